This is an optimization exercise on Yosys and OpenROAD, whose aim is small area, not a production implementation.
Where RTL was checked, it was by simulation tests only, not by an equivalence proof against the original.
Runs are listed by start time; runs that overlapped did not see each other's results, and the first one shown may already differ from the original design.
Not every run is shown, and edits may drop behaviour that the tests do not exercise.
Function not checked in runs 2, 3, 5 to 8, 12, 13, 19 to 23, 26 to 28, 30 and 33: the RTL went through the layout flow alone.
Power and IR drop assume default switching activity.

**run.sh**
```bash
#!/bin/bash
# synth_recipe.tcl (not shown) runs the flow's synth.tcl, then flattens the netlist and writes it again
# the make line also repeats each setting of config.mk as NAME=value (left out here)
make -C /OpenROAD-flow-scripts/flow DESIGN_CONFIG=/design/flow/config.mk WORK_HOME=/design/flow/orfs CLKGATE_MAP_FILE= SYNTH_SCRIPT=/design/flow/synth_recipe.tcl finish
```
**config.mk**
```make
export PLATFORM = sky130hd
export DESIGN_NAME = tnr_blend_top
export DESIGN_NICKNAME = tnr_blend_top
export VERILOG_FILES = /design/flow/design.v
export SDC_FILE = /design/flow/constraint.sdc
export NUM_CORES = 4
export LEC_CHECK = 0
export CAP_MARGIN = 20
export CORE_MARGIN = 2
export CORE_UTILIZATION = 40
export SLEW_MARGIN = 20
```
**constraint.sdc**
```tcl
create_clock -name core_clock -period 5.0 [get_ports {clk}]
set_input_delay 1.0000 -clock core_clock [delete_from_list [all_inputs] [get_ports {clk}]]
set_output_delay 1.0000 -clock core_clock [all_outputs]
set_load 0.01 [all_outputs]
```
**design.v**
```verilog
`default_nettype none
package tnr_pkg;
    localparam int pixel_width = 12;
    localparam int thr_width = 9;
    localparam int weight_width = 9;
    localparam int frac_bits = 8;
    typedef struct packed {
        logic [pixel_width-1:0] cur;
        logic [pixel_width-1:0] prev;
        logic [pixel_width-1:0] diff;
        logic [thr_width-1:0]   blend_th0;
        logic [thr_width-1:0]   blend_th1;
    } diff_item_t;
    typedef struct packed {
        logic [pixel_width-1:0]  cur;
        logic [pixel_width-1:0]  prev;
        logic [weight_width-1:0] w_s;
        logic [weight_width-1:0] w_f;
    } weight_item_t;
endpackage
`default_nettype wire
`timescale 1ns/1ps
`default_nettype none
module pixel_diff (
    input  logic                              clk,
    input  logic                              reset,
    input  logic                              in_valid,
    input  logic [tnr_pkg::pixel_width-1:0]   cur,
    input  logic [tnr_pkg::pixel_width-1:0]   prev,
    input  logic [tnr_pkg::thr_width-1:0]     blend_th0,
    input  logic [tnr_pkg::thr_width-1:0]     blend_th1,
    output logic                              diff_valid,
    output tnr_pkg::diff_item_t               diff_item
);
    logic [tnr_pkg::pixel_width-1:0] abs_diff;
    logic                            cur_ge_prev;
    always_comb begin
        cur_ge_prev = cur >= prev;
        if (cur_ge_prev) begin
            abs_diff = cur - prev;
        end else begin
            abs_diff = prev - cur;
        end
    end
    always_ff @(posedge clk) begin
        if (reset) begin
            diff_valid <= 1'b0;
        end else begin
            diff_valid <= in_valid;
        end
    end
    always_ff @(posedge clk) begin
        diff_item.cur       <= cur;
        diff_item.prev      <= prev;
        diff_item.diff      <= abs_diff;
        diff_item.blend_th0 <= blend_th0;
        diff_item.blend_th1 <= blend_th1;
    end
endmodule
`default_nettype wire
`timescale 1ns/1ps
`default_nettype none
module restoring_divider #(
    parameter int dividend_width = 17,
    parameter int divisor_width  = 9
) (
    input  logic                      clk,
    input  logic                      reset,
    input  logic                      start,
    input  logic [dividend_width-1:0] dividend,
    input  logic [divisor_width-1:0]  divisor,
    input  tnr_pkg::weight_item_t     tag,
    output logic                      done,
    output logic [divisor_width-1:0]  quotient,
    output tnr_pkg::weight_item_t     tag_out
);
    localparam int quot_width = divisor_width;
    for (genvar i = 0; i < quot_width; i++) begin : g_stage
        logic                     vld_in;
        logic [divisor_width-1:0] rem_in;
        logic [quot_width-1:0]    low_in;
        logic [quot_width-1:0]    quot_in;
        logic [divisor_width-1:0] dsr_in;
        tnr_pkg::weight_item_t    tag_in;
        logic [divisor_width:0]   shifted;
        logic [divisor_width:0]   trial;
        logic                     borrow;
        logic                     vld_q;
        logic [quot_width-1:0]    quot_q;
        tnr_pkg::weight_item_t    tag_q;
        if (i == 0) begin : g_head
            assign vld_in  = start;
            assign rem_in  = divisor_width'(dividend >> quot_width);
            assign low_in  = dividend[quot_width-1:0];
            assign quot_in = '0;
            assign dsr_in  = divisor;
            assign tag_in  = tag;
        end else begin : g_body
            assign vld_in  = g_stage[i-1].vld_q;
            assign rem_in  = g_stage[i-1].g_carry.rem_q;
            assign low_in  = g_stage[i-1].g_carry.low_q;
            assign quot_in = g_stage[i-1].quot_q;
            assign dsr_in  = g_stage[i-1].g_carry.dsr_q;
            assign tag_in  = g_stage[i-1].tag_q;
        end
        assign shifted = {rem_in, low_in[quot_width-1]};
        assign trial   = shifted - {1'b0, dsr_in};
        assign borrow  = trial[divisor_width];
        always_ff @(posedge clk) begin
            if (reset) begin
                vld_q <= 1'b0;
            end else begin
                vld_q <= vld_in;
            end
        end
        always_ff @(posedge clk) begin
            quot_q <= {quot_in[quot_width-2:0], ~borrow};
            tag_q  <= tag_in;
        end
        if (i < quot_width - 1) begin : g_carry
            logic [divisor_width-1:0] rem_q;
            logic [quot_width-1:0]    low_q;
            logic [divisor_width-1:0] dsr_q;
            always_ff @(posedge clk) begin
                rem_q <= borrow ? shifted[divisor_width-1:0] : trial[divisor_width-1:0];
                low_q <= low_in << 1;
                dsr_q <= dsr_in;
            end
        end
    end
    assign done     = g_stage[quot_width-1].vld_q;
    assign quotient = g_stage[quot_width-1].quot_q;
    assign tag_out  = g_stage[quot_width-1].tag_q;
endmodule
`default_nettype wire
`timescale 1ns/1ps
`default_nettype none
module blend_weight #(
    parameter int dividend_width = 17,
    parameter int divisor_width  = 9
) (
    input  logic                  clk,
    input  logic                  reset,
    input  logic                  diff_valid,
    input  tnr_pkg::diff_item_t   diff_item,
    output logic                  weight_valid,
    output tnr_pkg::weight_item_t weight_item
);
    localparam logic [tnr_pkg::weight_width-1:0] full_weight =
        tnr_pkg::weight_width'(1 << tnr_pkg::frac_bits);
    logic [tnr_pkg::pixel_width-1:0] th0_ext;
    logic [tnr_pkg::pixel_width-1:0] th1_ext;
    logic [tnr_pkg::pixel_width-1:0] diff_off;
    logic                            below_th0;
    logic                            in_band;
    logic [dividend_width-1:0]       dvd_d;
    logic [divisor_width-1:0]        dsr_d;
    tnr_pkg::weight_item_t           cls_d;
    always_comb begin
        th0_ext   = tnr_pkg::pixel_width'(diff_item.blend_th0);
        th1_ext   = tnr_pkg::pixel_width'(diff_item.blend_th1);
        below_th0 = diff_item.diff < th0_ext;
        in_band   = (diff_item.blend_th1 > diff_item.blend_th0) && !below_th0 &&
                    (diff_item.diff <= th1_ext);
        diff_off  = diff_item.diff - th0_ext;
        cls_d.cur  = diff_item.cur;
        cls_d.prev = diff_item.prev;
        cls_d.w_s  = tnr_pkg::weight_width'(in_band);
        cls_d.w_f  = below_th0 ? '0 : full_weight;
        if (in_band) begin
            dvd_d = dividend_width'(diff_off) << tnr_pkg::frac_bits;
            dsr_d = divisor_width'(diff_item.blend_th1 - diff_item.blend_th0);
        end else begin
            dvd_d = '0;
            dsr_d = divisor_width'(1);
        end
    end
    logic                      s1_valid;
    logic [dividend_width-1:0] s1_dvd;
    logic [divisor_width-1:0]  s1_dsr;
    tnr_pkg::weight_item_t     s1_cls;
    always_ff @(posedge clk) begin
        if (reset) begin
            s1_valid <= 1'b0;
        end else begin
            s1_valid <= diff_valid;
        end
    end
    always_ff @(posedge clk) begin
        s1_dvd <= dvd_d;
        s1_dsr <= dsr_d;
        s1_cls <= cls_d;
    end
    logic                     div_done;
    logic [divisor_width-1:0] div_quot;
    tnr_pkg::weight_item_t    div_tag;
    restoring_divider #(
        .dividend_width (dividend_width),
        .divisor_width  (divisor_width)
    ) i_restoring_divider (
        .clk      (clk),
        .reset    (reset),
        .start    (s1_valid),
        .dividend (s1_dvd),
        .divisor  (s1_dsr),
        .tag      (s1_cls),
        .done     (div_done),
        .quotient (div_quot),
        .tag_out  (div_tag)
    );
    logic [tnr_pkg::weight_width-1:0] w_f_sel;
    assign w_f_sel = div_tag.w_s[0] ? tnr_pkg::weight_width'(div_quot) : div_tag.w_f;
    always_ff @(posedge clk) begin
        if (reset) begin
            weight_valid <= 1'b0;
        end else begin
            weight_valid <= div_done;
        end
    end
    always_ff @(posedge clk) begin
        weight_item.cur  <= div_tag.cur;
        weight_item.prev <= div_tag.prev;
        weight_item.w_f  <= w_f_sel;
        weight_item.w_s  <= full_weight - w_f_sel;
    end
endmodule
`default_nettype wire
`timescale 1ns/1ps
`default_nettype none
module pixel_blend (
    input  logic                            clk,
    input  logic                            reset,
    input  logic                            weight_valid,
    input  tnr_pkg::weight_item_t           weight_item,
    output logic                            out_valid,
    output logic [tnr_pkg::pixel_width-1:0] out_pixel
);
    localparam int prod_width  = tnr_pkg::pixel_width + tnr_pkg::weight_width;
    localparam int round_const = 1 << (tnr_pkg::frac_bits - 1);
    logic                  mul_valid;
    logic [prod_width-1:0] prod_s;
    logic [prod_width-1:0] prod_f;
    always_ff @(posedge clk) begin
        if (reset) begin
            mul_valid <= 1'b0;
        end else begin
            mul_valid <= weight_valid;
        end
    end
    always_ff @(posedge clk) begin
        prod_s <= weight_item.w_s * weight_item.prev;
        prod_f <= weight_item.w_f * weight_item.cur;
    end
    logic [prod_width:0] sum;
    assign sum = {1'b0, prod_s} + {1'b0, prod_f} + (prod_width + 1)'(round_const);
    always_ff @(posedge clk) begin
        if (reset) begin
            out_valid <= 1'b0;
        end else begin
            out_valid <= mul_valid;
        end
    end
    always_ff @(posedge clk) begin
        out_pixel <= sum[tnr_pkg::frac_bits +: tnr_pkg::pixel_width];
    end
endmodule
`default_nettype wire
`timescale 1ns/1ps
`default_nettype none
module tnr_blend_top (
    input  logic                            clk,
    input  logic                            reset,
    input  logic                            in_valid,
    input  logic [tnr_pkg::pixel_width-1:0] cur,
    input  logic [tnr_pkg::pixel_width-1:0] prev,
    input  logic [tnr_pkg::thr_width-1:0]   blend_th0,
    input  logic [tnr_pkg::thr_width-1:0]   blend_th1,
    output logic                            out_valid,
    output logic [tnr_pkg::pixel_width-1:0] out_pixel
);
    localparam int div_dividend_width = tnr_pkg::thr_width + tnr_pkg::frac_bits;
    localparam int div_divisor_width  = tnr_pkg::thr_width;
    logic                  diff_valid;
    tnr_pkg::diff_item_t   diff_item;
    logic                  weight_valid;
    tnr_pkg::weight_item_t weight_item;
    pixel_diff i_pixel_diff (
        .clk        (clk),
        .reset      (reset),
        .in_valid   (in_valid),
        .cur        (cur),
        .prev       (prev),
        .blend_th0  (blend_th0),
        .blend_th1  (blend_th1),
        .diff_valid (diff_valid),
        .diff_item  (diff_item)
    );
    blend_weight #(
        .dividend_width (div_dividend_width),
        .divisor_width  (div_divisor_width)
    ) i_blend_weight (
        .clk          (clk),
        .reset        (reset),
        .diff_valid   (diff_valid),
        .diff_item    (diff_item),
        .weight_valid (weight_valid),
        .weight_item  (weight_item)
    );
    pixel_blend i_pixel_blend (
        .clk          (clk),
        .reset        (reset),
        .weight_valid (weight_valid),
        .weight_item  (weight_item),
        .out_valid    (out_valid),
        .out_pixel    (out_pixel)
    );
endmodule
`default_nettype wire
```
==> notes.md, run 1 <==
unrepaired setup endpoints after global routing = no
mean post-synth cell area = 10.9 um2
# DRC = 0
Post-CTS Setup Bufs = 0
Final Skew = 0.0363 ns
routed wire length per instance = 13.3 um
CP Class = flip-flop to flip-flop
CP delay by family, top = adder cells
count of cell types in the netlist = 66
gr usage total = 14.0%
Starting Density = 40.4%
Max-Cap Viols = 0
post-synthesis mux area share = 2.94%
Leakage = 0.0139 uW
minimum clock period after layout = 4.66 ns
final worst setup slack = 0.336 ns
Synthesis Warnings = 4
final wirelength = 46100 um
ys flop type = dfxtp_1
die area = 68500 um2
Antenna Nets Post-Route = 0
CP peak stage delay = 0.56 ns
via count = 15787
synthesis-to-finish area growth = 14.6%
Hold WS = 0.317 ns
CP Capture Type = flip-flop
RD Place Congestion = 0.863
core region area = 65700 um2
cell mode on critical path = fa_1
vias per cell = 4.57
first-pass GRT wire length = 78400 um
async set-reset flop share out of synthesis = 0%
Setup-failing EPs final = 0
total gr overflow = 0
Layout Utilization = 46.3%
Max Fanout on Critical Path = 14
Reg2Reg Launch Point = i_blend_weight.weight_item[9]
clk sink count = 628
crit path from = i_blend_weight.weight_item[9]
HPWL after detailed placement = 35900 um
n_diodes = 0
final hold violations = 0
Slew Viols, Final = 0
Max Buffers Root-to-Sink = 3
clk root buf = clkbuf_16
fmax = 0.214 GHz
Yosys reg bits = 628
pre-CTS setup slack = 0.240 ns
fraction of the mapped netlist area in simple logic gates = 11.0%
fin crit share = 93.3%
Seq/Total Area, Yosys = 47.3%
Die W = 262 um
CP startpoint kind = flip-flop
post-synthesis adder-cell area fraction = 22.6%
share of layout cells above drive strength 1 = 7.64%
combinational family with the most area after synthesis = adder cells
DRT Pass-1 Iters = 5
Syn Inst Count = 2444
vias in the first global route = 16342
Slowest-stage cell, CP = fa_1
Critical Path AT = 5.14 ns
CTS Hold Buffers Added = 0
Total Nets Final = 2975
critical-path cell list = buf_12 -> nand2_1 -> fa_1 -> inv_1 -> fa_1 -> fa_1 -> inv_1 -> fa_1 -> inv_1 -> ha_1 -> a21o_1 -> a21oi_1 -> nand2_1 -> a31o_2 -> a41oi_1 -> a21oi_1 -> xor2_1
# IOs = 58
Design Area, Final = 30400 um2
initial antenna violation count = 0
Buf/Inv on CP = 4
max_slew headroom = 36.9%
Clock Latency Late Sink = 0.60 ns
setup TNS = 0 ns
mapped cell area = 26600 um2
CP required = 5.47 ns
Port Buffer Count = 57
Power Density = 574 nW/um2
total CTS buffers = 66
die height = 262 um
clk slew on worst S/H paths = 0.06 ns
Worst Tran Pin Value = 0.942 ns
largest net degree at the start of global routing = 19
CTS resizes = 0
First DRT Iteration DRCs = 532
row count = 94
Hold WC Path Type = flip-flop to flip-flop
placed cell areas = 28200 um2
H-tree depth = 3
status = timing/DRC/antenna clean
Compound-Gate Fraction of Synth Area = 6.81%
CTS tree = done
XOR/XNOR Fraction of Synth Area = 3.82%
Post-synth EDFFs = 0
Max VDD drop = 0.276 mV
## metrics by stage
stage / power [uW] / instances
final: 17500 / 3457
after global routing: 18800 / 3457
after CTS: 17700 / 3457
after detailed placement: 12700 / 3337
after global placement: 12500 / 3337
after floorplan: 11200 / 2444
## cells in the mapped netlist, types with 4 or more instances
master     number  area (um2)
dfxtp_1       628       12600
inv_1         349        1310
ha_1          237        2970
nand2_1       154         578
fa_1          152        3040
and2_1        125         782
nor2_1        121         454
xnor2_1        84         736
o21ai_0        75         375
a21oi_1        61         305
nor2b_1        60         375
mux2_2         57         642
clkbuf_1       37         139
nor3_1         36         180
xor2_1         32         280
a21o_1         24         180
o21a_1         22         165
nand3_1        19        95.1
nand2b_1       17         106
mux2i_1        14         140
or3_1          14        87.6
a21boi_0       13        97.6
nand4_1        10        62.6
a2111oi_0       8        70.1
and3_1          7        43.8
o211ai_1        7        52.6
a211oi_1        6        45.0
o41a_1          6        67.6
o311ai_2        5        81.3
a41oi_1         4        35.0
nor4b_1         4        35.0
o21bai_1        4        30.0
## sequential cells by signal (all words and copies together), names as in the netlist
register	flops
i_blend_weight.s1_dsr	9
i_pixel_blend.out_valid	1
i_blend_weight.weight_valid	1
i_pixel_blend.prod_f	20
i_pixel_blend.mul_valid	1
i_pixel_diff.diff_valid	1
i_pixel_blend.prod_s	20
i_pixel_diff.diff_item	54
i_blend_weight.weight_item	41
i_blend_weight.i_restoring_divider.g_stage.g_carry.rem_q	72
i_blend_weight.s1_dvd	9
i_blend_weight.i_restoring_divider.g_stage.g_carry.dsr_q	72
i_pixel_blend.out_pixel	12
i_blend_weight.s1_cls	26
i_blend_weight.i_restoring_divider.g_stage.vld_q	9
i_blend_weight.s1_valid	1
i_blend_weight.i_restoring_divider.g_stage.quot_q	45
i_blend_weight.i_restoring_divider.g_stage.tag_q	234
## path summary, 6_finish.rpt
path / slack [ns] / end / cells past startpoint
hold reg to reg: 0.32 / flip-flop / 0
hold / removal: 0.32 / flip-flop / 0
setup reg to reg: 0.34 / i_pixel_blend.prod_s[16] / 17
setup / recovery: 0.34 / i_pixel_blend.prod_s[16] / 17
## routing by layer
| metal | track usage (%) | routed length [um] |
|---|---|---|
| met5 | 0 | 0 |
| met4 | 5.32 | 1180 |
| met3 | 2.65 | 1850 |
| met2 | 24.3 | 21900 |
| met1 | 17.4 | 21100 |
## placed cells by master, fill, tap and decap left out, types with 10 or more instances in the layout
cell type and n:
buf_4 10, fa_1 152, nor2_1 121, clkbuf_16 66, or3_1 14, xnor2_1 84
clkinv_2 10, a21oi_1 61, nand4_1 10, nor3_1 36, nand2b_1 17, o21a_1 22
clkdlybuf4s50_1 57, nor2b_1 60, a21boi_0 13, nand3_1 19, mux2_2 57, a21o_1 24
dfxtp_1 626, clkbuf_8 15, nand2_1 154, mux2i_1 14, inv_1 349, ha_1 237
and2_1 125, xor2_1 32, o21ai_0 75
## worst reg2reg max path: stages, from the launching register on
cell and delay (ns):
dfxtp_2 0.41, buf_12 0.16, nand2_1 0.09, fa_1 0.55, inv_1 0.06, fa_1 0.49, fa_1 0.56, inv_1 0.06
fa_1 0.48, inv_1 0.04, ha_1 0.34, a21o_1 0.18, a21oi_1 0.22, nand2_1 0.08, a31o_2 0.25, a41oi_1 0.31
a21oi_1 0.13, xor2_1 0.16
## area by class of cell
type | count | area (um2)
Multi-Input combinational cell | 1428 | 12500
Inverter | 349 | 1310
Clock buffer | 89 | 1890
Tap cell | 864 | 1080
Clock inverter | 31 | 388
Timing Repair Buffer | 68 | 666
Sequential cell | 628 | 12600
Fill cell | 5963 | 35300
## logic make-up after synthesis
kind of cell	count (synthesis)
AO/OA/AOI/OAI	269
XOR/XNOR	116
adder cells (fa/ha/maj)	389
buffers and inverters	388
flip-flops	628
multiplexers	71
AND/OR/NAND/NOR	583
## power breakdown
part	switching [uW]	leakage, uW	internal (uW)
Clock	1990	0.00111	2910
Sequential	457	0.00524	5980
Combinational	3120	0.00750	3010
Total	5560	0.0139	11900
==> run 2, diff against run 1 <==
==> design.v (replaced) <==
`timescale 1ns/1ps
`default_nettype none
module tnr_blend_top (
    input  logic        clk,
    input  logic        reset,
    input  logic        in_valid,
    input  logic [11:0] cur,
    input  logic [11:0] prev,
    input  logic [8:0]  blend_th0,
    input  logic [8:0]  blend_th1,
    output logic        out_valid,
    output logic [11:0] out_pixel
);
    wire [12:0] t    = {1'b0, cur} - {1'b0, prev};
    wire        s    = t[12];
    wire [8:0]  d9   = s ? 9'(-t[8:0]) : t[8:0];
    wire        big  = s ? !(&t[11:9] && |t[8:0]) : |t[11:9];
    wire [9:0]  n_x  = {1'b0, d9} - {1'b0, blend_th0};
    wire [9:0]  d_x  = {1'b0, d9} - {1'b0, blend_th1};
    wire        blend     = !big && !n_x[9] && d_x[9];
    wire        take_prev = !big && (n_x[9] || d_x[9]);
    wire [11:0] f_base = take_prev ? prev : cur;
    wire [9:0]  f_tm   = blend ? t[9:0] : 10'd0;
    wire [8:0]  f_r    = n_x[8:0];
    wire [8:0]  f_dv   = 9'(blend_th1 - blend_th0);
    logic c0_v;
    logic [11:0] c0_base;
    logic [9:0] c0_tm;
    logic [8:0] c0_r;
    logic [8:0] c0_dv;
    always_ff @(posedge clk) begin
        if (reset) c0_v <= 1'b0;
        else       c0_v <= in_valid;
    end
    always_ff @(posedge clk) begin
        c0_base <= f_base;
        c0_tm   <= f_tm;
        c0_r    <= f_r;
        c0_dv   <= f_dv;
    end
    wire [8:0] r1;
    wire qb1;
    wire [9:0] s1_a = {c0_r, 1'b0};
    wire [9:0] s1_d = {1'b0, c0_dv};
    wire [9:0] s1_g0 = ~s1_a & s1_d;
    wire [9:0] s1_p0 = ~(s1_a ^ s1_d);
    wire [9:0] s1_g1, s1_p1;
    assign s1_g1[0] = s1_g0[0];
    assign s1_p1[0] = s1_p0[0];
    assign s1_g1[1] = s1_g0[1] | (s1_p0[1] & s1_g0[0]);
    assign s1_p1[1] = s1_p0[1] & s1_p0[0];
    assign s1_g1[2] = s1_g0[2];
    assign s1_p1[2] = s1_p0[2];
    assign s1_g1[3] = s1_g0[3] | (s1_p0[3] & s1_g0[2]);
    assign s1_p1[3] = s1_p0[3] & s1_p0[2];
    assign s1_g1[4] = s1_g0[4];
    assign s1_p1[4] = s1_p0[4];
    assign s1_g1[5] = s1_g0[5] | (s1_p0[5] & s1_g0[4]);
    assign s1_p1[5] = s1_p0[5] & s1_p0[4];
    assign s1_g1[6] = s1_g0[6];
    assign s1_p1[6] = s1_p0[6];
    assign s1_g1[7] = s1_g0[7] | (s1_p0[7] & s1_g0[6]);
    assign s1_p1[7] = s1_p0[7] & s1_p0[6];
    assign s1_g1[8] = s1_g0[8];
    assign s1_p1[8] = s1_p0[8];
    assign s1_g1[9] = s1_g0[9] | (s1_p0[9] & s1_g0[8]);
    assign s1_p1[9] = s1_p0[9] & s1_p0[8];
    wire [9:0] s1_g2, s1_p2;
    assign s1_g2[0] = s1_g1[0];
    assign s1_p2[0] = s1_p1[0];
    assign s1_g2[1] = s1_g1[1];
    assign s1_p2[1] = s1_p1[1];
    assign s1_g2[2] = s1_g1[2] | (s1_p1[2] & s1_g1[1]);
    assign s1_p2[2] = s1_p1[2] & s1_p1[1];
    assign s1_g2[3] = s1_g1[3] | (s1_p1[3] & s1_g1[1]);
    assign s1_p2[3] = s1_p1[3] & s1_p1[1];
    assign s1_g2[4] = s1_g1[4];
    assign s1_p2[4] = s1_p1[4];
    assign s1_g2[5] = s1_g1[5];
    assign s1_p2[5] = s1_p1[5];
    assign s1_g2[6] = s1_g1[6] | (s1_p1[6] & s1_g1[5]);
    assign s1_p2[6] = s1_p1[6] & s1_p1[5];
    assign s1_g2[7] = s1_g1[7] | (s1_p1[7] & s1_g1[5]);
    assign s1_p2[7] = s1_p1[7] & s1_p1[5];
    assign s1_g2[8] = s1_g1[8];
    assign s1_p2[8] = s1_p1[8];
    assign s1_g2[9] = s1_g1[9];
    assign s1_p2[9] = s1_p1[9];
    wire [9:0] s1_g3, s1_p3;
    assign s1_g3[0] = s1_g2[0];
    assign s1_p3[0] = s1_p2[0];
    assign s1_g3[1] = s1_g2[1];
    assign s1_p3[1] = s1_p2[1];
    assign s1_g3[2] = s1_g2[2];
    assign s1_p3[2] = s1_p2[2];
    assign s1_g3[3] = s1_g2[3];
    assign s1_p3[3] = s1_p2[3];
    assign s1_g3[4] = s1_g2[4] | (s1_p2[4] & s1_g2[3]);
    assign s1_p3[4] = s1_p2[4] & s1_p2[3];
    assign s1_g3[5] = s1_g2[5] | (s1_p2[5] & s1_g2[3]);
    assign s1_p3[5] = s1_p2[5] & s1_p2[3];
    assign s1_g3[6] = s1_g2[6] | (s1_p2[6] & s1_g2[3]);
    assign s1_p3[6] = s1_p2[6] & s1_p2[3];
    assign s1_g3[7] = s1_g2[7] | (s1_p2[7] & s1_g2[3]);
    assign s1_p3[7] = s1_p2[7] & s1_p2[3];
    assign s1_g3[8] = s1_g2[8];
    assign s1_p3[8] = s1_p2[8];
    assign s1_g3[9] = s1_g2[9];
    assign s1_p3[9] = s1_p2[9];
    wire [9:0] s1_g4, s1_p4;
    assign s1_g4[0] = s1_g3[0];
    assign s1_p4[0] = s1_p3[0];
    assign s1_g4[1] = s1_g3[1];
    assign s1_p4[1] = s1_p3[1];
    assign s1_g4[2] = s1_g3[2];
    assign s1_p4[2] = s1_p3[2];
    assign s1_g4[3] = s1_g3[3];
    assign s1_p4[3] = s1_p3[3];
    assign s1_g4[4] = s1_g3[4];
    assign s1_p4[4] = s1_p3[4];
    assign s1_g4[5] = s1_g3[5];
    assign s1_p4[5] = s1_p3[5];
    assign s1_g4[6] = s1_g3[6];
    assign s1_p4[6] = s1_p3[6];
    assign s1_g4[7] = s1_g3[7];
    assign s1_p4[7] = s1_p3[7];
    assign s1_g4[8] = s1_g3[8] | (s1_p3[8] & s1_g3[7]);
    assign s1_p4[8] = s1_p3[8] & s1_p3[7];
    assign s1_g4[9] = s1_g3[9] | (s1_p3[9] & s1_g3[7]);
    assign s1_p4[9] = s1_p3[9] & s1_p3[7];
    wire [9:0] s1_bin = {s1_g4[8:0], 1'b0};
    assign qb1 = ~s1_g4[9];
    assign r1 = s1_a[8:0] ^ ({9{qb1}} & (s1_d[8:0] ^ s1_bin[8:0]));
    wire [8:0] r2;
    wire qb2;
    wire [9:0] s2_a = {r1, 1'b0};
    wire [9:0] s2_d = {1'b0, c0_dv};
    wire [9:0] s2_g0 = ~s2_a & s2_d;
    wire [9:0] s2_p0 = ~(s2_a ^ s2_d);
    wire [9:0] s2_g1, s2_p1;
    assign s2_g1[0] = s2_g0[0];
    assign s2_p1[0] = s2_p0[0];
    assign s2_g1[1] = s2_g0[1] | (s2_p0[1] & s2_g0[0]);
    assign s2_p1[1] = s2_p0[1] & s2_p0[0];
    assign s2_g1[2] = s2_g0[2];
    assign s2_p1[2] = s2_p0[2];
    assign s2_g1[3] = s2_g0[3] | (s2_p0[3] & s2_g0[2]);
    assign s2_p1[3] = s2_p0[3] & s2_p0[2];
    assign s2_g1[4] = s2_g0[4];
    assign s2_p1[4] = s2_p0[4];
    assign s2_g1[5] = s2_g0[5] | (s2_p0[5] & s2_g0[4]);
    assign s2_p1[5] = s2_p0[5] & s2_p0[4];
    assign s2_g1[6] = s2_g0[6];
    assign s2_p1[6] = s2_p0[6];
    assign s2_g1[7] = s2_g0[7] | (s2_p0[7] & s2_g0[6]);
    assign s2_p1[7] = s2_p0[7] & s2_p0[6];
    assign s2_g1[8] = s2_g0[8];
    assign s2_p1[8] = s2_p0[8];
    assign s2_g1[9] = s2_g0[9] | (s2_p0[9] & s2_g0[8]);
    assign s2_p1[9] = s2_p0[9] & s2_p0[8];
    wire [9:0] s2_g2, s2_p2;
    assign s2_g2[0] = s2_g1[0];
    assign s2_p2[0] = s2_p1[0];
    assign s2_g2[1] = s2_g1[1];
    assign s2_p2[1] = s2_p1[1];
    assign s2_g2[2] = s2_g1[2] | (s2_p1[2] & s2_g1[1]);
    assign s2_p2[2] = s2_p1[2] & s2_p1[1];
    assign s2_g2[3] = s2_g1[3] | (s2_p1[3] & s2_g1[1]);
    assign s2_p2[3] = s2_p1[3] & s2_p1[1];
    assign s2_g2[4] = s2_g1[4];
    assign s2_p2[4] = s2_p1[4];
    assign s2_g2[5] = s2_g1[5];
    assign s2_p2[5] = s2_p1[5];
    assign s2_g2[6] = s2_g1[6] | (s2_p1[6] & s2_g1[5]);
    assign s2_p2[6] = s2_p1[6] & s2_p1[5];
    assign s2_g2[7] = s2_g1[7] | (s2_p1[7] & s2_g1[5]);
    assign s2_p2[7] = s2_p1[7] & s2_p1[5];
    assign s2_g2[8] = s2_g1[8];
    assign s2_p2[8] = s2_p1[8];
    assign s2_g2[9] = s2_g1[9];
    assign s2_p2[9] = s2_p1[9];
    wire [9:0] s2_g3, s2_p3;
    assign s2_g3[0] = s2_g2[0];
    assign s2_p3[0] = s2_p2[0];
    assign s2_g3[1] = s2_g2[1];
    assign s2_p3[1] = s2_p2[1];
    assign s2_g3[2] = s2_g2[2];
    assign s2_p3[2] = s2_p2[2];
    assign s2_g3[3] = s2_g2[3];
    assign s2_p3[3] = s2_p2[3];
    assign s2_g3[4] = s2_g2[4] | (s2_p2[4] & s2_g2[3]);
    assign s2_p3[4] = s2_p2[4] & s2_p2[3];
    assign s2_g3[5] = s2_g2[5] | (s2_p2[5] & s2_g2[3]);
    assign s2_p3[5] = s2_p2[5] & s2_p2[3];
    assign s2_g3[6] = s2_g2[6] | (s2_p2[6] & s2_g2[3]);
    assign s2_p3[6] = s2_p2[6] & s2_p2[3];
    assign s2_g3[7] = s2_g2[7] | (s2_p2[7] & s2_g2[3]);
    assign s2_p3[7] = s2_p2[7] & s2_p2[3];
    assign s2_g3[8] = s2_g2[8];
    assign s2_p3[8] = s2_p2[8];
    assign s2_g3[9] = s2_g2[9];
    assign s2_p3[9] = s2_p2[9];
    wire [9:0] s2_g4, s2_p4;
    assign s2_g4[0] = s2_g3[0];
    assign s2_p4[0] = s2_p3[0];
    assign s2_g4[1] = s2_g3[1];
    assign s2_p4[1] = s2_p3[1];
    assign s2_g4[2] = s2_g3[2];
    assign s2_p4[2] = s2_p3[2];
    assign s2_g4[3] = s2_g3[3];
    assign s2_p4[3] = s2_p3[3];
    assign s2_g4[4] = s2_g3[4];
    assign s2_p4[4] = s2_p3[4];
    assign s2_g4[5] = s2_g3[5];
    assign s2_p4[5] = s2_p3[5];
    assign s2_g4[6] = s2_g3[6];
    assign s2_p4[6] = s2_p3[6];
    assign s2_g4[7] = s2_g3[7];
    assign s2_p4[7] = s2_p3[7];
    assign s2_g4[8] = s2_g3[8] | (s2_p3[8] & s2_g3[7]);
    assign s2_p4[8] = s2_p3[8] & s2_p3[7];
    assign s2_g4[9] = s2_g3[9] | (s2_p3[9] & s2_g3[7]);
    assign s2_p4[9] = s2_p3[9] & s2_p3[7];
    wire [9:0] s2_bin = {s2_g4[8:0], 1'b0};
    assign qb2 = ~s2_g4[9];
    assign r2 = s2_a[8:0] ^ ({9{qb2}} & (s2_d[8:0] ^ s2_bin[8:0]));
    wire [8:0] r3;
    wire qb3;
    wire [9:0] s3_a = {r2, 1'b0};
    wire [9:0] s3_d = {1'b0, c0_dv};
    wire [9:0] s3_g0 = ~s3_a & s3_d;
    wire [9:0] s3_p0 = ~(s3_a ^ s3_d);
    wire [9:0] s3_g1, s3_p1;
    assign s3_g1[0] = s3_g0[0];
    assign s3_p1[0] = s3_p0[0];
    assign s3_g1[1] = s3_g0[1] | (s3_p0[1] & s3_g0[0]);
    assign s3_p1[1] = s3_p0[1] & s3_p0[0];
    assign s3_g1[2] = s3_g0[2];
    assign s3_p1[2] = s3_p0[2];
    assign s3_g1[3] = s3_g0[3] | (s3_p0[3] & s3_g0[2]);
    assign s3_p1[3] = s3_p0[3] & s3_p0[2];
    assign s3_g1[4] = s3_g0[4];
    assign s3_p1[4] = s3_p0[4];
    assign s3_g1[5] = s3_g0[5] | (s3_p0[5] & s3_g0[4]);
    assign s3_p1[5] = s3_p0[5] & s3_p0[4];
    assign s3_g1[6] = s3_g0[6];
    assign s3_p1[6] = s3_p0[6];
    assign s3_g1[7] = s3_g0[7] | (s3_p0[7] & s3_g0[6]);
    assign s3_p1[7] = s3_p0[7] & s3_p0[6];
    assign s3_g1[8] = s3_g0[8];
    assign s3_p1[8] = s3_p0[8];
    assign s3_g1[9] = s3_g0[9] | (s3_p0[9] & s3_g0[8]);
    assign s3_p1[9] = s3_p0[9] & s3_p0[8];
    wire [9:0] s3_g2, s3_p2;
    assign s3_g2[0] = s3_g1[0];
    assign s3_p2[0] = s3_p1[0];
    assign s3_g2[1] = s3_g1[1];
    assign s3_p2[1] = s3_p1[1];
    assign s3_g2[2] = s3_g1[2] | (s3_p1[2] & s3_g1[1]);
    assign s3_p2[2] = s3_p1[2] & s3_p1[1];
    assign s3_g2[3] = s3_g1[3] | (s3_p1[3] & s3_g1[1]);
    assign s3_p2[3] = s3_p1[3] & s3_p1[1];
    assign s3_g2[4] = s3_g1[4];
    assign s3_p2[4] = s3_p1[4];
    assign s3_g2[5] = s3_g1[5];
    assign s3_p2[5] = s3_p1[5];
    assign s3_g2[6] = s3_g1[6] | (s3_p1[6] & s3_g1[5]);
    assign s3_p2[6] = s3_p1[6] & s3_p1[5];
    assign s3_g2[7] = s3_g1[7] | (s3_p1[7] & s3_g1[5]);
    assign s3_p2[7] = s3_p1[7] & s3_p1[5];
    assign s3_g2[8] = s3_g1[8];
    assign s3_p2[8] = s3_p1[8];
    assign s3_g2[9] = s3_g1[9];
    assign s3_p2[9] = s3_p1[9];
    wire [9:0] s3_g3, s3_p3;
    assign s3_g3[0] = s3_g2[0];
    assign s3_p3[0] = s3_p2[0];
    assign s3_g3[1] = s3_g2[1];
    assign s3_p3[1] = s3_p2[1];
    assign s3_g3[2] = s3_g2[2];
    assign s3_p3[2] = s3_p2[2];
    assign s3_g3[3] = s3_g2[3];
    assign s3_p3[3] = s3_p2[3];
    assign s3_g3[4] = s3_g2[4] | (s3_p2[4] & s3_g2[3]);
    assign s3_p3[4] = s3_p2[4] & s3_p2[3];
    assign s3_g3[5] = s3_g2[5] | (s3_p2[5] & s3_g2[3]);
    assign s3_p3[5] = s3_p2[5] & s3_p2[3];
    assign s3_g3[6] = s3_g2[6] | (s3_p2[6] & s3_g2[3]);
    assign s3_p3[6] = s3_p2[6] & s3_p2[3];
    assign s3_g3[7] = s3_g2[7] | (s3_p2[7] & s3_g2[3]);
    assign s3_p3[7] = s3_p2[7] & s3_p2[3];
    assign s3_g3[8] = s3_g2[8];
    assign s3_p3[8] = s3_p2[8];
    assign s3_g3[9] = s3_g2[9];
    assign s3_p3[9] = s3_p2[9];
    wire [9:0] s3_g4, s3_p4;
    assign s3_g4[0] = s3_g3[0];
    assign s3_p4[0] = s3_p3[0];
    assign s3_g4[1] = s3_g3[1];
    assign s3_p4[1] = s3_p3[1];
    assign s3_g4[2] = s3_g3[2];
    assign s3_p4[2] = s3_p3[2];
    assign s3_g4[3] = s3_g3[3];
    assign s3_p4[3] = s3_p3[3];
    assign s3_g4[4] = s3_g3[4];
    assign s3_p4[4] = s3_p3[4];
    assign s3_g4[5] = s3_g3[5];
    assign s3_p4[5] = s3_p3[5];
    assign s3_g4[6] = s3_g3[6];
    assign s3_p4[6] = s3_p3[6];
    assign s3_g4[7] = s3_g3[7];
    assign s3_p4[7] = s3_p3[7];
    assign s3_g4[8] = s3_g3[8] | (s3_p3[8] & s3_g3[7]);
    assign s3_p4[8] = s3_p3[8] & s3_p3[7];
    assign s3_g4[9] = s3_g3[9] | (s3_p3[9] & s3_g3[7]);
    assign s3_p4[9] = s3_p3[9] & s3_p3[7];
    wire [9:0] s3_bin = {s3_g4[8:0], 1'b0};
    assign qb3 = ~s3_g4[9];
    assign r3 = s3_a[8:0] ^ ({9{qb3}} & (s3_d[8:0] ^ s3_bin[8:0]));
    logic c3_v;
    logic [11:0] c3_base;
    logic [9:0] c3_tm;
    logic [8:0] c3_r;
    logic [8:0] c3_dv;
    logic [2:0] c3_q;
    always_ff @(posedge clk) begin
        if (reset) c3_v <= 1'b0;
        else       c3_v <= c0_v;
    end
    always_ff @(posedge clk) begin
        c3_base <= c0_base;
        c3_tm   <= c0_tm;
        c3_r    <= r3;
        c3_dv   <= c0_dv;
        c3_q    <= {qb1, qb2, qb3};
    end
    wire [8:0] r4;
    wire qb4;
    wire [9:0] s4_a = {c3_r, 1'b0};
    wire [9:0] s4_d = {1'b0, c3_dv};
    wire [9:0] s4_g0 = ~s4_a & s4_d;
    wire [9:0] s4_p0 = ~(s4_a ^ s4_d);
    wire [9:0] s4_g1, s4_p1;
    assign s4_g1[0] = s4_g0[0];
    assign s4_p1[0] = s4_p0[0];
    assign s4_g1[1] = s4_g0[1] | (s4_p0[1] & s4_g0[0]);
    assign s4_p1[1] = s4_p0[1] & s4_p0[0];
    assign s4_g1[2] = s4_g0[2];
    assign s4_p1[2] = s4_p0[2];
    assign s4_g1[3] = s4_g0[3] | (s4_p0[3] & s4_g0[2]);
    assign s4_p1[3] = s4_p0[3] & s4_p0[2];
    assign s4_g1[4] = s4_g0[4];
    assign s4_p1[4] = s4_p0[4];
    assign s4_g1[5] = s4_g0[5] | (s4_p0[5] & s4_g0[4]);
    assign s4_p1[5] = s4_p0[5] & s4_p0[4];
    assign s4_g1[6] = s4_g0[6];
    assign s4_p1[6] = s4_p0[6];
    assign s4_g1[7] = s4_g0[7] | (s4_p0[7] & s4_g0[6]);
    assign s4_p1[7] = s4_p0[7] & s4_p0[6];
    assign s4_g1[8] = s4_g0[8];
    assign s4_p1[8] = s4_p0[8];
    assign s4_g1[9] = s4_g0[9] | (s4_p0[9] & s4_g0[8]);
    assign s4_p1[9] = s4_p0[9] & s4_p0[8];
    wire [9:0] s4_g2, s4_p2;
    assign s4_g2[0] = s4_g1[0];
    assign s4_p2[0] = s4_p1[0];
    assign s4_g2[1] = s4_g1[1];
    assign s4_p2[1] = s4_p1[1];
    assign s4_g2[2] = s4_g1[2] | (s4_p1[2] & s4_g1[1]);
    assign s4_p2[2] = s4_p1[2] & s4_p1[1];
    assign s4_g2[3] = s4_g1[3] | (s4_p1[3] & s4_g1[1]);
    assign s4_p2[3] = s4_p1[3] & s4_p1[1];
    assign s4_g2[4] = s4_g1[4];
    assign s4_p2[4] = s4_p1[4];
    assign s4_g2[5] = s4_g1[5];
    assign s4_p2[5] = s4_p1[5];
    assign s4_g2[6] = s4_g1[6] | (s4_p1[6] & s4_g1[5]);
    assign s4_p2[6] = s4_p1[6] & s4_p1[5];
    assign s4_g2[7] = s4_g1[7] | (s4_p1[7] & s4_g1[5]);
    assign s4_p2[7] = s4_p1[7] & s4_p1[5];
    assign s4_g2[8] = s4_g1[8];
    assign s4_p2[8] = s4_p1[8];
    assign s4_g2[9] = s4_g1[9];
    assign s4_p2[9] = s4_p1[9];
    wire [9:0] s4_g3, s4_p3;
    assign s4_g3[0] = s4_g2[0];
    assign s4_p3[0] = s4_p2[0];
    assign s4_g3[1] = s4_g2[1];
    assign s4_p3[1] = s4_p2[1];
    assign s4_g3[2] = s4_g2[2];
    assign s4_p3[2] = s4_p2[2];
    assign s4_g3[3] = s4_g2[3];
    assign s4_p3[3] = s4_p2[3];
    assign s4_g3[4] = s4_g2[4] | (s4_p2[4] & s4_g2[3]);
    assign s4_p3[4] = s4_p2[4] & s4_p2[3];
    assign s4_g3[5] = s4_g2[5] | (s4_p2[5] & s4_g2[3]);
    assign s4_p3[5] = s4_p2[5] & s4_p2[3];
    assign s4_g3[6] = s4_g2[6] | (s4_p2[6] & s4_g2[3]);
    assign s4_p3[6] = s4_p2[6] & s4_p2[3];
    assign s4_g3[7] = s4_g2[7] | (s4_p2[7] & s4_g2[3]);
    assign s4_p3[7] = s4_p2[7] & s4_p2[3];
    assign s4_g3[8] = s4_g2[8];
    assign s4_p3[8] = s4_p2[8];
    assign s4_g3[9] = s4_g2[9];
    assign s4_p3[9] = s4_p2[9];
    wire [9:0] s4_g4, s4_p4;
    assign s4_g4[0] = s4_g3[0];
    assign s4_p4[0] = s4_p3[0];
    assign s4_g4[1] = s4_g3[1];
    assign s4_p4[1] = s4_p3[1];
    assign s4_g4[2] = s4_g3[2];
    assign s4_p4[2] = s4_p3[2];
    assign s4_g4[3] = s4_g3[3];
    assign s4_p4[3] = s4_p3[3];
    assign s4_g4[4] = s4_g3[4];
    assign s4_p4[4] = s4_p3[4];
    assign s4_g4[5] = s4_g3[5];
    assign s4_p4[5] = s4_p3[5];
    assign s4_g4[6] = s4_g3[6];
    assign s4_p4[6] = s4_p3[6];
    assign s4_g4[7] = s4_g3[7];
    assign s4_p4[7] = s4_p3[7];
    assign s4_g4[8] = s4_g3[8] | (s4_p3[8] & s4_g3[7]);
    assign s4_p4[8] = s4_p3[8] & s4_p3[7];
    assign s4_g4[9] = s4_g3[9] | (s4_p3[9] & s4_g3[7]);
    assign s4_p4[9] = s4_p3[9] & s4_p3[7];
    wire [9:0] s4_bin = {s4_g4[8:0], 1'b0};
    assign qb4 = ~s4_g4[9];
    assign r4 = s4_a[8:0] ^ ({9{qb4}} & (s4_d[8:0] ^ s4_bin[8:0]));
    wire [8:0] r5;
    wire qb5;
    wire [9:0] s5_a = {r4, 1'b0};
    wire [9:0] s5_d = {1'b0, c3_dv};
    wire [9:0] s5_g0 = ~s5_a & s5_d;
    wire [9:0] s5_p0 = ~(s5_a ^ s5_d);
    wire [9:0] s5_g1, s5_p1;
    assign s5_g1[0] = s5_g0[0];
    assign s5_p1[0] = s5_p0[0];
    assign s5_g1[1] = s5_g0[1] | (s5_p0[1] & s5_g0[0]);
    assign s5_p1[1] = s5_p0[1] & s5_p0[0];
    assign s5_g1[2] = s5_g0[2];
    assign s5_p1[2] = s5_p0[2];
    assign s5_g1[3] = s5_g0[3] | (s5_p0[3] & s5_g0[2]);
    assign s5_p1[3] = s5_p0[3] & s5_p0[2];
    assign s5_g1[4] = s5_g0[4];
    assign s5_p1[4] = s5_p0[4];
    assign s5_g1[5] = s5_g0[5] | (s5_p0[5] & s5_g0[4]);
    assign s5_p1[5] = s5_p0[5] & s5_p0[4];
    assign s5_g1[6] = s5_g0[6];
    assign s5_p1[6] = s5_p0[6];
    assign s5_g1[7] = s5_g0[7] | (s5_p0[7] & s5_g0[6]);
    assign s5_p1[7] = s5_p0[7] & s5_p0[6];
    assign s5_g1[8] = s5_g0[8];
    assign s5_p1[8] = s5_p0[8];
    assign s5_g1[9] = s5_g0[9] | (s5_p0[9] & s5_g0[8]);
    assign s5_p1[9] = s5_p0[9] & s5_p0[8];
    wire [9:0] s5_g2, s5_p2;
    assign s5_g2[0] = s5_g1[0];
    assign s5_p2[0] = s5_p1[0];
    assign s5_g2[1] = s5_g1[1];
    assign s5_p2[1] = s5_p1[1];
    assign s5_g2[2] = s5_g1[2] | (s5_p1[2] & s5_g1[1]);
    assign s5_p2[2] = s5_p1[2] & s5_p1[1];
    assign s5_g2[3] = s5_g1[3] | (s5_p1[3] & s5_g1[1]);
    assign s5_p2[3] = s5_p1[3] & s5_p1[1];
    assign s5_g2[4] = s5_g1[4];
    assign s5_p2[4] = s5_p1[4];
    assign s5_g2[5] = s5_g1[5];
    assign s5_p2[5] = s5_p1[5];
    assign s5_g2[6] = s5_g1[6] | (s5_p1[6] & s5_g1[5]);
    assign s5_p2[6] = s5_p1[6] & s5_p1[5];
    assign s5_g2[7] = s5_g1[7] | (s5_p1[7] & s5_g1[5]);
    assign s5_p2[7] = s5_p1[7] & s5_p1[5];
    assign s5_g2[8] = s5_g1[8];
    assign s5_p2[8] = s5_p1[8];
    assign s5_g2[9] = s5_g1[9];
    assign s5_p2[9] = s5_p1[9];
    wire [9:0] s5_g3, s5_p3;
    assign s5_g3[0] = s5_g2[0];
    assign s5_p3[0] = s5_p2[0];
    assign s5_g3[1] = s5_g2[1];
    assign s5_p3[1] = s5_p2[1];
    assign s5_g3[2] = s5_g2[2];
    assign s5_p3[2] = s5_p2[2];
    assign s5_g3[3] = s5_g2[3];
    assign s5_p3[3] = s5_p2[3];
    assign s5_g3[4] = s5_g2[4] | (s5_p2[4] & s5_g2[3]);
    assign s5_p3[4] = s5_p2[4] & s5_p2[3];
    assign s5_g3[5] = s5_g2[5] | (s5_p2[5] & s5_g2[3]);
    assign s5_p3[5] = s5_p2[5] & s5_p2[3];
    assign s5_g3[6] = s5_g2[6] | (s5_p2[6] & s5_g2[3]);
    assign s5_p3[6] = s5_p2[6] & s5_p2[3];
    assign s5_g3[7] = s5_g2[7] | (s5_p2[7] & s5_g2[3]);
    assign s5_p3[7] = s5_p2[7] & s5_p2[3];
    assign s5_g3[8] = s5_g2[8];
    assign s5_p3[8] = s5_p2[8];
    assign s5_g3[9] = s5_g2[9];
    assign s5_p3[9] = s5_p2[9];
    wire [9:0] s5_g4, s5_p4;
    assign s5_g4[0] = s5_g3[0];
    assign s5_p4[0] = s5_p3[0];
    assign s5_g4[1] = s5_g3[1];
    assign s5_p4[1] = s5_p3[1];
    assign s5_g4[2] = s5_g3[2];
    assign s5_p4[2] = s5_p3[2];
    assign s5_g4[3] = s5_g3[3];
    assign s5_p4[3] = s5_p3[3];
    assign s5_g4[4] = s5_g3[4];
    assign s5_p4[4] = s5_p3[4];
    assign s5_g4[5] = s5_g3[5];
    assign s5_p4[5] = s5_p3[5];
    assign s5_g4[6] = s5_g3[6];
    assign s5_p4[6] = s5_p3[6];
    assign s5_g4[7] = s5_g3[7];
    assign s5_p4[7] = s5_p3[7];
    assign s5_g4[8] = s5_g3[8] | (s5_p3[8] & s5_g3[7]);
    assign s5_p4[8] = s5_p3[8] & s5_p3[7];
    assign s5_g4[9] = s5_g3[9] | (s5_p3[9] & s5_g3[7]);
    assign s5_p4[9] = s5_p3[9] & s5_p3[7];
    wire [9:0] s5_bin = {s5_g4[8:0], 1'b0};
    assign qb5 = ~s5_g4[9];
    assign r5 = s5_a[8:0] ^ ({9{qb5}} & (s5_d[8:0] ^ s5_bin[8:0]));
    wire [8:0] r6;
    wire qb6;
    wire [9:0] s6_a = {r5, 1'b0};
    wire [9:0] s6_d = {1'b0, c3_dv};
    wire [9:0] s6_g0 = ~s6_a & s6_d;
    wire [9:0] s6_p0 = ~(s6_a ^ s6_d);
    wire [9:0] s6_g1, s6_p1;
    assign s6_g1[0] = s6_g0[0];
    assign s6_p1[0] = s6_p0[0];
    assign s6_g1[1] = s6_g0[1] | (s6_p0[1] & s6_g0[0]);
    assign s6_p1[1] = s6_p0[1] & s6_p0[0];
    assign s6_g1[2] = s6_g0[2];
    assign s6_p1[2] = s6_p0[2];
    assign s6_g1[3] = s6_g0[3] | (s6_p0[3] & s6_g0[2]);
    assign s6_p1[3] = s6_p0[3] & s6_p0[2];
    assign s6_g1[4] = s6_g0[4];
    assign s6_p1[4] = s6_p0[4];
    assign s6_g1[5] = s6_g0[5] | (s6_p0[5] & s6_g0[4]);
    assign s6_p1[5] = s6_p0[5] & s6_p0[4];
    assign s6_g1[6] = s6_g0[6];
    assign s6_p1[6] = s6_p0[6];
    assign s6_g1[7] = s6_g0[7] | (s6_p0[7] & s6_g0[6]);
    assign s6_p1[7] = s6_p0[7] & s6_p0[6];
    assign s6_g1[8] = s6_g0[8];
    assign s6_p1[8] = s6_p0[8];
    assign s6_g1[9] = s6_g0[9] | (s6_p0[9] & s6_g0[8]);
    assign s6_p1[9] = s6_p0[9] & s6_p0[8];
    wire [9:0] s6_g2, s6_p2;
    assign s6_g2[0] = s6_g1[0];
    assign s6_p2[0] = s6_p1[0];
    assign s6_g2[1] = s6_g1[1];
    assign s6_p2[1] = s6_p1[1];
    assign s6_g2[2] = s6_g1[2] | (s6_p1[2] & s6_g1[1]);
    assign s6_p2[2] = s6_p1[2] & s6_p1[1];
    assign s6_g2[3] = s6_g1[3] | (s6_p1[3] & s6_g1[1]);
    assign s6_p2[3] = s6_p1[3] & s6_p1[1];
    assign s6_g2[4] = s6_g1[4];
    assign s6_p2[4] = s6_p1[4];
    assign s6_g2[5] = s6_g1[5];
    assign s6_p2[5] = s6_p1[5];
    assign s6_g2[6] = s6_g1[6] | (s6_p1[6] & s6_g1[5]);
    assign s6_p2[6] = s6_p1[6] & s6_p1[5];
    assign s6_g2[7] = s6_g1[7] | (s6_p1[7] & s6_g1[5]);
    assign s6_p2[7] = s6_p1[7] & s6_p1[5];
    assign s6_g2[8] = s6_g1[8];
    assign s6_p2[8] = s6_p1[8];
    assign s6_g2[9] = s6_g1[9];
    assign s6_p2[9] = s6_p1[9];
    wire [9:0] s6_g3, s6_p3;
    assign s6_g3[0] = s6_g2[0];
    assign s6_p3[0] = s6_p2[0];
    assign s6_g3[1] = s6_g2[1];
    assign s6_p3[1] = s6_p2[1];
    assign s6_g3[2] = s6_g2[2];
    assign s6_p3[2] = s6_p2[2];
    assign s6_g3[3] = s6_g2[3];
    assign s6_p3[3] = s6_p2[3];
    assign s6_g3[4] = s6_g2[4] | (s6_p2[4] & s6_g2[3]);
    assign s6_p3[4] = s6_p2[4] & s6_p2[3];
    assign s6_g3[5] = s6_g2[5] | (s6_p2[5] & s6_g2[3]);
    assign s6_p3[5] = s6_p2[5] & s6_p2[3];
    assign s6_g3[6] = s6_g2[6] | (s6_p2[6] & s6_g2[3]);
    assign s6_p3[6] = s6_p2[6] & s6_p2[3];
    assign s6_g3[7] = s6_g2[7] | (s6_p2[7] & s6_g2[3]);
    assign s6_p3[7] = s6_p2[7] & s6_p2[3];
    assign s6_g3[8] = s6_g2[8];
    assign s6_p3[8] = s6_p2[8];
    assign s6_g3[9] = s6_g2[9];
    assign s6_p3[9] = s6_p2[9];
    wire [9:0] s6_g4, s6_p4;
    assign s6_g4[0] = s6_g3[0];
    assign s6_p4[0] = s6_p3[0];
    assign s6_g4[1] = s6_g3[1];
    assign s6_p4[1] = s6_p3[1];
    assign s6_g4[2] = s6_g3[2];
    assign s6_p4[2] = s6_p3[2];
    assign s6_g4[3] = s6_g3[3];
    assign s6_p4[3] = s6_p3[3];
    assign s6_g4[4] = s6_g3[4];
    assign s6_p4[4] = s6_p3[4];
    assign s6_g4[5] = s6_g3[5];
    assign s6_p4[5] = s6_p3[5];
    assign s6_g4[6] = s6_g3[6];
    assign s6_p4[6] = s6_p3[6];
    assign s6_g4[7] = s6_g3[7];
    assign s6_p4[7] = s6_p3[7];
    assign s6_g4[8] = s6_g3[8] | (s6_p3[8] & s6_g3[7]);
    assign s6_p4[8] = s6_p3[8] & s6_p3[7];
    assign s6_g4[9] = s6_g3[9] | (s6_p3[9] & s6_g3[7]);
    assign s6_p4[9] = s6_p3[9] & s6_p3[7];
    wire [9:0] s6_bin = {s6_g4[8:0], 1'b0};
    assign qb6 = ~s6_g4[9];
    assign r6 = s6_a[8:0] ^ ({9{qb6}} & (s6_d[8:0] ^ s6_bin[8:0]));
    logic c6_v;
    logic [11:0] c6_base;
    logic [9:0] c6_tm;
    logic [8:0] c6_r;
    logic [8:0] c6_dv;
    logic [5:0] c6_q;
    always_ff @(posedge clk) begin
        if (reset) c6_v <= 1'b0;
        else       c6_v <= c3_v;
    end
    always_ff @(posedge clk) begin
        c6_base <= c3_base;
        c6_tm   <= c3_tm;
        c6_r    <= r6;
        c6_dv   <= c3_dv;
        c6_q    <= {c3_q[2], c3_q[1], c3_q[0], qb4, qb5, qb6};
    end
    wire [8:0] r7;
    wire qb7;
    wire [9:0] s7_a = {c6_r, 1'b0};
    wire [9:0] s7_d = {1'b0, c6_dv};
    wire [9:0] s7_g0 = ~s7_a & s7_d;
    wire [9:0] s7_p0 = ~(s7_a ^ s7_d);
    wire [9:0] s7_g1, s7_p1;
    assign s7_g1[0] = s7_g0[0];
    assign s7_p1[0] = s7_p0[0];
    assign s7_g1[1] = s7_g0[1] | (s7_p0[1] & s7_g0[0]);
    assign s7_p1[1] = s7_p0[1] & s7_p0[0];
    assign s7_g1[2] = s7_g0[2];
    assign s7_p1[2] = s7_p0[2];
    assign s7_g1[3] = s7_g0[3] | (s7_p0[3] & s7_g0[2]);
    assign s7_p1[3] = s7_p0[3] & s7_p0[2];
    assign s7_g1[4] = s7_g0[4];
    assign s7_p1[4] = s7_p0[4];
    assign s7_g1[5] = s7_g0[5] | (s7_p0[5] & s7_g0[4]);
    assign s7_p1[5] = s7_p0[5] & s7_p0[4];
    assign s7_g1[6] = s7_g0[6];
    assign s7_p1[6] = s7_p0[6];
    assign s7_g1[7] = s7_g0[7] | (s7_p0[7] & s7_g0[6]);
    assign s7_p1[7] = s7_p0[7] & s7_p0[6];
    assign s7_g1[8] = s7_g0[8];
    assign s7_p1[8] = s7_p0[8];
    assign s7_g1[9] = s7_g0[9] | (s7_p0[9] & s7_g0[8]);
    assign s7_p1[9] = s7_p0[9] & s7_p0[8];
    wire [9:0] s7_g2, s7_p2;
    assign s7_g2[0] = s7_g1[0];
    assign s7_p2[0] = s7_p1[0];
    assign s7_g2[1] = s7_g1[1];
    assign s7_p2[1] = s7_p1[1];
    assign s7_g2[2] = s7_g1[2] | (s7_p1[2] & s7_g1[1]);
    assign s7_p2[2] = s7_p1[2] & s7_p1[1];
    assign s7_g2[3] = s7_g1[3] | (s7_p1[3] & s7_g1[1]);
    assign s7_p2[3] = s7_p1[3] & s7_p1[1];
    assign s7_g2[4] = s7_g1[4];
    assign s7_p2[4] = s7_p1[4];
    assign s7_g2[5] = s7_g1[5];
    assign s7_p2[5] = s7_p1[5];
    assign s7_g2[6] = s7_g1[6] | (s7_p1[6] & s7_g1[5]);
    assign s7_p2[6] = s7_p1[6] & s7_p1[5];
    assign s7_g2[7] = s7_g1[7] | (s7_p1[7] & s7_g1[5]);
    assign s7_p2[7] = s7_p1[7] & s7_p1[5];
    assign s7_g2[8] = s7_g1[8];
    assign s7_p2[8] = s7_p1[8];
    assign s7_g2[9] = s7_g1[9];
    assign s7_p2[9] = s7_p1[9];
    wire [9:0] s7_g3, s7_p3;
    assign s7_g3[0] = s7_g2[0];
    assign s7_p3[0] = s7_p2[0];
    assign s7_g3[1] = s7_g2[1];
    assign s7_p3[1] = s7_p2[1];
    assign s7_g3[2] = s7_g2[2];
    assign s7_p3[2] = s7_p2[2];
    assign s7_g3[3] = s7_g2[3];
    assign s7_p3[3] = s7_p2[3];
    assign s7_g3[4] = s7_g2[4] | (s7_p2[4] & s7_g2[3]);
    assign s7_p3[4] = s7_p2[4] & s7_p2[3];
    assign s7_g3[5] = s7_g2[5] | (s7_p2[5] & s7_g2[3]);
    assign s7_p3[5] = s7_p2[5] & s7_p2[3];
    assign s7_g3[6] = s7_g2[6] | (s7_p2[6] & s7_g2[3]);
    assign s7_p3[6] = s7_p2[6] & s7_p2[3];
    assign s7_g3[7] = s7_g2[7] | (s7_p2[7] & s7_g2[3]);
    assign s7_p3[7] = s7_p2[7] & s7_p2[3];
    assign s7_g3[8] = s7_g2[8];
    assign s7_p3[8] = s7_p2[8];
    assign s7_g3[9] = s7_g2[9];
    assign s7_p3[9] = s7_p2[9];
    wire [9:0] s7_g4, s7_p4;
    assign s7_g4[0] = s7_g3[0];
    assign s7_p4[0] = s7_p3[0];
    assign s7_g4[1] = s7_g3[1];
    assign s7_p4[1] = s7_p3[1];
    assign s7_g4[2] = s7_g3[2];
    assign s7_p4[2] = s7_p3[2];
    assign s7_g4[3] = s7_g3[3];
    assign s7_p4[3] = s7_p3[3];
    assign s7_g4[4] = s7_g3[4];
    assign s7_p4[4] = s7_p3[4];
    assign s7_g4[5] = s7_g3[5];
    assign s7_p4[5] = s7_p3[5];
    assign s7_g4[6] = s7_g3[6];
    assign s7_p4[6] = s7_p3[6];
    assign s7_g4[7] = s7_g3[7];
    assign s7_p4[7] = s7_p3[7];
    assign s7_g4[8] = s7_g3[8] | (s7_p3[8] & s7_g3[7]);
    assign s7_p4[8] = s7_p3[8] & s7_p3[7];
    assign s7_g4[9] = s7_g3[9] | (s7_p3[9] & s7_g3[7]);
    assign s7_p4[9] = s7_p3[9] & s7_p3[7];
    wire [9:0] s7_bin = {s7_g4[8:0], 1'b0};
    assign qb7 = ~s7_g4[9];
    assign r7 = s7_a[8:0] ^ ({9{qb7}} & (s7_d[8:0] ^ s7_bin[8:0]));
    wire [8:0] r8;
    wire qb8;
    wire [9:0] s8_a = {r7, 1'b0};
    wire [9:0] s8_d = {1'b0, c6_dv};
    wire [9:0] s8_g0 = ~s8_a & s8_d;
    wire [9:0] s8_p0 = ~(s8_a ^ s8_d);
    wire [9:0] s8_g1, s8_p1;
    assign s8_g1[0] = s8_g0[0];
    assign s8_p1[0] = s8_p0[0];
    assign s8_g1[1] = s8_g0[1] | (s8_p0[1] & s8_g0[0]);
    assign s8_p1[1] = s8_p0[1] & s8_p0[0];
    assign s8_g1[2] = s8_g0[2];
    assign s8_p1[2] = s8_p0[2];
    assign s8_g1[3] = s8_g0[3] | (s8_p0[3] & s8_g0[2]);
    assign s8_p1[3] = s8_p0[3] & s8_p0[2];
    assign s8_g1[4] = s8_g0[4];
    assign s8_p1[4] = s8_p0[4];
    assign s8_g1[5] = s8_g0[5] | (s8_p0[5] & s8_g0[4]);
    assign s8_p1[5] = s8_p0[5] & s8_p0[4];
    assign s8_g1[6] = s8_g0[6];
    assign s8_p1[6] = s8_p0[6];
    assign s8_g1[7] = s8_g0[7] | (s8_p0[7] & s8_g0[6]);
    assign s8_p1[7] = s8_p0[7] & s8_p0[6];
    assign s8_g1[8] = s8_g0[8];
    assign s8_p1[8] = s8_p0[8];
    assign s8_g1[9] = s8_g0[9] | (s8_p0[9] & s8_g0[8]);
    assign s8_p1[9] = s8_p0[9] & s8_p0[8];
    wire [9:0] s8_g2, s8_p2;
    assign s8_g2[0] = s8_g1[0];
    assign s8_p2[0] = s8_p1[0];
    assign s8_g2[1] = s8_g1[1];
    assign s8_p2[1] = s8_p1[1];
    assign s8_g2[2] = s8_g1[2] | (s8_p1[2] & s8_g1[1]);
    assign s8_p2[2] = s8_p1[2] & s8_p1[1];
    assign s8_g2[3] = s8_g1[3] | (s8_p1[3] & s8_g1[1]);
    assign s8_p2[3] = s8_p1[3] & s8_p1[1];
    assign s8_g2[4] = s8_g1[4];
    assign s8_p2[4] = s8_p1[4];
    assign s8_g2[5] = s8_g1[5];
    assign s8_p2[5] = s8_p1[5];
    assign s8_g2[6] = s8_g1[6] | (s8_p1[6] & s8_g1[5]);
    assign s8_p2[6] = s8_p1[6] & s8_p1[5];
    assign s8_g2[7] = s8_g1[7] | (s8_p1[7] & s8_g1[5]);
    assign s8_p2[7] = s8_p1[7] & s8_p1[5];
    assign s8_g2[8] = s8_g1[8];
    assign s8_p2[8] = s8_p1[8];
    assign s8_g2[9] = s8_g1[9];
    assign s8_p2[9] = s8_p1[9];
    wire [9:0] s8_g3, s8_p3;
    assign s8_g3[0] = s8_g2[0];
    assign s8_p3[0] = s8_p2[0];
    assign s8_g3[1] = s8_g2[1];
    assign s8_p3[1] = s8_p2[1];
    assign s8_g3[2] = s8_g2[2];
    assign s8_p3[2] = s8_p2[2];
    assign s8_g3[3] = s8_g2[3];
    assign s8_p3[3] = s8_p2[3];
    assign s8_g3[4] = s8_g2[4] | (s8_p2[4] & s8_g2[3]);
    assign s8_p3[4] = s8_p2[4] & s8_p2[3];
    assign s8_g3[5] = s8_g2[5] | (s8_p2[5] & s8_g2[3]);
    assign s8_p3[5] = s8_p2[5] & s8_p2[3];
    assign s8_g3[6] = s8_g2[6] | (s8_p2[6] & s8_g2[3]);
    assign s8_p3[6] = s8_p2[6] & s8_p2[3];
    assign s8_g3[7] = s8_g2[7] | (s8_p2[7] & s8_g2[3]);
    assign s8_p3[7] = s8_p2[7] & s8_p2[3];
    assign s8_g3[8] = s8_g2[8];
    assign s8_p3[8] = s8_p2[8];
    assign s8_g3[9] = s8_g2[9];
    assign s8_p3[9] = s8_p2[9];
    wire [9:0] s8_g4, s8_p4;
    assign s8_g4[0] = s8_g3[0];
    assign s8_p4[0] = s8_p3[0];
    assign s8_g4[1] = s8_g3[1];
    assign s8_p4[1] = s8_p3[1];
    assign s8_g4[2] = s8_g3[2];
    assign s8_p4[2] = s8_p3[2];
    assign s8_g4[3] = s8_g3[3];
    assign s8_p4[3] = s8_p3[3];
    assign s8_g4[4] = s8_g3[4];
    assign s8_p4[4] = s8_p3[4];
    assign s8_g4[5] = s8_g3[5];
    assign s8_p4[5] = s8_p3[5];
    assign s8_g4[6] = s8_g3[6];
    assign s8_p4[6] = s8_p3[6];
    assign s8_g4[7] = s8_g3[7];
    assign s8_p4[7] = s8_p3[7];
    assign s8_g4[8] = s8_g3[8] | (s8_p3[8] & s8_g3[7]);
    assign s8_p4[8] = s8_p3[8] & s8_p3[7];
    assign s8_g4[9] = s8_g3[9] | (s8_p3[9] & s8_g3[7]);
    assign s8_p4[9] = s8_p3[9] & s8_p3[7];
    wire [9:0] s8_bin = {s8_g4[8:0], 1'b0};
    assign qb8 = ~s8_g4[9];
    assign r8 = s8_a[8:0] ^ ({9{qb8}} & (s8_d[8:0] ^ s8_bin[8:0]));
    logic c8_v;
    logic [11:0] c8_base;
    logic [9:0] c8_tm;
    logic [7:0] c8_q;
    always_ff @(posedge clk) begin
        if (reset) c8_v <= 1'b0;
        else       c8_v <= c6_v;
    end
    always_ff @(posedge clk) begin
        c8_base <= c6_base;
        c8_tm   <= c6_tm;
        c8_q    <= {c6_q[5], c6_q[4], c6_q[3], c6_q[2], c6_q[1], c6_q[0], qb7, qb8};
    end
    wire [7:0] fq = {c8_q[7], c8_q[6], c8_q[5], c8_q[4], c8_q[3], c8_q[2], c8_q[1], c8_q[0]};
    wire [11:0] fo;
    wire pp_0_0 = fq[0] & c8_tm[0];
    wire pp_0_1 = fq[0] & c8_tm[1];
    wire pp_0_2 = fq[0] & c8_tm[2];
    wire pp_0_3 = fq[0] & c8_tm[3];
    wire pp_0_4 = fq[0] & c8_tm[4];
    wire pp_0_5 = fq[0] & c8_tm[5];
    wire pp_0_6 = fq[0] & c8_tm[6];
    wire pp_0_7 = fq[0] & c8_tm[7];
    wire pp_0_8 = fq[0] & c8_tm[8];
    wire ppn_0 = ~(fq[0] & c8_tm[9]);
    wire pp_1_0 = fq[1] & c8_tm[0];
    wire pp_1_1 = fq[1] & c8_tm[1];
    wire pp_1_2 = fq[1] & c8_tm[2];
    wire pp_1_3 = fq[1] & c8_tm[3];
    wire pp_1_4 = fq[1] & c8_tm[4];
    wire pp_1_5 = fq[1] & c8_tm[5];
    wire pp_1_6 = fq[1] & c8_tm[6];
    wire pp_1_7 = fq[1] & c8_tm[7];
    wire pp_1_8 = fq[1] & c8_tm[8];
    wire ppn_1 = ~(fq[1] & c8_tm[9]);
    wire pp_2_0 = fq[2] & c8_tm[0];
    wire pp_2_1 = fq[2] & c8_tm[1];
    wire pp_2_2 = fq[2] & c8_tm[2];
    wire pp_2_3 = fq[2] & c8_tm[3];
    wire pp_2_4 = fq[2] & c8_tm[4];
    wire pp_2_5 = fq[2] & c8_tm[5];
    wire pp_2_6 = fq[2] & c8_tm[6];
    wire pp_2_7 = fq[2] & c8_tm[7];
    wire pp_2_8 = fq[2] & c8_tm[8];
    wire ppn_2 = ~(fq[2] & c8_tm[9]);
    wire pp_3_0 = fq[3] & c8_tm[0];
    wire pp_3_1 = fq[3] & c8_tm[1];
    wire pp_3_2 = fq[3] & c8_tm[2];
    wire pp_3_3 = fq[3] & c8_tm[3];
    wire pp_3_4 = fq[3] & c8_tm[4];
    wire pp_3_5 = fq[3] & c8_tm[5];
    wire pp_3_6 = fq[3] & c8_tm[6];
    wire pp_3_7 = fq[3] & c8_tm[7];
    wire pp_3_8 = fq[3] & c8_tm[8];
    wire ppn_3 = ~(fq[3] & c8_tm[9]);
    wire pp_4_0 = fq[4] & c8_tm[0];
    wire pp_4_1 = fq[4] & c8_tm[1];
    wire pp_4_2 = fq[4] & c8_tm[2];
    wire pp_4_3 = fq[4] & c8_tm[3];
    wire pp_4_4 = fq[4] & c8_tm[4];
    wire pp_4_5 = fq[4] & c8_tm[5];
    wire pp_4_6 = fq[4] & c8_tm[6];
    wire pp_4_7 = fq[4] & c8_tm[7];
    wire pp_4_8 = fq[4] & c8_tm[8];
    wire ppn_4 = ~(fq[4] & c8_tm[9]);
    wire pp_5_0 = fq[5] & c8_tm[0];
    wire pp_5_1 = fq[5] & c8_tm[1];
    wire pp_5_2 = fq[5] & c8_tm[2];
    wire pp_5_3 = fq[5] & c8_tm[3];
    wire pp_5_4 = fq[5] & c8_tm[4];
    wire pp_5_5 = fq[5] & c8_tm[5];
    wire pp_5_6 = fq[5] & c8_tm[6];
    wire pp_5_7 = fq[5] & c8_tm[7];
    wire pp_5_8 = fq[5] & c8_tm[8];
    wire ppn_5 = ~(fq[5] & c8_tm[9]);
    wire pp_6_0 = fq[6] & c8_tm[0];
    wire pp_6_1 = fq[6] & c8_tm[1];
    wire pp_6_2 = fq[6] & c8_tm[2];
    wire pp_6_3 = fq[6] & c8_tm[3];
    wire pp_6_4 = fq[6] & c8_tm[4];
    wire pp_6_5 = fq[6] & c8_tm[5];
    wire pp_6_6 = fq[6] & c8_tm[6];
    wire pp_6_7 = fq[6] & c8_tm[7];
    wire pp_6_8 = fq[6] & c8_tm[8];
    wire ppn_6 = ~(fq[6] & c8_tm[9]);
    wire pp_7_0 = fq[7] & c8_tm[0];
    wire pp_7_1 = fq[7] & c8_tm[1];
    wire pp_7_2 = fq[7] & c8_tm[2];
    wire pp_7_3 = fq[7] & c8_tm[3];
    wire pp_7_4 = fq[7] & c8_tm[4];
    wire pp_7_5 = fq[7] & c8_tm[5];
    wire pp_7_6 = fq[7] & c8_tm[6];
    wire pp_7_7 = fq[7] & c8_tm[7];
    wire pp_7_8 = fq[7] & c8_tm[8];
    wire ppn_7 = ~(fq[7] & c8_tm[9]);
    wire fb_1 = ppn_0 ^ pp_1_8;
    wire fb_2 = ppn_0 & pp_1_8;
    wire fb_3 = pp_0_6 ^ pp_1_5;
    wire fb_4 = pp_0_6 & pp_1_5;
    wire fb_5 = pp_0_7 ^ pp_1_6 ^ pp_2_5;
    wire fb_6 = (pp_0_7 & pp_1_6) | (pp_0_7 & pp_2_5) | (pp_1_6 & pp_2_5);
    wire fb_7 = pp_3_4 ^ pp_4_3 ^ pp_5_2;
    wire fb_8 = (pp_3_4 & pp_4_3) | (pp_3_4 & pp_5_2) | (pp_4_3 & pp_5_2);
    wire fb_9 = pp_0_8 ^ pp_1_7 ^ pp_2_6;
    wire fb_10 = (pp_0_8 & pp_1_7) | (pp_0_8 & pp_2_6) | (pp_1_7 & pp_2_6);
    wire fb_11 = pp_3_5 ^ pp_4_4 ^ pp_5_3;
    wire fb_12 = (pp_3_5 & pp_4_4) | (pp_3_5 & pp_5_3) | (pp_4_4 & pp_5_3);
    wire fb_13 = pp_6_2 ^ pp_7_1;
    wire fb_14 = pp_6_2 & pp_7_1;
    wire fb_15 = pp_2_7 ^ pp_3_6 ^ pp_4_5;
    wire fb_16 = (pp_2_7 & pp_3_6) | (pp_2_7 & pp_4_5) | (pp_3_6 & pp_4_5);
    wire fb_17 = pp_5_4 ^ pp_6_3 ^ pp_7_2;
    wire fb_18 = (pp_5_4 & pp_6_3) | (pp_5_4 & pp_7_2) | (pp_6_3 & pp_7_2);
    wire fb_19 = c8_base[1] ^ 1'b1 ^ fb_1;
    wire fb_20 = (c8_base[1] & 1'b1) | (c8_base[1] & fb_1) | (1'b1 & fb_1);
    wire fb_21 = ppn_1 ^ pp_2_8 ^ pp_3_7;
    wire fb_22 = (ppn_1 & pp_2_8) | (ppn_1 & pp_3_7) | (pp_2_8 & pp_3_7);
    wire fb_23 = pp_4_6 ^ pp_5_5 ^ pp_6_4;
    wire fb_24 = (pp_4_6 & pp_5_5) | (pp_4_6 & pp_6_4) | (pp_5_5 & pp_6_4);
    wire fb_25 = pp_7_3 ^ c8_base[2] ^ fb_2;
    wire fb_26 = (pp_7_3 & c8_base[2]) | (pp_7_3 & fb_2) | (c8_base[2] & fb_2);
    wire fb_27 = ppn_2 ^ pp_3_8 ^ pp_4_7;
    wire fb_28 = (ppn_2 & pp_3_8) | (ppn_2 & pp_4_7) | (pp_3_8 & pp_4_7);
    wire fb_29 = pp_5_6 ^ pp_6_5 ^ pp_7_4;
    wire fb_30 = (pp_5_6 & pp_6_5) | (pp_5_6 & pp_7_4) | (pp_6_5 & pp_7_4);
    wire fb_31 = ppn_3 ^ pp_4_8 ^ pp_5_7;
    wire fb_32 = (ppn_3 & pp_4_8) | (ppn_3 & pp_5_7) | (pp_4_8 & pp_5_7);
    wire fb_33 = pp_0_4 ^ pp_1_3;
    wire fb_34 = pp_0_4 & pp_1_3;
    wire fb_35 = pp_0_5 ^ pp_1_4 ^ pp_2_3;
    wire fb_36 = (pp_0_5 & pp_1_4) | (pp_0_5 & pp_2_3) | (pp_1_4 & pp_2_3);
    wire fb_37 = pp_3_2 ^ pp_4_1;
    wire fb_38 = pp_3_2 & pp_4_1;
    wire fb_39 = pp_2_4 ^ pp_3_3 ^ pp_4_2;
    wire fb_40 = (pp_2_4 & pp_3_3) | (pp_2_4 & pp_4_2) | (pp_3_3 & pp_4_2);
    wire fb_41 = pp_5_1 ^ pp_6_0 ^ fb_3;
    wire fb_42 = (pp_5_1 & pp_6_0) | (pp_5_1 & fb_3) | (pp_6_0 & fb_3);
    wire fb_43 = pp_6_1 ^ pp_7_0 ^ 1'b1;
    wire fb_44 = (pp_6_1 & pp_7_0) | (pp_6_1 & 1'b1) | (pp_7_0 & 1'b1);
    wire fb_45 = fb_4 ^ fb_5 ^ fb_7;
    wire fb_46 = (fb_4 & fb_5) | (fb_4 & fb_7) | (fb_5 & fb_7);
    wire fb_47 = c8_base[0] ^ fb_6 ^ fb_8;
    wire fb_48 = (c8_base[0] & fb_6) | (c8_base[0] & fb_8) | (fb_6 & fb_8);
    wire fb_49 = fb_9 ^ fb_11 ^ fb_13;
    wire fb_50 = (fb_9 & fb_11) | (fb_9 & fb_13) | (fb_11 & fb_13);
    wire fb_51 = fb_10 ^ fb_12 ^ fb_14;
    wire fb_52 = (fb_10 & fb_12) | (fb_10 & fb_14) | (fb_12 & fb_14);
    wire fb_53 = fb_15 ^ fb_17 ^ fb_19;
    wire fb_54 = (fb_15 & fb_17) | (fb_15 & fb_19) | (fb_17 & fb_19);
    wire fb_55 = fb_16 ^ fb_18 ^ fb_20;
    wire fb_56 = (fb_16 & fb_18) | (fb_16 & fb_20) | (fb_18 & fb_20);
    wire fb_57 = fb_21 ^ fb_23 ^ fb_25;
    wire fb_58 = (fb_21 & fb_23) | (fb_21 & fb_25) | (fb_23 & fb_25);
    wire fb_59 = c8_base[3] ^ fb_22 ^ fb_24;
    wire fb_60 = (c8_base[3] & fb_22) | (c8_base[3] & fb_24) | (fb_22 & fb_24);
    wire fb_61 = fb_26 ^ fb_27 ^ fb_29;
    wire fb_62 = (fb_26 & fb_27) | (fb_26 & fb_29) | (fb_27 & fb_29);
    wire fb_63 = pp_6_6 ^ pp_7_5 ^ c8_base[4];
    wire fb_64 = (pp_6_6 & pp_7_5) | (pp_6_6 & c8_base[4]) | (pp_7_5 & c8_base[4]);
    wire fb_65 = fb_28 ^ fb_30 ^ fb_31;
    wire fb_66 = (fb_28 & fb_30) | (fb_28 & fb_31) | (fb_30 & fb_31);
    wire fb_67 = ppn_4 ^ pp_5_8 ^ pp_6_7;
    wire fb_68 = (ppn_4 & pp_5_8) | (ppn_4 & pp_6_7) | (pp_5_8 & pp_6_7);
    wire fb_69 = pp_7_6 ^ c8_base[5] ^ fb_32;
    wire fb_70 = (pp_7_6 & c8_base[5]) | (pp_7_6 & fb_32) | (c8_base[5] & fb_32);
    wire fb_71 = ppn_5 ^ pp_6_8 ^ pp_7_7;
    wire fb_72 = (ppn_5 & pp_6_8) | (ppn_5 & pp_7_7) | (pp_6_8 & pp_7_7);
    wire fb_73 = pp_0_3 ^ pp_1_2;
    wire fb_74 = pp_0_3 & pp_1_2;
    wire fb_75 = pp_2_2 ^ pp_3_1 ^ pp_4_0;
    wire fb_76 = (pp_2_2 & pp_3_1) | (pp_2_2 & pp_4_0) | (pp_3_1 & pp_4_0);
    wire fb_77 = pp_5_0 ^ fb_34 ^ fb_35;
    wire fb_78 = (pp_5_0 & fb_34) | (pp_5_0 & fb_35) | (fb_34 & fb_35);
    wire fb_79 = fb_36 ^ fb_38 ^ fb_39;
    wire fb_80 = (fb_36 & fb_38) | (fb_36 & fb_39) | (fb_38 & fb_39);
    wire fb_81 = fb_40 ^ fb_42 ^ fb_43;
    wire fb_82 = (fb_40 & fb_42) | (fb_40 & fb_43) | (fb_42 & fb_43);
    wire fb_83 = fb_44 ^ fb_46 ^ fb_47;
    wire fb_84 = (fb_44 & fb_46) | (fb_44 & fb_47) | (fb_46 & fb_47);
    wire fb_85 = fb_48 ^ fb_50 ^ fb_51;
    wire fb_86 = (fb_48 & fb_50) | (fb_48 & fb_51) | (fb_50 & fb_51);
    wire fb_87 = fb_52 ^ fb_54 ^ fb_55;
    wire fb_88 = (fb_52 & fb_54) | (fb_52 & fb_55) | (fb_54 & fb_55);
    wire fb_89 = fb_56 ^ fb_58 ^ fb_59;
    wire fb_90 = (fb_56 & fb_58) | (fb_56 & fb_59) | (fb_58 & fb_59);
    wire fb_91 = fb_60 ^ fb_62 ^ fb_63;
    wire fb_92 = (fb_60 & fb_62) | (fb_60 & fb_63) | (fb_62 & fb_63);
    wire fb_93 = fb_64 ^ fb_66 ^ fb_67;
    wire fb_94 = (fb_64 & fb_66) | (fb_64 & fb_67) | (fb_66 & fb_67);
    wire fb_95 = c8_base[6] ^ fb_68 ^ fb_70;
    wire fb_96 = (c8_base[6] & fb_68) | (c8_base[6] & fb_70) | (fb_68 & fb_70);
    wire fb_97 = ppn_6 ^ pp_7_8 ^ c8_base[7];
    wire fb_98 = (ppn_6 & pp_7_8) | (ppn_6 & c8_base[7]) | (pp_7_8 & c8_base[7]);
    wire fb_99 = pp_0_2 ^ pp_1_1;
    wire fb_100 = pp_0_2 & pp_1_1;
    wire fb_101 = pp_2_1 ^ pp_3_0 ^ fb_73;
    wire fb_102 = (pp_2_1 & pp_3_0) | (pp_2_1 & fb_73) | (pp_3_0 & fb_73);
    wire fb_103 = fb_33 ^ fb_74 ^ fb_75;
    wire fb_104 = (fb_33 & fb_74) | (fb_33 & fb_75) | (fb_74 & fb_75);
    wire fb_105 = fb_37 ^ fb_76 ^ fb_77;
    wire fb_106 = (fb_37 & fb_76) | (fb_37 & fb_77) | (fb_76 & fb_77);
    wire fb_107 = fb_41 ^ fb_78 ^ fb_79;
    wire fb_108 = (fb_41 & fb_78) | (fb_41 & fb_79) | (fb_78 & fb_79);
    wire fb_109 = fb_45 ^ fb_80 ^ fb_81;
    wire fb_110 = (fb_45 & fb_80) | (fb_45 & fb_81) | (fb_80 & fb_81);
    wire fb_111 = fb_49 ^ fb_82 ^ fb_83;
    wire fb_112 = (fb_49 & fb_82) | (fb_49 & fb_83) | (fb_82 & fb_83);
    wire fb_113 = fb_53 ^ fb_84 ^ fb_85;
    wire fb_114 = (fb_53 & fb_84) | (fb_53 & fb_85) | (fb_84 & fb_85);
    wire fb_115 = fb_57 ^ fb_86 ^ fb_87;
    wire fb_116 = (fb_57 & fb_86) | (fb_57 & fb_87) | (fb_86 & fb_87);
    wire fb_117 = fb_61 ^ fb_88 ^ fb_89;
    wire fb_118 = (fb_61 & fb_88) | (fb_61 & fb_89) | (fb_88 & fb_89);
    wire fb_119 = fb_65 ^ fb_90 ^ fb_91;
    wire fb_120 = (fb_65 & fb_90) | (fb_65 & fb_91) | (fb_90 & fb_91);
    wire fb_121 = fb_69 ^ fb_92 ^ fb_93;
    wire fb_122 = (fb_69 & fb_92) | (fb_69 & fb_93) | (fb_92 & fb_93);
    wire fb_123 = fb_71 ^ fb_94 ^ fb_95;
    wire fb_124 = (fb_71 & fb_94) | (fb_71 & fb_95) | (fb_94 & fb_95);
    wire fb_125 = fb_72 ^ fb_96 ^ fb_97;
    wire fb_126 = (fb_72 & fb_96) | (fb_72 & fb_97) | (fb_96 & fb_97);
    wire fb_127 = ppn_7 ^ c8_base[8] ^ fb_98;
    wire fb_128 = (ppn_7 & c8_base[8]) | (ppn_7 & fb_98) | (c8_base[8] & fb_98);
    wire fb_129 = c8_base[9] ^ 1'b1;
    wire fb_130 = c8_base[9] & 1'b1;
    wire fb_131 = c8_base[10] ^ 1'b1;
    wire fb_132 = c8_base[10] & 1'b1;
    wire fb_133 = c8_base[11] ^ 1'b1;
    wire fb_134 = c8_base[11] & 1'b1;
    wire [19:0] fb_ra = {fb_132, fb_130, fb_128, fb_126, fb_124, fb_122, fb_120, fb_118, fb_116, fb_114, fb_112, fb_110, fb_108, fb_106, fb_104, fb_102, fb_100, pp_2_0, pp_0_1, pp_0_0};
    wire [19:0] fb_rb = {fb_133, fb_131, fb_129, fb_127, fb_125, fb_123, fb_121, fb_119, fb_117, fb_115, fb_113, fb_111, fb_109, fb_107, fb_105, fb_103, fb_101, fb_99, pp_1_0, 1'b0};
    wire [19:0] fb_y = fb_ra + fb_rb;
    assign fo = fb_y[19:8];
    always_ff @(posedge clk) begin
        if (reset) out_valid <= 1'b0;
        else       out_valid <= c8_v;
    end
    always_ff @(posedge clk) begin
        out_pixel <= fo;
    end
endmodule
`default_nettype wire
==> run 2 against run 1 <==
Net effect:
- now fails the layout checks on setup timing
- hold slack gained 0.0014 ns
- area after synthesis shrank 58%
- synthesized cell count shrank 52%
- largest cell class is now multi-input combinational cells
==> notes.md, run 2 <==
Hold WC Path Type = flip-flop to flip-flop (unchanged)
gr usage total = 17.2% (was 14.0%)
share of layout cells above drive strength 1 = 27.7% (was 7.64%)
layout check fault list = setup timing
cell mode on critical path = a21o_1 (was fa_1)
Worst R2R End = c6_r[8] (was i_pixel_blend.prod_s[16])
minimum clock period after layout = 5.17 ns (was 4.66 ns)
CP startpoint kind = flip-flop (unchanged)
async set-reset flop share out of synthesis = 0% (unchanged)
clk root buf = clkbuf_16 (unchanged)
synthesis-to-finish area growth = 37.0% (was 14.6%)
Post-synth EDFFs = 0 (unchanged)
WHS Endpoint = c8_base[4]
Synth top cells by count = dfxtp_1 (176), inv_1 (171), ha_1 (129), nand2_1 (109), xnor2_1 (68) (was dfxtp_1 (628), inv_1 (349), ha_1 (237), nand2_1 (154), fa_1 (152))
post-synth top area cell = dfxtp_1 (unchanged)
Port Buffer Count = 57 (unchanged)
fmax = 0.193 GHz (was 0.214 GHz)
clk slew on worst S/H paths = 0.09 ns (was 0.06 ns)
largest net degree at the start of global routing = 22 (was 19)
final worst setup slack = -0.168 ns (was 0.336 ns)
Max-Cap Viols = 0 (unchanged)
DRT Pass-1 Iters = 4 (was 5)
Setup-failing EPs final = 18 (was 0)
CP Capture Type = flip-flop (unchanged)
CP peak stage delay = 0.34 ns (was 0.56 ns)
CTS Hold Buffers Added = 0 (unchanged)
final wirelength = 24200 um (was 46100 um)
mapped cell area = 11100 um2 (was 26600 um2)
Total Nets Final = 1686 (was 2975)
Fillers = 2475 (was 5963)
final hold violations = 0 (unchanged)
initial antenna violation count = 0 (unchanged)
hold path start = c6_base[4]
mean post-synth cell area = 9.51 um2 (was 10.9 um2)
synth top area cells = dfxtp_1 (32%), ha_1 (14%), fa_1 (10%) (was dfxtp_1 (47%), fa_1 (11%), ha_1 (11%))
clk sink count = 176 (was 628)
most frequent cells in the layout = buf_4 (203), inv_1 (163), dfxtp_1 (161) (was dfxtp_1 (626), inv_1 (349), ha_1 (237))
H-tree depth = 4 (was 3)
max_slew headroom = 30.8% (was 36.9%)
core region area = 27600 um2 (was 65700 um2)
total gr overflow = 0 (unchanged)
# DRC = 0 (unchanged)
CTS tree = done (unchanged)
# IOs = 58 (unchanged)
unrepaired setup endpoints after global routing = yes (was no)
Final Skew = 0.0200 ns (was 0.0363 ns)
pre-CTS setup slack = -0.868 ns (was 0.240 ns)
HPWL after detailed placement = 17800 um (was 35900 um)
First DRT Iteration DRCs = 245 (was 532)
count of cell types in the netlist = 64 (was 66)
total CTS buffers = 17 (was 66)
count leader, synth = dfxtp_1 (unchanged)
Synthesis Warnings = 1 (was 4)
Register-to-Register Setup Slack = -0.17 ns (was 0.34 ns)
vias per cell = 4.73 (was 4.57)
Slew Viols, Final = 0 (unchanged)
first-pass GRT wire length = 40300 um (was 78400 um)
Reg2Reg Launch Point = c3_r[0] (was i_blend_weight.weight_item[9])
n_diodes = 0 (unchanged)
post-synth top area share = 31.6% (was 47.3%)
Yosys reg bits = 176 (was 628)
vias in the first global route = 9028 (was 16342)
RD Place Congestion = 0.841 (was 0.863)
row count = 61 (was 94)
Seq/Total Area, Yosys = 31.6% (was 47.3%)
die area = 29200 um2 (was 68500 um2)
Syn Inst Count = 1172 (was 2444)
status = finished with violations (was timing/DRC/antenna clean)
Critical Path AT = 5.48 ns (was 5.14 ns)
most common cell after layout, fill and taps aside = buf_4 (was dfxtp_1)
fin crit share = 103% (was 93.3%)
Max Buffers Root-to-Sink = 2 (was 3)
Max Fanout on Critical Path = 5 (was 14)
R2R depth = 26 (was 17)
Starting Density = 40.3% (was 40.4%)
CP required = 5.31 ns (was 5.47 ns)
Slowest-stage cell, CP = o41ai_4 (was fa_1)
CP Class = flip-flop to flip-flop (unchanged)
Clock Latency Late Sink = 0.44 ns (was 0.60 ns)
ys flop type = dfxtp_1 (unchanged)
Worst Tran Pin Value = 1.02 ns (was 0.942 ns)
Antenna Nets Post-Route = 0 (unchanged)
die height = 171 um (was 262 um)
routed wire length per instance = 13.1 um (was 13.3 um)
via count = 8725 (was 15787)
Die W = 171 um (was 262 um)
worst hold stages = 0 (unchanged)
## run 2: cell families after synthesis
family	share of synthesized area (%)
AOI/OAI and AO/OA	12.5
xor gates and xnor gates	10.1
adders and majority gates	24.9
buffers and inverters	6.35
DFF	31.6
muxes	1.77
and+or+nand+nor	12.7
## run 2: timing repair
item,4_1_cts,5_1_grt
setup endpoints to repair,32,43
pin swaps,59,70
gates resized for setup,58,85
cloned,3,2
setup buffers,33,16
## run 2: critical path, delay by kind of cell (launching register included)
| kind | cells | cell delay, ns |
|---|---|---|
| and+or+nand+nor | 6 | 0.65 |
| DFF | 1 | 0.32 |
| muxes | 1 | 0.31 |
| AOI/OAI and AO/OA | 13 | 2.77 |
| buffers and inverters | 2 | 0.10 |
| adders and majority gates | 3 | 0.71 |
| xor gates and xnor gates | 1 | 0.17 |
## run 2: layout make-up
| cell class | instances | area (um2) | share of cell area [%] |
|---|---|---|---|
| well taps | 378 | 473 | 3.10 |
| clock buffers | 17 | 425 | 2.79 |
| inverters | 173 | 659 | 4.32 |
| repair buffers | 270 | 2240 | 14.7 |
| multi-input cells | 816 | 7720 | 50.5 |
| clock inverters | 15 | 204 | 1.34 |
| flip-flops and latches | 176 | 3550 | 23.2 |
## run 2: routing by layer
| metal | track usage [%] | share of wire (%) | wire length (um) | vias up |
|---|---|---|---|---|
| met5 | 0 | 0 | 0 | - |
| met2 | 32.1 | 52 | 12500 | 126 |
| met1 | 19.7 | 44 | 10500 | 4129 |
| li1 | - | - | - | 4429 |
| met3 | 3.03 | 2.3 | 555 | 41 |
| met4 | 5.53 | 2.4 | 584 | 0 |
## run 2: how the worst max path moves through the flow
stage / from / endpoint / slack (ns) / depth (start not counted)
floorplan: c3_r[0] / c6_r[4] / 0.002 / 26
global placement: prev[1] / c0_base[2] / -0.78 / 21
detailed placement: prev[1] / c0_base[3] / -0.87 / 21
CTS: c3_r[3] / c6_r[8] / -0.24 / 26
global route: c0_r[1] / c3_r[8] / -0.41 / 29
finish: c3_r[0] / c6_r[8] / -0.17 / 26
## run 2: metrics by stage
step	cell area [um2]	TNS, ns	hold WS, ns	std cells	util, %
2_1_floorplan	11300	0	0.310	1172	-
3_3_place_gp	13500	-16.65	0.311	1762	49.0
3_5_place_dp	13500	-19.53	0.312	1762	49.0
4_1_cts	14700	-3.67	0.318	1829	53.3
5_1_grt	15300	-7.57	0.322	1845	55.3
6_report	15300	-2.21	0.318	1845	55.3
Power of run 2 is left out: the tool's default activity adds up to more than one toggle a clock period on the data nets, which glitch-free logic cannot reach.
==> run 3, diff against run 2 <==
--- a/config.mk
+++ b/config.mk
@@ -9,3 +9,4 @@
 export CORE_MARGIN = 2
-export CORE_UTILIZATION = 40
+export CORE_UTILIZATION = 60
+export GPL_TIMING_DRIVEN = 0
 export SLEW_MARGIN = 20
==> run 3 against run 2 <==
Net effect:
- still fails the layout checks on setup timing
- global-route usage grew 6.5 points
- critical path depth grew 2
- clock skew decreased by 0.0046 ns
- critical endpoint is now c3_r[3]
- sequential share of layout area increased by 1.2 points
==> notes.md, run 3 <==
post-synthesis adder-cell area fraction = 24.9% (unchanged)
Max Buffers Root-to-Sink = 2 (unchanged)
synth top area cells = dfxtp_1 (32%), ha_1 (14%), fa_1 (10%) (unchanged)
Yosys reg bits = 176 (unchanged)
fin crit share = 107% (was 103%)
Compound-Gate Fraction of Synth Area = 12.5% (unchanged)
Antenna Nets Post-Route = 0 (unchanged)
crit path from = c0_r[1] (was c3_r[0])
Seq/Total Area, Yosys = 31.6% (unchanged)
Die W = 140 um (was 171 um)
n_diodes = 0 (unchanged)
gr usage total = 23.7% (was 17.2%)
Hold WS = 0.317 ns (was 0.318 ns)
fraction of the mapped netlist area in simple logic gates = 12.7% (unchanged)
CTS tree = done (unchanged)
Final Skew = 0.0154 ns (was 0.0200 ns)
share of layout cells above drive strength 1 = 24.4% (was 27.7%)
post-synth top area share = 31.6% (unchanged)
vias in the first global route = 8400 (was 9028)
post-synthesis mux area share = 1.77% (unchanged)
Synthesis Warnings = 1 (unchanged)
clk root buf = clkbuf_16 (unchanged)
Slowest-stage cell, CP = ha_1 (was o41ai_4)
Syn Inst Count = 1172 (unchanged)
via count = 8428 (was 8725)
final hold violations = 0 (unchanged)
Total Nets Final = 1569 (was 1686)
CP Class = flip-flop to flip-flop (unchanged)
# DRC = 0 (unchanged)
post-synth top area cell = dfxtp_1 (unchanged)
die height = 140 um (was 171 um)
Synth top cells by count = dfxtp_1 (176), inv_1 (171), ha_1 (129), nand2_1 (109), xnor2_1 (68) (unchanged)
row count = 49 (was 61)
total gr overflow = 0 (unchanged)
CP peak stage delay = 0.35 ns (was 0.34 ns)
First DRT Iteration DRCs = 334 (was 245)
# IOs = 58 (unchanged)
status = finished with violations (unchanged)
ys flop type = dfxtp_1 (unchanged)
RD Place Congestion = 0.828 (was 0.841)
fmax = 0.187 GHz (was 0.193 GHz)
most common cell after layout, fill and taps aside = dfxtp_1 (was buf_4)
vias per cell = 5.34 (was 4.73)
Setup-failing EPs final = 20 (was 18)
async set-reset flop share out of synthesis = 0% (unchanged)
XOR/XNOR Fraction of Synth Area = 10.1% (unchanged)
max_slew headroom = 47.2% (was 30.8%)
Layout Utilization = 80.6% (was 55.3%)
count of cell types in the netlist = 64 (unchanged)
Max Fanout on Critical Path = 8 (was 5)
final worst setup slack = -0.344 ns (was -0.168 ns)
synthesis-to-finish area growth = 30.8% (was 37.0%)
count leader, synth = dfxtp_1 (unchanged)
mean post-synth cell area = 9.51 um2 (unchanged)
Max-Cap Viols = 0 (unchanged)
HPWL after detailed placement = 15200 um (was 17800 um)
Worst Tran Pin Value = 0.782 ns (was 1.02 ns)
CP startpoint kind = flip-flop (unchanged)
Reg2Reg Launch Point = c0_r[1] (was c3_r[0])
Starting Density = 61.6% (was 40.3%)
most frequent cells in the layout = dfxtp_1 (160), inv_1 (159), ha_1 (99) (was buf_4 (203), inv_1 (163), dfxtp_1 (161))
R2R depth = 28 (was 26)
layout check fault list = setup timing (unchanged)
Post-synth EDFFs = 0 (unchanged)
setup TNS = -5.51 ns (was -2.21 ns)
die area = 19700 um2 (was 29200 um2)
DRT Pass-1 Iters = 5 (was 4)
combinational family with the most area after synthesis = adder cells (unchanged)
unrepaired setup endpoints after global routing = yes (unchanged)
Slew Viols, Final = 0 (unchanged)
initial antenna violation count = 0 (unchanged)
Clock Latency Late Sink = 0.44 ns (about the same)
Critical Path AT = 5.66 ns (was 5.48 ns)
clk slew on worst S/H paths = 0.07 ns (was 0.09 ns)
critical path endpoint = c3_r[3] (was c6_r[8])
largest net degree at the start of global routing = 22 (unchanged)
clk sink count = 176 (unchanged)
minimum clock period after layout = 5.34 ns (was 5.17 ns)
CP required = 5.31 ns (about the same)
mapped cell area = 11100 um2 (unchanged)
first-pass GRT wire length = 38100 um (was 40300 um)
Hold WC Path Type = flip-flop to flip-flop (unchanged)
final wirelength = 24700 um (was 24200 um)
Register-to-Register Setup Slack = -0.34 ns (was -0.17 ns)
hold path start = c3_q[0] (was c6_base[4])
Worst R2R End = c3_r[3] (was c6_r[8])
Port Buffer Count = 57 (unchanged)
routed wire length per instance = 15.6 um (was 13.1 um)
total CTS buffers = 17 (unchanged)
core region area = 18100 um2 (was 27600 um2)
H-tree depth = 4 (unchanged)
CP Capture Type = flip-flop (unchanged)
-- run 3: cell type report --
class                           instances  area, um2
Sequential cell                       176       3560
Clock buffer                           17        425
Multi-Input combinational cell        814       8090
Inverter                              173        662
Tap cell                              229        287
Timing Repair Buffer                  148       1290
Fill cell                            1119       3500
Clock inverter                         15        201
Buffer                                  7       60.1
-- run 3: worst min-delay path by stage --
stage / cells after the start / slack [ns] / to
finish: 0 / 0.32 / c6_q[3]
floorplan: 0 / 0.31 / c3_base[0]
global route: 0 / 0.33 / c8_base[8]
detailed placement: 0 / 0.31 / c6_base[7]
global placement: 0 / 0.31 / c8_tm[8]
CTS: 0 / 0.32 / c6_q[3]
-- run 3: layer usage --
metal / track usage (%) / part of all wire (%)
met5: 0 / 0
met4: 8.98 / 2.9
met3: 3.35 / 2.7
met2: 42.1 / 53
met1: 29.2 / 42
-- run 3: timing repair --
action,4_1_cts,5_1_grt
setup buffers,61,28
gates cloned,4,0
pin swaps,99,73
setup endpoints to repair,42,45
hold buffers,0,0
resized for setup,116,107
-- run 3: logic make-up after synthesis --
group                    count (synthesis)
buffers and inverters                  184
flip-flops                             176
AO/OA/AOI/OAI                          186
multiplexers                            18
adder cells (fa/ha/maj)                187
XOR/XNOR                               129
AND/OR/NAND/NOR                        292
-- run 3: critical path, delay by kind of cell (launching register included) --
kind,cells,cell delay (ns)
flip-flops,1,0.34
XOR/XNOR,2,0.21
buffers and inverters,2,0.16
AND/OR/NAND/NOR,8,0.85
adder cells (fa/ha/maj),3,0.97
AO/OA/AOI/OAI,12,2.33
multiplexers,1,0.33
-- run 3: metrics by stage --
step                instance area, um2  setup WS [ns]  std cells
finish                           14600         -0.344       1579
global route                     14600         -0.518       1579
CTS                              13800         -0.329       1555
detailed placement               12200          -1.20       1458
global placement                 12200          -1.20       1458
floorplan                        11300        0.00213       1172
Power of run 3 is left out for the same reason.
==> run 4, diff against run 3 <==
--- a/design.v
+++ b/design.v
@@ -226,6 +226,23 @@
     assign r2 = s2_a[8:0] ^ ({9{qb2}} & (s2_d[8:0] ^ s2_bin[8:0]));
+    logic c2_v;
+    logic [11:0] c2_base;
+    logic [9:0] c2_tm;
+    logic [8:0] c2_r;
+    logic [8:0] c2_dv;
+    logic [1:0] c2_q;
+    always_ff @(posedge clk) begin
+        if (reset) c2_v <= 1'b0;
+        else       c2_v <= c0_v;
+    end
+    always_ff @(posedge clk) begin
+        c2_base <= c0_base;
+        c2_tm   <= c0_tm;
+        c2_r    <= r2;
+        c2_dv   <= c0_dv;
+        c2_q    <= {qb1, qb2};
+    end
     wire [8:0] r3;
     wire qb3;
-    wire [9:0] s3_a = {r2, 1'b0};
-    wire [9:0] s3_d = {1'b0, c0_dv};
+    wire [9:0] s3_a = {c2_r, 1'b0};
+    wire [9:0] s3_d = {1'b0, c2_dv};
     wire [9:0] s3_g0 = ~s3_a & s3_d;
@@ -319,23 +336,6 @@
     assign r3 = s3_a[8:0] ^ ({9{qb3}} & (s3_d[8:0] ^ s3_bin[8:0]));
-    logic c3_v;
-    logic [11:0] c3_base;
-    logic [9:0] c3_tm;
-    logic [8:0] c3_r;
-    logic [8:0] c3_dv;
-    logic [2:0] c3_q;
-    always_ff @(posedge clk) begin
-        if (reset) c3_v <= 1'b0;
-        else       c3_v <= c0_v;
-    end
-    always_ff @(posedge clk) begin
-        c3_base <= c0_base;
-        c3_tm   <= c0_tm;
-        c3_r    <= r3;
-        c3_dv   <= c0_dv;
-        c3_q    <= {qb1, qb2, qb3};
-    end
     wire [8:0] r4;
     wire qb4;
-    wire [9:0] s4_a = {c3_r, 1'b0};
-    wire [9:0] s4_d = {1'b0, c3_dv};
+    wire [9:0] s4_a = {r3, 1'b0};
+    wire [9:0] s4_d = {1'b0, c2_dv};
     wire [9:0] s4_g0 = ~s4_a & s4_d;
@@ -429,6 +429,23 @@
     assign r4 = s4_a[8:0] ^ ({9{qb4}} & (s4_d[8:0] ^ s4_bin[8:0]));
+    logic c4_v;
+    logic [11:0] c4_base;
+    logic [9:0] c4_tm;
+    logic [8:0] c4_r;
+    logic [8:0] c4_dv;
+    logic [3:0] c4_q;
+    always_ff @(posedge clk) begin
+        if (reset) c4_v <= 1'b0;
+        else       c4_v <= c2_v;
+    end
+    always_ff @(posedge clk) begin
+        c4_base <= c2_base;
+        c4_tm   <= c2_tm;
+        c4_r    <= r4;
+        c4_dv   <= c2_dv;
+        c4_q    <= {c2_q[1], c2_q[0], qb3, qb4};
+    end
     wire [8:0] r5;
     wire qb5;
-    wire [9:0] s5_a = {r4, 1'b0};
-    wire [9:0] s5_d = {1'b0, c3_dv};
+    wire [9:0] s5_a = {c4_r, 1'b0};
+    wire [9:0] s5_d = {1'b0, c4_dv};
     wire [9:0] s5_g0 = ~s5_a & s5_d;
@@ -525,3 +542,3 @@
     wire [9:0] s6_a = {r5, 1'b0};
-    wire [9:0] s6_d = {1'b0, c3_dv};
+    wire [9:0] s6_d = {1'b0, c4_dv};
     wire [9:0] s6_g0 = ~s6_a & s6_d;
@@ -623,10 +640,10 @@
         if (reset) c6_v <= 1'b0;
-        else       c6_v <= c3_v;
+        else       c6_v <= c4_v;
     end
     always_ff @(posedge clk) begin
-        c6_base <= c3_base;
-        c6_tm   <= c3_tm;
+        c6_base <= c4_base;
+        c6_tm   <= c4_tm;
         c6_r    <= r6;
-        c6_dv   <= c3_dv;
-        c6_q    <= {c3_q[2], c3_q[1], c3_q[0], qb4, qb5, qb6};
+        c6_dv   <= c4_dv;
+        c6_q    <= {c4_q[3], c4_q[2], c4_q[1], c4_q[0], qb5, qb6};
     end
==> run 4 against run 3 <==
Net effect:
- the run now finishes clean
- die area is 4.3% higher
- routed wire length down 25%
- sequential cell count grew 44
- area after synthesis increased by 4.4%
- clock-buffer cell count up 12
- critical path type is now primary input to flip-flop
- largest cell class unchanged
- core utilization is 8.4 points lower
- hold slack got worse by 0.011 ns
- critical endpoint is now c0_base[2]
==> notes.md, run 4 <==
fin crit share = 96.9% (was 107%)
Max Buffers Root-to-Sink = 3 (was 2)
Starting Density = 61.6% (about the same)
status = timing/DRC/antenna clean (was finished with violations)
CTS tree = done (unchanged)
final hold violations = 0 (unchanged)
hold path start = c4_tm[2] (was c3_q[0])
Register-to-Register Setup Slack = 0.27 ns (was -0.34 ns)
Syn Inst Count = 1175 (was 1172)
DRT Pass-1 Iters = 4 (was 5)
die height = 143 um (was 140 um)
RD Place Congestion = 0.820 (was 0.828)
Setup-failing EPs final = 0 (was 20)
Slowest-stage cell, CP = clkdlybuf4s50_1 (was ha_1)
Critical Path AT = 5.24 ns (was 5.66 ns)
fin cells = 1544 (was 1579)
First DRT Iteration DRCs = 175 (was 334)
Clock Latency Late Sink = 0.51 ns (was 0.44 ns)
Antenna Nets Post-Route = 0 (unchanged)
post-synth top area share = 37.8% (was 31.6%)
synth top area cells = dfxtp_1 (38%), ha_1 (14%), fa_1 (10%) (was dfxtp_1 (32%), ha_1 (14%), fa_1 (10%))
initial antenna violation count = 0 (unchanged)
n_diodes = 0 (unchanged)
clk sink count = 220 (was 176)
# DRC = 0 (unchanged)
Synth top cells by count = dfxtp_1 (220), inv_1 (171), ha_1 (129), nand2_1 (112), xnor2_1 (77) (was dfxtp_1 (176), inv_1 (171), ha_1 (129), nand2_1 (109), xnor2_1 (68))
gr usage total = 18.8% (was 23.7%)
Fillers = 1475 (was 1119)
Max-Cap Viols = 0 (unchanged)
async set-reset flop share out of synthesis = 0% (unchanged)
share of layout cells above drive strength 1 = 8.80% (was 24.4%)
die area = 20500 um2 (was 19700 um2)
total gr overflow = 0 (unchanged)
Hold WC Path Type = flip-flop to flip-flop (unchanged)
Synthesis Warnings = 1 (unchanged)
core region area = 18900 um2 (was 18100 um2)
mean post-synth cell area = 9.91 um2 (was 9.51 um2)
row count = 50 (was 49)
Yosys reg bits = 220 (was 176)
worst hold stages = 0 (unchanged)
DP Cell Count = 1492 (was 1458)
setup TNS = 0 ns (was -5.51 ns)
CP Class = primary input to flip-flop (was flip-flop to flip-flop)
Worst Tran Pin Value = 0.806 ns (was 0.782 ns)
Layout Utilization = 72.2% (was 80.6%)
final wirelength = 18400 um (was 24700 um)
CTS Hold Buffers Added = 0 (unchanged)
crit path from = prev[4] (was c0_r[1])
post-synth top area cell = dfxtp_1 (unchanged)
most frequent cells in the layout = dfxtp_1 (210), inv_1 (171), ha_1 (128) (was dfxtp_1 (160), inv_1 (159), ha_1 (99))
Port Buffer Count = 57 (unchanged)
clk slew on worst S/H paths = 0.07 ns (about the same)
first-pass GRT wire length = 31900 um (was 38100 um)
largest net degree at the start of global routing = 17 (was 22)
Sequential Area = 4420 um2 (was 3560 um2)
Total Nets Final = 1499 (was 1569)
mapped cell area = 11600 um2 (was 11100 um2)
count of cell types in the netlist = 47 (was 64)
Reg2Reg Launch Point = c8_tm[7] (was c0_r[1])
via count = 7526 (was 8428)
routed wire length per instance = 11.9 um (was 15.6 um)
H-tree depth = 1 (was 4)
minimum clock period after layout = 4.84 ns (was 5.34 ns)
placed cell areas = 12500 um2 (was 12200 um2)
Worst R2R End = out_pixel[8] (was c3_r[3])
CP peak stage delay = 0.50 ns (was 0.35 ns)
Seq/Total Area, Yosys = 37.8% (was 31.6%)
R2R depth = 18 (was 28)
max_slew headroom = 46.0% (was 47.2%)
total CTS buffers = 23 (was 17)
vias in the first global route = 7354 (was 8400)
Die W = 143 um (was 140 um)
Design Area, Final = 13600 um2 (was 14600 um2)
clk root buf = clkbuf_16 (unchanged)
# IOs = 58 (unchanged)
ys flop type = dfxtp_1 (unchanged)
Max Fanout on Critical Path = 7 (was 8)
Post-synth EDFFs = 0 (unchanged)
CP required = 5.39 ns (was 5.31 ns)
area occupied by multi-input gates = 6710 um2 (was 8090 um2)
count leader, synth = dfxtp_1 (unchanged)
critical-path cell list = clkdlybuf4s50_1 -> inv_1 -> ha_1 -> o21ai_1 -> o21a_1 -> o31ai_2 -> nor4_2 -> a21oi_2 -> mux2_4 -> ha_1 -> nor2b_1 -> o21ai_1 -> a21boi_1 -> o21ai_1 -> nand2b_1 -> a31oi_4 -> o21ai_4 -> a21boi_4 -> buf_6 -> mux2_4
fmax = 0.206 GHz (was 0.187 GHz)
CP startpoint kind = primary input (was flip-flop)
CP Capture Type = flip-flop (unchanged)
HPWL after detailed placement = 14200 um (was 15200 um)
Slew Viols, Final = 0 (unchanged)
synthesis-to-finish area growth = 17.2% (was 30.8%)
critical path endpoint = c0_base[2] (was c3_r[3])
vias per cell = 4.87 (was 5.34)
Final Skew = 0.0181 ns (was 0.0154 ns)
most common cell after layout, fill and taps aside = dfxtp_1 (unchanged)
cell mode on critical path = o21ai_1
[run 4: cell count changes in the layout (fill, tap and decap cells not counted), sizes merged, moves of 9 or more]
cell / before / now
and2: 50 / 41
buf: 96 / 21
clkbuf: 19 / 32
dfxtp: 176 / 220
nor2b: 14 / 33
nor3: 29 / 15
o21a: 20 / 7
xnor2: 68 / 77
[run 4: layout make-up]
type	count	area share [%]
inverter	171	4.70
sequential	220	32.4
tap	260	2.38
buffer	8	0.394
clock buffer	29	4.60
clock inverter	13	1.17
multi-input combinational	770	49.2
timing repair buffer	73	5.15
[run 4: what timing repair did]
item | in CTS | in global routing
setup buffers | 3 | 12
pin swaps | 5 | 20
resized for setup | 15 | 54
gates cloned | 1 | 0
setup endpoints to repair | 39 | 48
[run 4: logic make-up after synthesis]
family	after synthesis	share of synthesized area (%)
and+or+nand+nor	275	11.2
DFF	220	37.8
adders and majority gates	187	23.8
buffers and inverters	185	6.13
AOI/OAI and AO/OA	152	8.93
xor gates and xnor gates	139	10.5
muxes	17	1.60
[run 4: per-stage QoR]
stage	worst slack, ns	hold slack, ns
3_3_place_gp	-1.07	0.311
6_report	0.157	0.306
5_1_grt	-0.0193	0.310
2_1_floorplan	0.0360	0.310
3_5_place_dp	-1.12	0.312
4_1_cts	0.0121	0.300
[run 4: critical path, delay by kind of cell]
family                     cells  cell delay (ns)
buffers and inverters          3             0.72
adders and majority gates      2             0.66
and+or+nand+nor                3             0.35
AOI/OAI and AO/OA             10             1.81
muxes                          2             0.69
[run 4: worst min-delay path by stage]
| stage | endpoint | slack [ns] |
|---|---|---|
| after floorplan | c2_base[0] | 0.31 |
| after global placement | c6_q[4] | 0.31 |
| after detailed placement | c2_base[6] | 0.31 |
| after CTS | c6_tm[2] | 0.30 |
| after global routing | c6_tm[2] | 0.31 |
| final | c6_tm[2] | 0.31 |
[run 4: routing by layer]
metal  global-route usage, %  part of all wire (%)  vias to the layer above
li1                        -                     -                     3953
met1                    24.1                    47                     3426
met2                    33.0                    47                      123
met3                    2.92                   4.0                       24
met4                    5.47                   2.1                        0
met5                       0                     0                        -
Power of run 4 is not shown: the default activity estimate is doubtful for this run.
--- run 5: outline of the changes from run 4 ---
design.v: 1077 -> 1050 lines; modules unchanged: 0
  tnr_front: new, 619 lines, shown in part
  tnr_step: new, 99 lines, not shown
  tnr_mix: new, 225 lines, not shown
  tnr_blend_top: edited, 1074 -> 104 lines, not shown
==> module tnr_front as of run 5, first 44 of 619 lines <==
module tnr_front (
    input  logic [11:0] cur,
    input  logic [11:0] prev,
    input  logic [8:0]  blend_th0,
    input  logic [8:0]  blend_th1,
    output logic [11:0] base,
    output logic [9:0]  tm,
    output logic [8:0]  r,
    output logic [8:0]  dv
);
    wire [11:0] ft_a = {cur[11], cur[10], cur[9], cur[8], cur[7], cur[6], cur[5], cur[4], cur[3], cur[2], cur[1], cur[0]};
    wire [11:0] ft_b = {prev[11], prev[10], prev[9], prev[8], prev[7], prev[6], prev[5], prev[4], prev[3], prev[2], prev[1], prev[0]};
    wire [11:0] ft_g = ~ft_a & ft_b;
    wire [11:0] ft_pp = ~(ft_a ^ ft_b);
    wire [11:0] ft_G1, ft_P1;
    assign ft_G1[0] = ft_g[0];
    assign ft_P1[0] = ft_pp[0];
    assign ft_G1[1] = ft_g[1] | (ft_pp[1] & ft_g[0]);
    assign ft_P1[1] = ft_pp[1] & ft_pp[0];
    assign ft_G1[2] = ft_g[2];
    assign ft_P1[2] = ft_pp[2];
    assign ft_G1[3] = ft_g[3] | (ft_pp[3] & ft_g[2]);
    assign ft_P1[3] = ft_pp[3] & ft_pp[2];
    assign ft_G1[4] = ft_g[4];
    assign ft_P1[4] = ft_pp[4];
    assign ft_G1[5] = ft_g[5] | (ft_pp[5] & ft_g[4]);
    assign ft_P1[5] = ft_pp[5] & ft_pp[4];
    assign ft_G1[6] = ft_g[6];
    assign ft_P1[6] = ft_pp[6];
    assign ft_G1[7] = ft_g[7] | (ft_pp[7] & ft_g[6]);
    assign ft_P1[7] = ft_pp[7] & ft_pp[6];
    assign ft_G1[8] = ft_g[8];
    assign ft_P1[8] = ft_pp[8];
    assign ft_G1[9] = ft_g[9] | (ft_pp[9] & ft_g[8]);
    assign ft_P1[9] = ft_pp[9] & ft_pp[8];
    assign ft_G1[10] = ft_g[10];
    assign ft_P1[10] = ft_pp[10];
    assign ft_G1[11] = ft_g[11] | (ft_pp[11] & ft_g[10]);
    assign ft_P1[11] = ft_pp[11] & ft_pp[10];
    wire [11:0] ft_G2, ft_P2;
    assign ft_G2[0] = ft_G1[0];
    assign ft_P2[0] = ft_P1[0];
    assign ft_G2[1] = ft_G1[1];
    assign ft_P2[1] = ft_P1[1];
--- a/config.mk
+++ b/config.mk
@@ -12 +12,2 @@
 export SLEW_MARGIN = 20
+export SYNTH_HIERARCHICAL = 1
==> run 5 against run 4 <==
Net effect:
- routed wire length rose by 36%
- critical path type is now flip-flop to flip-flop
- sequential share of layout area is 13 points lower
- largest cell class unchanged
- synthesized cell count increased by 8.9%
- now fails the layout checks on setup timing
- via count grew 22%
==> notes.md, run 5 <==
First DRT Iteration DRCs = 541 (was 175)
Antenna Nets Post-Route = 0 (unchanged)
Hold WC Path Type = flip-flop to flip-flop (unchanged)
vias in the first global route = 8588 (was 7354)
Max Fanout on Critical Path = 8 (was 7)
RD Place Congestion = 0.897 (was 0.820)
clk root buf = clkbuf_16 (unchanged)
minimum clock period after layout = 5.21 ns (was 4.84 ns)
Final Skew = 0.00776 ns (was 0.0181 ns)
fin crit share = 104% (was 96.9%)
initial antenna violation count = 0 (unchanged)
synthesis-to-finish area growth = 24.0% (was 17.2%)
unrepaired setup endpoints after global routing = yes
total CTS buffers = 17 (was 23)
Die W = 141 um (was 143 um)
largest net degree at the start of global routing = 30 (was 17)
Worst Tran Pin Value = 0.554 ns (was 0.806 ns)
final hold violations = 0 (unchanged)
die height = 141 um (was 143 um)
gr usage total = 25.0% (was 18.8%)
H-tree depth = 4 (was 1)
# IOs = 58 (unchanged)
DP Cell Count = 1571 (was 1492)
core region area = 18500 um2 (was 18900 um2)
clk slew on worst S/H paths = 0.06 ns (was 0.07 ns)
CTS Hold Buffers Added = 0 (unchanged)
first-pass GRT wire length = 40400 um (was 31900 um)
CP Capture Type = flip-flop (unchanged)
crit path from = c0_dv[0] (was prev[4])
max_slew headroom = 63.1% (was 46.0%)
# DRC = 0 (unchanged)
mapped cell area = 11200 um2 (was 11600 um2)
CP startpoint kind = flip-flop (was primary input)
Worst R2R End = c4_r[8] (was out_pixel[8])
Sequential Area = 2660 um2 (was 4420 um2)
Max Buffers Root-to-Sink = 2 (was 3)
CTS tree = done (unchanged)
Port Buffer Count = 57 (unchanged)
Register-to-Register Setup Slack = -0.21 ns (was 0.27 ns)
Critical Path AT = 5.50 ns (was 5.24 ns)
DRT Pass-1 Iters = 7 (was 4)
final worst setup slack = -0.208 ns (was 0.157 ns)
Starting Density = 60.6% (was 61.6%)
final wirelength = 25100 um (was 18400 um)
die area = 19800 um2 (was 20500 um2)
R2R depth = 24 (was 18)
CP Class = flip-flop to flip-flop (was primary input to flip-flop)
via count = 9168 (was 7526)
Slew Viols, Final = 0 (unchanged)
area occupied by multi-input gates = 8540 um2 (was 6710 um2)
status = finished with violations (was timing/DRC/antenna clean)
fmax = 0.192 GHz (was 0.206 GHz)
Total Nets Final = 1602 (was 1499)
Clock Latency Late Sink = 0.41 ns (was 0.51 ns)
Reg2Reg Launch Point = c0_dv[0] (was c8_tm[7])
Max-Cap Viols = 0 (unchanged)
Synthesis Warnings = 7 (was 1)
routed wire length per instance = 15.1 um (was 11.9 um)
total gr overflow = 0 (unchanged)
share of layout cells above drive strength 1 = 22.7% (was 8.80%)
critical path endpoint = c4_r[8] (was c0_base[2])
fin cells = 1655 (was 1544)
CP required = 5.29 ns (was 5.39 ns)
row count = 50 (unchanged)
mean post-synth cell area = 8.77 um2 (was 9.91 um2)
layout check fault list = setup timing
Syn Inst Count = 1280 (was 1175)
most common cell after layout, fill and taps aside = inv_1 (was dfxtp_1)
Fillers = 1369 (was 1475)
n_diodes = 0 (unchanged)
HPWL after detailed placement = 18000 um (was 14200 um)
Setup-failing EPs final = 9 (was 0)
most frequent cells in the layout = inv_1 (160), dfxtp_1 (107), nor2_1 (94) (was dfxtp_1 (210), inv_1 (171), ha_1 (128))
clk sink count = 130 (was 220)
vias per cell = 5.54 (was 4.87)
run 5: cell type report:
type                       count  area share [%]
tap                          234            2.10
multi-input combinational    966            61.4
buffer                        19            1.11
timing repair buffer         110            7.01
clock inverter                11            1.41
clock buffer                  21            3.45
sequential                   130            19.1
inverter                     164            4.42
run 5: worst min path at each step:
stage,end,startpoint,cells after the start
after CTS,c8_q[6],c4_q[2],0
after detailed placement,c4_base[7],c0_base[7],0
after global placement,c8_base[5],c4_base[5],0
after global routing,c8_base[6],c4_base[6],0
final,c8_q[6],c4_q[2],0
after floorplan,c4_base[0],c0_base[0],0
run 5: metal layers:
metal / up-vias / global-route usage (%) / routed length (um)
met2: 223 / 43.2 / 12600
met4: 0 / 7.05 / 295
met5: - / 0 / 0
li1: 4597 / - / -
met3: 26 / 4.14 / 957
met1: 4322 / 32.6 / 11200
run 5: metrics by stage:
| stage | cell area [um2] | worst slack [ns] | hold slack [ns] | setup TNS [ns] | utilization, % |
|---|---|---|---|---|---|
| 2_1_floorplan | 11300 | 0.0167 | 0.310 | 0 | - |
| 3_3_place_gp | 12100 | -0.764 | 0.310 | -12.26 | 65.5 |
| 3_5_place_dp | 12100 | -0.847 | 0.312 | -14.24 | 65.5 |
| 4_1_cts | 13200 | -0.128 | 0.322 | -0.680 | 71.5 |
| 5_1_grt | 13900 | -0.470 | 0.323 | -4.08 | 75.1 |
| 6_report | 13900 | -0.208 | 0.321 | -1.00 | 75.1 |
run 5: repair_timing:
item                                    in CTS  in global routing
pin swaps                                   32                 53
setup buffers                               26                 27
gates resized for setup                     68                104
endpoints found under the setup margin      16                 24
run 5: critical path: stages (launching register included):
cell and delay (ns):
dfxtp_4 0.34, maj3_2 0.35, o211ai_4 0.20, a211oi_2 0.10, o21a_4 0.28, nor2_4 0.17
xor2_4 0.21, o22a_1 0.21, o211ai_2 0.13, a211oi_2 0.27, o21a_4 0.27, nor2_4 0.07
xor2_4 0.20, a31oi_1 0.17, nor2_1 0.09, maj3_2 0.31, o21a_4 0.29, inv_2 0.09
nand2_2 0.07, maj3_2 0.36, o211ai_2 0.23, a21oi_2 0.08, nor2_1 0.12, xnor2_1 0.16
mux2_4 0.32
Power of run 5 is left out: the tool's default activity adds up to more than one toggle a clock period on the data nets, which glitch-free logic cannot reach.
==> run 6, diff against run 5 <==
--- a/config.mk
+++ b/config.mk
@@ -10,3 +10,2 @@
 export CORE_UTILIZATION = 60
-export GPL_TIMING_DRIVEN = 0
 export SLEW_MARGIN = 20
==> run 6 against run 5 <==
Net effect:
- still fails the layout checks on setup timing
- sequential cell count stayed put
- largest cell class unchanged
- core utilization is 1.6 points higher
- die area unchanged
- setup slack improved by 0.081 ns
- area after synthesis unchanged
- first-iteration DRC count up 3.0%
- synthesized cell count is the same
- cell count grew 4.8%
- maximum frequency up 1.6%
- non-clock buffer count is 81 higher
- via count increased by 2.0%
- global-route usage fell by 0.065 points
==> notes.md, run 6 <==
status = finished with violations (unchanged)
layout check fault list = setup timing (unchanged)
clk slew on worst S/H paths = 0.05 ns (was 0.06 ns)
minimum clock period after layout = 5.13 ns (was 5.21 ns)
final worst setup slack = -0.126 ns (was -0.208 ns)
row count = 50 (unchanged)
total gr overflow = 0 (unchanged)
CP startpoint kind = flip-flop (unchanged)
die area = 19800 um2 (unchanged)
synthesis-to-finish area growth = 26.6% (was 24.0%)
Hold WS = 0.319 ns (was 0.321 ns)
CP Class = flip-flop to flip-flop (unchanged)
Die W = 141 um (unchanged)
fin crit share = 103% (was 104%)
share of layout cells above drive strength 1 = 25.5% (was 22.7%)
clk sink count = 130 (unchanged)
First DRT Iteration DRCs = 557 (was 541)
mean post-synth cell area = 8.77 um2 (unchanged)
Clock Latency Late Sink = 0.41 ns (about the same)
Synthesis Warnings = 7 (unchanged)
CTS tree = done (unchanged)
HPWL after detailed placement = 19300 um (was 18000 um)
Design Area, Final = 14200 um2 (was 13900 um2)
total CTS buffers = 17 (unchanged)
fin cells = 1735 (was 1655)
Max Fanout on Critical Path = 8 (unchanged)
Sequential Area = 2620 um2 (was 2660 um2)
vias per cell = 5.39 (was 5.54)
die height = 141 um (unchanged)
Port Buffer Count = 57 (unchanged)
most frequent cells in the layout = inv_1 (161), buf_4 (150), dfxtp_1 (119) (was inv_1 (160), dfxtp_1 (107), nor2_1 (94))
H-tree depth = 4 (unchanged)
largest net degree at the start of global routing = 28 (was 30)
core region area = 18500 um2 (unchanged)
Total Nets Final = 1683 (was 1602)
final hold violations = 0 (unchanged)
Max Buffers Root-to-Sink = 2 (unchanged)
Starting Density = 60.6% (unchanged)
clk root buf = clkbuf_16 (unchanged)
Slowest-stage cell, CP = maj3_2 (unchanged)
critical-path cell list = maj3_2 -> o211ai_4 -> a211oi_2 -> o21a_4 -> nor2_1 -> xnor2_2 -> a31oi_1 -> nor2_1 -> maj3_2 -> o21a_4 -> nor2_2 -> xor2_2 -> a21oi_1 -> nor2_1 -> maj3_2 -> o21a_4 -> inv_2 -> nand2_1 -> maj3_2 -> o211ai_2 -> a21oi_2 -> nor2_1 -> xnor2_1 -> mux2_1 (was maj3_2 -> o211ai_4 -> a211oi_2 -> o21a_4 -> nor2_4 -> xor2_4 -> o22a_1 -> o211ai_2 -> a211oi_2 -> o21a_4 -> nor2_4 -> xor2_4 -> a31oi_1 -> nor2_1 -> maj3_2 -> o21a_4 -> inv_2 -> nand2_2 -> maj3_2 -> o211ai_2 -> a21oi_2 -> nor2_1 -> xnor2_1 -> mux2_4)
# IOs = 58 (unchanged)
Max-Cap Viols = 0 (unchanged)
via count = 9350 (was 9168)
max_slew headroom = 59.9% (was 63.1%)
CP peak stage delay = 0.36 ns (about the same)
Slew Viols, Final = 0 (unchanged)
Final Skew = 0.00701 ns (was 0.00776 ns)
CP required = 5.29 ns (about the same)
most common cell after layout, fill and taps aside = inv_1 (unchanged)
routed wire length per instance = 14.3 um (was 15.1 um)
n_diodes = 0 (unchanged)
final wirelength = 24900 um (was 25100 um)
unrepaired setup endpoints after global routing = yes (unchanged)
Antenna Nets Post-Route = 0 (unchanged)
mapped cell area = 11200 um2 (unchanged)
Critical Path AT = 5.41 ns (was 5.50 ns)
placed cell areas = 12800 um2 (was 12100 um2)
Fillers = 1353 (was 1369)
DRT Pass-1 Iters = 5 (was 7)
fmax = 0.195 GHz (was 0.192 GHz)
Hold WC Path Type = flip-flop to flip-flop (unchanged)
first-pass GRT wire length = 40900 um (was 40400 um)
# DRC = 0 (unchanged)
CP Capture Type = flip-flop (unchanged)
Syn Inst Count = 1280 (unchanged)
area occupied by multi-input gates = 8350 um2 (was 8540 um2)
initial antenna violation count = 0 (unchanged)
vias in the first global route = 8881 (was 8588)
gr usage total = 24.9% (was 25.0%)
Worst Tran Pin Value = 0.597 ns (was 0.554 ns)
CTS Hold Buffers Added = 0 (unchanged)
DP Cell Count = 1664 (was 1571)
Setup-failing EPs final = 9 (unchanged)
RD Place Congestion = 0.930 (was 0.897)
[run 6: worst paths after layout]
path / from / endpoint / slack [ns] / cells past startpoint
max: c0_dv[1] / c4_r[8] / -0.13 / 24
min: c0_tm[4] / c4_tm[4] / 0.32 / 0
max reg2reg: c0_dv[1] / c4_r[8] / -0.13 / 24
min reg2reg: c0_tm[4] / c4_tm[4] / 0.32 / 0
[run 6: cell type report]
type                            instances  area share (%)
Sequential cell                       130            18.4
Clock inverter                         11           0.907
Clock buffer                           20            3.28
Timing Repair Buffer                  210            12.2
Tap cell                              234            2.06
Multi-Input combinational cell        966            58.7
Inverter                              164            4.33
[run 6: repair_timing]
item,in CTS,in global routing
gates cloned,0,0
pin swaps,2,84
setup endpoints to repair,8,23
gates resized for setup,14,106
setup buffers,3,37
[run 6: layer usage]
layer,up-vias,routed length [um],GRT usage (%)
met5,-,0,0
met4,0,382,6.63
met3,28,717,3.57
met2,154,12300,43.4
met1,4431,11400,32.7
li1,4737,-,-
[run 6: through the flow]
step                setup TNS, ns  util (%)  setup WS, ns
floorplan                       0         -        0.0167
global placement            -3.45      69.2        -0.290
detailed placement          -3.44      69.2        -0.305
CTS                       -0.0128      72.8       -0.0128
global route                -3.69      76.7        -0.394
finish                     -0.689      76.7        -0.126
[run 6: critical path: cells and delay by family, from the launching register on]
| kind | cells | cell delay [ns] |
|---|---|---|
| AOI/OAI and AO/OA | 9 | 1.77 |
| adders and majority gates | 4 | 1.34 |
| and+or+nand+nor | 6 | 0.80 |
| xor gates and xnor gates | 3 | 0.38 |
| muxes | 1 | 0.33 |
| DFF | 1 | 0.32 |
| buffers and inverters | 1 | 0.07 |
Power of run 6 is left out for the same reason.
==> run 7, diff against run 6 <==
--- a/design.v
+++ b/design.v
@@ -806,136 +806,136 @@
     wire ppn_7 = ~(q[7] & tm[9]);
-    wire fb_1 = ppn_0 ^ pp_1_8;
-    wire fb_2 = ppn_0 & pp_1_8;
-    wire fb_3 = pp_0_6 ^ pp_1_5;
-    wire fb_4 = pp_0_6 & pp_1_5;
-    wire fb_5 = pp_0_7 ^ pp_1_6 ^ pp_2_5;
-    wire fb_6 = (pp_0_7 & pp_1_6) | (pp_0_7 & pp_2_5) | (pp_1_6 & pp_2_5);
-    wire fb_7 = pp_3_4 ^ pp_4_3 ^ pp_5_2;
-    wire fb_8 = (pp_3_4 & pp_4_3) | (pp_3_4 & pp_5_2) | (pp_4_3 & pp_5_2);
-    wire fb_9 = pp_0_8 ^ pp_1_7 ^ pp_2_6;
-    wire fb_10 = (pp_0_8 & pp_1_7) | (pp_0_8 & pp_2_6) | (pp_1_7 & pp_2_6);
-    wire fb_11 = pp_3_5 ^ pp_4_4 ^ pp_5_3;
-    wire fb_12 = (pp_3_5 & pp_4_4) | (pp_3_5 & pp_5_3) | (pp_4_4 & pp_5_3);
-    wire fb_13 = pp_6_2 ^ pp_7_1;
-    wire fb_14 = pp_6_2 & pp_7_1;
-    wire fb_15 = pp_2_7 ^ pp_3_6 ^ pp_4_5;
-    wire fb_16 = (pp_2_7 & pp_3_6) | (pp_2_7 & pp_4_5) | (pp_3_6 & pp_4_5);
-    wire fb_17 = pp_5_4 ^ pp_6_3 ^ pp_7_2;
-    wire fb_18 = (pp_5_4 & pp_6_3) | (pp_5_4 & pp_7_2) | (pp_6_3 & pp_7_2);
-    wire fb_19 = base[1] ^ 1'b1 ^ fb_1;
-    wire fb_20 = (base[1] & 1'b1) | (base[1] & fb_1) | (1'b1 & fb_1);
-    wire fb_21 = ppn_1 ^ pp_2_8 ^ pp_3_7;
-    wire fb_22 = (ppn_1 & pp_2_8) | (ppn_1 & pp_3_7) | (pp_2_8 & pp_3_7);
-    wire fb_23 = pp_4_6 ^ pp_5_5 ^ pp_6_4;
-    wire fb_24 = (pp_4_6 & pp_5_5) | (pp_4_6 & pp_6_4) | (pp_5_5 & pp_6_4);
-    wire fb_25 = pp_7_3 ^ base[2] ^ fb_2;
-    wire fb_26 = (pp_7_3 & base[2]) | (pp_7_3 & fb_2) | (base[2] & fb_2);
-    wire fb_27 = ppn_2 ^ pp_3_8 ^ pp_4_7;
-    wire fb_28 = (ppn_2 & pp_3_8) | (ppn_2 & pp_4_7) | (pp_3_8 & pp_4_7);
-    wire fb_29 = pp_5_6 ^ pp_6_5 ^ pp_7_4;
-    wire fb_30 = (pp_5_6 & pp_6_5) | (pp_5_6 & pp_7_4) | (pp_6_5 & pp_7_4);
-    wire fb_31 = ppn_3 ^ pp_4_8 ^ pp_5_7;
-    wire fb_32 = (ppn_3 & pp_4_8) | (ppn_3 & pp_5_7) | (pp_4_8 & pp_5_7);
-    wire fb_33 = pp_0_4 ^ pp_1_3;
-    wire fb_34 = pp_0_4 & pp_1_3;
-    wire fb_35 = pp_0_5 ^ pp_1_4 ^ pp_2_3;
-    wire fb_36 = (pp_0_5 & pp_1_4) | (pp_0_5 & pp_2_3) | (pp_1_4 & pp_2_3);
-    wire fb_37 = pp_3_2 ^ pp_4_1;
-    wire fb_38 = pp_3_2 & pp_4_1;
-    wire fb_39 = pp_2_4 ^ pp_3_3 ^ pp_4_2;
-    wire fb_40 = (pp_2_4 & pp_3_3) | (pp_2_4 & pp_4_2) | (pp_3_3 & pp_4_2);
-    wire fb_41 = pp_5_1 ^ pp_6_0 ^ fb_3;
-    wire fb_42 = (pp_5_1 & pp_6_0) | (pp_5_1 & fb_3) | (pp_6_0 & fb_3);
-    wire fb_43 = pp_6_1 ^ pp_7_0 ^ 1'b1;
-    wire fb_44 = (pp_6_1 & pp_7_0) | (pp_6_1 & 1'b1) | (pp_7_0 & 1'b1);
-    wire fb_45 = fb_4 ^ fb_5 ^ fb_7;
-    wire fb_46 = (fb_4 & fb_5) | (fb_4 & fb_7) | (fb_5 & fb_7);
-    wire fb_47 = base[0] ^ fb_6 ^ fb_8;
-    wire fb_48 = (base[0] & fb_6) | (base[0] & fb_8) | (fb_6 & fb_8);
-    wire fb_49 = fb_9 ^ fb_11 ^ fb_13;
-    wire fb_50 = (fb_9 & fb_11) | (fb_9 & fb_13) | (fb_11 & fb_13);
-    wire fb_51 = fb_10 ^ fb_12 ^ fb_14;
-    wire fb_52 = (fb_10 & fb_12) | (fb_10 & fb_14) | (fb_12 & fb_14);
-    wire fb_53 = fb_15 ^ fb_17 ^ fb_19;
-    wire fb_54 = (fb_15 & fb_17) | (fb_15 & fb_19) | (fb_17 & fb_19);
-    wire fb_55 = fb_16 ^ fb_18 ^ fb_20;
-    wire fb_56 = (fb_16 & fb_18) | (fb_16 & fb_20) | (fb_18 & fb_20);
-    wire fb_57 = fb_21 ^ fb_23 ^ fb_25;
-    wire fb_58 = (fb_21 & fb_23) | (fb_21 & fb_25) | (fb_23 & fb_25);
-    wire fb_59 = base[3] ^ fb_22 ^ fb_24;
-    wire fb_60 = (base[3] & fb_22) | (base[3] & fb_24) | (fb_22 & fb_24);
-    wire fb_61 = fb_26 ^ fb_27 ^ fb_29;
-    wire fb_62 = (fb_26 & fb_27) | (fb_26 & fb_29) | (fb_27 & fb_29);
-    wire fb_63 = pp_6_6 ^ pp_7_5 ^ base[4];
-    wire fb_64 = (pp_6_6 & pp_7_5) | (pp_6_6 & base[4]) | (pp_7_5 & base[4]);
-    wire fb_65 = fb_28 ^ fb_30 ^ fb_31;
-    wire fb_66 = (fb_28 & fb_30) | (fb_28 & fb_31) | (fb_30 & fb_31);
-    wire fb_67 = ppn_4 ^ pp_5_8 ^ pp_6_7;
-    wire fb_68 = (ppn_4 & pp_5_8) | (ppn_4 & pp_6_7) | (pp_5_8 & pp_6_7);
-    wire fb_69 = pp_7_6 ^ base[5] ^ fb_32;
-    wire fb_70 = (pp_7_6 & base[5]) | (pp_7_6 & fb_32) | (base[5] & fb_32);
-    wire fb_71 = ppn_5 ^ pp_6_8 ^ pp_7_7;
-    wire fb_72 = (ppn_5 & pp_6_8) | (ppn_5 & pp_7_7) | (pp_6_8 & pp_7_7);
-    wire fb_73 = pp_0_3 ^ pp_1_2;
-    wire fb_74 = pp_0_3 & pp_1_2;
-    wire fb_75 = pp_2_2 ^ pp_3_1 ^ pp_4_0;
-    wire fb_76 = (pp_2_2 & pp_3_1) | (pp_2_2 & pp_4_0) | (pp_3_1 & pp_4_0);
-    wire fb_77 = pp_5_0 ^ fb_34 ^ fb_35;
-    wire fb_78 = (pp_5_0 & fb_34) | (pp_5_0 & fb_35) | (fb_34 & fb_35);
-    wire fb_79 = fb_36 ^ fb_38 ^ fb_39;
-    wire fb_80 = (fb_36 & fb_38) | (fb_36 & fb_39) | (fb_38 & fb_39);
-    wire fb_81 = fb_40 ^ fb_42 ^ fb_43;
-    wire fb_82 = (fb_40 & fb_42) | (fb_40 & fb_43) | (fb_42 & fb_43);
-    wire fb_83 = fb_44 ^ fb_46 ^ fb_47;
-    wire fb_84 = (fb_44 & fb_46) | (fb_44 & fb_47) | (fb_46 & fb_47);
-    wire fb_85 = fb_48 ^ fb_50 ^ fb_51;
-    wire fb_86 = (fb_48 & fb_50) | (fb_48 & fb_51) | (fb_50 & fb_51);
-    wire fb_87 = fb_52 ^ fb_54 ^ fb_55;
-    wire fb_88 = (fb_52 & fb_54) | (fb_52 & fb_55) | (fb_54 & fb_55);
-    wire fb_89 = fb_56 ^ fb_58 ^ fb_59;
-    wire fb_90 = (fb_56 & fb_58) | (fb_56 & fb_59) | (fb_58 & fb_59);
-    wire fb_91 = fb_60 ^ fb_62 ^ fb_63;
-    wire fb_92 = (fb_60 & fb_62) | (fb_60 & fb_63) | (fb_62 & fb_63);
-    wire fb_93 = fb_64 ^ fb_66 ^ fb_67;
-    wire fb_94 = (fb_64 & fb_66) | (fb_64 & fb_67) | (fb_66 & fb_67);
-    wire fb_95 = base[6] ^ fb_68 ^ fb_70;
-    wire fb_96 = (base[6] & fb_68) | (base[6] & fb_70) | (fb_68 & fb_70);
-    wire fb_97 = ppn_6 ^ pp_7_8 ^ base[7];
-    wire fb_98 = (ppn_6 & pp_7_8) | (ppn_6 & base[7]) | (pp_7_8 & base[7]);
-    wire fb_99 = pp_0_2 ^ pp_1_1;
-    wire fb_100 = pp_0_2 & pp_1_1;
-    wire fb_101 = pp_2_1 ^ pp_3_0 ^ fb_73;
-    wire fb_102 = (pp_2_1 & pp_3_0) | (pp_2_1 & fb_73) | (pp_3_0 & fb_73);
-    wire fb_103 = fb_33 ^ fb_74 ^ fb_75;
-    wire fb_104 = (fb_33 & fb_74) | (fb_33 & fb_75) | (fb_74 & fb_75);
-    wire fb_105 = fb_37 ^ fb_76 ^ fb_77;
-    wire fb_106 = (fb_37 & fb_76) | (fb_37 & fb_77) | (fb_76 & fb_77);
-    wire fb_107 = fb_41 ^ fb_78 ^ fb_79;
-    wire fb_108 = (fb_41 & fb_78) | (fb_41 & fb_79) | (fb_78 & fb_79);
-    wire fb_109 = fb_45 ^ fb_80 ^ fb_81;
-    wire fb_110 = (fb_45 & fb_80) | (fb_45 & fb_81) | (fb_80 & fb_81);
-    wire fb_111 = fb_49 ^ fb_82 ^ fb_83;
-    wire fb_112 = (fb_49 & fb_82) | (fb_49 & fb_83) | (fb_82 & fb_83);
-    wire fb_113 = fb_53 ^ fb_84 ^ fb_85;
-    wire fb_114 = (fb_53 & fb_84) | (fb_53 & fb_85) | (fb_84 & fb_85);
-    wire fb_115 = fb_57 ^ fb_86 ^ fb_87;
-    wire fb_116 = (fb_57 & fb_86) | (fb_57 & fb_87) | (fb_86 & fb_87);
-    wire fb_117 = fb_61 ^ fb_88 ^ fb_89;
-    wire fb_118 = (fb_61 & fb_88) | (fb_61 & fb_89) | (fb_88 & fb_89);
-    wire fb_119 = fb_65 ^ fb_90 ^ fb_91;
-    wire fb_120 = (fb_65 & fb_90) | (fb_65 & fb_91) | (fb_90 & fb_91);
-    wire fb_121 = fb_69 ^ fb_92 ^ fb_93;
-    wire fb_122 = (fb_69 & fb_92) | (fb_69 & fb_93) | (fb_92 & fb_93);
-    wire fb_123 = fb_71 ^ fb_94 ^ fb_95;
-    wire fb_124 = (fb_71 & fb_94) | (fb_71 & fb_95) | (fb_94 & fb_95);
-    wire fb_125 = fb_72 ^ fb_96 ^ fb_97;
-    wire fb_126 = (fb_72 & fb_96) | (fb_72 & fb_97) | (fb_96 & fb_97);
-    wire fb_127 = ppn_7 ^ base[8] ^ fb_98;
-    wire fb_128 = (ppn_7 & base[8]) | (ppn_7 & fb_98) | (base[8] & fb_98);
-    wire fb_129 = base[9] ^ 1'b1;
-    wire fb_130 = base[9] & 1'b1;
-    wire fb_131 = base[10] ^ 1'b1;
-    wire fb_132 = base[10] & 1'b1;
-    wire fb_133 = base[11] ^ 1'b1;
-    wire fb_134 = base[11] & 1'b1;
+    wire fb_1, fb_2;
+    assign {fb_2, fb_1} = {1'b0, ppn_0} + {1'b0, pp_1_8};
+    wire fb_3, fb_4;
+    assign {fb_4, fb_3} = {1'b0, pp_0_6} + {1'b0, pp_1_5};
+    wire fb_5, fb_6;
+    assign {fb_6, fb_5} = {1'b0, pp_0_7} + {1'b0, pp_1_6} + {1'b0, pp_2_5};
+    wire fb_7, fb_8;
+    assign {fb_8, fb_7} = {1'b0, pp_3_4} + {1'b0, pp_4_3} + {1'b0, pp_5_2};
+    wire fb_9, fb_10;
+    assign {fb_10, fb_9} = {1'b0, pp_0_8} + {1'b0, pp_1_7} + {1'b0, pp_2_6};
+    wire fb_11, fb_12;
+    assign {fb_12, fb_11} = {1'b0, pp_3_5} + {1'b0, pp_4_4} + {1'b0, pp_5_3};
+    wire fb_13, fb_14;
+    assign {fb_14, fb_13} = {1'b0, pp_6_2} + {1'b0, pp_7_1};
+    wire fb_15, fb_16;
+    assign {fb_16, fb_15} = {1'b0, pp_2_7} + {1'b0, pp_3_6} + {1'b0, pp_4_5};
+    wire fb_17, fb_18;
+    assign {fb_18, fb_17} = {1'b0, pp_5_4} + {1'b0, pp_6_3} + {1'b0, pp_7_2};
+    wire fb_19, fb_20;
+    assign {fb_20, fb_19} = {1'b0, base[1]} + {1'b0, 1'b1} + {1'b0, fb_1};
+    wire fb_21, fb_22;
+    assign {fb_22, fb_21} = {1'b0, ppn_1} + {1'b0, pp_2_8} + {1'b0, pp_3_7};
+    wire fb_23, fb_24;
+    assign {fb_24, fb_23} = {1'b0, pp_4_6} + {1'b0, pp_5_5} + {1'b0, pp_6_4};
+    wire fb_25, fb_26;
+    assign {fb_26, fb_25} = {1'b0, pp_7_3} + {1'b0, base[2]} + {1'b0, fb_2};
+    wire fb_27, fb_28;
+    assign {fb_28, fb_27} = {1'b0, ppn_2} + {1'b0, pp_3_8} + {1'b0, pp_4_7};
+    wire fb_29, fb_30;
+    assign {fb_30, fb_29} = {1'b0, pp_5_6} + {1'b0, pp_6_5} + {1'b0, pp_7_4};
+    wire fb_31, fb_32;
+    assign {fb_32, fb_31} = {1'b0, ppn_3} + {1'b0, pp_4_8} + {1'b0, pp_5_7};
+    wire fb_33, fb_34;
+    assign {fb_34, fb_33} = {1'b0, pp_0_4} + {1'b0, pp_1_3};
+    wire fb_35, fb_36;
+    assign {fb_36, fb_35} = {1'b0, pp_0_5} + {1'b0, pp_1_4} + {1'b0, pp_2_3};
+    wire fb_37, fb_38;
+    assign {fb_38, fb_37} = {1'b0, pp_3_2} + {1'b0, pp_4_1};
+    wire fb_39, fb_40;
+    assign {fb_40, fb_39} = {1'b0, pp_2_4} + {1'b0, pp_3_3} + {1'b0, pp_4_2};
+    wire fb_41, fb_42;
+    assign {fb_42, fb_41} = {1'b0, pp_5_1} + {1'b0, pp_6_0} + {1'b0, fb_3};
+    wire fb_43, fb_44;
+    assign {fb_44, fb_43} = {1'b0, pp_6_1} + {1'b0, pp_7_0} + {1'b0, 1'b1};
+    wire fb_45, fb_46;
+    assign {fb_46, fb_45} = {1'b0, fb_4} + {1'b0, fb_5} + {1'b0, fb_7};
+    wire fb_47, fb_48;
+    assign {fb_48, fb_47} = {1'b0, base[0]} + {1'b0, fb_6} + {1'b0, fb_8};
+    wire fb_49, fb_50;
+    assign {fb_50, fb_49} = {1'b0, fb_9} + {1'b0, fb_11} + {1'b0, fb_13};
+    wire fb_51, fb_52;
+    assign {fb_52, fb_51} = {1'b0, fb_10} + {1'b0, fb_12} + {1'b0, fb_14};
+    wire fb_53, fb_54;
+    assign {fb_54, fb_53} = {1'b0, fb_15} + {1'b0, fb_17} + {1'b0, fb_19};
+    wire fb_55, fb_56;
+    assign {fb_56, fb_55} = {1'b0, fb_16} + {1'b0, fb_18} + {1'b0, fb_20};
+    wire fb_57, fb_58;
+    assign {fb_58, fb_57} = {1'b0, fb_21} + {1'b0, fb_23} + {1'b0, fb_25};
+    wire fb_59, fb_60;
+    assign {fb_60, fb_59} = {1'b0, base[3]} + {1'b0, fb_22} + {1'b0, fb_24};
+    wire fb_61, fb_62;
+    assign {fb_62, fb_61} = {1'b0, fb_26} + {1'b0, fb_27} + {1'b0, fb_29};
+    wire fb_63, fb_64;
+    assign {fb_64, fb_63} = {1'b0, pp_6_6} + {1'b0, pp_7_5} + {1'b0, base[4]};
+    wire fb_65, fb_66;
+    assign {fb_66, fb_65} = {1'b0, fb_28} + {1'b0, fb_30} + {1'b0, fb_31};
+    wire fb_67, fb_68;
+    assign {fb_68, fb_67} = {1'b0, ppn_4} + {1'b0, pp_5_8} + {1'b0, pp_6_7};
+    wire fb_69, fb_70;
+    assign {fb_70, fb_69} = {1'b0, pp_7_6} + {1'b0, base[5]} + {1'b0, fb_32};
+    wire fb_71, fb_72;
+    assign {fb_72, fb_71} = {1'b0, ppn_5} + {1'b0, pp_6_8} + {1'b0, pp_7_7};
+    wire fb_73, fb_74;
+    assign {fb_74, fb_73} = {1'b0, pp_0_3} + {1'b0, pp_1_2};
+    wire fb_75, fb_76;
+    assign {fb_76, fb_75} = {1'b0, pp_2_2} + {1'b0, pp_3_1} + {1'b0, pp_4_0};
+    wire fb_77, fb_78;
+    assign {fb_78, fb_77} = {1'b0, pp_5_0} + {1'b0, fb_34} + {1'b0, fb_35};
+    wire fb_79, fb_80;
+    assign {fb_80, fb_79} = {1'b0, fb_36} + {1'b0, fb_38} + {1'b0, fb_39};
+    wire fb_81, fb_82;
+    assign {fb_82, fb_81} = {1'b0, fb_40} + {1'b0, fb_42} + {1'b0, fb_43};
+    wire fb_83, fb_84;
+    assign {fb_84, fb_83} = {1'b0, fb_44} + {1'b0, fb_46} + {1'b0, fb_47};
+    wire fb_85, fb_86;
+    assign {fb_86, fb_85} = {1'b0, fb_48} + {1'b0, fb_50} + {1'b0, fb_51};
+    wire fb_87, fb_88;
+    assign {fb_88, fb_87} = {1'b0, fb_52} + {1'b0, fb_54} + {1'b0, fb_55};
+    wire fb_89, fb_90;
+    assign {fb_90, fb_89} = {1'b0, fb_56} + {1'b0, fb_58} + {1'b0, fb_59};
+    wire fb_91, fb_92;
+    assign {fb_92, fb_91} = {1'b0, fb_60} + {1'b0, fb_62} + {1'b0, fb_63};
+    wire fb_93, fb_94;
+    assign {fb_94, fb_93} = {1'b0, fb_64} + {1'b0, fb_66} + {1'b0, fb_67};
+    wire fb_95, fb_96;
+    assign {fb_96, fb_95} = {1'b0, base[6]} + {1'b0, fb_68} + {1'b0, fb_70};
+    wire fb_97, fb_98;
+    assign {fb_98, fb_97} = {1'b0, ppn_6} + {1'b0, pp_7_8} + {1'b0, base[7]};
+    wire fb_99, fb_100;
+    assign {fb_100, fb_99} = {1'b0, pp_0_2} + {1'b0, pp_1_1};
+    wire fb_101, fb_102;
+    assign {fb_102, fb_101} = {1'b0, pp_2_1} + {1'b0, pp_3_0} + {1'b0, fb_73};
+    wire fb_103, fb_104;
+    assign {fb_104, fb_103} = {1'b0, fb_33} + {1'b0, fb_74} + {1'b0, fb_75};
+    wire fb_105, fb_106;
+    assign {fb_106, fb_105} = {1'b0, fb_37} + {1'b0, fb_76} + {1'b0, fb_77};
+    wire fb_107, fb_108;
+    assign {fb_108, fb_107} = {1'b0, fb_41} + {1'b0, fb_78} + {1'b0, fb_79};
+    wire fb_109, fb_110;
+    assign {fb_110, fb_109} = {1'b0, fb_45} + {1'b0, fb_80} + {1'b0, fb_81};
+    wire fb_111, fb_112;
+    assign {fb_112, fb_111} = {1'b0, fb_49} + {1'b0, fb_82} + {1'b0, fb_83};
+    wire fb_113, fb_114;
+    assign {fb_114, fb_113} = {1'b0, fb_53} + {1'b0, fb_84} + {1'b0, fb_85};
+    wire fb_115, fb_116;
+    assign {fb_116, fb_115} = {1'b0, fb_57} + {1'b0, fb_86} + {1'b0, fb_87};
+    wire fb_117, fb_118;
+    assign {fb_118, fb_117} = {1'b0, fb_61} + {1'b0, fb_88} + {1'b0, fb_89};
+    wire fb_119, fb_120;
+    assign {fb_120, fb_119} = {1'b0, fb_65} + {1'b0, fb_90} + {1'b0, fb_91};
+    wire fb_121, fb_122;
+    assign {fb_122, fb_121} = {1'b0, fb_69} + {1'b0, fb_92} + {1'b0, fb_93};
+    wire fb_123, fb_124;
+    assign {fb_124, fb_123} = {1'b0, fb_71} + {1'b0, fb_94} + {1'b0, fb_95};
+    wire fb_125, fb_126;
+    assign {fb_126, fb_125} = {1'b0, fb_72} + {1'b0, fb_96} + {1'b0, fb_97};
+    wire fb_127, fb_128;
+    assign {fb_128, fb_127} = {1'b0, ppn_7} + {1'b0, base[8]} + {1'b0, fb_98};
+    wire fb_129, fb_130;
+    assign {fb_130, fb_129} = {1'b0, base[9]} + {1'b0, 1'b1};
+    wire fb_131, fb_132;
+    assign {fb_132, fb_131} = {1'b0, base[10]} + {1'b0, 1'b1};
+    wire fb_133, fb_134;
+    assign {fb_134, fb_133} = {1'b0, base[11]} + {1'b0, 1'b1};
     wire [19:0] fb_ra = {fb_132, fb_130, fb_128, fb_126, fb_124, fb_122, fb_120, fb_118, fb_116, fb_114, fb_112, fb_110, fb_108, fb_106, fb_104, fb_102, fb_100, pp_2_0, pp_0_1, pp_0_0};
--- a/config.mk
+++ b/config.mk
@@ -10,2 +10,4 @@
 export CORE_UTILIZATION = 60
+export GPL_TIMING_DRIVEN = 0
+export SETUP_SLACK_MARGIN = 0.3
 export SLEW_MARGIN = 20
==> run 7 against run 6 <==
Net effect:
- still fails the layout checks on setup timing
- highest routed layer unchanged
- non-clock buffer count decreased by 79
- synthesized cell count decreased by 2.4%
- maximum frequency decreased by 3.2%
- hold slack improved by 0.0015 ns
- cell area decreased by 4.0%
==> notes.md, run 7 <==
CP Capture Type = flip-flop (unchanged)
Max Fanout on Critical Path = 8 (unchanged)
Clock Latency Late Sink = 0.42 ns (was 0.41 ns)
n_diodes = 0 (unchanged)
fmax = 0.189 GHz (was 0.195 GHz)
Die W = 140 um (was 141 um)
mean post-synth cell area = 8.90 um2 (was 8.77 um2)
minimum clock period after layout = 5.30 ns (was 5.13 ns)
Setup-failing EPs final = 10 (was 9)
Worst Tran Pin Value = 0.752 ns (was 0.597 ns)
HPWL after detailed placement = 18600 um (was 19300 um)
Slowest-stage cell, CP = maj3_2 (unchanged)
Slew Viols, Final = 0 (unchanged)
# DRC = 0 (unchanged)
clk slew on worst S/H paths = 0.06 ns (was 0.05 ns)
initial antenna violation count = 0 (unchanged)
first-pass GRT wire length = 41800 um (was 40900 um)
most frequent cells in the layout = inv_1 (142), dfxtp_1 (112), nor2_1 (97) (was inv_1 (161), buf_4 (150), dfxtp_1 (119))
Hold WC Path Type = flip-flop to flip-flop (unchanged)
Synthesis Warnings = 7 (unchanged)
Total Nets Final = 1573 (was 1683)
mapped cell area = 11100 um2 (was 11200 um2)
largest net degree at the start of global routing = 24 (was 28)
First DRT Iteration DRCs = 460 (was 557)
synthesis-to-finish area growth = 22.8% (was 26.6%)
Starting Density = 61.5% (was 60.6%)
CTS tree = done (unchanged)
Syn Inst Count = 1249 (was 1280)
Max Buffers Root-to-Sink = 2 (unchanged)
gr usage total = 26.3% (was 24.9%)
Critical Path AT = 5.59 ns (was 5.41 ns)
total gr overflow = 0 (unchanged)
via count = 9200 (was 9350)
clk sink count = 130 (unchanged)
RD Place Congestion = 0.879 (was 0.930)
CP startpoint kind = flip-flop (unchanged)
final worst setup slack = -0.298 ns (was -0.126 ns)
Max-Cap Viols = 0 (unchanged)
row count = 49 (was 50)
Hold WS = 0.321 ns (was 0.319 ns)
vias per cell = 5.68 (was 5.39)
Final Skew = 0.00984 ns (was 0.00701 ns)
CP delay by family, top = compound AO/OA/AOI/OAI gates (unchanged)
Buf/Inv on CP = 2 (was 1)
status = finished with violations (unchanged)
most common cell after layout, fill and taps aside = inv_1 (unchanged)
routed wire length per instance = 16.0 um (was 14.3 um)
Antenna Nets Post-Route = 0 (unchanged)
DRT Pass-1 Iters = 20 (was 5)
CP peak stage delay = 0.36 ns (about the same)
CP required = 5.29 ns (about the same)
share of layout cells above drive strength 1 = 21.6% (was 25.5%)
clk root buf = clkbuf_16 (unchanged)
Port Buffer Count = 57 (unchanged)
die height = 140 um (was 141 um)
total CTS buffers = 17 (unchanged)
die area = 19600 um2 (was 19800 um2)
CP Class = flip-flop to flip-flop (unchanged)
final wirelength = 25900 um (was 24900 um)
core region area = 18100 um2 (was 18500 um2)
layout check fault list = setup timing (unchanged)
CTS Hold Buffers Added = 0 (unchanged)
final hold violations = 0 (unchanged)
unrepaired setup endpoints after global routing = yes (unchanged)
Register-to-Register Setup Slack = -0.30 ns (was -0.13 ns)
vias in the first global route = 8910 (was 8881)
fin crit share = 106% (was 103%)
# IOs = 58 (unchanged)
H-tree depth = 4 (unchanged)
max_slew headroom = 49.5% (was 59.9%)
[run 7: through the flow]
stage | worst slack, ns | area (um2) | setup TNS, ns | std cells | util [%]
after global placement | -0.533 | 12200 | -10.44 | 1535 | 67.3
final | -0.298 | 13600 | -2.64 | 1621 | 75.5
after CTS | -0.154 | 13300 | -0.861 | 1603 | 73.4
after floorplan | 0.150 | 11300 | 0 | 1249 | -
after detailed placement | -0.560 | 12200 | -12.29 | 1535 | 67.3
after global routing | -0.496 | 13600 | -4.93 | 1621 | 75.5
[run 7: what timing repair did]
item | in CTS | in global routing
endpoints found under the setup margin | 35 | 31
resized for setup | 62 | 70
setup buffers | 36 | 18
pin swaps | 39 | 30
hold endpoints to repair | 0 | 0
[run 7: layer usage]
layer	vias to the layer above	part of all wire (%)	global-route usage [%]	wire, um
li1	4497	-	-	-
met1	4439	44	33.7	11400
met2	230	51	46.3	13100
met3	34	4.2	4.14	1080
met4	0	1.3	7.07	348
met5	-	0	0	0
[run 7: layout make-up]
cell class	count	area, um2
sequential	130	2650
inverter	144	541
timing repair buffer	111	971
clock buffer	18	439
fill	1289	4440
buffer	20	173
multi-input combinational	955	8440
clock inverter	14	150
tap	229	287
[run 7: final timing paths]
path,from,endpoint,depth (start not counted)
worst max register to register,c0_r[0],c4_r[7],26
worst max-delay path,c0_r[0],c4_r[7],26
worst min-delay path,c4_tm[4],c8_tm[4],0
worst min register to register,c4_tm[4],c8_tm[4],0
Power of run 7 is left out for the same reason.
==> run 8, diff against run 7 <==
--- a/design.v
+++ b/design.v
@@ -994,34 +994,51 @@
     tnr_step i_step3 (.r(r2), .dv(c0_dv), .rn(r3), .q(qb3));
+    logic        c3_v;
+    logic [11:0] c3_base;
+    logic [9:0]  c3_tm;
+    logic [8:0]  c3_r;
+    logic [8:0]  c3_dv;
+    logic [2:0]  c3_q;
+    always_ff @(posedge clk) begin
+        if (reset) c3_v <= 1'b0;
+        else       c3_v <= c0_v;
+    end
+    always_ff @(posedge clk) begin
+        c3_base <= c0_base;
+        c3_tm   <= c0_tm;
+        c3_r    <= r3;
+        c3_dv   <= c0_dv;
+        c3_q    <= {qb1, qb2, qb3};
+    end
     logic [8:0] r4;
     logic       qb4;
-    tnr_step i_step4 (.r(r3), .dv(c0_dv), .rn(r4), .q(qb4));
-    logic        c4_v;
-    logic [11:0] c4_base;
-    logic [9:0]  c4_tm;
-    logic [8:0]  c4_r;
-    logic [8:0]  c4_dv;
-    logic [3:0]  c4_q;
-    always_ff @(posedge clk) begin
-        if (reset) c4_v <= 1'b0;
-        else       c4_v <= c0_v;
-    end
-    always_ff @(posedge clk) begin
-        c4_base <= c0_base;
-        c4_tm   <= c0_tm;
-        c4_r    <= r4;
-        c4_dv   <= c0_dv;
-        c4_q    <= {qb1, qb2, qb3, qb4};
-    end
+    tnr_step i_step4 (.r(c3_r), .dv(c3_dv), .rn(r4), .q(qb4));
     logic [8:0] r5;
     logic       qb5;
-    tnr_step i_step5 (.r(c4_r), .dv(c4_dv), .rn(r5), .q(qb5));
+    tnr_step i_step5 (.r(r4), .dv(c3_dv), .rn(r5), .q(qb5));
     logic [8:0] r6;
     logic       qb6;
-    tnr_step i_step6 (.r(r5), .dv(c4_dv), .rn(r6), .q(qb6));
+    tnr_step i_step6 (.r(r5), .dv(c3_dv), .rn(r6), .q(qb6));
+    logic        c6_v;
+    logic [11:0] c6_base;
+    logic [9:0]  c6_tm;
+    logic [8:0]  c6_r;
+    logic [8:0]  c6_dv;
+    logic [5:0]  c6_q;
+    always_ff @(posedge clk) begin
+        if (reset) c6_v <= 1'b0;
+        else       c6_v <= c3_v;
+    end
+    always_ff @(posedge clk) begin
+        c6_base <= c3_base;
+        c6_tm   <= c3_tm;
+        c6_r    <= r6;
+        c6_dv   <= c3_dv;
+        c6_q    <= {c3_q[2], c3_q[1], c3_q[0], qb4, qb5, qb6};
+    end
     logic [8:0] r7;
     logic       qb7;
-    tnr_step i_step7 (.r(r6), .dv(c4_dv), .rn(r7), .q(qb7));
+    tnr_step i_step7 (.r(c6_r), .dv(c6_dv), .rn(r7), .q(qb7));
     logic [8:0] r8;
     logic       qb8;
-    tnr_step i_step8 (.r(r7), .dv(c4_dv), .rn(r8), .q(qb8));
+    tnr_step i_step8 (.r(r7), .dv(c6_dv), .rn(r8), .q(qb8));
     logic        c8_v;
@@ -1032,8 +1049,8 @@
         if (reset) c8_v <= 1'b0;
-        else       c8_v <= c4_v;
+        else       c8_v <= c6_v;
     end
     always_ff @(posedge clk) begin
-        c8_base <= c4_base;
-        c8_tm   <= c4_tm;
-        c8_q    <= {c4_q[3], c4_q[2], c4_q[1], c4_q[0], qb5, qb6, qb7, qb8};
+        c8_base <= c6_base;
+        c8_tm   <= c6_tm;
+        c8_q    <= {c6_q[5], c6_q[4], c6_q[3], c6_q[2], c6_q[1], c6_q[0], qb7, qb8};
     end
--- a/config.mk
+++ b/config.mk
@@ -11,3 +11,2 @@
 export GPL_TIMING_DRIVEN = 0
-export SETUP_SLACK_MARGIN = 0.3
 export SLEW_MARGIN = 20
==> run 8 against run 7 <==
Net effect:
- area after synthesis up 7.5%
- non-clock buffer count fell by 48
- global-route usage down 3.3 points
- core utilization down 6.1 points
- sequential share of layout area grew 6.6 points
- now clean on timing, DRC and antenna
- largest cell class unchanged
- cell area decreased by 0.71%
- clock-buffer cell count stayed put
==> notes.md, run 8 <==
status = timing/DRC/antenna clean (was finished with violations)
fin cells = 1635 (was 1621)
mapped cell area = 12000 um2 (was 11100 um2)
Synthesis Warnings = 7 (unchanged)
Total Nets Final = 1551 (was 1573)
# DRC = 0 (unchanged)
Reg2Reg Launch Point = c3_dv[7] (was c0_r[0])
area occupied by multi-input gates = 7790 um2 (was 8440 um2)
CP Capture Type = flip-flop (unchanged)
die height = 145 um (was 140 um)
Max Buffers Root-to-Sink = 2 (unchanged)
via count = 8689 (was 9200)
row count = 51 (was 49)
DP Cell Count = 1597 (was 1535)
Critical Path AT = 5.07 ns (was 5.59 ns)
most common cell after layout, fill and taps aside = dfxtp_1 (was inv_1)
hold path start = c0_base[1] (was c4_tm[4])
clk slew on worst S/H paths = 0.06 ns (about the same)
critical path endpoint = c0_base[8] (was c4_r[7])
Antenna Nets Post-Route = 0 (unchanged)
setup TNS = 0 ns (was -2.64 ns)
Sequential Area = 3530 um2 (was 2650 um2)
first-pass GRT wire length = 39900 um (was 41800 um)
H-tree depth = 4 (unchanged)
CTS Hold Buffers Added = 0 (unchanged)
total gr overflow = 0 (unchanged)
routed wire length per instance = 14.3 um (was 16.0 um)
die area = 21100 um2 (was 19600 um2)
gr usage total = 23.0% (was 26.3%)
unrepaired setup endpoints after global routing = no (was yes)
GR Util met3 = 3.84% (was 4.14%)
final hold violations = 0 (unchanged)
R2R depth = 17 (was 26)
clk sink count = 176 (was 130)
CP startpoint kind = primary input (was flip-flop)
vias per cell = 5.31 (was 5.68)
Worst R2R End = c6_r[7] (was c4_r[7])
Setup-failing EPs final = 0 (was 10)
synthesis-to-finish area growth = 13.4% (was 22.8%)
Hold WS = 0.324 ns (was 0.321 ns)
crit path from = prev[1] (was c0_r[0])
Starting Density = 61.2% (was 61.5%)
First DRT Iteration DRCs = 345 (was 460)
Design Area, Final = 13600 um2 (about the same)
RD Place Congestion = 0.836 (was 0.879)
CTS tree = done (unchanged)
total CTS buffers = 17 (unchanged)
fin crit share = 95.3% (was 106%)
Slew Viols, Final = 0 (unchanged)
met1 usage = 31.3% (was 33.7%)
max_slew headroom = 53.0% (was 49.5%)
Register-to-Register Setup Slack = 0.39 ns (was -0.30 ns)
initial antenna violation count = 0 (unchanged)
Final Skew = 0.0111 ns (was 0.00984 ns)
n_diodes = 0 (unchanged)
clk root buf = clkbuf_16 (unchanged)
Die W = 145 um (was 140 um)
met2 Track Usage GR = 38.3% (was 46.3%)
worst hold stages = 0 (unchanged)
Port Buffer Count = 57 (unchanged)
GRT busiest layer = met2 (unchanged)
minimum clock period after layout = 4.76 ns (was 5.30 ns)
fmax = 0.210 GHz (was 0.189 GHz)
HPWL after detailed placement = 18400 um (was 18600 um)
most frequent cells in the layout = dfxtp_1 (172), inv_1 (139), nor2_1 (116) (was inv_1 (142), dfxtp_1 (112), nor2_1 (97))
core region area = 19500 um2 (was 18100 um2)
Clock Latency Late Sink = 0.43 ns (was 0.42 ns)
share of layout cells above drive strength 1 = 11.4% (was 21.6%)
mean post-synth cell area = 9.38 um2 (was 8.90 um2)
Max-Cap Viols = 0 (unchanged)
CP required = 5.31 ns (was 5.29 ns)
Max Fanout on Critical Path = 3 (was 8)
placed cell areas = 12900 um2 (was 12200 um2)
largest net degree at the start of global routing = 23 (was 24)
# IOs = 58 (unchanged)
Worst Tran Pin Value = 0.704 ns (was 0.752 ns)
Fillers = 1553 (was 1289)
DRT Pass-1 Iters = 5 (was 20)
CP Class = primary input to flip-flop (was flip-flop to flip-flop)
Hold WC Path Type = flip-flop to flip-flop (unchanged)
Syn Inst Count = 1275 (was 1249)
final wirelength = 23300 um (was 25900 um)
vias in the first global route = 8529 (was 8910)
[run 8: worst min-delay path by stage]
stage                  to
4_1_cts        c3_base[1]
2_1_floorplan  c3_base[0]
6_report       c3_base[1]
3_3_place_gp     c6_tm[6]
3_5_place_dp   c3_base[1]
5_1_grt          c6_tm[8]
[run 8: through the flow]
step,setup WS [ns],utilization (%)
final,0.235,69.4
after detailed placement,-0.665,65.8
after floorplan,0.370,-
after global placement,-0.634,65.8
after CTS,0.0353,69.2
after global routing,0.000202,69.4
[run 8: final cells by class]
type / count / share of cell area [%]
clock inverters: 14 / 1.06
well taps: 265 / 2.45
plain buffers: 20 / 1.17
repair buffers: 63 / 4.70
clock buffers: 18 / 3.24
flip-flops and latches: 176 / 26.0
multi-input cells: 939 / 57.5
inverters: 140 / 3.88
[run 8: routing by layer]
| metal | vias to the layer above | share of wire, % |
|---|---|---|
| li1 | 4473 | - |
| met1 | 4079 | 48 |
| met2 | 115 | 48 |
| met3 | 22 | 2.8 |
| met4 | 0 | 0.99 |
| met5 | - | 0 |
[run 8: worst max-delay path: stages]
cell,delay (ns)
clkdlybuf4s50_1,0.52
inv_1,0.09
fa_1,0.42
a21o_1,0.23
a21oi_2,0.19
fa_1,0.45
inv_1,0.11
ha_1,0.24
a21oi_1,0.14
o21ai_0,0.10
a2bb2oi_1,0.16
maj3_2,0.34
a311oi_2,0.28
a31oi_1,0.10
o21ai_2,0.23
buf_4,0.15
mux2_2,0.33
[run 8: what timing repair did]
item	in CTS	in global routing
gates resized for setup	5	15
setup endpoints to repair	13	31
pin swaps	5	5
setup buffers	6	0
Power of run 8 is not shown: the default activity estimate is doubtful for this run.
--- run 9: outline of the changes from run 8 ---
design.v: 1067 -> 1015 lines; modules unchanged: 2
  tnr_front: edited, 619 -> 582 lines, shown in part
  tnr_blend_top: edited, 121 -> 106 lines, not shown
==> module tnr_front as of run 9, first 44 of 582 lines <==
module tnr_front (
    input  logic [11:0] cur,
    input  logic [11:0] prev,
    input  logic [8:0]  blend_th0,
    input  logic [8:0]  blend_th1,
    output logic [11:0] base,
    output logic [9:0]  tm,
    output logic [8:0]  r,
    output logic [8:0]  dv
);
    wire [11:0] ft_a = {cur[11], cur[10], cur[9], cur[8], cur[7], cur[6], cur[5], cur[4], cur[3], cur[2], cur[1], cur[0]};
    wire [11:0] ft_b = {prev[11], prev[10], prev[9], prev[8], prev[7], prev[6], prev[5], prev[4], prev[3], prev[2], prev[1], prev[0]};
    wire [11:0] ft_g = ~ft_a & ft_b;
    wire [11:0] ft_pp = ~(ft_a ^ ft_b);
    wire [11:0] ft_G1, ft_P1;
    assign ft_G1[0] = ft_g[0];
    assign ft_P1[0] = ft_pp[0];
    assign ft_G1[1] = ft_g[1] | (ft_pp[1] & ft_g[0]);
    assign ft_P1[1] = ft_pp[1] & ft_pp[0];
    assign ft_G1[2] = ft_g[2];
    assign ft_P1[2] = ft_pp[2];
    assign ft_G1[3] = ft_g[3] | (ft_pp[3] & ft_g[2]);
    assign ft_P1[3] = ft_pp[3] & ft_pp[2];
    assign ft_G1[4] = ft_g[4];
    assign ft_P1[4] = ft_pp[4];
    assign ft_G1[5] = ft_g[5] | (ft_pp[5] & ft_g[4]);
    assign ft_P1[5] = ft_pp[5] & ft_pp[4];
    assign ft_G1[6] = ft_g[6];
    assign ft_P1[6] = ft_pp[6];
    assign ft_G1[7] = ft_g[7] | (ft_pp[7] & ft_g[6]);
    assign ft_P1[7] = ft_pp[7] & ft_pp[6];
    assign ft_G1[8] = ft_g[8];
    assign ft_P1[8] = ft_pp[8];
    assign ft_G1[9] = ft_g[9] | (ft_pp[9] & ft_g[8]);
    assign ft_P1[9] = ft_pp[9] & ft_pp[8];
    assign ft_G1[10] = ft_g[10];
    assign ft_P1[10] = ft_pp[10];
    assign ft_G1[11] = ft_g[11] | (ft_pp[11] & ft_g[10]);
    assign ft_P1[11] = ft_pp[11] & ft_pp[10];
    wire [11:0] ft_G2, ft_P2;
    assign ft_G2[0] = ft_G1[0];
    assign ft_P2[0] = ft_P1[0];
    assign ft_G2[1] = ft_G1[1];
    assign ft_P2[1] = ft_P1[1];
==> run 9 against run 8 <==
Net effect:
- core utilization grew 2.0 points
- sequential share of layout area shrank 6.4 points
- synthesized cell count shrank 0.31%
- critical path type unchanged
- setup slack lost 0.096 ns
- hold slack lost 0.0048 ns
- still clean on timing, DRC and antenna
==> notes.md, run 9 <==
status = timing/DRC/antenna clean (unchanged)
CP Class = primary input to flip-flop (unchanged)
Die W = 143 um (was 145 um)
# IOs = 58 (unchanged)
n_diodes = 0 (unchanged)
H-tree depth = 4 (unchanged)
max_slew headroom = 46.7% (was 53.0%)
R2R depth = 23 (was 17)
Max Fanout on Critical Path = 5 (was 3)
GR Util met3 = 3.35% (was 3.84%)
final wirelength = 22500 um (was 23300 um)
largest net degree at the start of global routing = 24 (was 23)
share of layout cells above drive strength 1 = 14.6% (was 11.4%)
Reg2Reg Launch Point = c4_dv[0] (was c3_dv[7])
fmax = 0.206 GHz (was 0.210 GHz)
most frequent cells in the layout = inv_1 (158), dfxtp_1 (122), nor2_1 (108) (was dfxtp_1 (172), inv_1 (139), nor2_1 (116))
met2 Track Usage GR = 38.0% (was 38.3%)
Worst Tran Pin Value = 0.794 ns (was 0.704 ns)
Synthesis Warnings = 7 (unchanged)
clk root buf = clkbuf_16 (unchanged)
Hold WC Path Type = flip-flop to flip-flop (unchanged)
mean post-synth cell area = 9.11 um2 (was 9.38 um2)
DRT Pass-1 Iters = 5 (unchanged)
worst hold stages = 0 (unchanged)
CTS tree = done (unchanged)
Max-Cap Viols = 0 (unchanged)
Total Nets Final = 1580 (was 1551)
HPWL after detailed placement = 18200 um (was 18400 um)
most common cell after layout, fill and taps aside = inv_1 (was dfxtp_1)
CP Capture Type = flip-flop (unchanged)
unrepaired setup endpoints after global routing = yes (was no)
total CTS buffers = 17 (unchanged)
CP startpoint kind = primary input (unchanged)
clk sink count = 131 (was 176)
GRT busiest layer = met2 (unchanged)
Port Buffer Count = 57 (unchanged)
minimum clock period after layout = 4.86 ns (was 4.76 ns)
vias per cell = 5.35 (was 5.31)
RD Place Congestion = 0.843 (was 0.836)
synthesis-to-finish area growth = 16.2% (was 13.4%)
Starting Density = 61.5% (was 61.2%)
final hold violations = 0 (unchanged)
Slew Viols, Final = 0 (unchanged)
WHS Endpoint = c8_base[5] (was c3_base[1])
gr usage total = 23.0% (about the same)
CP required = 5.29 ns (was 5.31 ns)
Setup-failing EPs final = 0 (unchanged)
First DRT Iteration DRCs = 330 (was 345)
Antenna Nets Post-Route = 0 (unchanged)
# DRC = 0 (unchanged)
via count = 8741 (was 8689)
Register-to-Register Setup Slack = 0.20 ns (was 0.39 ns)
vias in the first global route = 8318 (was 8529)
die height = 143 um (was 145 um)
Max Buffers Root-to-Sink = 2 (unchanged)
first-pass GRT wire length = 38100 um (was 39900 um)
mapped cell area = 11600 um2 (was 12000 um2)
clk slew on worst S/H paths = 0.06 ns (about the same)
Final Skew = 0.00861 ns (was 0.0111 ns)
Syn Inst Count = 1271 (was 1275)
initial antenna violation count = 0 (unchanged)
row count = 50 (was 51)
Critical Path AT = 5.15 ns (was 5.07 ns)
routed wire length per instance = 13.8 um (was 14.3 um)
Layout Utilization = 71.4% (was 69.4%)
die area = 20400 um2 (was 21100 um2)
hold path start = c4_base[5] (was c0_base[1])
core region area = 18800 um2 (was 19500 um2)
total gr overflow = 0 (unchanged)
fin crit share = 97.2% (was 95.3%)
Worst R2R End = c8_q[0] (was c6_r[7])
Clock Latency Late Sink = 0.40 ns (was 0.43 ns)
met1 usage = 31.1% (was 31.3%)
==> run 9: worst max-delay path by stage <==
stage / startpoint / to / slack, ns / cells after the start
6_report: cur[3] / c1_base[10] / 0.14 / 17
5_1_grt: c4_dv[0] / c8_q[0] / -0.07 / 23
4_1_cts: c4_dv[6] / c8_q[0] / 0.004 / 24
3_5_place_dp: cur[0] / c1_r[7] / -0.68 / 17
3_3_place_gp: cur[0] / c1_r[7] / -0.64 / 16
2_1_floorplan: c4_dv[3] / c8_q[0] / 0.31 / 23
==> run 9: metal layers <==
metal	vias to the layer above	part of all wire [%]
li1	4405	-
met1	4139	47
met2	166	48
met3	31	2.8
met4	0	2.5
met5	-	0
==> run 9: cell type report <==
class / count / area [um2]
buffer: 14 / 139
clock buffer: 19 / 443
clock inverter: 11 / 154
fill: 1478 / 5380
inverter: 162 / 608
multi-input combinational: 964 / 8440
sequential: 131 / 2640
tap: 260 / 325
timing repair buffer: 73 / 701
==> run 9: timing repair <==
item                                    in CTS  in global routing
hold buffers                                 0                  0
gates resized for setup                     18                 55
pin swaps                                    2                 21
setup buffers                                4                 11
gates cloned                                 0                  1
endpoints found under the setup margin      23                 36
==> run 9: critical path, cell delays in order <==
cell and delay, ns:
clkdlybuf4s50_1 0.58, inv_2 0.11, ha_1 0.35, o21a_1 0.20
o31a_1 0.15, a21o_1 0.20, or2_2 0.29, a21oi_1 0.18
fa_1 0.49, nor2_1 0.11, nand4_1 0.13, o41a_1 0.44
a31oi_2 0.27, a211oi_2 0.05, buf_4 0.16, buf_6 0.14
mux2_4 0.29
==> run 9: per-stage QoR <==
stage | setup slack (ns) | instances | hold WS (ns) | setup TNS, ns | instance area [um2]
after detailed placement | -0.679 | 1588 | 0.312 | -14.89 | 12500
final | 0.139 | 1634 | 0.319 | 0 | 13500
after floorplan | 0.315 | 1271 | 0.310 | 0 | 11600
after global routing | -0.0655 | 1634 | 0.325 | -0.0655 | 13500
after global placement | -0.635 | 1588 | 0.310 | -13.24 | 12500
after CTS | 0.00439 | 1622 | 0.318 | 0 | 13200
Power of run 9 is not shown: the default activity estimate is doubtful for this run.
==> run 10, diff against run 9 <==
--- a/config.mk
+++ b/config.mk
@@ -10,2 +10,3 @@
 export CORE_UTILIZATION = 60
+export CTS_BUF_LIST = sky130_fd_sc_hd__clkbuf_4 sky130_fd_sc_hd__clkbuf_8
 export GPL_TIMING_DRIVEN = 0
==> run 10 against run 9 <==
Net effect:
- still clean on timing, DRC and antenna
- area after synthesis unchanged
- register-to-register slack barely moved
- cell area down 1.8%
- clock-buffer cell count did not move
- die area unchanged
- hold slack worse by 0.00073 ns
- sequential cell count unchanged
- critical endpoint unchanged
==> notes.md, run 10 <==
crit path from = prev[2] (was cur[3])
HPWL after detailed placement = 18200 um (unchanged)
fin crit share = 97.0% (was 97.2%)
CP delay by family, top = compound AO/OA/AOI/OAI gates (unchanged)
Final Skew = 0.0145 ns (was 0.00861 ns)
Worst R2R End = c8_q[0] (unchanged)
fmax = 0.206 GHz (about the same)
CP Capture Type = flip-flop (unchanged)
Max-Cap Viols = 0 (unchanged)
via count = 8655 (was 8741)
critical-path cell list = clkdlybuf4s50_1 -> ha_1 -> nor2b_1 -> o31a_1 -> a21o_1 -> or2_2 -> a21oi_1 -> fa_1 -> nor2_1 -> nand4_1 -> o41a_1 -> a31oi_2 -> a211oi_2 -> buf_4 -> buf_6 -> mux2_4 (was clkdlybuf4s50_1 -> inv_2 -> ha_1 -> o21a_1 -> o31a_1 -> a21o_1 -> or2_2 -> a21oi_1 -> fa_1 -> nor2_1 -> nand4_1 -> o41a_1 -> a31oi_2 -> a211oi_2 -> buf_4 -> buf_6 -> mux2_4)
Max Buffers Root-to-Sink = 2 (unchanged)
Slew Viols, Final = 0 (unchanged)
CP peak stage delay = 0.64 ns (was 0.58 ns)
Register-to-Register Setup Slack = 0.20 ns (about the same)
status = timing/DRC/antenna clean (unchanged)
Max Fanout on Critical Path = 10 (was 5)
First DRT Iteration DRCs = 327 (was 330)
most common cell after layout, fill and taps aside = inv_1 (unchanged)
most frequent cells in the layout = inv_1 (158), dfxtp_1 (122), nor2_1 (109) (was inv_1 (158), dfxtp_1 (122), nor2_1 (108))
CP required = 5.31 ns (was 5.29 ns)
initial antenna violation count = 0 (unchanged)
vias per cell = 5.31 (was 5.35)
mean post-synth cell area = 9.11 um2 (unchanged)
Reg2Reg Launch Point = c4_dv[1] (was c4_dv[0])
first-pass GRT wire length = 38100 um (about the same)
routed wire length per instance = 13.7 um (was 13.8 um)
share of layout cells above drive strength 1 = 14.2% (was 14.6%)
final hold violations = 0 (unchanged)
mapped cell area = 11600 um2 (unchanged)
CP Class = primary input to flip-flop (unchanged)
setup TNS = 0 ns (unchanged)
final wirelength = 22400 um (was 22500 um)
die area = 20400 um2 (unchanged)
Starting Density = 61.5% (unchanged)
placed cell areas = 12500 um2 (unchanged)
Design Area, Final = 13200 um2 (was 13500 um2)
Setup-failing EPs final = 0 (unchanged)
Antenna Nets Post-Route = 0 (unchanged)
synthesis-to-finish area growth = 14.1% (was 16.2%)
total gr overflow = 0 (unchanged)
vias in the first global route = 8292 (was 8318)
core region area = 18800 um2 (unchanged)
row count = 50 (unchanged)
clk root buf = clkbuf_8 (was clkbuf_16)
CTS tree = done (unchanged)
Slowest-stage cell, CP = clkdlybuf4s50_1 (unchanged)
clk slew on worst S/H paths = 0.07 ns (was 0.06 ns)
Critical Path AT = 5.16 ns (was 5.15 ns)
Buf/Inv on CP = 3 (was 4)
H-tree depth = 4 (unchanged)
Port Buffer Count = 57 (unchanged)
critical path endpoint = c1_base[10] (unchanged)
Die W = 143 um (unchanged)
Worst Tran Pin Value = 0.854 ns (was 0.794 ns)
total CTS buffers = 17 (unchanged)
# DRC = 0 (unchanged)
max_slew headroom = 42.6% (was 46.7%)
clk sink count = 131 (unchanged)
n_diodes = 0 (unchanged)
Syn Inst Count = 1271 (unchanged)
gr usage total = 22.9% (was 23.0%)
cell depth of the worst setup path = 16 (was 17)
DRT Pass-1 Iters = 5 (unchanged)
hold path start = c4_q[3] (was c4_base[5])
RD Place Congestion = 0.843 (unchanged)
Total Nets Final = 1577 (was 1580)
CP startpoint kind = primary input (unchanged)
# IOs = 58 (unchanged)
unrepaired setup endpoints after global routing = yes (unchanged)
R2R depth = 24 (was 23)
Clock Latency Late Sink = 0.43 ns (was 0.40 ns)
Hold WC Path Type = flip-flop to flip-flop (unchanged)
largest net degree at the start of global routing = 24 (unchanged)
Synthesis Warnings = 7 (unchanged)
die height = 143 um (unchanged)
minimum clock period after layout = 4.85 ns (was 4.86 ns)
run 10: worst min path at each step:
stage	end	slack, ns	cells after the start
finish	c8_q[7]	0.32	0
global route	c8_q[7]	0.33	0
CTS	c8_q[7]	0.32	0
detailed placement	c4_base[3]	0.31	0
global placement	c8_tm[4]	0.31	0
floorplan	c4_base[0]	0.31	0
run 10: worst reg2reg max path: cells and delay by family (launching register included):
kind,cells,cell delay (ns)
buffers and inverters,2,0.19
AO/OA/AOI/OAI,13,2.52
adder cells (fa/ha/maj),2,0.67
AND/OR/NAND/NOR,4,0.48
XOR/XNOR,3,0.49
flip-flops,1,0.39
run 10: metal layers:
metal  global-route usage [%]  vias to the layer above  share of wire (%)
met5                        0                        -                  0
met4                     6.36                        0                1.8
met3                     3.12                       29                2.7
met2                     38.5                      131                 48
met1                     31.1                     4100                 47
li1                         -                     4395                  -
run 10: layout make-up:
class,count,area [um2]
tap,260,325
inverter,162,608
fill,1514,5620
timing repair buffer,70,682
clock inverter,11,154
sequential,131,2640
clock buffer,19,255
multi-input combinational,964,8410
buffer,14,139
run 10: what timing repair did:
| action | in CTS | in global routing |
|---|---|---|
| pin swaps | 1 | 20 |
| setup buffers | 2 | 11 |
| setup endpoints to repair | 23 | 37 |
| hold buffers | 0 | 0 |
| resized for setup | 16 | 53 |
| gates cloned | 0 | 0 |
run 10: metrics by stage:
step	instances	utilization [%]	worst slack [ns]	hold slack (ns)
3_3_place_gp	1588	66.2	-0.635	0.310
2_1_floorplan	1271	-	0.315	0.310
4_1_cts	1620	68.8	-0.0343	0.317
5_1_grt	1631	70.2	-0.0870	0.326
3_5_place_dp	1588	66.2	-0.679	0.312
6_report	1631	70.2	0.149	0.318
Power of run 10 is not shown: the default activity estimate is doubtful for this run.
==> run 11, diff against run 10 <==
--- a/config.mk
+++ b/config.mk
@@ -10,3 +10,5 @@
 export CORE_UTILIZATION = 60
-export CTS_BUF_LIST = sky130_fd_sc_hd__clkbuf_4 sky130_fd_sc_hd__clkbuf_8
+export CTS_BUF_LIST = sky130_fd_sc_hd__clkbuf_8
+export CTS_CLUSTER_DIAMETER = 100
+export CTS_CLUSTER_SIZE = 40
 export GPL_TIMING_DRIVEN = 0
==> run 11 against run 10 <==
Net effect:
- still clean on timing, DRC and antenna
- core utilization hardly changed
- critical path depth did not move
- die area unchanged
- maximum frequency about the same
- cell area barely moved
- hold slack did not move
- routed wire length hardly changed
- cell count unchanged
- sequential cell count is the same
- non-clock buffer count unchanged
- clock-buffer cell count decreased by 1
- area after synthesis is the same
- critical endpoint unchanged
==> notes.md, run 11 <==
CP Class = primary input to flip-flop (unchanged)
Max Buffers Root-to-Sink = 2 (unchanged)
DRT Pass-1 Iters = 4 (was 5)
Setup-failing EPs final = 0 (unchanged)
Clock Latency Late Sink = 0.43 ns (about the same)
mean post-synth cell area = 9.11 um2 (unchanged)
WHS Endpoint = c8_q[7] (unchanged)
vias in the first global route = 8290 (was 8292)
Antenna Nets Post-Route = 0 (unchanged)
initial antenna violation count = 0 (unchanged)
total CTS buffers = 17 (unchanged)
Slew Viols, Final = 0 (unchanged)
vias per cell = 5.30 (was 5.31)
Final Skew = 0.0145 ns (about the same)
Worst R2R End = c8_q[0] (unchanged)
minimum clock period after layout = 4.85 ns (about the same)
CP required = 5.31 ns (about the same)
gr usage total = 22.9% (unchanged)
fmax = 0.206 GHz (about the same)
pre-CTS setup slack = -0.679 ns (unchanged)
clk slew on worst S/H paths = 0.07 ns (about the same)
H-tree depth = 4 (unchanged)
routed wire length per instance = 13.7 um (about the same)
Port Buffer Count = 57 (unchanged)
most frequent cells in the layout = inv_1 (159), dfxtp_1 (122), nor2_1 (109) (was inv_1 (158), dfxtp_1 (122), nor2_1 (109))
Max-Cap Viols = 0 (unchanged)
synthesis-to-finish area growth = 14.1% (about the same)
final hold violations = 0 (unchanged)
# DRC = 0 (unchanged)
Critical Path AT = 5.16 ns (about the same)
Max Fanout on Critical Path = 10 (unchanged)
CTS Hold Buffers Added = 0 (unchanged)
via count = 8640 (was 8655)
HPWL after detailed placement = 18200 um (unchanged)
total gr overflow = 0 (unchanged)
# IOs = 58 (unchanged)
final wirelength = 22400 um (about the same)
mapped cell area = 11600 um2 (unchanged)
Reg2Reg Launch Point = c4_dv[1] (unchanged)
Synthesis Warnings = 7 (unchanged)
CP Capture Type = flip-flop (unchanged)
fin crit share = 97.0% (about the same)
worst hold stages = 0 (unchanged)
die area = 20400 um2 (unchanged)
status = timing/DRC/antenna clean (unchanged)
CP startpoint kind = primary input (unchanged)
row count = 50 (unchanged)
clk root buf = clkbuf_8 (unchanged)
final worst setup slack = 0.152 ns (was 0.149 ns)
die height = 143 um (unchanged)
Starting Density = 61.5% (unchanged)
hold path start = c4_q[3] (unchanged)
largest net degree at the start of global routing = 24 (unchanged)
core region area = 18800 um2 (unchanged)
first-pass GRT wire length = 38100 um (unchanged)
Syn Inst Count = 1271 (unchanged)
CTS tree = done (unchanged)
share of layout cells above drive strength 1 = 14.1% (was 14.2%)
most common cell after layout, fill and taps aside = inv_1 (unchanged)
Register-to-Register Setup Slack = 0.20 ns (about the same)
RD Place Congestion = 0.843 (unchanged)
n_diodes = 0 (unchanged)
unrepaired setup endpoints after global routing = yes (unchanged)
clk sink count = 131 (unchanged)
First DRT Iteration DRCs = 340 (was 327)
max_slew headroom = 42.6% (unchanged)
Fillers = 1515 (was 1514)
Die W = 143 um (unchanged)
Hold WC Path Type = flip-flop to flip-flop (unchanged)
Worst Tran Pin Value = 0.854 ns (unchanged)
Total Nets Final = 1577 (unchanged)
R2R depth = 24 (unchanged)
-- run 11: worst max-delay path: stages --
cell and delay, ns:
clkdlybuf4s50_1 0.64, ha_1 0.28, nor2b_1 0.14, o31a_1 0.30, a21o_1 0.20, or2_2 0.29
a21oi_1 0.18, fa_1 0.49, nor2_1 0.11, nand4_1 0.13, o41a_1 0.43, a31oi_2 0.27
a211oi_2 0.07, buf_4 0.15, buf_6 0.15, mux2_4 0.29
-- run 11: worst max path at each step --
stage	endpoint	start	cells after the start	slack [ns]
2_1_floorplan	c8_q[0]	c4_dv[3]	23	0.31
3_3_place_gp	c1_r[7]	cur[0]	16	-0.64
3_5_place_dp	c1_r[7]	cur[0]	17	-0.68
4_1_cts	c8_q[0]	c4_dv[6]	24	-0.03
5_1_grt	c8_q[0]	c4_dv[1]	23	-0.09
6_report	c1_base[10]	prev[2]	16	0.15
-- run 11: layer usage --
layer  wire length, um  global-route usage, %  vias to the layer above  share of wire (%)
met1             10600                   31.1                     4090                 47
met4               412                   6.36                        0                1.8
met2             10800                   38.5                      129                 48
met3               590                   3.12                       27                2.6
met5                 0                      0                        -                  0
li1                  -                      -                     4394                  -
-- run 11: stage by stage --
stage | std cells | hold WS [ns] | instance area, um2 | TNS [ns] | util [%]
global route | 1631 | 0.326 | 13200 | -0.0870 | 70.2
detailed placement | 1588 | 0.312 | 12500 | -14.89 | 66.2
global placement | 1588 | 0.310 | 12500 | -13.24 | 66.2
floorplan | 1271 | 0.310 | 11600 | 0 | -
finish | 1631 | 0.318 | 13200 | 0 | 70.2
CTS | 1620 | 0.317 | 12900 | -0.0343 | 68.8
-- run 11: area by class of cell --
| type | instances | area, um2 | area share, % |
|---|---|---|---|
| Inverter | 162 | 608 | 4.60 |
| Timing Repair Buffer | 70 | 682 | 5.16 |
| Sequential cell | 131 | 2640 | 20.0 |
| Multi-Input combinational cell | 964 | 8410 | 63.7 |
| Clock buffer | 18 | 248 | 1.88 |
| Clock inverter | 12 | 158 | 1.19 |
| Buffer | 14 | 139 | 1.05 |
| Tap cell | 260 | 325 | 2.46 |
-- run 11: repair_timing --
item | CTS | global route
setup endpoints to repair | 23 | 37
gates resized for setup | 16 | 53
setup buffers | 2 | 11
pin swaps | 1 | 20
Power of run 11 is not shown: the default activity estimate is doubtful for this run.
==> run 12: too many edits to list; what changed since run 11 <==
design.v: 1015 -> 1078 lines; modules unchanged: 2
  tnr_front: edited, 582 -> 601 lines, not shown
  tnr_step_small: new, 44 lines, not shown
  tnr_blend_top: edited, 106 -> 106 lines
==> module tnr_blend_top, changes in run 12 <==
@@ -27,3 +27,3 @@
     logic       qb1;
-    tnr_step i_step1 (.r(f_r), .dv(f_dv), .rn(r1), .q(qb1));
+    tnr_step_small i_step1 (.r(f_r), .dv(f_dv), .rn(r1), .q(qb1));
     logic        c1_v;
@@ -47,9 +47,9 @@
     logic       qb2;
-    tnr_step i_step2 (.r(c1_r), .dv(c1_dv), .rn(r2), .q(qb2));
+    tnr_step_small i_step2 (.r(c1_r), .dv(c1_dv), .rn(r2), .q(qb2));
     logic [8:0] r3;
     logic       qb3;
-    tnr_step i_step3 (.r(r2), .dv(c1_dv), .rn(r3), .q(qb3));
+    tnr_step_small i_step3 (.r(r2), .dv(c1_dv), .rn(r3), .q(qb3));
     logic [8:0] r4;
     logic       qb4;
-    tnr_step i_step4 (.r(r3), .dv(c1_dv), .rn(r4), .q(qb4));
+    tnr_step_small i_step4 (.r(r3), .dv(c1_dv), .rn(r4), .q(qb4));
     logic        c4_v;
--- a/config.mk
+++ b/config.mk
@@ -11,4 +11,2 @@
 export CTS_BUF_LIST = sky130_fd_sc_hd__clkbuf_8
-export CTS_CLUSTER_DIAMETER = 100
-export CTS_CLUSTER_SIZE = 40
 export GPL_TIMING_DRIVEN = 0
==> run 12 against run 11 <==
Net effect:
- clock skew shrank 0.0011 ns
- still clean on timing, DRC and antenna
- routed wire length shrank 1.7%
- cell area shrank 1.1%
- largest cell class unchanged
- setup slack lost 0.026 ns
- synthesized cell count shrank 2.3%
- area after synthesis shrank 2.3%
- critical path type is now flip-flop to flip-flop
- first-iteration DRC count grew 11%
- critical endpoint is now c8_q[0]
- non-clock buffer count grew 5
- sequential share of layout area grew 0.28 points
==> notes.md, run 12 <==
status = timing/DRC/antenna clean (unchanged)
synthesis-to-finish area growth = 15.5% (was 14.1%)
Antenna Nets Post-Route = 0 (unchanged)
mapped cell area = 11300 um2 (was 11600 um2)
CP startpoint kind = flip-flop (was primary input)
minimum clock period after layout = 4.87 ns (was 4.85 ns)
Max Buffers Root-to-Sink = 2 (unchanged)
Total Nets Final = 1548 (was 1577)
Register-to-Register Setup Slack = 0.13 ns (was 0.20 ns)
R2R depth = 23 (was 24)
Layout Utilization = 70.3% (was 70.2%)
routed wire length per instance = 13.9 um (was 13.7 um)
mean post-synth cell area = 9.11 um2 (about the same)
Port Buffer Count = 57 (unchanged)
clk root buf = clkbuf_8 (unchanged)
fmax = 0.205 GHz (was 0.206 GHz)
die height = 141 um (was 143 um)
gr usage total = 22.8% (was 22.9%)
Max-Cap Viols = 0 (unchanged)
Critical Path AT = 5.20 ns (was 5.16 ns)
vias in the first global route = 8147 (was 8290)
CTS tree = done (unchanged)
Max Fanout on Critical Path = 10 (unchanged)
final wirelength = 22000 um (was 22400 um)
CP Class = flip-flop to flip-flop (was primary input to flip-flop)
Hold WC Path Type = flip-flop to flip-flop (unchanged)
worst hold stages = 0 (unchanged)
most frequent cells in the layout = inv_1 (145), dfxtp_1 (118), nor2_1 (102) (was inv_1 (159), dfxtp_1 (122), nor2_1 (109))
share of layout cells above drive strength 1 = 15.2% (was 14.1%)
Worst R2R End = c8_q[0] (unchanged)
row count = 50 (unchanged)
final hold violations = 0 (unchanged)
most common cell after layout, fill and taps aside = inv_1 (unchanged)
initial antenna violation count = 0 (unchanged)
clk slew on worst S/H paths = 0.08 ns (was 0.07 ns)
fin crit share = 97.5% (was 97.0%)
total CTS buffers = 17 (unchanged)
CP required = 5.33 ns (was 5.31 ns)
core region area = 18600 um2 (was 18800 um2)
Reg2Reg Launch Point = c4_dv[0] (was c4_dv[1])
CTS Hold Buffers Added = 0 (unchanged)
via count = 8555 (was 8640)
First DRT Iteration DRCs = 378 (was 340)
Slew Viols, Final = 0 (unchanged)
hold path start = c4_base[8] (was c4_q[3])
Final Skew = 0.0134 ns (was 0.0145 ns)
RD Place Congestion = 0.838 (was 0.843)
Setup-failing EPs final = 0 (unchanged)
WHS Endpoint = c8_base[8] (was c8_q[7])
max_slew headroom = 55.6% (was 42.6%)
unrepaired setup endpoints after global routing = yes (unchanged)
Die W = 141 um (was 143 um)
total gr overflow = 0 (unchanged)
first-pass GRT wire length = 37400 um (was 38100 um)
Starting Density = 60.9% (was 61.5%)
# DRC = 0 (unchanged)
die area = 20000 um2 (was 20400 um2)
Worst Tran Pin Value = 0.661 ns (was 0.854 ns)
CP Capture Type = flip-flop (unchanged)
HPWL after detailed placement = 17800 um (was 18200 um)
Syn Inst Count = 1242 (was 1271)
largest net degree at the start of global routing = 24 (unchanged)
vias per cell = 5.41 (was 5.30)
clk sink count = 131 (unchanged)
n_diodes = 0 (unchanged)
DRT Pass-1 Iters = 5 (was 4)
Fillers = 1521 (was 1515)
H-tree depth = 4 (unchanged)
Synthesis Warnings = 7 (unchanged)
# IOs = 58 (unchanged)
Clock Latency Late Sink = 0.43 ns (about the same)
[run 12: cell type report]
type | instances | area, um2 | area share, %
clock buffers | 18 | 248 | 1.90
clock inverters | 14 | 225 | 1.72
plain buffers | 16 | 114 | 0.871
multi-input cells | 949 | 8290 | 63.4
flip-flops and latches | 131 | 2650 | 20.3
well taps | 234 | 293 | 2.24
inverters | 146 | 548 | 4.19
repair buffers | 73 | 703 | 5.38
[run 12: how the worst max path moves through the flow]
stage                          to  startpoint  slack, ns  depth (start not counted)
after global routing      c8_q[0]    c4_dv[0]      -0.16                         23
after global placement    c1_r[7]      cur[5]      -0.92                         15
final                     c8_q[0]    c4_dv[0]       0.13                         23
after detailed placement  c1_r[7]      cur[5]      -0.92                         15
after floorplan           c8_q[0]    c4_dv[3]       0.31                         23
after CTS                 c8_q[0]    c4_dv[6]       0.02                         24
[run 12: layer usage]
metal	share of wire (%)	track usage, %	vias to the layer above
met1	46	30.0	4029
met5	0	0	-
met3	3.8	3.81	22
met2	49	39.2	180
li1	-	-	4324
met4	1.5	6.11	0
[run 12: repair_timing]
action                     in CTS  in global routing
setup endpoints to repair      23                 37
pin swaps                       3                 13
setup buffers                   5                 11
resized for setup              15                 70
gates cloned                    0                  0
[run 12: through the flow]
stage          setup TNS, ns  cell area [um2]  hold WS [ns]  setup slack [ns]  instances
2_1_floorplan              0            11300         0.310             0.315       1242
3_3_place_gp          -17.79            12200         0.310            -0.924       1533
3_5_place_dp          -19.21            12200         0.312            -0.921       1533
4_1_cts                    0            12700         0.319            0.0200       1570
5_1_grt               -0.155            13100         0.323            -0.155       1581
6_report                   0            13100         0.318             0.126       1581
[run 12: critical path, cell delays in order, from the launching register on]
cell,delay [ns]
dfxtp_4,0.39
maj3_2,0.36
o211ai_2,0.19
a211oi_1,0.12
o21a_4,0.25
nor2_2,0.15
xor2_2,0.26
a31o_2,0.22
a21oi_1,0.10
a211oi_2,0.27
o21a_4,0.23
nor2_2,0.07
xor2_2,0.18
a31oi_1,0.18
nor2_1,0.08
maj3_2,0.31
o21a_4,0.25
nor2_1,0.15
xor2_1,0.28
a31o_2,0.21
a21oi_1,0.08
a211oi_2,0.25
o21a_4,0.15
inv_1,0.03
Power of run 12 is not shown: the default activity estimate is doubtful for this run.
==> run 13, diff against run 12 <==
==> flow/run.sh (new file) <==
#!/bin/bash
# The standard layout (standard.sh, all steps) with one change: the
# buffer placed on every input and output port is the smallest buffer,
# sky130_fd_sc_hd__buf_1, instead of the default clkdlybuf4s50_1.
# All tool output goes to standard.log in this folder; ORFS keeps its own
# per-step logs under orfs/logs/.
export BUFFER_PORTS_ARGS="-buffer_cell sky130_fd_sc_hd__buf_1"
bash standard.sh > standard.log 2>&1
status=$?
tail -n 30 standard.log
exit $status
==> standard.sh (new file) <==
#!/bin/bash
# synth_recipe.tcl (not shown) runs the flow's synth.tcl, then flattens the netlist and writes it again
# the make line also repeats each setting of config.mk as NAME=value (left out here)
make -C /OpenROAD-flow-scripts/flow DESIGN_CONFIG=/design/flow/config.mk WORK_HOME=/design/flow/orfs CLKGATE_MAP_FILE= SYNTH_SCRIPT=/design/flow/synth_recipe.tcl "${@:-finish}"
removed: run.sh
==> run 13 against run 12 <==
Net effect:
- via count fell by 0.27%
- clock skew rose by 0.0031 ns
- non-clock buffer count rose by 10
- setup slack improved by 0.044 ns
- cell count rose by 0.63%
- sequential share of layout area rose by 0.46 points
- cell area fell by 2.1%
- clock-buffer cell count did not move
- register-to-register slack improved by 0.04 ns
- critical path depth did not move
- sequential cell count did not move
- routed wire length barely moved
- critical endpoint unchanged
==> notes.md, run 13 <==
status = timing/DRC/antenna clean (unchanged)
# DRC = 0 (unchanged)
Synthesis Warnings = 7 (unchanged)
Antenna Nets Post-Route = 0 (unchanged)
routed wire length per instance = 13.8 um (was 13.9 um)
setup TNS = 0 ns (unchanged)
synthesis-to-finish area growth = 13.0% (was 15.5%)
# IOs = 58 (unchanged)
CP startpoint kind = flip-flop (unchanged)
die height = 141 um (unchanged)
vias per cell = 5.36 (was 5.41)
CP required = 5.34 ns (was 5.33 ns)
final hold violations = 0 (unchanged)
CP Class = flip-flop to flip-flop (unchanged)
RD Place Congestion = 0.847 (was 0.838)
mean post-synth cell area = 9.11 um2 (unchanged)
Starting Density = 60.9% (unchanged)
Die W = 141 um (unchanged)
n_diodes = 0 (unchanged)
CP delay by family, top = compound AO/OA/AOI/OAI gates (unchanged)
clk root buf = clkbuf_8 (unchanged)
DRT Pass-1 Iters = 5 (unchanged)
Worst Tran Pin Value = 0.707 ns (was 0.661 ns)
Max Fanout on Critical Path = 8 (was 10)
most frequent cells in the layout = inv_1 (147), dfxtp_1 (118), nor2_1 (100) (was inv_1 (145), dfxtp_1 (118), nor2_1 (102))
share of layout cells above drive strength 1 = 15.9% (was 15.2%)
Setup-failing EPs final = 0 (unchanged)
Total Nets Final = 1558 (was 1548)
Max Buffers Root-to-Sink = 2 (unchanged)
Port Buffer Count = 57 (unchanged)
via count = 8532 (was 8555)
First DRT Iteration DRCs = 329 (was 378)
Slew Viols, Final = 0 (unchanged)
max_slew headroom = 51.5% (was 55.6%)
gr usage total = 23.0% (was 22.8%)
clk slew on worst S/H paths = 0.08 ns (about the same)
fin crit share = 96.6% (was 97.5%)
Buf/Inv on CP = 1 (unchanged)
Critical Path AT = 5.17 ns (was 5.20 ns)
Slowest-stage cell, CP = dfxtp_4 (unchanged)
Hold WC Path Type = flip-flop to flip-flop (unchanged)
total CTS buffers = 17 (unchanged)
HPWL after detailed placement = 17600 um (was 17800 um)
Layout Utilization = 68.8% (was 70.3%)
clk sink count = 131 (unchanged)
minimum clock period after layout = 4.83 ns (was 4.87 ns)
vias in the first global route = 7959 (was 8147)
Hold WS = 0.319 ns (was 0.318 ns)
mapped cell area = 11300 um2 (unchanged)
total gr overflow = 0 (unchanged)
final wirelength = 22000 um (about the same)
Register-to-Register Setup Slack = 0.17 ns (was 0.13 ns)
row count = 50 (unchanged)
H-tree depth = 4 (unchanged)
Syn Inst Count = 1242 (unchanged)
Max-Cap Viols = 0 (unchanged)
Clock Latency Late Sink = 0.44 ns (was 0.43 ns)
CP peak stage delay = 0.38 ns (was 0.39 ns)
first-pass GRT wire length = 37600 um (was 37400 um)
largest net degree at the start of global routing = 24 (unchanged)
die area = 20000 um2 (unchanged)
CTS tree = done (unchanged)
critical-path cell list = maj3_2 -> o211ai_2 -> a211oi_2 -> o21a_4 -> nor2_4 -> xor2_2 -> o22a_1 -> o211ai_4 -> a211oi_2 -> o21a_4 -> nor2_2 -> xor2_2 -> a31oi_1 -> nor2_1 -> maj3_2 -> o21a_4 -> nor2_4 -> xor2_2 -> o22a_1 -> o211ai_2 -> a211oi_2 -> o21a_4 -> inv_1 (was maj3_2 -> o211ai_2 -> a211oi_1 -> o21a_4 -> nor2_2 -> xor2_2 -> a31o_2 -> a21oi_1 -> a211oi_2 -> o21a_4 -> nor2_2 -> xor2_2 -> a31oi_1 -> nor2_1 -> maj3_2 -> o21a_4 -> nor2_1 -> xor2_1 -> a31o_2 -> a21oi_1 -> a211oi_2 -> o21a_4 -> inv_1)
most common cell after layout, fill and taps aside = inv_1 (unchanged)
CP Capture Type = flip-flop (unchanged)
core region area = 18600 um2 (unchanged)
Final Skew = 0.0166 ns (was 0.0134 ns)
fmax = 0.207 GHz (was 0.205 GHz)
initial antenna violation count = 0 (unchanged)
Fillers = 1588 (was 1521)
cell mode on critical path = o21a_4 (unchanged)
[run 13: cell count changes in the layout (fill, tap and decap cells not counted), moves of 3 or more]
cell             change
a21oi_2              -4
buf_4                +9
clkdlybuf4s50_1     -51
buf_1               +56
a21oi_1              +3
xor2_1               -4
dlymetal6s2s_1       -5
xor2_2               +4
nor2_4               +3
[run 13: path summary, 6_finish.rpt]
kind	start	cells past startpoint	endpoint
max reg2reg	c4_dv[1]	23	c8_q[0]
max	c4_dv[1]	23	c8_q[0]
min	c1_base[9]	0	c4_base[9]
min reg2reg	c1_base[9]	0	c4_base[9]
[run 13: worst reg2reg max path, delay by kind of cell, from the launching register on]
kind	cells	cell delay, ns
flip-flops	1	0.38
AND/OR/NAND/NOR	4	0.43
XOR/XNOR	3	0.66
adder cells (fa/ha/maj)	2	0.67
buffers and inverters	1	0.03
AO/OA/AOI/OAI	13	2.56
[run 13: repair_timing]
item | in CTS | in global routing
hold endpoints to repair | 0 | 0
resized for setup | 12 | 69
endpoints found under the setup margin | 16 | 24
pin swaps | 0 | 29
hold buffers | 0 | 0
setup buffers | 0 | 26
[run 13: area by class of cell]
| class | count | area (um2) | share of cell area [%] |
|---|---|---|---|
| Buffer | 16 | 111 | 0.871 |
| Clock buffer | 18 | 248 | 1.94 |
| Clock inverter | 14 | 213 | 1.66 |
| Inverter | 146 | 548 | 4.29 |
| Multi-Input combinational cell | 949 | 8310 | 65.0 |
| Sequential cell | 131 | 2650 | 20.7 |
| Tap cell | 234 | 293 | 2.29 |
| Timing Repair Buffer | 83 | 410 | 3.21 |
[run 13: stage by stage]
step	cells	area (um2)	setup WS, ns
after floorplan	1242	11300	0.315
after global placement	1533	11800	-0.597
after detailed placement	1533	11800	-0.628
after CTS	1565	12300	-0.0818
after global routing	1591	12800	-0.0661
final	1591	12800	0.170
[run 13: per-layer routing]
layer	vias to the layer above	routed length, um	global-route usage (%)	part of all wire [%]
met1	4026	10700	32.2	49
li1	4361	-	-	-
met3	22	571	3.98	2.6
met2	123	10300	36.6	47
met4	0	450	7.42	2.0
met5	-	0	0	0
Power of run 13 is not shown: the default activity estimate is doubtful for this run.
==> run 14, diff against run 13 <==
--- a/design.v
+++ b/design.v
@@ -833,135 +833,135 @@
     wire fb_1, fb_2;
-    assign {fb_2, fb_1} = {1'b0, ppn_0} + {1'b0, pp_1_8};
+    tnr_ha i_fb_1 (.a(ppn_0), .b(pp_1_8), .s(fb_1), .co(fb_2));
     wire fb_3, fb_4;
-    assign {fb_4, fb_3} = {1'b0, pp_0_6} + {1'b0, pp_1_5};
+    tnr_ha i_fb_3 (.a(pp_0_6), .b(pp_1_5), .s(fb_3), .co(fb_4));
     wire fb_5, fb_6;
-    assign {fb_6, fb_5} = {1'b0, pp_0_7} + {1'b0, pp_1_6} + {1'b0, pp_2_5};
+    tnr_fa i_fb_5 (.a(pp_0_7), .b(pp_1_6), .c(pp_2_5), .s(fb_5), .co(fb_6));
     wire fb_7, fb_8;
-    assign {fb_8, fb_7} = {1'b0, pp_3_4} + {1'b0, pp_4_3} + {1'b0, pp_5_2};
+    tnr_fa i_fb_7 (.a(pp_3_4), .b(pp_4_3), .c(pp_5_2), .s(fb_7), .co(fb_8));
     wire fb_9, fb_10;
-    assign {fb_10, fb_9} = {1'b0, pp_0_8} + {1'b0, pp_1_7} + {1'b0, pp_2_6};
+    tnr_fa i_fb_9 (.a(pp_0_8), .b(pp_1_7), .c(pp_2_6), .s(fb_9), .co(fb_10));
     wire fb_11, fb_12;
-    assign {fb_12, fb_11} = {1'b0, pp_3_5} + {1'b0, pp_4_4} + {1'b0, pp_5_3};
+    tnr_fa i_fb_11 (.a(pp_3_5), .b(pp_4_4), .c(pp_5_3), .s(fb_11), .co(fb_12));
     wire fb_13, fb_14;
-    assign {fb_14, fb_13} = {1'b0, pp_6_2} + {1'b0, pp_7_1};
+    tnr_ha i_fb_13 (.a(pp_6_2), .b(pp_7_1), .s(fb_13), .co(fb_14));
     wire fb_15, fb_16;
-    assign {fb_16, fb_15} = {1'b0, pp_2_7} + {1'b0, pp_3_6} + {1'b0, pp_4_5};
+    tnr_fa i_fb_15 (.a(pp_2_7), .b(pp_3_6), .c(pp_4_5), .s(fb_15), .co(fb_16));
     wire fb_17, fb_18;
-    assign {fb_18, fb_17} = {1'b0, pp_5_4} + {1'b0, pp_6_3} + {1'b0, pp_7_2};
+    tnr_fa i_fb_17 (.a(pp_5_4), .b(pp_6_3), .c(pp_7_2), .s(fb_17), .co(fb_18));
     wire fb_19, fb_20;
-    assign {fb_20, fb_19} = {1'b0, base[1]} + {1'b0, 1'b1} + {1'b0, fb_1};
+    tnr_fa i_fb_19 (.a(base[1]), .b(1'b1), .c(fb_1), .s(fb_19), .co(fb_20));
     wire fb_21, fb_22;
-    assign {fb_22, fb_21} = {1'b0, ppn_1} + {1'b0, pp_2_8} + {1'b0, pp_3_7};
+    tnr_fa i_fb_21 (.a(ppn_1), .b(pp_2_8), .c(pp_3_7), .s(fb_21), .co(fb_22));
     wire fb_23, fb_24;
-    assign {fb_24, fb_23} = {1'b0, pp_4_6} + {1'b0, pp_5_5} + {1'b0, pp_6_4};
+    tnr_fa i_fb_23 (.a(pp_4_6), .b(pp_5_5), .c(pp_6_4), .s(fb_23), .co(fb_24));
     wire fb_25, fb_26;
-    assign {fb_26, fb_25} = {1'b0, pp_7_3} + {1'b0, base[2]} + {1'b0, fb_2};
+    tnr_fa i_fb_25 (.a(pp_7_3), .b(base[2]), .c(fb_2), .s(fb_25), .co(fb_26));
     wire fb_27, fb_28;
-    assign {fb_28, fb_27} = {1'b0, ppn_2} + {1'b0, pp_3_8} + {1'b0, pp_4_7};
+    tnr_fa i_fb_27 (.a(ppn_2), .b(pp_3_8), .c(pp_4_7), .s(fb_27), .co(fb_28));
     wire fb_29, fb_30;
-    assign {fb_30, fb_29} = {1'b0, pp_5_6} + {1'b0, pp_6_5} + {1'b0, pp_7_4};
+    tnr_fa i_fb_29 (.a(pp_5_6), .b(pp_6_5), .c(pp_7_4), .s(fb_29), .co(fb_30));
     wire fb_31, fb_32;
-    assign {fb_32, fb_31} = {1'b0, ppn_3} + {1'b0, pp_4_8} + {1'b0, pp_5_7};
+    tnr_fa i_fb_31 (.a(ppn_3), .b(pp_4_8), .c(pp_5_7), .s(fb_31), .co(fb_32));
     wire fb_33, fb_34;
-    assign {fb_34, fb_33} = {1'b0, pp_0_4} + {1'b0, pp_1_3};
+    tnr_ha i_fb_33 (.a(pp_0_4), .b(pp_1_3), .s(fb_33), .co(fb_34));
     wire fb_35, fb_36;
-    assign {fb_36, fb_35} = {1'b0, pp_0_5} + {1'b0, pp_1_4} + {1'b0, pp_2_3};
+    tnr_fa i_fb_35 (.a(pp_0_5), .b(pp_1_4), .c(pp_2_3), .s(fb_35), .co(fb_36));
     wire fb_37, fb_38;
-    assign {fb_38, fb_37} = {1'b0, pp_3_2} + {1'b0, pp_4_1};
+    tnr_ha i_fb_37 (.a(pp_3_2), .b(pp_4_1), .s(fb_37), .co(fb_38));
     wire fb_39, fb_40;
-    assign {fb_40, fb_39} = {1'b0, pp_2_4} + {1'b0, pp_3_3} + {1'b0, pp_4_2};
+    tnr_fa i_fb_39 (.a(pp_2_4), .b(pp_3_3), .c(pp_4_2), .s(fb_39), .co(fb_40));
     wire fb_41, fb_42;
-    assign {fb_42, fb_41} = {1'b0, pp_5_1} + {1'b0, pp_6_0} + {1'b0, fb_3};
+    tnr_fa i_fb_41 (.a(pp_5_1), .b(pp_6_0), .c(fb_3), .s(fb_41), .co(fb_42));
     wire fb_43, fb_44;
-    assign {fb_44, fb_43} = {1'b0, pp_6_1} + {1'b0, pp_7_0} + {1'b0, 1'b1};
+    tnr_fa i_fb_43 (.a(pp_6_1), .b(pp_7_0), .c(1'b1), .s(fb_43), .co(fb_44));
     wire fb_45, fb_46;
-    assign {fb_46, fb_45} = {1'b0, fb_4} + {1'b0, fb_5} + {1'b0, fb_7};
+    tnr_fa i_fb_45 (.a(fb_4), .b(fb_5), .c(fb_7), .s(fb_45), .co(fb_46));
     wire fb_47, fb_48;
-    assign {fb_48, fb_47} = {1'b0, base[0]} + {1'b0, fb_6} + {1'b0, fb_8};
+    tnr_fa i_fb_47 (.a(base[0]), .b(fb_6), .c(fb_8), .s(fb_47), .co(fb_48));
     wire fb_49, fb_50;
-    assign {fb_50, fb_49} = {1'b0, fb_9} + {1'b0, fb_11} + {1'b0, fb_13};
+    tnr_fa i_fb_49 (.a(fb_9), .b(fb_11), .c(fb_13), .s(fb_49), .co(fb_50));
     wire fb_51, fb_52;
-    assign {fb_52, fb_51} = {1'b0, fb_10} + {1'b0, fb_12} + {1'b0, fb_14};
+    tnr_fa i_fb_51 (.a(fb_10), .b(fb_12), .c(fb_14), .s(fb_51), .co(fb_52));
     wire fb_53, fb_54;
-    assign {fb_54, fb_53} = {1'b0, fb_15} + {1'b0, fb_17} + {1'b0, fb_19};
+    tnr_fa i_fb_53 (.a(fb_15), .b(fb_17), .c(fb_19), .s(fb_53), .co(fb_54));
     wire fb_55, fb_56;
-    assign {fb_56, fb_55} = {1'b0, fb_16} + {1'b0, fb_18} + {1'b0, fb_20};
+    tnr_fa i_fb_55 (.a(fb_16), .b(fb_18), .c(fb_20), .s(fb_55), .co(fb_56));
     wire fb_57, fb_58;
-    assign {fb_58, fb_57} = {1'b0, fb_21} + {1'b0, fb_23} + {1'b0, fb_25};
+    tnr_fa i_fb_57 (.a(fb_21), .b(fb_23), .c(fb_25), .s(fb_57), .co(fb_58));
     wire fb_59, fb_60;
-    assign {fb_60, fb_59} = {1'b0, base[3]} + {1'b0, fb_22} + {1'b0, fb_24};
+    tnr_fa i_fb_59 (.a(base[3]), .b(fb_22), .c(fb_24), .s(fb_59), .co(fb_60));
     wire fb_61, fb_62;
-    assign {fb_62, fb_61} = {1'b0, fb_26} + {1'b0, fb_27} + {1'b0, fb_29};
+    tnr_fa i_fb_61 (.a(fb_26), .b(fb_27), .c(fb_29), .s(fb_61), .co(fb_62));
     wire fb_63, fb_64;
-    assign {fb_64, fb_63} = {1'b0, pp_6_6} + {1'b0, pp_7_5} + {1'b0, base[4]};
+    tnr_fa i_fb_63 (.a(pp_6_6), .b(pp_7_5), .c(base[4]), .s(fb_63), .co(fb_64));
     wire fb_65, fb_66;
-    assign {fb_66, fb_65} = {1'b0, fb_28} + {1'b0, fb_30} + {1'b0, fb_31};
+    tnr_fa i_fb_65 (.a(fb_28), .b(fb_30), .c(fb_31), .s(fb_65), .co(fb_66));
     wire fb_67, fb_68;
-    assign {fb_68, fb_67} = {1'b0, ppn_4} + {1'b0, pp_5_8} + {1'b0, pp_6_7};
+    tnr_fa i_fb_67 (.a(ppn_4), .b(pp_5_8), .c(pp_6_7), .s(fb_67), .co(fb_68));
     wire fb_69, fb_70;
-    assign {fb_70, fb_69} = {1'b0, pp_7_6} + {1'b0, base[5]} + {1'b0, fb_32};
+    tnr_fa i_fb_69 (.a(pp_7_6), .b(base[5]), .c(fb_32), .s(fb_69), .co(fb_70));
     wire fb_71, fb_72;
-    assign {fb_72, fb_71} = {1'b0, ppn_5} + {1'b0, pp_6_8} + {1'b0, pp_7_7};
+    tnr_fa i_fb_71 (.a(ppn_5), .b(pp_6_8), .c(pp_7_7), .s(fb_71), .co(fb_72));
     wire fb_73, fb_74;
-    assign {fb_74, fb_73} = {1'b0, pp_0_3} + {1'b0, pp_1_2};
+    tnr_ha i_fb_73 (.a(pp_0_3), .b(pp_1_2), .s(fb_73), .co(fb_74));
     wire fb_75, fb_76;
-    assign {fb_76, fb_75} = {1'b0, pp_2_2} + {1'b0, pp_3_1} + {1'b0, pp_4_0};
+    tnr_fa i_fb_75 (.a(pp_2_2), .b(pp_3_1), .c(pp_4_0), .s(fb_75), .co(fb_76));
     wire fb_77, fb_78;
-    assign {fb_78, fb_77} = {1'b0, pp_5_0} + {1'b0, fb_34} + {1'b0, fb_35};
+    tnr_fa i_fb_77 (.a(pp_5_0), .b(fb_34), .c(fb_35), .s(fb_77), .co(fb_78));
     wire fb_79, fb_80;
-    assign {fb_80, fb_79} = {1'b0, fb_36} + {1'b0, fb_38} + {1'b0, fb_39};
+    tnr_fa i_fb_79 (.a(fb_36), .b(fb_38), .c(fb_39), .s(fb_79), .co(fb_80));
     wire fb_81, fb_82;
-    assign {fb_82, fb_81} = {1'b0, fb_40} + {1'b0, fb_42} + {1'b0, fb_43};
+    tnr_fa i_fb_81 (.a(fb_40), .b(fb_42), .c(fb_43), .s(fb_81), .co(fb_82));
     wire fb_83, fb_84;
-    assign {fb_84, fb_83} = {1'b0, fb_44} + {1'b0, fb_46} + {1'b0, fb_47};
+    tnr_fa i_fb_83 (.a(fb_44), .b(fb_46), .c(fb_47), .s(fb_83), .co(fb_84));
     wire fb_85, fb_86;
-    assign {fb_86, fb_85} = {1'b0, fb_48} + {1'b0, fb_50} + {1'b0, fb_51};
+    tnr_fa i_fb_85 (.a(fb_48), .b(fb_50), .c(fb_51), .s(fb_85), .co(fb_86));
     wire fb_87, fb_88;
-    assign {fb_88, fb_87} = {1'b0, fb_52} + {1'b0, fb_54} + {1'b0, fb_55};
+    tnr_fa i_fb_87 (.a(fb_52), .b(fb_54), .c(fb_55), .s(fb_87), .co(fb_88));
     wire fb_89, fb_90;
-    assign {fb_90, fb_89} = {1'b0, fb_56} + {1'b0, fb_58} + {1'b0, fb_59};
+    tnr_fa i_fb_89 (.a(fb_56), .b(fb_58), .c(fb_59), .s(fb_89), .co(fb_90));
     wire fb_91, fb_92;
-    assign {fb_92, fb_91} = {1'b0, fb_60} + {1'b0, fb_62} + {1'b0, fb_63};
+    tnr_fa i_fb_91 (.a(fb_60), .b(fb_62), .c(fb_63), .s(fb_91), .co(fb_92));
     wire fb_93, fb_94;
-    assign {fb_94, fb_93} = {1'b0, fb_64} + {1'b0, fb_66} + {1'b0, fb_67};
+    tnr_fa i_fb_93 (.a(fb_64), .b(fb_66), .c(fb_67), .s(fb_93), .co(fb_94));
     wire fb_95, fb_96;
-    assign {fb_96, fb_95} = {1'b0, base[6]} + {1'b0, fb_68} + {1'b0, fb_70};
+    tnr_fa i_fb_95 (.a(base[6]), .b(fb_68), .c(fb_70), .s(fb_95), .co(fb_96));
     wire fb_97, fb_98;
-    assign {fb_98, fb_97} = {1'b0, ppn_6} + {1'b0, pp_7_8} + {1'b0, base[7]};
+    tnr_fa i_fb_97 (.a(ppn_6), .b(pp_7_8), .c(base[7]), .s(fb_97), .co(fb_98));
     wire fb_99, fb_100;
-    assign {fb_100, fb_99} = {1'b0, pp_0_2} + {1'b0, pp_1_1};
+    tnr_ha i_fb_99 (.a(pp_0_2), .b(pp_1_1), .s(fb_99), .co(fb_100));
     wire fb_101, fb_102;
-    assign {fb_102, fb_101} = {1'b0, pp_2_1} + {1'b0, pp_3_0} + {1'b0, fb_73};
+    tnr_fa i_fb_101 (.a(pp_2_1), .b(pp_3_0), .c(fb_73), .s(fb_101), .co(fb_102));
     wire fb_103, fb_104;
-    assign {fb_104, fb_103} = {1'b0, fb_33} + {1'b0, fb_74} + {1'b0, fb_75};
+    tnr_fa i_fb_103 (.a(fb_33), .b(fb_74), .c(fb_75), .s(fb_103), .co(fb_104));
     wire fb_105, fb_106;
-    assign {fb_106, fb_105} = {1'b0, fb_37} + {1'b0, fb_76} + {1'b0, fb_77};
+    tnr_fa i_fb_105 (.a(fb_37), .b(fb_76), .c(fb_77), .s(fb_105), .co(fb_106));
     wire fb_107, fb_108;
-    assign {fb_108, fb_107} = {1'b0, fb_41} + {1'b0, fb_78} + {1'b0, fb_79};
+    tnr_fa i_fb_107 (.a(fb_41), .b(fb_78), .c(fb_79), .s(fb_107), .co(fb_108));
     wire fb_109, fb_110;
-    assign {fb_110, fb_109} = {1'b0, fb_45} + {1'b0, fb_80} + {1'b0, fb_81};
+    tnr_fa i_fb_109 (.a(fb_45), .b(fb_80), .c(fb_81), .s(fb_109), .co(fb_110));
     wire fb_111, fb_112;
-    assign {fb_112, fb_111} = {1'b0, fb_49} + {1'b0, fb_82} + {1'b0, fb_83};
+    tnr_fa i_fb_111 (.a(fb_49), .b(fb_82), .c(fb_83), .s(fb_111), .co(fb_112));
     wire fb_113, fb_114;
-    assign {fb_114, fb_113} = {1'b0, fb_53} + {1'b0, fb_84} + {1'b0, fb_85};
+    tnr_fa i_fb_113 (.a(fb_53), .b(fb_84), .c(fb_85), .s(fb_113), .co(fb_114));
     wire fb_115, fb_116;
-    assign {fb_116, fb_115} = {1'b0, fb_57} + {1'b0, fb_86} + {1'b0, fb_87};
+    tnr_fa i_fb_115 (.a(fb_57), .b(fb_86), .c(fb_87), .s(fb_115), .co(fb_116));
     wire fb_117, fb_118;
-    assign {fb_118, fb_117} = {1'b0, fb_61} + {1'b0, fb_88} + {1'b0, fb_89};
+    tnr_fa i_fb_117 (.a(fb_61), .b(fb_88), .c(fb_89), .s(fb_117), .co(fb_118));
     wire fb_119, fb_120;
-    assign {fb_120, fb_119} = {1'b0, fb_65} + {1'b0, fb_90} + {1'b0, fb_91};
+    tnr_fa i_fb_119 (.a(fb_65), .b(fb_90), .c(fb_91), .s(fb_119), .co(fb_120));
     wire fb_121, fb_122;
-    assign {fb_122, fb_121} = {1'b0, fb_69} + {1'b0, fb_92} + {1'b0, fb_93};
+    tnr_fa i_fb_121 (.a(fb_69), .b(fb_92), .c(fb_93), .s(fb_121), .co(fb_122));
     wire fb_123, fb_124;
-    assign {fb_124, fb_123} = {1'b0, fb_71} + {1'b0, fb_94} + {1'b0, fb_95};
+    tnr_fa i_fb_123 (.a(fb_71), .b(fb_94), .c(fb_95), .s(fb_123), .co(fb_124));
     wire fb_125, fb_126;
-    assign {fb_126, fb_125} = {1'b0, fb_72} + {1'b0, fb_96} + {1'b0, fb_97};
+    tnr_fa i_fb_125 (.a(fb_72), .b(fb_96), .c(fb_97), .s(fb_125), .co(fb_126));
     wire fb_127, fb_128;
-    assign {fb_128, fb_127} = {1'b0, ppn_7} + {1'b0, base[8]} + {1'b0, fb_98};
+    tnr_fa i_fb_127 (.a(ppn_7), .b(base[8]), .c(fb_98), .s(fb_127), .co(fb_128));
     wire fb_129, fb_130;
-    assign {fb_130, fb_129} = {1'b0, base[9]} + {1'b0, 1'b1};
+    tnr_ha i_fb_129 (.a(base[9]), .b(1'b1), .s(fb_129), .co(fb_130));
     wire fb_131, fb_132;
-    assign {fb_132, fb_131} = {1'b0, base[10]} + {1'b0, 1'b1};
+    tnr_ha i_fb_131 (.a(base[10]), .b(1'b1), .s(fb_131), .co(fb_132));
     wire fb_133, fb_134;
-    assign {fb_134, fb_133} = {1'b0, base[11]} + {1'b0, 1'b1};
+    tnr_ha i_fb_133 (.a(base[11]), .b(1'b1), .s(fb_133), .co(fb_134));
     wire [19:0] fb_ra = {fb_132, fb_130, fb_128, fb_126, fb_124, fb_122, fb_120, fb_118, fb_116, fb_114, fb_112, fb_110, fb_108, fb_106, fb_104, fb_102, fb_100, pp_2_0, pp_0_1, pp_0_0};
@@ -971,2 +971,21 @@
 endmodule
+module tnr_fa (
+    input  logic a,
+    input  logic b,
+    input  logic c,
+    output logic s,
+    output logic co
+);
+    assign s  = a ^ b ^ c;
+    assign co = (a & b) | (a & c) | (b & c);
+endmodule
+module tnr_ha (
+    input  logic a,
+    input  logic b,
+    output logic s,
+    output logic co
+);
+    assign s  = a ^ b;
+    assign co = a & b;
+endmodule
 module tnr_blend_top (
==> run 14 against run 13 <==
Net effect:
- still clean on timing, DRC and antenna
- global-route usage is 0.43 points lower
- routed wire length is 1.9% lower
- hold slack better by 0.0082 ns
- core utilization is 0.66 points higher
- first-iteration DRC count is 6.7% lower
- setup slack worse by 0.041 ns
- sequential share of layout area is 0.50 points higher
- synthesized cell count is 7.5% lower
- cell area is 2.1% lower
- register-to-register slack worse by 0.04 ns
- largest cell class unchanged
==> notes.md, run 14 <==
Port Buffer Count = 57 (unchanged)
initial antenna violation count = 0 (unchanged)
setup TNS = 0 ns (unchanged)
CP required = 5.34 ns (about the same)
worst hold stages = 0 (unchanged)
clk root buf = clkbuf_8 (unchanged)
Fillers = 1450 (was 1588)
share of layout cells above drive strength 1 = 17.4% (was 15.9%)
CTS tree = done (unchanged)
max_slew headroom = 51.9% (was 51.5%)
CTS Hold Buffers Added = 0 (unchanged)
fin crit share = 97.4% (was 96.6%)
Synthesis Warnings = 7 (unchanged)
area occupied by multi-input gates = 8380 um2 (was 8310 um2)
# IOs = 58 (unchanged)
Slew Viols, Final = 0 (unchanged)
row count = 49 (was 50)
placed cell areas = 11600 um2 (was 11800 um2)
Total Nets Final = 1471 (was 1558)
CP startpoint kind = flip-flop (unchanged)
DRT Pass-1 Iters = 5 (unchanged)
routed wire length per instance = 14.4 um (was 13.8 um)
n_diodes = 0 (unchanged)
Antenna Nets Post-Route = 0 (unchanged)
total CTS buffers = 17 (unchanged)
fmax = 0.205 GHz (was 0.207 GHz)
Die W = 140 um (was 141 um)
R2R depth = 24 (was 23)
final hold violations = 0 (unchanged)
Max Fanout on Critical Path = 8 (unchanged)
via count = 8167 (was 8532)
largest net degree at the start of global routing = 24 (unchanged)
Max-Cap Viols = 0 (unchanged)
most common cell after layout, fill and taps aside = dfxtp_1 (was inv_1)
minimum clock period after layout = 4.87 ns (was 4.83 ns)
Final Skew = 0.0158 ns (was 0.0166 ns)
vias in the first global route = 7918 (was 7959)
synthesis-to-finish area growth = 13.4% (was 13.0%)
die height = 140 um (was 141 um)
clk slew on worst S/H paths = 0.08 ns (about the same)
mean post-synth cell area = 9.62 um2 (was 9.11 um2)
clk sink count = 131 (unchanged)
H-tree depth = 4 (unchanged)
Syn Inst Count = 1149 (was 1242)
Design Area, Final = 12500 um2 (was 12800 um2)
most frequent cells in the layout = dfxtp_1 (115), nor2_1 (97), fa_1 (89) (was inv_1 (147), dfxtp_1 (118), nor2_1 (100))
Max Buffers Root-to-Sink = 2 (unchanged)
die area = 19500 um2 (was 20000 um2)
Clock Latency Late Sink = 0.43 ns (was 0.44 ns)
CP Class = flip-flop to flip-flop (unchanged)
first-pass GRT wire length = 36500 um (was 37600 um)
Setup-failing EPs final = 0 (unchanged)
# DRC = 0 (unchanged)
status = timing/DRC/antenna clean (unchanged)
gr usage total = 22.6% (was 23.0%)
HPWL after detailed placement = 17300 um (was 17600 um)
core region area = 18000 um2 (was 18600 um2)
RD Place Congestion = 0.855 (was 0.847)
final wirelength = 21600 um (was 22000 um)
Sequential Area = 2660 um2 (was 2650 um2)
Hold WS = 0.327 ns (was 0.319 ns)
Hold WC Path Type = flip-flop to flip-flop (unchanged)
mapped cell area = 11000 um2 (was 11300 um2)
Critical Path AT = 5.21 ns (was 5.17 ns)
total gr overflow = 0 (unchanged)
vias per cell = 5.46 (was 5.36)
First DRT Iteration DRCs = 307 (was 329)
CP Capture Type = flip-flop (unchanged)
Starting Density = 61.3% (was 60.9%)
Worst Tran Pin Value = 0.702 ns (was 0.707 ns)
## run 14: critical path: stages, from the launching register on
cell and delay [ns]:
dfxtp_4 0.35, maj3_2 0.35, o211ai_2 0.25, a211oi_2 0.12, o21a_4 0.29, nor2_2 0.17, xor2_2 0.19, and2_1 0.21
o211ai_2 0.12, a211oi_2 0.26, o21a_4 0.25, nor2_4 0.06, xor2_2 0.19, buf_4 0.15, a31o_2 0.23, a21oi_4 0.16
a211oi_2 0.09, o21a_4 0.27, nor2_2 0.16, xor2_2 0.18, o22a_1 0.18, o211ai_2 0.09, a211oi_2 0.26, o21a_4 0.15
inv_1 0.03
## run 14: path summary, 6_finish.rpt
kind	startpoint	to	slack (ns)
worst min register to register	c4_q[3]	c8_q[7]	0.33
worst max register to register	c4_dv[0]	c8_q[0]	0.13
worst max-delay path	c4_dv[0]	c8_q[0]	0.13
worst min-delay path	c4_q[3]	c8_q[7]	0.33
## run 14: area by class of cell
class                   count  area share (%)
inverters                  71            2.13
repair buffers             82            3.22
flip-flops and latches    131            21.2
well taps                 229            2.29
clock inverters            15            1.56
multi-input cells         940            66.9
plain buffers              11           0.759
clock buffers              17            1.87
## run 14: layer usage
layer | part of all wire (%) | vias to the layer above | wire (um) | global-route usage [%]
met4 | 2.1 | 0 | 458 | 7.63
met2 | 49 | 127 | 10600 | 38.7
li1 | - | 4139 | - | -
met5 | 0 | - | 0 | 0
met3 | 3.2 | 26 | 682 | 3.27
met1 | 46 | 3875 | 9900 | 29.4
## run 14: through the flow
| step | cells | setup WS (ns) | util [%] |
|---|---|---|---|
| 6_report | 1496 | 0.130 | 69.5 |
| 5_1_grt | 1496 | -0.0903 | 69.5 |
| 4_1_cts | 1471 | -0.105 | 66.7 |
| 3_5_place_dp | 1439 | -0.633 | 64.2 |
| 3_3_place_gp | 1439 | -0.555 | 64.2 |
| 2_1_floorplan | 1153 | 0.315 | - |
## run 14: repair_timing
action	CTS	global route
setup buffers	0	25
setup endpoints to repair	17	26
pin swaps	0	36
resized for setup	11	78
hold endpoints to repair	0	0
Power of run 14 is not shown: the default activity estimate is doubtful for this run.
==> run 15, diff against run 14 <==
==> flow/run.sh (replaced) <==
#!/bin/bash
# The standard layout (standard.sh, all steps) with two changes:
# - the buffer placed on every input and output port is the smallest buffer,
#   sky130_fd_sc_hd__buf_1, instead of the default clkdlybuf4s50_1;
# - clock tree synthesis does not add dummy load cells to the clock tree.
# All tool output goes to standard.log in this folder; ORFS keeps its own
# per-step logs under orfs/logs/.
export BUFFER_PORTS_ARGS="-buffer_cell sky130_fd_sc_hd__buf_1"
export CTS_ARGS="-sink_clustering_enable -repair_clock_nets -buf_list sky130_fd_sc_hd__clkbuf_8 -dont_use_dummy_load"
bash standard.sh > standard.log 2>&1
status=$?
tail -n 30 standard.log
exit $status
==> run 15 against run 14 <==
Net effect:
- still clean
- synthesized cell count did not move
- maximum frequency fell by 1.1%
- non-clock buffer count rose by 3
- first-iteration DRC count fell by 0.98%
- register-to-register slack got worse by 0.05 ns
- clock-buffer cell count did not move
- via count fell by 0.15%
- sequential cell count did not move
- cell area fell by 1.3%
- core utilization fell by 0.90 points
- setup slack got worse by 0.052 ns
- critical path type unchanged
- largest cell class unchanged
==> notes.md, run 15 <==
status = timing/DRC/antenna clean (unchanged)
Slew Viols, Final = 0 (unchanged)
Critical Path AT = 5.29 ns (was 5.21 ns)
total gr overflow = 0 (unchanged)
gr usage total = 22.5% (was 22.6%)
first-pass GRT wire length = 36200 um (was 36500 um)
Hold WS = 0.299 ns (was 0.327 ns)
final wirelength = 21700 um (was 21600 um)
Max Buffers Root-to-Sink = 2 (unchanged)
First DRT Iteration DRCs = 304 (was 307)
max_slew headroom = 51.9% (about the same)
clk root buf = clkbuf_8 (unchanged)
die area = 19500 um2 (unchanged)
Fillers = 1489 (was 1450)
vias in the first global route = 7840 (was 7918)
Clock Latency Late Sink = 0.42 ns (was 0.43 ns)
minimum clock period after layout = 4.92 ns (was 4.87 ns)
CP Capture Type = flip-flop (unchanged)
fmax = 0.203 GHz (was 0.205 GHz)
row count = 49 (unchanged)
vias per cell = 5.50 (was 5.46)
Synthesis Warnings = 7 (unchanged)
Die W = 140 um (unchanged)
die height = 140 um (unchanged)
clk sink count = 131 (unchanged)
routed wire length per instance = 14.6 um (was 14.4 um)
total CTS buffers = 17 (unchanged)
n_diodes = 0 (unchanged)
Starting Density = 61.3% (unchanged)
largest net degree at the start of global routing = 24 (unchanged)
initial antenna violation count = 0 (unchanged)
# IOs = 58 (unchanged)
final hold violations = 0 (unchanged)
Final Skew = 0.0335 ns (was 0.0158 ns)
Antenna Nets Post-Route = 0 (unchanged)
CP Class = flip-flop to flip-flop (unchanged)
most frequent cells in the layout = dfxtp_1 (115), nor2_1 (97), fa_1 (89) (unchanged)
core region area = 18000 um2 (unchanged)
CP required = 5.37 ns (was 5.34 ns)
Hold WC Path Type = flip-flop to flip-flop (unchanged)
Max Fanout on Critical Path = 8 (unchanged)
mean post-synth cell area = 9.62 um2 (unchanged)
Worst Tran Pin Value = 0.701 ns (was 0.702 ns)
mapped cell area = 11000 um2 (unchanged)
Syn Inst Count = 1149 (unchanged)
# DRC = 0 (unchanged)
Setup-failing EPs final = 0 (unchanged)
Total Nets Final = 1474 (was 1471)
via count = 8155 (was 8167)
HPWL after detailed placement = 17300 um (unchanged)
synthesis-to-finish area growth = 11.9% (was 13.4%)
most common cell after layout, fill and taps aside = dfxtp_1 (unchanged)
Max-Cap Viols = 0 (unchanged)
CTS tree = done (unchanged)
H-tree depth = 4 (unchanged)
RD Place Congestion = 0.855 (unchanged)
share of layout cells above drive strength 1 = 16.6% (was 17.4%)
CP startpoint kind = flip-flop (unchanged)
clk slew on worst S/H paths = 0.08 ns (about the same)
fin crit share = 98.4% (was 97.4%)
Port Buffer Count = 57 (unchanged)
DRT Pass-1 Iters = 5 (unchanged)
[run 15: timing repair]
item                       CTS  global route
resized for setup           10            79
hold buffers                 0             0
setup endpoints to repair   16            28
setup buffers                0            28
pin swaps                    0            40
[run 15: area by class of cell]
| class | instances | area [um2] | share of cell area [%] |
|---|---|---|---|
| Multi-Input combinational cell | 940 | 8400 | 67.9 |
| Sequential cell | 131 | 2660 | 21.5 |
| Timing Repair Buffer | 85 | 425 | 3.44 |
| Tap cell | 229 | 287 | 2.32 |
| Inverter | 71 | 267 | 2.16 |
| Clock buffer | 17 | 234 | 1.89 |
| Buffer | 11 | 95.1 | 0.769 |
[run 15: path summary, 6_finish.rpt]
| path | from | to | slack, ns | depth (start not counted) |
|---|---|---|---|---|
| setup reg to reg | c4_dv[0] | c8_q[0] | 0.08 | 24 |
| setup / recovery | c4_dv[0] | c8_q[0] | 0.08 | 24 |
| hold / removal | c1_base[2] | c4_base[2] | 0.30 | 0 |
| hold reg to reg | c1_base[2] | c4_base[2] | 0.30 | 0 |
[run 15: routing by layer]
metal	track usage (%)	up-vias	wire length, um
met5	0	-	0
met4	7.21	0	437
met3	3.65	19	625
met2	38.3	130	10600
met1	29.3	3875	10100
li1	-	4131	-
[run 15: worst max-delay path, cell delays in order (launching register included)]
cell,delay [ns]
dfxtp_4,0.35
maj3_2,0.36
o211ai_2,0.25
a211oi_2,0.12
o21a_4,0.29
nor2_4,0.13
xor2_2,0.23
o22a_1,0.22
o211ai_2,0.12
a211oi_2,0.26
o21a_4,0.26
nor2_4,0.07
xor2_4,0.25
o22a_1,0.22
o211ai_2,0.13
a211oi_2,0.29
o21a_4,0.22
buf_4,0.13
nor2_2,0.04
xor2_1,0.16
or2_2,0.30
o211ai_2,0.09
a211oi_2,0.10
o21a_4,0.23
inv_1,0.04
[run 15: stage by stage]
step / cell area (um2) / TNS [ns] / instances / utilization, % / setup WS, ns
floorplan: 11100 / 0 / 1153 / - / 0.315
global placement: 11600 / -7.10 / 1439 / 64.2 / -0.555
detailed placement: 11600 / -8.99 / 1439 / 64.2 / -0.633
CTS: 11800 / -0.109 / 1456 / 65.7 / -0.109
global route: 12400 / -0.110 / 1484 / 68.6 / -0.110
finish: 12400 / 0 / 1484 / 68.6 / 0.0778
Power of run 15 is not shown: the default activity estimate is doubtful for this run.
==> run 16, diff against run 15 <==
--- a/design.v
+++ b/design.v
@@ -746,2 +746,99 @@
 endmodule
+module tnr_qstep (
+    input  logic [8:0] r,
+    input  logic [8:0] dv,
+    output logic       q
+);
+    wire [9:0] s0_an = {r, 1'b1};
+    wire [9:0] s0_a = ~s0_an;
+    wire [9:0] s0_d = {1'b0, dv};
+    wire [9:0] s0_g = ~s0_a & s0_d;
+    wire [9:0] s0_pp = ~s0_a | s0_d;
+    wire [9:0] s0_G1, s0_P1;
+    assign s0_G1[0] = s0_g[0];
+    assign s0_P1[0] = s0_pp[0];
+    assign s0_G1[1] = s0_g[1] | (s0_pp[1] & s0_g[0]);
+    assign s0_P1[1] = s0_pp[1] & s0_pp[0];
+    assign s0_G1[2] = s0_g[2] | (s0_pp[2] & s0_g[1]);
+    assign s0_P1[2] = s0_pp[2] & s0_pp[1];
+    assign s0_G1[3] = s0_g[3] | (s0_pp[3] & s0_g[2]);
+    assign s0_P1[3] = s0_pp[3] & s0_pp[2];
+    assign s0_G1[4] = s0_g[4] | (s0_pp[4] & s0_g[3]);
+    assign s0_P1[4] = s0_pp[4] & s0_pp[3];
+    assign s0_G1[5] = s0_g[5] | (s0_pp[5] & s0_g[4]);
+    assign s0_P1[5] = s0_pp[5] & s0_pp[4];
+    assign s0_G1[6] = s0_g[6] | (s0_pp[6] & s0_g[5]);
+    assign s0_P1[6] = s0_pp[6] & s0_pp[5];
+    assign s0_G1[7] = s0_g[7] | (s0_pp[7] & s0_g[6]);
+    assign s0_P1[7] = s0_pp[7] & s0_pp[6];
+    assign s0_G1[8] = s0_g[8] | (s0_pp[8] & s0_g[7]);
+    assign s0_P1[8] = s0_pp[8] & s0_pp[7];
+    assign s0_G1[9] = s0_g[9] | (s0_pp[9] & s0_g[8]);
+    assign s0_P1[9] = s0_pp[9] & s0_pp[8];
+    wire [9:0] s0_G2, s0_P2;
+    assign s0_G2[0] = s0_G1[0];
+    assign s0_P2[0] = s0_P1[0];
+    assign s0_G2[1] = s0_G1[1];
+    assign s0_P2[1] = s0_P1[1];
+    assign s0_G2[2] = s0_G1[2] | (s0_P1[2] & s0_G1[0]);
+    assign s0_P2[2] = s0_P1[2] & s0_P1[0];
+    assign s0_G2[3] = s0_G1[3] | (s0_P1[3] & s0_G1[1]);
+    assign s0_P2[3] = s0_P1[3] & s0_P1[1];
+    assign s0_G2[4] = s0_G1[4] | (s0_P1[4] & s0_G1[2]);
+    assign s0_P2[4] = s0_P1[4] & s0_P1[2];
+    assign s0_G2[5] = s0_G1[5] | (s0_P1[5] & s0_G1[3]);
+    assign s0_P2[5] = s0_P1[5] & s0_P1[3];
+    assign s0_G2[6] = s0_G1[6] | (s0_P1[6] & s0_G1[4]);
+    assign s0_P2[6] = s0_P1[6] & s0_P1[4];
+    assign s0_G2[7] = s0_G1[7] | (s0_P1[7] & s0_G1[5]);
+    assign s0_P2[7] = s0_P1[7] & s0_P1[5];
+    assign s0_G2[8] = s0_G1[8] | (s0_P1[8] & s0_G1[6]);
+    assign s0_P2[8] = s0_P1[8] & s0_P1[6];
+    assign s0_G2[9] = s0_G1[9] | (s0_P1[9] & s0_G1[7]);
+    assign s0_P2[9] = s0_P1[9] & s0_P1[7];
+    wire [9:0] s0_G3, s0_P3;
+    assign s0_G3[0] = s0_G2[0];
+    assign s0_P3[0] = s0_P2[0];
+    assign s0_G3[1] = s0_G2[1];
+    assign s0_P3[1] = s0_P2[1];
+    assign s0_G3[2] = s0_G2[2];
+    assign s0_P3[2] = s0_P2[2];
+    assign s0_G3[3] = s0_G2[3];
+    assign s0_P3[3] = s0_P2[3];
+    assign s0_G3[4] = s0_G2[4] | (s0_P2[4] & s0_G2[0]);
+    assign s0_P3[4] = s0_P2[4] & s0_P2[0];
+    assign s0_G3[5] = s0_G2[5] | (s0_P2[5] & s0_G2[1]);
+    assign s0_P3[5] = s0_P2[5] & s0_P2[1];
+    assign s0_G3[6] = s0_G2[6] | (s0_P2[6] & s0_G2[2]);
+    assign s0_P3[6] = s0_P2[6] & s0_P2[2];
+    assign s0_G3[7] = s0_G2[7] | (s0_P2[7] & s0_G2[3]);
+    assign s0_P3[7] = s0_P2[7] & s0_P2[3];
+    assign s0_G3[8] = s0_G2[8] | (s0_P2[8] & s0_G2[4]);
+    assign s0_P3[8] = s0_P2[8] & s0_P2[4];
+    assign s0_G3[9] = s0_G2[9] | (s0_P2[9] & s0_G2[5]);
+    assign s0_P3[9] = s0_P2[9] & s0_P2[5];
+    wire [9:0] s0_G4, s0_P4;
+    assign s0_G4[0] = s0_G3[0];
+    assign s0_P4[0] = s0_P3[0];
+    assign s0_G4[1] = s0_G3[1];
+    assign s0_P4[1] = s0_P3[1];
+    assign s0_G4[2] = s0_G3[2];
+    assign s0_P4[2] = s0_P3[2];
+    assign s0_G4[3] = s0_G3[3];
+    assign s0_P4[3] = s0_P3[3];
+    assign s0_G4[4] = s0_G3[4];
+    assign s0_P4[4] = s0_P3[4];
+    assign s0_G4[5] = s0_G3[5];
+    assign s0_P4[5] = s0_P3[5];
+    assign s0_G4[6] = s0_G3[6];
+    assign s0_P4[6] = s0_P3[6];
+    assign s0_G4[7] = s0_G3[7];
+    assign s0_P4[7] = s0_P3[7];
+    assign s0_G4[8] = s0_G3[8] | (s0_P3[8] & s0_G3[0]);
+    assign s0_P4[8] = s0_P3[8] & s0_P3[0];
+    assign s0_G4[9] = s0_G3[9] | (s0_P3[9] & s0_G3[1]);
+    assign s0_P4[9] = s0_P3[9] & s0_P3[1];
+    wire [9:0] s0_bin = {s0_G4[8:0], 1'b0};
+    assign q = ~s0_G4[9];
+endmodule
 module tnr_mix (
@@ -968,4 +1065,77 @@
     wire [19:0] fb_rb = {fb_133, fb_131, fb_129, fb_127, fb_125, fb_123, fb_121, fb_119, fb_117, fb_115, fb_113, fb_111, fb_109, fb_107, fb_105, fb_103, fb_101, fb_99, pp_1_0, 1'b0};
-    wire [19:0] fb_y = fb_ra + fb_rb;
-    assign o = fb_y[19:8];
+    wire [19:0] cp_a = {fb_ra[19], fb_ra[18], fb_ra[17], fb_ra[16], fb_ra[15], fb_ra[14], fb_ra[13], fb_ra[12], fb_ra[11], fb_ra[10], fb_ra[9], fb_ra[8], fb_ra[7], fb_ra[6], fb_ra[5], fb_ra[4], fb_ra[3], fb_ra[2], fb_ra[1], fb_ra[0]};
+    wire [19:0] cp_b = {fb_rb[19], fb_rb[18], fb_rb[17], fb_rb[16], fb_rb[15], fb_rb[14], fb_rb[13], fb_rb[12], fb_rb[11], fb_rb[10], fb_rb[9], fb_rb[8], fb_rb[7], fb_rb[6], fb_rb[5], fb_rb[4], fb_rb[3], fb_rb[2], fb_rb[1], fb_rb[0]};
+    wire [19:0] cp_g = cp_a & cp_b;
+    wire [19:0] cp_x = cp_a ^ cp_b;
+    wire [19:0] cp_g0 = {cp_g[19:1], cp_g[0] | (cp_x[0] & 1'b0)};
+    wire cp_n1g = cp_g0[1] | (cp_x[1] & cp_g0[0]);
+    wire cp_n1p = cp_x[1] & cp_x[0];
+    wire cp_n2g = cp_g0[3] | (cp_x[3] & cp_g0[2]);
+    wire cp_n2p = cp_x[3] & cp_x[2];
+    wire cp_n3g = cp_g0[5] | (cp_x[5] & cp_g0[4]);
+    wire cp_n3p = cp_x[5] & cp_x[4];
+    wire cp_n4g = cp_g0[7] | (cp_x[7] & cp_g0[6]);
+    wire cp_n4p = cp_x[7] & cp_x[6];
+    wire cp_n5g = cp_g0[9] | (cp_x[9] & cp_g0[8]);
+    wire cp_n5p = cp_x[9] & cp_x[8];
+    wire cp_n6g = cp_g0[11] | (cp_x[11] & cp_g0[10]);
+    wire cp_n6p = cp_x[11] & cp_x[10];
+    wire cp_n7g = cp_g0[13] | (cp_x[13] & cp_g0[12]);
+    wire cp_n7p = cp_x[13] & cp_x[12];
+    wire cp_n8g = cp_g0[15] | (cp_x[15] & cp_g0[14]);
+    wire cp_n8p = cp_x[15] & cp_x[14];
+    wire cp_n9g = cp_g0[17] | (cp_x[17] & cp_g0[16]);
+    wire cp_n9p = cp_x[17] & cp_x[16];
+    wire cp_n10g = cp_g0[19] | (cp_x[19] & cp_g0[18]);
+    wire cp_n10p = cp_x[19] & cp_x[18];
+    wire cp_n11g = cp_n2g | (cp_n2p & cp_n1g);
+    wire cp_n11p = cp_n2p & cp_n1p;
+    wire cp_n12g = cp_n4g | (cp_n4p & cp_n3g);
+    wire cp_n12p = cp_n4p & cp_n3p;
+    wire cp_n13g = cp_n6g | (cp_n6p & cp_n5g);
+    wire cp_n13p = cp_n6p & cp_n5p;
+    wire cp_n14g = cp_n8g | (cp_n8p & cp_n7g);
+    wire cp_n14p = cp_n8p & cp_n7p;
+    wire cp_n15g = cp_n10g | (cp_n10p & cp_n9g);
+    wire cp_n15p = cp_n10p & cp_n9p;
+    wire cp_n16g = cp_n12g | (cp_n12p & cp_n11g);
+    wire cp_n16p = cp_n12p & cp_n11p;
+    wire cp_n17g = cp_n14g | (cp_n14p & cp_n13g);
+    wire cp_n17p = cp_n14p & cp_n13p;
+    wire cp_n18g = cp_n17g | (cp_n17p & cp_n16g);
+    wire cp_n18p = cp_n17p & cp_n16p;
+    wire cp_n19g = cp_n13g | (cp_n13p & cp_n16g);
+    wire cp_n19p = cp_n13p & cp_n16p;
+    wire cp_n20g = cp_n15g | (cp_n15p & cp_n18g);
+    wire cp_n20p = cp_n15p & cp_n18p;
+    wire cp_n21g = cp_n3g | (cp_n3p & cp_n11g);
+    wire cp_n21p = cp_n3p & cp_n11p;
+    wire cp_n22g = cp_n5g | (cp_n5p & cp_n16g);
+    wire cp_n22p = cp_n5p & cp_n16p;
+    wire cp_n23g = cp_n7g | (cp_n7p & cp_n19g);
+    wire cp_n23p = cp_n7p & cp_n19p;
+    wire cp_n24g = cp_n9g | (cp_n9p & cp_n18g);
+    wire cp_n24p = cp_n9p & cp_n18p;
+    wire cp_n25g = cp_g0[2] | (cp_x[2] & cp_n1g);
+    wire cp_n25p = cp_x[2] & cp_n1p;
+    wire cp_n26g = cp_g0[4] | (cp_x[4] & cp_n11g);
+    wire cp_n26p = cp_x[4] & cp_n11p;
+    wire cp_n27g = cp_g0[6] | (cp_x[6] & cp_n21g);
+    wire cp_n27p = cp_x[6] & cp_n21p;
+    wire cp_n28g = cp_g0[8] | (cp_x[8] & cp_n16g);
+    wire cp_n28p = cp_x[8] & cp_n16p;
+    wire cp_n29g = cp_g0[10] | (cp_x[10] & cp_n22g);
+    wire cp_n29p = cp_x[10] & cp_n22p;
+    wire cp_n30g = cp_g0[12] | (cp_x[12] & cp_n19g);
+    wire cp_n30p = cp_x[12] & cp_n19p;
+    wire cp_n31g = cp_g0[14] | (cp_x[14] & cp_n23g);
+    wire cp_n31p = cp_x[14] & cp_n23p;
+    wire cp_n32g = cp_g0[16] | (cp_x[16] & cp_n18g);
+    wire cp_n32p = cp_x[16] & cp_n18p;
+    wire cp_n33g = cp_g0[18] | (cp_x[18] & cp_n24g);
+    wire cp_n33p = cp_x[18] & cp_n24p;
+    wire [19:0] cp_GF = {cp_n20g, cp_n33g, cp_n24g, cp_n32g, cp_n18g, cp_n31g, cp_n23g, cp_n30g, cp_n19g, cp_n29g, cp_n22g, cp_n28g, cp_n16g, cp_n27g, cp_n21g, cp_n26g, cp_n11g, cp_n25g, cp_n1g, cp_g0[0]};
+    wire [19:0] cp_cin = {cp_GF[18:0], 1'b0};
+    wire [19:0] cp_s = cp_x ^ cp_cin;
+    assign o = {cp_s[19], cp_s[18], cp_s[17], cp_s[16], cp_s[15], cp_s[14], cp_s[13], cp_s[12], cp_s[11], cp_s[10], cp_s[9], cp_s[8]};
 endmodule
@@ -1072,3 +1242,4 @@
     logic       qb8;
-    tnr_step i_step8 (.r(r7), .dv(c4_dv), .rn(r8), .q(qb8));
+    tnr_qstep i_step8 (.r(r7), .dv(c4_dv), .q(qb8));
+    assign r8 = '0;
     logic        c8_v;
==> run 16 against run 15 <==
Net effect:
- clock-buffer cell count stayed put
- cell count is 2.3% lower
- non-clock buffer count is 15 lower
==> notes.md, run 16 <==
fin crit share = 96.7% (was 98.4%)
CP required = 5.30 ns (was 5.37 ns)
Setup-failing EPs final = 0 (unchanged)
Port Buffer Count = 57 (unchanged)
Synthesis Warnings = 7 (unchanged)
mapped cell area = 10800 um2 (was 11000 um2)
Worst Tran Pin Value = 0.615 ns (was 0.701 ns)
post-synth top area cell = dfxtp_1
Clock Latency Late Sink = 0.42 ns (about the same)
die area = 19200 um2 (was 19500 um2)
RD Place Congestion = 0.838 (was 0.855)
Yosys reg bits = 131
Final Skew = 0.0229 ns (was 0.0335 ns)
Hold WC Path Type = flip-flop to flip-flop (unchanged)
HPWL after detailed placement = 17300 um (about the same)
final wirelength = 20700 um (was 21700 um)
synthesis-to-finish area growth = 9.96% (was 11.9%)
H-tree depth = 4 (unchanged)
gr usage total = 22.7% (was 22.5%)
routed wire length per instance = 14.3 um (was 14.6 um)
post-synthesis mux area share = 2.50%
# DRC = 0 (unchanged)
Starting Density = 60.8% (was 61.3%)
Max Fanout on Critical Path = 20 (was 8)
Antenna Nets Post-Route = 0 (unchanged)
unrepaired setup endpoints after global routing = yes
CP Capture Type = flip-flop (unchanged)
largest net degree at the start of global routing = 24 (unchanged)
Fillers = 1557 (was 1489)
count of cell types in the netlist = 72
share of layout cells above drive strength 1 = 13.0% (was 16.6%)
row count = 49 (unchanged)
n_diodes = 0 (unchanged)
# IOs = 58 (unchanged)
initial antenna violation count = 0 (unchanged)
final hold violations = 0 (unchanged)
Post-synth EDFFs = 0
Die W = 138 um (was 140 um)
vias per cell = 5.44 (was 5.50)
Max-Cap Viols = 0 (unchanged)
synth top area cells = dfxtp_1 (24%), fa_1 (18%), ha_1 (9.5%)
post-synthesis adder-cell area fraction = 28.5%
most frequent cells in the layout = dfxtp_1 (120), nor2_1 (107), fa_1 (95) (was dfxtp_1 (115), nor2_1 (97), fa_1 (89))
minimum clock period after layout = 4.84 ns (was 4.92 ns)
max_slew headroom = 58.7% (was 51.9%)
Critical Path AT = 5.14 ns (was 5.29 ns)
clk root buf = clkbuf_8 (unchanged)
Syn Inst Count = 1127 (was 1149)
status = timing/DRC/antenna clean (unchanged)
core region area = 17800 um2 (was 18000 um2)
most common cell after layout, fill and taps aside = dfxtp_1 (unchanged)
CTS tree = done (unchanged)
combinational family with the most area after synthesis = adder cells
die height = 138 um (was 140 um)
async set-reset flop share out of synthesis = 0%
vias in the first global route = 7822 (was 7840)
total gr overflow = 0 (unchanged)
Total Nets Final = 1445 (was 1474)
fraction of the mapped netlist area in simple logic gates = 15.0%
post-synth top area share = 24.2%
Max Buffers Root-to-Sink = 2 (unchanged)
XOR/XNOR Fraction of Synth Area = 11.1%
ys flop type = dfxtp_1
Compound-Gate Fraction of Synth Area = 15.1%
CP startpoint kind = flip-flop (unchanged)
Seq/Total Area, Yosys = 24.2%
count leader, synth = dfxtp_1
first-pass GRT wire length = 36100 um (was 36200 um)
fmax = 0.207 GHz (was 0.203 GHz)
mean post-synth cell area = 9.62 um2 (about the same)
CP Class = flip-flop to flip-flop (unchanged)
clk sink count = 131 (unchanged)
via count = 7889 (was 8155)
total CTS buffers = 17 (unchanged)
clk slew on worst S/H paths = 0.07 ns (was 0.08 ns)
final worst setup slack = 0.164 ns (was 0.0778 ns)
Synth top cells by count = dfxtp_1 (131), nor2_1 (111), fa_1 (95), inv_1 (83), ha_1 (82)
Slew Viols, Final = 0 (unchanged)
pre-CTS setup slack = -0.461 ns (was -0.633 ns)
DRT Pass-1 Iters = 4 (was 5)
First DRT Iteration DRCs = 333 (was 304)
run 16: changes by cell type in the layout (fill, tap and decap cells not counted), sizes merged, moves of 4 or more:
cell   before  now
inv        71   84
nor2b      14    9
nor2      120  111
a21o       23   19
fa         89   95
xor2       81   76
buf        91   78
run 16: through the flow:
stage	instances	TNS, ns	hold slack, ns	cell area [um2]	util, %
6_report	1450	0	0.297	11900	66.8
3_3_place_gp	1417	-1.45	0.310	11400	63.7
4_1_cts	1438	0	0.300	11700	65.5
5_1_grt	1450	-0.0950	0.304	11900	66.8
3_5_place_dp	1417	-2.35	0.312	11400	63.7
2_1_floorplan	1131	0	0.310	10900	-
run 16: cell type report:
| class | instances | area, um2 | share of cell area [%] |
|---|---|---|---|
| Multi-Input combinational cell | 908 | 8050 | 67.6 |
| Sequential cell | 131 | 2640 | 22.1 |
| Inverter | 84 | 315 | 2.65 |
| Tap cell | 229 | 287 | 2.40 |
| Buffer | 8 | 61.3 | 0.514 |
| Clock buffer | 17 | 234 | 1.96 |
| Timing Repair Buffer | 73 | 334 | 2.80 |
run 16: timing repair:
action,4_1_cts,5_1_grt
setup endpoints to repair,9,18
gates resized for setup,15,35
cloned,0,0
hold buffers,0,0
pin swaps,1,8
hold endpoints to repair,0,0
setup buffers,4,12
run 16: Yosys stat by module, one instance, submodules excluded:
module          cells inside  flip-flops and latches  area (um2)
tnr_front                320                       0        2780
tnr_blend_top            135                     131        2650
tnr_mix                  147                       0        1090
tnr_step                  66                       0         440
tnr_step_small            61                       0         405
tnr_qstep                 16                       0         113
tnr_fa                     1                       0        20.0
tnr_ha                     1                       0        12.5
run 16: layer usage:
metal / vias to the layer above / part of all wire (%) / GRT usage [%]
met2: 101 / 49 / 39.4
met1: 3761 / 47 / 29.7
met5: - / 0 / 0
met3: 23 / 2.5 / 3.78
li1: 4004 / - / -
met4: 0 / 1.4 / 5.91
run 16: worst max-delay path, stage by stage (launching register included):
cell and delay, ns:
dfxtp_2 0.56, a31o_2 0.22, a21oi_1 0.09, a211oi_1 0.32, o21a_4 0.22, nor2_1 0.08, xor2_2 0.18, a31oi_1 0.18
nor2_1 0.08, maj3_2 0.32, o21a_4 0.26, nor2_1 0.19, xor2_2 0.28, o22a_1 0.23, o2111ai_1 0.21, nor3_1 0.19
a41oi_1 0.07, a31oi_1 0.20, xor2_1 0.21, o22a_2 0.17, o21ai_2 0.06, o32ai_2 0.28, o21ai_1 0.12
run 16: path summary, 6_finish.rpt:
check / startpoint / to / slack (ns) / depth (start not counted)
setup / recovery: c4_dv[3] / c8_q[0] / 0.16 / 22
hold / removal: c1_q / c4_q[3] / 0.30 / 0
setup reg to reg: c4_dv[3] / c8_q[0] / 0.16 / 22
hold reg to reg: c1_q / c4_q[3] / 0.30 / 0
run 16: cell families (layout without fill, tap and decap cells):
family,Yosys count,after routing
AND/OR/NAND/NOR,320,320
adder cells (fa/ha/maj),192,192
flip-flops,131,131
multiplexers,25,25
AO/OA/AOI/OAI,228,228
XOR/XNOR,138,138
buffers and inverters,92,182
other,1,5
Power of run 16 is not shown: the default activity estimate is doubtful for this run.
==> run 17, diff against run 16 <==
--- a/config.mk
+++ b/config.mk
@@ -9,5 +9,6 @@
 export CORE_MARGIN = 2
-export CORE_UTILIZATION = 60
+export CORE_UTILIZATION = 75
 export CTS_BUF_LIST = sky130_fd_sc_hd__clkbuf_8
 export GPL_TIMING_DRIVEN = 0
+export PLACE_DENSITY = 0.82
 export SLEW_MARGIN = 20
==> run 17 against run 16 <==
Net effect:
- maximum frequency up 0.72%
- area after synthesis unchanged
- first-iteration DRC count up 37%
- cell count down 3.5%
==> notes.md, run 17 <==
clk sink count = 131 (unchanged)
fmax = 0.208 GHz (was 0.207 GHz)
CP required = 5.29 ns (was 5.30 ns)
Die W = 124 um (was 138 um)
share of layout cells above drive strength 1 = 13.4% (was 13.0%)
ys flop type = dfxtp_1 (unchanged)
fin cells = 1399 (was 1450)
vias in the first global route = 8202 (was 7822)
count of cell types in the netlist = 72 (unchanged)
DR WL met3 = 764 um (was 524 um)
# IOs = 58 (unchanged)
CP Capture Type = flip-flop (unchanged)
largest net degree at the start of global routing = 24 (unchanged)
max_slew headroom = 54.2% (was 58.7%)
routed wire length per instance = 15.8 um (was 14.3 um)
DRT Pass-1 Iters = 5 (was 4)
Max Fanout on Critical Path = 10 (was 20)
core region area = 14000 um2 (was 17800 um2)
CP startpoint kind = flip-flop (unchanged)
initial antenna violation count = 0 (unchanged)
Critical Path AT = 5.09 ns (was 5.14 ns)
Slew Viols, Final = 0 (unchanged)
Fillers = 827 (was 1557)
Port Buffer Count = 57 (unchanged)
mapped cell area = 10800 um2 (unchanged)
Post-synth EDFFs = 0 (unchanged)
Max-Cap Viols = 0 (unchanged)
H-tree depth = 4 (unchanged)
Syn Inst Count = 1127 (unchanged)
vias per cell = 5.94 (was 5.44)
Antenna Nets Post-Route = 0 (unchanged)
post-synth top area share = 24.2% (unchanged)
most common cell after layout, fill and taps aside = dfxtp_1 (unchanged)
setup TNS = 0 ns (unchanged)
status = timing/DRC/antenna clean (unchanged)
met2 wire len = 11500 um (was 10200 um)
Setup-failing EPs final = 0 (unchanged)
unrepaired setup endpoints after global routing = yes (unchanged)
CTS tree = done (unchanged)
final worst setup slack = 0.199 ns (was 0.164 ns)
total CTS buffers = 17 (unchanged)
total gr overflow = 0 (unchanged)
# DRC = 0 (unchanged)
Synthesis Warnings = 7 (unchanged)
Seq/Total Area, Yosys = 24.2% (unchanged)
area occupied by multi-input gates = 8090 um2 (was 8050 um2)
First DRT Iteration DRCs = 455 (was 333)
Synth top cells by count = dfxtp_1 (131), nor2_1 (111), fa_1 (95), inv_1 (83), ha_1 (82) (unchanged)
CP Class = flip-flop to flip-flop (unchanged)
most frequent cells in the layout = dfxtp_1 (121), nor2_1 (105), fa_1 (95) (was dfxtp_1 (120), nor2_1 (107), fa_1 (95))
Yosys reg bits = 131 (unchanged)
CTS Hold Buffers Added = 0 (unchanged)
gr usage total = 28.4% (was 22.7%)
die height = 124 um (was 138 um)
Top Layer Used = met4 (unchanged)
post-synth top area cell = dfxtp_1 (unchanged)
synthesis-to-finish area growth = 9.68% (was 9.96%)
Starting Density = 77.5% (was 60.8%)
count leader, synth = dfxtp_1 (unchanged)
Max Buffers Root-to-Sink = 2 (unchanged)
synth top area cells = dfxtp_1 (24%), fa_1 (18%), ha_1 (9.5%) (unchanged)
clk root buf = clkbuf_8 (unchanged)
RD Place Congestion = 0.904 (was 0.838)
Total Nets Final = 1443 (was 1445)
DP Cell Count = 1368 (was 1417)
mean post-synth cell area = 9.62 um2 (unchanged)
Final Skew = 0.0243 ns (was 0.0229 ns)
fin crit share = 96.0% (was 96.7%)
final hold violations = 0 (unchanged)
die area = 15400 um2 (was 19200 um2)
minimum clock period after layout = 4.80 ns (was 4.84 ns)
first-pass GRT wire length = 36500 um (was 36100 um)
HPWL after detailed placement = 17200 um (was 17300 um)
clk slew on worst S/H paths = 0.08 ns (was 0.07 ns)
async set-reset flop share out of synthesis = 0% (unchanged)
WL met1 = 9390 um (was 9690 um)
row count = 43 (was 49)
Layout Utilization = 85.0% (was 66.8%)
pre-CTS setup slack = -0.341 ns (was -0.461 ns)
Worst Tran Pin Value = 0.682 ns (was 0.615 ns)
via count = 8310 (was 7889)
Sequential Area = 2640 um2 (about the same)
final wirelength = 22200 um (was 20700 um)
Clock Latency Late Sink = 0.41 ns (was 0.42 ns)
Hold WC Path Type = flip-flop to flip-flop (unchanged)
n_diodes = 0 (unchanged)
[run 17: what timing repair did]
action,4_1_cts,5_1_grt
setup buffers,2,12
hold endpoints to repair,0,0
endpoints found under the setup margin,2,22
pin swaps,1,13
resized for setup,9,53
[run 17: cell families (layout without fill, tap and decap cells)]
| kind of cell | Yosys count | in the layout | synth area share [%] |
|---|---|---|---|
| AND/OR/NAND/NOR | 320 | 320 | 15.0 |
| buffers and inverters | 92 | 180 | 3.47 |
| flip-flops | 131 | 131 | 24.2 |
| other | 1 | 5 | 0.0346 |
| multiplexers | 25 | 25 | 2.50 |
| adder cells (fa/ha/maj) | 192 | 192 | 28.5 |
| XOR/XNOR | 138 | 138 | 11.1 |
| AO/OA/AOI/OAI | 228 | 228 | 15.1 |
[run 17: final timing paths]
kind / depth (start not counted) / slack, ns / endpoint / startpoint
max reg2reg: 23 / 0.20 / c8_q[0] / c4_dv[0]
min reg2reg: 0 / 0.30 / c4_q[3] / c1_q
max: 23 / 0.20 / c8_q[0] / c4_dv[0]
min: 0 / 0.30 / c4_q[3] / c1_q
[run 17: metal layers]
| layer | up-vias | GRT usage [%] |
|---|---|---|
| li1 | 4015 | - |
| met1 | 4060 | 35.1 |
| met2 | 193 | 51.3 |
| met3 | 42 | 3.87 |
| met4 | 0 | 9.19 |
| met5 | - | 0 |
[run 17: per-module statistics from Yosys (local to each module, per instance)]
module,times used,cells inside,area (um2),flip-flops and latches
tnr_blend_top,1,135,2650,131
tnr_fa,57,1,20.0,0
tnr_front,1,320,2780,0
tnr_ha,10,1,12.5,0
tnr_mix,1,147,1090,0
tnr_qstep,1,16,113,0
tnr_step,3,66,440,0
tnr_step_small,4,61,405,0
[run 17: critical path, cell delays in order, from the launching register on]
cell and delay, ns:
dfxtp_4 0.39, maj3_2 0.37, o211ai_2 0.21, a211oi_1 0.12, o21a_4 0.25, nor2_1 0.15
xor2_1 0.27, or2_2 0.21, o221ai_1 0.14, a211oi_2 0.21, o21a_4 0.23, nor2_2 0.07
xor2_2 0.19, buf_4 0.14, a21o_1 0.18, a21oi_2 0.18, a211oi_2 0.10, o21a_4 0.26
nor2_1 0.14, xor2_1 0.26, o22a_2 0.18, o21ai_2 0.06, o32ai_2 0.26, o21ai_1 0.11
[run 17: stage by stage]
step,area [um2],hold slack (ns)
final,11900,0.296
after global routing,11900,0.304
after CTS,11600,0.295
after detailed placement,11300,0.312
after global placement,11300,0.310
after floorplan,10900,0.310
[run 17: layout make-up]
class | instances | share of cell area (%)
buffer | 8 | 0.526
timing repair buffer | 71 | 2.68
clock buffer | 17 | 1.97
sequential | 131 | 22.2
tap | 180 | 1.89
inverter | 84 | 2.65
multi-input combinational | 908 | 68.1
Power of run 17 is not shown: default switching activity piles up to over one toggle a cycle in this logic, so the estimate is an artifact.
==> run 18, diff against run 17 <==
--- a/design.v
+++ b/design.v
@@ -121,85 +121,2 @@
     wire big = s ? !(&t12[11:9] && |t12[8:0]) : |t12[11:9];
-    wire [8:0] fu_a = {prev[8], prev[7], prev[6], prev[5], prev[4], prev[3], prev[2], prev[1], prev[0]};
-    wire [8:0] fu_b = {cur[8], cur[7], cur[6], cur[5], cur[4], cur[3], cur[2], cur[1], cur[0]};
-    wire [8:0] fu_g = ~fu_a & fu_b;
-    wire [8:0] fu_pp = ~(fu_a ^ fu_b);
-    wire [8:0] fu_G1, fu_P1;
-    assign fu_G1[0] = fu_g[0];
-    assign fu_P1[0] = fu_pp[0];
-    assign fu_G1[1] = fu_g[1] | (fu_pp[1] & fu_g[0]);
-    assign fu_P1[1] = fu_pp[1] & fu_pp[0];
-    assign fu_G1[2] = fu_g[2];
-    assign fu_P1[2] = fu_pp[2];
-    assign fu_G1[3] = fu_g[3] | (fu_pp[3] & fu_g[2]);
-    assign fu_P1[3] = fu_pp[3] & fu_pp[2];
-    assign fu_G1[4] = fu_g[4];
-    assign fu_P1[4] = fu_pp[4];
-    assign fu_G1[5] = fu_g[5] | (fu_pp[5] & fu_g[4]);
-    assign fu_P1[5] = fu_pp[5] & fu_pp[4];
-    assign fu_G1[6] = fu_g[6];
-    assign fu_P1[6] = fu_pp[6];
-    assign fu_G1[7] = fu_g[7] | (fu_pp[7] & fu_g[6]);
-    assign fu_P1[7] = fu_pp[7] & fu_pp[6];
-    assign fu_G1[8] = fu_g[8];
-    assign fu_P1[8] = fu_pp[8];
-    wire [8:0] fu_G2, fu_P2;
-    assign fu_G2[0] = fu_G1[0];
-    assign fu_P2[0] = fu_P1[0];
-    assign fu_G2[1] = fu_G1[1];
-    assign fu_P2[1] = fu_P1[1];
-    assign fu_G2[2] = fu_G1[2] | (fu_P1[2] & fu_G1[1]);
-    assign fu_P2[2] = fu_P1[2] & fu_P1[1];
-    assign fu_G2[3] = fu_G1[3] | (fu_P1[3] & fu_G1[1]);
-    assign fu_P2[3] = fu_P1[3] & fu_P1[1];
-    assign fu_G2[4] = fu_G1[4];
-    assign fu_P2[4] = fu_P1[4];
-    assign fu_G2[5] = fu_G1[5];
-    assign fu_P2[5] = fu_P1[5];
-    assign fu_G2[6] = fu_G1[6] | (fu_P1[6] & fu_G1[5]);
-    assign fu_P2[6] = fu_P1[6] & fu_P1[5];
-    assign fu_G2[7] = fu_G1[7] | (fu_P1[7] & fu_G1[5]);
-    assign fu_P2[7] = fu_P1[7] & fu_P1[5];
-    assign fu_G2[8] = fu_G1[8];
-    assign fu_P2[8] = fu_P1[8];
-    wire [8:0] fu_G3, fu_P3;
-    assign fu_G3[0] = fu_G2[0];
-    assign fu_P3[0] = fu_P2[0];
-    assign fu_G3[1] = fu_G2[1];
-    assign fu_P3[1] = fu_P2[1];
-    assign fu_G3[2] = fu_G2[2];
-    assign fu_P3[2] = fu_P2[2];
-    assign fu_G3[3] = fu_G2[3];
-    assign fu_P3[3] = fu_P2[3];
-    assign fu_G3[4] = fu_G2[4] | (fu_P2[4] & fu_G2[3]);
-    assign fu_P3[4] = fu_P2[4] & fu_P2[3];
-    assign fu_G3[5] = fu_G2[5] | (fu_P2[5] & fu_G2[3]);
-    assign fu_P3[5] = fu_P2[5] & fu_P2[3];
-    assign fu_G3[6] = fu_G2[6] | (fu_P2[6] & fu_G2[3]);
-    assign fu_P3[6] = fu_P2[6] & fu_P2[3];
-    assign fu_G3[7] = fu_G2[7] | (fu_P2[7] & fu_G2[3]);
-    assign fu_P3[7] = fu_P2[7] & fu_P2[3];
-    assign fu_G3[8] = fu_G2[8];
-    assign fu_P3[8] = fu_P2[8];
-    wire [8:0] fu_G4, fu_P4;
-    assign fu_G4[0] = fu_G3[0];
-    assign fu_P4[0] = fu_P3[0];
-    assign fu_G4[1] = fu_G3[1];
-    assign fu_P4[1] = fu_P3[1];
-    assign fu_G4[2] = fu_G3[2];
-    assign fu_P4[2] = fu_P3[2];
-    assign fu_G4[3] = fu_G3[3];
-    assign fu_P4[3] = fu_P3[3];
-    assign fu_G4[4] = fu_G3[4];
-    assign fu_P4[4] = fu_P3[4];
-    assign fu_G4[5] = fu_G3[5];
-    assign fu_P4[5] = fu_P3[5];
-    assign fu_G4[6] = fu_G3[6];
-    assign fu_P4[6] = fu_P3[6];
-    assign fu_G4[7] = fu_G3[7];
-    assign fu_P4[7] = fu_P3[7];
-    assign fu_G4[8] = fu_G3[8] | (fu_P3[8] & fu_G3[7]);
-    assign fu_P4[8] = fu_P3[8] & fu_P3[7];
-    wire [8:0] fu_bin = {fu_G4[7:0], 1'b0};
-    wire [8:0] fu_df = fu_a ^ fu_b ^ fu_bin;
-    wire [8:0] u9 = {fu_df[8], fu_df[7], fu_df[6], fu_df[5], fu_df[4], fu_df[3], fu_df[2], fu_df[1], fu_df[0]};
     wire [9:0] fpn_ks, fpn_kc;
@@ -430,164 +347,201 @@
     wire [9:0] n_neg = {fnn_ps[9], fnn_ps[8], fnn_ps[7], fnn_ps[6], fnn_ps[5], fnn_ps[4], fnn_ps[3], fnn_ps[2], fnn_ps[1], fnn_ps[0]};
-    wire [8:0] fa1_a = {t12[8], t12[7], t12[6], t12[5], t12[4], t12[3], t12[2], t12[1], t12[0]};
-    wire [8:0] fa1_b = {blend_th1[8], blend_th1[7], blend_th1[6], blend_th1[5], blend_th1[4], blend_th1[3], blend_th1[2], blend_th1[1], blend_th1[0]};
-    wire [8:0] fa1_g = ~fa1_a & fa1_b;
-    wire [8:0] fa1_pp = ~(fa1_a ^ fa1_b);
-    wire [8:0] fa1_G1, fa1_P1;
-    assign fa1_G1[0] = fa1_g[0];
-    assign fa1_P1[0] = fa1_pp[0];
-    assign fa1_G1[1] = fa1_g[1] | (fa1_pp[1] & fa1_g[0]);
-    assign fa1_P1[1] = fa1_pp[1] & fa1_pp[0];
-    assign fa1_G1[2] = fa1_g[2];
-    assign fa1_P1[2] = fa1_pp[2];
-    assign fa1_G1[3] = fa1_g[3] | (fa1_pp[3] & fa1_g[2]);
-    assign fa1_P1[3] = fa1_pp[3] & fa1_pp[2];
-    assign fa1_G1[4] = fa1_g[4];
-    assign fa1_P1[4] = fa1_pp[4];
-    assign fa1_G1[5] = fa1_g[5] | (fa1_pp[5] & fa1_g[4]);
-    assign fa1_P1[5] = fa1_pp[5] & fa1_pp[4];
-    assign fa1_G1[6] = fa1_g[6];
-    assign fa1_P1[6] = fa1_pp[6];
-    assign fa1_G1[7] = fa1_g[7] | (fa1_pp[7] & fa1_g[6]);
-    assign fa1_P1[7] = fa1_pp[7] & fa1_pp[6];
-    assign fa1_G1[8] = fa1_g[8];
-    assign fa1_P1[8] = fa1_pp[8];
-    wire [8:0] fa1_G2, fa1_P2;
-    assign fa1_G2[0] = fa1_G1[0];
-    assign fa1_P2[0] = fa1_P1[0];
-    assign fa1_G2[1] = fa1_G1[1];
-    assign fa1_P2[1] = fa1_P1[1];
-    assign fa1_G2[2] = fa1_G1[2] | (fa1_P1[2] & fa1_G1[1]);
-    assign fa1_P2[2] = fa1_P1[2] & fa1_P1[1];
-    assign fa1_G2[3] = fa1_G1[3] | (fa1_P1[3] & fa1_G1[1]);
-    assign fa1_P2[3] = fa1_P1[3] & fa1_P1[1];
-    assign fa1_G2[4] = fa1_G1[4];
-    assign fa1_P2[4] = fa1_P1[4];
-    assign fa1_G2[5] = fa1_G1[5];
-    assign fa1_P2[5] = fa1_P1[5];
-    assign fa1_G2[6] = fa1_G1[6] | (fa1_P1[6] & fa1_G1[5]);
-    assign fa1_P2[6] = fa1_P1[6] & fa1_P1[5];
-    assign fa1_G2[7] = fa1_G1[7] | (fa1_P1[7] & fa1_G1[5]);
-    assign fa1_P2[7] = fa1_P1[7] & fa1_P1[5];
-    assign fa1_G2[8] = fa1_G1[8];
-    assign fa1_P2[8] = fa1_P1[8];
-    wire [8:0] fa1_G3, fa1_P3;
-    assign fa1_G3[0] = fa1_G2[0];
-    assign fa1_P3[0] = fa1_P2[0];
-    assign fa1_G3[1] = fa1_G2[1];
-    assign fa1_P3[1] = fa1_P2[1];
-    assign fa1_G3[2] = fa1_G2[2];
-    assign fa1_P3[2] = fa1_P2[2];
-    assign fa1_G3[3] = fa1_G2[3];
-    assign fa1_P3[3] = fa1_P2[3];
-    assign fa1_G3[4] = fa1_G2[4] | (fa1_P2[4] & fa1_G2[3]);
-    assign fa1_P3[4] = fa1_P2[4] & fa1_P2[3];
-    assign fa1_G3[5] = fa1_G2[5] | (fa1_P2[5] & fa1_G2[3]);
-    assign fa1_P3[5] = fa1_P2[5] & fa1_P2[3];
-    assign fa1_G3[6] = fa1_G2[6] | (fa1_P2[6] & fa1_G2[3]);
-    assign fa1_P3[6] = fa1_P2[6] & fa1_P2[3];
-    assign fa1_G3[7] = fa1_G2[7] | (fa1_P2[7] & fa1_G2[3]);
-    assign fa1_P3[7] = fa1_P2[7] & fa1_P2[3];
-    assign fa1_G3[8] = fa1_G2[8];
-    assign fa1_P3[8] = fa1_P2[8];
-    wire [8:0] fa1_G4, fa1_P4;
-    assign fa1_G4[0] = fa1_G3[0];
-    assign fa1_P4[0] = fa1_P3[0];
-    assign fa1_G4[1] = fa1_G3[1];
-    assign fa1_P4[1] = fa1_P3[1];
-    assign fa1_G4[2] = fa1_G3[2];
-    assign fa1_P4[2] = fa1_P3[2];
-    assign fa1_G4[3] = fa1_G3[3];
-    assign fa1_P4[3] = fa1_P3[3];
-    assign fa1_G4[4] = fa1_G3[4];
-    assign fa1_P4[4] = fa1_P3[4];
-    assign fa1_G4[5] = fa1_G3[5];
-    assign fa1_P4[5] = fa1_P3[5];
-    assign fa1_G4[6] = fa1_G3[6];
-    assign fa1_P4[6] = fa1_P3[6];
-    assign fa1_G4[7] = fa1_G3[7];
-    assign fa1_P4[7] = fa1_P3[7];
-    assign fa1_G4[8] = fa1_G3[8] | (fa1_P3[8] & fa1_G3[7]);
-    assign fa1_P4[8] = fa1_P3[8] & fa1_P3[7];
-    wire [8:0] fb1_a = {u9[8], u9[7], u9[6], u9[5], u9[4], u9[3], u9[2], u9[1], u9[0]};
-    wire [8:0] fb1_b = {blend_th1[8], blend_th1[7], blend_th1[6], blend_th1[5], blend_th1[4], blend_th1[3], blend_th1[2], blend_th1[1], blend_th1[0]};
-    wire [8:0] fb1_g = ~fb1_a & fb1_b;
-    wire [8:0] fb1_pp = ~(fb1_a ^ fb1_b);
-    wire [8:0] fb1_G1, fb1_P1;
-    assign fb1_G1[0] = fb1_g[0];
-    assign fb1_P1[0] = fb1_pp[0];
-    assign fb1_G1[1] = fb1_g[1] | (fb1_pp[1] & fb1_g[0]);
-    assign fb1_P1[1] = fb1_pp[1] & fb1_pp[0];
-    assign fb1_G1[2] = fb1_g[2];
-    assign fb1_P1[2] = fb1_pp[2];
-    assign fb1_G1[3] = fb1_g[3] | (fb1_pp[3] & fb1_g[2]);
-    assign fb1_P1[3] = fb1_pp[3] & fb1_pp[2];
-    assign fb1_G1[4] = fb1_g[4];
-    assign fb1_P1[4] = fb1_pp[4];
-    assign fb1_G1[5] = fb1_g[5] | (fb1_pp[5] & fb1_g[4]);
-    assign fb1_P1[5] = fb1_pp[5] & fb1_pp[4];
-    assign fb1_G1[6] = fb1_g[6];
-    assign fb1_P1[6] = fb1_pp[6];
-    assign fb1_G1[7] = fb1_g[7] | (fb1_pp[7] & fb1_g[6]);
-    assign fb1_P1[7] = fb1_pp[7] & fb1_pp[6];
-    assign fb1_G1[8] = fb1_g[8];
-    assign fb1_P1[8] = fb1_pp[8];
-    wire [8:0] fb1_G2, fb1_P2;
-    assign fb1_G2[0] = fb1_G1[0];
-    assign fb1_P2[0] = fb1_P1[0];
-    assign fb1_G2[1] = fb1_G1[1];
-    assign fb1_P2[1] = fb1_P1[1];
-    assign fb1_G2[2] = fb1_G1[2] | (fb1_P1[2] & fb1_G1[1]);
-    assign fb1_P2[2] = fb1_P1[2] & fb1_P1[1];
-    assign fb1_G2[3] = fb1_G1[3] | (fb1_P1[3] & fb1_G1[1]);
-    assign fb1_P2[3] = fb1_P1[3] & fb1_P1[1];
-    assign fb1_G2[4] = fb1_G1[4];
-    assign fb1_P2[4] = fb1_P1[4];
-    assign fb1_G2[5] = fb1_G1[5];
-    assign fb1_P2[5] = fb1_P1[5];
-    assign fb1_G2[6] = fb1_G1[6] | (fb1_P1[6] & fb1_G1[5]);
-    assign fb1_P2[6] = fb1_P1[6] & fb1_P1[5];
-    assign fb1_G2[7] = fb1_G1[7] | (fb1_P1[7] & fb1_G1[5]);
-    assign fb1_P2[7] = fb1_P1[7] & fb1_P1[5];
-    assign fb1_G2[8] = fb1_G1[8];
-    assign fb1_P2[8] = fb1_P1[8];
-    wire [8:0] fb1_G3, fb1_P3;
-    assign fb1_G3[0] = fb1_G2[0];
-    assign fb1_P3[0] = fb1_P2[0];
-    assign fb1_G3[1] = fb1_G2[1];
-    assign fb1_P3[1] = fb1_P2[1];
-    assign fb1_G3[2] = fb1_G2[2];
-    assign fb1_P3[2] = fb1_P2[2];
-    assign fb1_G3[3] = fb1_G2[3];
-    assign fb1_P3[3] = fb1_P2[3];
-    assign fb1_G3[4] = fb1_G2[4] | (fb1_P2[4] & fb1_G2[3]);
-    assign fb1_P3[4] = fb1_P2[4] & fb1_P2[3];
-    assign fb1_G3[5] = fb1_G2[5] | (fb1_P2[5] & fb1_G2[3]);
-    assign fb1_P3[5] = fb1_P2[5] & fb1_P2[3];
-    assign fb1_G3[6] = fb1_G2[6] | (fb1_P2[6] & fb1_G2[3]);
-    assign fb1_P3[6] = fb1_P2[6] & fb1_P2[3];
-    assign fb1_G3[7] = fb1_G2[7] | (fb1_P2[7] & fb1_G2[3]);
-    assign fb1_P3[7] = fb1_P2[7] & fb1_P2[3];
-    assign fb1_G3[8] = fb1_G2[8];
-    assign fb1_P3[8] = fb1_P2[8];
-    wire [8:0] fb1_G4, fb1_P4;
-    assign fb1_G4[0] = fb1_G3[0];
-    assign fb1_P4[0] = fb1_P3[0];
-    assign fb1_G4[1] = fb1_G3[1];
-    assign fb1_P4[1] = fb1_P3[1];
-    assign fb1_G4[2] = fb1_G3[2];
-    assign fb1_P4[2] = fb1_P3[2];
-    assign fb1_G4[3] = fb1_G3[3];
-    assign fb1_P4[3] = fb1_P3[3];
-    assign fb1_G4[4] = fb1_G3[4];
-    assign fb1_P4[4] = fb1_P3[4];
-    assign fb1_G4[5] = fb1_G3[5];
-    assign fb1_P4[5] = fb1_P3[5];
-    assign fb1_G4[6] = fb1_G3[6];
-    assign fb1_P4[6] = fb1_P3[6];
-    assign fb1_G4[7] = fb1_G3[7];
-    assign fb1_P4[7] = fb1_P3[7];
-    assign fb1_G4[8] = fb1_G3[8] | (fb1_P3[8] & fb1_G3[7]);
-    assign fb1_P4[8] = fb1_P3[8] & fb1_P3[7];
+    wire [9:0] dv10 = {1'b0, blend_th1} - {1'b0, blend_th0};
+    wire [10:0] fcp_a = {n_pos[9], n_pos[9], n_pos[8], n_pos[7], n_pos[6], n_pos[5], n_pos[4], n_pos[3], n_pos[2], n_pos[1], n_pos[0]};
+    wire [10:0] fcp_b = {dv10[9], dv10[9], dv10[8], dv10[7], dv10[6], dv10[5], dv10[4], dv10[3], dv10[2], dv10[1], dv10[0]};
+    wire [10:0] fcp_g = ~fcp_a & fcp_b;
+    wire [10:0] fcp_pp = ~(fcp_a ^ fcp_b);
+    wire [10:0] fcp_G1, fcp_P1;
+    assign fcp_G1[0] = fcp_g[0];
+    assign fcp_P1[0] = fcp_pp[0];
+    assign fcp_G1[1] = fcp_g[1] | (fcp_pp[1] & fcp_g[0]);
+    assign fcp_P1[1] = fcp_pp[1] & fcp_pp[0];
+    assign fcp_G1[2] = fcp_g[2];
+    assign fcp_P1[2] = fcp_pp[2];
+    assign fcp_G1[3] = fcp_g[3] | (fcp_pp[3] & fcp_g[2]);
+    assign fcp_P1[3] = fcp_pp[3] & fcp_pp[2];
+    assign fcp_G1[4] = fcp_g[4];
+    assign fcp_P1[4] = fcp_pp[4];
+    assign fcp_G1[5] = fcp_g[5] | (fcp_pp[5] & fcp_g[4]);
+    assign fcp_P1[5] = fcp_pp[5] & fcp_pp[4];
+    assign fcp_G1[6] = fcp_g[6];
+    assign fcp_P1[6] = fcp_pp[6];
+    assign fcp_G1[7] = fcp_g[7] | (fcp_pp[7] & fcp_g[6]);
+    assign fcp_P1[7] = fcp_pp[7] & fcp_pp[6];
+    assign fcp_G1[8] = fcp_g[8];
+    assign fcp_P1[8] = fcp_pp[8];
+    assign fcp_G1[9] = fcp_g[9] | (fcp_pp[9] & fcp_g[8]);
+    assign fcp_P1[9] = fcp_pp[9] & fcp_pp[8];
+    assign fcp_G1[10] = fcp_g[10];
+    assign fcp_P1[10] = fcp_pp[10];
+    wire [10:0] fcp_G2, fcp_P2;
+    assign fcp_G2[0] = fcp_G1[0];
+    assign fcp_P2[0] = fcp_P1[0];
+    assign fcp_G2[1] = fcp_G1[1];
+    assign fcp_P2[1] = fcp_P1[1];
+    assign fcp_G2[2] = fcp_G1[2] | (fcp_P1[2] & fcp_G1[1]);
+    assign fcp_P2[2] = fcp_P1[2] & fcp_P1[1];
+    assign fcp_G2[3] = fcp_G1[3] | (fcp_P1[3] & fcp_G1[1]);
+    assign fcp_P2[3] = fcp_P1[3] & fcp_P1[1];
+    assign fcp_G2[4] = fcp_G1[4];
+    assign fcp_P2[4] = fcp_P1[4];
+    assign fcp_G2[5] = fcp_G1[5];
+    assign fcp_P2[5] = fcp_P1[5];
+    assign fcp_G2[6] = fcp_G1[6] | (fcp_P1[6] & fcp_G1[5]);
+    assign fcp_P2[6] = fcp_P1[6] & fcp_P1[5];
+    assign fcp_G2[7] = fcp_G1[7] | (fcp_P1[7] & fcp_G1[5]);
+    assign fcp_P2[7] = fcp_P1[7] & fcp_P1[5];
+    assign fcp_G2[8] = fcp_G1[8];
+    assign fcp_P2[8] = fcp_P1[8];
+    assign fcp_G2[9] = fcp_G1[9];
+    assign fcp_P2[9] = fcp_P1[9];
+    assign fcp_G2[10] = fcp_G1[10] | (fcp_P1[10] & fcp_G1[9]);
+    assign fcp_P2[10] = fcp_P1[10] & fcp_P1[9];
+    wire [10:0] fcp_G3, fcp_P3;
+    assign fcp_G3[0] = fcp_G2[0];
+    assign fcp_P3[0] = fcp_P2[0];
+    assign fcp_G3[1] = fcp_G2[1];
+    assign fcp_P3[1] = fcp_P2[1];
+    assign fcp_G3[2] = fcp_G2[2];
+    assign fcp_P3[2] = fcp_P2[2];
+    assign fcp_G3[3] = fcp_G2[3];
+    assign fcp_P3[3] = fcp_P2[3];
+    assign fcp_G3[4] = fcp_G2[4] | (fcp_P2[4] & fcp_G2[3]);
+    assign fcp_P3[4] = fcp_P2[4] & fcp_P2[3];
+    assign fcp_G3[5] = fcp_G2[5] | (fcp_P2[5] & fcp_G2[3]);
+    assign fcp_P3[5] = fcp_P2[5] & fcp_P2[3];
+    assign fcp_G3[6] = fcp_G2[6] | (fcp_P2[6] & fcp_G2[3]);
+    assign fcp_P3[6] = fcp_P2[6] & fcp_P2[3];
+    assign fcp_G3[7] = fcp_G2[7] | (fcp_P2[7] & fcp_G2[3]);
+    assign fcp_P3[7] = fcp_P2[7] & fcp_P2[3];
+    assign fcp_G3[8] = fcp_G2[8];
+    assign fcp_P3[8] = fcp_P2[8];
+    assign fcp_G3[9] = fcp_G2[9];
+    assign fcp_P3[9] = fcp_P2[9];
+    assign fcp_G3[10] = fcp_G2[10];
+    assign fcp_P3[10] = fcp_P2[10];
+    wire [10:0] fcp_G4, fcp_P4;
+    assign fcp_G4[0] = fcp_G3[0];
+    assign fcp_P4[0] = fcp_P3[0];
+    assign fcp_G4[1] = fcp_G3[1];
+    assign fcp_P4[1] = fcp_P3[1];
+    assign fcp_G4[2] = fcp_G3[2];
+    assign fcp_P4[2] = fcp_P3[2];
+    assign fcp_G4[3] = fcp_G3[3];
+    assign fcp_P4[3] = fcp_P3[3];
+    assign fcp_G4[4] = fcp_G3[4];
+    assign fcp_P4[4] = fcp_P3[4];
+    assign fcp_G4[5] = fcp_G3[5];
+    assign fcp_P4[5] = fcp_P3[5];
+    assign fcp_G4[6] = fcp_G3[6];
+    assign fcp_P4[6] = fcp_P3[6];
+    assign fcp_G4[7] = fcp_G3[7];
+    assign fcp_P4[7] = fcp_P3[7];
+    assign fcp_G4[8] = fcp_G3[8] | (fcp_P3[8] & fcp_G3[7]);
+    assign fcp_P4[8] = fcp_P3[8] & fcp_P3[7];
+    assign fcp_G4[9] = fcp_G3[9] | (fcp_P3[9] & fcp_G3[7]);
+    assign fcp_P4[9] = fcp_P3[9] & fcp_P3[7];
+    assign fcp_G4[10] = fcp_G3[10] | (fcp_P3[10] & fcp_G3[7]);
+    assign fcp_P4[10] = fcp_P3[10] & fcp_P3[7];
+    wire [10:0] fcp_bin = {fcp_G4[9:0], 1'b0};
+    wire [10:0] fcp_df = fcp_a ^ fcp_b ^ fcp_bin;
+    wire [10:0] fcn_a = {n_neg[9], n_neg[9], n_neg[8], n_neg[7], n_neg[6], n_neg[5], n_neg[4], n_neg[3], n_neg[2], n_neg[1], n_neg[0]};
+    wire [10:0] fcn_b = {dv10[9], dv10[9], dv10[8], dv10[7], dv10[6], dv10[5], dv10[4], dv10[3], dv10[2], dv10[1], dv10[0]};
+    wire [10:0] fcn_g = ~fcn_a & fcn_b;
+    wire [10:0] fcn_pp = ~(fcn_a ^ fcn_b);
+    wire [10:0] fcn_G1, fcn_P1;
+    assign fcn_G1[0] = fcn_g[0];
+    assign fcn_P1[0] = fcn_pp[0];
+    assign fcn_G1[1] = fcn_g[1] | (fcn_pp[1] & fcn_g[0]);
+    assign fcn_P1[1] = fcn_pp[1] & fcn_pp[0];
+    assign fcn_G1[2] = fcn_g[2];
+    assign fcn_P1[2] = fcn_pp[2];
+    assign fcn_G1[3] = fcn_g[3] | (fcn_pp[3] & fcn_g[2]);
+    assign fcn_P1[3] = fcn_pp[3] & fcn_pp[2];
+    assign fcn_G1[4] = fcn_g[4];
+    assign fcn_P1[4] = fcn_pp[4];
+    assign fcn_G1[5] = fcn_g[5] | (fcn_pp[5] & fcn_g[4]);
+    assign fcn_P1[5] = fcn_pp[5] & fcn_pp[4];
+    assign fcn_G1[6] = fcn_g[6];
+    assign fcn_P1[6] = fcn_pp[6];
+    assign fcn_G1[7] = fcn_g[7] | (fcn_pp[7] & fcn_g[6]);
+    assign fcn_P1[7] = fcn_pp[7] & fcn_pp[6];
+    assign fcn_G1[8] = fcn_g[8];
+    assign fcn_P1[8] = fcn_pp[8];
+    assign fcn_G1[9] = fcn_g[9] | (fcn_pp[9] & fcn_g[8]);
+    assign fcn_P1[9] = fcn_pp[9] & fcn_pp[8];
+    assign fcn_G1[10] = fcn_g[10];
+    assign fcn_P1[10] = fcn_pp[10];
+    wire [10:0] fcn_G2, fcn_P2;
+    assign fcn_G2[0] = fcn_G1[0];
+    assign fcn_P2[0] = fcn_P1[0];
+    assign fcn_G2[1] = fcn_G1[1];
+    assign fcn_P2[1] = fcn_P1[1];
+    assign fcn_G2[2] = fcn_G1[2] | (fcn_P1[2] & fcn_G1[1]);
+    assign fcn_P2[2] = fcn_P1[2] & fcn_P1[1];
+    assign fcn_G2[3] = fcn_G1[3] | (fcn_P1[3] & fcn_G1[1]);
+    assign fcn_P2[3] = fcn_P1[3] & fcn_P1[1];
+    assign fcn_G2[4] = fcn_G1[4];
+    assign fcn_P2[4] = fcn_P1[4];
+    assign fcn_G2[5] = fcn_G1[5];
+    assign fcn_P2[5] = fcn_P1[5];
+    assign fcn_G2[6] = fcn_G1[6] | (fcn_P1[6] & fcn_G1[5]);
+    assign fcn_P2[6] = fcn_P1[6] & fcn_P1[5];
+    assign fcn_G2[7] = fcn_G1[7] | (fcn_P1[7] & fcn_G1[5]);
+    assign fcn_P2[7] = fcn_P1[7] & fcn_P1[5];
+    assign fcn_G2[8] = fcn_G1[8];
+    assign fcn_P2[8] = fcn_P1[8];
+    assign fcn_G2[9] = fcn_G1[9];
+    assign fcn_P2[9] = fcn_P1[9];
+    assign fcn_G2[10] = fcn_G1[10] | (fcn_P1[10] & fcn_G1[9]);
+    assign fcn_P2[10] = fcn_P1[10] & fcn_P1[9];
+    wire [10:0] fcn_G3, fcn_P3;
+    assign fcn_G3[0] = fcn_G2[0];
+    assign fcn_P3[0] = fcn_P2[0];
+    assign fcn_G3[1] = fcn_G2[1];
+    assign fcn_P3[1] = fcn_P2[1];
+    assign fcn_G3[2] = fcn_G2[2];
+    assign fcn_P3[2] = fcn_P2[2];
+    assign fcn_G3[3] = fcn_G2[3];
+    assign fcn_P3[3] = fcn_P2[3];
+    assign fcn_G3[4] = fcn_G2[4] | (fcn_P2[4] & fcn_G2[3]);
+    assign fcn_P3[4] = fcn_P2[4] & fcn_P2[3];
+    assign fcn_G3[5] = fcn_G2[5] | (fcn_P2[5] & fcn_G2[3]);
+    assign fcn_P3[5] = fcn_P2[5] & fcn_P2[3];
+    assign fcn_G3[6] = fcn_G2[6] | (fcn_P2[6] & fcn_G2[3]);
+    assign fcn_P3[6] = fcn_P2[6] & fcn_P2[3];
+    assign fcn_G3[7] = fcn_G2[7] | (fcn_P2[7] & fcn_G2[3]);
+    assign fcn_P3[7] = fcn_P2[7] & fcn_P2[3];
+    assign fcn_G3[8] = fcn_G2[8];
+    assign fcn_P3[8] = fcn_P2[8];
+    assign fcn_G3[9] = fcn_G2[9];
+    assign fcn_P3[9] = fcn_P2[9];
+    assign fcn_G3[10] = fcn_G2[10];
+    assign fcn_P3[10] = fcn_P2[10];
+    wire [10:0] fcn_G4, fcn_P4;
+    assign fcn_G4[0] = fcn_G3[0];
+    assign fcn_P4[0] = fcn_P3[0];
+    assign fcn_G4[1] = fcn_G3[1];
+    assign fcn_P4[1] = fcn_P3[1];
+    assign fcn_G4[2] = fcn_G3[2];
+    assign fcn_P4[2] = fcn_P3[2];
+    assign fcn_G4[3] = fcn_G3[3];
+    assign fcn_P4[3] = fcn_P3[3];
+    assign fcn_G4[4] = fcn_G3[4];
+    assign fcn_P4[4] = fcn_P3[4];
+    assign fcn_G4[5] = fcn_G3[5];
+    assign fcn_P4[5] = fcn_P3[5];
+    assign fcn_G4[6] = fcn_G3[6];
+    assign fcn_P4[6] = fcn_P3[6];
+    assign fcn_G4[7] = fcn_G3[7];
+    assign fcn_P4[7] = fcn_P3[7];
+    assign fcn_G4[8] = fcn_G3[8] | (fcn_P3[8] & fcn_G3[7]);
+    assign fcn_P4[8] = fcn_P3[8] & fcn_P3[7];
+    assign fcn_G4[9] = fcn_G3[9] | (fcn_P3[9] & fcn_G3[7]);
+    assign fcn_P4[9] = fcn_P3[9] & fcn_P3[7];
+    assign fcn_G4[10] = fcn_G3[10] | (fcn_P3[10] & fcn_G3[7]);
+    assign fcn_P4[10] = fcn_P3[10] & fcn_P3[7];
+    wire [10:0] fcn_bin = {fcn_G4[9:0], 1'b0};
+    wire [10:0] fcn_df = fcn_a ^ fcn_b ^ fcn_bin;
     wire lt0 = s ? n_neg[9] : n_pos[9];
-    wire lt1 = s ? fb1_G4[8] : fa1_G4[8];
+    wire lt1 = s ? fcn_df[10] : fcp_df[10];
     wire        blend     = !big && !lt0 && lt1;
@@ -597,3 +551,3 @@
     wire [8:0]  f_r    = s ? n_neg[8:0] : n_pos[8:0];
-    wire [8:0]  f_dv   = 9'(blend_th1 - blend_th0);
+    wire [8:0]  f_dv   = dv10[8:0];
     assign base = f_base;
--- a/config.mk
+++ b/config.mk
@@ -9,6 +9,5 @@
 export CORE_MARGIN = 2
-export CORE_UTILIZATION = 75
+export CORE_UTILIZATION = 60
 export CTS_BUF_LIST = sky130_fd_sc_hd__clkbuf_8
 export GPL_TIMING_DRIVEN = 0
-export PLACE_DENSITY = 0.82
 export SLEW_MARGIN = 20
==> run 18 against run 17 <==
Net effect:
- cell area fell by 0.23%
- die area rose by 22%
- critical path depth did not move
- first-iteration DRC count fell by 49%
- clock skew rose by 0.0034 ns
- non-clock buffer count did not move
- sequential share of layout area rose by 0.094 points
- cell count rose by 2.1%
- sequential cell count did not move
- routed wire length fell by 6.1%
- clock-buffer cell count did not move
- hold slack improved by 0.020 ns
- critical endpoint is now c1_base[11]
- largest cell class unchanged
- highest routed layer unchanged
==> notes.md, run 18 <==
status = timing/DRC/antenna clean (unchanged)
core region area = 17400 um2 (was 14000 um2)
Final Skew = 0.0277 ns (was 0.0243 ns)
ys flop type = dfxtp_1 (unchanged)
gr usage total = 23.0% (was 28.4%)
Post-synth EDFFs = 0 (unchanged)
clk sink count = 131 (unchanged)
Critical Path AT = 5.18 ns (was 5.09 ns)
total CTS buffers = 17 (unchanged)
Max Buffers Root-to-Sink = 2 (unchanged)
Sequential Area = 2650 um2 (was 2640 um2)
Fillers = 1436 (was 827)
Slew Viols, Final = 0 (unchanged)
CTS Hold Buffers Added = 0 (unchanged)
async set-reset flop share out of synthesis = 0% (unchanged)
Synthesis Warnings = 7 (unchanged)
# DRC = 0 (unchanged)
synthesis-to-finish area growth = 11.1% (was 9.68%)
DP Cell Count = 1399 (was 1368)
Max-Cap Viols = 0 (unchanged)
Max Fanout on Critical Path = 4 (was 10)
minimum clock period after layout = 4.85 ns (was 4.80 ns)
final worst setup slack = 0.153 ns (was 0.199 ns)
Total Nets Final = 1418 (was 1443)
die area = 18900 um2 (was 15400 um2)
final wirelength = 20800 um (was 22200 um)
CP required = 5.33 ns (was 5.29 ns)
mean post-synth cell area = 9.59 um2 (was 9.62 um2)
Setup-failing EPs final = 0 (unchanged)
vias per cell = 5.50 (was 5.94)
area occupied by multi-input gates = 7990 um2 (was 8090 um2)
CTS tree = done (unchanged)
fin crit share = 96.9% (was 96.0%)
count leader, synth = dfxtp_1 (unchanged)
mapped cell area = 10700 um2 (was 10800 um2)
Yosys reg bits = 131 (unchanged)
Syn Inst Count = 1113 (was 1127)
RD Place Congestion = 0.858 (was 0.904)
post-synth top area cell = dfxtp_1 (unchanged)
n_diodes = 0 (unchanged)
synth top area cells = dfxtp_1 (25%), fa_1 (17%), ha_1 (9.1%) (was dfxtp_1 (24%), fa_1 (18%), ha_1 (9.5%))
die height = 137 um (was 124 um)
most common cell after layout, fill and taps aside = dfxtp_1 (unchanged)
routed wire length per instance = 14.6 um (was 15.8 um)
Die W = 137 um (was 124 um)
CP startpoint kind = primary input (was flip-flop)
clk slew on worst S/H paths = 0.09 ns (was 0.08 ns)
row count = 48 (was 43)
vias in the first global route = 7497 (was 8202)
initial antenna violation count = 0 (unchanged)
first-pass GRT wire length = 34400 um (was 36500 um)
via count = 7853 (was 8310)
clk root buf = clkbuf_8 (unchanged)
DRT Pass-1 Iters = 4 (was 5)
pre-CTS setup slack = -0.752 ns (was -0.341 ns)
Synth top cells by count = dfxtp_1 (131), nor2_1 (112), fa_1 (90), ha_1 (78), inv_1 (78) (was dfxtp_1 (131), nor2_1 (111), fa_1 (95), inv_1 (83), ha_1 (82))
Antenna Nets Post-Route = 0 (unchanged)
Seq/Total Area, Yosys = 24.6% (was 24.2%)
post-synth top area share = 24.6% (was 24.2%)
final hold violations = 0 (unchanged)
Port Buffer Count = 57 (unchanged)
Clock Latency Late Sink = 0.43 ns (was 0.41 ns)
total gr overflow = 0 (unchanged)
CP Capture Type = flip-flop (unchanged)
CP Class = primary input to flip-flop (was flip-flop to flip-flop)
share of layout cells above drive strength 1 = 15.6% (was 13.4%)
# IOs = 58 (unchanged)
Starting Density = 61.5% (was 77.5%)
Hold WC Path Type = flip-flop to flip-flop (unchanged)
count of cell types in the netlist = 77 (was 72)
most frequent cells in the layout = dfxtp_1 (119), nor2_1 (105), fa_1 (87) (was dfxtp_1 (121), nor2_1 (105), fa_1 (95))
Worst Tran Pin Value = 0.755 ns (was 0.682 ns)
First DRT Iteration DRCs = 231 (was 455)
fmax = 0.206 GHz (was 0.208 GHz)
largest net degree at the start of global routing = 24 (unchanged)
HPWL after detailed placement = 16800 um (was 17200 um)
max_slew headroom = 49.3% (was 54.2%)
Hold WS = 0.316 ns (was 0.296 ns)
H-tree depth = 4 (unchanged)
fin cells = 1428 (was 1399)
[run 18: cell types whose count changed in the layout (fill, tap and decap cells not counted), moves of 5 or more]
cell / delta
nand2b_1: -7
xor2_1: +5
nor3_1: +6
inv_1: -8
xnor2_1: -5
ha_1: -5
fa_1: -8
a21oi_2: +5
[run 18: cell type report]
| class | count | share of cell area (%) |
|---|---|---|
| Timing Repair Buffer | 71 | 2.94 |
| Multi-Input combinational cell | 897 | 67.3 |
| Buffer | 8 | 0.559 |
| Sequential cell | 131 | 22.3 |
| Inverter | 79 | 2.50 |
| Tap cell | 225 | 2.37 |
| Clock buffer | 17 | 1.97 |
[run 18: worst paths after layout]
path                            startpoint          end  slack, ns  cells past startpoint
worst max register to register    c4_dv[1]      c8_q[0]       0.25                     22
worst max-delay path               prev[4]  c1_base[11]       0.15                     23
worst min register to register     c4_q[2]      c8_q[6]       0.32                      0
worst min-delay path               c4_q[2]      c8_q[6]       0.32                      0
[run 18: critical path, cell delays in order]
cell and delay [ns]:
clkbuf_4 0.14, inv_2 0.05, fa_1 0.55, ha_1 0.24
or2_2 0.30, a21oi_2 0.15, a21oi_2 0.07, a21oi_2 0.17
inv_1 0.07, a21oi_2 0.16, fa_2 0.25, xnor2_2 0.13
xnor2_2 0.14, inv_2 0.08, ha_4 0.25, nor4b_4 0.13
a211oi_2 0.22, a22oi_2 0.10, nand2_1 0.11, nor2_2 0.06
a211oi_4 0.28, buf_4 0.18, mux2_2 0.32
[run 18: per-layer routing]
layer	vias up	share of wire [%]	track usage, %
met5	-	0	0
met1	3772	47	28.9
met4	0	1.0	5.10
met2	91	50	41.1
li1	3972	-	-
met3	18	2.5	4.53
[run 18: logic make-up (layout without fill, tap and decap cells)]
group / after synthesis / after routing / share of synthesized area [%]
and+or+nand+nor: 322 / 322 / 15.5
AOI/OAI and AO/OA: 226 / 226 / 15.2
adders and majority gates: 183 / 183 / 27.6
xor gates and xnor gates: 135 / 135 / 11.1
DFF: 131 / 131 / 24.6
buffers and inverters: 89 / 175 / 3.47
muxes: 26 / 26 / 2.67
other: 1 / 5 / 0.0351
[run 18: per-stage QoR]
step	setup TNS (ns)	util [%]	cell area, um2
6_report	0	68.3	11900
5_1_grt	-0.259	68.3	11900
4_1_cts	0	66.7	11600
3_5_place_dp	-15.25	64.4	11200
3_3_place_gp	-15.27	64.4	11200
2_1_floorplan	0	-	10700
[run 18: modules after synthesis (local to each module, per instance)]
module	area (um2)	cells	flops+latches
tnr_step	440	66	0
tnr_mix	1090	147	0
tnr_ha	12.5	1	0
tnr_blend_top	2650	135	131
tnr_fa	20.0	1	0
tnr_front	2610	306	0
tnr_qstep	113	16	0
tnr_step_small	405	61	0
[run 18: repair_timing]
action	in CTS	in global routing
cloned	1	0
setup endpoints to repair	24	43
setup buffers	6	7
pin swaps	8	25
gates resized for setup	27	64
Power of run 18 is left out for the same reason.
--- run 19: outline of the changes from run 18 ---
design.v: 1222 -> 1264 lines; modules unchanged: 6
  tnr_zacc: new, 167 lines, not shown
  tnr_mixlo: new, 176 lines, shown in part
  tnr_blend_top: edited, 107 -> 104 lines, not shown
  removed: tnr_mix
==> module tnr_mixlo as of run 19, first 54 of 176 lines <==
module tnr_mixlo (
    input  logic [3:0]  q,
    input  logic [9:0]  tm,
    input  logic [15:0] z,
    output logic [11:0] o
);
    wire pp_0_0 = q[0] & tm[0];
    wire pp_0_1 = q[0] & tm[1];
    wire pp_0_2 = q[0] & tm[2];
    wire pp_0_3 = q[0] & tm[3];
    wire pp_0_4 = q[0] & tm[4];
    wire pp_0_5 = q[0] & tm[5];
    wire pp_0_6 = q[0] & tm[6];
    wire pp_0_7 = q[0] & tm[7];
    wire pp_0_8 = q[0] & tm[8];
    wire ppn_0 = ~(q[0] & tm[9]);
    wire pp_1_0 = q[1] & tm[0];
    wire pp_1_1 = q[1] & tm[1];
    wire pp_1_2 = q[1] & tm[2];
    wire pp_1_3 = q[1] & tm[3];
    wire pp_1_4 = q[1] & tm[4];
    wire pp_1_5 = q[1] & tm[5];
    wire pp_1_6 = q[1] & tm[6];
    wire pp_1_7 = q[1] & tm[7];
    wire pp_1_8 = q[1] & tm[8];
    wire ppn_1 = ~(q[1] & tm[9]);
    wire pp_2_0 = q[2] & tm[0];
    wire pp_2_1 = q[2] & tm[1];
    wire pp_2_2 = q[2] & tm[2];
    wire pp_2_3 = q[2] & tm[3];
    wire pp_2_4 = q[2] & tm[4];
    wire pp_2_5 = q[2] & tm[5];
    wire pp_2_6 = q[2] & tm[6];
    wire pp_2_7 = q[2] & tm[7];
    wire pp_2_8 = q[2] & tm[8];
    wire ppn_2 = ~(q[2] & tm[9]);
    wire pp_3_0 = q[3] & tm[0];
    wire pp_3_1 = q[3] & tm[1];
    wire pp_3_2 = q[3] & tm[2];
    wire pp_3_3 = q[3] & tm[3];
    wire pp_3_4 = q[3] & tm[4];
    wire pp_3_5 = q[3] & tm[5];
    wire pp_3_6 = q[3] & tm[6];
    wire pp_3_7 = q[3] & tm[7];
    wire pp_3_8 = q[3] & tm[8];
    wire ppn_3 = ~(q[3] & tm[9]);
    wire fb_1, fb_2;
    tnr_ha i_fb_1 (.a(pp_0_4), .b(pp_1_3), .s(fb_1), .co(fb_2));
    wire fb_3, fb_4;
    tnr_fa i_fb_3 (.a(pp_0_5), .b(pp_1_4), .c(pp_2_3), .s(fb_3), .co(fb_4));
    wire fb_5, fb_6;
    tnr_fa i_fb_5 (.a(pp_0_6), .b(pp_1_5), .c(pp_2_4), .s(fb_5), .co(fb_6));
    wire fb_7, fb_8;
    tnr_fa i_fb_7 (.a(pp_0_7), .b(pp_1_6), .c(pp_2_5), .s(fb_7), .co(fb_8));
==> run 19 against run 18 <==
Net effect:
- still clean on timing, DRC and antenna
- clock skew is 0.0061 ns higher
- routed wire length is 2.4% higher
- non-clock buffer count is 18 higher
- sequential share of layout area is 2.7 points lower
- critical path type is now flip-flop to primary output
==> notes.md, run 19 <==
Post-synth EDFFs = 0 (unchanged)
Yosys reg bits = 118 (was 131)
Worst R2R End = c8_q[0] (unchanged)
DRT Pass-1 Iters = 4 (unchanged)
post-synth top area cell = dfxtp_1 (unchanged)
R2R depth = 21 (was 22)
met1 usage = 29.2% (was 28.9%)
CP startpoint kind = flip-flop (was primary input)
Critical Path AT = 3.91 ns (was 5.18 ns)
CP Class = flip-flop to primary output (was primary input to flip-flop)
Synth top cells by count = dfxtp_1 (118), nor2_1 (112), ha_1 (90), fa_1 (85), xor2_1 (83) (was dfxtp_1 (131), nor2_1 (112), fa_1 (90), ha_1 (78), inv_1 (78))
Setup-failing EPs final = 0 (unchanged)
Max Buffers Root-to-Sink = 2 (unchanged)
largest net degree at the start of global routing = 24 (unchanged)
Largest Register = c8_z
vias in the first global route = 7570 (was 7497)
Seq/Total Area, Yosys = 22.3% (was 24.6%)
total gr overflow = 0 (unchanged)
die height = 137 um (about the same)
max_slew headroom = 41.8% (was 49.3%)
row count = 48 (unchanged)
GR Util met3 = 3.93% (was 4.53%)
total CTS buffers = 17 (unchanged)
Design Area, Final = 12200 um2 (was 11900 um2)
max reg flops = 16
H-tree depth = 4 (unchanged)
count leader, synth = dfxtp_1 (unchanged)
via count = 8125 (was 7853)
# DRC = 0 (unchanged)
most frequent cells in the layout = dfxtp_1 (102), nor2_1 (96), ha_1 (83) (was dfxtp_1 (119), nor2_1 (105), fa_1 (87))
CP Capture Type = primary output (was flip-flop)
HPWL after detailed placement = 16900 um (was 16800 um)
routed wire length per instance = 14.7 um (was 14.6 um)
biggest regs = c8_z (16), c1_base (12), c4_base (12)
die area = 18700 um2 (was 18900 um2)
fin crit share = 98.2% (was 96.9%)
unrepaired setup endpoints after global routing = yes
Max-Cap Viols = 0 (unchanged)
core region area = 17300 um2 (was 17400 um2)
Clock Latency Late Sink = 0.43 ns (about the same)
fmax = 0.204 GHz (was 0.206 GHz)
Starting Density = 61.3% (was 61.5%)
synth top area cells = dfxtp_1 (22%), fa_1 (16%), ha_1 (11%) (was dfxtp_1 (25%), fa_1 (17%), ha_1 (9.1%))
final hold violations = 0 (unchanged)
placed cell areas = 11100 um2 (was 11200 um2)
Total Nets Final = 1450 (was 1418)
initial antenna violation count = 2 (was 0)
mean post-synth cell area = 9.46 um2 (was 9.59 um2)
CP required = 4.00 ns (was 5.33 ns)
Max Fanout on Critical Path = 8 (was 4)
Antenna Nets Post-Route = 0 (unchanged)
vias per cell = 5.59 (was 5.50)
critical path endpoint = out_pixel[2] (was c1_base[11])
Slew Viols, Final = 0 (unchanged)
Port Buffer Count = 57 (unchanged)
clk slew on worst S/H paths = 0.06 ns (was 0.09 ns)
Layout Utilization = 70.7% (was 68.3%)
minimum clock period after layout = 4.91 ns (was 4.85 ns)
Die W = 137 um (about the same)
post-synth top area share = 22.3% (was 24.6%)
Final Skew = 0.0338 ns (was 0.0277 ns)
count of cell types in the netlist = 82 (was 77)
Worst Tran Pin Value = 0.866 ns (was 0.755 ns)
clk sink count = 118 (was 131)
final wirelength = 21300 um (was 20800 um)
First DRT Iteration DRCs = 272 (was 231)
async set-reset flop share out of synthesis = 0% (unchanged)
share of layout cells above drive strength 1 = 21.8% (was 15.6%)
crit path from = c8_q[2] (was prev[4])
met2 Track Usage GR = 39.6% (was 41.1%)
Hold WC Path Type = flip-flop to flip-flop (unchanged)
CTS tree = done (unchanged)
GRT busiest layer = met2 (unchanged)
synthesis-to-finish area growth = 15.3% (was 11.1%)
most common cell after layout, fill and taps aside = dfxtp_1 (unchanged)
first-pass GRT wire length = 34100 um (was 34400 um)
clk root buf = clkbuf_8 (unchanged)
# IOs = 58 (unchanged)
RD Place Congestion = 0.860 (was 0.858)
Register-to-Register Setup Slack = 0.12 ns (was 0.25 ns)
ys flop type = dfxtp_1 (unchanged)
Syn Inst Count = 1120 (was 1113)
Synthesis Warnings = 7 (unchanged)
status = timing/DRC/antenna clean (unchanged)
mapped cell area = 10600 um2 (was 10700 um2)
Reg2Reg Launch Point = c4_dv[0] (was c4_dv[1])
gr usage total = 22.6% (was 23.0%)
## run 19: layout make-up
type	count	area [um2]
Clock buffer	17	234
Tap cell	225	282
Buffer	8	70.1
Inverter	72	270
Fill cell	1393	5070
Multi-Input combinational cell	924	8460
Sequential cell	118	2390
Timing Repair Buffer	89	507
Antenna cell	1	2.50
## run 19: worst min-delay path by stage
stage | from | end | slack [ns] | depth (start not counted)
after floorplan | c1_base[0] | c4_base[0] | 0.31 | 0
after global placement | c1_base[10] | c4_base[10] | 0.31 | 0
after detailed placement | c1_tm[5] | c4_tm[5] | 0.31 | 0
after CTS | c1_tm[5] | c4_tm[5] | 0.31 | 0
after global routing | c1_tm[5] | c4_tm[5] | 0.32 | 0
final | c1_tm[5] | c4_tm[5] | 0.31 | 0
## run 19: cells by family (layout without fill, tap and decap cells)
| logic type | after synthesis | count (layout) | synth area share, % |
|---|---|---|---|
| AO/OA/AOI/OAI | 235 | 235 | 16.0 |
| XOR/XNOR | 140 | 140 | 11.6 |
| adder cells (fa/ha/maj) | 190 | 190 | 28.2 |
| buffers and inverters | 82 | 186 | 3.28 |
| flip-flops | 118 | 118 | 22.3 |
| multiplexers | 26 | 26 | 2.69 |
| other | 1 | 6 | 0.0354 |
| AND/OR/NAND/NOR | 328 | 328 | 15.9 |
## run 19: modules after synthesis, one instance, submodules excluded
| module | times used | flops+latches |
|---|---|---|
| tnr_blend_top | 1 | 118 |
| tnr_fa | 48 | 0 |
| tnr_front | 1 | 0 |
| tnr_ha | 15 | 0 |
| tnr_mixlo | 1 | 0 |
| tnr_qstep | 1 | 0 |
| tnr_step | 3 | 0 |
| tnr_step_small | 4 | 0 |
| tnr_zacc | 1 | 0 |
## run 19: metrics by stage
stage / setup slack (ns) / setup TNS (ns) / hold slack [ns] / cells
2_1_floorplan: 0.0224 / 0 / 0.310 / 1124
3_3_place_gp: -0.717 / -15.10 / 0.312 / 1406
3_5_place_dp: -0.800 / -17.17 / 0.312 / 1406
4_1_cts: -0.0136 / -0.0136 / 0.314 / 1426
5_1_grt: -0.0761 / -0.638 / 0.316 / 1453
6_report: 0.0893 / 0 / 0.314 / 1454
## run 19: metal layers
layer / wire [um] / up-vias
met5: 13 / -
met4: 147 / 2
met3: 541 / 16
met2: 10800 / 104
met1: 9870 / 3916
li1: - / 4087
## run 19: worst max-delay path, cell delays in order, from the launching register on
cell	delay (ns)
dfxtp_4	0.37
and2_4	0.14
fa_2	0.39
fa_2	0.47
fa_2	0.60
ha_4	0.20
and4_1	0.16
a211o_4	0.39
a31oi_4	0.19
fa_1	0.42
inv_1	0.05
buf_2	0.12
## run 19: timing repair
item | in CTS | in global routing
setup endpoints to repair | 32 | 53
cloned | 0 | 1
endpoints found under the hold margin | 0 | 0
resized for setup | 39 | 120
setup buffers | 4 | 27
hold buffers | 0 | 0
pin swaps | 4 | 52
Power of run 19 is left out for the same reason.
## Run 20: large edit since run 19, in outline
design.v: 1264 -> 1222 lines; modules unchanged: 6
  tnr_mix: new, 298 lines, shown in part
  tnr_blend_top: edited, 104 -> 107 lines, not shown
  removed: tnr_zacc, tnr_mixlo
==> module tnr_mix as of run 20, first 57 of 298 lines <==
module tnr_mix (
    input  logic [7:0]  q,
    input  logic [9:0]  tm,
    input  logic [11:0] base,
    output logic [11:0] o
);
    wire pp_0_0 = q[0] & tm[0];
    wire pp_0_1 = q[0] & tm[1];
    wire pp_0_2 = q[0] & tm[2];
    wire pp_0_3 = q[0] & tm[3];
    wire pp_0_4 = q[0] & tm[4];
    wire pp_0_5 = q[0] & tm[5];
    wire pp_0_6 = q[0] & tm[6];
    wire pp_0_7 = q[0] & tm[7];
    wire pp_0_8 = q[0] & tm[8];
    wire ppn_0 = ~(q[0] & tm[9]);
    wire pp_1_0 = q[1] & tm[0];
    wire pp_1_1 = q[1] & tm[1];
    wire pp_1_2 = q[1] & tm[2];
    wire pp_1_3 = q[1] & tm[3];
    wire pp_1_4 = q[1] & tm[4];
    wire pp_1_5 = q[1] & tm[5];
    wire pp_1_6 = q[1] & tm[6];
    wire pp_1_7 = q[1] & tm[7];
    wire pp_1_8 = q[1] & tm[8];
    wire ppn_1 = ~(q[1] & tm[9]);
    wire pp_2_0 = q[2] & tm[0];
    wire pp_2_1 = q[2] & tm[1];
    wire pp_2_2 = q[2] & tm[2];
    wire pp_2_3 = q[2] & tm[3];
    wire pp_2_4 = q[2] & tm[4];
    wire pp_2_5 = q[2] & tm[5];
    wire pp_2_6 = q[2] & tm[6];
    wire pp_2_7 = q[2] & tm[7];
    wire pp_2_8 = q[2] & tm[8];
    wire ppn_2 = ~(q[2] & tm[9]);
    wire pp_3_0 = q[3] & tm[0];
    wire pp_3_1 = q[3] & tm[1];
    wire pp_3_2 = q[3] & tm[2];
    wire pp_3_3 = q[3] & tm[3];
    wire pp_3_4 = q[3] & tm[4];
    wire pp_3_5 = q[3] & tm[5];
    wire pp_3_6 = q[3] & tm[6];
    wire pp_3_7 = q[3] & tm[7];
    wire pp_3_8 = q[3] & tm[8];
    wire ppn_3 = ~(q[3] & tm[9]);
    wire pp_4_0 = q[4] & tm[0];
    wire pp_4_1 = q[4] & tm[1];
    wire pp_4_2 = q[4] & tm[2];
    wire pp_4_3 = q[4] & tm[3];
    wire pp_4_4 = q[4] & tm[4];
    wire pp_4_5 = q[4] & tm[5];
    wire pp_4_6 = q[4] & tm[6];
    wire pp_4_7 = q[4] & tm[7];
    wire pp_4_8 = q[4] & tm[8];
    wire ppn_4 = ~(q[4] & tm[9]);
    wire pp_5_0 = q[5] & tm[0];
==> run 20 against run 19 <==
Net effect:
- first-iteration DRC count rose by 22%
- register-to-register slack improved by 0.12 ns
- via count is 2.3% lower
- hold slack barely moved
- critical path depth is 11 higher
- cell count shrank 0.34%
- area after synthesis increased by 1.7%
- maximum frequency is 1.2% higher
- sequential share of layout area grew 2.4 points
- synthesized cell count up 0.71%
- die area up 1.7%
- critical path type is now primary input to flip-flop
- largest cell class unchanged
- highest routed layer is now met4
==> notes.md, run 20 <==
status = timing/DRC/antenna clean (unchanged)
fin crit share = 97.0% (was 98.2%)
max_slew headroom = 41.4% (was 41.8%)
most frequent cells in the layout = dfxtp_1 (120), nor2_1 (104), fa_1 (86) (was dfxtp_1 (102), nor2_1 (96), ha_1 (83))
setup TNS = 0 ns (unchanged)
Worst R2R End = c8_q[0] (unchanged)
count of cell types in the netlist = 77 (was 82)
CP Capture Type = flip-flop (was primary output)
minimum clock period after layout = 4.85 ns (was 4.91 ns)
HPWL after detailed placement = 17300 um (was 16900 um)
core region area = 17800 um2 (was 17300 um2)
placed cell areas = 11300 um2 (was 11100 um2)
initial antenna violation count = 0 (was 2)
critical path endpoint = c1_tm[6] (was out_pixel[2])
fraction of the mapped netlist area in simple logic gates = 15.0% (was 15.9%)
Reg2Reg Launch Point = c4_dv[6] (was c4_dv[0])
Port Buffer Count = 57 (unchanged)
Max Buffers Root-to-Sink = 2 (unchanged)
total CTS buffers = 17 (unchanged)
Hold WC Path Type = flip-flop to flip-flop (unchanged)
Hold WS = 0.314 ns (about the same)
Post-synth EDFFs = 0 (unchanged)
XOR/XNOR Fraction of Synth Area = 10.7% (was 11.6%)
First DRT Iteration DRCs = 333 (was 272)
Yosys reg bits = 131 (was 118)
CTS tree = done (unchanged)
CTS Hold Buffers Added = 0 (unchanged)
vias per cell = 5.48 (was 5.59)
Syn Inst Count = 1128 (was 1120)
RD Place Congestion = 0.864 (was 0.860)
Compound-Gate Fraction of Synth Area = 16.0% (about the same)
routed wire length per instance = 14.9 um (was 14.7 um)
vias in the first global route = 7872 (was 7570)
post-synthesis mux area share = 2.65% (was 2.69%)
# IOs = 58 (unchanged)
Synthesis Warnings = 7 (unchanged)
clk slew on worst S/H paths = 0.07 ns (was 0.06 ns)
total gr overflow = 0 (unchanged)
Worst Tran Pin Value = 0.873 ns (was 0.866 ns)
Slowest-stage cell, CP = fa_1 (was fa_2)
Layout Utilization = 67.5% (was 70.7%)
# DRC = 0 (unchanged)
CP required = 5.37 ns (was 4.00 ns)
Register-to-Register Setup Slack = 0.24 ns (was 0.12 ns)
crit path from = prev[4] (was c8_q[2])
clk root buf = clkbuf_8 (unchanged)
die area = 19100 um2 (was 18700 um2)
DRT Pass-1 Iters = 5 (was 4)
combinational family with the most area after synthesis = adder cells (unchanged)
row count = 49 (was 48)
Slew Viols, Final = 0 (unchanged)
Die W = 138 um (was 137 um)
gr usage total = 23.1% (was 22.6%)
mean post-synth cell area = 9.56 um2 (was 9.46 um2)
synth top area cells = dfxtp_1 (24%), fa_1 (17%), ha_1 (9.1%) (was dfxtp_1 (22%), fa_1 (16%), ha_1 (11%))
Total Nets Final = 1435 (was 1450)
most common cell after layout, fill and taps aside = dfxtp_1 (unchanged)
Clock Latency Late Sink = 0.42 ns (was 0.43 ns)
clk sink count = 131 (was 118)
critical-path cell list = buf_4 -> inv_2 -> fa_1 -> ha_1 -> or2_2 -> a21oi_2 -> a21oi_2 -> a21oi_2 -> inv_1 -> a21oi_2 -> fa_2 -> xor2_2 -> xnor2_2 -> ha_1 -> inv_1 -> nor4_1 -> a21oi_1 -> o21ai_1 -> or4b_1 -> a22o_2 -> buf_2 -> o21ba_2 (was and2_4 -> fa_2 -> fa_2 -> fa_2 -> ha_4 -> and4_1 -> a211o_4 -> a31oi_4 -> fa_1 -> inv_1 -> buf_2)
post-synth top area share = 24.3% (was 22.3%)
first-pass GRT wire length = 36400 um (was 34100 um)
final hold violations = 0 (unchanged)
fmax = 0.206 GHz (was 0.204 GHz)
CP peak stage delay = 0.50 ns (was 0.60 ns)
unrepaired setup endpoints after global routing = yes (unchanged)
via count = 7942 (was 8125)
mapped cell area = 10800 um2 (was 10600 um2)
Critical Path AT = 5.22 ns (was 3.91 ns)
Final Skew = 0.0236 ns (was 0.0338 ns)
Max-Cap Viols = 0 (unchanged)
cell mode on critical path = a21oi_2 (was fa_2)
CP Class = primary input to flip-flop (was flip-flop to primary output)
Synth top cells by count = dfxtp_1 (131), nor2_1 (112), fa_1 (90), inv_1 (84), ha_1 (78) (was dfxtp_1 (118), nor2_1 (112), ha_1 (90), fa_1 (85), xor2_1 (83))
largest net degree at the start of global routing = 24 (unchanged)
Design Area, Final = 12000 um2 (was 12200 um2)
die height = 138 um (was 137 um)
Setup-failing EPs final = 0 (unchanged)
share of layout cells above drive strength 1 = 16.7% (was 21.8%)
n_diodes = 0 (was 1)
Antenna Nets Post-Route = 0 (unchanged)
Seq/Total Area, Yosys = 24.3% (was 22.3%)
post-synth top area cell = dfxtp_1 (unchanged)
Starting Density = 60.6% (was 61.3%)
CP startpoint kind = primary input (was flip-flop)
H-tree depth = 4 (unchanged)
async set-reset flop share out of synthesis = 0% (unchanged)
ys flop type = dfxtp_1 (unchanged)
Max Fanout on Critical Path = 10 (was 8)
post-synthesis adder-cell area fraction = 27.3% (was 28.2%)
R2R depth = 23 (was 21)
synthesis-to-finish area growth = 11.3% (was 15.3%)
count leader, synth = dfxtp_1 (unchanged)
final wirelength = 21500 um (was 21300 um)
## run 20: changes by cell type in the layout (fill, tap and decap cells not counted), sizes merged, moves of 5 or more
cell     delta
a31oi       +5
dfxtp      +13
o21ai      -11
ha         -12
xnor2       +7
inv        +13
o2111ai     -6
xor2       -15
fa          +5
buf        -15
## run 20: final cells by class
| cell class | instances | area (um2) |
|---|---|---|
| Buffer | 12 | 105 |
| Clock buffer | 17 | 234 |
| Fill cell | 1493 | 5780 |
| Inverter | 85 | 319 |
| Multi-Input combinational cell | 903 | 8050 |
| Sequential cell | 131 | 2640 |
| Tap cell | 229 | 287 |
| Timing Repair Buffer | 72 | 359 |
## run 20: per-layer routing
metal | vias up | GRT usage [%] | part of all wire, %
met5 | - | 0 | 0
met4 | 0 | 6.28 | 1.6
met3 | 24 | 4.43 | 2.6
met2 | 108 | 40.1 | 49
met1 | 3779 | 29.8 | 46
li1 | 4031 | - | -
## run 20: worst max-delay path, delay by kind of cell
family	cells	cell delay (ns)
fa+ha+maj	4	1.31
xor+xnor	2	0.36
simple gates	3	0.82
compound gates	8	1.22
buf+inv	5	0.50
## run 20: timing repair
action,in CTS,in global routing
setup endpoints to repair,23,34
setup buffers,5,9
pin swaps,8,25
resized for setup,30,64
gates cloned,1,0
## run 20: worst min-delay path by stage
| stage | depth (start not counted) | to | slack [ns] | start |
|---|---|---|---|---|
| 2_1_floorplan | 0 | c4_base[0] | 0.31 | c1_base[0] |
| 3_3_place_gp | 0 | c8_tm[8] | 0.31 | c4_tm[8] |
| 3_5_place_dp | 0 | c4_base[8] | 0.31 | c1_base[8] |
| 4_1_cts | 0 | c8_q[7] | 0.32 | c4_q[3] |
| 5_1_grt | 0 | c8_q[7] | 0.32 | c4_q[3] |
| 6_report | 0 | c8_q[7] | 0.31 | c4_q[3] |
## run 20: Yosys stat by module, one instance, submodules excluded
| module | flip-flops and latches | cells inside | copies in the design |
|---|---|---|---|
| tnr_blend_top | 131 | 135 | 1 |
| tnr_front | 0 | 306 | 1 |
| tnr_mix | 0 | 147 | 1 |
| tnr_step | 0 | 66 | 6 |
| tnr_step_small | 0 | 61 | 1 |
| tnr_qstep | 0 | 16 | 1 |
| tnr_fa | 0 | 1 | 57 |
| tnr_ha | 0 | 1 | 10 |
## run 20: kinds of logic after synthesis
family / count (synthesis)
AO/OA/AOI/OAI: 238
XOR/XNOR: 132
adder cells (fa/ha/maj): 183
buffers and inverters: 98
flip-flops: 131
multiplexers: 26
other: 1
AND/OR/NAND/NOR: 319
## run 20: per-stage QoR
| step | cells | worst slack [ns] |
|---|---|---|
| global route | 1449 | -0.0444 |
| finish | 1449 | 0.150 |
| global placement | 1418 | -0.794 |
| CTS | 1440 | 0.00218 |
| floorplan | 1132 | 0.00447 |
| detailed placement | 1418 | -0.875 |
Power of run 20 is left out for the same reason.
==> run 21, diff against run 20 <==
--- a/design.v
+++ b/design.v
@@ -656,46 +656,2 @@
 endmodule
-module tnr_step_small (
-    input  logic [8:0] r,
-    input  logic [8:0] dv,
-    output logic [8:0] rn,
-    output logic       q
-);
-    wire [9:0] s0_an = {r, 1'b1};
-    wire [9:0] s0_a = ~s0_an;
-    wire [9:0] s0_d = {1'b0, dv};
-    wire [9:0] s0_g = ~s0_a & s0_d;
-    wire [9:0] s0_pp = ~s0_a | s0_d;
-    wire s0_n1g = s0_g[1] | (s0_pp[1] & s0_g[0]);
-    wire s0_n1p = s0_pp[1] & s0_pp[0];
-    wire s0_n2g = s0_g[3] | (s0_pp[3] & s0_g[2]);
-    wire s0_n2p = s0_pp[3] & s0_pp[2];
-    wire s0_n3g = s0_g[5] | (s0_pp[5] & s0_g[4]);
-    wire s0_n3p = s0_pp[5] & s0_pp[4];
-    wire s0_n4g = s0_g[7] | (s0_pp[7] & s0_g[6]);
-    wire s0_n4p = s0_pp[7] & s0_pp[6];
-    wire s0_n5g = s0_g[9] | (s0_pp[9] & s0_g[8]);
-    wire s0_n5p = s0_pp[9] & s0_pp[8];
-    wire s0_n6g = s0_n2g | (s0_n2p & s0_n1g);
-    wire s0_n6p = s0_n2p & s0_n1p;
-    wire s0_n7g = s0_n4g | (s0_n4p & s0_n3g);
-    wire s0_n7p = s0_n4p & s0_n3p;
-    wire s0_n8g = s0_n7g | (s0_n7p & s0_n6g);
-    wire s0_n8p = s0_n7p & s0_n6p;
-    wire s0_n9g = s0_n3g | (s0_n3p & s0_n6g);
-    wire s0_n9p = s0_n3p & s0_n6p;
-    wire s0_n10g = s0_n5g | (s0_n5p & s0_n8g);
-    wire s0_n10p = s0_n5p & s0_n8p;
-    wire s0_n11g = s0_g[2] | (s0_pp[2] & s0_n1g);
-    wire s0_n11p = s0_pp[2] & s0_n1p;
-    wire s0_n12g = s0_g[4] | (s0_pp[4] & s0_n6g);
-    wire s0_n12p = s0_pp[4] & s0_n6p;
-    wire s0_n13g = s0_g[6] | (s0_pp[6] & s0_n9g);
-    wire s0_n13p = s0_pp[6] & s0_n9p;
-    wire s0_n14g = s0_g[8] | (s0_pp[8] & s0_n8g);
-    wire s0_n14p = s0_pp[8] & s0_n8p;
-    wire [9:0] s0_GF = {s0_n10g, s0_n14g, s0_n8g, s0_n13g, s0_n9g, s0_n12g, s0_n6g, s0_n11g, s0_n1g, s0_g[0]};
-    wire [9:0] s0_bin = {s0_GF[8:0], 1'b0};
-    assign q = ~s0_GF[9];
-    assign rn = s0_an[8:0] ^ ({9{q}} & (s0_d[8:0] ^ s0_bin[8:0]));
-endmodule
 module tnr_qstep (
@@ -1141,3 +1097,3 @@
     logic       qb1;
-    tnr_step_small i_step1 (.r(f_r), .dv(f_dv), .rn(r1), .q(qb1));
+    tnr_step i_step1 (.r(f_r), .dv(f_dv), .rn(r1), .q(qb1));
     logic        c1_v;
==> run 21 against run 20 <==
Net effect:
- die area up 0.83%
- area after synthesis rose by 0.86%
- maximum frequency down 1.2%
- critical endpoint is now c1_base[10]
- largest cell class unchanged
==> notes.md, run 21 <==
synth top area cells = dfxtp_1 (24%), fa_1 (17%), ha_1 (9.0%) (was dfxtp_1 (24%), fa_1 (17%), ha_1 (9.1%))
combinational family with the most area after synthesis = adder cells (unchanged)
Syn Inst Count = 1146 (was 1128)
HPWL after detailed placement = 17700 um (was 17300 um)
# DRC = 0 (unchanged)
placed cell areas = 11400 um2 (was 11300 um2)
Buf/Inv on CP = 5 (unchanged)
most frequent cells in the layout = dfxtp_1 (121), nor2_1 (112), fa_1 (87) (was dfxtp_1 (120), nor2_1 (104), fa_1 (86))
Synthesis Warnings = 7 (unchanged)
ys flop type = dfxtp_1 (unchanged)
first-pass GRT wire length = 37000 um (was 36400 um)
CP peak stage delay = 0.48 ns (was 0.50 ns)
CP Capture Type = flip-flop (unchanged)
count leader, synth = dfxtp_1 (unchanged)
H-tree depth = 4 (unchanged)
Yosys reg bits = 131 (unchanged)
fraction of the mapped netlist area in simple logic gates = 14.7% (was 15.0%)
die area = 19200 um2 (was 19100 um2)
Compound-Gate Fraction of Synth Area = 16.6% (was 16.0%)
final worst setup slack = 0.0912 ns (was 0.150 ns)
Layout Utilization = 67.8% (was 67.5%)
Seq/Total Area, Yosys = 24.1% (was 24.3%)
Worst Tran Pin Value = 0.875 ns (was 0.873 ns)
CP startpoint kind = primary input (unchanged)
share of layout cells above drive strength 1 = 15.5% (was 16.7%)
vias in the first global route = 7886 (was 7872)
# IOs = 58 (unchanged)
Starting Density = 60.9% (was 60.6%)
post-synthesis adder-cell area fraction = 27.3% (about the same)
Max-Cap Viols = 0 (unchanged)
row count = 49 (unchanged)
fmax = 0.204 GHz (was 0.206 GHz)
clk root buf = clkbuf_8 (unchanged)
pre-CTS setup slack = -1.00 ns (was -0.875 ns)
total CTS buffers = 17 (unchanged)
Total Nets Final = 1459 (was 1435)
Hold WS = 0.305 ns (was 0.314 ns)
status = timing/DRC/antenna clean (unchanged)
worst hold stages = 0 (unchanged)
cell depth of the worst setup path = 24 (was 22)
Post-synth EDFFs = 0 (unchanged)
core region area = 17800 um2 (about the same)
synthesis-to-finish area growth = 11.3% (about the same)
Port Buffer Count = 57 (unchanged)
critical-path cell list = buf_6 -> clkinvlp_4 -> fa_1 -> inv_2 -> ha_4 -> inv_2 -> maj3_2 -> a21o_1 -> a21o_1 -> a21oi_2 -> o21bai_1 -> a21oi_2 -> fa_2 -> xor2_2 -> xnor2_2 -> ha_1 -> nand2b_1 -> nor2_1 -> o21ai_1 -> o21a_1 -> o32ai_2 -> a21oi_2 -> buf_6 -> mux2_4 (was buf_4 -> inv_2 -> fa_1 -> ha_1 -> or2_2 -> a21oi_2 -> a21oi_2 -> a21oi_2 -> inv_1 -> a21oi_2 -> fa_2 -> xor2_2 -> xnor2_2 -> ha_1 -> inv_1 -> nor4_1 -> a21oi_1 -> o21ai_1 -> or4b_1 -> a22o_2 -> buf_2 -> o21ba_2)
routed wire length per instance = 14.9 um (about the same)
Antenna Nets Post-Route = 0 (unchanged)
post-synth top area cell = dfxtp_1 (unchanged)
clk slew on worst S/H paths = 0.08 ns (was 0.07 ns)
fin crit share = 98.2% (was 97.0%)
CTS tree = done (unchanged)
mean post-synth cell area = 9.49 um2 (was 9.56 um2)
CP delay by family, top = compound AO/OA/AOI/OAI gates (was adder cells)
Slowest-stage cell, CP = fa_1 (unchanged)
Register-to-Register Setup Slack = 0.15 ns (was 0.24 ns)
minimum clock period after layout = 4.91 ns (was 4.85 ns)
DRT Pass-1 Iters = 5 (unchanged)
R2R depth = 22 (was 23)
Hold WC Path Type = flip-flop to flip-flop (unchanged)
First DRT Iteration DRCs = 350 (was 333)
initial antenna violation count = 0 (unchanged)
async set-reset flop share out of synthesis = 0% (unchanged)
Critical Path AT = 5.25 ns (was 5.22 ns)
most common cell after layout, fill and taps aside = dfxtp_1 (unchanged)
clk sink count = 131 (unchanged)
total gr overflow = 0 (unchanged)
Setup-failing EPs final = 0 (unchanged)
Max Buffers Root-to-Sink = 2 (unchanged)
CTS Hold Buffers Added = 0 (unchanged)
largest net degree at the start of global routing = 24 (unchanged)
post-synth top area share = 24.1% (was 24.3%)
mapped cell area = 10900 um2 (was 10800 um2)
via count = 8126 (was 7942)
gr usage total = 23.5% (was 23.1%)
Final Skew = 0.0253 ns (was 0.0236 ns)
Synth top cells by count = dfxtp_1 (131), nor2_1 (118), inv_1 (91), fa_1 (90), ha_1 (78) (was dfxtp_1 (131), nor2_1 (112), fa_1 (90), inv_1 (84), ha_1 (78))
XOR/XNOR Fraction of Synth Area = 10.3% (was 10.7%)
Max Fanout on Critical Path = 5 (was 10)
cell mode on critical path = a21oi_2 (unchanged)
Die W = 139 um (was 138 um)
final hold violations = 0 (unchanged)
RD Place Congestion = 0.866 (was 0.864)
CP Class = primary input to flip-flop (unchanged)
Clock Latency Late Sink = 0.44 ns (was 0.42 ns)
Design Area, Final = 12100 um2 (was 12000 um2)
vias per cell = 5.51 (was 5.48)
post-synthesis mux area share = 2.73% (was 2.65%)
unrepaired setup endpoints after global routing = yes (unchanged)
final wirelength = 22000 um (was 21500 um)
CP required = 5.34 ns (was 5.37 ns)
die height = 139 um (was 138 um)
count of cell types in the netlist = 70 (was 77)
Slew Viols, Final = 0 (unchanged)
max_slew headroom = 41.0% (was 41.4%)
==> run 21: cell types whose count changed after synthesis, moves of 3 or more <==
cell | previous run | this run
xnor2_1 | 64 | 67
and2_1 | 74 | 77
o21ai_0 | 30 | 23
or2_2 | 18 | 15
xor2_1 | 68 | 61
a2111oi_0 | 0 | 3
nor3_1 | 12 | 15
nor2_1 | 112 | 118
o21a_1 | 2 | 5
a21o_1 | 19 | 25
a211oi_1 | 13 | 9
and3_1 | 2 | 5
inv_1 | 84 | 91
==> run 21: cell type report <==
class | instances | area (um2)
buffer | 12 | 106
inverter | 92 | 349
multi-input combinational | 915 | 8100
tap | 229 | 287
timing repair buffer | 77 | 377
sequential | 131 | 2650
fill | 1528 | 5740
antenna | 1 | 2.50
clock buffer | 17 | 234
==> run 21: stage by stage <==
| stage | setup TNS (ns) | instances |
|---|---|---|
| 3_3_place_gp | -17.69 | 1436 |
| 3_5_place_dp | -18.87 | 1436 |
| 6_report | 0 | 1474 |
| 2_1_floorplan | -0.00100 | 1150 |
| 5_1_grt | -0.418 | 1473 |
| 4_1_cts | 0 | 1463 |
==> run 21: path summary, 6_finish.rpt <==
path	startpoint	to
max	blend_th0[1]	c1_base[10]
min	c1_base[7]	c4_base[7]
max reg2reg	c4_dv[0]	c8_q[0]
min reg2reg	c1_base[7]	c4_base[7]
==> run 21: logic make-up after synthesis <==
kind of cell | count (synthesis)
other | 1
DFF | 131
buffers and inverters | 104
AOI/OAI and AO/OA | 247
adders and majority gates | 185
and+or+nand+nor | 323
muxes | 27
xor gates and xnor gates | 128
==> run 21: repair_timing <==
| action | 4_1_cts | 5_1_grt |
|---|---|---|
| gates cloned | 1 | 0 |
| endpoints found under the hold margin | 0 | 0 |
| setup buffers | 9 | 10 |
| pin swaps | 7 | 24 |
| setup endpoints to repair | 23 | 27 |
| resized for setup | 24 | 53 |
==> run 21: layer usage <==
metal	GRT usage (%)	part of all wire, %	vias up
met3	4.25	3.3	20
met2	40.9	50	135
met4	6.22	1.3	0
li1	-	-	4102
met5	0	0	-
met1	30.4	46	3869
==> run 21: modules after synthesis, one instance, submodules excluded <==
module / cells / copies in the design
tnr_ha: 1 / 10
tnr_fa: 1 / 57
tnr_blend_top: 135 / 1
tnr_step: 66 / 7
tnr_front: 319 / 1
tnr_qstep: 16 / 1
tnr_mix: 147 / 1
Power of run 21 is left out for the same reason.
==> run 22, diff against run 21 <==
--- a/design.v
+++ b/design.v
@@ -656,2 +656,46 @@
 endmodule
+module tnr_step_small (
+    input  logic [8:0] r,
+    input  logic [8:0] dv,
+    output logic [8:0] rn,
+    output logic       q
+);
+    wire [9:0] s0_an = {r, 1'b1};
+    wire [9:0] s0_a = ~s0_an;
+    wire [9:0] s0_d = {1'b0, dv};
+    wire [9:0] s0_g = ~s0_a & s0_d;
+    wire [9:0] s0_pp = ~s0_a | s0_d;
+    wire s0_n1g = s0_g[1] | (s0_pp[1] & s0_g[0]);
+    wire s0_n1p = s0_pp[1] & s0_pp[0];
+    wire s0_n2g = s0_g[3] | (s0_pp[3] & s0_g[2]);
+    wire s0_n2p = s0_pp[3] & s0_pp[2];
+    wire s0_n3g = s0_g[5] | (s0_pp[5] & s0_g[4]);
+    wire s0_n3p = s0_pp[5] & s0_pp[4];
+    wire s0_n4g = s0_g[7] | (s0_pp[7] & s0_g[6]);
+    wire s0_n4p = s0_pp[7] & s0_pp[6];
+    wire s0_n5g = s0_g[9] | (s0_pp[9] & s0_g[8]);
+    wire s0_n5p = s0_pp[9] & s0_pp[8];
+    wire s0_n6g = s0_n2g | (s0_n2p & s0_n1g);
+    wire s0_n6p = s0_n2p & s0_n1p;
+    wire s0_n7g = s0_n4g | (s0_n4p & s0_n3g);
+    wire s0_n7p = s0_n4p & s0_n3p;
+    wire s0_n8g = s0_n7g | (s0_n7p & s0_n6g);
+    wire s0_n8p = s0_n7p & s0_n6p;
+    wire s0_n9g = s0_n3g | (s0_n3p & s0_n6g);
+    wire s0_n9p = s0_n3p & s0_n6p;
+    wire s0_n10g = s0_n5g | (s0_n5p & s0_n8g);
+    wire s0_n10p = s0_n5p & s0_n8p;
+    wire s0_n11g = s0_g[2] | (s0_pp[2] & s0_n1g);
+    wire s0_n11p = s0_pp[2] & s0_n1p;
+    wire s0_n12g = s0_g[4] | (s0_pp[4] & s0_n6g);
+    wire s0_n12p = s0_pp[4] & s0_n6p;
+    wire s0_n13g = s0_g[6] | (s0_pp[6] & s0_n9g);
+    wire s0_n13p = s0_pp[6] & s0_n9p;
+    wire s0_n14g = s0_g[8] | (s0_pp[8] & s0_n8g);
+    wire s0_n14p = s0_pp[8] & s0_n8p;
+    wire [9:0] s0_GF = {s0_n10g, s0_n14g, s0_n8g, s0_n13g, s0_n9g, s0_n12g, s0_n6g, s0_n11g, s0_n1g, s0_g[0]};
+    wire [9:0] s0_bin = {s0_GF[8:0], 1'b0};
+    assign q = ~s0_GF[9];
+    assign rn = s0_an[8:0] ^ ({9{q}} & (s0_d[8:0] ^ s0_bin[8:0]));
+endmodule
 module tnr_qstep (
@@ -1097,3 +1141,3 @@
     logic       qb1;
-    tnr_step i_step1 (.r(f_r), .dv(f_dv), .rn(r1), .q(qb1));
+    tnr_step_small i_step1 (.r(f_r), .dv(f_dv), .rn(r1), .q(qb1));
     logic        c1_v;
@@ -1117,6 +1161,6 @@
     logic       qb2;
-    tnr_step i_step2 (.r(c1_r), .dv(c1_dv), .rn(r2), .q(qb2));
+    tnr_step_small i_step2 (.r(c1_r), .dv(c1_dv), .rn(r2), .q(qb2));
     logic [8:0] r3;
     logic       qb3;
-    tnr_step i_step3 (.r(r2), .dv(c1_dv), .rn(r3), .q(qb3));
+    tnr_step_small i_step3 (.r(r2), .dv(c1_dv), .rn(r3), .q(qb3));
     logic [8:0] r4;
==> run 22 against run 21 <==
Net effect:
- first-iteration DRC count is 8.9% lower
- setup slack worse by 0.0066 ns
- synthesized cell count is 2.4% lower
- cell area hardly changed
- clock skew is 0.0030 ns lower
- routed wire length is 1.7% lower
- sequential share of layout area hardly changed
- maximum frequency is 0.13% lower
- die area is 1.5% lower
- cell count is 2.0% lower
- critical path type unchanged
- critical endpoint is now c1_base[11]
- largest cell class unchanged
==> notes.md, run 22 <==
Post-synth EDFFs = 0 (unchanged)
Total Nets Final = 1435 (was 1459)
placed cell areas = 11200 um2 (was 11400 um2)
fin crit share = 98.3% (was 98.2%)
Max-Cap Viols = 0 (unchanged)
final worst setup slack = 0.0847 ns (was 0.0912 ns)
CP Class = primary input to flip-flop (unchanged)
final hold violations = 0 (unchanged)
CTS tree = done (unchanged)
HPWL after detailed placement = 17000 um (was 17700 um)
via count = 8028 (was 8126)
Starting Density = 61.7% (was 60.9%)
Final Skew = 0.0223 ns (was 0.0253 ns)
Port Buffer Count = 57 (unchanged)
DP Cell Count = 1404 (was 1436)
first-pass GRT wire length = 35300 um (was 37000 um)
Seq/Total Area, Yosys = 24.5% (was 24.1%)
count of cell types in the netlist = 77 (was 70)
pre-CTS setup slack = -0.828 ns (was -1.00 ns)
post-synth top area share = 24.5% (was 24.1%)
Hold WC Path Type = flip-flop to flip-flop (unchanged)
clk sink count = 131 (unchanged)
clk slew on worst S/H paths = 0.08 ns (about the same)
clk root buf = clkbuf_8 (unchanged)
Worst Tran Pin Value = 0.832 ns (was 0.875 ns)
Design Area, Final = 12100 um2 (about the same)
Critical Path AT = 5.24 ns (was 5.25 ns)
count leader, synth = dfxtp_1 (unchanged)
vias per cell = 5.56 (was 5.51)
unrepaired setup endpoints after global routing = yes (unchanged)
total CTS buffers = 17 (unchanged)
largest net degree at the start of global routing = 24 (unchanged)
synth top area cells = dfxtp_1 (24%), fa_1 (17%), ha_1 (9.1%) (was dfxtp_1 (24%), fa_1 (17%), ha_1 (9.0%))
final wirelength = 21600 um (was 22000 um)
post-synth top area cell = dfxtp_1 (unchanged)
fin cells = 1445 (was 1474)
Clock Latency Late Sink = 0.42 ns (was 0.44 ns)
First DRT Iteration DRCs = 319 (was 350)
mapped cell area = 10700 um2 (was 10900 um2)
n_diodes = 0 (was 1)
H-tree depth = 4 (unchanged)
CP required = 5.32 ns (was 5.34 ns)
fmax = 0.203 GHz (was 0.204 GHz)
synthesis-to-finish area growth = 12.9% (was 11.3%)
Yosys reg bits = 131 (unchanged)
mean post-synth cell area = 9.58 um2 (was 9.49 um2)
DRT Pass-1 Iters = 4 (was 5)
status = timing/DRC/antenna clean (unchanged)
CTS Hold Buffers Added = 0 (unchanged)
async set-reset flop share out of synthesis = 0% (unchanged)
share of layout cells above drive strength 1 = 17.7% (was 15.5%)
Hold WS = 0.307 ns (was 0.305 ns)
Synth top cells by count = dfxtp_1 (131), nor2_1 (112), fa_1 (90), inv_1 (80), ha_1 (78) (was dfxtp_1 (131), nor2_1 (118), inv_1 (91), fa_1 (90), ha_1 (78))
Synthesis Warnings = 7 (unchanged)
# IOs = 58 (unchanged)
core region area = 17400 um2 (was 17800 um2)
die height = 138 um (was 139 um)
CP startpoint kind = primary input (unchanged)
gr usage total = 23.5% (about the same)
Slew Viols, Final = 0 (unchanged)
row count = 48 (was 49)
most common cell after layout, fill and taps aside = dfxtp_1 (unchanged)
Max Fanout on Critical Path = 3 (was 5)
# DRC = 0 (unchanged)
die area = 18900 um2 (was 19200 um2)
Syn Inst Count = 1118 (was 1146)
initial antenna violation count = 0 (unchanged)
Die W = 138 um (was 139 um)
max_slew headroom = 44.1% (was 41.0%)
Antenna Nets Post-Route = 0 (unchanged)
most frequent cells in the layout = dfxtp_1 (122), nor2_1 (102), fa_1 (86) (was dfxtp_1 (121), nor2_1 (112), fa_1 (87))
total gr overflow = 0 (unchanged)
minimum clock period after layout = 4.92 ns (was 4.91 ns)
CP Capture Type = flip-flop (unchanged)
ys flop type = dfxtp_1 (unchanged)
Setup-failing EPs final = 0 (unchanged)
RD Place Congestion = 0.891 (was 0.866)
routed wire length per instance = 14.9 um (about the same)
vias in the first global route = 7746 (was 7886)
Max Buffers Root-to-Sink = 2 (unchanged)
-- run 22: cell count changes after synthesis, moves of 5 or more --
cell	before	now
xor2_1	61	74
a21o_1	25	15
and2_1	77	72
inv_1	91	80
a31oi_1	32	26
o21ai_0	23	38
xnor2_1	67	60
nor2_1	118	112
o2111ai_1	8	13
-- run 22: per-stage QoR --
| stage | TNS (ns) | utilization (%) |
|---|---|---|
| 2_1_floorplan | 0 | - |
| 5_1_grt | -0.636 | 69.7 |
| 3_3_place_gp | -15.81 | 64.6 |
| 3_5_place_dp | -18.40 | 64.6 |
| 6_report | 0 | 69.7 |
| 4_1_cts | -0.00295 | 67.0 |
-- run 22: timing repair --
action,in CTS,in global routing
setup endpoints to repair,23,43
resized for setup,33,80
gates cloned,1,0
setup buffers,5,20
pin swaps,12,44
-- run 22: cell families after synthesis --
| group | Yosys count | synth area share, % |
|---|---|---|
| other | 1 | 0.0350 |
| multiplexers | 26 | 2.66 |
| AND/OR/NAND/NOR | 321 | 15.3 |
| AO/OA/AOI/OAI | 230 | 15.4 |
| buffers and inverters | 92 | 3.63 |
| XOR/XNOR | 134 | 11.0 |
| flip-flops | 131 | 24.5 |
| adder cells (fa/ha/maj) | 183 | 27.5 |
-- run 22: worst paths after layout --
| check | endpoint | cells past startpoint | from | slack (ns) |
|---|---|---|---|---|
| worst max register to register | c8_q[0] | 22 | c4_dv[1] | 0.14 |
| worst min-delay path | c8_q[7] | 0 | c4_q[3] | 0.31 |
| worst min register to register | c8_q[7] | 0 | c4_q[3] | 0.31 |
| worst max-delay path | c1_base[11] | 23 | prev[1] | 0.08 |
-- run 22: critical path, stage by stage --
cell	delay, ns
buf_2	0.13
inv_1	0.11
fa_1	0.52
inv_1	0.05
ha_1	0.21
a21oi_1	0.12
o21ai_1	0.11
a21oi_2	0.22
a21oi_2	0.09
inv_1	0.08
a21oi_2	0.07
fa_2	0.38
xor2_2	0.20
xnor2_2	0.22
ha_1	0.28
inv_2	0.07
nor4_1	0.04
a21oi_1	0.12
o21ai_1	0.14
and3_4	0.23
a211oi_4	0.32
buf_4	0.18
mux2_2	0.33
-- run 22: layer usage --
layer / part of all wire [%] / global-route usage (%)
met2: 50 / 41.5
met1: 46 / 29.8
met3: 2.9 / 4.12
met4: 1.2 / 5.56
met5: 0 / 0
-- run 22: modules after synthesis, one instance, submodules excluded --
module          flip-flops and latches  copies in the design  cells  cell area [um2]
tnr_qstep                            0                     1     16              113
tnr_step_small                       0                     3     61              405
tnr_step                             0                     4     66              440
tnr_ha                               0                    10      1             12.5
tnr_blend_top                      131                     1    135             2650
tnr_front                            0                     1    306             2610
tnr_fa                               0                    57      1             20.0
tnr_mix                              0                     1    147             1090
-- run 22: final cells by class --
type / count / area (um2)
buffer: 9 / 77.6
clock buffer: 17 / 234
fill: 1439 / 5270
inverter: 81 / 304
multi-input combinational: 899 / 8110
sequential: 131 / 2640
tap: 225 / 282
timing repair buffer: 83 / 440
Power of run 22 is left out for the same reason.
==> run 23, diff against run 22 <==
--- a/design.v
+++ b/design.v
@@ -1045,48 +1045,20 @@
     wire cp_n11g = cp_n2g | (cp_n2p & cp_n1g);
-    wire cp_n11p = cp_n2p & cp_n1p;
-    wire cp_n12g = cp_n4g | (cp_n4p & cp_n3g);
-    wire cp_n12p = cp_n4p & cp_n3p;
-    wire cp_n13g = cp_n6g | (cp_n6p & cp_n5g);
-    wire cp_n13p = cp_n6p & cp_n5p;
-    wire cp_n14g = cp_n8g | (cp_n8p & cp_n7g);
-    wire cp_n14p = cp_n8p & cp_n7p;
-    wire cp_n15g = cp_n10g | (cp_n10p & cp_n9g);
-    wire cp_n15p = cp_n10p & cp_n9p;
-    wire cp_n16g = cp_n12g | (cp_n12p & cp_n11g);
-    wire cp_n16p = cp_n12p & cp_n11p;
-    wire cp_n17g = cp_n14g | (cp_n14p & cp_n13g);
-    wire cp_n17p = cp_n14p & cp_n13p;
-    wire cp_n18g = cp_n17g | (cp_n17p & cp_n16g);
-    wire cp_n18p = cp_n17p & cp_n16p;
-    wire cp_n19g = cp_n13g | (cp_n13p & cp_n16g);
-    wire cp_n19p = cp_n13p & cp_n16p;
-    wire cp_n20g = cp_n15g | (cp_n15p & cp_n18g);
-    wire cp_n20p = cp_n15p & cp_n18p;
-    wire cp_n21g = cp_n3g | (cp_n3p & cp_n11g);
-    wire cp_n21p = cp_n3p & cp_n11p;
-    wire cp_n22g = cp_n5g | (cp_n5p & cp_n16g);
-    wire cp_n22p = cp_n5p & cp_n16p;
-    wire cp_n23g = cp_n7g | (cp_n7p & cp_n19g);
-    wire cp_n23p = cp_n7p & cp_n19p;
-    wire cp_n24g = cp_n9g | (cp_n9p & cp_n18g);
-    wire cp_n24p = cp_n9p & cp_n18p;
-    wire cp_n25g = cp_g0[2] | (cp_x[2] & cp_n1g);
-    wire cp_n25p = cp_x[2] & cp_n1p;
-    wire cp_n26g = cp_g0[4] | (cp_x[4] & cp_n11g);
-    wire cp_n26p = cp_x[4] & cp_n11p;
-    wire cp_n27g = cp_g0[6] | (cp_x[6] & cp_n21g);
-    wire cp_n27p = cp_x[6] & cp_n21p;
-    wire cp_n28g = cp_g0[8] | (cp_x[8] & cp_n16g);
-    wire cp_n28p = cp_x[8] & cp_n16p;
-    wire cp_n29g = cp_g0[10] | (cp_x[10] & cp_n22g);
-    wire cp_n29p = cp_x[10] & cp_n22p;
-    wire cp_n30g = cp_g0[12] | (cp_x[12] & cp_n19g);
-    wire cp_n30p = cp_x[12] & cp_n19p;
-    wire cp_n31g = cp_g0[14] | (cp_x[14] & cp_n23g);
-    wire cp_n31p = cp_x[14] & cp_n23p;
-    wire cp_n32g = cp_g0[16] | (cp_x[16] & cp_n18g);
-    wire cp_n32p = cp_x[16] & cp_n18p;
-    wire cp_n33g = cp_g0[18] | (cp_x[18] & cp_n24g);
-    wire cp_n33p = cp_x[18] & cp_n24p;
-    wire [19:0] cp_GF = {cp_n20g, cp_n33g, cp_n24g, cp_n32g, cp_n18g, cp_n31g, cp_n23g, cp_n30g, cp_n19g, cp_n29g, cp_n22g, cp_n28g, cp_n16g, cp_n27g, cp_n21g, cp_n26g, cp_n11g, cp_n25g, cp_n1g, cp_g0[0]};
+    wire cp_n12g = cp_n3g | (cp_n3p & cp_n11g);
+    wire cp_n13g = cp_n4g | (cp_n4p & cp_n12g);
+    wire cp_n14g = cp_n5g | (cp_n5p & cp_n13g);
+    wire cp_n15g = cp_n6g | (cp_n6p & cp_n14g);
+    wire cp_n16g = cp_n7g | (cp_n7p & cp_n15g);
+    wire cp_n17g = cp_n8g | (cp_n8p & cp_n16g);
+    wire cp_n18g = cp_n9g | (cp_n9p & cp_n17g);
+    wire cp_n19g = cp_n10g | (cp_n10p & cp_n18g);
+    wire cp_n20g = cp_g0[2] | (cp_x[2] & cp_n1g);
+    wire cp_n21g = cp_g0[4] | (cp_x[4] & cp_n11g);
+    wire cp_n22g = cp_g0[6] | (cp_x[6] & cp_n12g);
+    wire cp_n23g = cp_g0[8] | (cp_x[8] & cp_n13g);
+    wire cp_n24g = cp_g0[10] | (cp_x[10] & cp_n14g);
+    wire cp_n25g = cp_g0[12] | (cp_x[12] & cp_n15g);
+    wire cp_n26g = cp_g0[14] | (cp_x[14] & cp_n16g);
+    wire cp_n27g = cp_g0[16] | (cp_x[16] & cp_n17g);
+    wire cp_n28g = cp_g0[18] | (cp_x[18] & cp_n18g);
+    wire [19:0] cp_GF = {cp_n19g, cp_n28g, cp_n18g, cp_n27g, cp_n17g, cp_n26g, cp_n16g, cp_n25g, cp_n15g, cp_n24g, cp_n14g, cp_n23g, cp_n13g, cp_n22g, cp_n12g, cp_n21g, cp_n11g, cp_n20g, cp_n1g, cp_g0[0]};
     wire [19:0] cp_cin = {cp_GF[18:0], 1'b0};
@@ -1167,3 +1139,3 @@
     logic       qb4;
-    tnr_step i_step4 (.r(r3), .dv(c1_dv), .rn(r4), .q(qb4));
+    tnr_step_small i_step4 (.r(r3), .dv(c1_dv), .rn(r4), .q(qb4));
     logic        c4_v;
==> run 23 against run 22 <==
Net effect:
- still clean
- maximum frequency grew 2.1%
- setup slack better by 0.10 ns
- global-route usage rose by 0.35 points
- highest routed layer unchanged
==> notes.md, run 23 <==
vias in the first global route = 7620 (was 7746)
Buf/Inv on CP = 3 (was 6)
fin crit share = 96.3% (was 98.3%)
CP startpoint kind = primary input (unchanged)
count leader, synth = dfxtp_1 (unchanged)
Synth top cells by count = dfxtp_1 (131), nor2_1 (116), fa_1 (90), xor2_1 (80), and2_1 (79) (was dfxtp_1 (131), nor2_1 (112), fa_1 (90), inv_1 (80), ha_1 (78))
largest net degree at the start of global routing = 24 (unchanged)
DP Cell Count = 1397 (was 1404)
gr usage total = 23.8% (was 23.5%)
clk root buf = clkbuf_8 (unchanged)
Syn Inst Count = 1111 (was 1118)
Critical Path AT = 5.18 ns (was 5.24 ns)
routed wire length per instance = 14.9 um (about the same)
synthesis-to-finish area growth = 12.4% (was 12.9%)
total gr overflow = 0 (unchanged)
minimum clock period after layout = 4.81 ns (was 4.92 ns)
via count = 7875 (was 8028)
row count = 48 (unchanged)
Slowest-stage cell, CP = fa_2 (was fa_1)
core region area = 17400 um2 (unchanged)
H-tree depth = 4 (unchanged)
First DRT Iteration DRCs = 376 (was 319)
Clock Latency Late Sink = 0.42 ns (about the same)
RD Place Congestion = 0.865 (was 0.891)
CTS tree = done (unchanged)
Slew Viols, Final = 0 (unchanged)
Seq/Total Area, Yosys = 24.6% (was 24.5%)
max_slew headroom = 44.6% (was 44.1%)
clk slew on worst S/H paths = 0.07 ns (was 0.08 ns)
initial antenna violation count = 0 (unchanged)
die area = 18800 um2 (was 18900 um2)
area occupied by multi-input gates = 8090 um2 (was 8110 um2)
Reg2Reg Launch Point = c4_dv[0] (was c4_dv[1])
Sequential Area = 2650 um2 (was 2640 um2)
setup TNS = 0 ns (unchanged)
n_diodes = 0 (unchanged)
fmax = 0.208 GHz (was 0.203 GHz)
Post-synth EDFFs = 0 (unchanged)
first-pass GRT wire length = 35500 um (was 35300 um)
Fillers = 1395 (was 1439)
Die W = 137 um (was 138 um)
Max Buffers Root-to-Sink = 2 (unchanged)
count of cell types in the netlist = 73 (was 77)
crit path from = cur[4] (was prev[1])
DRT Pass-1 Iters = 5 (was 4)
Design Area, Final = 12000 um2 (was 12100 um2)
CP Capture Type = flip-flop (unchanged)
HPWL after detailed placement = 17000 um (about the same)
die height = 137 um (was 138 um)
hold path start = c4_q[2] (was c4_q[3])
Synthesis Warnings = 7 (unchanged)
CTS Hold Buffers Added = 0 (unchanged)
most frequent cells in the layout = dfxtp_1 (119), nor2_1 (104), fa_1 (85) (was dfxtp_1 (122), nor2_1 (102), fa_1 (86))
synth top area cells = dfxtp_1 (25%), fa_1 (17%), ha_1 (9.2%) (was dfxtp_1 (24%), fa_1 (17%), ha_1 (9.1%))
post-synth top area share = 24.6% (was 24.5%)
total CTS buffers = 17 (unchanged)
CP Class = primary input to flip-flop (unchanged)
mapped cell area = 10700 um2 (about the same)
fin cells = 1432 (was 1445)
Starting Density = 61.4% (was 61.7%)
final hold violations = 0 (unchanged)
critical-path cell list = clkbuf_2 -> fa_2 -> ha_1 -> or2_2 -> a21oi_2 -> a21oi_2 -> a21oi_2 -> inv_1 -> a21oi_2 -> fa_2 -> xor2_2 -> xnor2_2 -> ha_1 -> inv_2 -> nor4_1 -> a21oi_1 -> o21ai_2 -> or4b_1 -> a22o_2 -> o21ba_2 (was buf_2 -> inv_1 -> fa_1 -> inv_1 -> ha_1 -> a21oi_1 -> o21ai_1 -> a21oi_2 -> a21oi_2 -> inv_1 -> a21oi_2 -> fa_2 -> xor2_2 -> xnor2_2 -> ha_1 -> inv_2 -> nor4_1 -> a21oi_1 -> o21ai_1 -> and3_4 -> a211oi_4 -> buf_4 -> mux2_2)
Antenna Nets Post-Route = 0 (unchanged)
# DRC = 0 (unchanged)
final wirelength = 21400 um (was 21600 um)
Yosys reg bits = 131 (unchanged)
Max-Cap Viols = 0 (unchanged)
most common cell after layout, fill and taps aside = dfxtp_1 (unchanged)
share of layout cells above drive strength 1 = 17.3% (was 17.7%)
status = timing/DRC/antenna clean (unchanged)
async set-reset flop share out of synthesis = 0% (unchanged)
placed cell areas = 11200 um2 (about the same)
Total Nets Final = 1422 (was 1435)
vias per cell = 5.50 (was 5.56)
Final Skew = 0.0277 ns (was 0.0223 ns)
CP delay by family, top = compound AO/OA/AOI/OAI gates (was adder cells)
# IOs = 58 (unchanged)
CP required = 5.37 ns (was 5.32 ns)
Setup-failing EPs final = 0 (unchanged)
clk sink count = 131 (unchanged)
CP peak stage delay = 0.61 ns (was 0.52 ns)
Hold WC Path Type = flip-flop to flip-flop (unchanged)
Max Fanout on Critical Path = 10 (was 3)
cell mode on critical path = a21oi_2
post-synth top area cell = dfxtp_1 (unchanged)
Worst Tran Pin Value = 0.826 ns (was 0.832 ns)
Port Buffer Count = 57 (unchanged)
ys flop type = dfxtp_1 (unchanged)
mean post-synth cell area = 9.59 um2 (was 9.58 um2)
-- run 23: cell types whose count changed in the layout (fill, tap and decap cells not counted), sizes merged, moves of 3 or more --
cell / delta
nand4: +3
o21ai: +5
a31oi: -3
clkbuf: +5
buf: -12
inv: -11
o21a: -3
nor2: +4
xnor2: -5
xor2: +6
-- run 23: Yosys stat by module, one instance, submodules excluded --
| module | cells | copies in the design | flip-flops and latches |
|---|---|---|---|
| tnr_mix | 145 | 1 | 0 |
| tnr_blend_top | 135 | 1 | 131 |
| tnr_qstep | 16 | 1 | 0 |
| tnr_fa | 1 | 57 | 0 |
| tnr_step | 66 | 3 | 0 |
| tnr_front | 306 | 1 | 0 |
| tnr_step_small | 61 | 4 | 0 |
| tnr_ha | 1 | 10 | 0 |
-- run 23: what timing repair did --
item                                    CTS  global route
setup buffers                             9            11
pin swaps                                 9            27
resized for setup                        29            87
gates cloned                              0             0
endpoints found under the setup margin   27            43
-- run 23: cells by family after synthesis --
family                   Yosys count  synth area share, %
buffers and inverters             80                 3.16
adder cells (fa/ha/maj)          183                 27.6
AO/OA/AOI/OAI                    227                 15.2
multiplexers                      26                 2.68
flip-flops                       131                 24.6
XOR/XNOR                         135                 11.1
other                              1               0.0352
AND/OR/NAND/NOR                  328                 15.6
-- run 23: per-layer routing --
layer	part of all wire [%]	GRT usage, %	vias up	routed length (um)
met4	1.3	6.24	0	280
met5	0	0	-	0
met3	2.8	4.38	26	605
met1	47	31.1	3749	9960
li1	-	-	3989	-
met2	49	40.7	111	10600
-- run 23: layout make-up --
class / instances / area share, %
flip-flops and latches: 131 / 22.1
repair buffers: 77 / 3.27
plain buffers: 8 / 0.554
clock buffers: 17 / 1.95
well taps: 225 / 2.35
inverters: 70 / 2.19
multi-input cells: 904 / 67.6
-- run 23: metrics by stage --
| step | hold WS, ns | utilization, % | setup WS [ns] |
|---|---|---|---|
| 6_report | 0.300 | 69.0 | 0.187 |
| 5_1_grt | 0.317 | 69.0 | -0.0778 |
| 4_1_cts | 0.302 | 66.7 | 0.00492 |
| 3_5_place_dp | 0.312 | 64.3 | -0.889 |
| 3_3_place_gp | 0.311 | 64.3 | -0.812 |
| 2_1_floorplan | 0.310 | - | 0.00447 |
-- run 23: path summary, 6_finish.rpt --
| path | to | slack (ns) | cells after the start |
|---|---|---|---|
| min reg2reg | c8_q[6] | 0.30 | 0 |
| min | c8_q[6] | 0.30 | 0 |
| max | c1_tm[6] | 0.19 | 20 |
| max reg2reg | c8_q[0] | 0.20 | 22 |
Power of run 23 is left out for the same reason.
==> run 24, diff against run 23 <==
==> design.v: back to that of run 18 <==
--- a/config.mk
+++ b/config.mk
@@ -11,2 +11,3 @@
 export CTS_BUF_LIST = sky130_fd_sc_hd__clkbuf_8
+export GPL_ROUTABILITY_DRIVEN = 0
 export GPL_TIMING_DRIVEN = 0
==> run 24 against run 23 <==
Net effect:
- still clean on timing, DRC and antenna
- clock-buffer cell count stayed put
- register-to-register slack improved by 0.05 ns
- synthesized cell count up 0.18%
- via count is 0.28% lower
- global-route usage fell by 0.76 points
- critical path type unchanged
- largest cell class unchanged
==> notes.md, run 24 <==
# IOs = 58 (unchanged)
H-tree depth = 4 (unchanged)
post-synth top area cell = dfxtp_1 (unchanged)
First DRT Iteration DRCs = 231 (was 376)
CP startpoint kind = primary input (unchanged)
Yosys reg bits = 131 (unchanged)
Max-Cap Viols = 0 (unchanged)
most frequent cells in the layout = dfxtp_1 (119), nor2_1 (105), fa_1 (87) (was dfxtp_1 (119), nor2_1 (104), fa_1 (85))
die height = 137 um (about the same)
total CTS buffers = 17 (unchanged)
vias in the first global route = 7497 (was 7620)
Hold WC Path Type = flip-flop to flip-flop (unchanged)
Layout Utilization = 68.3% (was 69.0%)
routed wire length per instance = 14.6 um (was 14.9 um)
core region area = 17400 um2 (unchanged)
gr usage total = 23.0% (was 23.8%)
Synthesis Warnings = 7 (unchanged)
mean post-synth cell area = 9.59 um2 (about the same)
most common cell after layout, fill and taps aside = dfxtp_1 (unchanged)
initial antenna violation count = 0 (unchanged)
synthesis-to-finish area growth = 11.1% (was 12.4%)
# DRC = 0 (unchanged)
synth top area cells = dfxtp_1 (25%), fa_1 (17%), ha_1 (9.1%) (was dfxtp_1 (25%), fa_1 (17%), ha_1 (9.2%))
CP Capture Type = flip-flop (unchanged)
area occupied by multi-input gates = 7990 um2 (was 8090 um2)
count leader, synth = dfxtp_1 (unchanged)
row count = 48 (unchanged)
mapped cell area = 10700 um2 (about the same)
die area = 18900 um2 (was 18800 um2)
largest net degree at the start of global routing = 24 (unchanged)
fin crit share = 96.9% (was 96.3%)
minimum clock period after layout = 4.85 ns (was 4.81 ns)
Starting Density = 61.5% (was 61.4%)
final wirelength = 20800 um (was 21400 um)
post-synth top area share = 24.6% (about the same)
n_diodes = 0 (unchanged)
Syn Inst Count = 1113 (was 1111)
status = timing/DRC/antenna clean (unchanged)
fin cells = 1428 (was 1432)
Total Nets Final = 1418 (was 1422)
Slew Viols, Final = 0 (unchanged)
final hold violations = 0 (unchanged)
HPWL after detailed placement = 16800 um (was 17000 um)
vias per cell = 5.50 (about the same)
Fillers = 1436 (was 1395)
total gr overflow = 0 (unchanged)
count of cell types in the netlist = 77 (was 73)
Die W = 137 um (about the same)
first-pass GRT wire length = 34400 um (was 35500 um)
clk sink count = 131 (unchanged)
setup TNS = 0 ns (unchanged)
Final Skew = 0.0277 ns (about the same)
Port Buffer Count = 57 (unchanged)
CP Class = primary input to flip-flop (unchanged)
Antenna Nets Post-Route = 0 (unchanged)
async set-reset flop share out of synthesis = 0% (unchanged)
Seq/Total Area, Yosys = 24.6% (about the same)
Worst Tran Pin Value = 0.755 ns (was 0.826 ns)
CP required = 5.33 ns (was 5.37 ns)
max_slew headroom = 49.3% (was 44.6%)
ys flop type = dfxtp_1 (unchanged)
Max Fanout on Critical Path = 4 (was 10)
fmax = 0.206 GHz (was 0.208 GHz)
Post-synth EDFFs = 0 (unchanged)
via count = 7853 (was 7875)
clk root buf = clkbuf_8 (unchanged)
DRT Pass-1 Iters = 4 (was 5)
Setup-failing EPs final = 0 (unchanged)
share of layout cells above drive strength 1 = 15.6% (was 17.3%)
Synth top cells by count = dfxtp_1 (131), nor2_1 (112), fa_1 (90), ha_1 (78), inv_1 (78) (was dfxtp_1 (131), nor2_1 (116), fa_1 (90), xor2_1 (80), and2_1 (79))
Critical Path AT = 5.18 ns (about the same)
Sequential Area = 2650 um2 (unchanged)
Max Buffers Root-to-Sink = 2 (unchanged)
DP Cell Count = 1399 (was 1397)
clk slew on worst S/H paths = 0.09 ns (was 0.07 ns)
Clock Latency Late Sink = 0.43 ns (was 0.42 ns)
CTS tree = done (unchanged)
[run 24: cell count changes after synthesis, moves of 2 or more]
cell     delta
o21a_1      +2
and2_2      +8
xor2_1      -3
xnor2_1     +3
inv_1       +8
nand4_1     -2
nor3_1      -2
nor2_1      -4
and2_1      -8
and4_1      +2
[run 24: timing repair]
item,CTS,global route
gates resized for setup,27,64
pin swaps,8,25
gates cloned,1,0
hold buffers,0,0
endpoints found under the setup margin,24,43
setup buffers,6,7
[run 24: metal layers]
| metal | part of all wire [%] | GRT usage, % | up-vias |
|---|---|---|---|
| li1 | - | - | 3972 |
| met1 | 47 | 28.9 | 3772 |
| met2 | 50 | 41.1 | 91 |
| met3 | 2.5 | 4.53 | 18 |
| met4 | 1.0 | 5.10 | 0 |
| met5 | 0 | 0 | - |
[run 24: worst paths after layout]
| kind | start | end | slack (ns) | cells past startpoint |
|---|---|---|---|---|
| min | c4_q[2] | c8_q[6] | 0.32 | 0 |
| max | prev[4] | c1_base[11] | 0.15 | 23 |
| min reg2reg | c4_q[2] | c8_q[6] | 0.32 | 0 |
| max reg2reg | c4_dv[1] | c8_q[0] | 0.25 | 22 |
[run 24: cell type report]
cell class | count | share of cell area, %
Buffer | 8 | 0.559
Sequential cell | 131 | 22.3
Multi-Input combinational cell | 897 | 67.3
Clock buffer | 17 | 1.97
Timing Repair Buffer | 71 | 2.94
Inverter | 79 | 2.50
Tap cell | 225 | 2.37
[run 24: critical path, cell delays in order]
cell and delay (ns):
clkbuf_4 0.14, inv_2 0.05, fa_1 0.55, ha_1 0.24, or2_2 0.30, a21oi_2 0.15
a21oi_2 0.07, a21oi_2 0.17, inv_1 0.07, a21oi_2 0.16, fa_2 0.25, xnor2_2 0.13
xnor2_2 0.14, inv_2 0.08, ha_4 0.25, nor4b_4 0.13, a211oi_2 0.22, a22oi_2 0.10
nand2_1 0.11, nor2_2 0.06, a211oi_4 0.28, buf_4 0.18, mux2_2 0.32
[run 24: per-stage QoR]
| stage | instance area, um2 | setup slack [ns] | hold slack, ns |
|---|---|---|---|
| 6_report | 11900 | 0.153 | 0.316 |
| 3_3_place_gp | 11200 | -0.767 | 0.310 |
| 4_1_cts | 11600 | 0.0165 | 0.316 |
| 3_5_place_dp | 11200 | -0.752 | 0.312 |
| 2_1_floorplan | 10700 | 0.00447 | 0.310 |
| 5_1_grt | 11900 | -0.0521 | 0.319 |
[run 24: Yosys stat by module (local to each module, per instance), a selection]
module | flip-flops and latches | cells
tnr_mix | 0 | 147
tnr_ha | 0 | 1
tnr_blend_top | 131 | 135
tnr_step | 0 | 66
tnr_step_small | 0 | 61
tnr_fa | 0 | 1
[run 24: cells by family (layout without fill, tap and decap cells)]
group	after synthesis	after routing	share of synthesized area, %
xor+xnor	135	135	11.1
fa+ha+maj	183	183	27.6
compound gates	226	226	15.2
flops	131	131	24.6
mux	26	26	2.67
simple gates	322	322	15.5
buf+inv	89	175	3.47
other cells	1	5	0.0351
Power of run 24 is left out for the same reason.
## Run 25: large edit since run 24, in outline
design.v: 1222 -> 555 lines; modules unchanged: 3
  tnr_front: edited, 555 -> 27 lines
  tnr_step: edited, 99 -> 44 lines, not shown
  tnr_qstep: edited, 97 -> 42 lines, not shown
  tnr_blend_top: edited, 107 -> 122 lines, shown in part
  removed: tnr_step_small
==> module tnr_front as of run 25 <==
module tnr_front (
    input  logic [11:0] cur,
    input  logic [11:0] prev,
    input  logic [8:0]  blend_th0,
    input  logic [8:0]  blend_th1,
    output logic [11:0] base,
    output logic [9:0]  tm,
    output logic [8:0]  r,
    output logic [8:0]  dv
);
    wire [12:0] t    = {1'b0, cur} - {1'b0, prev};
    wire        s    = t[12];
    wire [8:0]  d9   = s ? 9'(-t[8:0]) : t[8:0];
    wire        big  = s ? !(&t[11:9] && |t[8:0]) : |t[11:9];
    wire [9:0]  n_x  = {1'b0, d9} - {1'b0, blend_th0};
    wire [9:0]  d_x  = {1'b0, d9} - {1'b0, blend_th1};
    wire        blend     = !big && !n_x[9] && d_x[9];
    wire        take_prev = !big && (n_x[9] || d_x[9]);
    wire [11:0] f_base = take_prev ? prev : cur;
    wire [9:0]  f_tm   = blend ? t[9:0] : 10'd0;
    wire [8:0]  f_r    = n_x[8:0];
    wire [8:0]  f_dv   = 9'(blend_th1 - blend_th0);
    assign base = f_base;
    assign tm   = f_tm;
    assign r    = ~f_r;
    assign dv   = f_dv;
endmodule
==> module tnr_blend_top, changes in run 25, first 32 of 131 lines <==
@@ -25,60 +25,75 @@
     );
+    logic        c0_v;
+    logic [11:0] c0_base;
+    logic [9:0]  c0_tm;
+    logic [8:0]  c0_r;
+    logic [8:0]  c0_dv;
+    always_ff @(posedge clk) begin
+        if (reset) c0_v <= 1'b0;
+        else       c0_v <= in_valid;
+    end
+    always_ff @(posedge clk) begin
+        c0_base <= f_base;
+        c0_tm   <= f_tm;
+        c0_r    <= f_r;
+        c0_dv   <= f_dv;
+    end
     logic [8:0] r1;
     logic       qb1;
-    tnr_step_small i_step1 (.r(f_r), .dv(f_dv), .rn(r1), .q(qb1));
-    logic        c1_v;
-    logic [11:0] c1_base;
-    logic [9:0]  c1_tm;
-    logic [8:0]  c1_r;
-    logic [8:0]  c1_dv;
-    logic [0:0]  c1_q;
+    tnr_step i_step1 (.r(c0_r), .dv(c0_dv), .rn(r1), .q(qb1));
+    logic [8:0] r2;
+    logic       qb2;
+    tnr_step i_step2 (.r(r1), .dv(c0_dv), .rn(r2), .q(qb2));
+    logic [8:0] r3;
+    logic       qb3;
--- a/config.mk
+++ b/config.mk
@@ -11,3 +11,2 @@
 export CTS_BUF_LIST = sky130_fd_sc_hd__clkbuf_8
-export GPL_ROUTABILITY_DRIVEN = 0
 export GPL_TIMING_DRIVEN = 0
==> run 25 against run 24 <==
Net effect:
- largest cell class unchanged
- global-route usage decreased by 2.1 points
- sequential cell count is 45 higher
- critical path depth fell by 3
- hold slack got worse by 0.0077 ns
- maximum frequency increased by 1.3%
==> notes.md, run 25 <==
status = timing/DRC/antenna clean (unchanged)
total CTS buffers = 17 (unchanged)
R2R depth = 18 (was 22)
Starting Density = 61.6% (was 61.5%)
RD Place Congestion = 0.852
ys flop type = dfxtp_1 (unchanged)
WHS Endpoint = c6_base[3] (was c8_q[6])
DRT Pass-1 Iters = 4 (unchanged)
die area = 18900 um2 (about the same)
count of cell types in the netlist = 60 (was 77)
clk root buf = clkbuf_8 (unchanged)
post-synth top area cell = dfxtp_1 (unchanged)
die height = 138 um (was 137 um)
fmax = 0.209 GHz (was 0.206 GHz)
worst hold stages = 0 (unchanged)
row count = 48 (unchanged)
total gr overflow = 0 (unchanged)
Slew Viols, Final = 0 (unchanged)
clk sink count = 176 (was 131)
Synth top cells by count = dfxtp_1 (176), nor2_1 (116), xor2_1 (82), and2_1 (70), fa_1 (66) (was dfxtp_1 (131), nor2_1 (112), fa_1 (90), ha_1 (78), inv_1 (78))
Max-Cap Viols = 0 (unchanged)
CP startpoint kind = primary input (unchanged)
max_slew headroom = 60.6% (was 49.3%)
Total Nets Final = 1351 (was 1418)
Fillers = 1438 (was 1436)
mean post-synth cell area = 9.80 um2 (was 9.59 um2)
n_diodes = 0 (unchanged)
placed cell areas = 11200 um2 (about the same)
Synthesis Warnings = 7 (unchanged)
Final Skew = 0.0288 ns (was 0.0277 ns)
synthesis-to-finish area growth = 9.33% (was 11.1%)
CTS Hold Buffers Added = 0 (unchanged)
fin crit share = 95.7% (was 96.9%)
Max Buffers Root-to-Sink = 2 (unchanged)
CTS tree = done (unchanged)
Register-to-Register Setup Slack = 0.31 ns (was 0.25 ns)
most common cell after layout, fill and taps aside = dfxtp_1 (unchanged)
Seq/Total Area, Yosys = 32.9% (was 24.6%)
Yosys reg bits = 176 (was 131)
async set-reset flop share out of synthesis = 0% (unchanged)
Reg2Reg Launch Point = c3_dv[0] (was c4_dv[1])
Worst Tran Pin Value = 0.591 ns (was 0.755 ns)
largest net degree at the start of global routing = 23 (was 24)
clk slew on worst S/H paths = 0.09 ns (about the same)
Hold WC Path Type = flip-flop to flip-flop (unchanged)
mapped cell area = 10700 um2 (about the same)
Worst R2R End = c6_r[8] (was c8_q[0])
Setup-failing EPs final = 0 (unchanged)
share of layout cells above drive strength 1 = 11.5% (was 15.6%)
Design Area, Final = 11700 um2 (was 11900 um2)
Critical Path AT = 5.09 ns (was 5.18 ns)
initial antenna violation count = 1 (was 0)
count leader, synth = dfxtp_1 (unchanged)
gr usage total = 21.0% (was 23.0%)
vias in the first global route = 6992 (was 7497)
routed wire length per instance = 13.3 um (was 14.6 um)
Clock Latency Late Sink = 0.43 ns (about the same)
Die W = 138 um (was 137 um)
H-tree depth = 4 (unchanged)
minimum clock period after layout = 4.78 ns (was 4.85 ns)
final wirelength = 18600 um (was 20800 um)
via count = 7452 (was 7853)
CP Capture Type = flip-flop (unchanged)
First DRT Iteration DRCs = 326 (was 231)
# DRC = 0 (unchanged)
Max Fanout on Critical Path = 10 (was 4)
vias per cell = 5.33 (was 5.50)
post-synth top area share = 32.9% (was 24.6%)
Port Buffer Count = 57 (unchanged)
fin cells = 1398 (was 1428)
HPWL after detailed placement = 14800 um (was 16800 um)
CP Class = primary input to flip-flop (unchanged)
synth top area cells = dfxtp_1 (33%), fa_1 (12%), ha_1 (7.6%) (was dfxtp_1 (25%), fa_1 (17%), ha_1 (9.1%))
Post-synth EDFFs = 0 (unchanged)
Hold WS = 0.308 ns (was 0.316 ns)
DP Cell Count = 1378 (was 1399)
# IOs = 58 (unchanged)
most frequent cells in the layout = dfxtp_1 (171), nor2_1 (106), xor2_1 (70), and2_1 (70), fa_1 (66) (was dfxtp_1 (119), nor2_1 (105), fa_1 (87))
CP required = 5.31 ns (was 5.33 ns)
Antenna Nets Post-Route = 0 (unchanged)
hold path start = c3_base[3] (was c4_q[2])
Syn Inst Count = 1092 (was 1113)
final hold violations = 0 (unchanged)
first-pass GRT wire length = 31500 um (was 34400 um)
core region area = 17400 um2 (unchanged)
## run 25: final cells by class
| type | count | area, um2 | area share [%] |
|---|---|---|---|
| Buffer | 3 | 22.5 | 0.193 |
| Clock buffer | 17 | 234 | 2.00 |
| Inverter | 64 | 240 | 2.05 |
| Multi-Input combinational cell | 853 | 7150 | 61.2 |
| Sequential cell | 176 | 3530 | 30.2 |
| Tap cell | 225 | 282 | 2.41 |
| Timing Repair Buffer | 60 | 236 | 2.02 |
## run 25: how the worst max path moves through the flow
stage | start | end | cells after the start
3_3_place_gp | cur[0] | c0_base[1] | 20
6_report | cur[0] | c0_base[1] | 20
3_5_place_dp | cur[0] | c0_base[1] | 20
5_1_grt | c3_dv[0] | c6_r[8] | 18
2_1_floorplan | cur[0] | c0_base[10] | 19
4_1_cts | c0_dv[0] | c3_r[8] | 18
## run 25: per-module statistics from Yosys, one instance, submodules excluded
| module | copies in the design | cells inside | flops+latches | cell area (um2) |
|---|---|---|---|---|
| tnr_step | 7 | 61 | 0 | 405 |
| tnr_mix | 1 | 147 | 0 | 1090 |
| tnr_blend_top | 1 | 181 | 176 | 3550 |
| tnr_ha | 10 | 1 | 0 | 12.5 |
| tnr_fa | 57 | 1 | 0 | 20.0 |
| tnr_front | 1 | 250 | 0 | 1840 |
| tnr_qstep | 1 | 20 | 0 | 109 |
## run 25: critical path, cell delays in order
cell      delay [ns]
buf_1           0.08
inv_1           0.06
ha_1            0.16
inv_1           0.05
fa_1            0.44
a211oi_2        0.27
o21ai_1         0.15
a31oi_4         0.26
o21ai_4         0.14
mux2_2          0.33
ha_1            0.27
nor2b_1         0.12
o21ai_0         0.22
a21oi_1         0.12
o21ai_1         0.18
a21oi_1         0.13
a31o_2          0.30
a21oi_2         0.21
buf_4           0.22
mux2_2          0.39
## run 25: cells by family after synthesis
| group | count (synthesis) | synth area share (%) |
|---|---|---|
| compound gates | 214 | 14.0 |
| simple gates | 329 | 15.6 |
| buf+inv | 67 | 2.46 |
| fa+ha+maj | 145 | 21.3 |
| flops | 176 | 32.9 |
| mux | 22 | 2.29 |
| other cells | 1 | 0.0350 |
| xor+xnor | 138 | 11.3 |
## run 25: layer usage
metal	global-route usage (%)	vias to the layer above	wire [um]	part of all wire, %
met5	0	-	0	0
met4	5.78	0	268	1.4
met3	4.01	22	675	3.6
met2	36.9	112	9300	50
met1	26.2	3442	8390	45
li1	-	3876	-	-
## run 25: repair_timing
| item | in CTS | in global routing |
|---|---|---|
| endpoints found under the setup margin | 8 | 31 |
| gates resized for setup | 5 | 49 |
| setup buffers | 0 | 3 |
| endpoints found under the hold margin | 0 | 0 |
| cloned | 0 | 0 |
| pin swaps | 0 | 9 |
## run 25: metrics by stage
step	setup TNS [ns]	utilization, %	setup slack [ns]
finish	0	67.4	0.217
CTS	0	66.0	0.0572
detailed placement	-6.39	64.6	-0.499
global route	-0.0560	67.4	-0.0472
floorplan	0	-	0.238
global placement	-4.89	64.6	-0.435
Power of run 25 is left out for the same reason.
==> run 26, diff against run 25 <==
--- a/design.v
+++ b/design.v
@@ -40,31 +40,22 @@
     wire [9:0] s0_pp = ~s0_a | s0_d;
-    wire s0_n1g = s0_g[1] | (s0_pp[1] & s0_g[0]);
-    wire s0_n1p = s0_pp[1] & s0_pp[0];
-    wire s0_n2g = s0_g[3] | (s0_pp[3] & s0_g[2]);
-    wire s0_n2p = s0_pp[3] & s0_pp[2];
-    wire s0_n3g = s0_g[5] | (s0_pp[5] & s0_g[4]);
-    wire s0_n3p = s0_pp[5] & s0_pp[4];
-    wire s0_n4g = s0_g[7] | (s0_pp[7] & s0_g[6]);
-    wire s0_n4p = s0_pp[7] & s0_pp[6];
-    wire s0_n5g = s0_g[9] | (s0_pp[9] & s0_g[8]);
-    wire s0_n5p = s0_pp[9] & s0_pp[8];
-    wire s0_n6g = s0_n2g | (s0_n2p & s0_n1g);
-    wire s0_n6p = s0_n2p & s0_n1p;
-    wire s0_n7g = s0_n4g | (s0_n4p & s0_n3g);
-    wire s0_n7p = s0_n4p & s0_n3p;
-    wire s0_n8g = s0_n7g | (s0_n7p & s0_n6g);
-    wire s0_n8p = s0_n7p & s0_n6p;
-    wire s0_n9g = s0_n3g | (s0_n3p & s0_n6g);
-    wire s0_n9p = s0_n3p & s0_n6p;
-    wire s0_n10g = s0_n5g | (s0_n5p & s0_n8g);
-    wire s0_n10p = s0_n5p & s0_n8p;
-    wire s0_n11g = s0_g[2] | (s0_pp[2] & s0_n1g);
-    wire s0_n11p = s0_pp[2] & s0_n1p;
-    wire s0_n12g = s0_g[4] | (s0_pp[4] & s0_n6g);
-    wire s0_n12p = s0_pp[4] & s0_n6p;
-    wire s0_n13g = s0_g[6] | (s0_pp[6] & s0_n9g);
-    wire s0_n13p = s0_pp[6] & s0_n9p;
-    wire s0_n14g = s0_g[8] | (s0_pp[8] & s0_n8g);
-    wire s0_n14p = s0_pp[8] & s0_n8p;
-    wire [9:0] s0_GF = {s0_n10g, s0_n14g, s0_n8g, s0_n13g, s0_n9g, s0_n12g, s0_n6g, s0_n11g, s0_n1g, s0_g[0]};
+    wire s0_r1 = s0_g[1] | (s0_pp[1] & s0_g[0]);
+    wire s0_r2 = s0_g[2] | (s0_pp[2] & s0_r1);
+    wire s0_r3 = s0_g[3] | (s0_pp[3] & s0_r2);
+    wire s0_r4 = s0_g[4] | (s0_pp[4] & s0_r3);
+    wire s0_h0_1g = s0_g[6] | (s0_pp[6] & s0_g[5]);
+    wire s0_h0_1p = s0_pp[6] & s0_pp[5];
+    wire s0_h0_3g = s0_g[8] | (s0_pp[8] & s0_g[7]);
+    wire s0_h0_3p = s0_pp[8] & s0_pp[7];
+    wire s0_h1_2g = s0_g[7] | (s0_pp[7] & s0_h0_1g);
+    wire s0_h1_2p = s0_pp[7] & s0_h0_1p;
+    wire s0_h1_3g = s0_h0_3g | (s0_h0_3p & s0_h0_1g);
+    wire s0_h1_3p = s0_h0_3p & s0_h0_1p;
+    wire s0_h2_4g = s0_g[9] | (s0_pp[9] & s0_h1_3g);
+    wire s0_h2_4p = s0_pp[9] & s0_h1_3p;
+    wire s0_c5 = s0_g[5] | (s0_pp[5] & s0_r4);
+    wire s0_c6 = s0_h0_1g | (s0_h0_1p & s0_r4);
+    wire s0_c7 = s0_h1_2g | (s0_h1_2p & s0_r4);
+    wire s0_c8 = s0_h1_3g | (s0_h1_3p & s0_r4);
+    wire s0_c9 = s0_h2_4g | (s0_h2_4p & s0_r4);
+    wire [9:0] s0_GF = {s0_c9, s0_c8, s0_c7, s0_c6, s0_c5, s0_r4, s0_r3, s0_r2, s0_r1, s0_g[0]};
     wire [9:0] s0_bin = {s0_GF[8:0], 1'b0};
@@ -83,31 +74,22 @@
     wire [9:0] s0_pp = ~s0_a | s0_d;
-    wire s0_n1g = s0_g[1] | (s0_pp[1] & s0_g[0]);
-    wire s0_n1p = s0_pp[1] & s0_pp[0];
-    wire s0_n2g = s0_g[3] | (s0_pp[3] & s0_g[2]);
-    wire s0_n2p = s0_pp[3] & s0_pp[2];
-    wire s0_n3g = s0_g[5] | (s0_pp[5] & s0_g[4]);
-    wire s0_n3p = s0_pp[5] & s0_pp[4];
-    wire s0_n4g = s0_g[7] | (s0_pp[7] & s0_g[6]);
-    wire s0_n4p = s0_pp[7] & s0_pp[6];
-    wire s0_n5g = s0_g[9] | (s0_pp[9] & s0_g[8]);
-    wire s0_n5p = s0_pp[9] & s0_pp[8];
-    wire s0_n6g = s0_n2g | (s0_n2p & s0_n1g);
-    wire s0_n6p = s0_n2p & s0_n1p;
-    wire s0_n7g = s0_n4g | (s0_n4p & s0_n3g);
-    wire s0_n7p = s0_n4p & s0_n3p;
-    wire s0_n8g = s0_n7g | (s0_n7p & s0_n6g);
-    wire s0_n8p = s0_n7p & s0_n6p;
-    wire s0_n9g = s0_n3g | (s0_n3p & s0_n6g);
-    wire s0_n9p = s0_n3p & s0_n6p;
-    wire s0_n10g = s0_n5g | (s0_n5p & s0_n8g);
-    wire s0_n10p = s0_n5p & s0_n8p;
-    wire s0_n11g = s0_g[2] | (s0_pp[2] & s0_n1g);
-    wire s0_n11p = s0_pp[2] & s0_n1p;
-    wire s0_n12g = s0_g[4] | (s0_pp[4] & s0_n6g);
-    wire s0_n12p = s0_pp[4] & s0_n6p;
-    wire s0_n13g = s0_g[6] | (s0_pp[6] & s0_n9g);
-    wire s0_n13p = s0_pp[6] & s0_n9p;
-    wire s0_n14g = s0_g[8] | (s0_pp[8] & s0_n8g);
-    wire s0_n14p = s0_pp[8] & s0_n8p;
-    wire [9:0] s0_GF = {s0_n10g, s0_n14g, s0_n8g, s0_n13g, s0_n9g, s0_n12g, s0_n6g, s0_n11g, s0_n1g, s0_g[0]};
+    wire s0_r1 = s0_g[1] | (s0_pp[1] & s0_g[0]);
+    wire s0_r2 = s0_g[2] | (s0_pp[2] & s0_r1);
+    wire s0_r3 = s0_g[3] | (s0_pp[3] & s0_r2);
+    wire s0_r4 = s0_g[4] | (s0_pp[4] & s0_r3);
+    wire s0_h0_1g = s0_g[6] | (s0_pp[6] & s0_g[5]);
+    wire s0_h0_1p = s0_pp[6] & s0_pp[5];
+    wire s0_h0_3g = s0_g[8] | (s0_pp[8] & s0_g[7]);
+    wire s0_h0_3p = s0_pp[8] & s0_pp[7];
+    wire s0_h1_2g = s0_g[7] | (s0_pp[7] & s0_h0_1g);
+    wire s0_h1_2p = s0_pp[7] & s0_h0_1p;
+    wire s0_h1_3g = s0_h0_3g | (s0_h0_3p & s0_h0_1g);
+    wire s0_h1_3p = s0_h0_3p & s0_h0_1p;
+    wire s0_h2_4g = s0_g[9] | (s0_pp[9] & s0_h1_3g);
+    wire s0_h2_4p = s0_pp[9] & s0_h1_3p;
+    wire s0_c5 = s0_g[5] | (s0_pp[5] & s0_r4);
+    wire s0_c6 = s0_h0_1g | (s0_h0_1p & s0_r4);
+    wire s0_c7 = s0_h1_2g | (s0_h1_2p & s0_r4);
+    wire s0_c8 = s0_h1_3g | (s0_h1_3p & s0_r4);
+    wire s0_c9 = s0_h2_4g | (s0_h2_4p & s0_r4);
+    wire [9:0] s0_GF = {s0_c9, s0_c8, s0_c7, s0_c6, s0_c5, s0_r4, s0_r3, s0_r2, s0_r1, s0_g[0]};
     wire [9:0] s0_bin = {s0_GF[8:0], 1'b0};
==> run 26 against run 25 <==
Net effect:
- cell area is 1.6% higher
- routed wire length grew 0.77%
- sequential share of layout area fell by 0.24 points
- global-route usage grew 0.46 points
- clock-buffer cell count is the same
- die area decreased by 2.7%
==> notes.md, run 26 <==
CP Class = flip-flop to flip-flop (was primary input to flip-flop)
worst hold stages = 0 (unchanged)
# DRC = 0 (unchanged)
DRT Pass-1 Iters = 5 (was 4)
clk root buf = clkbuf_8 (unchanged)
Port Buffer Count = 57 (unchanged)
ys flop type = dfxtp_1 (unchanged)
final hold violations = 0 (unchanged)
WL met1 = 8540 um (was 8390 um)
count leader, synth = dfxtp_1 (unchanged)
n_diodes = 0 (unchanged)
Synthesis Warnings = 7 (unchanged)
first-pass GRT wire length = 31500 um (about the same)
most frequent cells in the layout = dfxtp_1 (164), and2_1 (68), fa_1 (66) (was dfxtp_1 (171), nor2_1 (106), xor2_1 (70), and2_1 (70), fa_1 (66))
routed wire length per instance = 13.9 um (was 13.3 um)
Reg2Reg Launch Point = c0_dv[1] (was c3_dv[0])
final wirelength = 18800 um (was 18600 um)
minimum clock period after layout = 4.85 ns (was 4.78 ns)
Post-synth EDFFs = 0 (unchanged)
via count = 7212 (was 7452)
CTS Hold Buffers Added = 0 (unchanged)
largest net degree at the start of global routing = 24 (was 23)
die height = 136 um (was 138 um)
DP Cell Count = 1299 (was 1378)
Fillers = 1361 (was 1438)
DR WL met3 = 517 um (was 675 um)
Top Layer Used = met4 (unchanged)
synth top area cells = dfxtp_1 (34%), fa_1 (13%), ha_1 (7.8%) (was dfxtp_1 (33%), fa_1 (12%), ha_1 (7.6%))
die area = 18400 um2 (was 18900 um2)
Starting Density = 60.8% (was 61.6%)
fmax = 0.206 GHz (was 0.209 GHz)
Worst R2R End = c3_r[3] (was c6_r[8])
hold path start = c6_q[3] (was c3_base[3])
CP required = 5.36 ns (was 5.31 ns)
synthesis-to-finish area growth = 14.3% (was 9.33%)
vias per cell = 5.33 (about the same)
CTS tree = done (unchanged)
First DRT Iteration DRCs = 254 (was 326)
count of cell types in the netlist = 62 (was 60)
Die W = 136 um (was 138 um)
mapped cell area = 10400 um2 (was 10700 um2)
R2R depth = 22 (was 18)
CP startpoint kind = flip-flop (was primary input)
Synth top cells by count = dfxtp_1 (176), and2_1 (70), xnor2_1 (70), nand2_1 (67), fa_1 (66) (was dfxtp_1 (176), nor2_1 (116), xor2_1 (82), and2_1 (70), fa_1 (66))
Syn Inst Count = 1013 (was 1092)
gr usage total = 21.4% (was 21.0%)
most common cell after layout, fill and taps aside = dfxtp_1 (unchanged)
unrepaired setup endpoints after global routing = yes
Hold WC Path Type = flip-flop to flip-flop (unchanged)
status = timing/DRC/antenna clean (unchanged)
Total Nets Final = 1305 (was 1351)
clk sink count = 176 (unchanged)
post-synth top area cell = dfxtp_1 (unchanged)
Max-Cap Viols = 0 (unchanged)
vias in the first global route = 6923 (was 6992)
Clock Latency Late Sink = 0.47 ns (was 0.43 ns)
async set-reset flop share out of synthesis = 0% (unchanged)
CP Capture Type = flip-flop (unchanged)
clk slew on worst S/H paths = 0.08 ns (was 0.09 ns)
core region area = 17100 um2 (was 17400 um2)
Yosys reg bits = 176 (unchanged)
Worst Tran Pin Value = 0.746 ns (was 0.591 ns)
row count = 48 (unchanged)
WHS Endpoint = c8_q[5] (was c6_base[3])
total gr overflow = 0 (unchanged)
Critical Path AT = 5.21 ns (was 5.09 ns)
Max Buffers Root-to-Sink = 2 (unchanged)
total CTS buffers = 17 (unchanged)
HPWL after detailed placement = 13700 um (was 14800 um)
Seq/Total Area, Yosys = 33.9% (was 32.9%)
Slew Viols, Final = 0 (unchanged)
post-synth top area share = 33.9% (was 32.9%)
share of layout cells above drive strength 1 = 15.8% (was 11.5%)
H-tree depth = 4 (unchanged)
mean post-synth cell area = 10.3 um2 (was 9.80 um2)
Setup-failing EPs final = 0 (unchanged)
Max Fanout on Critical Path = 6 (was 10)
Register-to-Register Setup Slack = 0.15 ns (was 0.31 ns)
met2 wire len = 9430 um (was 9300 um)
Antenna Nets Post-Route = 0 (unchanged)
max_slew headroom = 50.2% (was 60.6%)
# IOs = 58 (unchanged)
RD Place Congestion = 0.790 (was 0.852)
fin crit share = 97.0% (was 95.7%)
fin cells = 1352 (was 1398)
initial antenna violation count = 0 (was 1)
Final Skew = 0.0475 ns (was 0.0288 ns)
==> run 26: changes by cell type after synthesis, sizes merged, moves of 9 or more <==
cell     previous run  this run
a22o                1        14
xor2               82        61
o21a                6        15
a31oi              21        12
maj3               14        28
nand2              53        67
xnor2              56        70
nor2              116        49
inv                64        55
o2111ai            22         3
o21ai              57        31
==> run 26: worst max-delay path by stage <==
| stage | start | end | slack [ns] | cells past startpoint |
|---|---|---|---|---|
| after CTS | cur[0] | c0_base[1] | 0.01 | 20 |
| after global placement | cur[0] | c0_base[1] | -0.56 | 20 |
| after detailed placement | cur[0] | c0_base[1] | -0.57 | 20 |
| final | c0_dv[1] | c3_r[3] | 0.15 | 22 |
| after global routing | c0_dv[1] | c3_r[7] | -0.13 | 23 |
| after floorplan | cur[0] | c0_base[10] | 0.24 | 19 |
==> run 26: layer usage <==
metal / track usage (%) / vias up
met5: 0 / -
met4: 7.18 / 0
met3: 3.63 / 22
met2: 36.9 / 112
met1: 27.3 / 3374
li1: - / 3704
==> run 26: final cells by class <==
class	count	area, um2	share of cell area (%)
Multi-Input combinational cell	787	7120	59.9
Sequential cell	176	3560	29.9
Timing Repair Buffer	89	465	3.92
Tap cell	225	282	2.37
Clock buffer	17	234	1.97
Inverter	55	206	1.74
Buffer	3	26.3	0.221
==> run 26: per-stage QoR <==
| stage | hold WS (ns) | setup WS [ns] | utilization, % | setup TNS [ns] | cell area, um2 |
|---|---|---|---|---|---|
| after global placement | 0.310 | -0.562 | 63.8 | -10.43 | 10900 |
| after CTS | 0.310 | 0.00966 | 66.5 | 0 | 11400 |
| after global routing | 0.305 | -0.129 | 69.5 | -0.818 | 11900 |
| after detailed placement | 0.312 | -0.568 | 63.8 | -10.72 | 10900 |
| final | 0.308 | 0.151 | 69.5 | 0 | 11900 |
| after floorplan | 0.310 | 0.238 | - | 0 | 10400 |
==> run 26: what timing repair did <==
item,4_1_cts,5_1_grt
pin swaps,10,37
cloned,2,2
endpoints found under the setup margin,26,32
setup buffers,11,21
resized for setup,27,61
==> run 26: logic make-up after synthesis <==
logic type	Yosys count	share of synthesized area, %
simple gates	275	14.1
compound gates	198	13.8
flops	176	33.9
fa+ha+maj	159	23.3
xor+xnor	131	11.0
buf+inv	58	2.20
mux	15	1.60
other cells	1	0.0360
==> run 26: critical path: stages (launching register included) <==
cell,delay (ns)
dfxtp_4,0.36
maj3_2,0.35
a221oi_4,0.27
nor3_2,0.09
a221o_1,0.36
o211ai_4,0.15
nand2_2,0.15
xnor2_4,0.17
or2_4,0.24
a221oi_2,0.27
nor3_2,0.09
a221o_1,0.36
o211ai_4,0.13
nand2_2,0.14
xnor2_4,0.18
buf_6,0.12
a22o_1,0.17
a221oi_2,0.20
nor3_2,0.10
a221o_1,0.40
o211ai_4,0.14
and2_4,0.19
xor2_1,0.13
==> run 26: Yosys stat by module (local to each module, per instance) <==
| module | flip-flops and latches | cell area [um2] | times used | cells |
|---|---|---|---|---|
| tnr_fa | 0 | 20.0 | 57 | 1 |
| tnr_qstep | 0 | 120 | 1 | 18 |
| tnr_front | 0 | 1840 | 1 | 250 |
| tnr_step | 0 | 362 | 7 | 50 |
| tnr_ha | 0 | 12.5 | 10 | 1 |
| tnr_blend_top | 176 | 3550 | 1 | 181 |
| tnr_mix | 0 | 1090 | 1 | 147 |
Power of run 26 is not shown: the default activity estimate is doubtful for this run.
==> run 27, diff against run 26 <==
--- a/design.v
+++ b/design.v
@@ -40,22 +40,31 @@
     wire [9:0] s0_pp = ~s0_a | s0_d;
-    wire s0_r1 = s0_g[1] | (s0_pp[1] & s0_g[0]);
-    wire s0_r2 = s0_g[2] | (s0_pp[2] & s0_r1);
-    wire s0_r3 = s0_g[3] | (s0_pp[3] & s0_r2);
-    wire s0_r4 = s0_g[4] | (s0_pp[4] & s0_r3);
-    wire s0_h0_1g = s0_g[6] | (s0_pp[6] & s0_g[5]);
-    wire s0_h0_1p = s0_pp[6] & s0_pp[5];
-    wire s0_h0_3g = s0_g[8] | (s0_pp[8] & s0_g[7]);
-    wire s0_h0_3p = s0_pp[8] & s0_pp[7];
-    wire s0_h1_2g = s0_g[7] | (s0_pp[7] & s0_h0_1g);
-    wire s0_h1_2p = s0_pp[7] & s0_h0_1p;
-    wire s0_h1_3g = s0_h0_3g | (s0_h0_3p & s0_h0_1g);
-    wire s0_h1_3p = s0_h0_3p & s0_h0_1p;
-    wire s0_h2_4g = s0_g[9] | (s0_pp[9] & s0_h1_3g);
-    wire s0_h2_4p = s0_pp[9] & s0_h1_3p;
-    wire s0_c5 = s0_g[5] | (s0_pp[5] & s0_r4);
-    wire s0_c6 = s0_h0_1g | (s0_h0_1p & s0_r4);
-    wire s0_c7 = s0_h1_2g | (s0_h1_2p & s0_r4);
-    wire s0_c8 = s0_h1_3g | (s0_h1_3p & s0_r4);
-    wire s0_c9 = s0_h2_4g | (s0_h2_4p & s0_r4);
-    wire [9:0] s0_GF = {s0_c9, s0_c8, s0_c7, s0_c6, s0_c5, s0_r4, s0_r3, s0_r2, s0_r1, s0_g[0]};
+    wire s0_n1g = s0_g[1] | (s0_pp[1] & s0_g[0]);
+    wire s0_n1p = s0_pp[1] & s0_pp[0];
+    wire s0_n2g = s0_g[3] | (s0_pp[3] & s0_g[2]);
+    wire s0_n2p = s0_pp[3] & s0_pp[2];
+    wire s0_n3g = s0_g[5] | (s0_pp[5] & s0_g[4]);
+    wire s0_n3p = s0_pp[5] & s0_pp[4];
+    wire s0_n4g = s0_g[7] | (s0_pp[7] & s0_g[6]);
+    wire s0_n4p = s0_pp[7] & s0_pp[6];
+    wire s0_n5g = s0_g[9] | (s0_pp[9] & s0_g[8]);
+    wire s0_n5p = s0_pp[9] & s0_pp[8];
+    wire s0_n6g = s0_n2g | (s0_n2p & s0_n1g);
+    wire s0_n6p = s0_n2p & s0_n1p;
+    wire s0_n7g = s0_n4g | (s0_n4p & s0_n3g);
+    wire s0_n7p = s0_n4p & s0_n3p;
+    wire s0_n8g = s0_n7g | (s0_n7p & s0_n6g);
+    wire s0_n8p = s0_n7p & s0_n6p;
+    wire s0_n9g = s0_n3g | (s0_n3p & s0_n6g);
+    wire s0_n9p = s0_n3p & s0_n6p;
+    wire s0_n10g = s0_n5g | (s0_n5p & s0_n8g);
+    wire s0_n10p = s0_n5p & s0_n8p;
+    wire s0_n11g = s0_g[2] | (s0_pp[2] & s0_n1g);
+    wire s0_n11p = s0_pp[2] & s0_n1p;
+    wire s0_n12g = s0_g[4] | (s0_pp[4] & s0_n6g);
+    wire s0_n12p = s0_pp[4] & s0_n6p;
+    wire s0_n13g = s0_g[6] | (s0_pp[6] & s0_n9g);
+    wire s0_n13p = s0_pp[6] & s0_n9p;
+    wire s0_n14g = s0_g[8] | (s0_pp[8] & s0_n8g);
+    wire s0_n14p = s0_pp[8] & s0_n8p;
+    wire [9:0] s0_GF = {s0_n10g, s0_n14g, s0_n8g, s0_n13g, s0_n9g, s0_n12g, s0_n6g, s0_n11g, s0_n1g, s0_g[0]};
     wire [9:0] s0_bin = {s0_GF[8:0], 1'b0};
@@ -74,22 +83,31 @@
     wire [9:0] s0_pp = ~s0_a | s0_d;
-    wire s0_r1 = s0_g[1] | (s0_pp[1] & s0_g[0]);
-    wire s0_r2 = s0_g[2] | (s0_pp[2] & s0_r1);
-    wire s0_r3 = s0_g[3] | (s0_pp[3] & s0_r2);
-    wire s0_r4 = s0_g[4] | (s0_pp[4] & s0_r3);
-    wire s0_h0_1g = s0_g[6] | (s0_pp[6] & s0_g[5]);
-    wire s0_h0_1p = s0_pp[6] & s0_pp[5];
-    wire s0_h0_3g = s0_g[8] | (s0_pp[8] & s0_g[7]);
-    wire s0_h0_3p = s0_pp[8] & s0_pp[7];
-    wire s0_h1_2g = s0_g[7] | (s0_pp[7] & s0_h0_1g);
-    wire s0_h1_2p = s0_pp[7] & s0_h0_1p;
-    wire s0_h1_3g = s0_h0_3g | (s0_h0_3p & s0_h0_1g);
-    wire s0_h1_3p = s0_h0_3p & s0_h0_1p;
-    wire s0_h2_4g = s0_g[9] | (s0_pp[9] & s0_h1_3g);
-    wire s0_h2_4p = s0_pp[9] & s0_h1_3p;
-    wire s0_c5 = s0_g[5] | (s0_pp[5] & s0_r4);
-    wire s0_c6 = s0_h0_1g | (s0_h0_1p & s0_r4);
-    wire s0_c7 = s0_h1_2g | (s0_h1_2p & s0_r4);
-    wire s0_c8 = s0_h1_3g | (s0_h1_3p & s0_r4);
-    wire s0_c9 = s0_h2_4g | (s0_h2_4p & s0_r4);
-    wire [9:0] s0_GF = {s0_c9, s0_c8, s0_c7, s0_c6, s0_c5, s0_r4, s0_r3, s0_r2, s0_r1, s0_g[0]};
+    wire s0_n1g = s0_g[1] | (s0_pp[1] & s0_g[0]);
+    wire s0_n1p = s0_pp[1] & s0_pp[0];
+    wire s0_n2g = s0_g[3] | (s0_pp[3] & s0_g[2]);
+    wire s0_n2p = s0_pp[3] & s0_pp[2];
+    wire s0_n3g = s0_g[5] | (s0_pp[5] & s0_g[4]);
+    wire s0_n3p = s0_pp[5] & s0_pp[4];
+    wire s0_n4g = s0_g[7] | (s0_pp[7] & s0_g[6]);
+    wire s0_n4p = s0_pp[7] & s0_pp[6];
+    wire s0_n5g = s0_g[9] | (s0_pp[9] & s0_g[8]);
+    wire s0_n5p = s0_pp[9] & s0_pp[8];
+    wire s0_n6g = s0_n2g | (s0_n2p & s0_n1g);
+    wire s0_n6p = s0_n2p & s0_n1p;
+    wire s0_n7g = s0_n4g | (s0_n4p & s0_n3g);
+    wire s0_n7p = s0_n4p & s0_n3p;
+    wire s0_n8g = s0_n7g | (s0_n7p & s0_n6g);
+    wire s0_n8p = s0_n7p & s0_n6p;
+    wire s0_n9g = s0_n3g | (s0_n3p & s0_n6g);
+    wire s0_n9p = s0_n3p & s0_n6p;
+    wire s0_n10g = s0_n5g | (s0_n5p & s0_n8g);
+    wire s0_n10p = s0_n5p & s0_n8p;
+    wire s0_n11g = s0_g[2] | (s0_pp[2] & s0_n1g);
+    wire s0_n11p = s0_pp[2] & s0_n1p;
+    wire s0_n12g = s0_g[4] | (s0_pp[4] & s0_n6g);
+    wire s0_n12p = s0_pp[4] & s0_n6p;
+    wire s0_n13g = s0_g[6] | (s0_pp[6] & s0_n9g);
+    wire s0_n13p = s0_pp[6] & s0_n9p;
+    wire s0_n14g = s0_g[8] | (s0_pp[8] & s0_n8g);
+    wire s0_n14p = s0_pp[8] & s0_n8p;
+    wire [9:0] s0_GF = {s0_n10g, s0_n14g, s0_n8g, s0_n13g, s0_n9g, s0_n12g, s0_n6g, s0_n11g, s0_n1g, s0_g[0]};
     wire [9:0] s0_bin = {s0_GF[8:0], 1'b0};
@@ -486,28 +504,28 @@
     tnr_step i_step5 (.r(r4), .dv(c3_dv), .rn(r5), .q(qb5));
-    logic [8:0] r6;
-    logic       qb6;
-    tnr_step i_step6 (.r(r5), .dv(c3_dv), .rn(r6), .q(qb6));
-    logic        c6_v;
-    logic [11:0] c6_base;
-    logic [9:0]  c6_tm;
-    logic [8:0]  c6_r;
-    logic [8:0]  c6_dv;
-    logic [5:0]  c6_q;
+    logic        c5_v;
+    logic [11:0] c5_base;
+    logic [9:0]  c5_tm;
+    logic [8:0]  c5_r;
+    logic [8:0]  c5_dv;
+    logic [4:0]  c5_q;
     always_ff @(posedge clk) begin
-        if (reset) c6_v <= 1'b0;
-        else       c6_v <= c3_v;
+        if (reset) c5_v <= 1'b0;
+        else       c5_v <= c3_v;
     end
     always_ff @(posedge clk) begin
-        c6_base <= c3_base;
-        c6_tm   <= c3_tm;
-        c6_r    <= r6;
-        c6_dv   <= c3_dv;
-        c6_q    <= {c3_q[2], c3_q[1], c3_q[0], qb4, qb5, qb6};
+        c5_base <= c3_base;
+        c5_tm   <= c3_tm;
+        c5_r    <= r5;
+        c5_dv   <= c3_dv;
+        c5_q    <= {c3_q[2], c3_q[1], c3_q[0], qb4, qb5};
     end
+    logic [8:0] r6;
+    logic       qb6;
+    tnr_step i_step6 (.r(c5_r), .dv(c5_dv), .rn(r6), .q(qb6));
     logic [8:0] r7;
     logic       qb7;
-    tnr_step i_step7 (.r(c6_r), .dv(c6_dv), .rn(r7), .q(qb7));
+    tnr_step i_step7 (.r(r6), .dv(c5_dv), .rn(r7), .q(qb7));
     logic [8:0] r8;
     logic       qb8;
-    tnr_qstep i_step8 (.r(r7), .dv(c6_dv), .q(qb8));
+    tnr_qstep i_step8 (.r(r7), .dv(c5_dv), .q(qb8));
     assign r8 = '0;
@@ -519,8 +537,8 @@
         if (reset) c8_v <= 1'b0;
-        else       c8_v <= c6_v;
+        else       c8_v <= c5_v;
     end
     always_ff @(posedge clk) begin
-        c8_base <= c6_base;
-        c8_tm   <= c6_tm;
-        c8_q    <= {c6_q[5], c6_q[4], c6_q[3], c6_q[2], c6_q[1], c6_q[0], qb7, qb8};
+        c8_base <= c5_base;
+        c8_tm   <= c5_tm;
+        c8_q    <= {c5_q[4], c5_q[3], c5_q[2], c5_q[1], c5_q[0], qb6, qb7, qb8};
     end
==> run 27 against run 26 <==
Net effect:
- still clean
- critical path depth shrank 2
- non-clock buffer count fell by 28
- cell count up 3.4%
- register-to-register slack better by 0.17 ns
- die area is 2.6% higher
- core utilization decreased by 2.7 points
- highest routed layer unchanged
==> notes.md, run 27 <==
die height = 137 um (was 136 um)
largest net degree at the start of global routing = 23 (was 24)
fmax = 0.206 GHz (about the same)
Slew Viols, Final = 0 (unchanged)
final hold violations = 0 (unchanged)
# IOs = 58 (unchanged)
most common cell after layout, fill and taps aside = dfxtp_1 (unchanged)
Max Buffers Root-to-Sink = 2 (unchanged)
unrepaired setup endpoints after global routing = yes (unchanged)
Final Skew = 0.0378 ns (was 0.0475 ns)
Port Buffer Count = 57 (unchanged)
First DRT Iteration DRCs = 270 (was 254)
Max-Cap Viols = 0 (unchanged)
max_slew headroom = 63.0% (was 50.2%)
DRT Pass-1 Iters = 5 (unchanged)
Slowest-stage cell, CP = fa_1 (was a221o_1)
Hold WC Path Type = flip-flop to flip-flop (unchanged)
Layout Utilization = 66.7% (was 69.5%)
Max Fanout on Critical Path = 10 (was 6)
CTS tree = done (unchanged)
Clock Latency Late Sink = 0.46 ns (was 0.47 ns)
share of layout cells above drive strength 1 = 9.55% (was 15.8%)
clk slew on worst S/H paths = 0.08 ns (about the same)
row count = 48 (unchanged)
HPWL after detailed placement = 14900 um (was 13700 um)
CP Class = primary input to flip-flop (was flip-flop to flip-flop)
async set-reset flop share out of synthesis = 0% (unchanged)
status = timing/DRC/antenna clean (unchanged)
count of cell types in the netlist = 60 (was 62)
initial antenna violation count = 0 (unchanged)
die area = 18900 um2 (was 18400 um2)
Total Nets Final = 1351 (was 1305)
first-pass GRT wire length = 31200 um (was 31500 um)
Syn Inst Count = 1091 (was 1013)
CP required = 5.30 ns (was 5.36 ns)
ys flop type = dfxtp_1 (unchanged)
CP Capture Type = flip-flop (unchanged)
Post-synth EDFFs = 0 (unchanged)
Setup-failing EPs final = 0 (unchanged)
minimum clock period after layout = 4.85 ns (about the same)
CTS Hold Buffers Added = 0 (unchanged)
gr usage total = 20.8% (was 21.4%)
critical-path cell list = buf_1 -> inv_1 -> ha_1 -> inv_1 -> fa_1 -> a211oi_2 -> o21ai_1 -> a31oi_2 -> o21ai_4 -> mux2_2 -> ha_1 -> nor2b_1 -> o21ai_0 -> a21oi_1 -> o21ai_1 -> a21oi_1 -> a31o_2 -> a21oi_2 -> buf_6 -> mux2_2 (was maj3_2 -> a221oi_4 -> nor3_2 -> a221o_1 -> o211ai_4 -> nand2_2 -> xnor2_4 -> or2_4 -> a221oi_2 -> nor3_2 -> a221o_1 -> o211ai_4 -> nand2_2 -> xnor2_4 -> buf_6 -> a22o_1 -> a221oi_2 -> nor3_2 -> a221o_1 -> o211ai_4 -> and2_4 -> xor2_1)
Fillers = 1445 (was 1361)
clk sink count = 175 (was 176)
Seq/Total Area, Yosys = 32.8% (was 33.9%)
H-tree depth = 4 (unchanged)
synth top area cells = dfxtp_1 (33%), fa_1 (12%), ha_1 (7.6%) (was dfxtp_1 (34%), fa_1 (13%), ha_1 (7.8%))
Synthesis Warnings = 7 (unchanged)
Yosys reg bits = 175 (was 176)
synthesis-to-finish area growth = 8.46% (was 14.3%)
mean post-synth cell area = 9.79 um2 (was 10.3 um2)
Die W = 137 um (was 136 um)
total CTS buffers = 17 (unchanged)
CP startpoint kind = primary input (was flip-flop)
post-synth top area share = 32.8% (was 33.9%)
count leader, synth = dfxtp_1 (unchanged)
most frequent cells in the layout = dfxtp_1 (173), nor2_1 (112), xor2_1 (73) (was dfxtp_1 (164), and2_1 (68), fa_1 (66))
vias per cell = 5.32 (was 5.33)
Worst Tran Pin Value = 0.555 ns (was 0.746 ns)
core region area = 17400 um2 (was 17100 um2)
CP peak stage delay = 0.44 ns (was 0.40 ns)
RD Place Congestion = 0.845 (was 0.790)
Hold WS = 0.319 ns (was 0.308 ns)
post-synth top area cell = dfxtp_1 (unchanged)
total gr overflow = 0 (unchanged)
# DRC = 0 (unchanged)
Critical Path AT = 5.15 ns (was 5.21 ns)
clk root buf = clkbuf_8 (unchanged)
Antenna Nets Post-Route = 0 (unchanged)
vias in the first global route = 6968 (was 6923)
n_diodes = 0 (unchanged)
Starting Density = 61.5% (was 60.8%)
final wirelength = 18500 um (was 18800 um)
Synth top cells by count = dfxtp_1 (175), nor2_1 (116), xor2_1 (82), and2_1 (70), fa_1 (66) (was dfxtp_1 (176), and2_1 (70), xnor2_1 (70), nand2_1 (67), fa_1 (66))
fin crit share = 97.0% (about the same)
mapped cell area = 10700 um2 (was 10400 um2)
via count = 7439 (was 7212)
routed wire length per instance = 13.3 um (was 13.9 um)
==> run 27: worst paths after layout <==
path	startpoint	to	slack [ns]	cells past startpoint
min	c3_tm[6]	c5_tm[6]	0.32	0
min reg2reg	c3_tm[6]	c5_tm[6]	0.32	0
max reg2reg	c0_dv[1]	c3_r[0]	0.32	19
max	cur[0]	c0_base[1]	0.15	20
==> run 27: per-stage QoR <==
step                cells  area [um2]  setup TNS [ns]  worst slack (ns)
finish               1398       11600               0             0.151
global placement     1377       11200           -4.64            -0.435
floorplan            1095       10700               0             0.238
CTS                  1394       11400               0           0.00284
detailed placement   1377       11200           -4.99            -0.458
global route         1398       11600          -0.389           -0.0520
==> run 27: repair_timing <==
action | in CTS | in global routing
setup buffers | 0 | 4
pin swaps | 0 | 4
resized for setup | 2 | 25
setup endpoints to repair | 8 | 20
==> run 27: kinds of logic (layout without fill, tap and decap cells) <==
kind of cell    count (synthesis)  in the layout  share of synthesized area, %
other cells                     1              5                        0.0351
mux                            22             22                          2.30
simple gates                  329            329                          15.7
fa+ha+maj                     145            145                          21.4
xor+xnor                      138            138                          11.3
compound gates                214            214                          14.0
flops                         175            175                          32.8
buf+inv                        67            145                          2.46
==> run 27: metal layers <==
metal	GRT usage, %	up-vias	routed length (um)
met5	0	-	0
met4	4.93	0	182
met3	4.12	14	518
met2	37.2	90	9310
met1	25.7	3453	8520
li1	-	3882	-
==> run 27: modules after synthesis (local to each module, per instance) <==
module	flip-flops and latches	cell area [um2]	copies in the design	cells
tnr_qstep	0	109	1	20
tnr_ha	0	12.5	10	1
tnr_fa	0	20.0	57	1
tnr_blend_top	175	3530	1	180
tnr_step	0	405	7	61
tnr_front	0	1840	1	250
tnr_mix	0	1090	1	147
==> run 27: cell type report <==
| class | instances | area, um2 | area share (%) |
|---|---|---|---|
| buffer | 3 | 26.3 | 0.227 |
| clock buffer | 17 | 234 | 2.02 |
| inverter | 64 | 240 | 2.07 |
| multi-input combinational | 853 | 7050 | 60.9 |
| sequential | 175 | 3510 | 30.3 |
| tap | 225 | 282 | 2.43 |
| timing repair buffer | 61 | 244 | 2.11 |
==> run 27: critical path, delay by kind of cell <==
family | cells | cell delay [ns]
AOI/OAI and AO/OA | 10 | 2.08
adders and majority gates | 3 | 0.86
buffers and inverters | 4 | 0.36
muxes | 2 | 0.72
and+or+nand+nor | 1 | 0.12
Power of run 27 is not shown: the default activity estimate is doubtful for this run.
==> run 28, diff against run 27 <==
--- a/design.v
+++ b/design.v
@@ -478,28 +478,28 @@
     tnr_step i_step2 (.r(r1), .dv(c0_dv), .rn(r2), .q(qb2));
-    logic [8:0] r3;
-    logic       qb3;
-    tnr_step i_step3 (.r(r2), .dv(c0_dv), .rn(r3), .q(qb3));
-    logic        c3_v;
-    logic [11:0] c3_base;
-    logic [9:0]  c3_tm;
-    logic [8:0]  c3_r;
-    logic [8:0]  c3_dv;
-    logic [2:0]  c3_q;
+    logic        c2_v;
+    logic [11:0] c2_base;
+    logic [9:0]  c2_tm;
+    logic [8:0]  c2_r;
+    logic [8:0]  c2_dv;
+    logic [1:0]  c2_q;
     always_ff @(posedge clk) begin
-        if (reset) c3_v <= 1'b0;
-        else       c3_v <= c0_v;
+        if (reset) c2_v <= 1'b0;
+        else       c2_v <= c0_v;
     end
     always_ff @(posedge clk) begin
-        c3_base <= c0_base;
-        c3_tm   <= c0_tm;
-        c3_r    <= r3;
-        c3_dv   <= c0_dv;
-        c3_q    <= {qb1, qb2, qb3};
+        c2_base <= c0_base;
+        c2_tm   <= c0_tm;
+        c2_r    <= r2;
+        c2_dv   <= c0_dv;
+        c2_q    <= {qb1, qb2};
     end
+    logic [8:0] r3;
+    logic       qb3;
+    tnr_step i_step3 (.r(c2_r), .dv(c2_dv), .rn(r3), .q(qb3));
     logic [8:0] r4;
     logic       qb4;
-    tnr_step i_step4 (.r(c3_r), .dv(c3_dv), .rn(r4), .q(qb4));
+    tnr_step i_step4 (.r(r3), .dv(c2_dv), .rn(r4), .q(qb4));
     logic [8:0] r5;
     logic       qb5;
-    tnr_step i_step5 (.r(r4), .dv(c3_dv), .rn(r5), .q(qb5));
+    tnr_step i_step5 (.r(r4), .dv(c2_dv), .rn(r5), .q(qb5));
     logic        c5_v;
@@ -512,10 +512,10 @@
         if (reset) c5_v <= 1'b0;
-        else       c5_v <= c3_v;
+        else       c5_v <= c2_v;
     end
     always_ff @(posedge clk) begin
-        c5_base <= c3_base;
-        c5_tm   <= c3_tm;
+        c5_base <= c2_base;
+        c5_tm   <= c2_tm;
         c5_r    <= r5;
-        c5_dv   <= c3_dv;
-        c5_q    <= {c3_q[2], c3_q[1], c3_q[0], qb4, qb5};
+        c5_dv   <= c2_dv;
+        c5_q    <= {c2_q[1], c2_q[0], qb3, qb4, qb5};
     end
==> run 28 against run 27 <==
Net effect:
- register-to-register slack got worse by 0.06 ns
- critical path depth decreased by 2
- highest routed layer unchanged
- sequential share of layout area down 0.058 points
==> notes.md, run 28 <==
synth top area cells = dfxtp_1 (33%), fa_1 (12%), ha_1 (7.6%) (unchanged)
Setup-failing EPs final = 0 (unchanged)
CP peak stage delay = 0.40 ns (was 0.44 ns)
largest net degree at the start of global routing = 21 (was 23)
count leader, synth = dfxtp_1 (unchanged)
DRT Pass-1 Iters = 7 (was 5)
initial antenna violation count = 0 (unchanged)
area occupied by multi-input gates = 7050 um2 (about the same)
minimum clock period after layout = 4.74 ns (was 4.85 ns)
Final Skew = 0.0387 ns (was 0.0378 ns)
Sequential Area = 3490 um2 (was 3510 um2)
async set-reset flop share out of synthesis = 0% (unchanged)
CP Class = flip-flop to flip-flop (was primary input to flip-flop)
CTS Hold Buffers Added = 0 (unchanged)
post-synth top area share = 32.7% (was 32.8%)
clk slew on worst S/H paths = 0.09 ns (was 0.08 ns)
critical-path cell list = maj3_2 -> o211a_4 -> o2111ai_1 -> nand4_2 -> inv_1 -> nand2_1 -> maj3_2 -> o211a_4 -> o2111ai_1 -> nand4_2 -> nor2_2 -> xor2_2 -> o22a_1 -> o211a_4 -> o21ai_0 -> o21ai_0 -> xor2_1 -> mux2_2 (was buf_1 -> inv_1 -> ha_1 -> inv_1 -> fa_1 -> a211oi_2 -> o21ai_1 -> a31oi_2 -> o21ai_4 -> mux2_2 -> ha_1 -> nor2b_1 -> o21ai_0 -> a21oi_1 -> o21ai_1 -> a21oi_1 -> a31o_2 -> a21oi_2 -> buf_6 -> mux2_2)
core region area = 17400 um2 (unchanged)
CP required = 5.30 ns (about the same)
Max Fanout on Critical Path = 10 (unchanged)
clk sink count = 174 (was 175)
Antenna Nets Post-Route = 0 (unchanged)
First DRT Iteration DRCs = 256 (was 270)
clk root buf = clkbuf_8 (unchanged)
vias per cell = 5.35 (was 5.32)
total CTS buffers = 17 (unchanged)
CP delay by family, top = compound AO/OA/AOI/OAI gates (unchanged)
Slew Viols, Final = 0 (unchanged)
gr usage total = 20.4% (was 20.8%)
n_diodes = 0 (unchanged)
final wirelength = 18500 um (about the same)
post-synth top area cell = dfxtp_1 (unchanged)
Syn Inst Count = 1090 (was 1091)
routed wire length per instance = 13.3 um (about the same)
Critical Path AT = 5.03 ns (was 5.15 ns)
Worst Tran Pin Value = 0.546 ns (was 0.555 ns)
synthesis-to-finish area growth = 8.40% (was 8.46%)
fmax = 0.211 GHz (was 0.206 GHz)
H-tree depth = 4 (unchanged)
Port Buffer Count = 57 (unchanged)
vias in the first global route = 6857 (was 6968)
CP startpoint kind = flip-flop (was primary input)
# DRC = 0 (unchanged)
placed cell areas = 11200 um2 (about the same)
most common cell after layout, fill and taps aside = dfxtp_1 (unchanged)
HPWL after detailed placement = 14800 um (was 14900 um)
Yosys reg bits = 174 (was 175)
Design Area, Final = 11600 um2 (about the same)
share of layout cells above drive strength 1 = 9.74% (was 9.55%)
Reg2Reg Launch Point = c2_dv[0] (was c0_dv[1])
ys flop type = dfxtp_1 (unchanged)
Seq/Total Area, Yosys = 32.7% (was 32.8%)
status = timing/DRC/antenna clean (unchanged)
Synth top cells by count = dfxtp_1 (174), nor2_1 (116), xor2_1 (82), and2_1 (70), fa_1 (66) (was dfxtp_1 (175), nor2_1 (116), xor2_1 (82), and2_1 (70), fa_1 (66))
count of cell types in the netlist = 60 (unchanged)
final hold violations = 0 (unchanged)
Fillers = 1471 (was 1445)
Starting Density = 61.4% (was 61.5%)
die height = 137 um (about the same)
Synthesis Warnings = 7 (unchanged)
mean post-synth cell area = 9.78 um2 (was 9.79 um2)
mapped cell area = 10700 um2 (about the same)
Max-Cap Viols = 0 (unchanged)
Die W = 137 um (about the same)
unrepaired setup endpoints after global routing = yes (unchanged)
Hold WC Path Type = flip-flop to flip-flop (unchanged)
Slowest-stage cell, CP = dfxtp_4 (was fa_1)
fin crit share = 94.7% (was 97.0%)
row count = 48 (unchanged)
Buf/Inv on CP = 1 (was 4)
# IOs = 58 (unchanged)
hold path start = c0_tm[3] (was c3_tm[6])
Total Nets Final = 1348 (was 1351)
CP Capture Type = flip-flop (unchanged)
crit path from = c2_dv[0] (was cur[0])
Max Buffers Root-to-Sink = 2 (unchanged)
CTS tree = done (unchanged)
Clock Latency Late Sink = 0.44 ns (was 0.46 ns)
max_slew headroom = 63.6% (was 63.0%)
via count = 7462 (was 7439)
most frequent cells in the layout = dfxtp_1 (170), nor2_1 (112), xor2_1 (74) (was dfxtp_1 (173), nor2_1 (112), xor2_1 (73))
Post-synth EDFFs = 0 (unchanged)
die area = 18800 um2 (was 18900 um2)
RD Place Congestion = 0.794 (was 0.845)
cell mode on critical path = o211a_4
total gr overflow = 0 (unchanged)
first-pass GRT wire length = 30600 um (was 31200 um)
-- run 28: cell types whose count changed after synthesis --
cell and change:
dfxtp_1 -1
-- run 28: final cells by class --
cell class	instances	area share [%]
multi-input cells	853	61.0
repair buffers	59	1.98
well taps	225	2.44
clock buffers	17	2.02
inverters	64	2.08
flip-flops and latches	174	30.2
plain buffers	3	0.227
-- run 28: kinds of logic (layout without fill, tap and decap cells) --
kind of cell    count (synthesis)  after routing  share of synthesized area, %
xor+xnor                      138            138                          11.3
simple gates                  329            329                          15.7
flops                         174            174                          32.7
compound gates                214            214                          14.1
fa+ha+maj                     145            145                          21.4
mux                            22             22                          2.30
other cells                     1              5                        0.0352
buf+inv                        67            143                          2.47
-- run 28: what timing repair did --
| item | 4_1_cts | 5_1_grt |
|---|---|---|
| endpoints found under the setup margin | 8 | 24 |
| pin swaps | 0 | 4 |
| resized for setup | 3 | 29 |
| gates cloned | 0 | 0 |
| setup buffers | 0 | 2 |
-- run 28: final timing paths --
path / slack [ns] / depth (start not counted) / endpoint
max: 0.26 / 18 / c5_r[8]
min: 0.31 / 0 / c2_tm[3]
max reg2reg: 0.26 / 18 / c5_r[8]
min reg2reg: 0.31 / 0 / c2_tm[3]
-- run 28: per-module statistics from Yosys, one instance, submodules excluded --
module / flip-flops and latches / times used / cell area, um2
tnr_blend_top: 174 / 1 / 3510
tnr_fa: 0 / 57 / 20.0
tnr_front: 0 / 1 / 1840
tnr_ha: 0 / 10 / 12.5
tnr_mix: 0 / 1 / 1090
tnr_qstep: 0 / 1 / 109
tnr_step: 0 / 7 / 405
-- run 28: stage by stage --
stage	worst slack, ns	hold slack (ns)	std cells	TNS (ns)	util, %
2_1_floorplan	0.238	0.310	1094	0	-
3_3_place_gp	-0.462	0.310	1376	-5.02	64.4
3_5_place_dp	-0.447	0.312	1376	-5.31	64.4
4_1_cts	0.00909	0.307	1393	0	65.7
5_1_grt	-0.0395	0.311	1395	-0.150	66.6
6_report	0.265	0.308	1395	0	66.6
-- run 28: layer usage --
layer	routed length [um]	GRT usage, %	share of wire, %
met5	0	0	0
met4	303	6.07	1.6
met3	519	3.83	2.8
met2	9090	35.5	49
met1	8590	25.8	46
Power of run 28 is not shown: the default activity estimate is doubtful for this run.
==> run 29, diff against run 28 <==
--- a/design.v
+++ b/design.v
@@ -363,48 +363,20 @@
     wire cp_n11g = cp_n2g | (cp_n2p & cp_n1g);
-    wire cp_n11p = cp_n2p & cp_n1p;
-    wire cp_n12g = cp_n4g | (cp_n4p & cp_n3g);
-    wire cp_n12p = cp_n4p & cp_n3p;
-    wire cp_n13g = cp_n6g | (cp_n6p & cp_n5g);
-    wire cp_n13p = cp_n6p & cp_n5p;
-    wire cp_n14g = cp_n8g | (cp_n8p & cp_n7g);
-    wire cp_n14p = cp_n8p & cp_n7p;
-    wire cp_n15g = cp_n10g | (cp_n10p & cp_n9g);
-    wire cp_n15p = cp_n10p & cp_n9p;
-    wire cp_n16g = cp_n12g | (cp_n12p & cp_n11g);
-    wire cp_n16p = cp_n12p & cp_n11p;
-    wire cp_n17g = cp_n14g | (cp_n14p & cp_n13g);
-    wire cp_n17p = cp_n14p & cp_n13p;
-    wire cp_n18g = cp_n17g | (cp_n17p & cp_n16g);
-    wire cp_n18p = cp_n17p & cp_n16p;
-    wire cp_n19g = cp_n13g | (cp_n13p & cp_n16g);
-    wire cp_n19p = cp_n13p & cp_n16p;
-    wire cp_n20g = cp_n15g | (cp_n15p & cp_n18g);
-    wire cp_n20p = cp_n15p & cp_n18p;
-    wire cp_n21g = cp_n3g | (cp_n3p & cp_n11g);
-    wire cp_n21p = cp_n3p & cp_n11p;
-    wire cp_n22g = cp_n5g | (cp_n5p & cp_n16g);
-    wire cp_n22p = cp_n5p & cp_n16p;
-    wire cp_n23g = cp_n7g | (cp_n7p & cp_n19g);
-    wire cp_n23p = cp_n7p & cp_n19p;
-    wire cp_n24g = cp_n9g | (cp_n9p & cp_n18g);
-    wire cp_n24p = cp_n9p & cp_n18p;
-    wire cp_n25g = cp_g0[2] | (cp_x[2] & cp_n1g);
-    wire cp_n25p = cp_x[2] & cp_n1p;
-    wire cp_n26g = cp_g0[4] | (cp_x[4] & cp_n11g);
-    wire cp_n26p = cp_x[4] & cp_n11p;
-    wire cp_n27g = cp_g0[6] | (cp_x[6] & cp_n21g);
-    wire cp_n27p = cp_x[6] & cp_n21p;
-    wire cp_n28g = cp_g0[8] | (cp_x[8] & cp_n16g);
-    wire cp_n28p = cp_x[8] & cp_n16p;
-    wire cp_n29g = cp_g0[10] | (cp_x[10] & cp_n22g);
-    wire cp_n29p = cp_x[10] & cp_n22p;
-    wire cp_n30g = cp_g0[12] | (cp_x[12] & cp_n19g);
-    wire cp_n30p = cp_x[12] & cp_n19p;
-    wire cp_n31g = cp_g0[14] | (cp_x[14] & cp_n23g);
-    wire cp_n31p = cp_x[14] & cp_n23p;
-    wire cp_n32g = cp_g0[16] | (cp_x[16] & cp_n18g);
-    wire cp_n32p = cp_x[16] & cp_n18p;
-    wire cp_n33g = cp_g0[18] | (cp_x[18] & cp_n24g);
-    wire cp_n33p = cp_x[18] & cp_n24p;
-    wire [19:0] cp_GF = {cp_n20g, cp_n33g, cp_n24g, cp_n32g, cp_n18g, cp_n31g, cp_n23g, cp_n30g, cp_n19g, cp_n29g, cp_n22g, cp_n28g, cp_n16g, cp_n27g, cp_n21g, cp_n26g, cp_n11g, cp_n25g, cp_n1g, cp_g0[0]};
+    wire cp_n12g = cp_n3g | (cp_n3p & cp_n11g);
+    wire cp_n13g = cp_n4g | (cp_n4p & cp_n12g);
+    wire cp_n14g = cp_n5g | (cp_n5p & cp_n13g);
+    wire cp_n15g = cp_n6g | (cp_n6p & cp_n14g);
+    wire cp_n16g = cp_n7g | (cp_n7p & cp_n15g);
+    wire cp_n17g = cp_n8g | (cp_n8p & cp_n16g);
+    wire cp_n18g = cp_n9g | (cp_n9p & cp_n17g);
+    wire cp_n19g = cp_n10g | (cp_n10p & cp_n18g);
+    wire cp_n20g = cp_g0[2] | (cp_x[2] & cp_n1g);
+    wire cp_n21g = cp_g0[4] | (cp_x[4] & cp_n11g);
+    wire cp_n22g = cp_g0[6] | (cp_x[6] & cp_n12g);
+    wire cp_n23g = cp_g0[8] | (cp_x[8] & cp_n13g);
+    wire cp_n24g = cp_g0[10] | (cp_x[10] & cp_n14g);
+    wire cp_n25g = cp_g0[12] | (cp_x[12] & cp_n15g);
+    wire cp_n26g = cp_g0[14] | (cp_x[14] & cp_n16g);
+    wire cp_n27g = cp_g0[16] | (cp_x[16] & cp_n17g);
+    wire cp_n28g = cp_g0[18] | (cp_x[18] & cp_n18g);
+    wire [19:0] cp_GF = {cp_n19g, cp_n28g, cp_n18g, cp_n27g, cp_n17g, cp_n26g, cp_n16g, cp_n25g, cp_n15g, cp_n24g, cp_n14g, cp_n23g, cp_n13g, cp_n22g, cp_n12g, cp_n21g, cp_n11g, cp_n20g, cp_n1g, cp_g0[0]};
     wire [19:0] cp_cin = {cp_GF[18:0], 1'b0};
@@ -478,28 +450,28 @@
     tnr_step i_step2 (.r(r1), .dv(c0_dv), .rn(r2), .q(qb2));
-    logic        c2_v;
-    logic [11:0] c2_base;
-    logic [9:0]  c2_tm;
-    logic [8:0]  c2_r;
-    logic [8:0]  c2_dv;
-    logic [1:0]  c2_q;
-    always_ff @(posedge clk) begin
-        if (reset) c2_v <= 1'b0;
-        else       c2_v <= c0_v;
-    end
-    always_ff @(posedge clk) begin
-        c2_base <= c0_base;
-        c2_tm   <= c0_tm;
-        c2_r    <= r2;
-        c2_dv   <= c0_dv;
-        c2_q    <= {qb1, qb2};
-    end
     logic [8:0] r3;
     logic       qb3;
-    tnr_step i_step3 (.r(c2_r), .dv(c2_dv), .rn(r3), .q(qb3));
+    tnr_step i_step3 (.r(r2), .dv(c0_dv), .rn(r3), .q(qb3));
+    logic        c3_v;
+    logic [11:0] c3_base;
+    logic [9:0]  c3_tm;
+    logic [8:0]  c3_r;
+    logic [8:0]  c3_dv;
+    logic [2:0]  c3_q;
+    always_ff @(posedge clk) begin
+        if (reset) c3_v <= 1'b0;
+        else       c3_v <= c0_v;
+    end
+    always_ff @(posedge clk) begin
+        c3_base <= c0_base;
+        c3_tm   <= c0_tm;
+        c3_r    <= r3;
+        c3_dv   <= c0_dv;
+        c3_q    <= {qb1, qb2, qb3};
+    end
     logic [8:0] r4;
     logic       qb4;
-    tnr_step i_step4 (.r(r3), .dv(c2_dv), .rn(r4), .q(qb4));
+    tnr_step i_step4 (.r(c3_r), .dv(c3_dv), .rn(r4), .q(qb4));
     logic [8:0] r5;
     logic       qb5;
-    tnr_step i_step5 (.r(r4), .dv(c2_dv), .rn(r5), .q(qb5));
+    tnr_step i_step5 (.r(r4), .dv(c3_dv), .rn(r5), .q(qb5));
     logic        c5_v;
@@ -512,10 +484,10 @@
         if (reset) c5_v <= 1'b0;
-        else       c5_v <= c2_v;
+        else       c5_v <= c3_v;
     end
     always_ff @(posedge clk) begin
-        c5_base <= c2_base;
-        c5_tm   <= c2_tm;
+        c5_base <= c3_base;
+        c5_tm   <= c3_tm;
         c5_r    <= r5;
-        c5_dv   <= c2_dv;
-        c5_q    <= {c2_q[1], c2_q[0], qb3, qb4, qb5};
+        c5_dv   <= c3_dv;
+        c5_q    <= {c3_q[2], c3_q[1], c3_q[0], qb4, qb5};
     end
==> run 29 against run 28 <==
Net effect:
- non-clock buffer count decreased by 1
- cell area shrank 0.17%
- register-to-register slack better by 0.04 ns
- global-route usage up 0.36 points
- sequential cell count rose by 1
- synthesized cell count hardly changed
- critical path type is now primary input to flip-flop
==> notes.md, run 29 <==
status = timing/DRC/antenna clean (unchanged)
R2R depth = 18 (unchanged)
hold path start = c0_base[7] (was c0_tm[3])
mapped cell area = 10700 um2 (about the same)
count leader, synth = dfxtp_1 (unchanged)
# IOs = 58 (unchanged)
gr usage total = 20.7% (was 20.4%)
Max Buffers Root-to-Sink = 2 (unchanged)
Hold WC Path Type = flip-flop to flip-flop (unchanged)
CTS Hold Buffers Added = 0 (unchanged)
CP required = 5.33 ns (was 5.30 ns)
HPWL after detailed placement = 14700 um (was 14800 um)
clk root buf = clkbuf_8 (unchanged)
critical path endpoint = c0_base[3] (was c5_r[8])
CP Class = primary input to flip-flop (was flip-flop to flip-flop)
Synthesis Warnings = 7 (unchanged)
row count = 48 (unchanged)
Final Skew = 0.0481 ns (was 0.0387 ns)
Starting Density = 61.4% (about the same)
ys flop type = dfxtp_1 (unchanged)
Setup-failing EPs final = 0 (unchanged)
Max-Cap Viols = 0 (unchanged)
total gr overflow = 0 (unchanged)
most frequent cells in the layout = dfxtp_1 (173), nor2_1 (118), xor2_1 (78) (was dfxtp_1 (170), nor2_1 (112), xor2_1 (74))
vias per cell = 5.32 (was 5.35)
Syn Inst Count = 1089 (was 1090)
crit path from = cur[0] (was c2_dv[0])
synthesis-to-finish area growth = 8.20% (was 8.40%)
First DRT Iteration DRCs = 263 (was 256)
Design Area, Final = 11500 um2 (was 11600 um2)
CTS tree = done (unchanged)
CP Capture Type = flip-flop (unchanged)
Worst R2R End = c3_r[8] (was c5_r[8])
# DRC = 0 (unchanged)
initial antenna violation count = 0 (unchanged)
most common cell after layout, fill and taps aside = dfxtp_1 (unchanged)
share of layout cells above drive strength 1 = 8.56% (was 9.74%)
Top Layer Used = met4 (unchanged)
Seq/Total Area, Yosys = 32.9% (was 32.7%)
count of cell types in the netlist = 59 (was 60)
Worst Tran Pin Value = 0.579 ns (was 0.546 ns)
fin crit share = 94.2% (was 94.7%)
die height = 137 um (about the same)
max_slew headroom = 61.3% (was 63.6%)
async set-reset flop share out of synthesis = 0% (unchanged)
synth top area cells = dfxtp_1 (33%), fa_1 (12%), ha_1 (7.6%) (unchanged)
Reg2Reg Launch Point = c0_dv[0] (was c2_dv[0])
unrepaired setup endpoints after global routing = no (was yes)
CP peak stage delay = 0.44 ns (was 0.40 ns)
final wirelength = 18500 um (about the same)
Clock Latency Late Sink = 0.47 ns (was 0.44 ns)
minimum clock period after layout = 4.71 ns (was 4.74 ns)
n_diodes = 0 (unchanged)
Hold WS = 0.303 ns (was 0.308 ns)
largest net degree at the start of global routing = 22 (was 21)
via count = 7413 (was 7462)
Yosys reg bits = 175 (was 174)
post-synth top area cell = dfxtp_1 (unchanged)
Sequential Area = 3510 um2 (was 3490 um2)
clk sink count = 175 (was 174)
routed wire length per instance = 13.3 um (about the same)
placed cell areas = 11200 um2 (about the same)
Register-to-Register Setup Slack = 0.30 ns (was 0.26 ns)
Port Buffer Count = 57 (unchanged)
fmax = 0.212 GHz (was 0.211 GHz)
WL met1 = 8860 um (was 8590 um)
Slew Viols, Final = 0 (unchanged)
RD Place Congestion = 0.826 (was 0.794)
first-pass GRT wire length = 31100 um (was 30600 um)
Max Fanout on Critical Path = 10 (unchanged)
post-synth top area share = 32.9% (was 32.7%)
Post-synth EDFFs = 0 (unchanged)
Total Nets Final = 1346 (was 1348)
Critical Path AT = 5.04 ns (was 5.03 ns)
Layout Utilization = 66.5% (was 66.6%)
CP startpoint kind = primary input (was flip-flop)
Synth top cells by count = dfxtp_1 (175), nor2_1 (120), xor2_1 (85), and2_1 (77), fa_1 (66) (was dfxtp_1 (174), nor2_1 (116), xor2_1 (82), and2_1 (70), fa_1 (66))
Fillers = 1453 (was 1471)
clk slew on worst S/H paths = 0.12 ns (was 0.09 ns)
mean post-synth cell area = 9.79 um2 (was 9.78 um2)
vias in the first global route = 6894 (was 6857)
core region area = 17400 um2 (unchanged)
Die W = 137 um (about the same)
Antenna Nets Post-Route = 0 (unchanged)
final hold violations = 0 (unchanged)
total CTS buffers = 17 (unchanged)
Slowest-stage cell, CP = fa_1 (was dfxtp_4)
H-tree depth = 4 (unchanged)
DR WL met3 = 549 um (was 519 um)
met2 wire len = 8980 um (was 9090 um)
DRT Pass-1 Iters = 4 (was 7)
area occupied by multi-input gates = 7060 um2 (was 7050 um2)
critical-path cell list = buf_1 -> inv_1 -> ha_1 -> inv_1 -> fa_1 -> a211oi_2 -> o21ai_1 -> a31oi_4 -> o21ai_4 -> a31oi_1 -> xor2_2 -> ha_1 -> or2_2 -> a21oi_1 -> a21oi_1 -> a31o_2 -> a21oi_4 -> buf_6 -> mux2_2 (was maj3_2 -> o211a_4 -> o2111ai_1 -> nand4_2 -> inv_1 -> nand2_1 -> maj3_2 -> o211a_4 -> o2111ai_1 -> nand4_2 -> nor2_2 -> xor2_2 -> o22a_1 -> o211a_4 -> o21ai_0 -> o21ai_0 -> xor2_1 -> mux2_2)
die area = 18800 um2 (about the same)
run 29: cell types whose count changed after synthesis, sizes merged, moves of 2 or more:
cell and delta:
xnor2 -3, nand4 +2, o21a -2, inv -9, nor2 +4, and4 -2, a211o +2, nor3 +2
xor2 +3
run 29: cell type report:
cell class              instances  area share (%)
repair buffers                 58            1.92
inverters                      55            1.79
well taps                     225            2.44
clock buffers                  17            2.03
plain buffers                   3           0.228
multi-input cells             860            61.2
flip-flops and latches        175            30.4
run 29: metal layers:
layer  vias to the layer above  GRT usage, %
met4                         0          6.70
li1                       3889             -
met2                        97          35.9
met1                      3412          26.6
met3                        15          3.24
met5                         -             0
run 29: per-stage QoR:
step / cells / TNS, ns / worst slack [ns]
final: 1393 / 0 / 0.288
after detailed placement: 1375 / -5.73 / -0.485
after CTS: 1392 / 0 / 0.0161
after floorplan: 1093 / 0 / 0.238
after global routing: 1393 / 0 / 0.0108
after global placement: 1375 / -4.80 / -0.461
run 29: worst max-delay path, delay by kind of cell:
family | cells | cell delay, ns
adders and majority gates | 3 | 0.92
AOI/OAI and AO/OA | 9 | 1.84
and+or+nand+nor | 1 | 0.28
buffers and inverters | 4 | 0.36
muxes | 1 | 0.37
xor gates and xnor gates | 1 | 0.25
run 29: per-module statistics from Yosys, one instance, submodules excluded:
module         area, um2  flip-flops and latches  copies in the design  cells inside
tnr_front           1840                       0                     1           250
tnr_step             405                       0                     7            61
tnr_mix             1070                       0                     1           145
tnr_qstep            109                       0                     1            20
tnr_fa              20.0                       0                    57             1
tnr_blend_top       3530                     175                     1           180
tnr_ha              12.5                       0                    10             1
run 29: logic make-up (layout without fill, tap and decap cells):
logic type | count (synthesis) | count (layout) | share of synthesized area, %
AO/OA/AOI/OAI | 216 | 216 | 14.2
XOR/XNOR | 138 | 138 | 11.3
adder cells (fa/ha/maj) | 145 | 145 | 21.4
buffers and inverters | 58 | 133 | 2.15
flip-flops | 175 | 175 | 32.9
multiplexers | 22 | 22 | 2.30
other | 1 | 5 | 0.0352
AND/OR/NAND/NOR | 334 | 334 | 15.7
run 29: worst min path at each step:
stage,end,cells after the start
4_1_cts,c3_base[6],0
6_report,c3_base[7],0
3_3_place_gp,c3_base[4],0
5_1_grt,c3_base[7],0
2_1_floorplan,c3_base[0],0
3_5_place_dp,c3_base[6],0
run 29: repair_timing:
action,in CTS,in global routing
endpoints found under the hold margin,0,0
setup buffers,0,1
setup endpoints to repair,12,22
gates resized for setup,3,23
pin swaps,0,4
Power of run 29 is not shown: the default activity estimate is doubtful for this run.
==> run 30, diff against run 29 <==
--- a/design.v
+++ b/design.v
@@ -450,28 +450,28 @@
     tnr_step i_step2 (.r(r1), .dv(c0_dv), .rn(r2), .q(qb2));
-    logic [8:0] r3;
-    logic       qb3;
-    tnr_step i_step3 (.r(r2), .dv(c0_dv), .rn(r3), .q(qb3));
-    logic        c3_v;
-    logic [11:0] c3_base;
-    logic [9:0]  c3_tm;
-    logic [8:0]  c3_r;
-    logic [8:0]  c3_dv;
-    logic [2:0]  c3_q;
+    logic        c2_v;
+    logic [11:0] c2_base;
+    logic [9:0]  c2_tm;
+    logic [8:0]  c2_r;
+    logic [8:0]  c2_dv;
+    logic [1:0]  c2_q;
     always_ff @(posedge clk) begin
-        if (reset) c3_v <= 1'b0;
-        else       c3_v <= c0_v;
+        if (reset) c2_v <= 1'b0;
+        else       c2_v <= c0_v;
     end
     always_ff @(posedge clk) begin
-        c3_base <= c0_base;
-        c3_tm   <= c0_tm;
-        c3_r    <= r3;
-        c3_dv   <= c0_dv;
-        c3_q    <= {qb1, qb2, qb3};
+        c2_base <= c0_base;
+        c2_tm   <= c0_tm;
+        c2_r    <= r2;
+        c2_dv   <= c0_dv;
+        c2_q    <= {qb1, qb2};
     end
+    logic [8:0] r3;
+    logic       qb3;
+    tnr_step i_step3 (.r(c2_r), .dv(c2_dv), .rn(r3), .q(qb3));
     logic [8:0] r4;
     logic       qb4;
-    tnr_step i_step4 (.r(c3_r), .dv(c3_dv), .rn(r4), .q(qb4));
+    tnr_step i_step4 (.r(r3), .dv(c2_dv), .rn(r4), .q(qb4));
     logic [8:0] r5;
     logic       qb5;
-    tnr_step i_step5 (.r(r4), .dv(c3_dv), .rn(r5), .q(qb5));
+    tnr_step i_step5 (.r(r4), .dv(c2_dv), .rn(r5), .q(qb5));
     logic        c5_v;
@@ -484,10 +484,10 @@
         if (reset) c5_v <= 1'b0;
-        else       c5_v <= c3_v;
+        else       c5_v <= c2_v;
     end
     always_ff @(posedge clk) begin
-        c5_base <= c3_base;
-        c5_tm   <= c3_tm;
+        c5_base <= c2_base;
+        c5_tm   <= c2_tm;
         c5_r    <= r5;
-        c5_dv   <= c3_dv;
-        c5_q    <= {c3_q[2], c3_q[1], c3_q[0], qb4, qb5};
+        c5_dv   <= c2_dv;
+        c5_q    <= {c2_q[1], c2_q[0], qb3, qb4, qb5};
     end
==> run 30 against run 29 <==
Net effect:
- still clean
- sequential share of layout area is 0.17 points lower
- synthesized cell count about the same
- clock skew is 0.016 ns lower
- via count rose by 1.4%
- core utilization up 0.24 points
- routed wire length is 0.15% higher
- hold slack better by 0.00061 ns
- cell area barely moved
- cell count stayed put
- first-iteration DRC count is 4.2% higher
- die area down 0.19%
==> notes.md, run 30 <==
status = timing/DRC/antenna clean (unchanged)
CP Class = primary input to flip-flop (unchanged)
Layout Utilization = 66.7% (was 66.5%)
met1 usage = 26.2% (was 26.6%)
Buf/Inv on CP = 4 (unchanged)
Syn Inst Count = 1088 (was 1089)
# DRC = 0 (unchanged)
async set-reset flop share out of synthesis = 0% (unchanged)
Max Buffers Root-to-Sink = 2 (unchanged)
unrepaired setup endpoints after global routing = yes (was no)
Clock Latency Late Sink = 0.43 ns (was 0.47 ns)
Synthesis Warnings = 7 (unchanged)
CTS Hold Buffers Added = 0 (unchanged)
CP required = 5.32 ns (was 5.33 ns)
synth top area cells = dfxtp_1 (33%), fa_1 (12%), ha_1 (7.6%) (unchanged)
clk sink count = 174 (was 175)
row count = 48 (unchanged)
Die W = 137 um (about the same)
clk slew on worst S/H paths = 0.11 ns (was 0.12 ns)
gr usage total = 20.6% (was 20.7%)
post-synth top area cell = dfxtp_1 (unchanged)
Worst Tran Pin Value = 0.567 ns (was 0.579 ns)
Compound-Gate Fraction of Synth Area = 14.2% (about the same)
Yosys reg bits = 174 (was 175)
combinational family with the most area after synthesis = adder cells (unchanged)
Total Nets Final = 1346 (unchanged)
vias per cell = 5.40 (was 5.32)
Slowest-stage cell, CP = fa_1 (unchanged)
synthesis-to-finish area growth = 8.42% (was 8.20%)
final wirelength = 18600 um (was 18500 um)
die height = 137 um (about the same)
via count = 7516 (was 7413)
H-tree depth = 4 (unchanged)
Slew Viols, Final = 0 (unchanged)
CP startpoint kind = primary input (unchanged)
Port Buffer Count = 57 (unchanged)
XOR/XNOR Fraction of Synth Area = 11.4% (was 11.3%)
Final Skew = 0.0319 ns (was 0.0481 ns)
first-pass GRT wire length = 30900 um (was 31100 um)
Max-Cap Viols = 0 (unchanged)
GRT busiest layer = met2 (unchanged)
n_diodes = 0 (unchanged)
fmax = 0.208 GHz (was 0.212 GHz)
clk root buf = clkbuf_8 (unchanged)
Starting Density = 61.5% (was 61.4%)
Seq/Total Area, Yosys = 32.7% (was 32.9%)
CP delay by family, top = compound AO/OA/AOI/OAI gates (unchanged)
ys flop type = dfxtp_1 (unchanged)
Post-synth EDFFs = 0 (unchanged)
core region area = 17300 um2 (was 17400 um2)
DRT Pass-1 Iters = 4 (unchanged)
First DRT Iteration DRCs = 274 (was 263)
Max Fanout on Critical Path = 10 (unchanged)
# IOs = 58 (unchanged)
initial antenna violation count = 0 (unchanged)
final hold violations = 0 (unchanged)
GR Util met3 = 3.74% (was 3.24%)
mean post-synth cell area = 9.78 um2 (was 9.79 um2)
post-synth top area share = 32.7% (was 32.9%)
routed wire length per instance = 13.3 um (about the same)
critical-path cell list = buf_1 -> inv_1 -> ha_1 -> inv_1 -> fa_1 -> a211oi_2 -> o21ai_1 -> a31oi_4 -> o21ai_4 -> mux2_2 -> ha_1 -> nor2b_1 -> o21ai_0 -> a21oi_1 -> o21ai_1 -> a21oi_1 -> a31o_2 -> a21oi_4 -> buf_6 -> mux2_2 (was buf_1 -> inv_1 -> ha_1 -> inv_1 -> fa_1 -> a211oi_2 -> o21ai_1 -> a31oi_4 -> o21ai_4 -> a31oi_1 -> xor2_2 -> ha_1 -> or2_2 -> a21oi_1 -> a21oi_1 -> a31o_2 -> a21oi_4 -> buf_6 -> mux2_2)
Hold WC Path Type = flip-flop to flip-flop (unchanged)
share of layout cells above drive strength 1 = 8.90% (was 8.56%)
total CTS buffers = 17 (unchanged)
minimum clock period after layout = 4.80 ns (was 4.71 ns)
met2 Track Usage GR = 36.1% (was 35.9%)
die area = 18800 um2 (about the same)
post-synthesis adder-cell area fraction = 21.5% (was 21.4%)
fin crit share = 96.0% (was 94.2%)
post-synthesis mux area share = 2.30% (about the same)
CP peak stage delay = 0.44 ns (about the same)
HPWL after detailed placement = 14800 um (was 14700 um)
fraction of the mapped netlist area in simple logic gates = 15.8% (was 15.7%)
count of cell types in the netlist = 59 (unchanged)
max_slew headroom = 62.2% (was 61.3%)
Hold WS = 0.304 ns (was 0.303 ns)
CTS tree = done (unchanged)
Antenna Nets Post-Route = 0 (unchanged)
Synth top cells by count = dfxtp_1 (174), nor2_1 (120), xor2_1 (85), and2_1 (77), fa_1 (66) (was dfxtp_1 (175), nor2_1 (120), xor2_1 (85), and2_1 (77), fa_1 (66))
most common cell after layout, fill and taps aside = dfxtp_1 (unchanged)
CP Capture Type = flip-flop (unchanged)
total gr overflow = 0 (unchanged)
Setup-failing EPs final = 0 (unchanged)
count leader, synth = dfxtp_1 (unchanged)
most frequent cells in the layout = dfxtp_1 (171), nor2_1 (118), xor2_1 (78) (was dfxtp_1 (173), nor2_1 (118), xor2_1 (78))
Critical Path AT = 5.12 ns (was 5.04 ns)
largest net degree at the start of global routing = 19 (was 22)
RD Place Congestion = 0.793 (was 0.826)
vias in the first global route = 6922 (was 6894)
mapped cell area = 10600 um2 (was 10700 um2)
## run 30: cell count changes in the layout (fill, tap and decap cells not counted), sizes merged
cell and change:
buf +1, dfxtp -1
## run 30: logic make-up after synthesis
kind of cell / Yosys count
other: 1
adder cells (fa/ha/maj): 145
multiplexers: 22
buffers and inverters: 58
flip-flops: 174
XOR/XNOR: 138
AND/OR/NAND/NOR: 334
AO/OA/AOI/OAI: 216
## run 30: modules after synthesis (local to each module, per instance)
| module | flops+latches | times used | area (um2) | cells |
|---|---|---|---|---|
| tnr_blend_top | 174 | 1 | 3510 | 179 |
| tnr_ha | 0 | 10 | 12.5 | 1 |
| tnr_mix | 0 | 1 | 1070 | 145 |
| tnr_qstep | 0 | 1 | 109 | 20 |
| tnr_step | 0 | 7 | 405 | 61 |
| tnr_fa | 0 | 57 | 20.0 | 1 |
| tnr_front | 0 | 1 | 1840 | 250 |
## run 30: what timing repair did
action,CTS,global route
pin swaps,0,4
gates resized for setup,3,24
endpoints found under the setup margin,15,21
setup buffers,0,2
## run 30: worst paths after layout
kind | start | endpoint | slack (ns) | cells past startpoint
max | cur[0] | c0_base[2] | 0.20 | 20
min | c0_base[8] | c2_base[8] | 0.30 | 0
max reg2reg | c2_dv[1] | c5_r[8] | 0.25 | 18
min reg2reg | c0_base[8] | c2_base[8] | 0.30 | 0
## run 30: area by class of cell
| cell class | instances | area, um2 |
|---|---|---|
| Inverter | 55 | 206 |
| Buffer | 3 | 26.3 |
| Fill cell | 1502 | 5760 |
| Timing Repair Buffer | 59 | 229 |
| Sequential cell | 174 | 3490 |
| Clock buffer | 17 | 234 |
| Tap cell | 225 | 282 |
| Multi-Input combinational cell | 860 | 7070 |
## run 30: metrics by stage
step	area [um2]	TNS, ns	setup slack [ns]	cells
after global placement	11200	-5.85	-0.502	1374
after global routing	11500	-0.112	-0.109	1393
after floorplan	10700	0	0.238	1092
after CTS	11400	0	0.0160	1391
final	11500	0	0.202	1393
after detailed placement	11200	-6.76	-0.525	1374
## run 30: metal layers
layer	up-vias	wire length, um
met5	-	0
met1	3502	8560
li1	3889	-
met4	0	226
met3	15	505
met2	110	9280
Power of run 30 is not shown: the default activity estimate is doubtful for this run.
==> run 31, diff against run 30 <==
--- a/design.v
+++ b/design.v
@@ -73,2 +73,37 @@
 endmodule
+module tnr_step_small (
+    input  logic [8:0] r,
+    input  logic [8:0] dv,
+    output logic [8:0] rn,
+    output logic       q
+);
+    wire [9:0] s0_an = {r, 1'b1};
+    wire [9:0] s0_a = ~s0_an;
+    wire [9:0] s0_d = {1'b0, dv};
+    wire [9:0] s0_g = ~s0_a & s0_d;
+    wire [9:0] s0_pp = ~s0_a | s0_d;
+    wire s0_r1 = s0_g[1] | (s0_pp[1] & s0_g[0]);
+    wire s0_r2 = s0_g[2] | (s0_pp[2] & s0_r1);
+    wire s0_r3 = s0_g[3] | (s0_pp[3] & s0_r2);
+    wire s0_r4 = s0_g[4] | (s0_pp[4] & s0_r3);
+    wire s0_h0_1g = s0_g[6] | (s0_pp[6] & s0_g[5]);
+    wire s0_h0_1p = s0_pp[6] & s0_pp[5];
+    wire s0_h0_3g = s0_g[8] | (s0_pp[8] & s0_g[7]);
+    wire s0_h0_3p = s0_pp[8] & s0_pp[7];
+    wire s0_h1_2g = s0_g[7] | (s0_pp[7] & s0_h0_1g);
+    wire s0_h1_2p = s0_pp[7] & s0_h0_1p;
+    wire s0_h1_3g = s0_h0_3g | (s0_h0_3p & s0_h0_1g);
+    wire s0_h1_3p = s0_h0_3p & s0_h0_1p;
+    wire s0_h2_4g = s0_g[9] | (s0_pp[9] & s0_h1_3g);
+    wire s0_h2_4p = s0_pp[9] & s0_h1_3p;
+    wire s0_c5 = s0_g[5] | (s0_pp[5] & s0_r4);
+    wire s0_c6 = s0_h0_1g | (s0_h0_1p & s0_r4);
+    wire s0_c7 = s0_h1_2g | (s0_h1_2p & s0_r4);
+    wire s0_c8 = s0_h1_3g | (s0_h1_3p & s0_r4);
+    wire s0_c9 = s0_h2_4g | (s0_h2_4p & s0_r4);
+    wire [9:0] s0_GF = {s0_c9, s0_c8, s0_c7, s0_c6, s0_c5, s0_r4, s0_r3, s0_r2, s0_r1, s0_g[0]};
+    wire [9:0] s0_bin = {s0_GF[8:0], 1'b0};
+    assign q = ~s0_GF[9];
+    assign rn = s0_an[8:0] ^ ({9{q}} & (s0_d[8:0] ^ s0_bin[8:0]));
+endmodule
 module tnr_qstep (
@@ -446,6 +481,6 @@
     logic       qb1;
-    tnr_step i_step1 (.r(c0_r), .dv(c0_dv), .rn(r1), .q(qb1));
+    tnr_step_small i_step1 (.r(c0_r), .dv(c0_dv), .rn(r1), .q(qb1));
     logic [8:0] r2;
     logic       qb2;
-    tnr_step i_step2 (.r(r1), .dv(c0_dv), .rn(r2), .q(qb2));
+    tnr_step_small i_step2 (.r(r1), .dv(c0_dv), .rn(r2), .q(qb2));
     logic        c2_v;
==> run 31 against run 30 <==
Net effect:
- still clean on timing, DRC and antenna
- critical path depth stayed put
- global-route usage grew 0.19 points
- area after synthesis decreased by 0.85%
- cell area fell by 1.1%
- cell count shrank 1.5%
- synthesized cell count shrank 2.0%
- core utilization is 0.53 points lower
- routed wire length shrank 0.96%
- first-iteration DRC count is 3.3% higher
- hold slack better by 0.0044 ns
- via count fell by 2.8%
- largest cell class unchanged
==> notes.md, run 31 <==
status = timing/DRC/antenna clean (unchanged)
clk slew on worst S/H paths = 0.08 ns (was 0.11 ns)
mean post-synth cell area = 9.90 um2 (was 9.78 um2)
most common cell after layout, fill and taps aside = dfxtp_1 (unchanged)
Post-synth EDFFs = 0 (unchanged)
unrepaired setup endpoints after global routing = yes (unchanged)
Total Nets Final = 1325 (was 1346)
Port Buffer Count = 57 (unchanged)
async set-reset flop share out of synthesis = 0% (unchanged)
synth top area cells = dfxtp_1 (33%), fa_1 (13%), ha_1 (7.7%) (was dfxtp_1 (33%), fa_1 (12%), ha_1 (7.6%))
via count = 7306 (was 7516)
hold path start = c5_base[5] (was c0_base[8])
Worst Tran Pin Value = 0.579 ns (was 0.567 ns)
Synth top cells by count = dfxtp_1 (174), nor2_1 (102), xor2_1 (79), and2_1 (77), fa_1 (66) (was dfxtp_1 (174), nor2_1 (120), xor2_1 (85), and2_1 (77), fa_1 (66))
fin crit share = 94.1% (was 96.0%)
minimum clock period after layout = 4.71 ns (was 4.80 ns)
Die W = 137 um (about the same)
Reg2Reg Launch Point = c2_dv[1] (unchanged)
CP required = 5.30 ns (was 5.32 ns)
n_diodes = 0 (unchanged)
row count = 48 (unchanged)
Starting Density = 61.2% (was 61.5%)
Clock Latency Late Sink = 0.46 ns (was 0.43 ns)
Antenna Nets Post-Route = 0 (unchanged)
Critical Path AT = 5.01 ns (was 5.12 ns)
CP startpoint kind = primary input (unchanged)
Final Skew = 0.0512 ns (was 0.0319 ns)
# IOs = 58 (unchanged)
final worst setup slack = 0.293 ns (was 0.202 ns)
First DRT Iteration DRCs = 283 (was 274)
Max Fanout on Critical Path = 10 (unchanged)
most frequent cells in the layout = dfxtp_1 (172), nor2_1 (99), and2_1 (77) (was dfxtp_1 (171), nor2_1 (118), xor2_1 (78))
H-tree depth = 4 (unchanged)
vias in the first global route = 7140 (was 6922)
post-synth top area cell = dfxtp_1 (unchanged)
core region area = 17200 um2 (was 17300 um2)
clk sink count = 174 (unchanged)
pre-CTS setup slack = -0.495 ns (was -0.525 ns)
total CTS buffers = 17 (unchanged)
count of cell types in the netlist = 64 (was 59)
CTS tree = done (unchanged)
first-pass GRT wire length = 31400 um (was 30900 um)
synthesis-to-finish area growth = 8.10% (was 8.42%)
# DRC = 0 (unchanged)
vias per cell = 5.33 (was 5.40)
CP Capture Type = flip-flop (unchanged)
final hold violations = 0 (unchanged)
Slew Viols, Final = 0 (unchanged)
routed wire length per instance = 13.4 um (was 13.3 um)
die height = 137 um (about the same)
Synthesis Warnings = 7 (unchanged)
Fillers = 1426 (was 1502)
Yosys reg bits = 174 (unchanged)
largest net degree at the start of global routing = 24 (was 19)
count leader, synth = dfxtp_1 (unchanged)
fmax = 0.212 GHz (was 0.208 GHz)
total gr overflow = 0 (unchanged)
clk root buf = clkbuf_8 (unchanged)
crit path from = cur[0] (unchanged)
final wirelength = 18400 um (was 18600 um)
HPWL after detailed placement = 14700 um (was 14800 um)
share of layout cells above drive strength 1 = 8.72% (was 8.90%)
RD Place Congestion = 0.872 (was 0.793)
Seq/Total Area, Yosys = 33.0% (was 32.7%)
die area = 18700 um2 (was 18800 um2)
ys flop type = dfxtp_1 (unchanged)
Setup-failing EPs final = 0 (unchanged)
Max Buffers Root-to-Sink = 2 (unchanged)
mapped cell area = 10600 um2 (about the same)
Max-Cap Viols = 0 (unchanged)
max_slew headroom = 61.3% (was 62.2%)
Syn Inst Count = 1066 (was 1088)
Hold WC Path Type = flip-flop to flip-flop (unchanged)
CP Class = primary input to flip-flop (unchanged)
initial antenna violation count = 0 (unchanged)
DRT Pass-1 Iters = 4 (unchanged)
post-synth top area share = 33.0% (was 32.7%)
gr usage total = 20.8% (was 20.6%)
-- run 31: cell count changes after synthesis, sizes merged, moves of 4 or more --
cell	before	now
maj3	14	18
nand2	54	58
a22o	1	6
o2111ai	22	16
o21ai	58	50
nor2	120	102
xor2	85	79
xnor2	53	57
-- run 31: what timing repair did --
| item | in CTS | in global routing |
|---|---|---|
| pin swaps | 1 | 3 |
| gates resized for setup | 2 | 18 |
| setup buffers | 1 | 2 |
| hold buffers | 0 | 0 |
| setup endpoints to repair | 11 | 21 |
-- run 31: worst max-delay path, cell delays in order --
cell	delay (ns)
buf_1	0.08
inv_1	0.05
ha_1	0.15
inv_1	0.05
fa_1	0.44
a211oi_2	0.24
o21ai_1	0.12
a31oi_2	0.24
o21ai_2	0.17
mux2_2	0.34
ha_1	0.28
nor2b_1	0.13
o21ai_0	0.22
a21oi_1	0.12
o21ai_1	0.19
a21oi_1	0.13
a31o_2	0.31
a21oi_4	0.21
buf_6	0.18
mux2_2	0.36
-- run 31: kinds of logic (layout without fill, tap and decap cells) --
logic type | count (synthesis) | in the layout | synth area share [%]
and+or+nand+nor | 321 | 321 | 15.5
adders and majority gates | 149 | 149 | 22.0
muxes | 20 | 20 | 2.11
xor gates and xnor gates | 136 | 136 | 11.3
DFF | 174 | 174 | 33.0
other | 1 | 5 | 0.0355
AOI/OAI and AO/OA | 209 | 209 | 13.9
buffers and inverters | 56 | 133 | 2.10
-- run 31: Yosys stat by module, one instance, submodules excluded --
| module | flip-flops and latches | cell area, um2 | times used |
|---|---|---|---|
| tnr_blend_top | 174 | 3510 | 1 |
| tnr_front | 0 | 1840 | 1 |
| tnr_mix | 0 | 1070 | 1 |
| tnr_step | 0 | 405 | 5 |
| tnr_step_small | 0 | 362 | 2 |
| tnr_qstep | 0 | 109 | 1 |
| tnr_fa | 0 | 20.0 | 57 |
| tnr_ha | 0 | 12.5 | 10 |
-- run 31: final cells by class --
type	count	area [um2]	share of cell area, %
multi-input cells	840	6940	60.9
flip-flops and latches	174	3490	30.6
well taps	225	282	2.47
repair buffers	60	236	2.07
clock buffers	17	234	2.05
inverters	53	199	1.74
plain buffers	3	26.3	0.230
-- run 31: path summary, 6_finish.rpt --
check / slack [ns] / end / depth (start not counted)
max: 0.29 / c0_base[4] / 20
min reg2reg: 0.31 / c8_base[5] / 0
max reg2reg: 0.30 / c5_r[8] / 18
min: 0.31 / c8_base[5] / 0
-- run 31: per-stage QoR --
stage | std cells | cell area [um2] | hold WS [ns] | setup TNS (ns) | utilization (%)
floorplan | 1070 | 10600 | 0.310 | 0 | -
global placement | 1352 | 11100 | 0.310 | -5.23 | 64.2
detailed placement | 1352 | 11100 | 0.312 | -5.77 | 64.2
CTS | 1370 | 11300 | 0.308 | 0 | 65.6
global route | 1372 | 11400 | 0.324 | -0.172 | 66.2
finish | 1372 | 11400 | 0.308 | 0 | 66.2
-- run 31: routing by layer --
| metal | wire [um] | share of wire (%) | vias to the layer above | track usage [%] |
|---|---|---|---|---|
| met1 | 8580 | 47 | 3370 | 26.5 |
| met4 | 269 | 1.5 | 0 | 6.71 |
| met2 | 9040 | 49 | 106 | 35.9 |
| li1 | - | - | 3811 | - |
| met3 | 499 | 2.7 | 19 | 3.59 |
| met5 | 0 | 0 | - | 0 |
Power of run 31 is not shown: the default activity estimate is doubtful for this run.
==> run 32, diff against run 31 <==
--- a/design.v
+++ b/design.v
@@ -530,6 +530,6 @@
     logic       qb6;
-    tnr_step i_step6 (.r(c5_r), .dv(c5_dv), .rn(r6), .q(qb6));
+    tnr_step_small i_step6 (.r(c5_r), .dv(c5_dv), .rn(r6), .q(qb6));
     logic [8:0] r7;
     logic       qb7;
-    tnr_step i_step7 (.r(r6), .dv(c5_dv), .rn(r7), .q(qb7));
+    tnr_step_small i_step7 (.r(r6), .dv(c5_dv), .rn(r7), .q(qb7));
     logic [8:0] r8;
==> run 32 against run 31 <==
Net effect:
- sequential cell count did not move
- clock skew fell by 0.015 ns
- critical endpoint is now c0_base[2]
- hold slack got worse by 0.0036 ns
- register-to-register slack improved by 0.05 ns
- area after synthesis fell by 0.83%
- via count fell by 0.85%
- largest cell class unchanged
- setup slack got worse by 0.057 ns
- cell count fell by 1.5%
==> notes.md, run 32 <==
status = timing/DRC/antenna clean (unchanged)
fin crit share = 95.3% (was 94.1%)
mean post-synth cell area = 10.0 um2 (was 9.90 um2)
pre-CTS setup slack = -0.491 ns (was -0.495 ns)
clk sink count = 174 (unchanged)
Die W = 136 um (was 137 um)
Critical Path AT = 5.09 ns (was 5.01 ns)
vias in the first global route = 6717 (was 7140)
RD Place Congestion = 0.805 (was 0.872)
hold path start = c5_q[1] (was c5_base[5])
synth top area cells = dfxtp_1 (33%), fa_1 (13%), ha_1 (7.8%) (was dfxtp_1 (33%), fa_1 (13%), ha_1 (7.7%))
count of cell types in the netlist = 64 (unchanged)
async set-reset flop share out of synthesis = 0% (unchanged)
die area = 18500 um2 (was 18700 um2)
CTS tree = done (unchanged)
post-synth top area share = 33.3% (was 33.0%)
clk root buf = clkbuf_8 (unchanged)
Clock Latency Late Sink = 0.46 ns (about the same)
Worst Tran Pin Value = 0.590 ns (was 0.579 ns)
Port Buffer Count = 57 (unchanged)
most common cell after layout, fill and taps aside = dfxtp_1 (unchanged)
Antenna Nets Post-Route = 0 (unchanged)
Starting Density = 60.9% (was 61.2%)
most frequent cells in the layout = dfxtp_1 (171), nor2_1 (81), and2_1 (77) (was dfxtp_1 (172), nor2_1 (99), and2_1 (77))
Synthesis Warnings = 7 (unchanged)
core region area = 17200 um2 (about the same)
ys flop type = dfxtp_1 (unchanged)
First DRT Iteration DRCs = 236 (was 283)
H-tree depth = 4 (unchanged)
Fillers = 1447 (was 1426)
minimum clock period after layout = 4.76 ns (was 4.71 ns)
CP required = 5.32 ns (was 5.30 ns)
total CTS buffers = 17 (unchanged)
Max Buffers Root-to-Sink = 2 (unchanged)
Slew Viols, Final = 0 (unchanged)
Setup-failing EPs final = 0 (unchanged)
post-synth top area cell = dfxtp_1 (unchanged)
final wirelength = 18000 um (was 18400 um)
largest net degree at the start of global routing = 22 (was 24)
Hold WC Path Type = flip-flop to flip-flop (unchanged)
# IOs = 58 (unchanged)
met2 Track Usage GR = 36.1% (was 35.9%)
gr usage total = 20.6% (was 20.8%)
mapped cell area = 10500 um2 (was 10600 um2)
Max Fanout on Critical Path = 10 (unchanged)
HPWL after detailed placement = 14300 um (was 14700 um)
CP Class = primary input to flip-flop (unchanged)
Syn Inst Count = 1044 (was 1066)
Seq/Total Area, Yosys = 33.3% (was 33.0%)
DRT Pass-1 Iters = 6 (was 4)
Total Nets Final = 1305 (was 1325)
fmax = 0.210 GHz (was 0.212 GHz)
die height = 136 um (was 137 um)
count leader, synth = dfxtp_1 (unchanged)
GR Util met3 = 3.80% (was 3.59%)
n_diodes = 0 (unchanged)
crit path from = cur[0] (unchanged)
Reg2Reg Launch Point = c2_dv[2] (was c2_dv[1])
vias per cell = 5.36 (was 5.33)
initial antenna violation count = 0 (unchanged)
clk slew on worst S/H paths = 0.09 ns (was 0.08 ns)
CP Capture Type = flip-flop (unchanged)
Synth top cells by count = dfxtp_1 (174), nor2_1 (84), and2_1 (77), xor2_1 (73), fa_1 (66) (was dfxtp_1 (174), nor2_1 (102), xor2_1 (79), and2_1 (77), fa_1 (66))
Final Skew = 0.0360 ns (was 0.0512 ns)
GRT busiest layer = met2 (unchanged)
first-pass GRT wire length = 30600 um (was 31400 um)
max_slew headroom = 60.6% (was 61.3%)
via count = 7244 (was 7306)
# DRC = 0 (unchanged)
Post-synth EDFFs = 0 (unchanged)
routed wire length per instance = 13.3 um (was 13.4 um)
final hold violations = 0 (unchanged)
Max-Cap Viols = 0 (unchanged)
share of layout cells above drive strength 1 = 9.41% (was 8.72%)
total gr overflow = 0 (unchanged)
CP startpoint kind = primary input (unchanged)
Yosys reg bits = 174 (unchanged)
final worst setup slack = 0.236 ns (was 0.293 ns)
row count = 48 (unchanged)
synthesis-to-finish area growth = 8.38% (was 8.10%)
met1 usage = 26.1% (was 26.5%)
==> run 32: cell count changes after synthesis, sizes merged, moves of 6 or more <==
cell	change
o2111ai	-6
o21ai	-8
nor2	-18
xor2	-6
==> run 32: worst paths after layout <==
check / end / slack, ns / cells after the start
worst min register to register: c8_q[4] / 0.30 / 0
worst max-delay path: c0_base[2] / 0.24 / 20
worst max register to register: c5_r[7] / 0.35 / 18
worst min-delay path: c8_q[4] / 0.30 / 0
==> run 32: logic make-up (layout without fill, tap and decap cells) <==
| family | after synthesis | in the layout | synth area share [%] |
|---|---|---|---|
| DFF | 174 | 174 | 33.3 |
| buffers and inverters | 54 | 133 | 2.04 |
| and+or+nand+nor | 307 | 307 | 15.1 |
| AOI/OAI and AO/OA | 203 | 203 | 13.8 |
| adders and majority gates | 153 | 153 | 22.6 |
| xor gates and xnor gates | 134 | 134 | 11.2 |
| muxes | 18 | 18 | 1.91 |
| other | 1 | 5 | 0.0358 |
==> run 32: repair_timing <==
action	4_1_cts	5_1_grt
endpoints found under the setup margin	4	21
hold buffers	0	0
gates resized for setup	3	21
pin swaps	0	5
setup buffers	0	5
==> run 32: layout make-up <==
| class | instances | area (um2) | area share, % |
|---|---|---|---|
| Multi-Input combinational cell | 820 | 6870 | 60.6 |
| Sequential cell | 174 | 3490 | 30.8 |
| Tap cell | 225 | 282 | 2.48 |
| Timing Repair Buffer | 62 | 251 | 2.22 |
| Clock buffer | 17 | 234 | 2.06 |
| Inverter | 51 | 191 | 1.69 |
| Buffer | 3 | 26.3 | 0.232 |
==> run 32: per-stage QoR <==
stage	cells	instance area [um2]	util, %	hold WS, ns	setup TNS (ns)
global placement	1330	11000	63.9	0.311	-6.09
finish	1352	11300	66.0	0.304	0
floorplan	1048	10500	-	0.310	0
detailed placement	1330	11000	63.9	0.312	-6.10
global route	1352	11300	66.0	0.306	-0.00170
CTS	1347	11200	65.3	0.303	0
==> run 32: routing by layer <==
metal / up-vias / part of all wire [%]
met5: - / 0
met4: 0 / 1.7
met3: 25 / 2.8
met2: 108 / 49
met1: 3356 / 46
li1: 3755 / -
==> run 32: modules after synthesis (local to each module, per instance), excerpt <==
module / cells inside / area (um2) / flops+latches
tnr_mix: 145 / 1070 / 0
tnr_front: 250 / 1840 / 0
tnr_step: 61 / 405 / 0
tnr_step_small: 50 / 362 / 0
tnr_qstep: 20 / 109 / 0
tnr_fa: 1 / 20.0 / 0
tnr_ha: 1 / 12.5 / 0
==> run 32: worst max-delay path, cell delays in order <==
cell	delay, ns
buf_1	0.08
inv_1	0.05
ha_1	0.15
inv_1	0.05
fa_1	0.44
a211oi_2	0.27
o21ai_1	0.13
a31oi_2	0.30
o21ai_2	0.18
mux2_2	0.36
ha_1	0.27
a21boi_0	0.12
o21ai_0	0.16
nand2b_1	0.08
a211oi_1	0.24
o21ai_0	0.14
a31o_2	0.27
a21oi_2	0.21
buf_6	0.19
mux2_2	0.38
Power of run 32 is not shown: the default activity estimate is doubtful for this run.
==> run 33, diff against run 32 <==
--- a/design.v
+++ b/design.v
@@ -504,3 +504,3 @@
     logic       qb3;
-    tnr_step i_step3 (.r(c2_r), .dv(c2_dv), .rn(r3), .q(qb3));
+    tnr_step_small i_step3 (.r(c2_r), .dv(c2_dv), .rn(r3), .q(qb3));
     logic [8:0] r4;
==> run 33 against run 32 <==
Net effect:
- clock skew is 0.0053 ns higher
- critical path type is now flip-flop to flip-flop
- maximum frequency fell by 1.2%
- largest cell class unchanged
- still clean
- hold slack got worse by 0.0072 ns
- critical path depth shrank 1
- sequential share of layout area shrank 0.11 points
- clock-buffer cell count unchanged
- critical endpoint is now c5_r[8]
==> notes.md, run 33 <==
share of layout cells above drive strength 1 = 10.8% (was 9.41%)
Clock Latency Late Sink = 0.43 ns (was 0.46 ns)
Max-Cap Viols = 0 (unchanged)
max_slew headroom = 63.0% (was 60.6%)
final wirelength = 17900 um (was 18000 um)
fmax = 0.207 GHz (was 0.210 GHz)
Port Buffer Count = 57 (unchanged)
critical-path cell list = maj3_2 -> a221oi_4 -> nor3_4 -> a221o_1 -> o211ai_4 -> and2_1 -> xor2_1 -> or2_2 -> o211a_4 -> o2111ai_1 -> nand4_4 -> nor2_2 -> xor2_2 -> o22a_1 -> o211a_4 -> o21ai_0 -> o21ai_0 -> xor2_1 -> mux2_2 (was buf_1 -> inv_1 -> ha_1 -> inv_1 -> fa_1 -> a211oi_2 -> o21ai_1 -> a31oi_2 -> o21ai_2 -> mux2_2 -> ha_1 -> a21boi_0 -> o21ai_0 -> nand2b_1 -> a211oi_1 -> o21ai_0 -> a31o_2 -> a21oi_2 -> buf_6 -> mux2_2)
CP Capture Type = flip-flop (unchanged)
minimum clock period after layout = 4.82 ns (was 4.76 ns)
Starting Density = 60.9% (about the same)
CTS Hold Buffers Added = 0 (unchanged)
row count = 48 (unchanged)
Final Skew = 0.0413 ns (was 0.0360 ns)
Antenna Nets Post-Route = 0 (unchanged)
async set-reset flop share out of synthesis = 0% (unchanged)
Seq/Total Area, Yosys = 33.4% (was 33.3%)
pre-CTS setup slack = -0.544 ns (was -0.491 ns)
initial antenna violation count = 0 (unchanged)
first-pass GRT wire length = 30600 um (about the same)
Critical Path AT = 5.11 ns (was 5.09 ns)
largest net degree at the start of global routing = 22 (unchanged)
# DRC = 0 (unchanged)
CP startpoint kind = flip-flop (was primary input)
Buf/Inv on CP = 0 (was 4)
CP delay by family, top = compound AO/OA/AOI/OAI gates (unchanged)
cell depth of the worst setup path = 19 (was 20)
Synth top cells by count = dfxtp_1 (174), and2_1 (77), nor2_1 (75), xor2_1 (70), fa_1 (66) (was dfxtp_1 (174), nor2_1 (84), and2_1 (77), xor2_1 (73), fa_1 (66))
Worst Tran Pin Value = 0.554 ns (was 0.590 ns)
clk sink count = 174 (unchanged)
synth top area cells = dfxtp_1 (33%), fa_1 (13%), ha_1 (7.8%) (unchanged)
Yosys reg bits = 174 (unchanged)
final hold violations = 0 (unchanged)
die area = 18400 um2 (was 18500 um2)
most common cell after layout, fill and taps aside = dfxtp_1 (unchanged)
post-synth top area cell = dfxtp_1 (unchanged)
Max Buffers Root-to-Sink = 2 (unchanged)
Setup-failing EPs final = 0 (unchanged)
CP Class = flip-flop to flip-flop (was primary input to flip-flop)
CP required = 5.29 ns (was 5.32 ns)
vias in the first global route = 6788 (was 6717)
total CTS buffers = 17 (unchanged)
H-tree depth = 4 (unchanged)
most frequent cells in the layout = dfxtp_1 (168), and2_1 (77), nor2_1 (69) (was dfxtp_1 (171), nor2_1 (81), and2_1 (77))
core region area = 17100 um2 (was 17200 um2)
status = timing/DRC/antenna clean (unchanged)
First DRT Iteration DRCs = 301 (was 236)
n_diodes = 0 (unchanged)
routed wire length per instance = 13.4 um (was 13.3 um)
count of cell types in the netlist = 64 (unchanged)
total gr overflow = 0 (unchanged)
Max Fanout on Critical Path = 10 (unchanged)
clk slew on worst S/H paths = 0.09 ns (about the same)
synthesis-to-finish area growth = 9.42% (was 8.38%)
die height = 136 um (about the same)
Total Nets Final = 1295 (was 1305)
setup TNS = 0 ns (unchanged)
Slowest-stage cell, CP = dfxtp_4 (was fa_1)
mean post-synth cell area = 10.1 um2 (was 10.0 um2)
Syn Inst Count = 1033 (was 1044)
DRT Pass-1 Iters = 4 (was 6)
clk root buf = clkbuf_8 (unchanged)
count leader, synth = dfxtp_1 (unchanged)
R2R depth = 19 (was 18)
RD Place Congestion = 0.821 (was 0.805)
# IOs = 58 (unchanged)
CTS tree = done (unchanged)
CP peak stage delay = 0.40 ns (was 0.44 ns)
Post-synth EDFFs = 0 (unchanged)
Hold WC Path Type = flip-flop to flip-flop (unchanged)
Die W = 136 um (about the same)
ys flop type = dfxtp_1 (unchanged)
worst hold stages = 0 (unchanged)
vias per cell = 5.34 (was 5.36)
HPWL after detailed placement = 14000 um (was 14300 um)
post-synth top area share = 33.4% (was 33.3%)
final worst setup slack = 0.179 ns (was 0.236 ns)
via count = 7171 (was 7244)
Synthesis Warnings = 7 (unchanged)
fin crit share = 96.4% (was 95.3%)
fin cells = 1342 (was 1352)
gr usage total = 20.6% (about the same)
mapped cell area = 10400 um2 (was 10500 um2)
DP Cell Count = 1319 (was 1330)
Slew Viols, Final = 0 (unchanged)
[run 33: layout make-up]
| cell class | instances | area [um2] |
|---|---|---|
| fill | 1415 | 5720 |
| tap | 225 | 282 |
| multi-input combinational | 810 | 6920 |
| buffer | 3 | 26.3 |
| timing repair buffer | 63 | 259 |
| sequential | 174 | 3490 |
| inverter | 50 | 188 |
| clock buffer | 17 | 234 |
[run 33: repair_timing]
action,in CTS,in global routing
endpoints found under the setup margin,20,21
setup buffers,1,5
pin swaps,1,5
endpoints found under the hold margin,0,0
resized for setup,5,39
cloned,0,0
[run 33: worst paths after layout]
kind,endpoint,start,slack [ns]
hold reg to reg,c5_q[4],c2_q[1],0.30
setup / recovery,c5_r[8],c2_dv[0],0.18
hold / removal,c5_q[4],c2_q[1],0.30
setup reg to reg,c5_r[8],c2_dv[0],0.18
[run 33: metrics by stage]
stage | util [%] | instance area [um2] | hold slack, ns
global placement | 63.9 | 10900 | 0.310
finish | 66.6 | 11400 | 0.297
CTS | 65.4 | 11200 | 0.297
detailed placement | 63.9 | 10900 | 0.312
floorplan | - | 10400 | 0.310
global route | 66.6 | 11400 | 0.301
[run 33: cells by family after synthesis]
family	after synthesis	synth area share (%)
and+or+nand+nor	300	14.9
AOI/OAI and AO/OA	200	13.7
DFF	174	33.4
adders and majority gates	155	22.9
xor gates and xnor gates	133	11.2
buffers and inverters	53	2.02
muxes	17	1.81
other	1	0.0360
[run 33: modules after synthesis, one instance, submodules excluded]
| module | flip-flops and latches | cells |
|---|---|---|
| tnr_blend_top | 174 | 179 |
| tnr_step_small | 0 | 50 |
| tnr_mix | 0 | 145 |
| tnr_step | 0 | 61 |
| tnr_fa | 0 | 1 |
| tnr_ha | 0 | 1 |
| tnr_front | 0 | 250 |
| tnr_qstep | 0 | 20 |
[run 33: routing by layer]
metal	track usage [%]	vias up	wire length, um
li1	-	3710	-
met1	26.6	3359	8340
met2	35.9	89	8950
met3	3.74	13	454
met4	5.21	0	201
met5	0	-	0
Power of run 33 is not shown: the default activity estimate is doubtful for this run.

==> static timing again, ports no longer ideal <==
How much do the figures lean on ideal ports? The routed layouts below were timed once more, with nothing changed but the port constraints. Step 1: set_driving_cell puts a clkbuf_16 on clk and a buf_2 on each other input, an assumption about the parent block. Step 2 also shifts input and output timing later by t, the mid clock arrival at the registers, as if the neighbouring blocks saw the same clock. Slacks: no drivers / after step 1 / after step 2; pairs: no drivers / after step 1.
run	t, ns	setup WS [ns]	hold WS [ns]	worst setup path after step 2	worst register clock-pin slew, ns
run 1	0.631	0.336 / 0.336 / 0.336	0.317 / 0.317 / 0.317	register to register	0.06 / 0.06
run 2	0.478	-0.168 / -0.168 / -0.339	0.318 / 0.318 / 0.318	input to register	0.09 / 0.09
run 3	0.480	-0.344 / -0.344 / -0.375	0.317 / 0.317 / 0.317	input to register	0.08 / 0.08
run 4	0.548	0.157 / 0.169 / -0.379	0.306 / 0.306 / 0.306	input to register	0.07 / 0.07
run 5	0.453	-0.208 / -0.208 / -0.237	0.321 / 0.321 / 0.321	input to register	0.06 / 0.06
run 6	0.450	-0.126 / -0.126 / -0.203	0.319 / 0.319 / 0.319	input to register	0.06 / 0.06
run 7	0.458	-0.298 / -0.298 / -0.298	0.321 / 0.321 / 0.321	register to register	0.06 / 0.06
run 8	0.470	0.235 / 0.214 / -0.255	0.324 / 0.324 / 0.324	input to register	0.07 / 0.07
run 9	0.444	0.139 / 0.156 / -0.288	0.319 / 0.319 / 0.319	input to register	0.06 / 0.06
run 10	0.460	0.149 / 0.165 / -0.295	0.318 / 0.318 / 0.318	input to register	0.08 / 0.08
run 11	0.461	0.152 / 0.168 / -0.293	0.318 / 0.318 / 0.318	input to register	0.08 / 0.08
run 12	0.462	0.126 / 0.126 / -0.206	0.318 / 0.318 / 0.318	input to register	0.08 / 0.08
run 13	0.473	0.170 / 0.170 / -0.203	0.319 / 0.319 / 0.319	input to register	0.08 / 0.08
run 14	0.468	0.130 / 0.130 / -0.090	0.327 / 0.327 / 0.327	input to register	0.09 / 0.09
run 15	0.449	0.078 / 0.078 / -0.109	0.299 / 0.299 / 0.299	input to register	0.08 / 0.08
run 16	0.457	0.164 / 0.164 / -0.191	0.297 / 0.297 / 0.297	input to register	0.07 / 0.07
run 17	0.444	0.199 / 0.199 / -0.213	0.296 / 0.296 / 0.296	input to register	0.08 / 0.08
run 18	0.455	0.153 / 0.142 / -0.313	0.316 / 0.316 / 0.316	input to register	0.09 / 0.09
run 19	0.450	0.089 / 0.053 / -0.276	0.314 / 0.314 / 0.314	input to register	0.08 / 0.08
run 20	0.460	0.150 / 0.138 / -0.322	0.314 / 0.314 / 0.314	input to register	0.08 / 0.08
run 21	0.470	0.091 / 0.093 / -0.376	0.305 / 0.305 / 0.305	input to register	0.08 / 0.08
run 22	0.454	0.085 / 0.098 / -0.356	0.307 / 0.307 / 0.307	input to register	0.08 / 0.08
run 23	0.450	0.187 / 0.201 / -0.249	0.300 / 0.300 / 0.300	input to register	0.08 / 0.08
run 24	0.455	0.153 / 0.142 / -0.313	0.316 / 0.316 / 0.316	input to register	0.09 / 0.09
run 25	0.476	0.217 / 0.234 / -0.242	0.308 / 0.308 / 0.308	input to register	0.12 / 0.12
run 26	0.483	0.151 / 0.151 / -0.183	0.308 / 0.308 / 0.308	input to register	0.12 / 0.12
run 27	0.471	0.151 / 0.169 / -0.302	0.319 / 0.319 / 0.319	input to register	0.12 / 0.12
run 28	0.469	0.265 / 0.265 / -0.132	0.308 / 0.308 / 0.308	input to register	0.11 / 0.11
run 29	0.474	0.288 / 0.299 / -0.166	0.303 / 0.303 / 0.303	input to register	0.12 / 0.12
run 30	0.470	0.202 / 0.226 / -0.244	0.304 / 0.304 / 0.304	input to register	0.11 / 0.11
run 31	0.469	0.293 / 0.305 / -0.160	0.308 / 0.308 / 0.308	input to register	0.12 / 0.12
run 32	0.470	0.236 / 0.255 / -0.215	0.304 / 0.304 / 0.304	input to register	0.12 / 0.12
run 33	0.460	0.179 / 0.179 / -0.128	0.297 / 0.297 / 0.297	input to register	0.11 / 0.11
Met with ideal ports but missed after step 2: setup timing in 27 of these runs. The setup slack of run 4, which loses most, moves by +0.012 ns with the drivers and by -0.536 ns with both steps.
